This design comes from an exercise in tuning for a short achievable clock period, few clock cycles per item and low power on the open sky130 flow, not from production work. Where RTL was checked, it was by simulation tests only, not by an equivalence proof against the original. The runs stand in the order in which they began. Some may have run side by side, so a run need not build on the results above it, and the first need not be the original design. Some runs may be left out. An edit can pass the tests and still lose a function that they never use. No functional check of the RTL was part of runs 3 to 9 and 21. Power and IR drop assume default switching activity.

[design.v]
package fp_pkg;
   typedef enum logic [1:0] {FP_ZERO, FP_NORM, FP_INF, FP_NAN} fp_class_e;
   localparam int FLG_INV = 3;
   localparam int FLG_OVF = 2;
   localparam int FLG_UNF = 1;
   localparam int FLG_INX = 0;
   function automatic int fp_width(input int exp_w, input int man_w);
      fp_width = 1 + exp_w + man_w;
   endfunction
   function automatic int fp_bias(input int exp_w);
      fp_bias = (1 << (exp_w - 1)) - 1;
   endfunction
   function automatic int fp_prod_w(input int man_w);
      fp_prod_w = 2 * man_w + 2;
   endfunction
endpackage
module fp_round_pack #(
   parameter  int EXP_W = 8,
   parameter  int MAN_W = 23,
   localparam int W     = fp_pkg::fp_width(EXP_W, MAN_W),
   localparam int PW    = fp_pkg::fp_prod_w(MAN_W)
) (
   input  logic             sign,
   input  fp_pkg::fp_class_e        cls_a,
   input  fp_pkg::fp_class_e        cls_b,
   input  logic [EXP_W+1:0] esum,
   input  logic [PW-1:0]    prod,
   output logic [W-1:0]     res,
   output logic [3:0]       flags
);
   localparam logic [EXP_W+1:0] EXP_MAX = {2'b00, {EXP_W{1'b1}}};
   logic [PW-2:0]    norm;
   logic [MAN_W-1:0] frac;
   logic             guard;
   logic             sticky;
   logic             rnd_up;
   logic [MAN_W:0]   frac_rnd;
   logic [EXP_W+1:0] exp_fin;
   logic             any_nan;
   logic             any_inf;
   logic             any_zero;
   logic             ovf;
   logic             unf;
   always_comb begin
      res      = '0;
      flags    = '0;
      norm     = prod[PW-1] ? prod[PW-2:0] : {prod[PW-3:0], 1'b0};
      frac     = norm[PW-2 -: MAN_W];
      guard    = norm[MAN_W];
      sticky   = |norm[MAN_W-1:0];
      rnd_up   = guard & (sticky | frac[0]);
      frac_rnd = {1'b0, frac} + {{MAN_W{1'b0}}, rnd_up};
      exp_fin  = esum + {{(EXP_W+1){1'b0}}, prod[PW-1]}
                      + {{(EXP_W+1){1'b0}}, frac_rnd[MAN_W]};
      ovf      = !exp_fin[EXP_W+1] && (exp_fin >= EXP_MAX);
      unf      = exp_fin[EXP_W+1] || (exp_fin == '0);
      any_nan  = (cls_a == fp_pkg::FP_NAN)  || (cls_b == fp_pkg::FP_NAN);
      any_inf  = (cls_a == fp_pkg::FP_INF)  || (cls_b == fp_pkg::FP_INF);
      any_zero = (cls_a == fp_pkg::FP_ZERO) || (cls_b == fp_pkg::FP_ZERO);
      if (any_nan || (any_inf && any_zero)) begin
         res            = {sign, {(EXP_W+MAN_W){1'b1}}};
         flags[fp_pkg::FLG_INV] = 1'b1;
      end else if (any_inf) begin
         res = {sign, {EXP_W{1'b1}}, {MAN_W{1'b0}}};
      end else if (any_zero) begin
         res = {sign, {(W-1){1'b0}}};
      end else if (ovf) begin
         res            = {sign, {EXP_W{1'b1}}, {MAN_W{1'b0}}};
         flags[fp_pkg::FLG_OVF] = 1'b1;
         flags[fp_pkg::FLG_INX] = 1'b1;
      end else if (unf) begin
         res            = {sign, {(W-1){1'b0}}};
         flags[fp_pkg::FLG_UNF] = 1'b1;
         flags[fp_pkg::FLG_INX] = 1'b1;
      end else begin
         res            = {sign, exp_fin[EXP_W-1:0], frac_rnd[MAN_W-1:0]};
         flags[fp_pkg::FLG_INX] = guard | sticky;
      end
   end
endmodule
module fp_mul_pipe #(
   parameter  int EXP_W = 8,
   parameter  int MAN_W = 23,
   localparam int W     = fp_pkg::fp_width(EXP_W, MAN_W)
) (
   input  logic         clk,
   input  logic         rst,
   input  logic         in_valid,
   output logic         in_ready,
   input  logic [W-1:0] op1,
   input  logic [W-1:0] op2,
   output logic         out_valid,
   input  logic         out_ready,
   output logic [W-1:0] res,
   output logic [3:0]   flags
);
   localparam int               PW   = fp_pkg::fp_prod_w(MAN_W);
   localparam logic [EXP_W+1:0] BIAS = (EXP_W+2)'(fp_pkg::fp_bias(EXP_W));
   function automatic fp_pkg::fp_class_e classify(input logic [EXP_W-1:0] e,
                                          input logic [MAN_W-1:0] f);
      if (e == '0)      classify = fp_pkg::FP_ZERO;
      else if (e == '1) classify = (f == '0) ? fp_pkg::FP_INF : fp_pkg::FP_NAN;
      else              classify = fp_pkg::FP_NORM;
   endfunction
   logic             en;
   logic             v1;
   logic             v2;
   logic             s1_sign;
   fp_pkg::fp_class_e        s1_ca;
   fp_pkg::fp_class_e        s1_cb;
   logic [EXP_W+1:0] s1_esum;
   logic [MAN_W:0]   s1_ma;
   logic [MAN_W:0]   s1_mb;
   logic             s2_sign;
   fp_pkg::fp_class_e        s2_ca;
   fp_pkg::fp_class_e        s2_cb;
   logic [EXP_W+1:0] s2_esum;
   logic [PW-1:0]    s2_prod;
   logic [W-1:0]     rp_res;
   logic [3:0]       rp_flags;
   assign en       = !out_valid || out_ready;
   assign in_ready = en;
   always_ff @(posedge clk or negedge rst) begin
      if (!rst) begin
         v1        <= 1'b0;
         v2        <= 1'b0;
         out_valid <= 1'b0;
         res       <= '0;
         flags     <= '0;
      end else if (en) begin
         v1        <= in_valid;
         v2        <= v1;
         out_valid <= v2;
         res       <= rp_res;
         flags     <= rp_flags;
      end
   end
   always_ff @(posedge clk) begin
      if (en && in_valid) begin
         s1_sign <= op1[W-1] ^ op2[W-1];
         s1_ca   <= classify(op1[W-2 -: EXP_W], op1[MAN_W-1:0]);
         s1_cb   <= classify(op2[W-2 -: EXP_W], op2[MAN_W-1:0]);
         s1_esum <= {2'b00, op1[W-2 -: EXP_W]} + {2'b00, op2[W-2 -: EXP_W]} - BIAS;
         s1_ma   <= {1'b1, op1[MAN_W-1:0]};
         s1_mb   <= {1'b1, op2[MAN_W-1:0]};
      end
      if (en) begin
         s2_sign <= s1_sign;
         s2_ca   <= s1_ca;
         s2_cb   <= s1_cb;
         s2_esum <= s1_esum;
         s2_prod <= PW'(s1_ma) * PW'(s1_mb);
      end
   end
   fp_round_pack #(.EXP_W(EXP_W), .MAN_W(MAN_W)) u_round_pack (
      .sign  (s2_sign),
      .cls_a (s2_ca),
      .cls_b (s2_cb),
      .esum  (s2_esum),
      .prod  (s2_prod),
      .res   (rp_res),
      .flags (rp_flags)
   );
endmodule
[run.sh]
#!/bin/bash
# synth_recipe.tcl (not shown) runs the flow's synth.tcl, then flattens the netlist and writes it again
# the make line also repeats each setting of config.mk as NAME=value (left out here)
make -C /OpenROAD-flow-scripts/flow DESIGN_CONFIG=/design/flow/config.mk WORK_HOME=/design/flow/orfs CLKGATE_MAP_FILE= SYNTH_SCRIPT=/design/flow/synth_recipe.tcl finish
[config.mk]
export PLATFORM = sky130hd
export DESIGN_NAME = fp_mul_pipe
export DESIGN_NICKNAME = fp_mul_pipe
export VERILOG_FILES = /design/flow/design.v
export SDC_FILE = /design/flow/constraint.sdc
export NUM_CORES = 4
export LEC_CHECK = 0
export CAP_MARGIN = 20
export CORE_MARGIN = 2
export CORE_UTILIZATION = 40
export SLEW_MARGIN = 20
[constraint.sdc]
create_clock -name core_clock -period 10.0 [get_ports {clk}]
set_input_delay 2.0000 -clock core_clock [delete_from_list [all_inputs] [get_ports {clk}]]
set_output_delay 2.0000 -clock core_clock [all_outputs]
set_load 0.01 [all_outputs]
==> impl_metrics.env, run 1 <==
export IMPL_rsz0062_at_grt="false"
export IMPL_finalSetupTns_ns=0
export IMPL_ys_seq_elements=163
export IMPL_worstPathMaxFanout=19
export IMPL_wl_per_cell_um=20.1
export IMPL_synth_area_sq_um=25900
export IMPL_hold_violations=0
export IMPL_synth_cells=2683
export IMPL_start_util_pct=40.3
export IMPL_cts_root_buf="clkbuf_16"
export IMPL_skew_ns=0.0205
export IMPL_die_width_um=259
export IMPL_detail_route_antenna_nets=0
export IMPL_grt_overflow=0
export IMPL_slowest_delay_ns=0.79
export IMPL_ys_warn_count=2
export IMPL_grt_pass1_wl_um=115000
export IMPL_hold_class="register to register"
export IMPL_cts_buffer_depth=2
export IMPL_async_reset_ff_share_pct=23.9
export IMPL_syn_to_final_growth_pct=9.81
export IMPL_synth_edff_count=124
export IMPL_grt_usage_pct=22.4
export IMPL_synth_area_leader_cell="fa_1"
export IMPL_antenna_found_initial=0
export IMPL_post_route_period_util_pct=78.9
export IMPL_critPathKind="register to register"
export IMPL_place_gp_congestion=0.908
export IMPL_crit_slowest_cell="edfxtp_1"
export IMPL_setup_viol=0
export IMPL_drive_gt1_share_pct=3.84
export IMPL_firstDrtPassIters=5
export IMPL_drt_initial_drc_count=1247
export IMPL_slew_violations=0
export IMPL_cts_resized=0
export IMPL_synth_ff_type="edfxtp_1"
export IMPL_required_ns=10.23
export IMPL_routed_wl_um=72000
export IMPL_syn_nets=3426
export IMPL_avgSynthCellArea_sq_um=9.66
export IMPL_clkLatencyLatePin_ns=0.48
export IMPL_timing_hold_ws_ns=0.419
export IMPL_rows=93
export IMPL_cts_hold_buf=0
export IMPL_place_hpwl_um=56200
export IMPL_synth_commonest_cells="588 x inv_1, 484 x fa_1, 325 x nand2_1, 253 x and2_1, 191 x ha_1"
export IMPL_io_pin_count=106
export IMPL_crit_path_end_kind="register"
export IMPL_yosysUniqueCellTypes=80
export IMPL_fin_cells=3587
export IMPL_dpl_cell_area_sq_um=27800
export IMPL_cts_setup_buffers=0
export IMPL_worst_pin_slew_ns=1.23
export IMPL_num_antenna_cells=0
export IMPL_clkSinkCount=163
export IMPL_vias_per_cell=5.17
export IMPL_final_area_sq_um=28500
export IMPL_htree_levels=4
export IMPL_dieArea_sq_um=66800
export IMPL_grt_pass1_vias=20000
export IMPL_layout_nets=3462
export IMPL_fp_dieH_um=259
export IMPL_fin_crit_ns=7.89
export IMPL_slew_headroom_pct=18.1
export IMPL_num_vias=18500
export IMPL_placed_cells=3554
export IMPL_cp_data_arrival_time_ns=8.12
export IMPL_ys_seq_area_share_pct=18.1
export IMPL_numCtsBuffers=17
export IMPL_cts_tree="built"
export IMPL_synth_area_leaders="fa_1 37%, edfxtp_1 14%, ha_1 9.2%, inv_1 8.5%, and2_1 6.1%"
export IMPL_post_synth_top_count_cell="inv_1"
export IMPL_synth_top_area_share_pct=37.4
export IMPL_core_area_sq_um=64200
export IMPL_clkTransAtPathRegs_ns=0.08
export IMPL_cap_violations=0
export IMPL_grt_max_degree=67
export IMPL_status="finished clean"
export IMPL_fmax_mhz=127
export IMPL_numPortBuffers=105
export IMPL_cp_start_kind="register"
export IMPL_drc=0
-- final cells by class --
type                    instances  area (sq um)
clock buffers                  17           425
clock inverters                15           199
fillers                      6155         35800
inverters                     591          2220
multi-input cells            1805         18500
flip-flops and latches        163          4700
well taps                     855          1070
repair buffers                141          1340
-- cell usage in the layout (no fill, tap or decap), drive strengths merged, types with 9 or more instances in the layout --
cell / instances
inv: 595
fa: 484
nand2: 326
and2: 253
ha: 191
edfxtp: 124
clkdlybuf4s50: 104
nor2: 98
a21oi: 79
xnor2: 59
nand3: 40
dfrtp: 39
o21ai: 38
buf: 37
xor2: 28
a21o: 25
o22ai: 22
nor4: 20
and3: 17
clkbuf: 17
nand4: 14
clkinv: 11
o21bai: 10
mux2i: 9
nor3: 9
-- logic make-up after synthesis --
family | Yosys count | share of synthesized area [%]
adder cells (fa/ha/maj) | 675 | 46.6
AO/OA/AOI/OAI | 224 | 5.98
multiplexers | 14 | 0.565
AND/OR/NAND/NOR | 805 | 15.3
XOR/XNOR | 87 | 2.94
buffers and inverters | 715 | 10.5
flip-flops | 163 | 18.1
-- sequential cells by signal, indices dropped and copies added (netlist names), 2 cells and up --
name and count:
s1_mb 23, res 32, flags 4, s2_prod 48, s1_cb 2, s2_esum 10
s1_esum 10, s2_cb 2, s2_ca 2, s1_ca 2, s1_ma 23
-- routing by layer --
metal  global-route usage [%]  vias to the layer above  part of all wire (%)
met1                     31.1                     9510                    43
met4                     6.21                        0                   2.7
met2                     36.1                      673                    47
met3                     4.25                      103                   7.3
met5                        0                        -                     0
li1                         -                     8254                     -
-- worst paths after layout --
kind	start	to	slack (ns)	depth (start not counted)
setup / recovery	s1_ma[7]	s2_prod[47]	2.11	25
hold / removal	s1_cb[1]	s2_cb[1]	0.42	0
setup reg to reg	s1_ma[7]	s2_prod[47]	2.11	25
hold reg to reg	s1_cb[1]	s2_cb[1]	0.42	0
max in group asynchronous	rst	res[4]	7.80	1
min in group asynchronous	rst	res[24]	1.63	1
-- stage by stage --
step	setup slack (ns)	utilization (%)
floorplan	3.24	-
global placement	2.34	43.3
detailed placement	2.20	43.3
CTS	2.20	44.3
global route	1.82	44.3
finish	2.11	44.3
-- critical path: cells and delay by family (launching register included) --
family / cells / cell delay [ns]
fa+ha+maj: 8 / 3.98
buf+inv: 7 / 0.85
xor+xnor: 1 / 0.12
flops: 1 / 0.79
compound gates: 6 / 1.27
simple gates: 3 / 0.63
Testbench counts, summed over its fixed seeds: cycles 32,024, items 32,000.
Power of run 1 is left out: the tool's default activity adds up to more than one toggle a clock period on the data nets, which glitch-free logic cannot reach.
==> run 2: too many edits to list; what changed since run 1 <==
design.v: 164 -> 3371 lines; modules unchanged: 0
  fp_round_pack: edited, 64 -> 49 lines
  fp_mul_pipe: edited, 84 -> 3306 lines, shown in part
==> module fp_round_pack as of run 2 <==
module fp_round_pack (
   input  logic        sign,
   input  logic [1:0]  spec,    
   input  logic [9:0]  esum,    
   input  logic [25:0] ph,      
   input  logic        st,      
   output logic [31:0] res,
   output logic [3:0]  flags
);
   logic        p47;
   logic [22:0] frac;
   logic        guard;
   logic        sticky;
   logic        rnd_up;
   logic [23:0] frac_rnd;
   logic [9:0]  exp_fin;
   logic        ovf;
   logic        unf;
   always_comb begin
      res      = '0;
      flags    = '0;
      p47      = ph[25];
      frac     = p47 ? ph[24:2] : ph[23:1];
      guard    = p47 ? ph[1] : ph[0];
      sticky   = st | (p47 & ph[0]);
      rnd_up   = guard & (sticky | frac[0]);
      frac_rnd = {1'b0, frac} + {23'd0, rnd_up};
      exp_fin  = esum + {9'd0, p47} + {9'd0, frac_rnd[23]};
      ovf      = !exp_fin[9] && (exp_fin >= 10'd255);
      unf      = exp_fin[9] || (exp_fin == 10'd0);
      if (spec == 2'd3) begin
         res   = {sign, 31'h7FFFFFFF};
         flags = 4'b1000;
      end else if (spec == 2'd2) begin
         res = {sign, 8'hFF, 23'h0};
      end else if (spec == 2'd1) begin
         res = {sign, 31'h0};
      end else if (ovf) begin
         res   = {sign, 8'hFF, 23'h0};
         flags = 4'b0101;
      end else if (unf) begin
         res   = {sign, 31'h0};
         flags = 4'b0011;
      end else begin
         res   = {sign, exp_fin[7:0], frac_rnd[22:0]};
         flags = {3'b000, guard | sticky};
      end
   end
endmodule
==> module fp_mul_pipe, changes in run 2, first 51 of 3376 lines <==
@@ -1,84 +1,3306 @@
-module fp_mul_pipe #(
-   parameter  int EXP_W = 8,
-   parameter  int MAN_W = 23,
-   localparam int W     = fp_pkg::fp_width(EXP_W, MAN_W)
-) (
-   input  logic         clk,
-   input  logic         rst,
-   input  logic         in_valid,
-   output logic         in_ready,
-   input  logic [W-1:0] op1,
-   input  logic [W-1:0] op2,
-   output logic         out_valid,
-   input  logic         out_ready,
-   output logic [W-1:0] res,
-   output logic [3:0]   flags
+module fp_mul_pipe (
+   input  logic        clk,
+   input  logic        rst,
+   input  logic        in_valid,
+   output logic        in_ready,
+   input  logic [31:0] op1,
+   input  logic [31:0] op2,
+   output logic        out_valid,
+   input  logic        out_ready,
+   output logic [31:0] res,
+   output logic [3:0]  flags
 );
-   localparam int               PW   = fp_pkg::fp_prod_w(MAN_W);
-   localparam logic [EXP_W+1:0] BIAS = (EXP_W+2)'(fp_pkg::fp_bias(EXP_W));
-   function automatic fp_pkg::fp_class_e classify(input logic [EXP_W-1:0] e,
-                                          input logic [MAN_W-1:0] f);
-      if (e == '0)      classify = fp_pkg::FP_ZERO;
-      else if (e == '1) classify = (f == '0) ? fp_pkg::FP_INF : fp_pkg::FP_NAN;
-      else              classify = fp_pkg::FP_NORM;
-   endfunction
-   logic             en;
-   logic             v1;
-   logic             v2;
-   logic             s1_sign;
-   fp_pkg::fp_class_e        s1_ca;
-   fp_pkg::fp_class_e        s1_cb;
-   logic [EXP_W+1:0] s1_esum;
-   logic [MAN_W:0]   s1_ma;
-   logic [MAN_W:0]   s1_mb;
-   logic             s2_sign;
-   fp_pkg::fp_class_e        s2_ca;
-   fp_pkg::fp_class_e        s2_cb;
-   logic [EXP_W+1:0] s2_esum;
-   logic [PW-1:0]    s2_prod;
-   logic [W-1:0]     rp_res;
==> impl_metrics.env, run 2 <==
export IMPL_status="finished clean"
export IMPL_fin_crit_ns=6.41
export IMPL_antenna_found_initial=3
export IMPL_worst_pin_slew_ns=1.16
export IMPL_setup_viol=0
export IMPL_cts_hold_buf=0
export IMPL_dieArea_sq_um=77000
export IMPL_synth_top_area_share_pct=32.5
export IMPL_cts_tree="built"
export IMPL_clkSinkCount=324
export IMPL_die_width_um=277
export IMPL_fp_dieH_um=277
export IMPL_synth_cells=2876
export IMPL_synth_ff_type="edfxtp_1"
export IMPL_largest_reg_flops=47
export IMPL_layout_nets=3581
export IMPL_slew_headroom_pct=22.2
export IMPL_wl_per_cell_um=19.8
export IMPL_async_reset_ff_share_pct=2.47
export IMPL_place_hpwl_um=55000
export IMPL_num_vias=20200
export IMPL_ys_warn_count=2
export IMPL_io_pin_count=106
export IMPL_clkTransAtPathRegs_ns=0.06
export IMPL_vias_per_cell=5.13
export IMPL_firstDrtPassIters=8
export IMPL_synth_commonest_cells="591 x inv_1, 486 x fa_1, 358 x and2_1, 253 x edfxtp_1, 249 x nand2_1"
export IMPL_p_per_area_nw_per_um2=281
export IMPL_regMostFlops="s1_x"
export IMPL_hold_class="register to register"
export IMPL_detail_route_antenna_nets=0
export IMPL_numPortBuffers=105
export IMPL_worstPathMaxFanout=63
export IMPL_hold_violations=0
export IMPL_required_ns=10.30
export IMPL_clkLatencyLatePin_ns=0.58
export IMPL_grt_overflow=0
export IMPL_layout_common_cells="590 x inv_1, 486 x fa_1, 358 x and2_1"
export IMPL_post_synth_top_count_cell="inv_1"
export IMPL_syn_nets=3521
export IMPL_synth_area_leader_cell="fa_1"
export IMPL_synth_area_leaders="fa_1 33%, edfxtp_1 25%, and2_1 7.5%, inv_1 7.4%, dfxtp_1 4.2%"
export IMPL_slew_violations=0
export IMPL_drt_initial_drc_count=1489
export IMPL_grt_pass1_vias=22100
export IMPL_cts_setup_buffers=0
export IMPL_ys_seq_elements=324
export IMPL_avgSynthCellArea_sq_um=10.4
export IMPL_total_power_uw=9370
export IMPL_cap_violations=0
export IMPL_power_leakage_uw=0.0149
export IMPL_cp_data_arrival_time_ns=6.71
export IMPL_cts_resized=0
export IMPL_cp_start_kind="register"
export IMPL_routed_wl_um=77900
export IMPL_critPathKind="register to register"
export IMPL_start_util_pct=40.3
export IMPL_cts_root_buf="clkbuf_16"
export IMPL_ys_seq_area_share_pct=30.3
export IMPL_htree_levels=2
export IMPL_num_antenna_cells=0
export IMPL_drive_gt1_share_pct=5.53
export IMPL_synth_edff_count=253
export IMPL_numCtsBuffers=40
export IMPL_synth_area_sq_um=29900
export IMPL_core_area_sq_um=74200
export IMPL_grt_max_degree=93
export IMPL_layout_commonest_cell="inv_1"
export IMPL_place_gp_congestion=0.879
export IMPL_grt_pass1_wl_um=124000
export IMPL_finalSetupTns_ns=0
export IMPL_rsz0062_at_grt="false"
export IMPL_rows=100
export IMPL_fmax_mhz=156
export IMPL_cts_buffer_depth=3
export IMPL_crit_path_end_kind="register"
export IMPL_post_route_period_util_pct=64.1
export IMPL_syn_to_final_growth_pct=11.6
export IMPL_ir_worst_vdd_v=0.000148
export IMPL_skew_ns=0.0276
export IMPL_drc=0
export IMPL_reg_top3="s1_x x47, s1_y x45"
export IMPL_yosysUniqueCellTypes=73
export IMPL_grt_usage_pct=20.7
==> run 2: cell count changes after synthesis, sizes merged, moves of 24 or more <==
| cell | delta |
|---|---|
| edfxtp | +129 |
| and2 | +105 |
| ha | -100 |
| nand2 | -77 |
| dfxtp | +63 |
| a21oi | +39 |
| dfrtp | -31 |
| mux2 | +28 |
| xnor2 | -24 |
==> run 2: worst max-delay path: stages (launching register included) <==
cell       delay (ns)
edfxtp_1         0.32
buf_4            0.47
nand2_1          0.14
a2111oi_1        0.73
nand4_1          0.32
nor3_1           0.60
nand2_1          0.18
a211oi_1         0.50
fa_1             0.33
ha_1             0.23
nand3_1          0.15
xnor2_1          0.29
nand2_1          0.08
or4_1            0.52
o21ba_2          0.23
and4_1           0.47
a41oi_1          0.42
a21oi_1          0.12
==> run 2: cell families (layout without fill, tap and decap cells) <==
group,count (synthesis),in the layout,synth area share [%]
flops,324,324,30.3
buf+inv,727,817,9.15
simple gates,860,860,14.9
xor+xnor,58,58,1.70
compound gates,288,288,6.08
mux,42,42,1.54
fa+ha+maj,577,577,36.3
==> run 2: worst paths after layout <==
check                      startpoint   endpoint  slack (ns)  depth (start not counted)
setup / recovery            s2_ph[25]    sk1[15]        3.59                         17
hold / removal                s0_sign    s1_sign        0.40                          0
setup reg to reg            s2_ph[25]    sk1[15]        3.59                         17
hold reg to reg               s0_sign    s1_sign        0.40                          0
max in group asynchronous         rst   in_ready        8.02                          1
min in group asynchronous         rst  out_valid        1.71                          1
==> run 2: area by class of cell <==
class,instances,area (sq um)
fill,6955,40800
inverter,592,2230
timing repair buffer,153,1430
clock buffer,48,1050
multi-input combinational,1825,18100
tap,969,1210
sequential,324,9060
clock inverter,24,280
==> run 2: metrics by stage <==
| step | utilization [%] | worst slack (ns) | hold slack, ns | instance area (sq um) | instances |
|---|---|---|---|---|---|
| after floorplan | - | 4.72 | 0.386 | 29900 | 2876 |
| after global placement | 43.2 | 3.80 | 0.397 | 32000 | 3862 |
| after detailed placement | 43.2 | 3.56 | 0.394 | 32100 | 3863 |
| after CTS | 45.0 | 3.54 | 0.403 | 33400 | 3935 |
| after global routing | 45.0 | 3.07 | 0.415 | 33400 | 3935 |
| final | 45.0 | 3.59 | 0.404 | 33400 | 3935 |
==> run 2: layer usage <==
| metal | GRT usage [%] | routed length, um |
|---|---|---|
| met2 | 33.9 | 36000 |
| met3 | 3.28 | 5820 |
| met5 | 0 | 12 |
| met1 | 27.7 | 33400 |
| met4 | 7.53 | 2710 |
==> run 2: report_power, final <==
part / total (uW) / internal [uW] / switching [uW]
Sequential: 2610 / 2370 / 243
Clock: 1450 / 846 / 600
Combinational: 5310 / 2190 / 3120
Testbench counts for the RTL of run 2, summed over its fixed seeds: cycles 32,032, items 32,000.
==> inputs of run 3 (changes only) <==
==> design.v (replaced) <==
package fp_pkg;
   typedef enum logic [1:0] {FP_ZERO, FP_NORM, FP_INF, FP_NAN} fp_class_e;
   localparam int FLG_INV = 3;
   localparam int FLG_OVF = 2;
   localparam int FLG_UNF = 1;
   localparam int FLG_INX = 0;
   function automatic int fp_width(input int exp_w, input int man_w);
      fp_width = 1 + exp_w + man_w;
   endfunction
   function automatic int fp_bias(input int exp_w);
      fp_bias = (1 << (exp_w - 1)) - 1;
   endfunction
   function automatic int fp_prod_w(input int man_w);
      fp_prod_w = 2 * man_w + 2;
   endfunction
endpackage
module fp_round_pack (
   input  logic        sign,
   input  logic [1:0]  spec,    
   input  logic [9:0]  esum,    
   input  logic [25:0] ph,      
   input  logic        st,      
   output logic [31:0] res,
   output logic [3:0]  flags
);
   logic        p47;
   logic        rh, rl;         
   logic [23:0] ih, il;         
   logic [22:0] frac;
   logic        cry;
   logic        inx;
   logic [9:0]  e0, e1, e2;
   logic [9:0]  exp_fin;
   logic        ovf, unf;
   function automatic logic f_ovf(input logic [9:0] e);
      f_ovf = !e[9] && (e[8] || (&e[7:0]));
   endfunction
   function automatic logic f_unf(input logic [9:0] e);
      f_unf = e[9] || (e == 10'd0);
   endfunction
   always_comb begin
      p47  = ph[25];
      rh   = ph[1] & (ph[0] | st | ph[2]);
      rl   = ph[0] & (st | ph[1]);
      ih   = {1'b0, ph[24:2]} + {23'd0, rh};
      il   = {1'b0, ph[23:1]} + {23'd0, rl};
      frac = p47 ? ih[22:0] : il[22:0];
      cry  = p47 ? ih[23] : il[23];
      inx  = p47 ? (ph[1] | ph[0] | st) : (ph[0] | st);
      e0   = esum;
      e1   = esum + 10'd1;
      e2   = esum + 10'd2;
      if (p47 && cry) begin
         exp_fin = e2;
         ovf     = f_ovf(e2);
         unf     = f_unf(e2);
      end else if (p47 || cry) begin
         exp_fin = e1;
         ovf     = f_ovf(e1);
         unf     = f_unf(e1);
      end else begin
         exp_fin = e0;
         ovf     = f_ovf(e0);
         unf     = f_unf(e0);
      end
      if (spec == 2'd3) begin
         res   = {sign, 31'h7FFFFFFF};
         flags = 4'b1000;
      end else if (spec == 2'd2) begin
         res   = {sign, 8'hFF, 23'h0};
         flags = 4'b0000;
      end else if (spec == 2'd1) begin
         res   = {sign, 31'h0};
         flags = 4'b0000;
      end else if (ovf) begin
         res   = {sign, 8'hFF, 23'h0};
         flags = 4'b0101;
      end else if (unf) begin
         res   = {sign, 31'h0};
         flags = 4'b0011;
      end else begin
         res   = {sign, exp_fin[7:0], frac};
         flags = {3'b000, inx};
      end
   end
endmodule
module fp_mul_pipe (
   input  logic        clk,
   input  logic        rst,
   input  logic        in_valid,
   output logic        in_ready,
   input  logic [31:0] op1,
   input  logic [31:0] op2,
   output logic        out_valid,
   input  logic        out_ready,
   output logic [31:0] res,
   output logic [3:0]  flags
);
   logic        en;         
   logic        v0, v1, v2;
   logic [1:0]  sk_n;       
   logic        sk_full;
   logic [35:0] sk1, sk2;
   logic        deliver, arrive, take;
   logic        s0_sign;
   logic [1:0]  s0_spec;
   logic [9:0]  s0_esum;
   logic [22:0] s0_fa;
   logic [22:0] s0_fb;
   logic [11:0] enc_one, enc_two;
   logic [10:0] enc_neg;
   logic        s1_sign;
   logic [1:0]  s1_spec;
   logic [9:0]  s1_esum;
   logic [47:0] s1_x, s1_y;
   logic        s2_sign;
   logic [1:0]  s2_spec;
   logic [9:0]  s2_esum;
   logic [25:0] s2_ph;
   logic        s2_st;
   logic [23:0] ma, mb;
   logic [24:0] bx;
   logic [11:0] b_one, b_two;
   logic [10:0] b_neg;
   logic [47:0] cs_x, cs_y;
   logic [1:0]  spec;
   logic        z1, z2, i1, i2, n1, n2;
   logic [22:0] lo;
   logic [21:0] zt;
   logic        c22;
   logic [26:0] hi;
   logic [31:0] rp_res;
   logic [3:0]  rp_flags;
   logic bp0;
   logic bp1;
   logic bp2;
   logic bp3;
   logic bp4;
   logic bp5;
   logic bp6;
   logic bp7;
   logic bp8;
   logic bp9;
   logic bp10;
   logic bp11;
   logic bp12;
   logic bp13;
   logic bp14;
   logic bp15;
   logic bp16;
   logic bp17;
   logic bp18;
   logic bp19;
   logic bp20;
   logic bp21;
   logic bp22;
   logic bp23;
   logic bp24;
   logic bn25;
   logic bp26;
   logic bp27;
   logic bp28;
   logic bp29;
   logic bp30;
   logic bp31;
   logic bp32;
   logic bp33;
   logic bp34;
   logic bp35;
   logic bp36;
   logic bp37;
   logic bp38;
   logic bp39;
   logic bp40;
   logic bp41;
   logic bp42;
   logic bp43;
   logic bp44;
   logic bp45;
   logic bp46;
   logic bp47;
   logic bp48;
   logic bp49;
   logic bp50;
   logic bn51;
   logic bp52;
   logic bp53;
   logic bp54;
   logic bp55;
   logic bp56;
   logic bp57;
   logic bp58;
   logic bp59;
   logic bp60;
   logic bp61;
   logic bp62;
   logic bp63;
   logic bp64;
   logic bp65;
   logic bp66;
   logic bp67;
   logic bp68;
   logic bp69;
   logic bp70;
   logic bp71;
   logic bp72;
   logic bp73;
   logic bp74;
   logic bp75;
   logic bp76;
   logic bn77;
   logic bp78;
   logic bp79;
   logic bp80;
   logic bp81;
   logic bp82;
   logic bp83;
   logic bp84;
   logic bp85;
   logic bp86;
   logic bp87;
   logic bp88;
   logic bp89;
   logic bp90;
   logic bp91;
   logic bp92;
   logic bp93;
   logic bp94;
   logic bp95;
   logic bp96;
   logic bp97;
   logic bp98;
   logic bp99;
   logic bp100;
   logic bp101;
   logic bp102;
   logic bn103;
   logic bp104;
   logic bp105;
   logic bp106;
   logic bp107;
   logic bp108;
   logic bp109;
   logic bp110;
   logic bp111;
   logic bp112;
   logic bp113;
   logic bp114;
   logic bp115;
   logic bp116;
   logic bp117;
   logic bp118;
   logic bp119;
   logic bp120;
   logic bp121;
   logic bp122;
   logic bp123;
   logic bp124;
   logic bp125;
   logic bp126;
   logic bp127;
   logic bp128;
   logic bn129;
   logic bp130;
   logic bp131;
   logic bp132;
   logic bp133;
   logic bp134;
   logic bp135;
   logic bp136;
   logic bp137;
   logic bp138;
   logic bp139;
   logic bp140;
   logic bp141;
   logic bp142;
   logic bp143;
   logic bp144;
   logic bp145;
   logic bp146;
   logic bp147;
   logic bp148;
   logic bp149;
   logic bp150;
   logic bp151;
   logic bp152;
   logic bp153;
   logic bp154;
   logic bn155;
   logic bp156;
   logic bp157;
   logic bp158;
   logic bp159;
   logic bp160;
   logic bp161;
   logic bp162;
   logic bp163;
   logic bp164;
   logic bp165;
   logic bp166;
   logic bp167;
   logic bp168;
   logic bp169;
   logic bp170;
   logic bp171;
   logic bp172;
   logic bp173;
   logic bp174;
   logic bp175;
   logic bp176;
   logic bp177;
   logic bp178;
   logic bp179;
   logic bp180;
   logic bn181;
   logic bp182;
   logic bp183;
   logic bp184;
   logic bp185;
   logic bp186;
   logic bp187;
   logic bp188;
   logic bp189;
   logic bp190;
   logic bp191;
   logic bp192;
   logic bp193;
   logic bp194;
   logic bp195;
   logic bp196;
   logic bp197;
   logic bp198;
   logic bp199;
   logic bp200;
   logic bp201;
   logic bp202;
   logic bp203;
   logic bp204;
   logic bp205;
   logic bp206;
   logic bn207;
   logic bp208;
   logic bp209;
   logic bp210;
   logic bp211;
   logic bp212;
   logic bp213;
   logic bp214;
   logic bp215;
   logic bp216;
   logic bp217;
   logic bp218;
   logic bp219;
   logic bp220;
   logic bp221;
   logic bp222;
   logic bp223;
   logic bp224;
   logic bp225;
   logic bp226;
   logic bp227;
   logic bp228;
   logic bp229;
   logic bp230;
   logic bp231;
   logic bp232;
   logic bn233;
   logic bp234;
   logic bp235;
   logic bp236;
   logic bp237;
   logic bp238;
   logic bp239;
   logic bp240;
   logic bp241;
   logic bp242;
   logic bp243;
   logic bp244;
   logic bp245;
   logic bp246;
   logic bp247;
   logic bp248;
   logic bp249;
   logic bp250;
   logic bp251;
   logic bp252;
   logic bp253;
   logic bp254;
   logic bp255;
   logic bp256;
   logic bp257;
   logic bp258;
   logic bn259;
   logic bp260;
   logic bp261;
   logic bp262;
   logic bp263;
   logic bp264;
   logic bp265;
   logic bp266;
   logic bp267;
   logic bp268;
   logic bp269;
   logic bp270;
   logic bp271;
   logic bp272;
   logic bp273;
   logic bp274;
   logic bp275;
   logic bp276;
   logic bp277;
   logic bp278;
   logic bp279;
   logic bp280;
   logic bp281;
   logic bp282;
   logic bp283;
   logic bp284;
   logic bn285;
   logic bp286;
   logic bp287;
   logic bp288;
   logic bp289;
   logic bp290;
   logic bp291;
   logic bp292;
   logic bp293;
   logic bp294;
   logic bp295;
   logic bp296;
   logic bp297;
   logic bp298;
   logic bp299;
   logic bp300;
   logic bp301;
   logic bp302;
   logic bp303;
   logic bp304;
   logic bp305;
   logic bp306;
   logic bp307;
   logic bp308;
   logic bp309;
   logic bp310;
   logic hs311;
   logic hc312;
   logic hs313;
   logic hc314;
   logic fs315;
   logic fc316;
   logic hs317;
   logic hc318;
   logic fs319;
   logic fc320;
   logic hs321;
   logic hc322;
   logic fs323;
   logic fc324;
   logic fs325;
   logic fc326;
   logic hs327;
   logic hc328;
   logic fs329;
   logic fc330;
   logic fs331;
   logic fc332;
   logic hs333;
   logic hc334;
   logic fs335;
   logic fc336;
   logic fs337;
   logic fc338;
   logic fs339;
   logic fc340;
   logic hs341;
   logic hc342;
   logic fs343;
   logic fc344;
   logic fs345;
   logic fc346;
   logic fs347;
   logic fc348;
   logic hs349;
   logic hc350;
   logic fs351;
   logic fc352;
   logic fs353;
   logic fc354;
   logic fs355;
   logic fc356;
   logic fs357;
   logic fc358;
   logic fs359;
   logic fc360;
   logic fs361;
   logic fc362;
   logic fs363;
   logic fc364;
   logic fs365;
   logic fc366;
   logic fs367;
   logic fc368;
   logic fs369;
   logic fc370;
   logic fs371;
   logic fc372;
   logic fs373;
   logic fc374;
   logic fs375;
   logic fc376;
   logic fs377;
   logic fc378;
   logic fs379;
   logic fc380;
   logic fs381;
   logic fc382;
   logic fs383;
   logic fc384;
   logic fs385;
   logic fc386;
   logic fs387;
   logic fc388;
   logic hs389;
   logic hc390;
   logic fs391;
   logic fc392;
   logic fs393;
   logic fc394;
   logic fs395;
   logic fc396;
   logic fs397;
   logic fc398;
   logic fs399;
   logic fc400;
   logic hs401;
   logic hc402;
   logic fs403;
   logic fc404;
   logic fs405;
   logic fc406;
   logic fs407;
   logic fc408;
   logic hs409;
   logic hc410;
   logic fs411;
   logic fc412;
   logic hs413;
   logic hc414;
   logic hs415;
   logic hc416;
   logic hs417;
   logic hc418;
   logic fs419;
   logic fc420;
   logic hs421;
   logic hc422;
   logic fs423;
   logic fc424;
   logic hs425;
   logic hc426;
   logic fs427;
   logic fc428;
   logic fs429;
   logic fc430;
   logic hs431;
   logic hc432;
   logic fs433;
   logic fc434;
   logic fs435;
   logic fc436;
   logic hs437;
   logic hc438;
   logic fs439;
   logic fc440;
   logic fs441;
   logic fc442;
   logic fs443;
   logic fc444;
   logic fs445;
   logic fc446;
   logic fs447;
   logic fc448;
   logic fs449;
   logic fc450;
   logic fs451;
   logic fc452;
   logic fs453;
   logic fc454;
   logic fs455;
   logic fc456;
   logic fs457;
   logic fc458;
   logic fs459;
   logic fc460;
   logic fs461;
   logic fc462;
   logic fs463;
   logic fc464;
   logic fs465;
   logic fc466;
   logic fs467;
   logic fc468;
   logic fs469;
   logic fc470;
   logic fs471;
   logic fc472;
   logic fs473;
   logic fc474;
   logic fs475;
   logic fc476;
   logic fs477;
   logic fc478;
   logic fs479;
   logic fc480;
   logic fs481;
   logic fc482;
   logic fs483;
   logic fc484;
   logic fs485;
   logic fc486;
   logic fs487;
   logic fc488;
   logic fs489;
   logic fc490;
   logic fs491;
   logic fc492;
   logic fs493;
   logic fc494;
   logic fs495;
   logic fc496;
   logic fs497;
   logic fc498;
   logic fs499;
   logic fc500;
   logic fs501;
   logic fc502;
   logic fs503;
   logic fc504;
   logic fs505;
   logic fc506;
   logic fs507;
   logic fc508;
   logic fs509;
   logic fc510;
   logic fs511;
   logic fc512;
   logic fs513;
   logic fc514;
   logic fs515;
   logic fc516;
   logic fs517;
   logic fc518;
   logic fs519;
   logic fc520;
   logic fs521;
   logic fc522;
   logic fs523;
   logic fc524;
   logic fs525;
   logic fc526;
   logic fs527;
   logic fc528;
   logic fs529;
   logic fc530;
   logic fs531;
   logic fc532;
   logic fs533;
   logic fc534;
   logic fs535;
   logic fc536;
   logic fs537;
   logic fc538;
   logic fs539;
   logic fc540;
   logic fs541;
   logic fc542;
   logic fs543;
   logic fc544;
   logic fs545;
   logic fc546;
   logic fs547;
   logic fc548;
   logic fs549;
   logic fc550;
   logic fs551;
   logic fc552;
   logic fs553;
   logic fc554;
   logic fs555;
   logic fc556;
   logic fs557;
   logic fc558;
   logic fs559;
   logic fc560;
   logic fs561;
   logic fc562;
   logic hs563;
   logic hc564;
   logic fs565;
   logic fc566;
   logic fs567;
   logic fc568;
   logic fs569;
   logic fc570;
   logic hs571;
   logic hc572;
   logic fs573;
   logic fc574;
   logic hs575;
   logic hc576;
   logic hs577;
   logic hc578;
   logic hs579;
   logic hc580;
   logic fs581;
   logic fc582;
   logic hs583;
   logic hc584;
   logic fs585;
   logic fc586;
   logic hs587;
   logic hc588;
   logic fs589;
   logic fc590;
   logic fs591;
   logic fc592;
   logic fs593;
   logic fc594;
   logic fs595;
   logic fc596;
   logic fs597;
   logic fc598;
   logic fs599;
   logic fc600;
   logic fs601;
   logic fc602;
   logic fs603;
   logic fc604;
   logic fs605;
   logic fc606;
   logic fs607;
   logic fc608;
   logic fs609;
   logic fc610;
   logic fs611;
   logic fc612;
   logic fs613;
   logic fc614;
   logic fs615;
   logic fc616;
   logic fs617;
   logic fc618;
   logic fs619;
   logic fc620;
   logic fs621;
   logic fc622;
   logic fs623;
   logic fc624;
   logic fs625;
   logic fc626;
   logic fs627;
   logic fc628;
   logic fs629;
   logic fc630;
   logic fs631;
   logic fc632;
   logic fs633;
   logic fc634;
   logic fs635;
   logic fc636;
   logic fs637;
   logic fc638;
   logic fs639;
   logic fc640;
   logic fs641;
   logic fc642;
   logic fs643;
   logic fc644;
   logic fs645;
   logic fc646;
   logic fs647;
   logic fc648;
   logic fs649;
   logic fc650;
   logic fs651;
   logic fc652;
   logic fs653;
   logic fc654;
   logic fs655;
   logic fc656;
   logic fs657;
   logic fc658;
   logic fs659;
   logic fc660;
   logic fs661;
   logic fc662;
   logic fs663;
   logic fc664;
   logic fs665;
   logic fc666;
   logic fs667;
   logic fc668;
   logic fs669;
   logic fc670;
   logic fs671;
   logic fc672;
   logic fs673;
   logic fc674;
   logic fs675;
   logic fc676;
   logic fs677;
   logic fc678;
   logic fs679;
   logic fc680;
   logic fs681;
   logic fc682;
   logic fs683;
   logic fc684;
   logic fs685;
   logic fc686;
   logic fs687;
   logic fc688;
   logic fs689;
   logic fc690;
   logic fs691;
   logic fc692;
   logic fs693;
   logic fc694;
   logic fs695;
   logic fc696;
   logic fs697;
   logic fc698;
   logic fs699;
   logic fc700;
   logic fs701;
   logic fc702;
   logic fs703;
   logic fc704;
   logic fs705;
   logic fc706;
   logic fs707;
   logic fc708;
   logic fs709;
   logic fc710;
   logic fs711;
   logic fc712;
   logic fs713;
   logic fc714;
   logic fs715;
   logic fc716;
   logic fs717;
   logic fc718;
   logic hs719;
   logic hc720;
   logic fs721;
   logic fc722;
   logic hs723;
   logic hc724;
   logic hs725;
   logic hc726;
   logic hs727;
   logic hc728;
   logic fs729;
   logic fc730;
   logic fs731;
   logic fc732;
   logic fs733;
   logic fc734;
   logic fs735;
   logic fc736;
   logic fs737;
   logic fc738;
   logic fs739;
   logic fc740;
   logic fs741;
   logic fc742;
   logic fs743;
   logic fc744;
   logic fs745;
   logic fc746;
   logic fs747;
   logic fc748;
   logic fs749;
   logic fc750;
   logic fs751;
   logic fc752;
   logic fs753;
   logic fc754;
   logic fs755;
   logic fc756;
   logic fs757;
   logic fc758;
   logic fs759;
   logic fc760;
   logic fs761;
   logic fc762;
   logic fs763;
   logic fc764;
   logic fs765;
   logic fc766;
   logic fs767;
   logic fc768;
   logic fs769;
   logic fc770;
   logic fs771;
   logic fc772;
   logic fs773;
   logic fc774;
   logic fs775;
   logic fc776;
   logic fs777;
   logic fc778;
   logic fs779;
   logic fc780;
   logic fs781;
   logic fc782;
   logic fs783;
   logic fc784;
   logic fs785;
   logic fc786;
   logic fs787;
   logic fc788;
   logic fs789;
   logic fc790;
   logic fs791;
   logic fc792;
   logic fs793;
   logic fc794;
   logic fs795;
   logic fc796;
   logic fs797;
   logic fc798;
   logic fs799;
   logic fc800;
   logic fs801;
   logic fc802;
   logic fs803;
   logic fc804;
   logic fs805;
   logic fc806;
   logic fs807;
   logic fc808;
   logic hs809;
   logic hc810;
   logic hs811;
   logic hc812;
   logic hs813;
   logic hc814;
   logic fs815;
   logic fc816;
   logic fs817;
   logic fc818;
   logic fs819;
   logic fc820;
   logic fs821;
   logic fc822;
   logic fs823;
   logic fc824;
   logic fs825;
   logic fc826;
   logic fs827;
   logic fc828;
   logic fs829;
   logic fc830;
   logic fs831;
   logic fc832;
   logic fs833;
   logic fc834;
   logic fs835;
   logic fc836;
   logic fs837;
   logic fc838;
   logic fs839;
   logic fc840;
   logic fs841;
   logic fc842;
   logic fs843;
   logic fc844;
   logic fs845;
   logic fc846;
   logic fs847;
   logic fc848;
   logic fs849;
   logic fc850;
   logic fs851;
   logic fc852;
   logic fs853;
   logic fc854;
   logic fs855;
   logic fc856;
   logic fs857;
   logic fc858;
   logic fs859;
   logic fc860;
   logic fs861;
   logic fc862;
   logic fs863;
   logic fc864;
   logic fs865;
   logic fc866;
   logic fs867;
   logic fc868;
   logic fs869;
   logic fc870;
   logic fs871;
   logic fc872;
   logic fs873;
   logic fc874;
   logic fs875;
   logic fc876;
   logic fs877;
   logic fc878;
   logic fs879;
   logic fc880;
   logic fs881;
   logic fc882;
   logic fs883;
   logic fc884;
   logic fs885;
   logic fc886;
   logic fs887;
   logic fc888;
   logic fs889;
   logic fc890;
   logic fs891;
   logic fc892;
   logic fs893;
   logic fc894;
   logic fs895;
   logic fc896;
   logic fs897;
   logic fc898;
   logic fs899;
   logic fc900;
   logic hs901;
   logic hc902;
   assign en = !sk_full;
   assign z1 = (op1[30:23] == 8'h00);
   assign z2 = (op2[30:23] == 8'h00);
   assign i1 = (op1[30:23] == 8'hFF) && (op1[22:0] == 23'h0);
   assign i2 = (op2[30:23] == 8'hFF) && (op2[22:0] == 23'h0);
   assign n1 = (op1[30:23] == 8'hFF) && (op1[22:0] != 23'h0);
   assign n2 = (op2[30:23] == 8'hFF) && (op2[22:0] != 23'h0);
   always_comb begin
      if (n1 || n2 || ((i1 || i2) && (z1 || z2))) spec = 2'd3;
      else if (i1 || i2)                          spec = 2'd2;
      else if (z1 || z2)                          spec = 2'd1;
      else                                        spec = 2'd0;
   end
   assign bx = {1'b1, s0_fb, 1'b0};
   always_comb begin
      for (int i = 0; i < 12; i++) begin
         enc_one[i] = bx[2*i+1] ^ bx[2*i];
         enc_two[i] = (bx[2*i+2] & ~bx[2*i+1] & ~bx[2*i]) |
                      (~bx[2*i+2] & bx[2*i+1] & bx[2*i]);
         if (i < 11) enc_neg[i] = bx[2*i+2];
      end
   end
   assign b_one = enc_one;
   assign b_two = enc_two;
   assign b_neg = enc_neg;
   always_ff @(posedge clk) begin
      s0_sign <= op1[31] ^ op2[31];
      s0_spec <= spec;
      s0_esum <= {2'b00, op1[30:23]} + {2'b00, op2[30:23]} - 10'd127;
      s0_fa   <= op1[22:0];
      s0_fb   <= op2[22:0];
   end
   assign ma = {1'b1, s0_fa};
   assign bp0 = ((b_one[0] & ma[0])) ^ b_neg[0];
   assign bp1 = ((b_one[0] & ma[1]) | (b_two[0] & ma[0])) ^ b_neg[0];
   assign bp2 = ((b_one[0] & ma[2]) | (b_two[0] & ma[1])) ^ b_neg[0];
   assign bp3 = ((b_one[0] & ma[3]) | (b_two[0] & ma[2])) ^ b_neg[0];
   assign bp4 = ((b_one[0] & ma[4]) | (b_two[0] & ma[3])) ^ b_neg[0];
   assign bp5 = ((b_one[0] & ma[5]) | (b_two[0] & ma[4])) ^ b_neg[0];
   assign bp6 = ((b_one[0] & ma[6]) | (b_two[0] & ma[5])) ^ b_neg[0];
   assign bp7 = ((b_one[0] & ma[7]) | (b_two[0] & ma[6])) ^ b_neg[0];
   assign bp8 = ((b_one[0] & ma[8]) | (b_two[0] & ma[7])) ^ b_neg[0];
   assign bp9 = ((b_one[0] & ma[9]) | (b_two[0] & ma[8])) ^ b_neg[0];
   assign bp10 = ((b_one[0] & ma[10]) | (b_two[0] & ma[9])) ^ b_neg[0];
   assign bp11 = ((b_one[0] & ma[11]) | (b_two[0] & ma[10])) ^ b_neg[0];
   assign bp12 = ((b_one[0] & ma[12]) | (b_two[0] & ma[11])) ^ b_neg[0];
   assign bp13 = ((b_one[0] & ma[13]) | (b_two[0] & ma[12])) ^ b_neg[0];
   assign bp14 = ((b_one[0] & ma[14]) | (b_two[0] & ma[13])) ^ b_neg[0];
   assign bp15 = ((b_one[0] & ma[15]) | (b_two[0] & ma[14])) ^ b_neg[0];
   assign bp16 = ((b_one[0] & ma[16]) | (b_two[0] & ma[15])) ^ b_neg[0];
   assign bp17 = ((b_one[0] & ma[17]) | (b_two[0] & ma[16])) ^ b_neg[0];
   assign bp18 = ((b_one[0] & ma[18]) | (b_two[0] & ma[17])) ^ b_neg[0];
   assign bp19 = ((b_one[0] & ma[19]) | (b_two[0] & ma[18])) ^ b_neg[0];
   assign bp20 = ((b_one[0] & ma[20]) | (b_two[0] & ma[19])) ^ b_neg[0];
   assign bp21 = ((b_one[0] & ma[21]) | (b_two[0] & ma[20])) ^ b_neg[0];
   assign bp22 = ((b_one[0] & ma[22]) | (b_two[0] & ma[21])) ^ b_neg[0];
   assign bp23 = ((b_one[0] & ma[23]) | (b_two[0] & ma[22])) ^ b_neg[0];
   assign bp24 = ((b_two[0] & ma[23])) ^ b_neg[0];
   assign bn25 = ~b_neg[0];
   assign bp26 = ((b_one[1] & ma[0])) ^ b_neg[1];
   assign bp27 = ((b_one[1] & ma[1]) | (b_two[1] & ma[0])) ^ b_neg[1];
   assign bp28 = ((b_one[1] & ma[2]) | (b_two[1] & ma[1])) ^ b_neg[1];
   assign bp29 = ((b_one[1] & ma[3]) | (b_two[1] & ma[2])) ^ b_neg[1];
   assign bp30 = ((b_one[1] & ma[4]) | (b_two[1] & ma[3])) ^ b_neg[1];
   assign bp31 = ((b_one[1] & ma[5]) | (b_two[1] & ma[4])) ^ b_neg[1];
   assign bp32 = ((b_one[1] & ma[6]) | (b_two[1] & ma[5])) ^ b_neg[1];
   assign bp33 = ((b_one[1] & ma[7]) | (b_two[1] & ma[6])) ^ b_neg[1];
   assign bp34 = ((b_one[1] & ma[8]) | (b_two[1] & ma[7])) ^ b_neg[1];
   assign bp35 = ((b_one[1] & ma[9]) | (b_two[1] & ma[8])) ^ b_neg[1];
   assign bp36 = ((b_one[1] & ma[10]) | (b_two[1] & ma[9])) ^ b_neg[1];
   assign bp37 = ((b_one[1] & ma[11]) | (b_two[1] & ma[10])) ^ b_neg[1];
   assign bp38 = ((b_one[1] & ma[12]) | (b_two[1] & ma[11])) ^ b_neg[1];
   assign bp39 = ((b_one[1] & ma[13]) | (b_two[1] & ma[12])) ^ b_neg[1];
   assign bp40 = ((b_one[1] & ma[14]) | (b_two[1] & ma[13])) ^ b_neg[1];
   assign bp41 = ((b_one[1] & ma[15]) | (b_two[1] & ma[14])) ^ b_neg[1];
   assign bp42 = ((b_one[1] & ma[16]) | (b_two[1] & ma[15])) ^ b_neg[1];
   assign bp43 = ((b_one[1] & ma[17]) | (b_two[1] & ma[16])) ^ b_neg[1];
   assign bp44 = ((b_one[1] & ma[18]) | (b_two[1] & ma[17])) ^ b_neg[1];
   assign bp45 = ((b_one[1] & ma[19]) | (b_two[1] & ma[18])) ^ b_neg[1];
   assign bp46 = ((b_one[1] & ma[20]) | (b_two[1] & ma[19])) ^ b_neg[1];
   assign bp47 = ((b_one[1] & ma[21]) | (b_two[1] & ma[20])) ^ b_neg[1];
   assign bp48 = ((b_one[1] & ma[22]) | (b_two[1] & ma[21])) ^ b_neg[1];
   assign bp49 = ((b_one[1] & ma[23]) | (b_two[1] & ma[22])) ^ b_neg[1];
   assign bp50 = ((b_two[1] & ma[23])) ^ b_neg[1];
   assign bn51 = ~b_neg[1];
   assign bp52 = ((b_one[2] & ma[0])) ^ b_neg[2];
   assign bp53 = ((b_one[2] & ma[1]) | (b_two[2] & ma[0])) ^ b_neg[2];
   assign bp54 = ((b_one[2] & ma[2]) | (b_two[2] & ma[1])) ^ b_neg[2];
   assign bp55 = ((b_one[2] & ma[3]) | (b_two[2] & ma[2])) ^ b_neg[2];
   assign bp56 = ((b_one[2] & ma[4]) | (b_two[2] & ma[3])) ^ b_neg[2];
   assign bp57 = ((b_one[2] & ma[5]) | (b_two[2] & ma[4])) ^ b_neg[2];
   assign bp58 = ((b_one[2] & ma[6]) | (b_two[2] & ma[5])) ^ b_neg[2];
   assign bp59 = ((b_one[2] & ma[7]) | (b_two[2] & ma[6])) ^ b_neg[2];
   assign bp60 = ((b_one[2] & ma[8]) | (b_two[2] & ma[7])) ^ b_neg[2];
   assign bp61 = ((b_one[2] & ma[9]) | (b_two[2] & ma[8])) ^ b_neg[2];
   assign bp62 = ((b_one[2] & ma[10]) | (b_two[2] & ma[9])) ^ b_neg[2];
   assign bp63 = ((b_one[2] & ma[11]) | (b_two[2] & ma[10])) ^ b_neg[2];
   assign bp64 = ((b_one[2] & ma[12]) | (b_two[2] & ma[11])) ^ b_neg[2];
   assign bp65 = ((b_one[2] & ma[13]) | (b_two[2] & ma[12])) ^ b_neg[2];
   assign bp66 = ((b_one[2] & ma[14]) | (b_two[2] & ma[13])) ^ b_neg[2];
   assign bp67 = ((b_one[2] & ma[15]) | (b_two[2] & ma[14])) ^ b_neg[2];
   assign bp68 = ((b_one[2] & ma[16]) | (b_two[2] & ma[15])) ^ b_neg[2];
   assign bp69 = ((b_one[2] & ma[17]) | (b_two[2] & ma[16])) ^ b_neg[2];
   assign bp70 = ((b_one[2] & ma[18]) | (b_two[2] & ma[17])) ^ b_neg[2];
   assign bp71 = ((b_one[2] & ma[19]) | (b_two[2] & ma[18])) ^ b_neg[2];
   assign bp72 = ((b_one[2] & ma[20]) | (b_two[2] & ma[19])) ^ b_neg[2];
   assign bp73 = ((b_one[2] & ma[21]) | (b_two[2] & ma[20])) ^ b_neg[2];
   assign bp74 = ((b_one[2] & ma[22]) | (b_two[2] & ma[21])) ^ b_neg[2];
   assign bp75 = ((b_one[2] & ma[23]) | (b_two[2] & ma[22])) ^ b_neg[2];
   assign bp76 = ((b_two[2] & ma[23])) ^ b_neg[2];
   assign bn77 = ~b_neg[2];
   assign bp78 = ((b_one[3] & ma[0])) ^ b_neg[3];
   assign bp79 = ((b_one[3] & ma[1]) | (b_two[3] & ma[0])) ^ b_neg[3];
   assign bp80 = ((b_one[3] & ma[2]) | (b_two[3] & ma[1])) ^ b_neg[3];
   assign bp81 = ((b_one[3] & ma[3]) | (b_two[3] & ma[2])) ^ b_neg[3];
   assign bp82 = ((b_one[3] & ma[4]) | (b_two[3] & ma[3])) ^ b_neg[3];
   assign bp83 = ((b_one[3] & ma[5]) | (b_two[3] & ma[4])) ^ b_neg[3];
   assign bp84 = ((b_one[3] & ma[6]) | (b_two[3] & ma[5])) ^ b_neg[3];
   assign bp85 = ((b_one[3] & ma[7]) | (b_two[3] & ma[6])) ^ b_neg[3];
   assign bp86 = ((b_one[3] & ma[8]) | (b_two[3] & ma[7])) ^ b_neg[3];
   assign bp87 = ((b_one[3] & ma[9]) | (b_two[3] & ma[8])) ^ b_neg[3];
   assign bp88 = ((b_one[3] & ma[10]) | (b_two[3] & ma[9])) ^ b_neg[3];
   assign bp89 = ((b_one[3] & ma[11]) | (b_two[3] & ma[10])) ^ b_neg[3];
   assign bp90 = ((b_one[3] & ma[12]) | (b_two[3] & ma[11])) ^ b_neg[3];
   assign bp91 = ((b_one[3] & ma[13]) | (b_two[3] & ma[12])) ^ b_neg[3];
   assign bp92 = ((b_one[3] & ma[14]) | (b_two[3] & ma[13])) ^ b_neg[3];
   assign bp93 = ((b_one[3] & ma[15]) | (b_two[3] & ma[14])) ^ b_neg[3];
   assign bp94 = ((b_one[3] & ma[16]) | (b_two[3] & ma[15])) ^ b_neg[3];
   assign bp95 = ((b_one[3] & ma[17]) | (b_two[3] & ma[16])) ^ b_neg[3];
   assign bp96 = ((b_one[3] & ma[18]) | (b_two[3] & ma[17])) ^ b_neg[3];
   assign bp97 = ((b_one[3] & ma[19]) | (b_two[3] & ma[18])) ^ b_neg[3];
   assign bp98 = ((b_one[3] & ma[20]) | (b_two[3] & ma[19])) ^ b_neg[3];
   assign bp99 = ((b_one[3] & ma[21]) | (b_two[3] & ma[20])) ^ b_neg[3];
   assign bp100 = ((b_one[3] & ma[22]) | (b_two[3] & ma[21])) ^ b_neg[3];
   assign bp101 = ((b_one[3] & ma[23]) | (b_two[3] & ma[22])) ^ b_neg[3];
   assign bp102 = ((b_two[3] & ma[23])) ^ b_neg[3];
   assign bn103 = ~b_neg[3];
   assign bp104 = ((b_one[4] & ma[0])) ^ b_neg[4];
   assign bp105 = ((b_one[4] & ma[1]) | (b_two[4] & ma[0])) ^ b_neg[4];
   assign bp106 = ((b_one[4] & ma[2]) | (b_two[4] & ma[1])) ^ b_neg[4];
   assign bp107 = ((b_one[4] & ma[3]) | (b_two[4] & ma[2])) ^ b_neg[4];
   assign bp108 = ((b_one[4] & ma[4]) | (b_two[4] & ma[3])) ^ b_neg[4];
   assign bp109 = ((b_one[4] & ma[5]) | (b_two[4] & ma[4])) ^ b_neg[4];
   assign bp110 = ((b_one[4] & ma[6]) | (b_two[4] & ma[5])) ^ b_neg[4];
   assign bp111 = ((b_one[4] & ma[7]) | (b_two[4] & ma[6])) ^ b_neg[4];
   assign bp112 = ((b_one[4] & ma[8]) | (b_two[4] & ma[7])) ^ b_neg[4];
   assign bp113 = ((b_one[4] & ma[9]) | (b_two[4] & ma[8])) ^ b_neg[4];
   assign bp114 = ((b_one[4] & ma[10]) | (b_two[4] & ma[9])) ^ b_neg[4];
   assign bp115 = ((b_one[4] & ma[11]) | (b_two[4] & ma[10])) ^ b_neg[4];
   assign bp116 = ((b_one[4] & ma[12]) | (b_two[4] & ma[11])) ^ b_neg[4];
   assign bp117 = ((b_one[4] & ma[13]) | (b_two[4] & ma[12])) ^ b_neg[4];
   assign bp118 = ((b_one[4] & ma[14]) | (b_two[4] & ma[13])) ^ b_neg[4];
   assign bp119 = ((b_one[4] & ma[15]) | (b_two[4] & ma[14])) ^ b_neg[4];
   assign bp120 = ((b_one[4] & ma[16]) | (b_two[4] & ma[15])) ^ b_neg[4];
   assign bp121 = ((b_one[4] & ma[17]) | (b_two[4] & ma[16])) ^ b_neg[4];
   assign bp122 = ((b_one[4] & ma[18]) | (b_two[4] & ma[17])) ^ b_neg[4];
   assign bp123 = ((b_one[4] & ma[19]) | (b_two[4] & ma[18])) ^ b_neg[4];
   assign bp124 = ((b_one[4] & ma[20]) | (b_two[4] & ma[19])) ^ b_neg[4];
   assign bp125 = ((b_one[4] & ma[21]) | (b_two[4] & ma[20])) ^ b_neg[4];
   assign bp126 = ((b_one[4] & ma[22]) | (b_two[4] & ma[21])) ^ b_neg[4];
   assign bp127 = ((b_one[4] & ma[23]) | (b_two[4] & ma[22])) ^ b_neg[4];
   assign bp128 = ((b_two[4] & ma[23])) ^ b_neg[4];
   assign bn129 = ~b_neg[4];
   assign bp130 = ((b_one[5] & ma[0])) ^ b_neg[5];
   assign bp131 = ((b_one[5] & ma[1]) | (b_two[5] & ma[0])) ^ b_neg[5];
   assign bp132 = ((b_one[5] & ma[2]) | (b_two[5] & ma[1])) ^ b_neg[5];
   assign bp133 = ((b_one[5] & ma[3]) | (b_two[5] & ma[2])) ^ b_neg[5];
   assign bp134 = ((b_one[5] & ma[4]) | (b_two[5] & ma[3])) ^ b_neg[5];
   assign bp135 = ((b_one[5] & ma[5]) | (b_two[5] & ma[4])) ^ b_neg[5];
   assign bp136 = ((b_one[5] & ma[6]) | (b_two[5] & ma[5])) ^ b_neg[5];
   assign bp137 = ((b_one[5] & ma[7]) | (b_two[5] & ma[6])) ^ b_neg[5];
   assign bp138 = ((b_one[5] & ma[8]) | (b_two[5] & ma[7])) ^ b_neg[5];
   assign bp139 = ((b_one[5] & ma[9]) | (b_two[5] & ma[8])) ^ b_neg[5];
   assign bp140 = ((b_one[5] & ma[10]) | (b_two[5] & ma[9])) ^ b_neg[5];
   assign bp141 = ((b_one[5] & ma[11]) | (b_two[5] & ma[10])) ^ b_neg[5];
   assign bp142 = ((b_one[5] & ma[12]) | (b_two[5] & ma[11])) ^ b_neg[5];
   assign bp143 = ((b_one[5] & ma[13]) | (b_two[5] & ma[12])) ^ b_neg[5];
   assign bp144 = ((b_one[5] & ma[14]) | (b_two[5] & ma[13])) ^ b_neg[5];
   assign bp145 = ((b_one[5] & ma[15]) | (b_two[5] & ma[14])) ^ b_neg[5];
   assign bp146 = ((b_one[5] & ma[16]) | (b_two[5] & ma[15])) ^ b_neg[5];
   assign bp147 = ((b_one[5] & ma[17]) | (b_two[5] & ma[16])) ^ b_neg[5];
   assign bp148 = ((b_one[5] & ma[18]) | (b_two[5] & ma[17])) ^ b_neg[5];
   assign bp149 = ((b_one[5] & ma[19]) | (b_two[5] & ma[18])) ^ b_neg[5];
   assign bp150 = ((b_one[5] & ma[20]) | (b_two[5] & ma[19])) ^ b_neg[5];
   assign bp151 = ((b_one[5] & ma[21]) | (b_two[5] & ma[20])) ^ b_neg[5];
   assign bp152 = ((b_one[5] & ma[22]) | (b_two[5] & ma[21])) ^ b_neg[5];
   assign bp153 = ((b_one[5] & ma[23]) | (b_two[5] & ma[22])) ^ b_neg[5];
   assign bp154 = ((b_two[5] & ma[23])) ^ b_neg[5];
   assign bn155 = ~b_neg[5];
   assign bp156 = ((b_one[6] & ma[0])) ^ b_neg[6];
   assign bp157 = ((b_one[6] & ma[1]) | (b_two[6] & ma[0])) ^ b_neg[6];
   assign bp158 = ((b_one[6] & ma[2]) | (b_two[6] & ma[1])) ^ b_neg[6];
   assign bp159 = ((b_one[6] & ma[3]) | (b_two[6] & ma[2])) ^ b_neg[6];
   assign bp160 = ((b_one[6] & ma[4]) | (b_two[6] & ma[3])) ^ b_neg[6];
   assign bp161 = ((b_one[6] & ma[5]) | (b_two[6] & ma[4])) ^ b_neg[6];
   assign bp162 = ((b_one[6] & ma[6]) | (b_two[6] & ma[5])) ^ b_neg[6];
   assign bp163 = ((b_one[6] & ma[7]) | (b_two[6] & ma[6])) ^ b_neg[6];
   assign bp164 = ((b_one[6] & ma[8]) | (b_two[6] & ma[7])) ^ b_neg[6];
   assign bp165 = ((b_one[6] & ma[9]) | (b_two[6] & ma[8])) ^ b_neg[6];
   assign bp166 = ((b_one[6] & ma[10]) | (b_two[6] & ma[9])) ^ b_neg[6];
   assign bp167 = ((b_one[6] & ma[11]) | (b_two[6] & ma[10])) ^ b_neg[6];
   assign bp168 = ((b_one[6] & ma[12]) | (b_two[6] & ma[11])) ^ b_neg[6];
   assign bp169 = ((b_one[6] & ma[13]) | (b_two[6] & ma[12])) ^ b_neg[6];
   assign bp170 = ((b_one[6] & ma[14]) | (b_two[6] & ma[13])) ^ b_neg[6];
   assign bp171 = ((b_one[6] & ma[15]) | (b_two[6] & ma[14])) ^ b_neg[6];
   assign bp172 = ((b_one[6] & ma[16]) | (b_two[6] & ma[15])) ^ b_neg[6];
   assign bp173 = ((b_one[6] & ma[17]) | (b_two[6] & ma[16])) ^ b_neg[6];
   assign bp174 = ((b_one[6] & ma[18]) | (b_two[6] & ma[17])) ^ b_neg[6];
   assign bp175 = ((b_one[6] & ma[19]) | (b_two[6] & ma[18])) ^ b_neg[6];
   assign bp176 = ((b_one[6] & ma[20]) | (b_two[6] & ma[19])) ^ b_neg[6];
   assign bp177 = ((b_one[6] & ma[21]) | (b_two[6] & ma[20])) ^ b_neg[6];
   assign bp178 = ((b_one[6] & ma[22]) | (b_two[6] & ma[21])) ^ b_neg[6];
   assign bp179 = ((b_one[6] & ma[23]) | (b_two[6] & ma[22])) ^ b_neg[6];
   assign bp180 = ((b_two[6] & ma[23])) ^ b_neg[6];
   assign bn181 = ~b_neg[6];
   assign bp182 = ((b_one[7] & ma[0])) ^ b_neg[7];
   assign bp183 = ((b_one[7] & ma[1]) | (b_two[7] & ma[0])) ^ b_neg[7];
   assign bp184 = ((b_one[7] & ma[2]) | (b_two[7] & ma[1])) ^ b_neg[7];
   assign bp185 = ((b_one[7] & ma[3]) | (b_two[7] & ma[2])) ^ b_neg[7];
   assign bp186 = ((b_one[7] & ma[4]) | (b_two[7] & ma[3])) ^ b_neg[7];
   assign bp187 = ((b_one[7] & ma[5]) | (b_two[7] & ma[4])) ^ b_neg[7];
   assign bp188 = ((b_one[7] & ma[6]) | (b_two[7] & ma[5])) ^ b_neg[7];
   assign bp189 = ((b_one[7] & ma[7]) | (b_two[7] & ma[6])) ^ b_neg[7];
   assign bp190 = ((b_one[7] & ma[8]) | (b_two[7] & ma[7])) ^ b_neg[7];
   assign bp191 = ((b_one[7] & ma[9]) | (b_two[7] & ma[8])) ^ b_neg[7];
   assign bp192 = ((b_one[7] & ma[10]) | (b_two[7] & ma[9])) ^ b_neg[7];
   assign bp193 = ((b_one[7] & ma[11]) | (b_two[7] & ma[10])) ^ b_neg[7];
   assign bp194 = ((b_one[7] & ma[12]) | (b_two[7] & ma[11])) ^ b_neg[7];
   assign bp195 = ((b_one[7] & ma[13]) | (b_two[7] & ma[12])) ^ b_neg[7];
   assign bp196 = ((b_one[7] & ma[14]) | (b_two[7] & ma[13])) ^ b_neg[7];
   assign bp197 = ((b_one[7] & ma[15]) | (b_two[7] & ma[14])) ^ b_neg[7];
   assign bp198 = ((b_one[7] & ma[16]) | (b_two[7] & ma[15])) ^ b_neg[7];
   assign bp199 = ((b_one[7] & ma[17]) | (b_two[7] & ma[16])) ^ b_neg[7];
   assign bp200 = ((b_one[7] & ma[18]) | (b_two[7] & ma[17])) ^ b_neg[7];
   assign bp201 = ((b_one[7] & ma[19]) | (b_two[7] & ma[18])) ^ b_neg[7];
   assign bp202 = ((b_one[7] & ma[20]) | (b_two[7] & ma[19])) ^ b_neg[7];
   assign bp203 = ((b_one[7] & ma[21]) | (b_two[7] & ma[20])) ^ b_neg[7];
   assign bp204 = ((b_one[7] & ma[22]) | (b_two[7] & ma[21])) ^ b_neg[7];
   assign bp205 = ((b_one[7] & ma[23]) | (b_two[7] & ma[22])) ^ b_neg[7];
   assign bp206 = ((b_two[7] & ma[23])) ^ b_neg[7];
   assign bn207 = ~b_neg[7];
   assign bp208 = ((b_one[8] & ma[0])) ^ b_neg[8];
   assign bp209 = ((b_one[8] & ma[1]) | (b_two[8] & ma[0])) ^ b_neg[8];
   assign bp210 = ((b_one[8] & ma[2]) | (b_two[8] & ma[1])) ^ b_neg[8];
   assign bp211 = ((b_one[8] & ma[3]) | (b_two[8] & ma[2])) ^ b_neg[8];
   assign bp212 = ((b_one[8] & ma[4]) | (b_two[8] & ma[3])) ^ b_neg[8];
   assign bp213 = ((b_one[8] & ma[5]) | (b_two[8] & ma[4])) ^ b_neg[8];
   assign bp214 = ((b_one[8] & ma[6]) | (b_two[8] & ma[5])) ^ b_neg[8];
   assign bp215 = ((b_one[8] & ma[7]) | (b_two[8] & ma[6])) ^ b_neg[8];
   assign bp216 = ((b_one[8] & ma[8]) | (b_two[8] & ma[7])) ^ b_neg[8];
   assign bp217 = ((b_one[8] & ma[9]) | (b_two[8] & ma[8])) ^ b_neg[8];
   assign bp218 = ((b_one[8] & ma[10]) | (b_two[8] & ma[9])) ^ b_neg[8];
   assign bp219 = ((b_one[8] & ma[11]) | (b_two[8] & ma[10])) ^ b_neg[8];
   assign bp220 = ((b_one[8] & ma[12]) | (b_two[8] & ma[11])) ^ b_neg[8];
   assign bp221 = ((b_one[8] & ma[13]) | (b_two[8] & ma[12])) ^ b_neg[8];
   assign bp222 = ((b_one[8] & ma[14]) | (b_two[8] & ma[13])) ^ b_neg[8];
   assign bp223 = ((b_one[8] & ma[15]) | (b_two[8] & ma[14])) ^ b_neg[8];
   assign bp224 = ((b_one[8] & ma[16]) | (b_two[8] & ma[15])) ^ b_neg[8];
   assign bp225 = ((b_one[8] & ma[17]) | (b_two[8] & ma[16])) ^ b_neg[8];
   assign bp226 = ((b_one[8] & ma[18]) | (b_two[8] & ma[17])) ^ b_neg[8];
   assign bp227 = ((b_one[8] & ma[19]) | (b_two[8] & ma[18])) ^ b_neg[8];
   assign bp228 = ((b_one[8] & ma[20]) | (b_two[8] & ma[19])) ^ b_neg[8];
   assign bp229 = ((b_one[8] & ma[21]) | (b_two[8] & ma[20])) ^ b_neg[8];
   assign bp230 = ((b_one[8] & ma[22]) | (b_two[8] & ma[21])) ^ b_neg[8];
   assign bp231 = ((b_one[8] & ma[23]) | (b_two[8] & ma[22])) ^ b_neg[8];
   assign bp232 = ((b_two[8] & ma[23])) ^ b_neg[8];
   assign bn233 = ~b_neg[8];
   assign bp234 = ((b_one[9] & ma[0])) ^ b_neg[9];
   assign bp235 = ((b_one[9] & ma[1]) | (b_two[9] & ma[0])) ^ b_neg[9];
   assign bp236 = ((b_one[9] & ma[2]) | (b_two[9] & ma[1])) ^ b_neg[9];
   assign bp237 = ((b_one[9] & ma[3]) | (b_two[9] & ma[2])) ^ b_neg[9];
   assign bp238 = ((b_one[9] & ma[4]) | (b_two[9] & ma[3])) ^ b_neg[9];
   assign bp239 = ((b_one[9] & ma[5]) | (b_two[9] & ma[4])) ^ b_neg[9];
   assign bp240 = ((b_one[9] & ma[6]) | (b_two[9] & ma[5])) ^ b_neg[9];
   assign bp241 = ((b_one[9] & ma[7]) | (b_two[9] & ma[6])) ^ b_neg[9];
   assign bp242 = ((b_one[9] & ma[8]) | (b_two[9] & ma[7])) ^ b_neg[9];
   assign bp243 = ((b_one[9] & ma[9]) | (b_two[9] & ma[8])) ^ b_neg[9];
   assign bp244 = ((b_one[9] & ma[10]) | (b_two[9] & ma[9])) ^ b_neg[9];
   assign bp245 = ((b_one[9] & ma[11]) | (b_two[9] & ma[10])) ^ b_neg[9];
   assign bp246 = ((b_one[9] & ma[12]) | (b_two[9] & ma[11])) ^ b_neg[9];
   assign bp247 = ((b_one[9] & ma[13]) | (b_two[9] & ma[12])) ^ b_neg[9];
   assign bp248 = ((b_one[9] & ma[14]) | (b_two[9] & ma[13])) ^ b_neg[9];
   assign bp249 = ((b_one[9] & ma[15]) | (b_two[9] & ma[14])) ^ b_neg[9];
   assign bp250 = ((b_one[9] & ma[16]) | (b_two[9] & ma[15])) ^ b_neg[9];
   assign bp251 = ((b_one[9] & ma[17]) | (b_two[9] & ma[16])) ^ b_neg[9];
   assign bp252 = ((b_one[9] & ma[18]) | (b_two[9] & ma[17])) ^ b_neg[9];
   assign bp253 = ((b_one[9] & ma[19]) | (b_two[9] & ma[18])) ^ b_neg[9];
   assign bp254 = ((b_one[9] & ma[20]) | (b_two[9] & ma[19])) ^ b_neg[9];
   assign bp255 = ((b_one[9] & ma[21]) | (b_two[9] & ma[20])) ^ b_neg[9];
   assign bp256 = ((b_one[9] & ma[22]) | (b_two[9] & ma[21])) ^ b_neg[9];
   assign bp257 = ((b_one[9] & ma[23]) | (b_two[9] & ma[22])) ^ b_neg[9];
   assign bp258 = ((b_two[9] & ma[23])) ^ b_neg[9];
   assign bn259 = ~b_neg[9];
   assign bp260 = ((b_one[10] & ma[0])) ^ b_neg[10];
   assign bp261 = ((b_one[10] & ma[1]) | (b_two[10] & ma[0])) ^ b_neg[10];
   assign bp262 = ((b_one[10] & ma[2]) | (b_two[10] & ma[1])) ^ b_neg[10];
   assign bp263 = ((b_one[10] & ma[3]) | (b_two[10] & ma[2])) ^ b_neg[10];
   assign bp264 = ((b_one[10] & ma[4]) | (b_two[10] & ma[3])) ^ b_neg[10];
   assign bp265 = ((b_one[10] & ma[5]) | (b_two[10] & ma[4])) ^ b_neg[10];
   assign bp266 = ((b_one[10] & ma[6]) | (b_two[10] & ma[5])) ^ b_neg[10];
   assign bp267 = ((b_one[10] & ma[7]) | (b_two[10] & ma[6])) ^ b_neg[10];
   assign bp268 = ((b_one[10] & ma[8]) | (b_two[10] & ma[7])) ^ b_neg[10];
   assign bp269 = ((b_one[10] & ma[9]) | (b_two[10] & ma[8])) ^ b_neg[10];
   assign bp270 = ((b_one[10] & ma[10]) | (b_two[10] & ma[9])) ^ b_neg[10];
   assign bp271 = ((b_one[10] & ma[11]) | (b_two[10] & ma[10])) ^ b_neg[10];
   assign bp272 = ((b_one[10] & ma[12]) | (b_two[10] & ma[11])) ^ b_neg[10];
   assign bp273 = ((b_one[10] & ma[13]) | (b_two[10] & ma[12])) ^ b_neg[10];
   assign bp274 = ((b_one[10] & ma[14]) | (b_two[10] & ma[13])) ^ b_neg[10];
   assign bp275 = ((b_one[10] & ma[15]) | (b_two[10] & ma[14])) ^ b_neg[10];
   assign bp276 = ((b_one[10] & ma[16]) | (b_two[10] & ma[15])) ^ b_neg[10];
   assign bp277 = ((b_one[10] & ma[17]) | (b_two[10] & ma[16])) ^ b_neg[10];
   assign bp278 = ((b_one[10] & ma[18]) | (b_two[10] & ma[17])) ^ b_neg[10];
   assign bp279 = ((b_one[10] & ma[19]) | (b_two[10] & ma[18])) ^ b_neg[10];
   assign bp280 = ((b_one[10] & ma[20]) | (b_two[10] & ma[19])) ^ b_neg[10];
   assign bp281 = ((b_one[10] & ma[21]) | (b_two[10] & ma[20])) ^ b_neg[10];
   assign bp282 = ((b_one[10] & ma[22]) | (b_two[10] & ma[21])) ^ b_neg[10];
   assign bp283 = ((b_one[10] & ma[23]) | (b_two[10] & ma[22])) ^ b_neg[10];
   assign bp284 = ((b_two[10] & ma[23])) ^ b_neg[10];
   assign bn285 = ~b_neg[10];
   assign bp286 = ~((b_one[11] & ma[0]));
   assign bp287 = ~((b_one[11] & ma[1]) | (b_two[11] & ma[0]));
   assign bp288 = ~((b_one[11] & ma[2]) | (b_two[11] & ma[1]));
   assign bp289 = ~((b_one[11] & ma[3]) | (b_two[11] & ma[2]));
   assign bp290 = ~((b_one[11] & ma[4]) | (b_two[11] & ma[3]));
   assign bp291 = ~((b_one[11] & ma[5]) | (b_two[11] & ma[4]));
   assign bp292 = ~((b_one[11] & ma[6]) | (b_two[11] & ma[5]));
   assign bp293 = ~((b_one[11] & ma[7]) | (b_two[11] & ma[6]));
   assign bp294 = ~((b_one[11] & ma[8]) | (b_two[11] & ma[7]));
   assign bp295 = ~((b_one[11] & ma[9]) | (b_two[11] & ma[8]));
   assign bp296 = ~((b_one[11] & ma[10]) | (b_two[11] & ma[9]));
   assign bp297 = ~((b_one[11] & ma[11]) | (b_two[11] & ma[10]));
   assign bp298 = ~((b_one[11] & ma[12]) | (b_two[11] & ma[11]));
   assign bp299 = ~((b_one[11] & ma[13]) | (b_two[11] & ma[12]));
   assign bp300 = ~((b_one[11] & ma[14]) | (b_two[11] & ma[13]));
   assign bp301 = ~((b_one[11] & ma[15]) | (b_two[11] & ma[14]));
   assign bp302 = ~((b_one[11] & ma[16]) | (b_two[11] & ma[15]));
   assign bp303 = ~((b_one[11] & ma[17]) | (b_two[11] & ma[16]));
   assign bp304 = ~((b_one[11] & ma[18]) | (b_two[11] & ma[17]));
   assign bp305 = ~((b_one[11] & ma[19]) | (b_two[11] & ma[18]));
   assign bp306 = ~((b_one[11] & ma[20]) | (b_two[11] & ma[19]));
   assign bp307 = ~((b_one[11] & ma[21]) | (b_two[11] & ma[20]));
   assign bp308 = ~((b_one[11] & ma[22]) | (b_two[11] & ma[21]));
   assign bp309 = ~((b_one[11] & ma[23]) | (b_two[11] & ma[22]));
   assign bp310 = ~((b_two[11] & ma[23]));
   assign hs311 = bp16 ^ bp40;
   assign hc312 = bp16 & bp40;
   assign hs313 = bp17 ^ bp41;
   assign hc314 = bp17 & bp41;
   assign fs315 = bp18 ^ bp42 ^ bp66;
   assign fc316 = (bp18 & bp42) | (bp18 & bp66) | (bp42 & bp66);
   assign hs317 = bp90 ^ bp114;
   assign hc318 = bp90 & bp114;
   assign fs319 = bp19 ^ bp43 ^ bp67;
   assign fc320 = (bp19 & bp43) | (bp19 & bp67) | (bp43 & bp67);
   assign hs321 = bp91 ^ bp115;
   assign hc322 = bp91 & bp115;
   assign fs323 = bp20 ^ bp44 ^ bp68;
   assign fc324 = (bp20 & bp44) | (bp20 & bp68) | (bp44 & bp68);
   assign fs325 = bp92 ^ bp116 ^ bp140;
   assign fc326 = (bp92 & bp116) | (bp92 & bp140) | (bp116 & bp140);
   assign hs327 = bp164 ^ bp188;
   assign hc328 = bp164 & bp188;
   assign fs329 = bp21 ^ bp45 ^ bp69;
   assign fc330 = (bp21 & bp45) | (bp21 & bp69) | (bp45 & bp69);
   assign fs331 = bp93 ^ bp117 ^ bp141;
   assign fc332 = (bp93 & bp117) | (bp93 & bp141) | (bp117 & bp141);
   assign hs333 = bp165 ^ bp189;
   assign hc334 = bp165 & bp189;
   assign fs335 = bp22 ^ bp46 ^ bp70;
   assign fc336 = (bp22 & bp46) | (bp22 & bp70) | (bp46 & bp70);
   assign fs337 = bp94 ^ bp118 ^ bp142;
   assign fc338 = (bp94 & bp118) | (bp94 & bp142) | (bp118 & bp142);
   assign fs339 = bp166 ^ bp190 ^ bp214;
   assign fc340 = (bp166 & bp190) | (bp166 & bp214) | (bp190 & bp214);
   assign hs341 = bp238 ^ bp262;
   assign hc342 = bp238 & bp262;
   assign fs343 = bp23 ^ bp47 ^ bp71;
   assign fc344 = (bp23 & bp47) | (bp23 & bp71) | (bp47 & bp71);
   assign fs345 = bp95 ^ bp119 ^ bp143;
   assign fc346 = (bp95 & bp119) | (bp95 & bp143) | (bp119 & bp143);
   assign fs347 = bp167 ^ bp191 ^ bp215;
   assign fc348 = (bp167 & bp191) | (bp167 & bp215) | (bp191 & bp215);
   assign hs349 = bp239 ^ bp263;
   assign hc350 = bp239 & bp263;
   assign fs351 = bp24 ^ bp48 ^ bp72;
   assign fc352 = (bp24 & bp48) | (bp24 & bp72) | (bp48 & bp72);
   assign fs353 = bp96 ^ bp120 ^ bp144;
   assign fc354 = (bp96 & bp120) | (bp96 & bp144) | (bp120 & bp144);
   assign fs355 = bp168 ^ bp192 ^ bp216;
   assign fc356 = (bp168 & bp192) | (bp168 & bp216) | (bp192 & bp216);
   assign fs357 = bp240 ^ bp264 ^ bp288;
   assign fc358 = (bp240 & bp264) | (bp240 & bp288) | (bp264 & bp288);
   assign fs359 = b_neg[0] ^ bp49 ^ bp73;
   assign fc360 = (b_neg[0] & bp49) | (b_neg[0] & bp73) | (bp49 & bp73);
   assign fs361 = bp97 ^ bp121 ^ bp145;
   assign fc362 = (bp97 & bp121) | (bp97 & bp145) | (bp121 & bp145);
   assign fs363 = bp169 ^ bp193 ^ bp217;
   assign fc364 = (bp169 & bp193) | (bp169 & bp217) | (bp193 & bp217);
   assign fs365 = bp241 ^ bp265 ^ bp289;
   assign fc366 = (bp241 & bp265) | (bp241 & bp289) | (bp265 & bp289);
   assign fs367 = b_neg[0] ^ bp50 ^ bp74;
   assign fc368 = (b_neg[0] & bp50) | (b_neg[0] & bp74) | (bp50 & bp74);
   assign fs369 = bp98 ^ bp122 ^ bp146;
   assign fc370 = (bp98 & bp122) | (bp98 & bp146) | (bp122 & bp146);
   assign fs371 = bp170 ^ bp194 ^ bp218;
   assign fc372 = (bp170 & bp194) | (bp170 & bp218) | (bp194 & bp218);
   assign fs373 = bp242 ^ bp266 ^ bp290;
   assign fc374 = (bp242 & bp266) | (bp242 & bp290) | (bp266 & bp290);
   assign fs375 = bn25 ^ bn51 ^ bp75;
   assign fc376 = (bn25 & bn51) | (bn25 & bp75) | (bn51 & bp75);
   assign fs377 = bp99 ^ bp123 ^ bp147;
   assign fc378 = (bp99 & bp123) | (bp99 & bp147) | (bp123 & bp147);
   assign fs379 = bp171 ^ bp195 ^ bp219;
   assign fc380 = (bp171 & bp195) | (bp171 & bp219) | (bp195 & bp219);
   assign fs381 = bp243 ^ bp267 ^ bp291;
   assign fc382 = (bp243 & bp267) | (bp243 & bp291) | (bp267 & bp291);
   assign fs383 = bp76 ^ bp100 ^ bp124;
   assign fc384 = (bp76 & bp100) | (bp76 & bp124) | (bp100 & bp124);
   assign fs385 = bp148 ^ bp172 ^ bp196;
   assign fc386 = (bp148 & bp172) | (bp148 & bp196) | (bp172 & bp196);
   assign fs387 = bp220 ^ bp244 ^ bp268;
   assign fc388 = (bp220 & bp244) | (bp220 & bp268) | (bp244 & bp268);
   assign hs389 = bp292 ^ ma[4];
   assign hc390 = bp292 & ma[4];
   assign fs391 = bn77 ^ bp101 ^ bp125;
   assign fc392 = (bn77 & bp101) | (bn77 & bp125) | (bp101 & bp125);
   assign fs393 = bp149 ^ bp173 ^ bp197;
   assign fc394 = (bp149 & bp173) | (bp149 & bp197) | (bp173 & bp197);
   assign fs395 = bp221 ^ bp245 ^ bp269;
   assign fc396 = (bp221 & bp245) | (bp221 & bp269) | (bp245 & bp269);
   assign fs397 = bp102 ^ bp126 ^ bp150;
   assign fc398 = (bp102 & bp126) | (bp102 & bp150) | (bp126 & bp150);
   assign fs399 = bp174 ^ bp198 ^ bp222;
   assign fc400 = (bp174 & bp198) | (bp174 & bp222) | (bp198 & bp222);
   assign hs401 = bp246 ^ bp270;
   assign hc402 = bp246 & bp270;
   assign fs403 = bn103 ^ bp127 ^ bp151;
   assign fc404 = (bn103 & bp127) | (bn103 & bp151) | (bp127 & bp151);
   assign fs405 = bp175 ^ bp199 ^ bp223;
   assign fc406 = (bp175 & bp199) | (bp175 & bp223) | (bp199 & bp223);
   assign fs407 = bp128 ^ bp152 ^ bp176;
   assign fc408 = (bp128 & bp152) | (bp128 & bp176) | (bp152 & bp176);
   assign hs409 = bp200 ^ bp224;
   assign hc410 = bp200 & bp224;
   assign fs411 = bn129 ^ bp153 ^ bp177;
   assign fc412 = (bn129 & bp153) | (bn129 & bp177) | (bp153 & bp177);
   assign hs413 = bp154 ^ bp178;
   assign hc414 = bp154 & bp178;
   assign hs415 = bp10 ^ bp34;
   assign hc416 = bp10 & bp34;
   assign hs417 = bp11 ^ bp35;
   assign hc418 = bp11 & bp35;
   assign fs419 = bp12 ^ bp36 ^ bp60;
   assign fc420 = (bp12 & bp36) | (bp12 & bp60) | (bp36 & bp60);
   assign hs421 = bp84 ^ bp108;
   assign hc422 = bp84 & bp108;
   assign fs423 = bp13 ^ bp37 ^ bp61;
   assign fc424 = (bp13 & bp37) | (bp13 & bp61) | (bp37 & bp61);
   assign hs425 = bp85 ^ bp109;
   assign hc426 = bp85 & bp109;
   assign fs427 = bp14 ^ bp38 ^ bp62;
   assign fc428 = (bp14 & bp38) | (bp14 & bp62) | (bp38 & bp62);
   assign fs429 = bp86 ^ bp110 ^ bp134;
   assign fc430 = (bp86 & bp110) | (bp86 & bp134) | (bp110 & bp134);
   assign hs431 = bp158 ^ bp182;
   assign hc432 = bp158 & bp182;
   assign fs433 = bp15 ^ bp39 ^ bp63;
   assign fc434 = (bp15 & bp39) | (bp15 & bp63) | (bp39 & bp63);
   assign fs435 = bp87 ^ bp111 ^ bp135;
   assign fc436 = (bp87 & bp111) | (bp87 & bp135) | (bp111 & bp135);
   assign hs437 = bp159 ^ bp183;
   assign hc438 = bp159 & bp183;
   assign fs439 = bp64 ^ bp88 ^ bp112;
   assign fc440 = (bp64 & bp88) | (bp64 & bp112) | (bp88 & bp112);
   assign fs441 = bp136 ^ bp160 ^ bp184;
   assign fc442 = (bp136 & bp160) | (bp136 & bp184) | (bp160 & bp184);
   assign fs443 = bp208 ^ b_neg[8] ^ hs311;
   assign fc444 = (bp208 & b_neg[8]) | (bp208 & hs311) | (b_neg[8] & hs311);
   assign fs445 = bp65 ^ bp89 ^ bp113;
   assign fc446 = (bp65 & bp89) | (bp65 & bp113) | (bp89 & bp113);
   assign fs447 = bp137 ^ bp161 ^ bp185;
   assign fc448 = (bp137 & bp161) | (bp137 & bp185) | (bp161 & bp185);
   assign fs449 = bp209 ^ hc312 ^ hs313;
   assign fc450 = (bp209 & hc312) | (bp209 & hs313) | (hc312 & hs313);
   assign fs451 = bp138 ^ bp162 ^ bp186;
   assign fc452 = (bp138 & bp162) | (bp138 & bp186) | (bp162 & bp186);
   assign fs453 = bp210 ^ bp234 ^ b_neg[9];
   assign fc454 = (bp210 & bp234) | (bp210 & b_neg[9]) | (bp234 & b_neg[9]);
   assign fs455 = hc314 ^ fs315 ^ hs317;
   assign fc456 = (hc314 & fs315) | (hc314 & hs317) | (fs315 & hs317);
   assign fs457 = bp139 ^ bp163 ^ bp187;
   assign fc458 = (bp139 & bp163) | (bp139 & bp187) | (bp163 & bp187);
   assign fs459 = bp211 ^ bp235 ^ fc316;
   assign fc460 = (bp211 & bp235) | (bp211 & fc316) | (bp235 & fc316);
   assign fs461 = hc318 ^ fs319 ^ hs321;
   assign fc462 = (hc318 & fs319) | (hc318 & hs321) | (fs319 & hs321);
   assign fs463 = bp212 ^ bp236 ^ bp260;
   assign fc464 = (bp212 & bp236) | (bp212 & bp260) | (bp236 & bp260);
   assign fs465 = b_neg[10] ^ fc320 ^ hc322;
   assign fc466 = (b_neg[10] & fc320) | (b_neg[10] & hc322) | (fc320 & hc322);
   assign fs467 = fs323 ^ fs325 ^ hs327;
   assign fc468 = (fs323 & fs325) | (fs323 & hs327) | (fs325 & hs327);
   assign fs469 = bp213 ^ bp237 ^ bp261;
   assign fc470 = (bp213 & bp237) | (bp213 & bp261) | (bp237 & bp261);
   assign fs471 = fc324 ^ fc326 ^ hc328;
   assign fc472 = (fc324 & fc326) | (fc324 & hc328) | (fc326 & hc328);
   assign fs473 = fs329 ^ fs331 ^ hs333;
   assign fc474 = (fs329 & fs331) | (fs329 & hs333) | (fs331 & hs333);
   assign fs475 = bp286 ^ 1'b1 ^ fc330;
   assign fc476 = (bp286 & 1'b1) | (bp286 & fc330) | (1'b1 & fc330);
   assign fs477 = fc332 ^ hc334 ^ fs335;
   assign fc478 = (fc332 & hc334) | (fc332 & fs335) | (hc334 & fs335);
   assign fs479 = fs337 ^ fs339 ^ hs341;
   assign fc480 = (fs337 & fs339) | (fs337 & hs341) | (fs339 & hs341);
   assign fs481 = bp287 ^ fc336 ^ fc338;
   assign fc482 = (bp287 & fc336) | (bp287 & fc338) | (fc336 & fc338);
   assign fs483 = fc340 ^ hc342 ^ fs343;
   assign fc484 = (fc340 & hc342) | (fc340 & fs343) | (hc342 & fs343);
   assign fs485 = fs345 ^ fs347 ^ hs349;
   assign fc486 = (fs345 & fs347) | (fs345 & hs349) | (fs347 & hs349);
   assign fs487 = ma[0] ^ fc344 ^ fc346;
   assign fc488 = (ma[0] & fc344) | (ma[0] & fc346) | (fc344 & fc346);
   assign fs489 = fc348 ^ hc350 ^ fs351;
   assign fc490 = (fc348 & hc350) | (fc348 & fs351) | (hc350 & fs351);
   assign fs491 = fs353 ^ fs355 ^ fs357;
   assign fc492 = (fs353 & fs355) | (fs353 & fs357) | (fs355 & fs357);
   assign fs493 = ma[1] ^ fc352 ^ fc354;
   assign fc494 = (ma[1] & fc352) | (ma[1] & fc354) | (fc352 & fc354);
   assign fs495 = fc356 ^ fc358 ^ fs359;
   assign fc496 = (fc356 & fc358) | (fc356 & fs359) | (fc358 & fs359);
   assign fs497 = fs361 ^ fs363 ^ fs365;
   assign fc498 = (fs361 & fs363) | (fs361 & fs365) | (fs363 & fs365);
   assign fs499 = ma[2] ^ fc360 ^ fc362;
   assign fc500 = (ma[2] & fc360) | (ma[2] & fc362) | (fc360 & fc362);
   assign fs501 = fc364 ^ fc366 ^ fs367;
   assign fc502 = (fc364 & fc366) | (fc364 & fs367) | (fc366 & fs367);
   assign fs503 = fs369 ^ fs371 ^ fs373;
   assign fc504 = (fs369 & fs371) | (fs369 & fs373) | (fs371 & fs373);
   assign fs505 = ma[3] ^ fc368 ^ fc370;
   assign fc506 = (ma[3] & fc368) | (ma[3] & fc370) | (fc368 & fc370);
   assign fs507 = fc372 ^ fc374 ^ fs375;
   assign fc508 = (fc372 & fc374) | (fc372 & fs375) | (fc374 & fs375);
   assign fs509 = fs377 ^ fs379 ^ fs381;
   assign fc510 = (fs377 & fs379) | (fs377 & fs381) | (fs379 & fs381);
   assign fs511 = 1'b1 ^ fc376 ^ fc378;
   assign fc512 = (1'b1 & fc376) | (1'b1 & fc378) | (fc376 & fc378);
   assign fs513 = fc380 ^ fc382 ^ fs383;
   assign fc514 = (fc380 & fc382) | (fc380 & fs383) | (fc382 & fs383);
   assign fs515 = fs385 ^ fs387 ^ hs389;
   assign fc516 = (fs385 & fs387) | (fs385 & hs389) | (fs387 & hs389);
   assign fs517 = bp293 ^ ma[5] ^ fc384;
   assign fc518 = (bp293 & ma[5]) | (bp293 & fc384) | (ma[5] & fc384);
   assign fs519 = fc386 ^ fc388 ^ hc390;
   assign fc520 = (fc386 & fc388) | (fc386 & hc390) | (fc388 & hc390);
   assign fs521 = fs391 ^ fs393 ^ fs395;
   assign fc522 = (fs391 & fs393) | (fs391 & fs395) | (fs393 & fs395);
   assign fs523 = bp294 ^ ma[6] ^ 1'b1;
   assign fc524 = (bp294 & ma[6]) | (bp294 & 1'b1) | (ma[6] & 1'b1);
   assign fs525 = fc392 ^ fc394 ^ fc396;
   assign fc526 = (fc392 & fc394) | (fc392 & fc396) | (fc394 & fc396);
   assign fs527 = fs397 ^ fs399 ^ hs401;
   assign fc528 = (fs397 & fs399) | (fs397 & hs401) | (fs399 & hs401);
   assign fs529 = bp247 ^ bp271 ^ bp295;
   assign fc530 = (bp247 & bp271) | (bp247 & bp295) | (bp271 & bp295);
   assign fs531 = ma[7] ^ fc398 ^ fc400;
   assign fc532 = (ma[7] & fc398) | (ma[7] & fc400) | (fc398 & fc400);
   assign fs533 = hc402 ^ fs403 ^ fs405;
   assign fc534 = (hc402 & fs403) | (hc402 & fs405) | (fs403 & fs405);
   assign fs535 = bp248 ^ bp272 ^ bp296;
   assign fc536 = (bp248 & bp272) | (bp248 & bp296) | (bp272 & bp296);
   assign fs537 = ma[8] ^ 1'b1 ^ fc404;
   assign fc538 = (ma[8] & 1'b1) | (ma[8] & fc404) | (1'b1 & fc404);
   assign fs539 = fc406 ^ fs407 ^ hs409;
   assign fc540 = (fc406 & fs407) | (fc406 & hs409) | (fs407 & hs409);
   assign fs541 = bp201 ^ bp225 ^ bp249;
   assign fc542 = (bp201 & bp225) | (bp201 & bp249) | (bp225 & bp249);
   assign fs543 = bp273 ^ bp297 ^ ma[9];
   assign fc544 = (bp273 & bp297) | (bp273 & ma[9]) | (bp297 & ma[9]);
   assign fs545 = fc408 ^ hc410 ^ fs411;
   assign fc546 = (fc408 & hc410) | (fc408 & fs411) | (hc410 & fs411);
   assign fs547 = bp202 ^ bp226 ^ bp250;
   assign fc548 = (bp202 & bp226) | (bp202 & bp250) | (bp226 & bp250);
   assign fs549 = bp274 ^ bp298 ^ ma[10];
   assign fc550 = (bp274 & bp298) | (bp274 & ma[10]) | (bp298 & ma[10]);
   assign fs551 = 1'b1 ^ fc412 ^ hs413;
   assign fc552 = (1'b1 & fc412) | (1'b1 & hs413) | (fc412 & hs413);
   assign fs553 = bn155 ^ bp179 ^ bp203;
   assign fc554 = (bn155 & bp179) | (bn155 & bp203) | (bp179 & bp203);
   assign fs555 = bp227 ^ bp251 ^ bp275;
   assign fc556 = (bp227 & bp251) | (bp227 & bp275) | (bp251 & bp275);
   assign fs557 = bp299 ^ ma[11] ^ hc414;
   assign fc558 = (bp299 & ma[11]) | (bp299 & hc414) | (ma[11] & hc414);
   assign fs559 = bp180 ^ bp204 ^ bp228;
   assign fc560 = (bp180 & bp204) | (bp180 & bp228) | (bp204 & bp228);
   assign fs561 = bp252 ^ bp276 ^ bp300;
   assign fc562 = (bp252 & bp276) | (bp252 & bp300) | (bp276 & bp300);
   assign hs563 = ma[12] ^ 1'b1;
   assign hc564 = ma[12] & 1'b1;
   assign fs565 = bn181 ^ bp205 ^ bp229;
   assign fc566 = (bn181 & bp205) | (bn181 & bp229) | (bp205 & bp229);
   assign fs567 = bp253 ^ bp277 ^ bp301;
   assign fc568 = (bp253 & bp277) | (bp253 & bp301) | (bp277 & bp301);
   assign fs569 = bp206 ^ bp230 ^ bp254;
   assign fc570 = (bp206 & bp230) | (bp206 & bp254) | (bp230 & bp254);
   assign hs571 = bp278 ^ bp302;
   assign hc572 = bp278 & bp302;
   assign fs573 = bn207 ^ bp231 ^ bp255;
   assign fc574 = (bn207 & bp231) | (bn207 & bp255) | (bp231 & bp255);
   assign hs575 = bp232 ^ bp256;
   assign hc576 = bp232 & bp256;
   assign hs577 = bp6 ^ bp30;
   assign hc578 = bp6 & bp30;
   assign hs579 = bp7 ^ bp31;
   assign hc580 = bp7 & bp31;
   assign fs581 = bp8 ^ bp32 ^ bp56;
   assign fc582 = (bp8 & bp32) | (bp8 & bp56) | (bp32 & bp56);
   assign hs583 = bp80 ^ bp104;
   assign hc584 = bp80 & bp104;
   assign fs585 = bp9 ^ bp33 ^ bp57;
   assign fc586 = (bp9 & bp33) | (bp9 & bp57) | (bp33 & bp57);
   assign hs587 = bp81 ^ bp105;
   assign hc588 = bp81 & bp105;
   assign fs589 = bp58 ^ bp82 ^ bp106;
   assign fc590 = (bp58 & bp82) | (bp58 & bp106) | (bp82 & bp106);
   assign fs591 = bp130 ^ b_neg[5] ^ hs415;
   assign fc592 = (bp130 & b_neg[5]) | (bp130 & hs415) | (b_neg[5] & hs415);
   assign fs593 = bp59 ^ bp83 ^ bp107;
   assign fc594 = (bp59 & bp83) | (bp59 & bp107) | (bp83 & bp107);
   assign fs595 = bp131 ^ hc416 ^ hs417;
   assign fc596 = (bp131 & hc416) | (bp131 & hs417) | (hc416 & hs417);
   assign fs597 = bp132 ^ bp156 ^ b_neg[6];
   assign fc598 = (bp132 & bp156) | (bp132 & b_neg[6]) | (bp156 & b_neg[6]);
   assign fs599 = hc418 ^ fs419 ^ hs421;
   assign fc600 = (hc418 & fs419) | (hc418 & hs421) | (fs419 & hs421);
   assign fs601 = bp133 ^ bp157 ^ fc420;
   assign fc602 = (bp133 & bp157) | (bp133 & fc420) | (bp157 & fc420);
   assign fs603 = hc422 ^ fs423 ^ hs425;
   assign fc604 = (hc422 & fs423) | (hc422 & hs425) | (fs423 & hs425);
   assign fs605 = b_neg[7] ^ fc424 ^ hc426;
   assign fc606 = (b_neg[7] & fc424) | (b_neg[7] & hc426) | (fc424 & hc426);
   assign fs607 = fs427 ^ fs429 ^ hs431;
   assign fc608 = (fs427 & fs429) | (fs427 & hs431) | (fs429 & hs431);
   assign fs609 = fc428 ^ fc430 ^ hc432;
   assign fc610 = (fc428 & fc430) | (fc428 & hc432) | (fc430 & hc432);
   assign fs611 = fs433 ^ fs435 ^ hs437;
   assign fc612 = (fs433 & fs435) | (fs433 & hs437) | (fs435 & hs437);
   assign fs613 = fc434 ^ fc436 ^ hc438;
   assign fc614 = (fc434 & fc436) | (fc434 & hc438) | (fc436 & hc438);
   assign fs615 = fs439 ^ fs441 ^ fs443;
   assign fc616 = (fs439 & fs441) | (fs439 & fs443) | (fs441 & fs443);
   assign fs617 = fc440 ^ fc442 ^ fs445;
   assign fc618 = (fc440 & fc442) | (fc440 & fs445) | (fc442 & fs445);
   assign fs619 = fs447 ^ fc444 ^ fs449;
   assign fc620 = (fs447 & fc444) | (fs447 & fs449) | (fc444 & fs449);
   assign fs621 = fc446 ^ fc448 ^ fs451;
   assign fc622 = (fc446 & fc448) | (fc446 & fs451) | (fc448 & fs451);
   assign fs623 = fs453 ^ fc450 ^ fs455;
   assign fc624 = (fs453 & fc450) | (fs453 & fs455) | (fc450 & fs455);
   assign fs625 = fc452 ^ fc454 ^ fs457;
   assign fc626 = (fc452 & fc454) | (fc452 & fs457) | (fc454 & fs457);
   assign fs627 = fc456 ^ fs459 ^ fs461;
   assign fc628 = (fc456 & fs459) | (fc456 & fs461) | (fs459 & fs461);
   assign fs629 = fc458 ^ fs463 ^ fc460;
   assign fc630 = (fc458 & fs463) | (fc458 & fc460) | (fs463 & fc460);
   assign fs631 = fc462 ^ fs465 ^ fs467;
   assign fc632 = (fc462 & fs465) | (fc462 & fs467) | (fs465 & fs467);
   assign fs633 = fc464 ^ fs469 ^ fc466;
   assign fc634 = (fc464 & fs469) | (fc464 & fc466) | (fs469 & fc466);
   assign fs635 = fc468 ^ fs471 ^ fs473;
   assign fc636 = (fc468 & fs471) | (fc468 & fs473) | (fs471 & fs473);
   assign fs637 = fc470 ^ fc472 ^ fc474;
   assign fc638 = (fc470 & fc472) | (fc470 & fc474) | (fc472 & fc474);
   assign fs639 = fs475 ^ fs477 ^ fs479;
   assign fc640 = (fs475 & fs477) | (fs475 & fs479) | (fs477 & fs479);
   assign fs641 = fc476 ^ fc478 ^ fc480;
   assign fc642 = (fc476 & fc478) | (fc476 & fc480) | (fc478 & fc480);
   assign fs643 = fs481 ^ fs483 ^ fs485;
   assign fc644 = (fs481 & fs483) | (fs481 & fs485) | (fs483 & fs485);
   assign fs645 = fc482 ^ fc484 ^ fc486;
   assign fc646 = (fc482 & fc484) | (fc482 & fc486) | (fc484 & fc486);
   assign fs647 = fs487 ^ fs489 ^ fs491;
   assign fc648 = (fs487 & fs489) | (fs487 & fs491) | (fs489 & fs491);
   assign fs649 = fc488 ^ fc490 ^ fc492;
   assign fc650 = (fc488 & fc490) | (fc488 & fc492) | (fc490 & fc492);
   assign fs651 = fs493 ^ fs495 ^ fs497;
   assign fc652 = (fs493 & fs495) | (fs493 & fs497) | (fs495 & fs497);
   assign fs653 = fc494 ^ fc496 ^ fc498;
   assign fc654 = (fc494 & fc496) | (fc494 & fc498) | (fc496 & fc498);
   assign fs655 = fs499 ^ fs501 ^ fs503;
   assign fc656 = (fs499 & fs501) | (fs499 & fs503) | (fs501 & fs503);
   assign fs657 = fc500 ^ fc502 ^ fc504;
   assign fc658 = (fc500 & fc502) | (fc500 & fc504) | (fc502 & fc504);
   assign fs659 = fs505 ^ fs507 ^ fs509;
   assign fc660 = (fs505 & fs507) | (fs505 & fs509) | (fs507 & fs509);
   assign fs661 = fc506 ^ fc508 ^ fc510;
   assign fc662 = (fc506 & fc508) | (fc506 & fc510) | (fc508 & fc510);
   assign fs663 = fs511 ^ fs513 ^ fs515;
   assign fc664 = (fs511 & fs513) | (fs511 & fs515) | (fs513 & fs515);
   assign fs665 = fc512 ^ fc514 ^ fc516;
   assign fc666 = (fc512 & fc514) | (fc512 & fc516) | (fc514 & fc516);
   assign fs667 = fs517 ^ fs519 ^ fs521;
   assign fc668 = (fs517 & fs519) | (fs517 & fs521) | (fs519 & fs521);
   assign fs669 = fs523 ^ fc518 ^ fc520;
   assign fc670 = (fs523 & fc518) | (fs523 & fc520) | (fc518 & fc520);
   assign fs671 = fc522 ^ fs525 ^ fs527;
   assign fc672 = (fc522 & fs525) | (fc522 & fs527) | (fs525 & fs527);
   assign fs673 = fc524 ^ fs529 ^ fc526;
   assign fc674 = (fc524 & fs529) | (fc524 & fc526) | (fs529 & fc526);
   assign fs675 = fc528 ^ fs531 ^ fs533;
   assign fc676 = (fc528 & fs531) | (fc528 & fs533) | (fs531 & fs533);
   assign fs677 = fc530 ^ fs535 ^ fc532;
   assign fc678 = (fc530 & fs535) | (fc530 & fc532) | (fs535 & fc532);
   assign fs679 = fc534 ^ fs537 ^ fs539;
   assign fc680 = (fc534 & fs537) | (fc534 & fs539) | (fs537 & fs539);
   assign fs681 = fc536 ^ fs541 ^ fs543;
   assign fc682 = (fc536 & fs541) | (fc536 & fs543) | (fs541 & fs543);
   assign fs683 = fc538 ^ fc540 ^ fs545;
   assign fc684 = (fc538 & fc540) | (fc538 & fs545) | (fc540 & fs545);
   assign fs685 = fc542 ^ fc544 ^ fs547;
   assign fc686 = (fc542 & fc544) | (fc542 & fs547) | (fc544 & fs547);
   assign fs687 = fs549 ^ fc546 ^ fs551;
   assign fc688 = (fs549 & fc546) | (fs549 & fs551) | (fc546 & fs551);
   assign fs689 = fc548 ^ fc550 ^ fs553;
   assign fc690 = (fc548 & fc550) | (fc548 & fs553) | (fc550 & fs553);
   assign fs691 = fs555 ^ fc552 ^ fs557;
   assign fc692 = (fs555 & fc552) | (fs555 & fs557) | (fc552 & fs557);
   assign fs693 = fc554 ^ fc556 ^ fs559;
   assign fc694 = (fc554 & fc556) | (fc554 & fs559) | (fc556 & fs559);
   assign fs695 = fs561 ^ hs563 ^ fc558;
   assign fc696 = (fs561 & hs563) | (fs561 & fc558) | (hs563 & fc558);
   assign fs697 = ma[13] ^ fc560 ^ fc562;
   assign fc698 = (ma[13] & fc560) | (ma[13] & fc562) | (fc560 & fc562);
   assign fs699 = hc564 ^ fs565 ^ fs567;
   assign fc700 = (hc564 & fs565) | (hc564 & fs567) | (fs565 & fs567);
   assign fs701 = ma[14] ^ 1'b1 ^ fc566;
   assign fc702 = (ma[14] & 1'b1) | (ma[14] & fc566) | (1'b1 & fc566);
   assign fs703 = fc568 ^ fs569 ^ hs571;
   assign fc704 = (fc568 & fs569) | (fc568 & hs571) | (fs569 & hs571);
   assign fs705 = bp279 ^ bp303 ^ ma[15];
   assign fc706 = (bp279 & bp303) | (bp279 & ma[15]) | (bp303 & ma[15]);
   assign fs707 = fc570 ^ hc572 ^ fs573;
   assign fc708 = (fc570 & hc572) | (fc570 & fs573) | (hc572 & fs573);
   assign fs709 = bp280 ^ bp304 ^ ma[16];
   assign fc710 = (bp280 & bp304) | (bp280 & ma[16]) | (bp304 & ma[16]);
   assign fs711 = 1'b1 ^ fc574 ^ hs575;
   assign fc712 = (1'b1 & fc574) | (1'b1 & hs575) | (fc574 & hs575);
   assign fs713 = bn233 ^ bp257 ^ bp281;
   assign fc714 = (bn233 & bp257) | (bn233 & bp281) | (bp257 & bp281);
   assign fs715 = bp305 ^ ma[17] ^ hc576;
   assign fc716 = (bp305 & ma[17]) | (bp305 & hc576) | (ma[17] & hc576);
   assign fs717 = bp258 ^ bp282 ^ bp306;
   assign fc718 = (bp258 & bp282) | (bp258 & bp306) | (bp282 & bp306);
   assign hs719 = ma[18] ^ 1'b1;
   assign hc720 = ma[18] & 1'b1;
   assign fs721 = bn259 ^ bp283 ^ bp307;
   assign fc722 = (bn259 & bp283) | (bn259 & bp307) | (bp283 & bp307);
   assign hs723 = bp284 ^ bp308;
   assign hc724 = bp284 & bp308;
   assign hs725 = bp4 ^ bp28;
   assign hc726 = bp4 & bp28;
   assign hs727 = bp5 ^ bp29;
   assign hc728 = bp5 & bp29;
   assign fs729 = bp54 ^ bp78 ^ b_neg[3];
   assign fc730 = (bp54 & bp78) | (bp54 & b_neg[3]) | (bp78 & b_neg[3]);
   assign fs731 = bp55 ^ bp79 ^ hc578;
   assign fc732 = (bp55 & bp79) | (bp55 & hc578) | (bp79 & hc578);
   assign fs733 = b_neg[4] ^ hc580 ^ fs581;
   assign fc734 = (b_neg[4] & hc580) | (b_neg[4] & fs581) | (hc580 & fs581);
   assign fs735 = fc582 ^ hc584 ^ fs585;
   assign fc736 = (fc582 & hc584) | (fc582 & fs585) | (hc584 & fs585);
   assign fs737 = fc586 ^ hc588 ^ fs589;
   assign fc738 = (fc586 & hc588) | (fc586 & fs589) | (hc588 & fs589);
   assign fs739 = fc590 ^ fs593 ^ fc592;
   assign fc740 = (fc590 & fs593) | (fc590 & fc592) | (fs593 & fc592);
   assign fs741 = fc594 ^ fs597 ^ fc596;
   assign fc742 = (fc594 & fs597) | (fc594 & fc596) | (fs597 & fc596);
   assign fs743 = fc598 ^ fc600 ^ fs601;
   assign fc744 = (fc598 & fc600) | (fc598 & fs601) | (fc600 & fs601);
   assign fs745 = fc602 ^ fc604 ^ fs605;
   assign fc746 = (fc602 & fc604) | (fc602 & fs605) | (fc604 & fs605);
   assign fs747 = fc606 ^ fc608 ^ fs609;
   assign fc748 = (fc606 & fc608) | (fc606 & fs609) | (fc608 & fs609);
   assign fs749 = fc610 ^ fc612 ^ fs613;
   assign fc750 = (fc610 & fc612) | (fc610 & fs613) | (fc612 & fs613);
   assign fs751 = fc614 ^ fs617 ^ fc616;
   assign fc752 = (fc614 & fs617) | (fc614 & fc616) | (fs617 & fc616);
   assign fs753 = fc618 ^ fs621 ^ fc620;
   assign fc754 = (fc618 & fs621) | (fc618 & fc620) | (fs621 & fc620);
   assign fs755 = fc622 ^ fs625 ^ fc624;
   assign fc756 = (fc622 & fs625) | (fc622 & fc624) | (fs625 & fc624);
   assign fs757 = fc626 ^ fc628 ^ fs629;
   assign fc758 = (fc626 & fc628) | (fc626 & fs629) | (fc628 & fs629);
   assign fs759 = fc630 ^ fc632 ^ fs633;
   assign fc760 = (fc630 & fc632) | (fc630 & fs633) | (fc632 & fs633);
   assign fs761 = fc634 ^ fc636 ^ fs637;
   assign fc762 = (fc634 & fc636) | (fc634 & fs637) | (fc636 & fs637);
   assign fs763 = fc638 ^ fc640 ^ fs641;
   assign fc764 = (fc638 & fc640) | (fc638 & fs641) | (fc640 & fs641);
   assign fs765 = fc642 ^ fc644 ^ fs645;
   assign fc766 = (fc642 & fc644) | (fc642 & fs645) | (fc644 & fs645);
   assign fs767 = fc646 ^ fc648 ^ fs649;
   assign fc768 = (fc646 & fc648) | (fc646 & fs649) | (fc648 & fs649);
   assign fs769 = fc650 ^ fc652 ^ fs653;
   assign fc770 = (fc650 & fc652) | (fc650 & fs653) | (fc652 & fs653);
   assign fs771 = fc654 ^ fc656 ^ fs657;
   assign fc772 = (fc654 & fc656) | (fc654 & fs657) | (fc656 & fs657);
   assign fs773 = fc658 ^ fc660 ^ fs661;
   assign fc774 = (fc658 & fc660) | (fc658 & fs661) | (fc660 & fs661);
   assign fs775 = fc662 ^ fc664 ^ fs665;
   assign fc776 = (fc662 & fc664) | (fc662 & fs665) | (fc664 & fs665);
   assign fs777 = fc666 ^ fc668 ^ fs669;
   assign fc778 = (fc666 & fc668) | (fc666 & fs669) | (fc668 & fs669);
   assign fs779 = fc670 ^ fc672 ^ fs673;
   assign fc780 = (fc670 & fc672) | (fc670 & fs673) | (fc672 & fs673);
   assign fs781 = fc674 ^ fc676 ^ fs677;
   assign fc782 = (fc674 & fc676) | (fc674 & fs677) | (fc676 & fs677);
   assign fs783 = fs681 ^ fc678 ^ fc680;
   assign fc784 = (fs681 & fc678) | (fs681 & fc680) | (fc678 & fc680);
   assign fs785 = fc682 ^ fs685 ^ fc684;
   assign fc786 = (fc682 & fs685) | (fc682 & fc684) | (fs685 & fc684);
   assign fs787 = fc686 ^ fs689 ^ fc688;
   assign fc788 = (fc686 & fs689) | (fc686 & fc688) | (fs689 & fc688);
   assign fs789 = fc690 ^ fs693 ^ fc692;
   assign fc790 = (fc690 & fs693) | (fc690 & fc692) | (fs693 & fc692);
   assign fs791 = fc694 ^ fs697 ^ fs699;
   assign fc792 = (fc694 & fs697) | (fc694 & fs699) | (fs697 & fs699);
   assign fs793 = fc698 ^ fc700 ^ fs701;
   assign fc794 = (fc698 & fc700) | (fc698 & fs701) | (fc700 & fs701);
   assign fs795 = fs705 ^ fc702 ^ fc704;
   assign fc796 = (fs705 & fc702) | (fs705 & fc704) | (fc702 & fc704);
   assign fs797 = fc706 ^ fs709 ^ fc708;
   assign fc798 = (fc706 & fs709) | (fc706 & fc708) | (fs709 & fc708);
   assign fs799 = fc710 ^ fs713 ^ fc712;
   assign fc800 = (fc710 & fs713) | (fc710 & fc712) | (fs713 & fc712);
   assign fs801 = fc714 ^ fs717 ^ hs719;
   assign fc802 = (fc714 & fs717) | (fc714 & hs719) | (fs717 & hs719);
   assign fs803 = ma[19] ^ fc718 ^ hc720;
   assign fc804 = (ma[19] & fc718) | (ma[19] & hc720) | (fc718 & hc720);
   assign fs805 = ma[20] ^ 1'b1 ^ fc722;
   assign fc806 = (ma[20] & 1'b1) | (ma[20] & fc722) | (1'b1 & fc722);
   assign fs807 = bn285 ^ bp309 ^ ma[21];
   assign fc808 = (bn285 & bp309) | (bn285 & ma[21]) | (bp309 & ma[21]);
   assign hs809 = bp310 ^ ma[22];
   assign hc810 = bp310 & ma[22];
   assign hs811 = bp2 ^ bp26;
   assign hc812 = bp2 & bp26;
   assign hs813 = bp3 ^ bp27;
   assign hc814 = bp3 & bp27;
   assign fs815 = bp52 ^ b_neg[2] ^ hs725;
   assign fc816 = (bp52 & b_neg[2]) | (bp52 & hs725) | (b_neg[2] & hs725);
   assign fs817 = bp53 ^ hc726 ^ hs727;
   assign fc818 = (bp53 & hc726) | (bp53 & hs727) | (hc726 & hs727);
   assign fs819 = hc728 ^ fs729 ^ hs577;
   assign fc820 = (hc728 & fs729) | (hc728 & hs577) | (fs729 & hs577);
   assign fs821 = fc730 ^ hs579 ^ fs731;
   assign fc822 = (fc730 & hs579) | (fc730 & fs731) | (hs579 & fs731);
   assign fs823 = hs583 ^ fc732 ^ fs733;
   assign fc824 = (hs583 & fc732) | (hs583 & fs733) | (fc732 & fs733);
   assign fs825 = hs587 ^ fc734 ^ fs735;
   assign fc826 = (hs587 & fc734) | (hs587 & fs735) | (fc734 & fs735);
   assign fs827 = fc736 ^ fs737 ^ fs591;
   assign fc828 = (fc736 & fs737) | (fc736 & fs591) | (fs737 & fs591);
   assign fs829 = fc738 ^ fs595 ^ fs739;
   assign fc830 = (fc738 & fs595) | (fc738 & fs739) | (fs595 & fs739);
   assign fs831 = fs599 ^ fc740 ^ fs741;
   assign fc832 = (fs599 & fc740) | (fs599 & fs741) | (fc740 & fs741);
   assign fs833 = fs603 ^ fc742 ^ fs743;
   assign fc834 = (fs603 & fc742) | (fs603 & fs743) | (fc742 & fs743);
   assign fs835 = fs607 ^ fc744 ^ fs745;
   assign fc836 = (fs607 & fc744) | (fs607 & fs745) | (fc744 & fs745);
   assign fs837 = fs611 ^ fc746 ^ fs747;
   assign fc838 = (fs611 & fc746) | (fs611 & fs747) | (fc746 & fs747);
   assign fs839 = fc748 ^ fs749 ^ fs615;
   assign fc840 = (fc748 & fs749) | (fc748 & fs615) | (fs749 & fs615);
   assign fs841 = fc750 ^ fs619 ^ fs751;
   assign fc842 = (fc750 & fs619) | (fc750 & fs751) | (fs619 & fs751);
   assign fs843 = fs623 ^ fc752 ^ fs753;
   assign fc844 = (fs623 & fc752) | (fs623 & fs753) | (fc752 & fs753);
   assign fs845 = fs627 ^ fc754 ^ fs755;
   assign fc846 = (fs627 & fc754) | (fs627 & fs755) | (fc754 & fs755);
   assign fs847 = fs631 ^ fc756 ^ fs757;
   assign fc848 = (fs631 & fc756) | (fs631 & fs757) | (fc756 & fs757);
   assign fs849 = fs635 ^ fc758 ^ fs759;
   assign fc850 = (fs635 & fc758) | (fs635 & fs759) | (fc758 & fs759);
   assign fs851 = fs639 ^ fc760 ^ fs761;
   assign fc852 = (fs639 & fc760) | (fs639 & fs761) | (fc760 & fs761);
   assign fs853 = fs643 ^ fc762 ^ fs763;
   assign fc854 = (fs643 & fc762) | (fs643 & fs763) | (fc762 & fs763);
   assign fs855 = fs647 ^ fc764 ^ fs765;
   assign fc856 = (fs647 & fc764) | (fs647 & fs765) | (fc764 & fs765);
   assign fs857 = fs651 ^ fc766 ^ fs767;
   assign fc858 = (fs651 & fc766) | (fs651 & fs767) | (fc766 & fs767);
   assign fs859 = fs655 ^ fc768 ^ fs769;
   assign fc860 = (fs655 & fc768) | (fs655 & fs769) | (fc768 & fs769);
   assign fs861 = fs659 ^ fc770 ^ fs771;
   assign fc862 = (fs659 & fc770) | (fs659 & fs771) | (fc770 & fs771);
   assign fs863 = fs663 ^ fc772 ^ fs773;
   assign fc864 = (fs663 & fc772) | (fs663 & fs773) | (fc772 & fs773);
   assign fs865 = fs667 ^ fc774 ^ fs775;
   assign fc866 = (fs667 & fc774) | (fs667 & fs775) | (fc774 & fs775);
   assign fs867 = fs671 ^ fc776 ^ fs777;
   assign fc868 = (fs671 & fc776) | (fs671 & fs777) | (fc776 & fs777);
   assign fs869 = fs675 ^ fc778 ^ fs779;
   assign fc870 = (fs675 & fc778) | (fs675 & fs779) | (fc778 & fs779);
   assign fs871 = fs679 ^ fc780 ^ fs781;
   assign fc872 = (fs679 & fc780) | (fs679 & fs781) | (fc780 & fs781);
   assign fs873 = fs683 ^ fc782 ^ fs783;
   assign fc874 = (fs683 & fc782) | (fs683 & fs783) | (fc782 & fs783);
   assign fs875 = fs687 ^ fc784 ^ fs785;
   assign fc876 = (fs687 & fc784) | (fs687 & fs785) | (fc784 & fs785);
   assign fs877 = fs691 ^ fc786 ^ fs787;
   assign fc878 = (fs691 & fc786) | (fs691 & fs787) | (fc786 & fs787);
   assign fs879 = fs695 ^ fc788 ^ fs789;
   assign fc880 = (fs695 & fc788) | (fs695 & fs789) | (fc788 & fs789);
   assign fs881 = fs791 ^ fc696 ^ fc790;
   assign fc882 = (fs791 & fc696) | (fs791 & fc790) | (fc696 & fc790);
   assign fs883 = fs703 ^ fc792 ^ fs793;
   assign fc884 = (fs703 & fc792) | (fs703 & fs793) | (fc792 & fs793);
   assign fs885 = fs707 ^ fc794 ^ fs795;
   assign fc886 = (fs707 & fc794) | (fs707 & fs795) | (fc794 & fs795);
   assign fs887 = fs711 ^ fc796 ^ fs797;
   assign fc888 = (fs711 & fc796) | (fs711 & fs797) | (fc796 & fs797);
   assign fs889 = fs715 ^ fc798 ^ fs799;
   assign fc890 = (fs715 & fc798) | (fs715 & fs799) | (fc798 & fs799);
   assign fs891 = fs801 ^ fc716 ^ fc800;
   assign fc892 = (fs801 & fc716) | (fs801 & fc800) | (fc716 & fc800);
   assign fs893 = fs721 ^ fc802 ^ fs803;
   assign fc894 = (fs721 & fc802) | (fs721 & fs803) | (fc802 & fs803);
   assign fs895 = hs723 ^ fc804 ^ fs805;
   assign fc896 = (hs723 & fc804) | (hs723 & fs805) | (fc804 & fs805);
   assign fs897 = fs807 ^ hc724 ^ fc806;
   assign fc898 = (fs807 & hc724) | (fs807 & fc806) | (hc724 & fc806);
   assign fs899 = 1'b1 ^ fc808 ^ hs809;
   assign fc900 = (1'b1 & fc808) | (1'b1 & hs809) | (fc808 & hs809);
   assign hs901 = ma[23] ^ hc810;
   assign hc902 = ma[23] & hc810;
   assign cs_x = {fc900, fc898, fc896, fc894, fc892, fc890, fc888, fc886, fc884, fc882, fc880, fc878, fc876, fc874, fc872, fc870, fc868, fc866, fc864, fc862, fc860, fc858, fc856, fc854, fc852, fc850, fc848, fc846, fc844, fc842, fc840, fc838, fc836, fc834, fc832, fc830, fc828, fc826, fc824, fc822, fc820, fc818, fc816, hc814, hc812, hs811, bp1, bp0};
   assign cs_y = {hs901, fs899, fs897, fs895, fs893, fs891, fs889, fs887, fs885, fs883, fs881, fs879, fs877, fs875, fs873, fs871, fs869, fs867, fs865, fs863, fs861, fs859, fs857, fs855, fs853, fs851, fs849, fs847, fs845, fs843, fs841, fs839, fs837, fs835, fs833, fs831, fs829, fs827, fs825, fs823, fs821, fs819, fs817, fs815, hs813, b_neg[1], 1'b0, b_neg[0]};
   always_ff @(posedge clk) begin
      if (en) begin
         s1_sign <= s0_sign;
         s1_spec <= s0_spec;
         s1_esum <= s0_esum;
         s1_x    <= cs_x;
         s1_y    <= cs_y;
      end
   end
   assign lo = {1'b0, s1_x[21:0]} + {1'b0, s1_y[21:0]};
   assign c22 = lo[22];
   assign zt[0] = ~(s1_x[0] ^ s1_y[0]);
   always_comb begin
      for (int i = 1; i < 22; i++)
         zt[i] = ~((s1_x[i] ^ s1_y[i]) ^ (s1_x[i-1] | s1_y[i-1]));
   end
   assign hi = {s1_x[47:22], c22} + {s1_y[47:22], c22};
   always_ff @(posedge clk) begin
      if (en) begin
         s2_sign <= s1_sign;
         s2_spec <= s1_spec;
         s2_esum <= s1_esum;
         s2_ph   <= hi[26:1];
         s2_st   <= ~(&zt);
      end
   end
   fp_round_pack u_round_pack (
      .sign  (s2_sign),
      .spec  (s2_spec),
      .esum  (s2_esum),
      .ph    (s2_ph),
      .st    (s2_st),
      .res   (rp_res),
      .flags (rp_flags)
   );
   assign deliver = out_valid && out_ready;
   assign arrive  = en && v2;
   assign take    = !out_valid || out_ready;    
   always_ff @(posedge clk or negedge rst) begin
      if (!rst) begin
         v0        <= 1'b0;
         v1        <= 1'b0;
         v2        <= 1'b0;
         out_valid <= 1'b0;
         sk_n      <= 2'd0;
         sk_full   <= 1'b0;
         in_ready  <= 1'b0;
      end else begin
         v0 <= in_valid && in_ready;
         if (en) begin
            v1 <= v0;
            v2 <= v1;
         end
         if (take) out_valid <= (sk_n != 2'd0) || arrive;
         case ({take, arrive})
            2'b10:   sk_n <= (sk_n == 2'd0) ? 2'd0 : sk_n - 2'd1;
            2'b01:   sk_n <= sk_n + 2'd1;
            default: sk_n <= sk_n;
         endcase
         sk_full  <= (sk_n == 2'd2 && !take) || (sk_n == 2'd1 && !take && arrive);
         in_ready <= (sk_n == 2'd0 && (take || !arrive)) || (sk_n == 2'd1 && take && !arrive);
      end
   end
   always_ff @(posedge clk) begin
      if (take) begin
         if (sk_n != 2'd0) {flags, res} <= sk1;
         else              {flags, res} <= {rp_flags, rp_res};
      end
      if (take && sk_n != 2'd0) begin
         sk1 <= (sk_n == 2'd2) ? sk2 : {rp_flags, rp_res};
      end else if (arrive && !take) begin
         if (sk_n == 2'd0) sk1 <= {rp_flags, rp_res};
         else              sk2 <= {rp_flags, rp_res};
      end
   end
endmodule
--- a/config.mk
+++ b/config.mk
@@ -6,6 +6,8 @@
 export NUM_CORES = 4
 export LEC_CHECK = 0
+export ABC_CLOCK_PERIOD_IN_PS = 3000
 export CAP_MARGIN = 20
 export CORE_MARGIN = 2
-export CORE_UTILIZATION = 40
+export CORE_UTILIZATION = 60
+export SETUP_SLACK_MARGIN = 5
 export SLEW_MARGIN = 20
==> impl_metrics.env, run 3 <==
export IMPL_cts_buffer_depth=3
export IMPL_regMostFlops="s1_x"
export IMPL_synth_cells=3826
export IMPL_layout_common_cells="400 x nor2_1, 370 x a21oi_1, 352 x inv_1"
export IMPL_grt_pass1_wl_um=150000
export IMPL_final_area_sq_um=34500
export IMPL_synth_area_leader_cell="edfxtp_1"
export IMPL_drive_gt1_share_pct=5.98
export IMPL_grt_usage_pct=34.4
export IMPL_reg2reg_depth=12
export IMPL_firstDrtPassIters=6
export IMPL_cp_common_cell="fa_1"
export IMPL_syn_to_final_growth_pct=7.66
export IMPL_async_reset_ff_share_pct=2.48
export IMPL_routed_wl_um=97900
export IMPL_rsz0062_at_grt="false"
export IMPL_ys_warn_count=2
export IMPL_numCtsBuffers=38
export IMPL_syn_nets=4278
export IMPL_critPathBufInv=4
export IMPL_synth_area_sq_um=32100
export IMPL_grt_overflow=0
export IMPL_seq_power_share_pct=30.2
export IMPL_cts_hold_buf=0
export IMPL_numPortBuffers=105
export IMPL_largest_reg_flops=48
export IMPL_fmax_mhz=203
export IMPL_detail_route_antenna_nets=0
export IMPL_synth_ff_type="edfxtp_1"
export IMPL_core_area_sq_um=52700
export IMPL_finalSetupTns_ns=0
export IMPL_ir_worst_vdd_v=0.000138
export IMPL_required_ns=10.33
export IMPL_synth_commonest_cells="405 x nor2_1, 370 x a21oi_1, 354 x inv_1, 318 x o21ai_0, 302 x nand2_1"
export IMPL_clkPwrFrac_pct=15.7
export IMPL_fin_crit_ns=4.92
export IMPL_skew_ns=0.0342
export IMPL_synth_top_area_share_pct=24.0
export IMPL_ys_seq_area_share_pct=28.3
export IMPL_drt_initial_drc_count=3329
export IMPL_htree_levels=2
export IMPL_status="finished clean"
export IMPL_hold_class="register to register"
export IMPL_clkLatencyLatePin_ns=0.58
export IMPL_crit_path_end_kind="register"
export IMPL_io_pin_count=106
export IMPL_synth_edff_count=256
export IMPL_wl_per_cell_um=22.3
export IMPL_yosysUniqueCellTypes=75
export IMPL_worstPathMaxFanout=19
export IMPL_cts_tree="built"
export IMPL_ys_seq_elements=323
export IMPL_drc=0
export IMPL_place_hpwl_um=66400
export IMPL_power_leakage_uw=0.0138
export IMPL_slew_violations=0
export IMPL_cts_root_buf="clkbuf_16"
export IMPL_rows=84
export IMPL_grt_pass1_vias=26600
export IMPL_path_depth=12
export IMPL_critPathKind="register to register"
export IMPL_antenna_found_initial=1
export IMPL_crit_family="adder cells"
export IMPL_post_route_period_util_pct=49.2
export IMPL_power_switching_uw=3790
export IMPL_die_width_um=235
export IMPL_clkSinkCount=323
export IMPL_worst_pin_slew_ns=1.12
export IMPL_switching_share_pct=42.2
export IMPL_power_internal_uw=5190
export IMPL_hp_start="s0_esum[7]"
export IMPL_slew_headroom_pct=25.5
export IMPL_r2r_end="s1_y[34]"
export IMPL_vias_per_cell=6.44
export IMPL_post_synth_top_count_cell="nor2_1"
export IMPL_pwr_share_comb_pct=54.2
export IMPL_dieArea_sq_um=55300
export IMPL_crit_chain="clkinv_1 -> nor2_1 -> nor2_1 -> a21oi_1 -> fa_1 -> inv_1 -> fa_1 -> fa_1 -> inv_1 -> fa_1 -> inv_1 -> fa_1"
export IMPL_register_area_sq_um=9100
export IMPL_place_gp_congestion=0.957
export IMPL_dpl_cell_area_sq_um=33100
export IMPL_grt_max_degree=110
export IMPL_layout_commonest_cell="nor2_1"
export IMPL_cap_violations=0
export IMPL_slowest_delay_ns=0.76
export IMPL_cp_data_arrival_time_ns=5.25
export IMPL_crit_slowest_cell="clkinv_1"
export IMPL_cp_start_kind="register"
export IMPL_timing_rr_start="s0_fb[11]"
export IMPL_synth_area_leaders="edfxtp_1 24%, fa_1 16%, a21oi_1 5.8%, ha_1 5.3%, o21ai_0 5.0%"
export IMPL_reg_top3="s1_x x48, s1_y x47"
export IMPL_whs_path_depth=0
export IMPL_fillers=4315
export IMPL_p_per_area_nw_per_um2=260
export IMPL_multi_input_area_sq_um=20300
export IMPL_hold_violations=0
export IMPL_setup_viol=0
export IMPL_layout_nets=4118
export IMPL_num_vias=28300
export IMPL_clkTransAtPathRegs_ns=0.06
export IMPL_fp_dieH_um=235
export IMPL_ff2ff_setup_slack_ns=5.08
export IMPL_hold_end="s1_esum[7]"
export IMPL_start_util_pct=60.9
export IMPL_avgSynthCellArea_sq_um=8.38
## run 3: logic make-up after synthesis
logic type	count (synthesis)	share of synthesized area [%]
AOI/OAI and AO/OA	1158	21.8
xor gates and xnor gates	127	3.47
adders and majority gates	449	22.9
buffers and inverters	741	8.73
DFF	323	28.3
muxes	41	1.39
and+or+nand+nor	987	13.4
## run 3: through the flow
step | power, uW | instances | hold slack (ns) | setup WS [ns] | utilization (%)
2_1_floorplan | 6010 | 3826 | 0.386 | 5.32 | -
3_3_place_gp | 7270 | 4303 | 0.386 | 4.85 | 62.8
3_5_place_dp | 7500 | 4303 | 0.389 | 4.70 | 62.8
4_1_cts | 8930 | 4373 | 0.403 | 4.98 | 65.2
5_1_grt | 9710 | 4384 | 0.408 | 5.00 | 65.5
6_report | 8980 | 4385 | 0.401 | 5.08 | 65.5
## run 3: final cells by class
cell class                 count  share of cell area [%]
antenna                        1                 0.00725
multi-input combinational   2762                    58.7
tap                          688                    2.49
sequential                   323                    26.4
clock buffer                  44                    2.88
timing repair buffer         174                    4.65
timing repair inverter         1                  0.0145
inverter                     366                    4.09
clock inverter                26                   0.783
## run 3: worst max path at each step
stage	start	to	slack, ns
floorplan	out_ready	sk1[0]	5.32
global placement	s0_fb[7]	s1_y[31]	4.85
detailed placement	s0_fb[7]	s1_y[25]	4.70
CTS	s0_fb[9]	s1_y[25]	4.98
global route	s0_fb[13]	s1_y[25]	5.00
finish	s0_fb[11]	s1_y[34]	5.08
## run 3: routing by layer
layer | global-route usage [%] | vias up | part of all wire [%]
li1 | - | 13000 | -
met1 | 45.6 | 13400 | 39
met2 | 52.9 | 1571 | 44
met3 | 7.63 | 350 | 11
met4 | 17.9 | 0 | 5.6
met5 | 0 | - | 0
## run 3: power by group through the flow
stage / logic [uW] / registers (uW) / clock network [uW]
2_1_floorplan: 3400 / 2610 / 0
3_3_place_gp: 4560 / 2710 / 0
3_5_place_dp: 4770 / 2730 / 0
4_1_cts: 4800 / 2700 / 1430
5_1_grt: 5470 / 2750 / 1480
6_report: 4860 / 2710 / 1410
## run 3: worst register-to-register path, stage by stage, from the launching register on
cell and delay, ns:
dfxtp_2 0.36, clkinv_1 0.76, nor2_1 0.64, nor2_1 0.10, a21oi_1 0.47, fa_1 0.50, inv_1 0.08, fa_1 0.43
fa_1 0.38, inv_1 0.08, fa_1 0.40, inv_1 0.07, fa_1 0.40
## run 3: repair_timing
| action | in CTS | in global routing |
|---|---|---|
| setup buffers | 0 | 8 |
| resized for setup | 3 | 21 |
| endpoints found under the hold margin | 0 | 0 |
| gates cloned | 0 | 1 |
| endpoints found under the setup margin | 27 | 29 |
==> inputs of run 4 (changes only) <==
--- a/config.mk
+++ b/config.mk
@@ -6,8 +6,6 @@
 export NUM_CORES = 4
 export LEC_CHECK = 0
-export ABC_CLOCK_PERIOD_IN_PS = 3000
 export CAP_MARGIN = 20
 export CORE_MARGIN = 2
-export CORE_UTILIZATION = 60
-export SETUP_SLACK_MARGIN = 5
+export CORE_UTILIZATION = 40
 export SLEW_MARGIN = 20
==> impl_metrics.env, run 4 <==
export IMPL_status="finished clean"
export IMPL_routed_wl_um=95800
export IMPL_clkSinkCount=323
export IMPL_fmax_mhz=199
export IMPL_layout_nets=4118
export IMPL_fp_dieH_um=287
export IMPL_grt_pass1_wl_um=148000
export IMPL_drc=0
export IMPL_io_pin_count=106
export IMPL_yosysUniqueCellTypes=75
export IMPL_cp_data_arrival_time_ns=5.32
export IMPL_rsz0062_at_grt="false"
export IMPL_cts_hold_buf=0
export IMPL_place_hpwl_um=65900
export IMPL_reg_top3="s1_x x48, s1_y x47"
export IMPL_grt_max_degree=92
export IMPL_switching_share_pct=41.7
export IMPL_synth_area_sq_um=32100
export IMPL_clkPwrFrac_pct=16.2
export IMPL_cap_violations=0
export IMPL_crit_start="s0_fb[7]"
export IMPL_largest_reg_flops=48
export IMPL_detail_route_antenna_nets=0
export IMPL_routed_top_layer="met4"
export IMPL_clkLatencyLatePin_ns=0.60
export IMPL_setup_viol=0
export IMPL_wl_per_cell_um=20.2
export IMPL_synth_top_area_share_pct=24.0
export IMPL_cp_start_kind="register"
export IMPL_required_ns=10.30
export IMPL_grt_pass1_vias=24700
export IMPL_num_vias=27000
export IMPL_wl_met1_um=42200
export IMPL_cts_tree="built"
export IMPL_cts_root_buf="clkbuf_16"
export IMPL_worst_pin_slew_ns=1.18
export IMPL_critPathKind="register to register"
export IMPL_die_width_um=287
export IMPL_power_leakage_uw=0.0138
export IMPL_slew_violations=0
export IMPL_layout_common_cells="400 x nor2_1, 370 x a21oi_1, 353 x inv_1"
export IMPL_numCtsBuffers=39
export IMPL_post_route_period_util_pct=50.2
export IMPL_layout_commonest_cell="nor2_1"
export IMPL_skew_ns=0.0450
export IMPL_syn_to_final_growth_pct=8.86
export IMPL_htree_levels=2
export IMPL_post_synth_top_count_cell="nor2_1"
export IMPL_synth_area_leader_cell="edfxtp_1"
export IMPL_cts_setup_buffers=0
export IMPL_hold_violations=0
export IMPL_cts_resized=0
export IMPL_synth_edff_count=256
export IMPL_start_util_pct=40.5
export IMPL_route_met3_wl_um=8950
export IMPL_core_area_sq_um=79100
export IMPL_rows=103
export IMPL_ys_warn_count=2
export IMPL_placed_cells=4674
export IMPL_vias_per_cell=5.69
export IMPL_antenna_found_initial=2
export IMPL_synth_cells=3826
export IMPL_drive_gt1_share_pct=5.41
export IMPL_num_antenna_cells=0
export IMPL_slew_headroom_pct=20.4
export IMPL_grt_usage_pct=23.0
export IMPL_firstDrtPassIters=6
export IMPL_timing_hold_ws_ns=0.404
export IMPL_worstPathMaxFanout=63
export IMPL_grt_overflow=0
export IMPL_synth_commonest_cells="405 x nor2_1, 370 x a21oi_1, 354 x inv_1, 318 x o21ai_0, 302 x nand2_1"
export IMPL_avgSynthCellArea_sq_um=8.38
export IMPL_regMostFlops="s1_x"
export IMPL_finalSetupTns_ns=0
export IMPL_pwr_share_comb_pct=53.8
export IMPL_numPortBuffers=105
export IMPL_place_gp_congestion=0.925
export IMPL_fin_crit_ns=5.02
export IMPL_synth_ff_type="edfxtp_1"
export IMPL_fin_cells=4747
export IMPL_async_reset_ff_share_pct=2.48
export IMPL_hold_class="register to register"
export IMPL_p_per_area_nw_per_um2=254
export IMPL_hp_start="s0_esum[2]"
export IMPL_crit_path_end_kind="register"
export IMPL_power_switching_uw=3700
export IMPL_ir_worst_vdd_v=0.000133
export IMPL_cts_buffer_depth=3
export IMPL_ys_seq_elements=323
export IMPL_clkTransAtPathRegs_ns=0.06
export IMPL_setup_slack_ns=4.98
export IMPL_drt_initial_drc_count=2980
export IMPL_ys_seq_area_share_pct=28.3
export IMPL_timing_rr_start="s0_fb[7]"
export IMPL_dr_wl_met2_um=41100
export IMPL_dieArea_sq_um=82400
export IMPL_final_util_pct=44.1
export IMPL_syn_nets=4278
export IMPL_seq_power_share_pct=30.0
export IMPL_dpl_worst_slack_ns=5.07
export IMPL_synth_area_leaders="edfxtp_1 24%, fa_1 16%, a21oi_1 5.8%, ha_1 5.3%, o21ai_0 5.0%"
export IMPL_power_internal_uw=5170
==> run 4: critical path: stages, from the launching register on <==
cell and delay (ns):
dfxtp_2 0.71, buf_4 0.63, nor2_1 0.11, nand2_1 0.09, o211ai_1 0.09, o21ai_0 0.10, o21ai_0 0.34, fa_1 0.66
fa_1 0.57, inv_1 0.06, fa_1 0.36, inv_1 0.08, fa_1 0.41, inv_1 0.08, fa_1 0.40
==> run 4: power groups by stage <==
stage / logic, uW / registers (uW) / clock network (uW)
floorplan: 3400 / 2620 / 0
global placement: 4630 / 2690 / 0
detailed placement: 4740 / 2700 / 0
CTS: 4760 / 2670 / 1480
global route: 5430 / 2730 / 1530
finish: 4780 / 2670 / 1440
==> run 4: kinds of logic (layout without fill, tap and decap cells) <==
logic type               after synthesis  count (layout)  synth area share [%]
buffers and inverters                741             612                  8.73
flip-flops                           323             323                  28.3
AO/OA/AOI/OAI                       1158            1158                  21.8
AND/OR/NAND/NOR                      987             987                  13.4
adder cells (fa/ha/maj)              449             449                  22.9
multiplexers                          41              41                  1.39
XOR/XNOR                             127             127                  3.47
==> run 4: path summary, 6_finish.rpt <==
kind / endpoint / slack, ns / cells after the start
worst max register to register: s1_y[25] / 4.98 / 14
min in group asynchronous: out_valid / 1.72 / 1
worst min register to register: s1_esum[2] / 0.40 / 0
worst min-delay path: s1_esum[2] / 0.40 / 0
max in group asynchronous: v1 / 8.00 / 1
worst max-delay path: s1_y[25] / 4.98 / 14
==> run 4: per-layer routing <==
metal  global-route usage, %  up-vias
met5                       0        -
met4                    7.75        0
met3                    4.46      186
met2                    34.8     1188
met1                    32.9    12700
li1                        -    13000
==> run 4: stage by stage <==
| stage | cell area (sq um) | total power [uW] |
|---|---|---|
| after floorplan | 32100 | 6010 |
| after global placement | 33600 | 7320 |
| after detailed placement | 33600 | 7430 |
| after CTS | 34900 | 8910 |
| after global routing | 34900 | 9690 |
| final | 34900 | 8880 |
==> run 4: area by class of cell <==
type	instances	area (sq um)
clock buffer	51	1040
clock inverter	21	258
fill	7773	44200
inverter	366	1380
multi-input combinational	2762	20200
sequential	323	9100
tap	1050	1310
timing repair buffer	174	1580
==> inputs of run 5 (changes only) <==
--- a/design.v
+++ b/design.v
@@ -107,5 +107,6 @@
    logic [9:0]  s0_esum;
    logic [22:0] s0_fa;
-   logic [22:0] s0_fb;
+   logic [11:0] s0_one, s0_two;
+   logic [10:0] s0_neg;
    logic [11:0] enc_one, enc_two;
    logic [10:0] enc_neg;
@@ -1048,5 +1049,5 @@
       else                                        spec = 2'd0;
    end
-   assign bx = {1'b1, s0_fb, 1'b0};
+   assign bx = {1'b1, op2[22:0], 1'b0};
    always_comb begin
       for (int i = 0; i < 12; i++) begin
@@ -1057,7 +1058,7 @@
       end
    end
-   assign b_one = enc_one;
-   assign b_two = enc_two;
-   assign b_neg = enc_neg;
+   assign b_one = s0_one;
+   assign b_two = s0_two;
+   assign b_neg = s0_neg;
    always_ff @(posedge clk) begin
       s0_sign <= op1[31] ^ op2[31];
@@ -1065,5 +1066,7 @@
       s0_esum <= {2'b00, op1[30:23]} + {2'b00, op2[30:23]} - 10'd127;
       s0_fa   <= op1[22:0];
-      s0_fb   <= op2[22:0];
+      s0_one  <= enc_one;
+      s0_two  <= enc_two;
+      s0_neg  <= enc_neg;
    end
    assign ma = {1'b1, s0_fa};
==> flow/run.sh (new file) <==
#!/bin/bash
set -euo pipefail
bash standard.sh SETUP_SLACK_MARGIN=6.6 finish > orfs_make.log 2>&1
==> standard.sh (new file) <==
#!/bin/bash
# synth_recipe.tcl (not shown) runs the flow's synth.tcl, then flattens the netlist and writes it again
# the make line also repeats each setting of config.mk as NAME=value (left out here)
make -C /OpenROAD-flow-scripts/flow DESIGN_CONFIG=/design/flow/config.mk WORK_HOME=/design/flow/orfs CLKGATE_MAP_FILE= SYNTH_SCRIPT=/design/flow/synth_recipe.tcl "${@:-finish}"
removed: run.sh
==> impl_metrics.env, run 5 <==
export IMPL_status="finished clean"
export IMPL_layout_common_cells="323 x inv_1, 256 x edfxtp_1, 227 x xnor2_1"
export IMPL_synth_top_area_share_pct=27.9
export IMPL_worstPathMaxFanout=4
export IMPL_setup_viol=0
export IMPL_post_synth_top_count_cell="inv_1"
export IMPL_slew_violations=0
export IMPL_rsz0062_at_grt="true"
export IMPL_detail_route_antenna_nets=0
export IMPL_cts_root_buf="clkbuf_16"
export IMPL_drt_initial_drc_count=2545
export IMPL_worst_pin_slew_ns=1.32
export IMPL_ys_seq_area_share_pct=33.8
export IMPL_num_vias=21600
export IMPL_fp_dieH_um=266
export IMPL_numPortBuffers=105
export IMPL_clkSinkCount=335
export IMPL_ir_worst_vdd_v=0.000191
export IMPL_synth_commonest_cells="374 x inv_1, 270 x xnor2_1, 256 x edfxtp_1, 252 x a22oi_1, 250 x fa_1"
export IMPL_place_gp_congestion=0.841
export IMPL_post_route_period_util_pct=39.4
export IMPL_rows=96
export IMPL_core_area_sq_um=68300
export IMPL_place_hpwl_um=49600
export IMPL_num_antenna_cells=0
export IMPL_die_width_um=266
export IMPL_cts_buffer_depth=3
export IMPL_hold_violations=0
export IMPL_layout_commonest_cell="inv_1"
export IMPL_critPathKind="register to register"
export IMPL_drive_gt1_share_pct=28.0
export IMPL_fin_crit_ns=3.94
export IMPL_grt_pass1_wl_um=131000
export IMPL_synth_ff_type="edfxtp_1"
export IMPL_finalSetupTns_ns=0
export IMPL_hold_class="register to register"
export IMPL_cts_hold_buf=0
export IMPL_numCtsBuffers=40
export IMPL_clkLatencyLatePin_ns=0.59
export IMPL_htree_levels=2
export IMPL_vias_per_cell=5.67
export IMPL_synth_area_sq_um=27500
export IMPL_p_per_area_nw_per_um2=304
export IMPL_fmax_mhz=254
export IMPL_reg_top3="s1_x x48, s1_y x47"
export IMPL_routed_wl_um=87200
export IMPL_synth_edff_count=256
export IMPL_syn_nets=3092
export IMPL_power_leakage_uw=0.0148
export IMPL_cap_violations=0
export IMPL_io_pin_count=106
export IMPL_wl_per_cell_um=22.9
export IMPL_clkTransAtPathRegs_ns=0.06
export IMPL_grt_max_degree=81
export IMPL_start_util_pct=40.3
export IMPL_avgSynthCellArea_sq_um=10.4
export IMPL_ys_warn_count=2
export IMPL_grt_overflow=0
export IMPL_cp_start_kind="register"
export IMPL_required_ns=10.32
export IMPL_slew_headroom_pct=11.9
export IMPL_total_power_uw=10900
export IMPL_cp_data_arrival_time_ns=4.26
export IMPL_yosysUniqueCellTypes=73
export IMPL_drc=0
export IMPL_firstDrtPassIters=6
export IMPL_synth_area_leader_cell="edfxtp_1"
export IMPL_largest_reg_flops=48
export IMPL_skew_ns=0.0196
export IMPL_synth_area_leaders="edfxtp_1 28%, fa_1 18%, xnor2_1 8.6%, a22oi_1 6.9%, ha_1 6.1%"
export IMPL_dieArea_sq_um=70900
export IMPL_cts_tree="built"
export IMPL_grt_pass1_vias=22100
export IMPL_async_reset_ff_share_pct=2.39
export IMPL_layout_nets=3351
export IMPL_antenna_found_initial=1
export IMPL_syn_to_final_growth_pct=30.9
export IMPL_ys_seq_elements=335
export IMPL_grt_usage_pct=24.1
export IMPL_regMostFlops="s1_x"
export IMPL_crit_path_end_kind="register"
export IMPL_synth_cells=2639
## run 5: cell types whose count changed in the layout (fill, tap and decap cells not counted), moves of 121 or more
cell     change
a22oi_2    +121
nor2_1     -283
nand2_1    -208
xnor2_1    +157
o21ai_0    -270
a21oi_1    -258
## run 5: final cells by class
type / count / area (sq um)
Multi-Input combinational cell: 1754 / 17900
Tap cell: 882 / 1100
Clock buffer: 49 / 1110
Inverter: 379 / 1470
Clock inverter: 24 / 318
Timing Repair Buffer: 388 / 4680
Sequential cell: 335 / 9460
Fill cell: 5670 / 32300
## run 5: worst max-delay path: stages (launching register included)
cell,delay [ns]
edfxtp_1,0.43
ha_4,0.31
nand4_1,0.22
nor4_4,0.37
buf_4,0.17
a22oi_2,0.09
and3_4,0.22
fa_2,0.33
nor2b_1,0.12
o21a_1,0.15
o21ai_2,0.08
a21o_1,0.21
a2111oi_4,0.42
o211ai_1,0.20
buf_4,0.19
nand2_4,0.07
a311oi_2,0.08
## run 5: report_power, final
part / total (uW) / switching [uW] / leakage, uW / internal [uW]
clock network: 1550 / 619 / 0.000694 / 932
registers: 2810 / 287 / 0.00333 / 2520
logic: 6580 / 3660 / 0.0108 / 2920
total: 10900 / 4560 / 0.0148 / 6380
## run 5: final timing paths
path | from | to | slack (ns) | depth (start not counted)
min | s0_esum[0] | s1_esum[0] | 0.40 | 0
min in group asynchronous | rst | sk_full | 1.70 | 1
max reg2reg | s1_y[21] | s2_ph[23] | 6.06 | 16
max | s1_y[21] | s2_ph[23] | 6.06 | 16
min reg2reg | s0_esum[0] | s1_esum[0] | 0.40 | 0
max in group asynchronous | rst | out_valid | 8.01 | 1
## run 5: timing repair
action | 4_1_cts | 5_1_grt
pin swaps | 149 | 154
gates cloned | 26 | 2
endpoints found under the setup margin | 269 | 192
gates resized for setup | 355 | 207
setup buffers | 155 | 60
endpoints found under the hold margin | 0 | 0
## run 5: cells by family after synthesis
family,share of synthesized area [%]
buf+inv,7.65
compound gates,13.7
mux,1.32
xor+xnor,11.9
flops,33.8
simple gates,7.30
fa+ha+maj,24.3
## run 5: per-stage QoR
| step | hold slack, ns | instance area (sq um) | instances | utilization (%) | setup slack, ns |
|---|---|---|---|---|---|
| global placement | 0.389 | 29900 | 3491 | 43.7 | 5.25 |
| detailed placement | 0.389 | 29900 | 3495 | 43.8 | 5.58 |
| CTS | 0.403 | 34700 | 3749 | 50.8 | 6.16 |
| floorplan | 0.386 | 28800 | 2639 | - | 6.26 |
| finish | 0.403 | 36000 | 3811 | 52.7 | 6.06 |
| global route | 0.418 | 36000 | 3811 | 52.7 | 5.89 |
## run 5: per-layer routing
layer / vias to the layer above / share of wire, % / track usage (%)
li1: 9525 / - / -
met1: 10500 / 38 / 30.5
met2: 1255 / 45 / 37.8
met3: 369 / 10 / 6.13
met4: 0 / 6.5 / 12.8
met5: - / 0 / 0
==> inputs of run 6 (changes only) <==
--- a/design.v
+++ b/design.v
@@ -127,8 +127,259 @@
    logic [1:0]  spec;
    logic        z1, z2, i1, i2, n1, n2;
-   logic [22:0] lo;
    logic [21:0] zt;
    logic        c22;
-   logic [26:0] hi;
+   logic [25:0] ph;
+   logic ag0;
+   logic ap0;
+   logic ag1;
+   logic ap1;
+   logic ag2;
+   logic ap2;
+   logic ag3;
+   logic ap3;
+   logic ag4;
+   logic ap4;
+   logic ag5;
+   logic ap5;
+   logic ag6;
+   logic ap6;
+   logic ag7;
+   logic ap7;
+   logic ag8;
+   logic ap8;
+   logic ag9;
+   logic ap9;
+   logic ag10;
+   logic ap10;
+   logic ag11;
+   logic ap11;
+   logic ag12;
+   logic ap12;
+   logic ag13;
+   logic ap13;
+   logic ag14;
+   logic ap14;
+   logic ag15;
+   logic ap15;
+   logic ag16;
+   logic ap16;
+   logic ag17;
+   logic ap17;
+   logic ag18;
+   logic ap18;
+   logic ag19;
+   logic ap19;
+   logic ag20;
+   logic ap20;
+   logic ag21;
+   logic ap21;
+   logic ag22;
+   logic ap22;
+   logic ag23;
+   logic ap23;
+   logic ag24;
+   logic ap24;
+   logic ag25;
+   logic ap25;
+   logic ag26;
+   logic ap26;
+   logic ag27;
+   logic ap27;
+   logic ag28;
+   logic ap28;
+   logic ag29;
+   logic ap29;
+   logic ag30;
+   logic ap30;
+   logic ag31;
+   logic ap31;
+   logic ag32;
+   logic ap32;
+   logic ag33;
+   logic ap33;
+   logic ag34;
+   logic ap34;
+   logic ag35;
+   logic ap35;
+   logic ag36;
+   logic ap36;
+   logic ag37;
+   logic ap37;
+   logic ag38;
+   logic ap38;
+   logic ag39;
+   logic ap39;
+   logic ag40;
+   logic ap40;
+   logic ag41;
+   logic ap41;
+   logic ag42;
+   logic ap42;
+   logic ag43;
+   logic ap43;
+   logic ag44;
+   logic ap44;
+   logic ag45;
+   logic ap45;
+   logic ag46;
+   logic ap46;
+   logic ag47;
+   logic ap47;
+   logic lg0;
+   logic lp0;
+   logic lg1;
+   logic lp1;
+   logic lg2;
+   logic lp2;
+   logic lg3;
+   logic lp3;
+   logic lg4;
+   logic lp4;
+   logic lg5;
+   logic lp5;
+   logic lg6;
+   logic lp6;
+   logic lg7;
+   logic lp7;
+   logic lg8;
+   logic lp8;
+   logic lg9;
+   logic lp9;
+   logic lg10;
+   logic lp10;
+   logic lg11;
+   logic lp11;
+   logic lg12;
+   logic lp12;
+   logic lg13;
+   logic lp13;
+   logic lg14;
+   logic lp14;
+   logic lg15;
+   logic lp15;
+   logic lg16;
+   logic lp16;
+   logic lg17;
+   logic lp17;
+   logic lg18;
+   logic lp18;
+   logic lg19;
+   logic lp19;
+   logic lg20;
+   logic lp20;
+   logic lg21;
+   logic lp21;
+   logic lg22;
+   logic lp22;
+   logic lg23;
+   logic lp23;
+   logic lg24;
+   logic lp24;
+   logic lg25;
+   logic lp25;
+   logic lg26;
+   logic lp26;
+   logic lg27;
+   logic lp27;
+   logic lg28;
+   logic lp28;
+   logic lg29;
+   logic lp29;
+   logic lg30;
+   logic lp30;
+   logic lg31;
+   logic lp31;
+   logic lg32;
+   logic lp32;
+   logic lg33;
+   logic lp33;
+   logic lg34;
+   logic lp34;
+   logic lg35;
+   logic lp35;
+   logic ug0;
+   logic up0;
+   logic ug1;
+   logic up1;
+   logic ug2;
+   logic up2;
+   logic ug3;
+   logic up3;
+   logic ug4;
+   logic up4;
+   logic ug5;
+   logic up5;
+   logic ug6;
+   logic up6;
+   logic ug7;
+   logic up7;
+   logic ug8;
+   logic up8;
+   logic ug9;
+   logic up9;
+   logic ug10;
+   logic up10;
+   logic ug11;
+   logic up11;
+   logic ug12;
+   logic up12;
+   logic ug13;
+   logic up13;
+   logic ug14;
+   logic up14;
+   logic ug15;
+   logic up15;
+   logic ug16;
+   logic up16;
+   logic ug17;
+   logic up17;
+   logic ug18;
+   logic up18;
+   logic ug19;
+   logic up19;
+   logic ug20;
+   logic up20;
+   logic ug21;
+   logic up21;
+   logic ug22;
+   logic up22;
+   logic ug23;
+   logic up23;
+   logic ug24;
+   logic up24;
+   logic ug25;
+   logic up25;
+   logic ug26;
+   logic up26;
+   logic ug27;
+   logic up27;
+   logic ug28;
+   logic up28;
+   logic ug29;
+   logic up29;
+   logic ug30;
+   logic up30;
+   logic ug31;
+   logic up31;
+   logic ug32;
+   logic up32;
+   logic ug33;
+   logic up33;
+   logic ug34;
+   logic up34;
+   logic ug35;
+   logic up35;
+   logic ug36;
+   logic up36;
+   logic ug37;
+   logic up37;
+   logic ug38;
+   logic up38;
+   logic ug39;
+   logic up39;
+   logic ug40;
+   logic up40;
+   logic ug41;
+   logic up41;
    logic [31:0] rp_res;
    logic [3:0]  rp_flags;
@@ -1985,6 +2236,4 @@
       end
    end
-   assign lo = {1'b0, s1_x[21:0]} + {1'b0, s1_y[21:0]};
-   assign c22 = lo[22];
    assign zt[0] = ~(s1_x[0] ^ s1_y[0]);
    always_comb begin
@@ -1992,5 +2241,283 @@
          zt[i] = ~((s1_x[i] ^ s1_y[i]) ^ (s1_x[i-1] | s1_y[i-1]));
    end
-   assign hi = {s1_x[47:22], c22} + {s1_y[47:22], c22};
+   assign ag0 = s1_x[0] & s1_y[0];
+   assign ap0 = s1_x[0] | s1_y[0];
+   assign ag1 = s1_x[1] & s1_y[1];
+   assign ap1 = s1_x[1] | s1_y[1];
+   assign ag2 = s1_x[2] & s1_y[2];
+   assign ap2 = s1_x[2] | s1_y[2];
+   assign ag3 = s1_x[3] & s1_y[3];
+   assign ap3 = s1_x[3] | s1_y[3];
+   assign ag4 = s1_x[4] & s1_y[4];
+   assign ap4 = s1_x[4] | s1_y[4];
+   assign ag5 = s1_x[5] & s1_y[5];
+   assign ap5 = s1_x[5] | s1_y[5];
+   assign ag6 = s1_x[6] & s1_y[6];
+   assign ap6 = s1_x[6] | s1_y[6];
+   assign ag7 = s1_x[7] & s1_y[7];
+   assign ap7 = s1_x[7] | s1_y[7];
+   assign ag8 = s1_x[8] & s1_y[8];
+   assign ap8 = s1_x[8] | s1_y[8];
+   assign ag9 = s1_x[9] & s1_y[9];
+   assign ap9 = s1_x[9] | s1_y[9];
+   assign ag10 = s1_x[10] & s1_y[10];
+   assign ap10 = s1_x[10] | s1_y[10];
+   assign ag11 = s1_x[11] & s1_y[11];
+   assign ap11 = s1_x[11] | s1_y[11];
+   assign ag12 = s1_x[12] & s1_y[12];
+   assign ap12 = s1_x[12] | s1_y[12];
+   assign ag13 = s1_x[13] & s1_y[13];
+   assign ap13 = s1_x[13] | s1_y[13];
+   assign ag14 = s1_x[14] & s1_y[14];
+   assign ap14 = s1_x[14] | s1_y[14];
+   assign ag15 = s1_x[15] & s1_y[15];
+   assign ap15 = s1_x[15] | s1_y[15];
+   assign ag16 = s1_x[16] & s1_y[16];
+   assign ap16 = s1_x[16] | s1_y[16];
+   assign ag17 = s1_x[17] & s1_y[17];
+   assign ap17 = s1_x[17] | s1_y[17];
+   assign ag18 = s1_x[18] & s1_y[18];
+   assign ap18 = s1_x[18] | s1_y[18];
+   assign ag19 = s1_x[19] & s1_y[19];
+   assign ap19 = s1_x[19] | s1_y[19];
+   assign ag20 = s1_x[20] & s1_y[20];
+   assign ap20 = s1_x[20] | s1_y[20];
+   assign ag21 = s1_x[21] & s1_y[21];
+   assign ap21 = s1_x[21] | s1_y[21];
+   assign ag22 = s1_x[22] & s1_y[22];
+   assign ap22 = s1_x[22] ^ s1_y[22];
+   assign ag23 = s1_x[23] & s1_y[23];
+   assign ap23 = s1_x[23] ^ s1_y[23];
+   assign ag24 = s1_x[24] & s1_y[24];
+   assign ap24 = s1_x[24] ^ s1_y[24];
+   assign ag25 = s1_x[25] & s1_y[25];
+   assign ap25 = s1_x[25] ^ s1_y[25];
+   assign ag26 = s1_x[26] & s1_y[26];
+   assign ap26 = s1_x[26] ^ s1_y[26];
+   assign ag27 = s1_x[27] & s1_y[27];
+   assign ap27 = s1_x[27] ^ s1_y[27];
+   assign ag28 = s1_x[28] & s1_y[28];
+   assign ap28 = s1_x[28] ^ s1_y[28];
+   assign ag29 = s1_x[29] & s1_y[29];
+   assign ap29 = s1_x[29] ^ s1_y[29];
+   assign ag30 = s1_x[30] & s1_y[30];
+   assign ap30 = s1_x[30] ^ s1_y[30];
+   assign ag31 = s1_x[31] & s1_y[31];
+   assign ap31 = s1_x[31] ^ s1_y[31];
+   assign ag32 = s1_x[32] & s1_y[32];
+   assign ap32 = s1_x[32] ^ s1_y[32];
+   assign ag33 = s1_x[33] & s1_y[33];
+   assign ap33 = s1_x[33] ^ s1_y[33];
+   assign ag34 = s1_x[34] & s1_y[34];
+   assign ap34 = s1_x[34] ^ s1_y[34];
+   assign ag35 = s1_x[35] & s1_y[35];
+   assign ap35 = s1_x[35] ^ s1_y[35];
+   assign ag36 = s1_x[36] & s1_y[36];
+   assign ap36 = s1_x[36] ^ s1_y[36];
+   assign ag37 = s1_x[37] & s1_y[37];
+   assign ap37 = s1_x[37] ^ s1_y[37];
+   assign ag38 = s1_x[38] & s1_y[38];
+   assign ap38 = s1_x[38] ^ s1_y[38];
+   assign ag39 = s1_x[39] & s1_y[39];
+   assign ap39 = s1_x[39] ^ s1_y[39];
+   assign ag40 = s1_x[40] & s1_y[40];
+   assign ap40 = s1_x[40] ^ s1_y[40];
+   assign ag41 = s1_x[41] & s1_y[41];
+   assign ap41 = s1_x[41] ^ s1_y[41];
+   assign ag42 = s1_x[42] & s1_y[42];
+   assign ap42 = s1_x[42] ^ s1_y[42];
+   assign ag43 = s1_x[43] & s1_y[43];
+   assign ap43 = s1_x[43] ^ s1_y[43];
+   assign ag44 = s1_x[44] & s1_y[44];
+   assign ap44 = s1_x[44] ^ s1_y[44];
+   assign ag45 = s1_x[45] & s1_y[45];
+   assign ap45 = s1_x[45] ^ s1_y[45];
+   assign ag46 = s1_x[46] & s1_y[46];
+   assign ap46 = s1_x[46] ^ s1_y[46];
+   assign ag47 = s1_x[47] & s1_y[47];
+   assign ap47 = s1_x[47] ^ s1_y[47];
+   assign lg0 = ag1 | (ap1 & ag0);
+   assign lp0 = ap1 & ap0;
+   assign lg1 = ag3 | (ap3 & ag2);
+   assign lp1 = ap3 & ap2;
+   assign lg2 = ag5 | (ap5 & ag4);
+   assign lp2 = ap5 & ap4;
+   assign lg3 = ag7 | (ap7 & ag6);
+   assign lp3 = ap7 & ap6;
+   assign lg4 = ag9 | (ap9 & ag8);
+   assign lp4 = ap9 & ap8;
+   assign lg5 = ag11 | (ap11 & ag10);
+   assign lp5 = ap11 & ap10;
+   assign lg6 = ag13 | (ap13 & ag12);
+   assign lp6 = ap13 & ap12;
+   assign lg7 = ag15 | (ap15 & ag14);
+   assign lp7 = ap15 & ap14;
+   assign lg8 = ag17 | (ap17 & ag16);
+   assign lp8 = ap17 & ap16;
+   assign lg9 = ag19 | (ap19 & ag18);
+   assign lp9 = ap19 & ap18;
+   assign lg10 = ag21 | (ap21 & ag20);
+   assign lp10 = ap21 & ap20;
+   assign lg11 = lg1 | (lp1 & lg0);
+   assign lp11 = lp1 & lp0;
+   assign lg12 = lg3 | (lp3 & lg2);
+   assign lp12 = lp3 & lp2;
+   assign lg13 = lg5 | (lp5 & lg4);
+   assign lp13 = lp5 & lp4;
+   assign lg14 = lg7 | (lp7 & lg6);
+   assign lp14 = lp7 & lp6;
+   assign lg15 = lg9 | (lp9 & lg8);
+   assign lp15 = lp9 & lp8;
+   assign lg16 = lg12 | (lp12 & lg11);
+   assign lp16 = lp12 & lp11;
+   assign lg17 = lg14 | (lp14 & lg13);
+   assign lp17 = lp14 & lp13;
+   assign lg18 = lg17 | (lp17 & lg16);
+   assign lp18 = lp17 & lp16;
+   assign lg19 = lg13 | (lp13 & lg16);
+   assign lp19 = lp13 & lp16;
+   assign lg20 = lg15 | (lp15 & lg18);
+   assign lp20 = lp15 & lp18;
+   assign lg21 = lg2 | (lp2 & lg11);
+   assign lp21 = lp2 & lp11;
+   assign lg22 = lg4 | (lp4 & lg16);
+   assign lp22 = lp4 & lp16;
+   assign lg23 = lg6 | (lp6 & lg19);
+   assign lp23 = lp6 & lp19;
+   assign lg24 = lg8 | (lp8 & lg18);
+   assign lp24 = lp8 & lp18;
+   assign lg25 = lg10 | (lp10 & lg20);
+   assign lp25 = lp10 & lp20;
+   assign lg26 = ag2 | (ap2 & lg0);
+   assign lp26 = ap2 & lp0;
+   assign lg27 = ag4 | (ap4 & lg11);
+   assign lp27 = ap4 & lp11;
+   assign lg28 = ag6 | (ap6 & lg21);
+   assign lp28 = ap6 & lp21;
+   assign lg29 = ag8 | (ap8 & lg16);
+   assign lp29 = ap8 & lp16;
+   assign lg30 = ag10 | (ap10 & lg22);
+   assign lp30 = ap10 & lp22;
+   assign lg31 = ag12 | (ap12 & lg19);
+   assign lp31 = ap12 & lp19;
+   assign lg32 = ag14 | (ap14 & lg23);
+   assign lp32 = ap14 & lp23;
+   assign lg33 = ag16 | (ap16 & lg18);
+   assign lp33 = ap16 & lp18;
+   assign lg34 = ag18 | (ap18 & lg24);
+   assign lp34 = ap18 & lp24;
+   assign lg35 = ag20 | (ap20 & lg20);
+   assign lp35 = ap20 & lp20;
+   assign c22 = lg25;
+   assign ug0 = ag23 | (ap23 & ag22);
+   assign up0 = ap23 & ap22;
+   assign ug1 = ag25 | (ap25 & ag24);
+   assign up1 = ap25 & ap24;
+   assign ug2 = ag27 | (ap27 & ag26);
+   assign up2 = ap27 & ap26;
+   assign ug3 = ag29 | (ap29 & ag28);
+   assign up3 = ap29 & ap28;
+   assign ug4 = ag31 | (ap31 & ag30);
+   assign up4 = ap31 & ap30;
+   assign ug5 = ag33 | (ap33 & ag32);
+   assign up5 = ap33 & ap32;
+   assign ug6 = ag35 | (ap35 & ag34);
+   assign up6 = ap35 & ap34;
+   assign ug7 = ag37 | (ap37 & ag36);
+   assign up7 = ap37 & ap36;
+   assign ug8 = ag39 | (ap39 & ag38);
+   assign up8 = ap39 & ap38;
+   assign ug9 = ag41 | (ap41 & ag40);
+   assign up9 = ap41 & ap40;
+   assign ug10 = ag43 | (ap43 & ag42);
+   assign up10 = ap43 & ap42;
+   assign ug11 = ag45 | (ap45 & ag44);
+   assign up11 = ap45 & ap44;
+   assign ug12 = ug1 | (up1 & ug0);
+   assign up12 = up1 & up0;
+   assign ug13 = ug3 | (up3 & ug2);
+   assign up13 = up3 & up2;
+   assign ug14 = ug5 | (up5 & ug4);
+   assign up14 = up5 & up4;
+   assign ug15 = ug7 | (up7 & ug6);
+   assign up15 = up7 & up6;
+   assign ug16 = ug9 | (up9 & ug8);
+   assign up16 = up9 & up8;
+   assign ug17 = ug11 | (up11 & ug10);
+   assign up17 = up11 & up10;
+   assign ug18 = ug13 | (up13 & ug12);
+   assign up18 = up13 & up12;
+   assign ug19 = ug15 | (up15 & ug14);
+   assign up19 = up15 & up14;
+   assign ug20 = ug17 | (up17 & ug16);
+   assign up20 = up17 & up16;
+   assign ug21 = ug19 | (up19 & ug18);
+   assign up21 = up19 & up18;
+   assign ug22 = ug20 | (up20 & ug21);
+   assign up22 = up20 & up21;
+   assign ug23 = ug14 | (up14 & ug18);
+   assign up23 = up14 & up18;
+   assign ug24 = ug16 | (up16 & ug21);
+   assign up24 = up16 & up21;
+   assign ug25 = ug2 | (up2 & ug12);
+   assign up25 = up2 & up12;
+   assign ug26 = ug4 | (up4 & ug18);
+   assign up26 = up4 & up18;
+   assign ug27 = ug6 | (up6 & ug23);
+   assign up27 = up6 & up23;
+   assign ug28 = ug8 | (up8 & ug21);
+   assign up28 = up8 & up21;
+   assign ug29 = ug10 | (up10 & ug24);
+   assign up29 = up10 & up24;
+   assign ug30 = ag24 | (ap24 & ug0);
+   assign up30 = ap24 & up0;
+   assign ug31 = ag26 | (ap26 & ug12);
+   assign up31 = ap26 & up12;
+   assign ug32 = ag28 | (ap28 & ug25);
+   assign up32 = ap28 & up25;
+   assign ug33 = ag30 | (ap30 & ug18);
+   assign up33 = ap30 & up18;
+   assign ug34 = ag32 | (ap32 & ug26);
+   assign up34 = ap32 & up26;
+   assign ug35 = ag34 | (ap34 & ug23);
+   assign up35 = ap34 & up23;
+   assign ug36 = ag36 | (ap36 & ug27);
+   assign up36 = ap36 & up27;
+   assign ug37 = ag38 | (ap38 & ug21);
+   assign up37 = ap38 & up21;
+   assign ug38 = ag40 | (ap40 & ug28);
+   assign up38 = ap40 & up28;
+   assign ug39 = ag42 | (ap42 & ug24);
+   assign up39 = ap42 & up24;
+   assign ug40 = ag44 | (ap44 & ug29);
+   assign up40 = ap44 & up29;
+   assign ug41 = ag46 | (ap46 & ug22);
+   assign up41 = ap46 & up22;
+   assign ph[0] = ap22 ^ c22;
+   assign ph[1] = ap23 ^ (ag22 | (ap22 & c22));
+   assign ph[2] = ap24 ^ (ug0 | (up0 & c22));
+   assign ph[3] = ap25 ^ (ug30 | (up30 & c22));
+   assign ph[4] = ap26 ^ (ug12 | (up12 & c22));
+   assign ph[5] = ap27 ^ (ug31 | (up31 & c22));
+   assign ph[6] = ap28 ^ (ug25 | (up25 & c22));
+   assign ph[7] = ap29 ^ (ug32 | (up32 & c22));
+   assign ph[8] = ap30 ^ (ug18 | (up18 & c22));
+   assign ph[9] = ap31 ^ (ug33 | (up33 & c22));
+   assign ph[10] = ap32 ^ (ug26 | (up26 & c22));
+   assign ph[11] = ap33 ^ (ug34 | (up34 & c22));
+   assign ph[12] = ap34 ^ (ug23 | (up23 & c22));
+   assign ph[13] = ap35 ^ (ug35 | (up35 & c22));
+   assign ph[14] = ap36 ^ (ug27 | (up27 & c22));
+   assign ph[15] = ap37 ^ (ug36 | (up36 & c22));
+   assign ph[16] = ap38 ^ (ug21 | (up21 & c22));
+   assign ph[17] = ap39 ^ (ug37 | (up37 & c22));
+   assign ph[18] = ap40 ^ (ug28 | (up28 & c22));
+   assign ph[19] = ap41 ^ (ug38 | (up38 & c22));
+   assign ph[20] = ap42 ^ (ug24 | (up24 & c22));
+   assign ph[21] = ap43 ^ (ug39 | (up39 & c22));
+   assign ph[22] = ap44 ^ (ug29 | (up29 & c22));
+   assign ph[23] = ap45 ^ (ug40 | (up40 & c22));
+   assign ph[24] = ap46 ^ (ug22 | (up22 & c22));
+   assign ph[25] = ap47 ^ (ug41 | (up41 & c22));
    always_ff @(posedge clk) begin
       if (en) begin
@@ -1998,5 +2525,5 @@
          s2_spec <= s1_spec;
          s2_esum <= s1_esum;
-         s2_ph   <= hi[26:1];
+         s2_ph   <= ph;
          s2_st   <= ~(&zt);
       end
==> flow/run.sh (replaced) <==
#!/bin/bash
set -euo pipefail
bash standard.sh SETUP_SLACK_MARGIN=6.0 finish > orfs_make.log 2>&1
--- a/config.mk
+++ b/config.mk
@@ -9,3 +9,6 @@
 export CORE_MARGIN = 2
 export CORE_UTILIZATION = 40
+export CTS_BUF_LIST = sky130_fd_sc_hd__clkbuf_8
+export CTS_CLUSTER_DIAMETER = 60
+export CTS_CLUSTER_SIZE = 20
 export SLEW_MARGIN = 20
==> impl_metrics.env, run 6 <==
export IMPL_reg_top3="s1_x x48, s1_y x47"
export IMPL_drive_gt1_share_pct=7.14
export IMPL_start_util_pct=40.3
export IMPL_synth_area_leaders="edfxtp_1 28%, fa_1 19%, xnor2_1 9.0%, a22oi_1 7.0%, ha_1 6.3%"
export IMPL_ys_seq_area_share_pct=34.5
export IMPL_critPathKind="register to register"
export IMPL_finalSetupTns_ns=0
export IMPL_largest_reg_flops=48
export IMPL_cp_start_kind="register"
export IMPL_fillers=6219
export IMPL_rows=95
export IMPL_worstPathMaxFanout=25
export IMPL_synth_ff_type="edfxtp_1"
export IMPL_status="finished clean"
export IMPL_power_switching_uw=3870
export IMPL_pwr_share_comb_pct=57.6
export IMPL_setup_viol=0
export IMPL_required_ns=10.36
export IMPL_cp_data_arrival_time_ns=4.27
export IMPL_crit_family="adder cells"
export IMPL_worst_pin_slew_ns=1.07
export IMPL_fmax_mhz=256
export IMPL_syn_nets=3006
export IMPL_cts_hold_buf=0
export IMPL_grt_usage_pct=20.1
export IMPL_post_route_period_util_pct=39.1
export IMPL_cts_buffer_depth=3
export IMPL_clkSinkCount=335
export IMPL_wl_per_cell_um=20.3
export IMPL_die_width_um=264
export IMPL_ys_seq_elements=335
export IMPL_slew_violations=0
export IMPL_seq_power_share_pct=31.9
export IMPL_layout_commonest_cell="inv_1"
export IMPL_ir_worst_vdd_v=0.000138
export IMPL_timing_hold_ws_ns=0.408
export IMPL_numCtsBuffers=34
export IMPL_switching_share_pct=43.2
export IMPL_regMostFlops="s1_x"
export IMPL_synth_top_area_share_pct=28.5
export IMPL_grt_max_degree=82
export IMPL_grt_pass1_vias=19800
export IMPL_async_reset_ff_share_pct=2.39
export IMPL_slew_headroom_pct=28.8
export IMPL_synth_cells=2552
export IMPL_post_synth_top_count_cell="inv_1"
export IMPL_yosysUniqueCellTypes=70
export IMPL_layout_common_cells="352 x inv_1, 275 x xnor2_1, 256 x edfxtp_1"
export IMPL_critPathBufInv=3
export IMPL_skew_ns=0.0503
export IMPL_synth_edff_count=256
export IMPL_dieArea_sq_um=69500
export IMPL_layout_nets=3033
export IMPL_synth_commonest_cells="352 x inv_1, 276 x xnor2_1, 256 x edfxtp_1, 253 x a22oi_1, 250 x fa_1"
export IMPL_hold_violations=0
export IMPL_syn_to_final_growth_pct=11.4
export IMPL_synth_area_leader_cell="edfxtp_1"
export IMPL_firstDrtPassIters=6
export IMPL_core_area_sq_um=66900
export IMPL_ys_warn_count=2
export IMPL_cap_violations=0
export IMPL_vias_per_cell=5.48
export IMPL_drc=0
export IMPL_clkLatencyLatePin_ns=0.64
export IMPL_routed_wl_um=70600
export IMPL_crit_path_end_kind="register"
export IMPL_synth_area_sq_um=27000
export IMPL_grt_pass1_wl_um=110000
export IMPL_fin_crit_ns=3.91
export IMPL_cts_root_buf="clkbuf_8"
export IMPL_power_leakage_uw=0.0122
export IMPL_crit_slowest_cell="fa_1"
export IMPL_antenna_found_initial=1
export IMPL_cp_common_cell="fa_1"
export IMPL_p_per_area_nw_per_um2=298
export IMPL_slowest_delay_ns=0.55
export IMPL_place_gp_congestion=0.859
export IMPL_grt_overflow=0
export IMPL_place_hpwl_um=49200
export IMPL_rsz0062_at_grt="true"
export IMPL_htree_levels=2
export IMPL_io_pin_count=106
export IMPL_clkPwrFrac_pct=10.6
export IMPL_avgSynthCellArea_sq_um=10.6
export IMPL_fp_dieH_um=264
export IMPL_cts_tree="built"
export IMPL_detail_route_antenna_nets=0
export IMPL_power_internal_uw=5090
export IMPL_crit_chain="buf_4 -> a22oi_1 -> xnor2_1 -> fa_1 -> inv_1 -> fa_1 -> fa_1 -> fa_1 -> inv_1 -> fa_1"
export IMPL_numPortBuffers=105
export IMPL_hold_class="register to register"
export IMPL_num_vias=19100
export IMPL_drt_initial_drc_count=1827
export IMPL_clkTransAtPathRegs_ns=0.10
[run 6: cell types whose count changed in the layout (fill, tap and decap cells not counted), sizes merged, moves of 9 or more]
| cell | change |
|---|---|
| a21o | -19 |
| o31ai | +10 |
| dlygate4sd2 | -40 |
| buf | -214 |
| a21oi | -11 |
| and3 | -13 |
| clkdlybuf4s50 | +48 |
| clkbuf | -12 |
| bufbuf | -9 |
| o21bai | +9 |
| nand2 | +11 |
[run 6: path summary, 6_finish.rpt]
check,start,endpoint,slack (ns),cells after the start
max,s0_fa[8],s1_y[23],6.09,10
min,s0_esum[5],s1_esum[5],0.41,0
max reg2reg,s0_fa[8],s1_y[23],6.09,10
min reg2reg,s0_esum[5],s1_esum[5],0.41,0
max in group asynchronous,rst,sk_n[1],8.11,1
min in group asynchronous,rst,sk_n[0],1.63,1
[run 6: power by group through the flow]
stage | logic, uW | registers [uW] | clock network (uW)
2_1_floorplan | 3680 | 2780 | 0
3_3_place_gp | 4890 | 2880 | 0
3_5_place_dp | 5140 | 2890 | 0
4_1_cts | 5160 | 2860 | 980
5_1_grt | 5920 | 2920 | 1030
6_report | 5160 | 2850 | 947
[run 6: cell type report]
class / instances / area [sq um] / area share, %
clock buffers: 35 / 482 / 1.60
diodes: 1 / 2.50 / 0.00833
repair buffers: 167 / 1820 / 6.06
clock inverters: 27 / 250 / 0.833
multi-input cells: 1683 / 15700 / 52.1
inverters: 358 / 1370 / 4.56
flip-flops and latches: 335 / 9370 / 31.2
well taps: 873 / 1090 / 3.63
[run 6: through the flow]
| step | utilization (%) | instance area (sq um) | power (uW) | cells | worst slack [ns] |
|---|---|---|---|---|---|
| global placement | 43.0 | 28800 | 7770 | 3402 | 5.03 |
| finish | 44.9 | 30100 | 8960 | 3479 | 6.09 |
| detailed placement | 43.1 | 28800 | 8030 | 3403 | 4.90 |
| global route | 44.9 | 30100 | 9870 | 3479 | 5.93 |
| floorplan | - | 27000 | 6460 | 2552 | 6.01 |
| CTS | 44.4 | 29700 | 9000 | 3467 | 6.00 |
[run 6: what timing repair did]
item	CTS	global route
setup buffers	2	9
pin swaps	0	5
gates cloned	0	2
endpoints found under the setup margin	54	50
gates resized for setup	41	62
[run 6: kinds of logic after synthesis]
kind of cell	synth area share, %
and+or+nand+nor	6.54
AOI/OAI and AO/OA	13.1
DFF	34.5
adders and majority gates	24.9
muxes	1.04
xor gates and xnor gates	12.3
buffers and inverters	7.63
[run 6: routing by layer]
metal  up-vias  part of all wire [%]  track usage [%]
met5         -                     0                0
met4         0                   2.9             6.67
met3       149                   8.8             4.46
met2       829                    46             32.5
met1      9406                    42             26.9
li1       8672                     -                -
==> inputs of run 7 (changes only) <==
--- a/config.mk
+++ b/config.mk
@@ -9,6 +9,6 @@
 export CORE_MARGIN = 2
 export CORE_UTILIZATION = 40
-export CTS_BUF_LIST = sky130_fd_sc_hd__clkbuf_8
-export CTS_CLUSTER_DIAMETER = 60
-export CTS_CLUSTER_SIZE = 20
+export CTS_BUF_LIST = sky130_fd_sc_hd__clkbuf_4 sky130_fd_sc_hd__clkbuf_8
+export CTS_CLUSTER_DIAMETER = 50
+export CTS_CLUSTER_SIZE = 15
 export SLEW_MARGIN = 20
==> impl_metrics.env, run 7 <==
export IMPL_status="finished clean"
export IMPL_place_gp_congestion=0.859
export IMPL_avgSynthCellArea_sq_um=10.6
export IMPL_cp_start_kind="register"
export IMPL_ys_seq_area_share_pct=34.5
export IMPL_synth_cells=2552
export IMPL_cap_violations=0
export IMPL_required_ns=10.37
export IMPL_cp_data_arrival_time_ns=4.29
export IMPL_hp_start="s0_esum[5]"
export IMPL_fin_cells=3496
export IMPL_hold_class="register to register"
export IMPL_ff2ff_setup_slack_ns=6.09
export IMPL_crit_start="s0_fa[15]"
export IMPL_synth_area_sq_um=27000
export IMPL_slowest_delay_ns=0.60
export IMPL_ir_worst_vdd_v=0.000117
export IMPL_drc=0
export IMPL_numCtsBuffers=44
export IMPL_crit_family="adder cells"
export IMPL_regMostFlops="s1_x"
export IMPL_layout_commonest_cell="inv_1"
export IMPL_syn_to_final_growth_pct=12.2
export IMPL_drive_gt1_share_pct=7.86
export IMPL_rsz0062_at_grt="true"
export IMPL_placed_cells=3403
export IMPL_num_vias=19100
export IMPL_htree_levels=2
export IMPL_layout_common_cells="350 x inv_1, 275 x xnor2_1, 256 x edfxtp_1"
export IMPL_setup_viol=0
export IMPL_timing_rr_start="s0_fa[15]"
export IMPL_numPortBuffers=105
export IMPL_reg2reg_depth=11
export IMPL_clkLatencyLatePin_ns=0.65
export IMPL_grt_overflow=0
export IMPL_synth_edff_count=256
export IMPL_cts_root_buf="clkbuf_8"
export IMPL_power_internal_uw=5290
export IMPL_worst_pin_slew_ns=1.07
export IMPL_synth_area_leaders="edfxtp_1 28%, fa_1 19%, xnor2_1 9.0%, a22oi_1 7.0%, ha_1 6.3%"
export IMPL_cts_hold_buf=0
export IMPL_syn_nets=3006
export IMPL_synth_area_leader_cell="edfxtp_1"
export IMPL_place_hpwl_um=49200
export IMPL_synth_commonest_cells="352 x inv_1, 276 x xnor2_1, 256 x edfxtp_1, 253 x a22oi_1, 250 x fa_1"
export IMPL_largest_reg_flops=48
export IMPL_slew_violations=0
export IMPL_skew_ns=0.0465
export IMPL_firstDrtPassIters=8
export IMPL_grt_pass1_wl_um=111000
export IMPL_final_area_sq_um=30300
export IMPL_fillers=6179
export IMPL_clkTransAtPathRegs_ns=0.09
export IMPL_fp_dieH_um=264
export IMPL_drt_initial_drc_count=1756
export IMPL_seq_power_share_pct=31.1
export IMPL_async_reset_ff_share_pct=2.39
export IMPL_dieArea_sq_um=69500
export IMPL_rows=95
export IMPL_cp_common_cell="fa_1"
export IMPL_cts_buffer_depth=3
export IMPL_p_per_area_nw_per_um2=303
export IMPL_slew_headroom_pct=28.8
export IMPL_grt_usage_pct=20.2
export IMPL_finalSetupTns_ns=0
export IMPL_routed_wl_um=70600
export IMPL_synth_top_area_share_pct=28.5
export IMPL_ys_seq_elements=335
export IMPL_ys_warn_count=2
export IMPL_crit_chain="buf_12 -> a22oi_2 -> xnor2_2 -> fa_1 -> inv_1 -> fa_1 -> inv_1 -> fa_2 -> fa_1 -> inv_1 -> fa_1"
export IMPL_clkPwrFrac_pct=12.8
export IMPL_yosysUniqueCellTypes=70
export IMPL_hold_violations=0
export IMPL_wl_per_cell_um=20.2
export IMPL_worstPathMaxFanout=13
export IMPL_power_leakage_uw=0.0123
export IMPL_crit_path_end_kind="register"
export IMPL_whs_path_depth=0
export IMPL_grt_max_degree=82
export IMPL_crit_slowest_cell="fa_1"
export IMPL_critPathBufInv=4
export IMPL_path_depth=11
export IMPL_layout_nets=3040
export IMPL_timing_hold_ws_ns=0.406
export IMPL_switching_share_pct=42.4
export IMPL_fmax_mhz=256
export IMPL_dpl_cell_area_sq_um=28800
export IMPL_r2r_end="s1_y[21]"
export IMPL_fin_crit_ns=3.91
export IMPL_hold_end="s1_esum[5]"
export IMPL_post_route_period_util_pct=39.1
export IMPL_cts_tree="built"
export IMPL_power_switching_uw=3890
export IMPL_vias_per_cell=5.45
export IMPL_final_util_pct=45.2
export IMPL_detail_route_antenna_nets=0
export IMPL_grt_pass1_vias=19900
export IMPL_post_synth_top_count_cell="inv_1"
export IMPL_io_pin_count=106
export IMPL_die_width_um=264
export IMPL_synth_ff_type="edfxtp_1"
export IMPL_critPathKind="register to register"
export IMPL_reg_top3="s1_x x48, s1_y x47"
export IMPL_core_area_sq_um=66900
export IMPL_clkSinkCount=335
export IMPL_antenna_found_initial=1
export IMPL_pwr_share_comb_pct=56.1
export IMPL_start_util_pct=40.3
run 7: logic make-up (layout without fill, tap and decap cells):
group,count (synthesis),count (layout),share of synthesized area [%]
mux,26,26,1.04
other cells,0,1,0
compound gates,521,521,13.1
flops,335,335,34.5
fa+ha+maj,386,386,24.9
xor+xnor,380,380,12.3
buf+inv,534,604,7.63
simple gates,370,370,6.54
run 7: cell type report:
class,count,area [sq um],area share [%]
multi-input cells,1683,15700,51.7
repair buffers,164,1770,5.84
well taps,873,1090,3.61
flip-flops and latches,335,9360,30.9
clock buffers,52,678,2.24
clock inverters,30,339,1.12
diodes,1,2.50,0.00827
inverters,358,1370,4.53
run 7: repair_timing:
| action | 4_1_cts | 5_1_grt |
|---|---|---|
| gates resized for setup | 37 | 61 |
| pin swaps | 0 | 3 |
| gates cloned | 0 | 1 |
| endpoints found under the hold margin | 0 | 0 |
| endpoints found under the setup margin | 54 | 57 |
| setup buffers | 2 | 7 |
run 7: worst max path at each step:
stage	to	slack, ns
finish	s1_y[21]	6.09
global route	s1_y[23]	5.93
CTS	s1_y[24]	6.00
detailed placement	s1_y[24]	4.90
global placement	s1_y[25]	5.03
floorplan	s1_y[22]	6.01
run 7: power groups by stage:
stage,Clock [uW],Sequential (uW),Combinational [uW]
2_1_floorplan,0,2780,3680
4_1_cts,1220,2860,5160
3_3_place_gp,0,2880,4890
5_1_grt,1270,2920,5910
3_5_place_dp,0,2890,5140
6_report,1170,2860,5150
run 7: through the flow:
| stage | power [uW] | setup slack, ns |
|---|---|---|
| after CTS | 9240 | 6.00 |
| after global routing | 10100 | 5.93 |
| after detailed placement | 8030 | 4.90 |
| after floorplan | 6460 | 6.01 |
| final | 9180 | 6.09 |
| after global placement | 7770 | 5.03 |
run 7: routing by layer:
layer	part of all wire, %	track usage, %	wire length, um
met3	9.0	4.44	6390
met2	46	32.4	32200
met1	42	27.1	29800
met5	0	0	0
met4	3.1	7.01	2210
run 7: worst reg2reg max path, cell delays in order (launching register included):
cell and delay (ns):
dfxtp_4 0.39, buf_12 0.16, a22oi_2 0.22, xnor2_2 0.11
fa_1 0.55, inv_1 0.06, fa_1 0.60, inv_1 0.09
fa_2 0.40, fa_1 0.52, inv_1 0.06, fa_1 0.48
==> inputs of run 8 (changes only) <==
--- a/design.v
+++ b/design.v
@@ -26,41 +26,70 @@
    logic        p47;
    logic        rh, rl;         
-   logic [23:0] ih, il;         
+   logic [22:0] fh, fl;         
+   logic [22:0] ah, al;         
    logic [22:0] frac;
-   logic        cry;
+   logic        ch, cl, cry;
    logic        inx;
-   logic [9:0]  e0, e1, e2;
-   logic [9:0]  exp_fin;
+   logic [7:0]  a1, a2;         
+   logic [7:0]  e0, e1, e2;
+   logic [7:0]  exp8;
+   logic [2:0]  ovf_k, unf_k;   
    logic        ovf, unf;
-   function automatic logic f_ovf(input logic [9:0] e);
-      f_ovf = !e[9] && (e[8] || (&e[7:0]));
-   endfunction
-   function automatic logic f_unf(input logic [9:0] e);
-      f_unf = e[9] || (e == 10'd0);
-   endfunction
+   assign p47 = ph[25];
+   assign fh  = ph[24:2];
+   assign fl  = ph[23:1];
+   assign rh  = ph[1] & (ph[0] | st | ph[2]);
+   assign rl  = ph[0] & (st | ph[1]);
+   assign inx = p47 ? (ph[1] | ph[0] | st) : (ph[0] | st);
+   genvar i;
+   generate
+      for (i = 0; i < 23; i++) begin : g_inc
+         if (i == 0) begin : g0
+            assign ah[i] = 1'b1;
+            assign al[i] = 1'b1;
+         end else begin : gi
+            assign ah[i] = &fh[i-1:0];
+            assign al[i] = &fl[i-1:0];
+         end
+      end
+      for (i = 0; i < 8; i++) begin : g_exp
+         if (i == 0) begin : g0
+            assign a1[i] = 1'b1;
+            assign a2[i] = 1'b0;
+         end else if (i == 1) begin : g1
+            assign a1[i] = esum[0];
+            assign a2[i] = 1'b1;
+         end else begin : gi
+            assign a1[i] = &esum[i-1:0];
+            assign a2[i] = &esum[i-1:1];
+         end
+      end
+   endgenerate
+   assign ch   = rh & (&fh);
+   assign cl   = rl & (&fl);
+   assign cry  = p47 ? ch : cl;
+   assign frac = p47 ? (fh ^ ({23{rh}} & ah)) : (fl ^ ({23{rl}} & al));
+   assign e0 = esum[7:0];
+   assign e1 = esum[7:0] ^ a1;
+   assign e2 = esum[7:0] ^ a2;
+   assign ovf_k[0] = !esum[9] && (esum[8] || (&esum[7:0]));
+   assign ovf_k[1] = !esum[9] && (esum[8] || (&esum[7:1]));
+   assign ovf_k[2] = !esum[9] && (esum[8] || ((&esum[7:2]) && (esum[1] || esum[0])));
+   assign unf_k[0] = esum[9] || (esum == 10'd0);
+   assign unf_k[1] = esum[9];
+   assign unf_k[2] = esum[9] && !(&esum[8:0]);
    always_comb begin
-      p47  = ph[25];
-      rh   = ph[1] & (ph[0] | st | ph[2]);
-      rl   = ph[0] & (st | ph[1]);
-      ih   = {1'b0, ph[24:2]} + {23'd0, rh};
-      il   = {1'b0, ph[23:1]} + {23'd0, rl};
-      frac = p47 ? ih[22:0] : il[22:0];
-      cry  = p47 ? ih[23] : il[23];
-      inx  = p47 ? (ph[1] | ph[0] | st) : (ph[0] | st);
-      e0   = esum;
-      e1   = esum + 10'd1;
-      e2   = esum + 10'd2;
       if (p47 && cry) begin
-         exp_fin = e2;
-         ovf     = f_ovf(e2);
-         unf     = f_unf(e2);
+         exp8 = e2;
+         ovf  = ovf_k[2];
+         unf  = unf_k[2];
       end else if (p47 || cry) begin
-         exp_fin = e1;
-         ovf     = f_ovf(e1);
-         unf     = f_unf(e1);
+         exp8 = e1;
+         ovf  = ovf_k[1];
+         unf  = unf_k[1];
       end else begin
-         exp_fin = e0;
-         ovf     = f_ovf(e0);
-         unf     = f_unf(e0);
+         exp8 = e0;
+         ovf  = ovf_k[0];
+         unf  = unf_k[0];
       end
       if (spec == 2'd3) begin
@@ -80,5 +109,5 @@
          flags = 4'b0011;
       end else begin
-         res   = {sign, exp_fin[7:0], frac};
+         res   = {sign, exp8, frac};
          flags = {3'b000, inx};
       end
@@ -105,5 +134,5 @@
    logic        s0_sign;
    logic [1:0]  s0_spec;
-   logic [9:0]  s0_esum;
+   logic [8:0]  s0_esum;     
    logic [22:0] s0_fa;
    logic [11:0] s0_one, s0_two;
@@ -1315,5 +1344,5 @@
       s0_sign <= op1[31] ^ op2[31];
       s0_spec <= spec;
-      s0_esum <= {2'b00, op1[30:23]} + {2'b00, op2[30:23]} - 10'd127;
+      s0_esum <= {1'b0, op1[30:23]} + {1'b0, op2[30:23]};
       s0_fa   <= op1[22:0];
       s0_one  <= enc_one;
@@ -2231,5 +2260,5 @@
          s1_sign <= s0_sign;
          s1_spec <= s0_spec;
-         s1_esum <= s0_esum;
+         s1_esum <= {1'b0, s0_esum} - 10'd127;
          s1_x    <= cs_x;
          s1_y    <= cs_y;
==> flow/run.sh (replaced) <==
#!/bin/bash
set -euo pipefail
bash standard.sh SETUP_SLACK_MARGIN=6.3 finish > orfs_make.log 2>&1
--- a/config.mk
+++ b/config.mk
@@ -9,6 +9,6 @@
 export CORE_MARGIN = 2
 export CORE_UTILIZATION = 40
-export CTS_BUF_LIST = sky130_fd_sc_hd__clkbuf_4 sky130_fd_sc_hd__clkbuf_8
-export CTS_CLUSTER_DIAMETER = 50
-export CTS_CLUSTER_SIZE = 15
+export CTS_BUF_LIST = sky130_fd_sc_hd__clkbuf_8
+export CTS_CLUSTER_DIAMETER = 60
+export CTS_CLUSTER_SIZE = 20
 export SLEW_MARGIN = 20
==> impl_metrics.env, run 8 <==
export IMPL_grt_overflow=0
export IMPL_async_reset_ff_share_pct=2.40
export IMPL_detail_route_antenna_nets=0
export IMPL_cts_buffer_depth=3
export IMPL_place_hpwl_um=48500
export IMPL_cts_root_buf="clkbuf_8"
export IMPL_synth_area_leaders="edfxtp_1 29%, fa_1 19%, xnor2_1 8.2%, a22oi_1 7.2%, ha_1 6.0%"
export IMPL_drt_initial_drc_count=1980
export IMPL_yosysUniqueCellTypes=81
export IMPL_synth_cells=2489
export IMPL_hold_end="s1_spec[0]"
export IMPL_layout_nets=3030
export IMPL_whs_path_depth=0
export IMPL_numCtsBuffers=35
export IMPL_crit_slowest_cell="fa_2"
export IMPL_synthAdderAreaFrac_pct=24.7
export IMPL_layout_commonest_cell="inv_1"
export IMPL_clkTransAtPathRegs_ns=0.11
export IMPL_power_switching_uw=3890
export IMPL_numPortBuffers=105
export IMPL_fmax_mhz=266
export IMPL_synth_ff_type="edfxtp_1"
export IMPL_skew_ns=0.0600
export IMPL_rows=94
export IMPL_clkSinkCount=334
export IMPL_synth_top_area_share_pct=28.7
export IMPL_cp_data_arrival_time_ns=4.11
export IMPL_start_util_pct=40.6
export IMPL_avgSynthCellArea_sq_um=10.8
export IMPL_path_depth=10
export IMPL_synth_compound_area_share_pct=13.3
export IMPL_layout_common_cells="337 x inv_1, 256 x edfxtp_1, 226 x xnor2_1"
export IMPL_finalSetupTns_ns=0
export IMPL_clkLatencyLatePin_ns=0.66
export IMPL_seq_power_share_pct=30.6
export IMPL_synth_area_leader_cell="edfxtp_1"
export IMPL_post_synth_top_count_cell="inv_1"
export IMPL_p_per_area_nw_per_um2=286
export IMPL_antenna_found_initial=3
export IMPL_cap_violations=0
export IMPL_switching_share_pct=42.8
export IMPL_cts_tree="built"
export IMPL_final_area_sq_um=31800
export IMPL_reg_top3="s1_x x48, s1_y x47"
export IMPL_cts_hold_buf=0
export IMPL_ys_seq_elements=334
export IMPL_largest_reg_flops=48
export IMPL_power_leakage_uw=0.0130
export IMPL_synth_xor_area_share_pct=11.3
export IMPL_ir_worst_vdd_v=0.000116
export IMPL_critPathKind="register to register"
export IMPL_hold_violations=0
export IMPL_regMostFlops="s1_x"
export IMPL_power_internal_uw=5200
export IMPL_slew_violations=0
export IMPL_io_pin_count=106
export IMPL_hp_start="s0_spec[0]"
export IMPL_slowest_delay_ns=0.58
export IMPL_crit_chain="buf_4 -> xnor2_1 -> fa_1 -> fa_2 -> inv_1 -> fa_1 -> inv_1 -> fa_1 -> inv_2 -> fa_1"
export IMPL_worst_pin_slew_ns=1.00
export IMPL_worstPathMaxFanout=9
export IMPL_setup_viol=0
export IMPL_syn_to_final_growth_pct=18.8
export IMPL_slew_headroom_pct=33.2
export IMPL_place_gp_congestion=0.874
export IMPL_grt_max_degree=78
export IMPL_firstDrtPassIters=6
export IMPL_critPathBufInv=4
export IMPL_ys_warn_count=2
export IMPL_die_width_um=263
export IMPL_drive_gt1_share_pct=16.8
export IMPL_final_util_pct=48.2
export IMPL_fp_dieH_um=263
export IMPL_crit_path_end_kind="register"
export IMPL_required_ns=10.35
export IMPL_pwr_share_comb_pct=57.8
export IMPL_dieArea_sq_um=69000
export IMPL_grt_pass1_vias=19600
export IMPL_synth_area_sq_um=26800
export IMPL_post_route_period_util_pct=37.6
export IMPL_synth_comb_area_leader="adder cells"
export IMPL_cp_start_kind="register"
export IMPL_rsz0062_at_grt="true"
export IMPL_routed_wl_um=75200
export IMPL_drc=0
export IMPL_timing_rr_start="s0_neg[2]"
export IMPL_synth_area_mux_share_pct=1.83
export IMPL_wl_per_cell_um=21.6
export IMPL_crit_family="adder cells"
export IMPL_num_vias=19200
export IMPL_ys_seq_area_share_pct=34.7
export IMPL_dpl_cell_area_sq_um=28500
export IMPL_cp_common_cell="fa_1"
export IMPL_hold_class="register to register"
export IMPL_r2r_end="s1_y[29]"
export IMPL_synth_edff_count=256
export IMPL_grt_usage_pct=21.3
export IMPL_vias_per_cell=5.53
export IMPL_htree_levels=2
export IMPL_synth_simple_area_share_pct=6.24
export IMPL_fin_crit_ns=3.76
export IMPL_syn_nets=2936
export IMPL_clkPwrFrac_pct=11.6
export IMPL_grt_pass1_wl_um=114000
export IMPL_core_area_sq_um=66000
export IMPL_ff2ff_setup_slack_ns=6.24
export IMPL_synth_commonest_cells="353 x inv_1, 256 x edfxtp_1, 255 x a22oi_1, 251 x xnor2_1, 250 x fa_1"
export IMPL_status="finished clean"
export IMPL_reg2reg_depth=10
-- run 8: cell count changes after synthesis, moves of 9 or more --
cell	before	now
a211oi_1	5	17
xnor2_1	276	251
nand3_1	29	15
a21oi_1	137	120
mux2_2	16	33
nor2_1	124	113
xor2_1	104	94
a31oi_2	0	9
-- run 8: cell families after synthesis --
group           count (synthesis)
flops                         334
compound gates                515
buf+inv                       529
xor+xnor                      345
mux                            43
fa+ha+maj                     379
simple gates                  344
-- run 8: final cells by class --
type	instances	area [sq um]
inverters	359	1390
multi-input cells	1628	16100
clock buffers	35	482
clock inverters	29	380
well taps	864	1080
flip-flops and latches	334	9400
diodes	1	2.50
fillers	5836	34200
repair buffers	225	2990
-- run 8: power groups by stage --
stage	clock, uW	sequential [uW]	combinational, uW
2_1_floorplan	0	2750	3510
3_3_place_gp	0	2800	4780
3_5_place_dp	0	2810	4980
4_1_cts	1090	2780	5120
5_1_grt	1140	2840	5960
6_report	1060	2780	5250
-- run 8: what timing repair did --
| action | 4_1_cts | 5_1_grt |
|---|---|---|
| pin swaps | 35 | 87 |
| gates cloned | 19 | 5 |
| endpoints found under the hold margin | 0 | 0 |
| setup buffers | 29 | 20 |
| endpoints found under the setup margin | 147 | 128 |
| gates resized for setup | 193 | 139 |
-- run 8: worst max path at each step --
stage | startpoint | to
2_1_floorplan | s0_fa[9] | s1_y[26]
5_1_grt | s0_fa[14] | s1_y[29]
3_5_place_dp | s0_neg[4] | s1_y[23]
3_3_place_gp | s0_neg[2] | s1_y[25]
6_report | s0_neg[2] | s1_y[29]
4_1_cts | out_ready | sk1[25]
-- run 8: layer usage --
metal / global-route usage, % / wire length, um / vias to the layer above
met3: 4.48 / 6760 / 179
li1: - / - / 8654
met2: 34.1 / 34100 / 877
met5: 0 / 18 / -
met4: 8.23 / 2810 / 2
met1: 28.4 / 31500 / 9488
-- run 8: metrics by stage --
step | std cells | total power [uW] | worst slack (ns) | hold WS [ns]
after floorplan | 2489 | 6260 | 6.30 | 0.386
after global placement | 3337 | 7580 | 5.36 | 0.399
after detailed placement | 3337 | 7790 | 5.29 | 0.391
after CTS | 3449 | 9000 | 6.23 | 0.428
after global routing | 3474 | 9940 | 6.11 | 0.435
final | 3475 | 9080 | 6.24 | 0.423
==> inputs of run 9 (changes only) <==
==> flow/run.sh (replaced) <==
#!/bin/bash
set -euo pipefail
bash standard.sh SETUP_SLACK_MARGIN=6.6 finish > orfs_make.log 2>&1
==> impl_metrics.env, run 9 <==
export IMPL_status="finished clean"
export IMPL_crit_path_end_kind="register"
export IMPL_fillers=5658
export IMPL_ys_seq_elements=334
export IMPL_async_reset_ff_share_pct=2.40
export IMPL_wl_per_cell_um=22.9
export IMPL_slowest_delay_ns=0.59
export IMPL_grt_max_degree=77
export IMPL_grt_usage_pct=22.9
export IMPL_post_synth_top_count_cell="inv_1"
export IMPL_clkSinkCount=334
export IMPL_p_per_area_nw_per_um2=282
export IMPL_synth_ff_type="edfxtp_1"
export IMPL_skew_ns=0.0547
export IMPL_hold_class="register to register"
export IMPL_setup_viol=0
export IMPL_clkLatencyLatePin_ns=0.65
export IMPL_synth_area_leader_cell="edfxtp_1"
export IMPL_syn_nets=2936
export IMPL_crit_chain="buf_6 -> a22oi_2 -> xnor2_2 -> fa_1 -> inv_2 -> fa_2 -> inv_2 -> fa_2 -> inv_2 -> fa_1 -> inv_1 -> fa_2"
export IMPL_avgSynthCellArea_sq_um=10.8
export IMPL_layout_common_cells="290 x inv_1, 256 x edfxtp_1, 204 x xnor2_1"
export IMPL_ys_warn_count=2
export IMPL_cts_root_buf="clkbuf_8"
export IMPL_drt_initial_drc_count=2072
export IMPL_routed_wl_um=81800
export IMPL_crit_start="s0_one[6]"
export IMPL_switching_share_pct=43.0
export IMPL_cts_hold_buf=0
export IMPL_multi_input_area_sq_um=16800
export IMPL_critPathKind="register to register"
export IMPL_synth_commonest_cells="353 x inv_1, 256 x edfxtp_1, 255 x a22oi_1, 251 x xnor2_1, 250 x fa_1"
export IMPL_final_util_pct=50.7
export IMPL_cts_buffer_depth=3
export IMPL_largest_reg_flops=48
export IMPL_critPathBufInv=5
export IMPL_synth_cells=2489
export IMPL_worstPathMaxFanout=7
export IMPL_numCtsBuffers=35
export IMPL_fin_crit_ns=3.74
export IMPL_layout_nets=3133
export IMPL_numPortBuffers=105
export IMPL_syn_to_final_growth_pct=25.0
export IMPL_yosysUniqueCellTypes=81
export IMPL_cp_data_arrival_time_ns=4.10
export IMPL_post_route_period_util_pct=37.4
export IMPL_slew_violations=0
export IMPL_dieArea_sq_um=69000
export IMPL_fmax_mhz=267
export IMPL_drive_gt1_share_pct=27.8
export IMPL_slew_headroom_pct=35.7
export IMPL_ir_worst_vdd_v=0.000126
export IMPL_clkPwrFrac_pct=11.1
export IMPL_start_util_pct=40.6
export IMPL_grt_overflow=0
export IMPL_timing_rr_start="s0_one[6]"
export IMPL_synth_area_leaders="edfxtp_1 29%, fa_1 19%, xnor2_1 8.2%, a22oi_1 7.2%, ha_1 6.0%"
export IMPL_place_gp_congestion=0.885
export IMPL_rows=94
export IMPL_num_vias=20100
export IMPL_required_ns=10.36
export IMPL_reg_top3="s1_x x48, s1_y x47"
export IMPL_core_area_sq_um=66000
export IMPL_crit_slowest_cell="fa_1"
export IMPL_drc=0
export IMPL_grt_pass1_vias=20500
export IMPL_hp_start="s0_spec[1]"
export IMPL_power_switching_uw=4060
export IMPL_power_leakage_uw=0.0136
export IMPL_place_hpwl_um=48700
export IMPL_antenna_found_initial=4
export IMPL_detail_route_antenna_nets=0
export IMPL_total_power_uw=9440
export IMPL_seq_power_share_pct=29.4
export IMPL_io_pin_count=106
export IMPL_layout_commonest_cell="inv_1"
export IMPL_cp_start_kind="register"
export IMPL_synth_area_sq_um=26800
export IMPL_clkTransAtPathRegs_ns=0.11
export IMPL_power_internal_uw=5390
export IMPL_synth_edff_count=256
export IMPL_pwr_share_comb_pct=59.4
export IMPL_finalSetupTns_ns=0
export IMPL_htree_levels=2
export IMPL_fp_dieH_um=263
export IMPL_synth_top_area_share_pct=28.7
export IMPL_hold_violations=0
export IMPL_die_width_um=263
export IMPL_register_area_sq_um=9440
export IMPL_vias_per_cell=5.61
export IMPL_grt_pass1_wl_um=121000
export IMPL_firstDrtPassIters=6
export IMPL_cap_violations=0
export IMPL_regMostFlops="s1_x"
export IMPL_worst_pin_slew_ns=0.964
export IMPL_crit_family="adder cells"
export IMPL_ys_seq_area_share_pct=34.7
export IMPL_rsz0062_at_grt="true"
export IMPL_cts_tree="built"
==> run 9: area by class of cell <==
cell class | count | area share, %
antenna | 1 | 0.00748
inverter | 359 | 4.14
clock inverter | 27 | 1.03
sequential | 334 | 28.2
tap | 864 | 3.23
clock buffer | 36 | 1.48
multi-input combinational | 1630 | 50.3
timing repair buffer | 326 | 11.6
==> run 9: power by group through the flow <==
stage	logic, uW	registers (uW)	clock network, uW
finish	5610	2780	1050
global route	6350	2840	1130
CTS	5390	2780	1080
detailed placement	5070	2860	0
global placement	4880	2830	0
floorplan	3650	2750	0
==> run 9: logic make-up after synthesis <==
logic type      after synthesis  share of synthesized area (%)
flops                       334                           34.7
simple gates                344                           6.24
mux                          43                           1.83
xor+xnor                    345                           11.3
compound gates              515                           13.3
buf+inv                     529                           7.88
fa+ha+maj                   379                           24.7
==> run 9: stage by stage <==
stage / cell area [sq um] / setup slack (ns) / hold slack (ns) / instances
after CTS: 32400 / 6.27 / 0.418 / 3535
after global routing: 33500 / 6.19 / 0.425 / 3577
after detailed placement: 28900 / 5.46 / 0.395 / 3323
after global placement: 28900 / 5.44 / 0.398 / 3323
after floorplan: 28000 / 6.38 / 0.386 / 2489
final: 33500 / 6.26 / 0.413 / 3577
==> run 9: worst paths after layout <==
kind	slack, ns	cells after the start	endpoint
setup / recovery	6.26	12	s1_y[24]
min in group asynchronous	1.62	1	sk_n[1]
hold / removal	0.41	0	s1_spec[1]
hold reg to reg	0.41	0	s1_spec[1]
max in group asynchronous	8.11	1	out_valid
setup reg to reg	6.26	12	s1_y[24]
==> run 9: layer usage <==
layer | part of all wire (%) | global-route usage (%) | up-vias
li1 | - | - | 8844
met1 | 40 | 29.5 | 9887
met2 | 45 | 36.5 | 1025
met3 | 9.5 | 5.35 | 306
met4 | 5.4 | 11.1 | 0
met5 | 0 | 0 | -
==> run 9: what timing repair did <==
item                                   4_1_cts  5_1_grt
gates cloned                                15        8
pin swaps                                  120      119
setup endpoints to repair                  236      180
endpoints found under the hold margin        0        0
setup buffers                              134       33
gates resized for setup                    330      159
==> run 10: too many edits to list; what changed since run 9 <==
design.v: 2609 -> 2619 lines; modules unchanged: 1
  fp_mul_pipe: edited, 2494 -> 2504 lines, shown in part
==> module fp_mul_pipe, changes in run 10, first 104 of 1933 lines <==
@@ -28,5 +28,6 @@
    logic [1:0]  s1_spec;
    logic [9:0]  s1_esum;
-   logic [47:0] s1_x, s1_y;
+   logic [47:11] s1_x, s1_y;
+   logic        s1_lc, s1_lz;
    logic        s2_sign;
    logic [1:0]  s2_spec;
@@ -39,31 +40,63 @@
    logic [10:0] b_neg;
    logic [47:0] cs_x, cs_y;
+   logic        lo_c, lo_z;
+   logic [10:0] lo_zt;
+   logic qg0;
+   logic qp0;
+   logic qg1;
+   logic qp1;
+   logic qg2;
+   logic qp2;
+   logic qg3;
+   logic qp3;
+   logic qg4;
+   logic qp4;
+   logic qg5;
+   logic qp5;
+   logic qg6;
+   logic qp6;
+   logic qg7;
+   logic qp7;
+   logic qg8;
+   logic qp8;
+   logic qg9;
+   logic qp9;
+   logic qg10;
+   logic qp10;
+   logic kg0;
+   logic kp0;
+   logic kg1;
+   logic kp1;
+   logic kg2;
+   logic kp2;
+   logic kg3;
+   logic kp3;
+   logic kg4;
+   logic kp4;
+   logic kg5;
+   logic kp5;
+   logic kg6;
+   logic kp6;
+   logic kg7;
+   logic kp7;
+   logic kg8;
+   logic kp8;
+   logic kg9;
+   logic kp9;
+   logic kg10;
+   logic kp10;
+   logic kg11;
+   logic kp11;
+   logic kg12;
+   logic kp12;
+   logic kg13;
+   logic kp13;
+   logic kg14;
+   logic kp14;
    logic [1:0]  spec;
    logic        z1, z2, i1, i2, n1, n2;
-   logic [21:0] zt;
+   logic [21:11] zt;
    logic        c22;
    logic [25:0] ph;
-   logic ag0;
-   logic ap0;
-   logic ag1;
-   logic ap1;
-   logic ag2;
-   logic ap2;
-   logic ag3;
-   logic ap3;
-   logic ag4;
-   logic ap4;
-   logic ag5;
-   logic ap5;
-   logic ag6;
-   logic ap6;
-   logic ag7;
-   logic ap7;
-   logic ag8;
-   logic ap8;
-   logic ag9;
-   logic ap9;
-   logic ag10;
-   logic ap10;
    logic ag11;
    logic ap11;
@@ -176,40 +209,4 @@
    logic lg17;
    logic lp17;
-   logic lg18;
-   logic lp18;
-   logic lg19;
-   logic lp19;
-   logic lg20;
-   logic lp20;
==> flow/run.sh (replaced) <==
#!/bin/bash
set -euo pipefail
bash standard.sh SETUP_SLACK_MARGIN=6.3 finish > orfs_make.log 2>&1
==> impl_metrics.env, run 10 <==
export IMPL_grt_max_degree=75
export IMPL_synth_area_leader_cell="edfxtp_1"
export IMPL_syn_nets=2923
export IMPL_start_util_pct=40.5
export IMPL_layout_commonest_cell="inv_1"
export IMPL_htree_levels=1
export IMPL_use_met1_pct=29.0
export IMPL_slew_headroom_pct=39.5
export IMPL_synth_simple_area_share_pct=6.31
export IMPL_rows=93
export IMPL_dieArea_sq_um=67100
export IMPL_ys_seq_elements=315
export IMPL_synth_xor_area_share_pct=11.7
export IMPL_ys_seq_area_share_pct=33.5
export IMPL_ir_worst_vdd_v=0.000130
export IMPL_cts_root_buf="clkbuf_8"
export IMPL_synth_cells=2476
export IMPL_placed_cells=3321
export IMPL_met3_usage_pct=3.97
export IMPL_cts_buffer_depth=3
export IMPL_dpl_cell_area_sq_um=27900
export IMPL_layout_common_cells="350 x inv_1, 237 x edfxtp_1, 227 x xnor2_1"
export IMPL_synth_comb_area_leader="adder cells"
export IMPL_synth_compound_area_share_pct=13.7
export IMPL_fin_cells=3462
export IMPL_place_hpwl_um=47000
export IMPL_ff2ff_setup_slack_ns=6.20
export IMPL_cap_violations=0
export IMPL_yosysUniqueCellTypes=66
export IMPL_grt_usage_pct=21.6
export IMPL_layout_nets=3029
export IMPL_synth_edff_count=237
export IMPL_cts_tree="built"
export IMPL_clkLatencyLatePin_ns=0.69
export IMPL_io_pin_count=106
export IMPL_numCtsBuffers=30
export IMPL_fp_dieH_um=259
export IMPL_fmax_mhz=263
export IMPL_firstDrtPassIters=8
export IMPL_crit_path_end_kind="register"
export IMPL_avgSynthCellArea_sq_um=10.5
export IMPL_async_reset_ff_share_pct=2.54
export IMPL_synth_area_mux_share_pct=1.41
export IMPL_critPathKind="register to register"
export IMPL_slew_violations=0
export IMPL_detail_route_antenna_nets=0
export IMPL_hold_class="register to register"
export IMPL_ys_warn_count=2
export IMPL_clkSinkCount=315
export IMPL_synth_area_sq_um=26000
export IMPL_drive_gt1_share_pct=15.8
export IMPL_final_area_sq_um=31200
export IMPL_grt_util_met2_pct=34.1
export IMPL_syn_to_final_growth_pct=20.0
export IMPL_num_vias=19400
export IMPL_required_ns=10.43
export IMPL_drt_initial_drc_count=2383
export IMPL_rsz0062_at_grt="true"
export IMPL_grt_pass1_wl_um=113000
export IMPL_cp_data_arrival_time_ns=4.23
export IMPL_numPortBuffers=105
export IMPL_finalSetupTns_ns=0
export IMPL_synth_ff_type="edfxtp_1"
export IMPL_antenna_found_initial=2
export IMPL_place_gp_congestion=0.884
export IMPL_post_synth_top_count_cell="inv_1"
export IMPL_drc=0
export IMPL_grt_pass1_vias=19500
export IMPL_p_per_area_nw_per_um2=281
export IMPL_fillers=5683
export IMPL_synthAdderAreaFrac_pct=25.5
export IMPL_hold_violations=0
export IMPL_cp_start_kind="register"
export IMPL_synth_top_area_share_pct=27.3
export IMPL_post_route_period_util_pct=38.0
export IMPL_setup_viol=0
export IMPL_worstPathMaxFanout=7
export IMPL_grt_most_used_layer="met2"
export IMPL_fin_crit_ns=3.80
export IMPL_clkTransAtPathRegs_ns=0.11
export IMPL_grt_overflow=0
export IMPL_vias_per_cell=5.62
export IMPL_reg_top3="s1_x x37, s1_y x37"
export IMPL_synth_commonest_cells="363 x inv_1, 253 x fa_1, 250 x a22oi_1, 247 x xnor2_1, 237 x edfxtp_1"
export IMPL_routed_wl_um=76300
export IMPL_synth_area_leaders="edfxtp_1 27%, fa_1 19%, xnor2_1 8.3%, a22oi_1 7.2%, ha_1 6.1%"
export IMPL_wl_per_cell_um=22.0
export IMPL_worst_pin_slew_ns=0.906
export IMPL_core_area_sq_um=64300
export IMPL_timing_hold_ws_ns=0.415
export IMPL_status="finished clean"
export IMPL_skew_ns=0.0225
export IMPL_die_width_um=259
export IMPL_power_leakage_uw=0.0128
## run 10: cell count changes in the layout (fill, tap and decap cells not counted), sizes merged, moves of 12 or more
cell,delta
buf,-99
clkdlybuf4s50,+39
dlygate4sd2,-37
edfxtp,-19
inv,+13
o21ai,+12
## run 10: cells by family after synthesis
family                   after synthesis
AO/OA/AOI/OAI                        524
XOR/XNOR                             348
adder cells (fa/ha/maj)              379
buffers and inverters                537
flip-flops                           315
multiplexers                          33
AND/OR/NAND/NOR                      340
## run 10: layout make-up
type | instances | area [sq um] | share of cell area, %
Inverter | 369 | 1430 | 4.56
Sequential cell | 315 | 8840 | 28.3
Timing Repair Buffer | 241 | 3340 | 10.7
Clock buffer | 31 | 427 | 1.37
Antenna cell | 1 | 2.50 | 0.00801
Multi-Input combinational cell | 1625 | 15800 | 50.7
Tap cell | 855 | 1070 | 3.42
Clock inverter | 25 | 298 | 0.953
## run 10: path summary, 6_finish.rpt
check / endpoint / depth (start not counted) / from
min in group asynchronous: v0 / 1 / rst
min reg2reg: s1_sign / 0 / s0_sign
max: s1_y[23] / 12 / s0_neg[0]
min: s1_sign / 0 / s0_sign
max in group asynchronous: sk_n[0] / 1 / rst
max reg2reg: s1_y[23] / 12 / s0_neg[0]
## run 10: critical path, cell delays in order (launching register included)
cell	delay, ns
dfxtp_2	0.35
buf_12	0.11
clkinvlp_4	0.13
buf_6	0.15
buf_12	0.14
buf_12	0.13
xnor2_4	0.16
fa_2	0.47
fa_2	0.36
fa_1	0.49
fa_1	0.55
inv_1	0.05
fa_1	0.45
## run 10: per-layer routing
metal  vias up  part of all wire (%)
met5         -                 0.024
met3       317                    10
met2      1149                    43
met4         2                   6.1
met1      9391                    40
li1       8581                     -
## run 10: timing repair
item / 4_1_cts / 5_1_grt
setup buffers: 22 / 34
setup endpoints to repair: 141 / 136
gates resized for setup: 200 / 149
hold buffers: 0 / 0
cloned: 14 / 14
pin swaps: 19 / 109
## run 10: stage by stage
step,worst slack [ns],power [uW],utilization [%]
after global routing,6.05,9660,48.6
after floorplan,6.30,6180,-
after detailed placement,5.03,7670,43.4
after CTS,6.12,8700,46.7
final,6.20,8780,48.6
after global placement,5.19,7450,43.4
## run 10: power breakdown
part | internal (uW) | switching, uW | leakage [uW]
clock network | 364 | 547 | 0.000368
registers | 2360 | 275 | 0.00311
logic | 2290 | 2940 | 0.00931
Testbench counts for the RTL of run 10, summed over its fixed seeds: cycles 32,032, items 32,000.
==> inputs of run 11 (changes only) <==
--- a/design.v
+++ b/design.v
@@ -1350,4 +1350,290 @@
    end
    assign ma = {1'b1, s0_fa};
+   fp_ha u_hs311 (.a(bp2), .b(bp26), .s(hs311), .co(hc312));
+   fp_ha u_hs313 (.a(bp3), .b(bp27), .s(hs313), .co(hc314));
+   fp_fa u_fs315 (.a(bp4), .b(bp28), .c(bp52), .s(fs315), .co(fc316));
+   fp_fa u_fs317 (.a(bp5), .b(bp29), .c(bp53), .s(fs317), .co(fc318));
+   fp_fa u_fs319 (.a(bp6), .b(bp30), .c(bp54), .s(fs319), .co(fc320));
+   fp_ha u_hs321 (.a(bp78), .b(b_neg[3]), .s(hs321), .co(hc322));
+   fp_fa u_fs323 (.a(bp7), .b(bp31), .c(bp55), .s(fs323), .co(fc324));
+   fp_fa u_fs325 (.a(bp8), .b(bp32), .c(bp56), .s(fs325), .co(fc326));
+   fp_fa u_fs327 (.a(bp80), .b(bp104), .c(b_neg[4]), .s(fs327), .co(fc328));
+   fp_fa u_fs329 (.a(bp9), .b(bp33), .c(bp57), .s(fs329), .co(fc330));
+   fp_ha u_hs331 (.a(bp81), .b(bp105), .s(hs331), .co(hc332));
+   fp_fa u_fs333 (.a(bp10), .b(bp34), .c(bp58), .s(fs333), .co(fc334));
+   fp_fa u_fs335 (.a(bp82), .b(bp106), .c(bp130), .s(fs335), .co(fc336));
+   fp_ha u_hs337 (.a(bp16), .b(bp40), .s(hs337), .co(hc338));
+   fp_ha u_hs339 (.a(bp17), .b(bp41), .s(hs339), .co(hc340));
+   fp_fa u_fs341 (.a(bp18), .b(bp42), .c(bp66), .s(fs341), .co(fc342));
+   fp_ha u_hs343 (.a(bp90), .b(bp114), .s(hs343), .co(hc344));
+   fp_fa u_fs345 (.a(bp19), .b(bp43), .c(bp67), .s(fs345), .co(fc346));
+   fp_ha u_hs347 (.a(bp91), .b(bp115), .s(hs347), .co(hc348));
+   fp_fa u_fs349 (.a(bp20), .b(bp44), .c(bp68), .s(fs349), .co(fc350));
+   fp_fa u_fs351 (.a(bp92), .b(bp116), .c(bp140), .s(fs351), .co(fc352));
+   fp_ha u_hs353 (.a(bp164), .b(bp188), .s(hs353), .co(hc354));
+   fp_fa u_fs355 (.a(bp21), .b(bp45), .c(bp69), .s(fs355), .co(fc356));
+   fp_fa u_fs357 (.a(bp93), .b(bp117), .c(bp141), .s(fs357), .co(fc358));
+   fp_ha u_hs359 (.a(bp165), .b(bp189), .s(hs359), .co(hc360));
+   fp_fa u_fs361 (.a(bp22), .b(bp46), .c(bp70), .s(fs361), .co(fc362));
+   fp_fa u_fs363 (.a(bp94), .b(bp118), .c(bp142), .s(fs363), .co(fc364));
+   fp_fa u_fs365 (.a(bp166), .b(bp190), .c(bp214), .s(fs365), .co(fc366));
+   fp_ha u_hs367 (.a(bp238), .b(bp262), .s(hs367), .co(hc368));
+   fp_fa u_fs369 (.a(bp23), .b(bp47), .c(bp71), .s(fs369), .co(fc370));
+   fp_fa u_fs371 (.a(bp95), .b(bp119), .c(bp143), .s(fs371), .co(fc372));
+   fp_fa u_fs373 (.a(bp167), .b(bp191), .c(bp215), .s(fs373), .co(fc374));
+   fp_ha u_hs375 (.a(bp239), .b(bp263), .s(hs375), .co(hc376));
+   fp_fa u_fs377 (.a(bp24), .b(bp48), .c(bp72), .s(fs377), .co(fc378));
+   fp_fa u_fs379 (.a(bp96), .b(bp120), .c(bp144), .s(fs379), .co(fc380));
+   fp_fa u_fs381 (.a(bp168), .b(bp192), .c(bp216), .s(fs381), .co(fc382));
+   fp_fa u_fs383 (.a(bp240), .b(bp264), .c(bp288), .s(fs383), .co(fc384));
+   fp_fa u_fs385 (.a(b_neg[0]), .b(bp49), .c(bp73), .s(fs385), .co(fc386));
+   fp_fa u_fs387 (.a(bp97), .b(bp121), .c(bp145), .s(fs387), .co(fc388));
+   fp_fa u_fs389 (.a(bp169), .b(bp193), .c(bp217), .s(fs389), .co(fc390));
+   fp_fa u_fs391 (.a(bp241), .b(bp265), .c(bp289), .s(fs391), .co(fc392));
+   fp_fa u_fs393 (.a(b_neg[0]), .b(bp50), .c(bp74), .s(fs393), .co(fc394));
+   fp_fa u_fs395 (.a(bp98), .b(bp122), .c(bp146), .s(fs395), .co(fc396));
+   fp_fa u_fs397 (.a(bp170), .b(bp194), .c(bp218), .s(fs397), .co(fc398));
+   fp_fa u_fs399 (.a(bp242), .b(bp266), .c(bp290), .s(fs399), .co(fc400));
+   fp_fa u_fs401 (.a(bn25), .b(bn51), .c(bp75), .s(fs401), .co(fc402));
+   fp_fa u_fs403 (.a(bp99), .b(bp123), .c(bp147), .s(fs403), .co(fc404));
+   fp_fa u_fs405 (.a(bp171), .b(bp195), .c(bp219), .s(fs405), .co(fc406));
+   fp_fa u_fs407 (.a(bp243), .b(bp267), .c(bp291), .s(fs407), .co(fc408));
+   fp_fa u_fs409 (.a(bp76), .b(bp100), .c(bp124), .s(fs409), .co(fc410));
+   fp_fa u_fs411 (.a(bp148), .b(bp172), .c(bp196), .s(fs411), .co(fc412));
+   fp_fa u_fs413 (.a(bp220), .b(bp244), .c(bp268), .s(fs413), .co(fc414));
+   fp_ha u_hs415 (.a(bp292), .b(ma[4]), .s(hs415), .co(hc416));
+   fp_fa u_fs417 (.a(bn77), .b(bp101), .c(bp125), .s(fs417), .co(fc418));
+   fp_fa u_fs419 (.a(bp149), .b(bp173), .c(bp197), .s(fs419), .co(fc420));
+   fp_fa u_fs421 (.a(bp221), .b(bp245), .c(bp269), .s(fs421), .co(fc422));
+   fp_fa u_fs423 (.a(bp102), .b(bp126), .c(bp150), .s(fs423), .co(fc424));
+   fp_fa u_fs425 (.a(bp174), .b(bp198), .c(bp222), .s(fs425), .co(fc426));
+   fp_ha u_hs427 (.a(bp246), .b(bp270), .s(hs427), .co(hc428));
+   fp_fa u_fs429 (.a(bn103), .b(bp127), .c(bp151), .s(fs429), .co(fc430));
+   fp_fa u_fs431 (.a(bp175), .b(bp199), .c(bp223), .s(fs431), .co(fc432));
+   fp_fa u_fs433 (.a(bp128), .b(bp152), .c(bp176), .s(fs433), .co(fc434));
+   fp_ha u_hs435 (.a(bp200), .b(bp224), .s(hs435), .co(hc436));
+   fp_fa u_fs437 (.a(bn129), .b(bp153), .c(bp177), .s(fs437), .co(fc438));
+   fp_ha u_hs439 (.a(bp154), .b(bp178), .s(hs439), .co(hc440));
+   fp_ha u_hs441 (.a(b_neg[2]), .b(hc314), .s(hs441), .co(hc442));
+   fp_ha u_hs443 (.a(fc316), .b(fs317), .s(hs443), .co(hc444));
+   fp_fa u_fs445 (.a(fc318), .b(fs319), .c(hs321), .s(fs445), .co(fc446));
+   fp_fa u_fs447 (.a(bp79), .b(fc320), .c(hc322), .s(fs447), .co(fc448));
+   fp_fa u_fs449 (.a(fc324), .b(fs325), .c(fs327), .s(fs449), .co(fc450));
+   fp_fa u_fs451 (.a(fc326), .b(fc328), .c(fs329), .s(fs451), .co(fc452));
+   fp_fa u_fs453 (.a(b_neg[5]), .b(fc330), .c(hc332), .s(fs453), .co(fc454));
+   fp_ha u_hs455 (.a(fs333), .b(fs335), .s(hs455), .co(hc456));
+   fp_fa u_fs457 (.a(bp11), .b(bp35), .c(bp59), .s(fs457), .co(fc458));
+   fp_fa u_fs459 (.a(bp83), .b(bp107), .c(bp131), .s(fs459), .co(fc460));
+   fp_fa u_fs461 (.a(bp12), .b(bp36), .c(bp60), .s(fs461), .co(fc462));
+   fp_fa u_fs463 (.a(bp84), .b(bp108), .c(bp132), .s(fs463), .co(fc464));
+   fp_fa u_fs465 (.a(bp13), .b(bp37), .c(bp61), .s(fs465), .co(fc466));
+   fp_ha u_hs467 (.a(bp85), .b(bp109), .s(hs467), .co(hc468));
+   fp_fa u_fs469 (.a(bp14), .b(bp38), .c(bp62), .s(fs469), .co(fc470));
+   fp_fa u_fs471 (.a(bp86), .b(bp110), .c(bp134), .s(fs471), .co(fc472));
+   fp_ha u_hs473 (.a(bp158), .b(bp182), .s(hs473), .co(hc474));
+   fp_fa u_fs475 (.a(bp15), .b(bp39), .c(bp63), .s(fs475), .co(fc476));
+   fp_fa u_fs477 (.a(bp87), .b(bp111), .c(bp135), .s(fs477), .co(fc478));
+   fp_ha u_hs479 (.a(bp159), .b(bp183), .s(hs479), .co(hc480));
+   fp_fa u_fs481 (.a(bp64), .b(bp88), .c(bp112), .s(fs481), .co(fc482));
+   fp_fa u_fs483 (.a(bp136), .b(bp160), .c(bp184), .s(fs483), .co(fc484));
+   fp_fa u_fs485 (.a(bp208), .b(b_neg[8]), .c(hs337), .s(fs485), .co(fc486));
+   fp_fa u_fs487 (.a(bp65), .b(bp89), .c(bp113), .s(fs487), .co(fc488));
+   fp_fa u_fs489 (.a(bp137), .b(bp161), .c(bp185), .s(fs489), .co(fc490));
+   fp_fa u_fs491 (.a(bp209), .b(hc338), .c(hs339), .s(fs491), .co(fc492));
+   fp_fa u_fs493 (.a(bp138), .b(bp162), .c(bp186), .s(fs493), .co(fc494));
+   fp_fa u_fs495 (.a(bp210), .b(bp234), .c(b_neg[9]), .s(fs495), .co(fc496));
+   fp_fa u_fs497 (.a(hc340), .b(fs341), .c(hs343), .s(fs497), .co(fc498));
+   fp_fa u_fs499 (.a(bp139), .b(bp163), .c(bp187), .s(fs499), .co(fc500));
+   fp_fa u_fs501 (.a(bp211), .b(bp235), .c(fc342), .s(fs501), .co(fc502));
+   fp_fa u_fs503 (.a(hc344), .b(fs345), .c(hs347), .s(fs503), .co(fc504));
+   fp_fa u_fs505 (.a(bp212), .b(bp236), .c(bp260), .s(fs505), .co(fc506));
+   fp_fa u_fs507 (.a(b_neg[10]), .b(fc346), .c(hc348), .s(fs507), .co(fc508));
+   fp_fa u_fs509 (.a(fs349), .b(fs351), .c(hs353), .s(fs509), .co(fc510));
+   fp_fa u_fs511 (.a(bp213), .b(bp237), .c(bp261), .s(fs511), .co(fc512));
+   fp_fa u_fs513 (.a(fc350), .b(fc352), .c(hc354), .s(fs513), .co(fc514));
+   fp_fa u_fs515 (.a(fs355), .b(fs357), .c(hs359), .s(fs515), .co(fc516));
+   fp_fa u_fs519 (.a(fc358), .b(hc360), .c(fs361), .s(fs519), .co(fc520));
+   fp_fa u_fs521 (.a(fs363), .b(fs365), .c(hs367), .s(fs521), .co(fc522));
+   fp_fa u_fs523 (.a(bp287), .b(fc362), .c(fc364), .s(fs523), .co(fc524));
+   fp_fa u_fs525 (.a(fc366), .b(hc368), .c(fs369), .s(fs525), .co(fc526));
+   fp_fa u_fs527 (.a(fs371), .b(fs373), .c(hs375), .s(fs527), .co(fc528));
+   fp_fa u_fs529 (.a(ma[0]), .b(fc370), .c(fc372), .s(fs529), .co(fc530));
+   fp_fa u_fs531 (.a(fc374), .b(hc376), .c(fs377), .s(fs531), .co(fc532));
+   fp_fa u_fs533 (.a(fs379), .b(fs381), .c(fs383), .s(fs533), .co(fc534));
+   fp_fa u_fs535 (.a(ma[1]), .b(fc378), .c(fc380), .s(fs535), .co(fc536));
+   fp_fa u_fs537 (.a(fc382), .b(fc384), .c(fs385), .s(fs537), .co(fc538));
+   fp_fa u_fs539 (.a(fs387), .b(fs389), .c(fs391), .s(fs539), .co(fc540));
+   fp_fa u_fs541 (.a(ma[2]), .b(fc386), .c(fc388), .s(fs541), .co(fc542));
+   fp_fa u_fs543 (.a(fc390), .b(fc392), .c(fs393), .s(fs543), .co(fc544));
+   fp_fa u_fs545 (.a(fs395), .b(fs397), .c(fs399), .s(fs545), .co(fc546));
+   fp_fa u_fs547 (.a(ma[3]), .b(fc394), .c(fc396), .s(fs547), .co(fc548));
+   fp_fa u_fs549 (.a(fc398), .b(fc400), .c(fs401), .s(fs549), .co(fc550));
+   fp_fa u_fs551 (.a(fs403), .b(fs405), .c(fs407), .s(fs551), .co(fc552));
+   fp_fa u_fs555 (.a(fc406), .b(fc408), .c(fs409), .s(fs555), .co(fc556));
+   fp_fa u_fs557 (.a(fs411), .b(fs413), .c(hs415), .s(fs557), .co(fc558));
+   fp_fa u_fs559 (.a(bp293), .b(ma[5]), .c(fc410), .s(fs559), .co(fc560));
+   fp_fa u_fs561 (.a(fc412), .b(fc414), .c(hc416), .s(fs561), .co(fc562));
+   fp_fa u_fs563 (.a(fs417), .b(fs419), .c(fs421), .s(fs563), .co(fc564));
+   fp_fa u_fs567 (.a(fc418), .b(fc420), .c(fc422), .s(fs567), .co(fc568));
+   fp_fa u_fs569 (.a(fs423), .b(fs425), .c(hs427), .s(fs569), .co(fc570));
+   fp_fa u_fs571 (.a(bp247), .b(bp271), .c(bp295), .s(fs571), .co(fc572));
+   fp_fa u_fs573 (.a(ma[7]), .b(fc424), .c(fc426), .s(fs573), .co(fc574));
+   fp_fa u_fs575 (.a(hc428), .b(fs429), .c(fs431), .s(fs575), .co(fc576));
+   fp_fa u_fs577 (.a(bp248), .b(bp272), .c(bp296), .s(fs577), .co(fc578));
+   fp_fa u_fs581 (.a(fc432), .b(fs433), .c(hs435), .s(fs581), .co(fc582));
+   fp_fa u_fs583 (.a(bp201), .b(bp225), .c(bp249), .s(fs583), .co(fc584));
+   fp_fa u_fs585 (.a(bp273), .b(bp297), .c(ma[9]), .s(fs585), .co(fc586));
+   fp_fa u_fs587 (.a(fc434), .b(hc436), .c(fs437), .s(fs587), .co(fc588));
+   fp_fa u_fs589 (.a(bp202), .b(bp226), .c(bp250), .s(fs589), .co(fc590));
+   fp_fa u_fs591 (.a(bp274), .b(bp298), .c(ma[10]), .s(fs591), .co(fc592));
+   fp_fa u_fs595 (.a(bn155), .b(bp179), .c(bp203), .s(fs595), .co(fc596));
+   fp_fa u_fs597 (.a(bp227), .b(bp251), .c(bp275), .s(fs597), .co(fc598));
+   fp_fa u_fs599 (.a(bp299), .b(ma[11]), .c(hc440), .s(fs599), .co(fc600));
+   fp_fa u_fs601 (.a(bp180), .b(bp204), .c(bp228), .s(fs601), .co(fc602));
+   fp_fa u_fs603 (.a(bp252), .b(bp276), .c(bp300), .s(fs603), .co(fc604));
+   fp_fa u_fs607 (.a(bn181), .b(bp205), .c(bp229), .s(fs607), .co(fc608));
+   fp_fa u_fs609 (.a(bp253), .b(bp277), .c(bp301), .s(fs609), .co(fc610));
+   fp_fa u_fs611 (.a(bp206), .b(bp230), .c(bp254), .s(fs611), .co(fc612));
+   fp_ha u_hs613 (.a(bp278), .b(bp302), .s(hs613), .co(hc614));
+   fp_fa u_fs615 (.a(bn207), .b(bp231), .c(bp255), .s(fs615), .co(fc616));
+   fp_ha u_hs617 (.a(bp232), .b(bp256), .s(hs617), .co(hc618));
+   fp_ha u_hs619 (.a(fs323), .b(fc446), .s(hs619), .co(hc620));
+   fp_ha u_hs621 (.a(fc448), .b(fs449), .s(hs621), .co(hc622));
+   fp_fa u_fs623 (.a(hs331), .b(fc450), .c(fs451), .s(fs623), .co(fc624));
+   fp_fa u_fs625 (.a(fc452), .b(fs453), .c(hs455), .s(fs625), .co(fc626));
+   fp_fa u_fs627 (.a(fs457), .b(fs459), .c(fc334), .s(fs627), .co(fc628));
+   fp_ha u_hs629 (.a(fc336), .b(fc454), .s(hs629), .co(hc630));
+   fp_fa u_fs631 (.a(bp156), .b(b_neg[6]), .c(fc458), .s(fs631), .co(fc632));
+   fp_fa u_fs633 (.a(fc460), .b(fs461), .c(fs463), .s(fs633), .co(fc634));
+   fp_fa u_fs635 (.a(bp133), .b(bp157), .c(fc462), .s(fs635), .co(fc636));
+   fp_fa u_fs637 (.a(fc464), .b(fs465), .c(hs467), .s(fs637), .co(fc638));
+   fp_fa u_fs639 (.a(b_neg[7]), .b(fc466), .c(hc468), .s(fs639), .co(fc640));
+   fp_fa u_fs641 (.a(fs469), .b(fs471), .c(hs473), .s(fs641), .co(fc642));
+   fp_fa u_fs643 (.a(fc470), .b(fc472), .c(hc474), .s(fs643), .co(fc644));
+   fp_fa u_fs645 (.a(fs475), .b(fs477), .c(hs479), .s(fs645), .co(fc646));
+   fp_fa u_fs647 (.a(fc476), .b(fc478), .c(hc480), .s(fs647), .co(fc648));
+   fp_fa u_fs649 (.a(fs481), .b(fs483), .c(fs485), .s(fs649), .co(fc650));
+   fp_fa u_fs651 (.a(fc482), .b(fc484), .c(fs487), .s(fs651), .co(fc652));
+   fp_fa u_fs653 (.a(fs489), .b(fc486), .c(fs491), .s(fs653), .co(fc654));
+   fp_fa u_fs655 (.a(fc488), .b(fc490), .c(fs493), .s(fs655), .co(fc656));
+   fp_fa u_fs657 (.a(fs495), .b(fc492), .c(fs497), .s(fs657), .co(fc658));
+   fp_fa u_fs659 (.a(fc494), .b(fc496), .c(fs499), .s(fs659), .co(fc660));
+   fp_fa u_fs661 (.a(fc498), .b(fs501), .c(fs503), .s(fs661), .co(fc662));
+   fp_fa u_fs663 (.a(fc500), .b(fs505), .c(fc502), .s(fs663), .co(fc664));
+   fp_fa u_fs665 (.a(fc504), .b(fs507), .c(fs509), .s(fs665), .co(fc666));
+   fp_fa u_fs667 (.a(fc506), .b(fs511), .c(fc508), .s(fs667), .co(fc668));
+   fp_fa u_fs669 (.a(fc510), .b(fs513), .c(fs515), .s(fs669), .co(fc670));
+   fp_fa u_fs671 (.a(fc512), .b(fc514), .c(fc516), .s(fs671), .co(fc672));
+   fp_fa u_fs673 (.a(fs517), .b(fs519), .c(fs521), .s(fs673), .co(fc674));
+   fp_fa u_fs675 (.a(fc518), .b(fc520), .c(fc522), .s(fs675), .co(fc676));
+   fp_fa u_fs677 (.a(fs523), .b(fs525), .c(fs527), .s(fs677), .co(fc678));
+   fp_fa u_fs679 (.a(fc524), .b(fc526), .c(fc528), .s(fs679), .co(fc680));
+   fp_fa u_fs681 (.a(fs529), .b(fs531), .c(fs533), .s(fs681), .co(fc682));
+   fp_fa u_fs683 (.a(fc530), .b(fc532), .c(fc534), .s(fs683), .co(fc684));
+   fp_fa u_fs685 (.a(fs535), .b(fs537), .c(fs539), .s(fs685), .co(fc686));
+   fp_fa u_fs687 (.a(fc536), .b(fc538), .c(fc540), .s(fs687), .co(fc688));
+   fp_fa u_fs689 (.a(fs541), .b(fs543), .c(fs545), .s(fs689), .co(fc690));
+   fp_fa u_fs691 (.a(fc542), .b(fc544), .c(fc546), .s(fs691), .co(fc692));
+   fp_fa u_fs693 (.a(fs547), .b(fs549), .c(fs551), .s(fs693), .co(fc694));
+   fp_fa u_fs695 (.a(fc548), .b(fc550), .c(fc552), .s(fs695), .co(fc696));
+   fp_fa u_fs697 (.a(fs553), .b(fs555), .c(fs557), .s(fs697), .co(fc698));
+   fp_fa u_fs699 (.a(fc554), .b(fc556), .c(fc558), .s(fs699), .co(fc700));
+   fp_fa u_fs701 (.a(fs559), .b(fs561), .c(fs563), .s(fs701), .co(fc702));
+   fp_fa u_fs703 (.a(fs565), .b(fc560), .c(fc562), .s(fs703), .co(fc704));
+   fp_fa u_fs705 (.a(fc564), .b(fs567), .c(fs569), .s(fs705), .co(fc706));
+   fp_fa u_fs707 (.a(fc566), .b(fs571), .c(fc568), .s(fs707), .co(fc708));
+   fp_fa u_fs709 (.a(fc570), .b(fs573), .c(fs575), .s(fs709), .co(fc710));
+   fp_fa u_fs711 (.a(fc572), .b(fs577), .c(fc574), .s(fs711), .co(fc712));
+   fp_fa u_fs713 (.a(fc576), .b(fs579), .c(fs581), .s(fs713), .co(fc714));
+   fp_fa u_fs715 (.a(fc578), .b(fs583), .c(fs585), .s(fs715), .co(fc716));
+   fp_fa u_fs717 (.a(fc580), .b(fc582), .c(fs587), .s(fs717), .co(fc718));
+   fp_fa u_fs719 (.a(fc584), .b(fc586), .c(fs589), .s(fs719), .co(fc720));
+   fp_fa u_fs721 (.a(fs591), .b(fc588), .c(fs593), .s(fs721), .co(fc722));
+   fp_fa u_fs723 (.a(fc590), .b(fc592), .c(fs595), .s(fs723), .co(fc724));
+   fp_fa u_fs725 (.a(fs597), .b(fc594), .c(fs599), .s(fs725), .co(fc726));
+   fp_fa u_fs727 (.a(fc596), .b(fc598), .c(fs601), .s(fs727), .co(fc728));
+   fp_fa u_fs729 (.a(fs603), .b(hs605), .c(fc600), .s(fs729), .co(fc730));
+   fp_fa u_fs731 (.a(ma[13]), .b(fc602), .c(fc604), .s(fs731), .co(fc732));
+   fp_fa u_fs733 (.a(hc606), .b(fs607), .c(fs609), .s(fs733), .co(fc734));
+   fp_fa u_fs737 (.a(fc610), .b(fs611), .c(hs613), .s(fs737), .co(fc738));
+   fp_fa u_fs739 (.a(bp279), .b(bp303), .c(ma[15]), .s(fs739), .co(fc740));
+   fp_fa u_fs741 (.a(fc612), .b(hc614), .c(fs615), .s(fs741), .co(fc742));
+   fp_fa u_fs743 (.a(bp280), .b(bp304), .c(ma[16]), .s(fs743), .co(fc744));
+   fp_fa u_fs747 (.a(bn233), .b(bp257), .c(bp281), .s(fs747), .co(fc748));
+   fp_fa u_fs749 (.a(bp305), .b(ma[17]), .c(hc618), .s(fs749), .co(fc750));
+   fp_fa u_fs751 (.a(bp258), .b(bp282), .c(bp306), .s(fs751), .co(fc752));
+   fp_fa u_fs755 (.a(bn259), .b(bp283), .c(bp307), .s(fs755), .co(fc756));
+   fp_ha u_hs757 (.a(bp284), .b(bp308), .s(hs757), .co(hc758));
+   fp_ha u_hs759 (.a(fs627), .b(hc456), .s(hs759), .co(hc760));
+   fp_fa u_fs761 (.a(fc628), .b(fs631), .c(fs633), .s(fs761), .co(fc762));
+   fp_fa u_fs763 (.a(fc632), .b(fc634), .c(fs635), .s(fs763), .co(fc764));
+   fp_fa u_fs765 (.a(fc636), .b(fc638), .c(fs639), .s(fs765), .co(fc766));
+   fp_fa u_fs767 (.a(fc640), .b(fc642), .c(fs643), .s(fs767), .co(fc768));
+   fp_fa u_fs769 (.a(fc644), .b(fc646), .c(fs647), .s(fs769), .co(fc770));
+   fp_fa u_fs771 (.a(fc648), .b(fs651), .c(fc650), .s(fs771), .co(fc772));
+   fp_fa u_fs773 (.a(fc652), .b(fs655), .c(fc654), .s(fs773), .co(fc774));
+   fp_fa u_fs775 (.a(fc656), .b(fs659), .c(fc658), .s(fs775), .co(fc776));
+   fp_fa u_fs777 (.a(fc660), .b(fc662), .c(fs663), .s(fs777), .co(fc778));
+   fp_fa u_fs779 (.a(fc664), .b(fc666), .c(fs667), .s(fs779), .co(fc780));
+   fp_fa u_fs781 (.a(fc668), .b(fc670), .c(fs671), .s(fs781), .co(fc782));
+   fp_fa u_fs783 (.a(fc672), .b(fc674), .c(fs675), .s(fs783), .co(fc784));
+   fp_fa u_fs785 (.a(fc676), .b(fc678), .c(fs679), .s(fs785), .co(fc786));
+   fp_fa u_fs787 (.a(fc680), .b(fc682), .c(fs683), .s(fs787), .co(fc788));
+   fp_fa u_fs789 (.a(fc684), .b(fc686), .c(fs687), .s(fs789), .co(fc790));
+   fp_fa u_fs791 (.a(fc688), .b(fc690), .c(fs691), .s(fs791), .co(fc792));
+   fp_fa u_fs793 (.a(fc692), .b(fc694), .c(fs695), .s(fs793), .co(fc794));
+   fp_fa u_fs795 (.a(fc696), .b(fc698), .c(fs699), .s(fs795), .co(fc796));
+   fp_fa u_fs797 (.a(fc700), .b(fc702), .c(fs703), .s(fs797), .co(fc798));
+   fp_fa u_fs799 (.a(fc704), .b(fc706), .c(fs707), .s(fs799), .co(fc800));
+   fp_fa u_fs801 (.a(fc708), .b(fc710), .c(fs711), .s(fs801), .co(fc802));
+   fp_fa u_fs803 (.a(fs715), .b(fc712), .c(fc714), .s(fs803), .co(fc804));
+   fp_fa u_fs805 (.a(fc716), .b(fs719), .c(fc718), .s(fs805), .co(fc806));
+   fp_fa u_fs807 (.a(fc720), .b(fs723), .c(fc722), .s(fs807), .co(fc808));
+   fp_fa u_fs809 (.a(fc724), .b(fs727), .c(fc726), .s(fs809), .co(fc810));
+   fp_fa u_fs811 (.a(fc728), .b(fs731), .c(fs733), .s(fs811), .co(fc812));
+   fp_fa u_fs813 (.a(fc732), .b(fc734), .c(fs735), .s(fs813), .co(fc814));
+   fp_fa u_fs815 (.a(fs739), .b(fc736), .c(fc738), .s(fs815), .co(fc816));
+   fp_fa u_fs817 (.a(fc740), .b(fs743), .c(fc742), .s(fs817), .co(fc818));
+   fp_fa u_fs819 (.a(fc744), .b(fs747), .c(fc746), .s(fs819), .co(fc820));
+   fp_fa u_fs821 (.a(fc748), .b(fs751), .c(hs753), .s(fs821), .co(fc822));
+   fp_fa u_fs823 (.a(ma[19]), .b(fc752), .c(hc754), .s(fs823), .co(fc824));
+   fp_fa u_fs827 (.a(bn285), .b(bp309), .c(ma[21]), .s(fs827), .co(fc828));
+   fp_ha u_hs829 (.a(bp310), .b(ma[22]), .s(hs829), .co(hc830));
+   fp_ha u_hs831 (.a(hs759), .b(fc626), .s(hs831), .co(hc832));
+   fp_fa u_fs833 (.a(hc760), .b(fs761), .c(hc630), .s(fs833), .co(fc834));
+   fp_fa u_fs835 (.a(fs637), .b(fc762), .c(fs763), .s(fs835), .co(fc836));
+   fp_fa u_fs837 (.a(fs641), .b(fc764), .c(fs765), .s(fs837), .co(fc838));
+   fp_fa u_fs839 (.a(fs645), .b(fc766), .c(fs767), .s(fs839), .co(fc840));
+   fp_fa u_fs841 (.a(fc768), .b(fs769), .c(fs649), .s(fs841), .co(fc842));
+   fp_fa u_fs843 (.a(fc770), .b(fs653), .c(fs771), .s(fs843), .co(fc844));
+   fp_fa u_fs845 (.a(fs657), .b(fc772), .c(fs773), .s(fs845), .co(fc846));
+   fp_fa u_fs847 (.a(fs661), .b(fc774), .c(fs775), .s(fs847), .co(fc848));
+   fp_fa u_fs849 (.a(fs665), .b(fc776), .c(fs777), .s(fs849), .co(fc850));
+   fp_fa u_fs851 (.a(fs669), .b(fc778), .c(fs779), .s(fs851), .co(fc852));
+   fp_fa u_fs853 (.a(fs673), .b(fc780), .c(fs781), .s(fs853), .co(fc854));
+   fp_fa u_fs855 (.a(fs677), .b(fc782), .c(fs783), .s(fs855), .co(fc856));
+   fp_fa u_fs857 (.a(fs681), .b(fc784), .c(fs785), .s(fs857), .co(fc858));
+   fp_fa u_fs859 (.a(fs685), .b(fc786), .c(fs787), .s(fs859), .co(fc860));
+   fp_fa u_fs861 (.a(fs689), .b(fc788), .c(fs789), .s(fs861), .co(fc862));
+   fp_fa u_fs863 (.a(fs693), .b(fc790), .c(fs791), .s(fs863), .co(fc864));
+   fp_fa u_fs865 (.a(fs697), .b(fc792), .c(fs793), .s(fs865), .co(fc866));
+   fp_fa u_fs867 (.a(fs701), .b(fc794), .c(fs795), .s(fs867), .co(fc868));
+   fp_fa u_fs869 (.a(fs705), .b(fc796), .c(fs797), .s(fs869), .co(fc870));
+   fp_fa u_fs871 (.a(fs709), .b(fc798), .c(fs799), .s(fs871), .co(fc872));
+   fp_fa u_fs873 (.a(fs713), .b(fc800), .c(fs801), .s(fs873), .co(fc874));
+   fp_fa u_fs875 (.a(fs717), .b(fc802), .c(fs803), .s(fs875), .co(fc876));
+   fp_fa u_fs877 (.a(fs721), .b(fc804), .c(fs805), .s(fs877), .co(fc878));
+   fp_fa u_fs879 (.a(fs725), .b(fc806), .c(fs807), .s(fs879), .co(fc880));
+   fp_fa u_fs881 (.a(fs729), .b(fc808), .c(fs809), .s(fs881), .co(fc882));
+   fp_fa u_fs883 (.a(fs811), .b(fc730), .c(fc810), .s(fs883), .co(fc884));
+   fp_fa u_fs885 (.a(fs737), .b(fc812), .c(fs813), .s(fs885), .co(fc886));
+   fp_fa u_fs887 (.a(fs741), .b(fc814), .c(fs815), .s(fs887), .co(fc888));
+   fp_fa u_fs889 (.a(fs745), .b(fc816), .c(fs817), .s(fs889), .co(fc890));
+   fp_fa u_fs891 (.a(fs749), .b(fc818), .c(fs819), .s(fs891), .co(fc892));
+   fp_fa u_fs893 (.a(fs821), .b(fc750), .c(fc820), .s(fs893), .co(fc894));
+   fp_fa u_fs895 (.a(fs755), .b(fc822), .c(fs823), .s(fs895), .co(fc896));
+   fp_fa u_fs897 (.a(hs757), .b(fc824), .c(fs825), .s(fs897), .co(fc898));
+   fp_fa u_fs899 (.a(fs827), .b(hc758), .c(fc826), .s(fs899), .co(fc900));
+   fp_ha u_hs903 (.a(ma[23]), .b(hc830), .s(hs903), .co(hc904));
    assign bp0 = ((b_one[0] & ma[0])) ^ b_neg[0];
    assign bp1 = ((b_one[0] & ma[1]) | (b_two[0] & ma[0])) ^ b_neg[0];
@@ -1661,598 +1947,26 @@
    assign bp309 = ~((b_one[11] & ma[23]) | (b_two[11] & ma[22]));
    assign bp310 = ~((b_two[11] & ma[23]));
-   assign hs311 = bp2 ^ bp26;
-   assign hc312 = bp2 & bp26;
-   assign hs313 = bp3 ^ bp27;
-   assign hc314 = bp3 & bp27;
-   assign fs315 = bp4 ^ bp28 ^ bp52;
-   assign fc316 = (bp4 & bp28) | (bp4 & bp52) | (bp28 & bp52);
-   assign fs317 = bp5 ^ bp29 ^ bp53;
-   assign fc318 = (bp5 & bp29) | (bp5 & bp53) | (bp29 & bp53);
-   assign fs319 = bp6 ^ bp30 ^ bp54;
-   assign fc320 = (bp6 & bp30) | (bp6 & bp54) | (bp30 & bp54);
-   assign hs321 = bp78 ^ b_neg[3];
-   assign hc322 = bp78 & b_neg[3];
-   assign fs323 = bp7 ^ bp31 ^ bp55;
-   assign fc324 = (bp7 & bp31) | (bp7 & bp55) | (bp31 & bp55);
-   assign fs325 = bp8 ^ bp32 ^ bp56;
-   assign fc326 = (bp8 & bp32) | (bp8 & bp56) | (bp32 & bp56);
-   assign fs327 = bp80 ^ bp104 ^ b_neg[4];
-   assign fc328 = (bp80 & bp104) | (bp80 & b_neg[4]) | (bp104 & b_neg[4]);
-   assign fs329 = bp9 ^ bp33 ^ bp57;
-   assign fc330 = (bp9 & bp33) | (bp9 & bp57) | (bp33 & bp57);
-   assign hs331 = bp81 ^ bp105;
-   assign hc332 = bp81 & bp105;
-   assign fs333 = bp10 ^ bp34 ^ bp58;
-   assign fc334 = (bp10 & bp34) | (bp10 & bp58) | (bp34 & bp58);
-   assign fs335 = bp82 ^ bp106 ^ bp130;
-   assign fc336 = (bp82 & bp106) | (bp82 & bp130) | (bp106 & bp130);
-   assign hs337 = bp16 ^ bp40;
-   assign hc338 = bp16 & bp40;
-   assign hs339 = bp17 ^ bp41;
-   assign hc340 = bp17 & bp41;
-   assign fs341 = bp18 ^ bp42 ^ bp66;
-   assign fc342 = (bp18 & bp42) | (bp18 & bp66) | (bp42 & bp66);
-   assign hs343 = bp90 ^ bp114;
-   assign hc344 = bp90 & bp114;
-   assign fs345 = bp19 ^ bp43 ^ bp67;
-   assign fc346 = (bp19 & bp43) | (bp19 & bp67) | (bp43 & bp67);
-   assign hs347 = bp91 ^ bp115;
-   assign hc348 = bp91 & bp115;
-   assign fs349 = bp20 ^ bp44 ^ bp68;
-   assign fc350 = (bp20 & bp44) | (bp20 & bp68) | (bp44 & bp68);
-   assign fs351 = bp92 ^ bp116 ^ bp140;
-   assign fc352 = (bp92 & bp116) | (bp92 & bp140) | (bp116 & bp140);
-   assign hs353 = bp164 ^ bp188;
-   assign hc354 = bp164 & bp188;
-   assign fs355 = bp21 ^ bp45 ^ bp69;
-   assign fc356 = (bp21 & bp45) | (bp21 & bp69) | (bp45 & bp69);
-   assign fs357 = bp93 ^ bp117 ^ bp141;
-   assign fc358 = (bp93 & bp117) | (bp93 & bp141) | (bp117 & bp141);
-   assign hs359 = bp165 ^ bp189;
-   assign hc360 = bp165 & bp189;
-   assign fs361 = bp22 ^ bp46 ^ bp70;
-   assign fc362 = (bp22 & bp46) | (bp22 & bp70) | (bp46 & bp70);
-   assign fs363 = bp94 ^ bp118 ^ bp142;
-   assign fc364 = (bp94 & bp118) | (bp94 & bp142) | (bp118 & bp142);
-   assign fs365 = bp166 ^ bp190 ^ bp214;
-   assign fc366 = (bp166 & bp190) | (bp166 & bp214) | (bp190 & bp214);
-   assign hs367 = bp238 ^ bp262;
-   assign hc368 = bp238 & bp262;
-   assign fs369 = bp23 ^ bp47 ^ bp71;
-   assign fc370 = (bp23 & bp47) | (bp23 & bp71) | (bp47 & bp71);
-   assign fs371 = bp95 ^ bp119 ^ bp143;
-   assign fc372 = (bp95 & bp119) | (bp95 & bp143) | (bp119 & bp143);
-   assign fs373 = bp167 ^ bp191 ^ bp215;
-   assign fc374 = (bp167 & bp191) | (bp167 & bp215) | (bp191 & bp215);
-   assign hs375 = bp239 ^ bp263;
-   assign hc376 = bp239 & bp263;
-   assign fs377 = bp24 ^ bp48 ^ bp72;
-   assign fc378 = (bp24 & bp48) | (bp24 & bp72) | (bp48 & bp72);
-   assign fs379 = bp96 ^ bp120 ^ bp144;
-   assign fc380 = (bp96 & bp120) | (bp96 & bp144) | (bp120 & bp144);
-   assign fs381 = bp168 ^ bp192 ^ bp216;
-   assign fc382 = (bp168 & bp192) | (bp168 & bp216) | (bp192 & bp216);
-   assign fs383 = bp240 ^ bp264 ^ bp288;
-   assign fc384 = (bp240 & bp264) | (bp240 & bp288) | (bp264 & bp288);
-   assign fs385 = b_neg[0] ^ bp49 ^ bp73;
-   assign fc386 = (b_neg[0] & bp49) | (b_neg[0] & bp73) | (bp49 & bp73);
-   assign fs387 = bp97 ^ bp121 ^ bp145;
-   assign fc388 = (bp97 & bp121) | (bp97 & bp145) | (bp121 & bp145);
-   assign fs389 = bp169 ^ bp193 ^ bp217;
-   assign fc390 = (bp169 & bp193) | (bp169 & bp217) | (bp193 & bp217);
-   assign fs391 = bp241 ^ bp265 ^ bp289;
-   assign fc392 = (bp241 & bp265) | (bp241 & bp289) | (bp265 & bp289);
-   assign fs393 = b_neg[0] ^ bp50 ^ bp74;
-   assign fc394 = (b_neg[0] & bp50) | (b_neg[0] & bp74) | (bp50 & bp74);
-   assign fs395 = bp98 ^ bp122 ^ bp146;
-   assign fc396 = (bp98 & bp122) | (bp98 & bp146) | (bp122 & bp146);
-   assign fs397 = bp170 ^ bp194 ^ bp218;
-   assign fc398 = (bp170 & bp194) | (bp170 & bp218) | (bp194 & bp218);
-   assign fs399 = bp242 ^ bp266 ^ bp290;
-   assign fc400 = (bp242 & bp266) | (bp242 & bp290) | (bp266 & bp290);
-   assign fs401 = bn25 ^ bn51 ^ bp75;
-   assign fc402 = (bn25 & bn51) | (bn25 & bp75) | (bn51 & bp75);
-   assign fs403 = bp99 ^ bp123 ^ bp147;
-   assign fc404 = (bp99 & bp123) | (bp99 & bp147) | (bp123 & bp147);
-   assign fs405 = bp171 ^ bp195 ^ bp219;
-   assign fc406 = (bp171 & bp195) | (bp171 & bp219) | (bp195 & bp219);
-   assign fs407 = bp243 ^ bp267 ^ bp291;
-   assign fc408 = (bp243 & bp267) | (bp243 & bp291) | (bp267 & bp291);
-   assign fs409 = bp76 ^ bp100 ^ bp124;
-   assign fc410 = (bp76 & bp100) | (bp76 & bp124) | (bp100 & bp124);
-   assign fs411 = bp148 ^ bp172 ^ bp196;
-   assign fc412 = (bp148 & bp172) | (bp148 & bp196) | (bp172 & bp196);
-   assign fs413 = bp220 ^ bp244 ^ bp268;
-   assign fc414 = (bp220 & bp244) | (bp220 & bp268) | (bp244 & bp268);
-   assign hs415 = bp292 ^ ma[4];
-   assign hc416 = bp292 & ma[4];
-   assign fs417 = bn77 ^ bp101 ^ bp125;
-   assign fc418 = (bn77 & bp101) | (bn77 & bp125) | (bp101 & bp125);
-   assign fs419 = bp149 ^ bp173 ^ bp197;
-   assign fc420 = (bp149 & bp173) | (bp149 & bp197) | (bp173 & bp197);
-   assign fs421 = bp221 ^ bp245 ^ bp269;
-   assign fc422 = (bp221 & bp245) | (bp221 & bp269) | (bp245 & bp269);
-   assign fs423 = bp102 ^ bp126 ^ bp150;
-   assign fc424 = (bp102 & bp126) | (bp102 & bp150) | (bp126 & bp150);
-   assign fs425 = bp174 ^ bp198 ^ bp222;
-   assign fc426 = (bp174 & bp198) | (bp174 & bp222) | (bp198 & bp222);
-   assign hs427 = bp246 ^ bp270;
-   assign hc428 = bp246 & bp270;
-   assign fs429 = bn103 ^ bp127 ^ bp151;
-   assign fc430 = (bn103 & bp127) | (bn103 & bp151) | (bp127 & bp151);
-   assign fs431 = bp175 ^ bp199 ^ bp223;
-   assign fc432 = (bp175 & bp199) | (bp175 & bp223) | (bp199 & bp223);
-   assign fs433 = bp128 ^ bp152 ^ bp176;
-   assign fc434 = (bp128 & bp152) | (bp128 & bp176) | (bp152 & bp176);
-   assign hs435 = bp200 ^ bp224;
-   assign hc436 = bp200 & bp224;
-   assign fs437 = bn129 ^ bp153 ^ bp177;
-   assign fc438 = (bn129 & bp153) | (bn129 & bp177) | (bp153 & bp177);
-   assign hs439 = bp154 ^ bp178;
-   assign hc440 = bp154 & bp178;
-   assign hs441 = b_neg[2] ^ hc314;
-   assign hc442 = b_neg[2] & hc314;
-   assign hs443 = fc316 ^ fs317;
-   assign hc444 = fc316 & fs317;
-   assign fs445 = fc318 ^ fs319 ^ hs321;
-   assign fc446 = (fc318 & fs319) | (fc318 & hs321) | (fs319 & hs321);
-   assign fs447 = bp79 ^ fc320 ^ hc322;
-   assign fc448 = (bp79 & fc320) | (bp79 & hc322) | (fc320 & hc322);
-   assign fs449 = fc324 ^ fs325 ^ fs327;
-   assign fc450 = (fc324 & fs325) | (fc324 & fs327) | (fs325 & fs327);
-   assign fs451 = fc326 ^ fc328 ^ fs329;
-   assign fc452 = (fc326 & fc328) | (fc326 & fs329) | (fc328 & fs329);
-   assign fs453 = b_neg[5] ^ fc330 ^ hc332;
-   assign fc454 = (b_neg[5] & fc330) | (b_neg[5] & hc332) | (fc330 & hc332);
-   assign hs455 = fs333 ^ fs335;
-   assign hc456 = fs333 & fs335;
-   assign fs457 = bp11 ^ bp35 ^ bp59;
-   assign fc458 = (bp11 & bp35) | (bp11 & bp59) | (bp35 & bp59);
-   assign fs459 = bp83 ^ bp107 ^ bp131;
-   assign fc460 = (bp83 & bp107) | (bp83 & bp131) | (bp107 & bp131);
-   assign fs461 = bp12 ^ bp36 ^ bp60;
-   assign fc462 = (bp12 & bp36) | (bp12 & bp60) | (bp36 & bp60);
-   assign fs463 = bp84 ^ bp108 ^ bp132;
-   assign fc464 = (bp84 & bp108) | (bp84 & bp132) | (bp108 & bp132);
-   assign fs465 = bp13 ^ bp37 ^ bp61;
-   assign fc466 = (bp13 & bp37) | (bp13 & bp61) | (bp37 & bp61);
-   assign hs467 = bp85 ^ bp109;
-   assign hc468 = bp85 & bp109;
-   assign fs469 = bp14 ^ bp38 ^ bp62;
-   assign fc470 = (bp14 & bp38) | (bp14 & bp62) | (bp38 & bp62);
-   assign fs471 = bp86 ^ bp110 ^ bp134;
-   assign fc472 = (bp86 & bp110) | (bp86 & bp134) | (bp110 & bp134);
-   assign hs473 = bp158 ^ bp182;
-   assign hc474 = bp158 & bp182;
-   assign fs475 = bp15 ^ bp39 ^ bp63;
-   assign fc476 = (bp15 & bp39) | (bp15 & bp63) | (bp39 & bp63);
-   assign fs477 = bp87 ^ bp111 ^ bp135;
-   assign fc478 = (bp87 & bp111) | (bp87 & bp135) | (bp111 & bp135);
-   assign hs479 = bp159 ^ bp183;
-   assign hc480 = bp159 & bp183;
-   assign fs481 = bp64 ^ bp88 ^ bp112;
-   assign fc482 = (bp64 & bp88) | (bp64 & bp112) | (bp88 & bp112);
-   assign fs483 = bp136 ^ bp160 ^ bp184;
-   assign fc484 = (bp136 & bp160) | (bp136 & bp184) | (bp160 & bp184);
-   assign fs485 = bp208 ^ b_neg[8] ^ hs337;
-   assign fc486 = (bp208 & b_neg[8]) | (bp208 & hs337) | (b_neg[8] & hs337);
-   assign fs487 = bp65 ^ bp89 ^ bp113;
-   assign fc488 = (bp65 & bp89) | (bp65 & bp113) | (bp89 & bp113);
-   assign fs489 = bp137 ^ bp161 ^ bp185;
-   assign fc490 = (bp137 & bp161) | (bp137 & bp185) | (bp161 & bp185);
-   assign fs491 = bp209 ^ hc338 ^ hs339;
-   assign fc492 = (bp209 & hc338) | (bp209 & hs339) | (hc338 & hs339);
-   assign fs493 = bp138 ^ bp162 ^ bp186;
-   assign fc494 = (bp138 & bp162) | (bp138 & bp186) | (bp162 & bp186);
-   assign fs495 = bp210 ^ bp234 ^ b_neg[9];
-   assign fc496 = (bp210 & bp234) | (bp210 & b_neg[9]) | (bp234 & b_neg[9]);
-   assign fs497 = hc340 ^ fs341 ^ hs343;
-   assign fc498 = (hc340 & fs341) | (hc340 & hs343) | (fs341 & hs343);
-   assign fs499 = bp139 ^ bp163 ^ bp187;
-   assign fc500 = (bp139 & bp163) | (bp139 & bp187) | (bp163 & bp187);
-   assign fs501 = bp211 ^ bp235 ^ fc342;
-   assign fc502 = (bp211 & bp235) | (bp211 & fc342) | (bp235 & fc342);
-   assign fs503 = hc344 ^ fs345 ^ hs347;
-   assign fc504 = (hc344 & fs345) | (hc344 & hs347) | (fs345 & hs347);
-   assign fs505 = bp212 ^ bp236 ^ bp260;
-   assign fc506 = (bp212 & bp236) | (bp212 & bp260) | (bp236 & bp260);
-   assign fs507 = b_neg[10] ^ fc346 ^ hc348;
-   assign fc508 = (b_neg[10] & fc346) | (b_neg[10] & hc348) | (fc346 & hc348);
-   assign fs509 = fs349 ^ fs351 ^ hs353;
-   assign fc510 = (fs349 & fs351) | (fs349 & hs353) | (fs351 & hs353);
-   assign fs511 = bp213 ^ bp237 ^ bp261;
-   assign fc512 = (bp213 & bp237) | (bp213 & bp261) | (bp237 & bp261);
-   assign fs513 = fc350 ^ fc352 ^ hc354;
-   assign fc514 = (fc350 & fc352) | (fc350 & hc354) | (fc352 & hc354);
-   assign fs515 = fs355 ^ fs357 ^ hs359;
-   assign fc516 = (fs355 & fs357) | (fs355 & hs359) | (fs357 & hs359);
    assign fs517 = bp286 ^ 1'b1 ^ fc356;
    assign fc518 = (bp286 & 1'b1) | (bp286 & fc356) | (1'b1 & fc356);
-   assign fs519 = fc358 ^ hc360 ^ fs361;
-   assign fc520 = (fc358 & hc360) | (fc358 & fs361) | (hc360 & fs361);
-   assign fs521 = fs363 ^ fs365 ^ hs367;
-   assign fc522 = (fs363 & fs365) | (fs363 & hs367) | (fs365 & hs367);
-   assign fs523 = bp287 ^ fc362 ^ fc364;
-   assign fc524 = (bp287 & fc362) | (bp287 & fc364) | (fc362 & fc364);
-   assign fs525 = fc366 ^ hc368 ^ fs369;
-   assign fc526 = (fc366 & hc368) | (fc366 & fs369) | (hc368 & fs369);
-   assign fs527 = fs371 ^ fs373 ^ hs375;
-   assign fc528 = (fs371 & fs373) | (fs371 & hs375) | (fs373 & hs375);
-   assign fs529 = ma[0] ^ fc370 ^ fc372;
-   assign fc530 = (ma[0] & fc370) | (ma[0] & fc372) | (fc370 & fc372);
-   assign fs531 = fc374 ^ hc376 ^ fs377;
-   assign fc532 = (fc374 & hc376) | (fc374 & fs377) | (hc376 & fs377);
-   assign fs533 = fs379 ^ fs381 ^ fs383;
-   assign fc534 = (fs379 & fs381) | (fs379 & fs383) | (fs381 & fs383);
-   assign fs535 = ma[1] ^ fc378 ^ fc380;
-   assign fc536 = (ma[1] & fc378) | (ma[1] & fc380) | (fc378 & fc380);
-   assign fs537 = fc382 ^ fc384 ^ fs385;
-   assign fc538 = (fc382 & fc384) | (fc382 & fs385) | (fc384 & fs385);
-   assign fs539 = fs387 ^ fs389 ^ fs391;
-   assign fc540 = (fs387 & fs389) | (fs387 & fs391) | (fs389 & fs391);
-   assign fs541 = ma[2] ^ fc386 ^ fc388;
-   assign fc542 = (ma[2] & fc386) | (ma[2] & fc388) | (fc386 & fc388);
-   assign fs543 = fc390 ^ fc392 ^ fs393;
-   assign fc544 = (fc390 & fc392) | (fc390 & fs393) | (fc392 & fs393);
-   assign fs545 = fs395 ^ fs397 ^ fs399;
-   assign fc546 = (fs395 & fs397) | (fs395 & fs399) | (fs397 & fs399);
-   assign fs547 = ma[3] ^ fc394 ^ fc396;
-   assign fc548 = (ma[3] & fc394) | (ma[3] & fc396) | (fc394 & fc396);
-   assign fs549 = fc398 ^ fc400 ^ fs401;
-   assign fc550 = (fc398 & fc400) | (fc398 & fs401) | (fc400 & fs401);
-   assign fs551 = fs403 ^ fs405 ^ fs407;
-   assign fc552 = (fs403 & fs405) | (fs403 & fs407) | (fs405 & fs407);
    assign fs553 = 1'b1 ^ fc402 ^ fc404;
    assign fc554 = (1'b1 & fc402) | (1'b1 & fc404) | (fc402 & fc404);
-   assign fs555 = fc406 ^ fc408 ^ fs409;
-   assign fc556 = (fc406 & fc408) | (fc406 & fs409) | (fc408 & fs409);
-   assign fs557 = fs411 ^ fs413 ^ hs415;
-   assign fc558 = (fs411 & fs413) | (fs411 & hs415) | (fs413 & hs415);
-   assign fs559 = bp293 ^ ma[5] ^ fc410;
-   assign fc560 = (bp293 & ma[5]) | (bp293 & fc410) | (ma[5] & fc410);
-   assign fs561 = fc412 ^ fc414 ^ hc416;
-   assign fc562 = (fc412 & fc414) | (fc412 & hc416) | (fc414 & hc416);
-   assign fs563 = fs417 ^ fs419 ^ fs421;
-   assign fc564 = (fs417 & fs419) | (fs417 & fs421) | (fs419 & fs421);
    assign fs565 = bp294 ^ ma[6] ^ 1'b1;
    assign fc566 = (bp294 & ma[6]) | (bp294 & 1'b1) | (ma[6] & 1'b1);
-   assign fs567 = fc418 ^ fc420 ^ fc422;
-   assign fc568 = (fc418 & fc420) | (fc418 & fc422) | (fc420 & fc422);
-   assign fs569 = fs423 ^ fs425 ^ hs427;
-   assign fc570 = (fs423 & fs425) | (fs423 & hs427) | (fs425 & hs427);
-   assign fs571 = bp247 ^ bp271 ^ bp295;
-   assign fc572 = (bp247 & bp271) | (bp247 & bp295) | (bp271 & bp295);
-   assign fs573 = ma[7] ^ fc424 ^ fc426;
-   assign fc574 = (ma[7] & fc424) | (ma[7] & fc426) | (fc424 & fc426);
-   assign fs575 = hc428 ^ fs429 ^ fs431;
-   assign fc576 = (hc428 & fs429) | (hc428 & fs431) | (fs429 & fs431);
-   assign fs577 = bp248 ^ bp272 ^ bp296;
-   assign fc578 = (bp248 & bp272) | (bp248 & bp296) | (bp272 & bp296);
    assign fs579 = ma[8] ^ 1'b1 ^ fc430;
    assign fc580 = (ma[8] & 1'b1) | (ma[8] & fc430) | (1'b1 & fc430);
-   assign fs581 = fc432 ^ fs433 ^ hs435;
-   assign fc582 = (fc432 & fs433) | (fc432 & hs435) | (fs433 & hs435);
-   assign fs583 = bp201 ^ bp225 ^ bp249;
-   assign fc584 = (bp201 & bp225) | (bp201 & bp249) | (bp225 & bp249);
-   assign fs585 = bp273 ^ bp297 ^ ma[9];
-   assign fc586 = (bp273 & bp297) | (bp273 & ma[9]) | (bp297 & ma[9]);
-   assign fs587 = fc434 ^ hc436 ^ fs437;
-   assign fc588 = (fc434 & hc436) | (fc434 & fs437) | (hc436 & fs437);
-   assign fs589 = bp202 ^ bp226 ^ bp250;
-   assign fc590 = (bp202 & bp226) | (bp202 & bp250) | (bp226 & bp250);
-   assign fs591 = bp274 ^ bp298 ^ ma[10];
-   assign fc592 = (bp274 & bp298) | (bp274 & ma[10]) | (bp298 & ma[10]);
    assign fs593 = 1'b1 ^ fc438 ^ hs439;
    assign fc594 = (1'b1 & fc438) | (1'b1 & hs439) | (fc438 & hs439);
-   assign fs595 = bn155 ^ bp179 ^ bp203;
-   assign fc596 = (bn155 & bp179) | (bn155 & bp203) | (bp179 & bp203);
-   assign fs597 = bp227 ^ bp251 ^ bp275;
-   assign fc598 = (bp227 & bp251) | (bp227 & bp275) | (bp251 & bp275);
-   assign fs599 = bp299 ^ ma[11] ^ hc440;
-   assign fc600 = (bp299 & ma[11]) | (bp299 & hc440) | (ma[11] & hc440);
-   assign fs601 = bp180 ^ bp204 ^ bp228;
-   assign fc602 = (bp180 & bp204) | (bp180 & bp228) | (bp204 & bp228);
-   assign fs603 = bp252 ^ bp276 ^ bp300;
-   assign fc604 = (bp252 & bp276) | (bp252 & bp300) | (bp276 & bp300);
    assign hs605 = ma[12] ^ 1'b1;
    assign hc606 = ma[12] & 1'b1;
-   assign fs607 = bn181 ^ bp205 ^ bp229;
-   assign fc608 = (bn181 & bp205) | (bn181 & bp229) | (bp205 & bp229);
-   assign fs609 = bp253 ^ bp277 ^ bp301;
-   assign fc610 = (bp253 & bp277) | (bp253 & bp301) | (bp277 & bp301);
-   assign fs611 = bp206 ^ bp230 ^ bp254;
-   assign fc612 = (bp206 & bp230) | (bp206 & bp254) | (bp230 & bp254);
-   assign hs613 = bp278 ^ bp302;
-   assign hc614 = bp278 & bp302;
-   assign fs615 = bn207 ^ bp231 ^ bp255;
-   assign fc616 = (bn207 & bp231) | (bn207 & bp255) | (bp231 & bp255);
-   assign hs617 = bp232 ^ bp256;
-   assign hc618 = bp232 & bp256;
-   assign hs619 = fs323 ^ fc446;
-   assign hc620 = fs323 & fc446;
-   assign hs621 = fc448 ^ fs449;
-   assign hc622 = fc448 & fs449;
-   assign fs623 = hs331 ^ fc450 ^ fs451;
-   assign fc624 = (hs331 & fc450) | (hs331 & fs451) | (fc450 & fs451);
-   assign fs625 = fc452 ^ fs453 ^ hs455;
-   assign fc626 = (fc452 & fs453) | (fc452 & hs455) | (fs453 & hs455);
-   assign fs627 = fs457 ^ fs459 ^ fc334;
-   assign fc628 = (fs457 & fs459) | (fs457 & fc334) | (fs459 & fc334);
-   assign hs629 = fc336 ^ fc454;
-   assign hc630 = fc336 & fc454;
-   assign fs631 = bp156 ^ b_neg[6] ^ fc458;
-   assign fc632 = (bp156 & b_neg[6]) | (bp156 & fc458) | (b_neg[6] & fc458);
-   assign fs633 = fc460 ^ fs461 ^ fs463;
-   assign fc634 = (fc460 & fs461) | (fc460 & fs463) | (fs461 & fs463);
-   assign fs635 = bp133 ^ bp157 ^ fc462;
-   assign fc636 = (bp133 & bp157) | (bp133 & fc462) | (bp157 & fc462);
-   assign fs637 = fc464 ^ fs465 ^ hs467;
-   assign fc638 = (fc464 & fs465) | (fc464 & hs467) | (fs465 & hs467);
-   assign fs639 = b_neg[7] ^ fc466 ^ hc468;
-   assign fc640 = (b_neg[7] & fc466) | (b_neg[7] & hc468) | (fc466 & hc468);
-   assign fs641 = fs469 ^ fs471 ^ hs473;
-   assign fc642 = (fs469 & fs471) | (fs469 & hs473) | (fs471 & hs473);
-   assign fs643 = fc470 ^ fc472 ^ hc474;
-   assign fc644 = (fc470 & fc472) | (fc470 & hc474) | (fc472 & hc474);
-   assign fs645 = fs475 ^ fs477 ^ hs479;
-   assign fc646 = (fs475 & fs477) | (fs475 & hs479) | (fs477 & hs479);
-   assign fs647 = fc476 ^ fc478 ^ hc480;
-   assign fc648 = (fc476 & fc478) | (fc476 & hc480) | (fc478 & hc480);
-   assign fs649 = fs481 ^ fs483 ^ fs485;
-   assign fc650 = (fs481 & fs483) | (fs481 & fs485) | (fs483 & fs485);
-   assign fs651 = fc482 ^ fc484 ^ fs487;
-   assign fc652 = (fc482 & fc484) | (fc482 & fs487) | (fc484 & fs487);
-   assign fs653 = fs489 ^ fc486 ^ fs491;
-   assign fc654 = (fs489 & fc486) | (fs489 & fs491) | (fc486 & fs491);
-   assign fs655 = fc488 ^ fc490 ^ fs493;
-   assign fc656 = (fc488 & fc490) | (fc488 & fs493) | (fc490 & fs493);
-   assign fs657 = fs495 ^ fc492 ^ fs497;
-   assign fc658 = (fs495 & fc492) | (fs495 & fs497) | (fc492 & fs497);
-   assign fs659 = fc494 ^ fc496 ^ fs499;
-   assign fc660 = (fc494 & fc496) | (fc494 & fs499) | (fc496 & fs499);
-   assign fs661 = fc498 ^ fs501 ^ fs503;
-   assign fc662 = (fc498 & fs501) | (fc498 & fs503) | (fs501 & fs503);
-   assign fs663 = fc500 ^ fs505 ^ fc502;
-   assign fc664 = (fc500 & fs505) | (fc500 & fc502) | (fs505 & fc502);
-   assign fs665 = fc504 ^ fs507 ^ fs509;
-   assign fc666 = (fc504 & fs507) | (fc504 & fs509) | (fs507 & fs509);
-   assign fs667 = fc506 ^ fs511 ^ fc508;
-   assign fc668 = (fc506 & fs511) | (fc506 & fc508) | (fs511 & fc508);
-   assign fs669 = fc510 ^ fs513 ^ fs515;
-   assign fc670 = (fc510 & fs513) | (fc510 & fs515) | (fs513 & fs515);
-   assign fs671 = fc512 ^ fc514 ^ fc516;
-   assign fc672 = (fc512 & fc514) | (fc512 & fc516) | (fc514 & fc516);
-   assign fs673 = fs517 ^ fs519 ^ fs521;
-   assign fc674 = (fs517 & fs519) | (fs517 & fs521) | (fs519 & fs521);
-   assign fs675 = fc518 ^ fc520 ^ fc522;
-   assign fc676 = (fc518 & fc520) | (fc518 & fc522) | (fc520 & fc522);
-   assign fs677 = fs523 ^ fs525 ^ fs527;
-   assign fc678 = (fs523 & fs525) | (fs523 & fs527) | (fs525 & fs527);
-   assign fs679 = fc524 ^ fc526 ^ fc528;
-   assign fc680 = (fc524 & fc526) | (fc524 & fc528) | (fc526 & fc528);
-   assign fs681 = fs529 ^ fs531 ^ fs533;
-   assign fc682 = (fs529 & fs531) | (fs529 & fs533) | (fs531 & fs533);
-   assign fs683 = fc530 ^ fc532 ^ fc534;
-   assign fc684 = (fc530 & fc532) | (fc530 & fc534) | (fc532 & fc534);
-   assign fs685 = fs535 ^ fs537 ^ fs539;
-   assign fc686 = (fs535 & fs537) | (fs535 & fs539) | (fs537 & fs539);
-   assign fs687 = fc536 ^ fc538 ^ fc540;
-   assign fc688 = (fc536 & fc538) | (fc536 & fc540) | (fc538 & fc540);
-   assign fs689 = fs541 ^ fs543 ^ fs545;
-   assign fc690 = (fs541 & fs543) | (fs541 & fs545) | (fs543 & fs545);
-   assign fs691 = fc542 ^ fc544 ^ fc546;
-   assign fc692 = (fc542 & fc544) | (fc542 & fc546) | (fc544 & fc546);
-   assign fs693 = fs547 ^ fs549 ^ fs551;
-   assign fc694 = (fs547 & fs549) | (fs547 & fs551) | (fs549 & fs551);
-   assign fs695 = fc548 ^ fc550 ^ fc552;
-   assign fc696 = (fc548 & fc550) | (fc548 & fc552) | (fc550 & fc552);
-   assign fs697 = fs553 ^ fs555 ^ fs557;
-   assign fc698 = (fs553 & fs555) | (fs553 & fs557) | (fs555 & fs557);
-   assign fs699 = fc554 ^ fc556 ^ fc558;
-   assign fc700 = (fc554 & fc556) | (fc554 & fc558) | (fc556 & fc558);
-   assign fs701 = fs559 ^ fs561 ^ fs563;
-   assign fc702 = (fs559 & fs561) | (fs559 & fs563) | (fs561 & fs563);
-   assign fs703 = fs565 ^ fc560 ^ fc562;
-   assign fc704 = (fs565 & fc560) | (fs565 & fc562) | (fc560 & fc562);
-   assign fs705 = fc564 ^ fs567 ^ fs569;
-   assign fc706 = (fc564 & fs567) | (fc564 & fs569) | (fs567 & fs569);
-   assign fs707 = fc566 ^ fs571 ^ fc568;
-   assign fc708 = (fc566 & fs571) | (fc566 & fc568) | (fs571 & fc568);
-   assign fs709 = fc570 ^ fs573 ^ fs575;
-   assign fc710 = (fc570 & fs573) | (fc570 & fs575) | (fs573 & fs575);
-   assign fs711 = fc572 ^ fs577 ^ fc574;
-   assign fc712 = (fc572 & fs577) | (fc572 & fc574) | (fs577 & fc574);
-   assign fs713 = fc576 ^ fs579 ^ fs581;
-   assign fc714 = (fc576 & fs579) | (fc576 & fs581) | (fs579 & fs581);
-   assign fs715 = fc578 ^ fs583 ^ fs585;
-   assign fc716 = (fc578 & fs583) | (fc578 & fs585) | (fs583 & fs585);
-   assign fs717 = fc580 ^ fc582 ^ fs587;
-   assign fc718 = (fc580 & fc582) | (fc580 & fs587) | (fc582 & fs587);
-   assign fs719 = fc584 ^ fc586 ^ fs589;
-   assign fc720 = (fc584 & fc586) | (fc584 & fs589) | (fc586 & fs589);
-   assign fs721 = fs591 ^ fc588 ^ fs593;
-   assign fc722 = (fs591 & fc588) | (fs591 & fs593) | (fc588 & fs593);
-   assign fs723 = fc590 ^ fc592 ^ fs595;
-   assign fc724 = (fc590 & fc592) | (fc590 & fs595) | (fc592 & fs595);
-   assign fs725 = fs597 ^ fc594 ^ fs599;
-   assign fc726 = (fs597 & fc594) | (fs597 & fs599) | (fc594 & fs599);
-   assign fs727 = fc596 ^ fc598 ^ fs601;
-   assign fc728 = (fc596 & fc598) | (fc596 & fs601) | (fc598 & fs601);
-   assign fs729 = fs603 ^ hs605 ^ fc600;
-   assign fc730 = (fs603 & hs605) | (fs603 & fc600) | (hs605 & fc600);
-   assign fs731 = ma[13] ^ fc602 ^ fc604;
-   assign fc732 = (ma[13] & fc602) | (ma[13] & fc604) | (fc602 & fc604);
-   assign fs733 = hc606 ^ fs607 ^ fs609;
-   assign fc734 = (hc606 & fs607) | (hc606 & fs609) | (fs607 & fs609);
    assign fs735 = ma[14] ^ 1'b1 ^ fc608;
    assign fc736 = (ma[14] & 1'b1) | (ma[14] & fc608) | (1'b1 & fc608);
-   assign fs737 = fc610 ^ fs611 ^ hs613;
-   assign fc738 = (fc610 & fs611) | (fc610 & hs613) | (fs611 & hs613);
-   assign fs739 = bp279 ^ bp303 ^ ma[15];
-   assign fc740 = (bp279 & bp303) | (bp279 & ma[15]) | (bp303 & ma[15]);
-   assign fs741 = fc612 ^ hc614 ^ fs615;
-   assign fc742 = (fc612 & hc614) | (fc612 & fs615) | (hc614 & fs615);
-   assign fs743 = bp280 ^ bp304 ^ ma[16];
-   assign fc744 = (bp280 & bp304) | (bp280 & ma[16]) | (bp304 & ma[16]);
    assign fs745 = 1'b1 ^ fc616 ^ hs617;
    assign fc746 = (1'b1 & fc616) | (1'b1 & hs617) | (fc616 & hs617);
-   assign fs747 = bn233 ^ bp257 ^ bp281;
-   assign fc748 = (bn233 & bp257) | (bn233 & bp281) | (bp257 & bp281);
-   assign fs749 = bp305 ^ ma[17] ^ hc618;
-   assign fc750 = (bp305 & ma[17]) | (bp305 & hc618) | (ma[17] & hc618);
-   assign fs751 = bp258 ^ bp282 ^ bp306;
-   assign fc752 = (bp258 & bp282) | (bp258 & bp306) | (bp282 & bp306);
    assign hs753 = ma[18] ^ 1'b1;
    assign hc754 = ma[18] & 1'b1;
-   assign fs755 = bn259 ^ bp283 ^ bp307;
-   assign fc756 = (bn259 & bp283) | (bn259 & bp307) | (bp283 & bp307);
-   assign hs757 = bp284 ^ bp308;
-   assign hc758 = bp284 & bp308;
-   assign hs759 = fs627 ^ hc456;
-   assign hc760 = fs627 & hc456;
-   assign fs761 = fc628 ^ fs631 ^ fs633;
-   assign fc762 = (fc628 & fs631) | (fc628 & fs633) | (fs631 & fs633);
-   assign fs763 = fc632 ^ fc634 ^ fs635;
-   assign fc764 = (fc632 & fc634) | (fc632 & fs635) | (fc634 & fs635);
-   assign fs765 = fc636 ^ fc638 ^ fs639;
-   assign fc766 = (fc636 & fc638) | (fc636 & fs639) | (fc638 & fs639);
-   assign fs767 = fc640 ^ fc642 ^ fs643;
-   assign fc768 = (fc640 & fc642) | (fc640 & fs643) | (fc642 & fs643);
-   assign fs769 = fc644 ^ fc646 ^ fs647;
-   assign fc770 = (fc644 & fc646) | (fc644 & fs647) | (fc646 & fs647);
-   assign fs771 = fc648 ^ fs651 ^ fc650;
-   assign fc772 = (fc648 & fs651) | (fc648 & fc650) | (fs651 & fc650);
-   assign fs773 = fc652 ^ fs655 ^ fc654;
-   assign fc774 = (fc652 & fs655) | (fc652 & fc654) | (fs655 & fc654);
-   assign fs775 = fc656 ^ fs659 ^ fc658;
-   assign fc776 = (fc656 & fs659) | (fc656 & fc658) | (fs659 & fc658);
-   assign fs777 = fc660 ^ fc662 ^ fs663;
-   assign fc778 = (fc660 & fc662) | (fc660 & fs663) | (fc662 & fs663);
-   assign fs779 = fc664 ^ fc666 ^ fs667;
-   assign fc780 = (fc664 & fc666) | (fc664 & fs667) | (fc666 & fs667);
-   assign fs781 = fc668 ^ fc670 ^ fs671;
-   assign fc782 = (fc668 & fc670) | (fc668 & fs671) | (fc670 & fs671);
-   assign fs783 = fc672 ^ fc674 ^ fs675;
-   assign fc784 = (fc672 & fc674) | (fc672 & fs675) | (fc674 & fs675);
-   assign fs785 = fc676 ^ fc678 ^ fs679;
-   assign fc786 = (fc676 & fc678) | (fc676 & fs679) | (fc678 & fs679);
-   assign fs787 = fc680 ^ fc682 ^ fs683;
-   assign fc788 = (fc680 & fc682) | (fc680 & fs683) | (fc682 & fs683);
-   assign fs789 = fc684 ^ fc686 ^ fs687;
-   assign fc790 = (fc684 & fc686) | (fc684 & fs687) | (fc686 & fs687);
-   assign fs791 = fc688 ^ fc690 ^ fs691;
-   assign fc792 = (fc688 & fc690) | (fc688 & fs691) | (fc690 & fs691);
-   assign fs793 = fc692 ^ fc694 ^ fs695;
-   assign fc794 = (fc692 & fc694) | (fc692 & fs695) | (fc694 & fs695);
-   assign fs795 = fc696 ^ fc698 ^ fs699;
-   assign fc796 = (fc696 & fc698) | (fc696 & fs699) | (fc698 & fs699);
-   assign fs797 = fc700 ^ fc702 ^ fs703;
-   assign fc798 = (fc700 & fc702) | (fc700 & fs703) | (fc702 & fs703);
-   assign fs799 = fc704 ^ fc706 ^ fs707;
-   assign fc800 = (fc704 & fc706) | (fc704 & fs707) | (fc706 & fs707);
-   assign fs801 = fc708 ^ fc710 ^ fs711;
-   assign fc802 = (fc708 & fc710) | (fc708 & fs711) | (fc710 & fs711);
-   assign fs803 = fs715 ^ fc712 ^ fc714;
-   assign fc804 = (fs715 & fc712) | (fs715 & fc714) | (fc712 & fc714);
-   assign fs805 = fc716 ^ fs719 ^ fc718;
-   assign fc806 = (fc716 & fs719) | (fc716 & fc718) | (fs719 & fc718);
-   assign fs807 = fc720 ^ fs723 ^ fc722;
-   assign fc808 = (fc720 & fs723) | (fc720 & fc722) | (fs723 & fc722);
-   assign fs809 = fc724 ^ fs727 ^ fc726;
-   assign fc810 = (fc724 & fs727) | (fc724 & fc726) | (fs727 & fc726);
-   assign fs811 = fc728 ^ fs731 ^ fs733;
-   assign fc812 = (fc728 & fs731) | (fc728 & fs733) | (fs731 & fs733);
-   assign fs813 = fc732 ^ fc734 ^ fs735;
-   assign fc814 = (fc732 & fc734) | (fc732 & fs735) | (fc734 & fs735);
-   assign fs815 = fs739 ^ fc736 ^ fc738;
-   assign fc816 = (fs739 & fc736) | (fs739 & fc738) | (fc736 & fc738);
-   assign fs817 = fc740 ^ fs743 ^ fc742;
-   assign fc818 = (fc740 & fs743) | (fc740 & fc742) | (fs743 & fc742);
-   assign fs819 = fc744 ^ fs747 ^ fc746;
-   assign fc820 = (fc744 & fs747) | (fc744 & fc746) | (fs747 & fc746);
-   assign fs821 = fc748 ^ fs751 ^ hs753;
-   assign fc822 = (fc748 & fs751) | (fc748 & hs753) | (fs751 & hs753);
-   assign fs823 = ma[19] ^ fc752 ^ hc754;
-   assign fc824 = (ma[19] & fc752) | (ma[19] & hc754) | (fc752 & hc754);
    assign fs825 = ma[20] ^ 1'b1 ^ fc756;
    assign fc826 = (ma[20] & 1'b1) | (ma[20] & fc756) | (1'b1 & fc756);
-   assign fs827 = bn285 ^ bp309 ^ ma[21];
-   assign fc828 = (bn285 & bp309) | (bn285 & ma[21]) | (bp309 & ma[21]);
-   assign hs829 = bp310 ^ ma[22];
-   assign hc830 = bp310 & ma[22];
-   assign hs831 = hs759 ^ fc626;
-   assign hc832 = hs759 & fc626;
-   assign fs833 = hc760 ^ fs761 ^ hc630;
-   assign fc834 = (hc760 & fs761) | (hc760 & hc630) | (fs761 & hc630);
-   assign fs835 = fs637 ^ fc762 ^ fs763;
-   assign fc836 = (fs637 & fc762) | (fs637 & fs763) | (fc762 & fs763);
-   assign fs837 = fs641 ^ fc764 ^ fs765;
-   assign fc838 = (fs641 & fc764) | (fs641 & fs765) | (fc764 & fs765);
-   assign fs839 = fs645 ^ fc766 ^ fs767;
-   assign fc840 = (fs645 & fc766) | (fs645 & fs767) | (fc766 & fs767);
-   assign fs841 = fc768 ^ fs769 ^ fs649;
-   assign fc842 = (fc768 & fs769) | (fc768 & fs649) | (fs769 & fs649);
-   assign fs843 = fc770 ^ fs653 ^ fs771;
-   assign fc844 = (fc770 & fs653) | (fc770 & fs771) | (fs653 & fs771);
-   assign fs845 = fs657 ^ fc772 ^ fs773;
-   assign fc846 = (fs657 & fc772) | (fs657 & fs773) | (fc772 & fs773);
-   assign fs847 = fs661 ^ fc774 ^ fs775;
-   assign fc848 = (fs661 & fc774) | (fs661 & fs775) | (fc774 & fs775);
-   assign fs849 = fs665 ^ fc776 ^ fs777;
-   assign fc850 = (fs665 & fc776) | (fs665 & fs777) | (fc776 & fs777);
-   assign fs851 = fs669 ^ fc778 ^ fs779;
-   assign fc852 = (fs669 & fc778) | (fs669 & fs779) | (fc778 & fs779);
-   assign fs853 = fs673 ^ fc780 ^ fs781;
-   assign fc854 = (fs673 & fc780) | (fs673 & fs781) | (fc780 & fs781);
-   assign fs855 = fs677 ^ fc782 ^ fs783;
-   assign fc856 = (fs677 & fc782) | (fs677 & fs783) | (fc782 & fs783);
-   assign fs857 = fs681 ^ fc784 ^ fs785;
-   assign fc858 = (fs681 & fc784) | (fs681 & fs785) | (fc784 & fs785);
-   assign fs859 = fs685 ^ fc786 ^ fs787;
-   assign fc860 = (fs685 & fc786) | (fs685 & fs787) | (fc786 & fs787);
-   assign fs861 = fs689 ^ fc788 ^ fs789;
-   assign fc862 = (fs689 & fc788) | (fs689 & fs789) | (fc788 & fs789);
-   assign fs863 = fs693 ^ fc790 ^ fs791;
-   assign fc864 = (fs693 & fc790) | (fs693 & fs791) | (fc790 & fs791);
-   assign fs865 = fs697 ^ fc792 ^ fs793;
-   assign fc866 = (fs697 & fc792) | (fs697 & fs793) | (fc792 & fs793);
-   assign fs867 = fs701 ^ fc794 ^ fs795;
-   assign fc868 = (fs701 & fc794) | (fs701 & fs795) | (fc794 & fs795);
-   assign fs869 = fs705 ^ fc796 ^ fs797;
-   assign fc870 = (fs705 & fc796) | (fs705 & fs797) | (fc796 & fs797);
-   assign fs871 = fs709 ^ fc798 ^ fs799;
-   assign fc872 = (fs709 & fc798) | (fs709 & fs799) | (fc798 & fs799);
-   assign fs873 = fs713 ^ fc800 ^ fs801;
-   assign fc874 = (fs713 & fc800) | (fs713 & fs801) | (fc800 & fs801);
-   assign fs875 = fs717 ^ fc802 ^ fs803;
-   assign fc876 = (fs717 & fc802) | (fs717 & fs803) | (fc802 & fs803);
-   assign fs877 = fs721 ^ fc804 ^ fs805;
-   assign fc878 = (fs721 & fc804) | (fs721 & fs805) | (fc804 & fs805);
-   assign fs879 = fs725 ^ fc806 ^ fs807;
-   assign fc880 = (fs725 & fc806) | (fs725 & fs807) | (fc806 & fs807);
-   assign fs881 = fs729 ^ fc808 ^ fs809;
-   assign fc882 = (fs729 & fc808) | (fs729 & fs809) | (fc808 & fs809);
-   assign fs883 = fs811 ^ fc730 ^ fc810;
-   assign fc884 = (fs811 & fc730) | (fs811 & fc810) | (fc730 & fc810);
-   assign fs885 = fs737 ^ fc812 ^ fs813;
-   assign fc886 = (fs737 & fc812) | (fs737 & fs813) | (fc812 & fs813);
-   assign fs887 = fs741 ^ fc814 ^ fs815;
-   assign fc888 = (fs741 & fc814) | (fs741 & fs815) | (fc814 & fs815);
-   assign fs889 = fs745 ^ fc816 ^ fs817;
-   assign fc890 = (fs745 & fc816) | (fs745 & fs817) | (fc816 & fs817);
-   assign fs891 = fs749 ^ fc818 ^ fs819;
-   assign fc892 = (fs749 & fc818) | (fs749 & fs819) | (fc818 & fs819);
-   assign fs893 = fs821 ^ fc750 ^ fc820;
-   assign fc894 = (fs821 & fc750) | (fs821 & fc820) | (fc750 & fc820);
-   assign fs895 = fs755 ^ fc822 ^ fs823;
-   assign fc896 = (fs755 & fc822) | (fs755 & fs823) | (fc822 & fs823);
-   assign fs897 = hs757 ^ fc824 ^ fs825;
-   assign fc898 = (hs757 & fc824) | (hs757 & fs825) | (fc824 & fs825);
-   assign fs899 = fs827 ^ hc758 ^ fc826;
-   assign fc900 = (fs827 & hc758) | (fs827 & fc826) | (hc758 & fc826);
    assign fs901 = 1'b1 ^ fc828 ^ hs829;
    assign fc902 = (1'b1 & fc828) | (1'b1 & hs829) | (fc828 & hs829);
-   assign hs903 = ma[23] ^ hc830;
-   assign hc904 = ma[23] & hc830;
    assign cs_x = {fc902, fc900, fc898, fc896, fc894, fc892, fc890, fc888, fc886, fc884, fc882, fc880, fc878, fc876, fc874, fc872, fc870, fc868, fc866, fc864, fc862, fc860, fc858, fc856, fc854, fc852, fc850, fc848, fc846, fc844, fc842, fc840, fc838, fc836, fc834, hc832, hs831, fc624, hc622, hc620, fs447, hc444, hc442, fs315, hc312, b_neg[1], bp1, bp0};
    assign cs_y = {hs903, fs901, fs899, fs897, fs895, fs893, fs891, fs889, fs887, fs885, fs883, fs881, fs879, fs877, fs875, fs873, fs871, fs869, fs867, fs865, fs863, fs861, fs859, fs857, fs855, fs853, fs851, fs849, fs847, fs845, fs843, fs841, fs839, fs837, fs835, fs833, hs629, fs625, fs623, hs621, hs619, fs445, hs443, hs441, hs313, hs311, 1'b0, b_neg[0]};
@@ -2618,2 +2332,21 @@
    end
 endmodule
+module fp_fa (
+   input  logic a,
+   input  logic b,
+   input  logic c,
+   output logic s,
+   output logic co
+);
+   assign s  = a ^ b ^ c;
+   assign co = (a & b) | (a & c) | (b & c);
+endmodule
+module fp_ha (
+   input  logic a,
+   input  logic b,
+   output logic s,
+   output logic co
+);
+   assign s  = a ^ b;
+   assign co = a & b;
+endmodule
--- a/config.mk
+++ b/config.mk
@@ -9,6 +9,7 @@
 export CORE_MARGIN = 2
 export CORE_UTILIZATION = 40
-export CTS_BUF_LIST = sky130_fd_sc_hd__clkbuf_8
-export CTS_CLUSTER_DIAMETER = 60
-export CTS_CLUSTER_SIZE = 20
+export CTS_BUF_LIST = sky130_fd_sc_hd__clkbuf_8 sky130_fd_sc_hd__clkbuf_16
+export CTS_CLUSTER_DIAMETER = 100
+export CTS_CLUSTER_SIZE = 30
 export SLEW_MARGIN = 20
+export SYNTH_HIERARCHICAL = 1
==> impl_metrics.env, run 11 <==
export IMPL_clkSinkCount=315
export IMPL_synth_comb_area_leader="adder cells"
export IMPL_start_util_pct=40.5
export IMPL_synth_ff_type="edfxtp_1"
export IMPL_antenna_found_initial=1
export IMPL_synth_area_leaders="edfxtp_1 28%, fa_1 20%, xnor2_1 10%, a22oi_1 7.7%, ha_1 6.3%"
export IMPL_power_switching_uw=3610
export IMPL_p_per_area_nw_per_um2=299
export IMPL_cts_root_buf="clkbuf_16"
export IMPL_switching_share_pct=41.0
export IMPL_drive_gt1_share_pct=14.9
export IMPL_skew_ns=0.0744
export IMPL_cp_data_arrival_time_ns=3.94
export IMPL_grt_max_degree=77
export IMPL_cts_tree="built"
export IMPL_clkTransAtPathRegs_ns=0.11
export IMPL_ys_seq_area_share_pct=34.2
export IMPL_synth_area_leader_cell="edfxtp_1"
export IMPL_critPathKind="register to register"
export IMPL_synth_xor_area_share_pct=12.0
export IMPL_synth_simple_area_share_pct=6.18
export IMPL_slew_headroom_pct=23.1
export IMPL_wl_per_cell_um=22.3
export IMPL_hold_violations=0
export IMPL_post_synth_top_count_cell="xnor2_1"
export IMPL_status="finished clean"
export IMPL_die_width_um=257
export IMPL_core_area_sq_um=63100
export IMPL_layout_nets=2663
export IMPL_synth_area_mux_share_pct=3.58
export IMPL_yosysUniqueCellTypes=86
export IMPL_place_gp_congestion=0.858
export IMPL_dieArea_sq_um=65800
export IMPL_ys_seq_elements=315
export IMPL_vias_per_cell=5.73
export IMPL_synth_cells=2169
export IMPL_placed_cells=3004
export IMPL_firstDrtPassIters=8
export IMPL_synth_commonest_cells="299 x xnor2_1, 262 x a22oi_1, 257 x fa_1, 237 x edfxtp_1, 129 x clkbuf_1"
export IMPL_drc=0
export IMPL_synthAdderAreaFrac_pct=26.4
export IMPL_fmax_mhz=273
export IMPL_numPortBuffers=105
export IMPL_ir_worst_vdd_v=0.000172
export IMPL_grt_pass1_wl_um=102000
export IMPL_fp_dieH_um=257
export IMPL_hp_start="s0_spec[1]"
export IMPL_drt_initial_drc_count=1516
export IMPL_crit_path_end_kind="register"
export IMPL_num_antenna_cells=0
export IMPL_cap_violations=0
export IMPL_layout_commonest_cell="xnor2_1"
export IMPL_fin_cells=3070
export IMPL_htree_levels=1
export IMPL_grt_usage_pct=19.3
export IMPL_cts_buffer_depth=3
export IMPL_reg_top3="s1_x x37, s1_y x37"
export IMPL_grt_overflow=0
export IMPL_syn_to_final_growth_pct=15.4
export IMPL_synth_area_sq_um=25500
export IMPL_power_leakage_uw=0.0108
export IMPL_rsz0062_at_grt="true"
export IMPL_numCtsBuffers=20
export IMPL_clkLatencyLatePin_ns=0.60
export IMPL_finalSetupTns_ns=0
export IMPL_detail_route_antenna_nets=0
export IMPL_layout_common_cells="292 x xnor2_1, 237 x edfxtp_1, 229 x a22oi_1, 229 x fa_1, 127 x inv_1"
export IMPL_clkPwrFrac_pct=10.4
export IMPL_slew_violations=0
export IMPL_pwr_share_comb_pct=59.6
export IMPL_async_reset_ff_share_pct=2.54
export IMPL_num_vias=17600
export IMPL_grt_pass1_vias=18100
export IMPL_hold_class="register to register"
export IMPL_synth_compound_area_share_pct=13.2
export IMPL_cp_start_kind="register"
export IMPL_place_hpwl_um=44100
export IMPL_fin_crit_ns=3.67
export IMPL_timing_rr_start="s0_one[4]"
export IMPL_synth_edff_count=237
export IMPL_ys_warn_count=8
export IMPL_setup_viol=0
export IMPL_synth_top_area_share_pct=27.9
export IMPL_syn_nets=2622
export IMPL_seq_power_share_pct=30.0
export IMPL_required_ns=10.27
export IMPL_io_pin_count=106
export IMPL_crit_start="s0_one[4]"
export IMPL_cts_hold_buf=0
export IMPL_power_internal_uw=5190
export IMPL_post_route_period_util_pct=36.7
export IMPL_avgSynthCellArea_sq_um=11.8
export IMPL_worstPathMaxFanout=24
export IMPL_routed_wl_um=68300
export IMPL_rows=92
export IMPL_worst_pin_slew_ns=1.15
[run 11: changes by cell type after synthesis, moves of 9 or more]
cell | previous run | this run
a22oi_1 | 250 | 262
mux2_2 | 30 | 74
nor3_1 | 14 | 29
nor2_1 | 102 | 44
nand2_1 | 106 | 68
xor2_1 | 101 | 51
clkbuf_1 | 142 | 129
o21ai_0 | 52 | 39
inv_1 | 363 | 124
buf_1 | 18 | 27
xnor2_1 | 247 | 299
a21oi_1 | 116 | 56
a31oi_1 | 20 | 2
[run 11: Yosys stat by module, one instance, submodules excluded]
| module | cells inside | times used | flip-flops and latches | area, sq um |
|---|---|---|---|---|
| fp_fa | 1 | 254 | 0 | 20.0 |
| fp_ha | 1 | 32 | 0 | 12.5 |
| fp_mul_pipe | 1594 | 1 | 315 | 18100 |
| fp_round_pack | 289 | 1 | 0 | 1920 |
[run 11: critical path: stages (launching register included)]
cell and delay, ns:
dfxtp_1 0.34, buf_12 0.17, a22oi_1 0.26, xnor2_1 0.19, fa_1 0.48, fa_1 0.46, fa_2 0.57, fa_1 0.43
fa_1 0.44
[run 11: through the flow]
step	setup WS [ns]	power [uW]	area, sq um	util, %	hold WS, ns
finish	6.33	8810	29500	46.7	0.418
global route	6.19	9590	29500	46.7	0.437
CTS	6.22	8660	28300	44.9	0.419
detailed placement	5.46	7700	27400	43.4	0.391
global placement	5.52	7520	27400	43.4	0.392
floorplan	6.30	6130	25600	-	0.386
[run 11: logic make-up (layout without fill, tap and decap cells)]
logic type,Yosys count,count (layout)
buffers and inverters,290,343
DFF,315,315
AOI/OAI and AO/OA,459,459
xor gates and xnor gates,350,350
and+or+nand+nor,287,289
other,1,1
muxes,82,82
adders and majority gates,385,385
[run 11: final timing paths]
kind	slack [ns]	depth (start not counted)	end
min in group asynchronous	1.66	1	v1
max reg2reg	6.33	8	s1_y[25]
min reg2reg	0.42	0	s1_spec[1]
max in group asynchronous	8.07	1	v0
max	6.33	8	s1_y[25]
min	0.42	0	s1_spec[1]
[run 11: final cells by class]
type	count	area, sq um
inverter	125	472
fill	5693	33600
clock inverter	14	173
clock buffer	22	539
multi-input combinational	1566	16100
tap	846	1060
sequential	315	8810
timing repair buffer	182	2310
[run 11: layer usage]
metal	GRT usage, %	part of all wire, %	vias to the layer above
met5	0	0	-
met3	2.96	7.7	180
li1	-	-	7805
met2	32.3	46	812
met1	26.2	42	8806
met4	5.28	4.2	0
[run 11: timing repair]
| action | in CTS | in global routing |
|---|---|---|
| resized for setup | 69 | 160 |
| setup endpoints to repair | 128 | 93 |
| setup buffers | 0 | 13 |
| pin swaps | 2 | 56 |
| cloned | 1 | 16 |
[run 11: power groups by stage]
stage / registers, uW / logic, uW / clock network [uW]
after floorplan: 2590 / 3540 / 0
after global placement: 2650 / 4870 / 0
after detailed placement: 2670 / 5040 / 0
after CTS: 2640 / 5080 / 948
after global routing: 2700 / 5910 / 986
final: 2640 / 5250 / 919
Testbench counts for the RTL of run 11, summed over its fixed seeds: cycles 32,032, items 32,000.
==> inputs of run 12 (changes only) <==
--- a/config.mk
+++ b/config.mk
@@ -9,7 +9,7 @@
 export CORE_MARGIN = 2
 export CORE_UTILIZATION = 40
-export CTS_BUF_LIST = sky130_fd_sc_hd__clkbuf_8 sky130_fd_sc_hd__clkbuf_16
-export CTS_CLUSTER_DIAMETER = 100
-export CTS_CLUSTER_SIZE = 30
+export CTS_BUF_LIST = sky130_fd_sc_hd__clkbuf_8
+export CTS_CLUSTER_DIAMETER = 60
+export CTS_CLUSTER_SIZE = 20
 export SLEW_MARGIN = 20
 export SYNTH_HIERARCHICAL = 1
==> impl_metrics.env, run 12 <==
export IMPL_num_vias=17500
export IMPL_post_route_period_util_pct=36.5
export IMPL_ys_warn_count=8
export IMPL_hold_end="s1_spec[1]"
export IMPL_antenna_found_initial=3
export IMPL_dr_wl_met2_um=32000
export IMPL_syn_nets=2622
export IMPL_cp_common_cell="fa_1"
export IMPL_reg_top3="s1_x x37, s1_y x37"
export IMPL_place_hpwl_um=44100
export IMPL_slowest_delay_ns=0.55
export IMPL_cp_start_kind="register"
export IMPL_cts_tree="built"
export IMPL_drc=0
export IMPL_layout_common_cells="296 x xnor2_1, 247 x fa_1, 246 x a22oi_1"
export IMPL_required_ns=10.41
export IMPL_synth_commonest_cells="299 x xnor2_1, 262 x a22oi_1, 257 x fa_1, 237 x edfxtp_1, 129 x clkbuf_1"
export IMPL_timing_rr_start="s0_two[9]"
export IMPL_crit_chain="buf_12 -> a22oi_1 -> xnor2_1 -> fa_2 -> fa_1 -> fa_2 -> fa_1 -> fa_1"
export IMPL_synth_area_leaders="edfxtp_1 28%, fa_1 20%, xnor2_1 10%, a22oi_1 7.7%, ha_1 6.3%"
export IMPL_fmax_mhz=274
export IMPL_dieArea_sq_um=65800
export IMPL_crit_slowest_cell="fa_2"
export IMPL_fin_cells=3087
export IMPL_grt_pass1_wl_um=102000
export IMPL_clkSinkCount=315
export IMPL_synth_area_leader_cell="edfxtp_1"
export IMPL_drt_initial_drc_count=1544
export IMPL_status="finished clean"
export IMPL_reg2reg_depth=8
export IMPL_vias_per_cell=5.68
export IMPL_yosysUniqueCellTypes=86
export IMPL_power_leakage_uw=0.0108
export IMPL_drive_gt1_share_pct=13.8
export IMPL_io_pin_count=106
export IMPL_hp_start="s0_spec[1]"
export IMPL_syn_to_final_growth_pct=14.8
export IMPL_hold_violations=0
export IMPL_routed_wl_um=68000
export IMPL_synth_xor_area_share_pct=12.0
export IMPL_clkLatencyLatePin_ns=0.68
export IMPL_post_synth_top_count_cell="xnor2_1"
export IMPL_rsz0062_at_grt="true"
export IMPL_cts_root_buf="clkbuf_8"
export IMPL_ys_seq_elements=315
export IMPL_hold_class="register to register"
export IMPL_detail_route_antenna_nets=0
export IMPL_grt_overflow=0
export IMPL_cts_hold_buf=0
export IMPL_fp_dieH_um=257
export IMPL_slew_headroom_pct=29.0
export IMPL_crit_path_end_kind="register"
export IMPL_avgSynthCellArea_sq_um=11.8
export IMPL_skew_ns=0.0323
export IMPL_fin_crit_ns=3.65
export IMPL_final_util_pct=46.4
export IMPL_slew_violations=0
export IMPL_synth_area_mux_share_pct=3.58
export IMPL_synth_ff_type="edfxtp_1"
export IMPL_placed_cells=3004
export IMPL_cts_buffer_depth=3
export IMPL_start_util_pct=40.5
export IMPL_crit_family="adder cells"
export IMPL_grt_usage_pct=19.3
export IMPL_core_area_sq_um=63100
export IMPL_grt_max_degree=77
export IMPL_r2r_end="s1_y[26]"
export IMPL_p_per_area_nw_per_um2=298
export IMPL_numCtsBuffers=29
export IMPL_rows=92
export IMPL_layout_nets=2670
export IMPL_synth_comb_area_leader="adder cells"
export IMPL_htree_levels=1
export IMPL_synth_area_sq_um=25500
export IMPL_async_reset_ff_share_pct=2.54
export IMPL_clkTransAtPathRegs_ns=0.11
export IMPL_route_met3_wl_um=5590
export IMPL_place_gp_congestion=0.858
export IMPL_cp_data_arrival_time_ns=4.06
export IMPL_setup_viol=0
export IMPL_layout_commonest_cell="xnor2_1"
export IMPL_worst_pin_slew_ns=1.06
export IMPL_synth_simple_area_share_pct=6.18
export IMPL_whs_path_depth=0
export IMPL_wl_met1_um=28100
export IMPL_finalSetupTns_ns=0
export IMPL_synth_cells=2169
export IMPL_synth_compound_area_share_pct=13.2
export IMPL_wl_per_cell_um=22.0
export IMPL_synth_top_area_share_pct=27.9
export IMPL_cap_violations=0
export IMPL_ff2ff_setup_slack_ns=6.35
export IMPL_synth_edff_count=237
export IMPL_numPortBuffers=105
export IMPL_die_width_um=257
export IMPL_ys_seq_area_share_pct=34.2
export IMPL_critPathBufInv=1
export IMPL_grt_pass1_vias=18100
export IMPL_synthAdderAreaFrac_pct=26.4
export IMPL_routed_top_layer="met4"
export IMPL_timing_hold_ws_ns=0.417
export IMPL_firstDrtPassIters=6
export IMPL_worstPathMaxFanout=24
export IMPL_critPathKind="register to register"
export IMPL_crit_start="s0_two[9]"
export IMPL_ir_worst_vdd_v=0.000170
==> run 12: cell type report <==
class | instances | area (sq um)
Timing Repair Buffer | 181 | 2340
Multi-Input combinational cell | 1565 | 15900
Inverter | 125 | 472
Clock inverter | 23 | 283
Clock buffer | 31 | 427
Tap cell | 846 | 1060
Fill cell | 5740 | 33800
Antenna cell | 1 | 2.50
Sequential cell | 315 | 8820
==> run 12: cells by family (layout without fill, tap and decap cells) <==
| group | Yosys count | in the layout |
|---|---|---|
| buffers and inverters | 290 | 360 |
| adders and majority gates | 385 | 385 |
| and+or+nand+nor | 287 | 288 |
| DFF | 315 | 315 |
| xor gates and xnor gates | 350 | 350 |
| muxes | 82 | 82 |
| other | 1 | 2 |
| AOI/OAI and AO/OA | 459 | 459 |
==> run 12: layer usage <==
metal / global-route usage [%] / vias up
li1: - / 7838
met1: 25.9 / 8735
met2: 32.1 / 802
met3: 3.30 / 148
met4: 5.72 / 0
met5: 0 / -
==> run 12: timing repair <==
| action | CTS | global route |
|---|---|---|
| setup buffers | 1 | 11 |
| pin swaps | 1 | 33 |
| endpoints found under the hold margin | 0 | 0 |
| cloned | 0 | 15 |
| resized for setup | 45 | 150 |
| setup endpoints to repair | 82 | 95 |
==> run 12: how the worst max path moves through the flow <==
stage,to,slack [ns],cells past startpoint
after floorplan,s1_y[22],6.30,9
after global placement,sk1[0],5.52,6
after detailed placement,sk1[4],5.46,6
after CTS,sk1[0],6.23,6
after global routing,res[3],6.25,7
final,s1_y[26],6.35,8
==> run 12: power by group <==
part           internal, uW  switching [uW]  total, uW
Clock                   379             523        902
Sequential             2350             286       2630
Combinational          2390            2790       5180
==> run 12: per-stage QoR <==
step                      total power (uW)  worst slack, ns  instance area (sq um)
after floorplan                       6130             6.30                  25600
after global placement                7520             5.52                  27400
after detailed placement              7700             5.46                  27400
after CTS                             8640             6.23                  28200
after global routing                  9530             6.25                  29300
final                                 8720             6.35                  29300
==> run 12: Yosys stat by module (local to each module, per instance) <==
module / cells / area [sq um] / copies in the design
fp_ha: 1 / 12.5 / 32
fp_fa: 1 / 20.0 / 254
fp_round_pack: 289 / 1920 / 1
fp_mul_pipe: 1594 / 18100 / 1
==> inputs of run 13 (changes only) <==
==> flow/run.sh (replaced) <==
#!/bin/bash
set -euo pipefail
bash standard.sh SETUP_SLACK_MARGIN=6.45 finish > orfs_make.log 2>&1
==> impl_metrics.env, run 13 <==
export IMPL_clkSinkCount=315
export IMPL_placed_cells=3005
export IMPL_slowest_delay_ns=0.79
export IMPL_cap_violations=0
export IMPL_hold_violations=0
export IMPL_setup_viol=0
export IMPL_worst_pin_slew_ns=1.09
export IMPL_avgSynthCellArea_sq_um=11.8
export IMPL_hold_class="register to register"
export IMPL_ys_warn_count=8
export IMPL_reg2reg_depth=9
export IMPL_synth_ff_type="edfxtp_1"
export IMPL_synth_top_area_share_pct=27.9
export IMPL_synthAdderAreaFrac_pct=26.4
export IMPL_grt_overflow=0
export IMPL_reg_top3="s1_x x37, s1_y x37"
export IMPL_clkTransAtPathRegs_ns=0.12
export IMPL_grt_pass1_wl_um=110000
export IMPL_rsz0062_at_grt="true"
export IMPL_post_route_period_util_pct=36.7
export IMPL_timing_rr_start="s0_fa[6]"
export IMPL_io_pin_count=106
export IMPL_routed_wl_um=71100
export IMPL_finalSetupTns_ns=0
export IMPL_crit_end="sk1[6]"
export IMPL_ys_seq_elements=315
export IMPL_vias_per_cell=5.77
export IMPL_post_synth_top_count_cell="xnor2_1"
export IMPL_cp_start_kind="input port"
export IMPL_rows=92
export IMPL_ys_seq_area_share_pct=34.2
export IMPL_fp_dieH_um=257
export IMPL_cp_data_arrival_time_ns=3.92
export IMPL_synth_commonest_cells="299 x xnor2_1, 262 x a22oi_1, 257 x fa_1, 237 x edfxtp_1, 129 x clkbuf_1"
export IMPL_layout_nets=2712
export IMPL_synth_compound_area_share_pct=13.2
export IMPL_yosysUniqueCellTypes=86
export IMPL_synth_cells=2169
export IMPL_numPortBuffers=105
export IMPL_async_reset_ff_share_pct=2.54
export IMPL_start_util_pct=40.5
export IMPL_crit_path_end_kind="register"
export IMPL_drive_gt1_share_pct=23.2
export IMPL_cts_hold_buf=0
export IMPL_drt_initial_drc_count=1613
export IMPL_fmax_mhz=273
export IMPL_grt_pass1_vias=18800
export IMPL_synth_area_leader_cell="edfxtp_1"
export IMPL_required_ns=10.26
export IMPL_status="finished clean"
export IMPL_layout_commonest_cell="xnor2_1"
export IMPL_critPathBufInv=2
export IMPL_final_area_sq_um=30800
export IMPL_cts_buffer_depth=3
export IMPL_synth_area_sq_um=25500
export IMPL_fin_crit_ns=3.67
export IMPL_synth_xor_area_share_pct=12.0
export IMPL_fin_cells=3128
export IMPL_crit_family="simple AND/OR/NAND/NOR gates"
export IMPL_p_per_area_nw_per_um2=288
export IMPL_skew_ns=0.0979
export IMPL_dpl_cell_area_sq_um=27400
export IMPL_synth_simple_area_share_pct=6.18
export IMPL_path_depth=6
export IMPL_cts_tree="built"
export IMPL_slew_headroom_pct=27.4
export IMPL_syn_nets=2622
export IMPL_dieArea_sq_um=65800
export IMPL_synth_edff_count=237
export IMPL_detail_route_antenna_nets=0
export IMPL_worstPathMaxFanout=36
export IMPL_cts_root_buf="clkbuf_8"
export IMPL_numCtsBuffers=28
export IMPL_synth_comb_area_leader="adder cells"
export IMPL_drc=0
export IMPL_num_vias=18100
export IMPL_place_hpwl_um=43900
export IMPL_layout_common_cells="267 x xnor2_1, 237 x edfxtp_1, 181 x a22oi_1"
export IMPL_grt_usage_pct=21.3
export IMPL_timing_hold_ws_ns=0.422
export IMPL_antenna_found_initial=3
export IMPL_clkLatencyLatePin_ns=0.71
export IMPL_ir_worst_vdd_v=0.000201
export IMPL_power_leakage_uw=0.0114
export IMPL_syn_to_final_growth_pct=20.5
export IMPL_die_width_um=257
export IMPL_grt_max_degree=77
export IMPL_r2r_end="s1_y[24]"
export IMPL_htree_levels=1
export IMPL_synth_area_mux_share_pct=3.58
export IMPL_firstDrtPassIters=6
export IMPL_wl_per_cell_um=22.7
export IMPL_core_area_sq_um=63100
export IMPL_synth_area_leaders="edfxtp_1 28%, fa_1 20%, xnor2_1 10%, a22oi_1 7.7%, ha_1 6.3%"
export IMPL_crit_chain="clkdlybuf4s50_1 -> nand2b_4 -> inv_4 -> ha_4 -> nor2b_4 -> nor2_4"
export IMPL_crit_slowest_cell="nor2_4"
export IMPL_critPathKind="input port to register"
export IMPL_slew_violations=0
export IMPL_ff2ff_setup_slack_ns=6.34
export IMPL_crit_start="out_ready"
export IMPL_place_gp_congestion=0.867
-- run 13: cell types whose count changed in the layout (fill, tap and decap cells not counted), sizes merged, moves of 3 or more --
cell,change
clkbuf,-14
buf,+37
bufbuf,+16
clkdlybuf4s50,-37
dlygate4sd2,+38
clkinv,+3
-- run 13: worst min path at each step --
stage / from / endpoint / slack [ns] / cells past startpoint
after floorplan: s0_sign / s1_sign / 0.39 / 0
after global placement: s0_spec[1] / s1_spec[1] / 0.39 / 0
after detailed placement: s0_spec[1] / s1_spec[1] / 0.39 / 0
after CTS: s0_spec[1] / s1_spec[1] / 0.42 / 0
after global routing: s0_spec[1] / s1_spec[1] / 0.43 / 0
final: s0_spec[1] / s1_spec[1] / 0.42 / 0
-- run 13: per-module statistics from Yosys (local to each module, per instance) --
module,cells inside,flip-flops and latches
fp_fa,1,0
fp_round_pack,289,0
fp_mul_pipe,1594,315
fp_ha,1,0
-- run 13: through the flow --
step	power, uW	utilization (%)	worst slack [ns]
6_report	8860	48.8	6.33
3_3_place_gp	7520	43.4	5.56
2_1_floorplan	6130	-	6.38
4_1_cts	8710	47.4	6.32
3_5_place_dp	7700	43.4	5.51
5_1_grt	9670	48.8	6.20
-- run 13: timing repair --
item                       4_1_cts  5_1_grt
hold endpoints to repair         0        0
pin swaps                       99       76
cloned                          23        4
setup buffers                   23       20
gates resized for setup        331      115
setup endpoints to repair      174      162
-- run 13: cell type report --
| cell class | count | area [sq um] |
|---|---|---|
| Antenna cell | 1 | 2.50 |
| Clock buffer | 28 | 385 |
| Clock inverter | 24 | 228 |
| Fill cell | 5555 | 32300 |
| Inverter | 125 | 474 |
| Multi-Input combinational cell | 1566 | 16700 |
| Sequential cell | 315 | 8840 |
| Tap cell | 846 | 1060 |
| Timing Repair Buffer | 223 | 3030 |
-- run 13: per-layer routing --
layer	vias up	wire [um]	share of wire (%)	global-route usage (%)
li1	7936	-	-	-
met1	8993	28400	40	27.5
met2	897	32700	46	34.5
met3	233	6210	8.7	4.20
met4	2	3760	5.3	9.82
met5	-	11	0.015	0
-- run 13: kinds of logic after synthesis --
family | after synthesis
adder cells (fa/ha/maj) | 385
flip-flops | 315
AND/OR/NAND/NOR | 287
multiplexers | 82
buffers and inverters | 290
other | 1
AO/OA/AOI/OAI | 459
XOR/XNOR | 350
-- run 13: where the power goes --
group          switching, uW  internal, uW
combinational           2890          2530
clock                    513           302
sequential               286          2350
-- run 13: worst reg2reg max path, stage by stage (launching register included) --
cell and delay [ns]:
dfxtp_4 0.37, buf_12 0.14, buf_12 0.15, a22oi_2 0.19, xnor2_2 0.12, fa_2 0.59, fa_2 0.45, fa_2 0.38
fa_2 0.54, fa_2 0.42
==> inputs of run 14 (changes only) <==
==> flow/run.sh (replaced) <==
#!/bin/bash
set -euo pipefail
bash standard.sh SETUP_SLACK_MARGIN=6.3 finish > orfs_make.log 2>&1
--- a/config.mk
+++ b/config.mk
@@ -8,5 +8,5 @@
 export CAP_MARGIN = 20
 export CORE_MARGIN = 2
-export CORE_UTILIZATION = 40
+export CORE_UTILIZATION = 50
 export CTS_BUF_LIST = sky130_fd_sc_hd__clkbuf_8
 export CTS_CLUSTER_DIAMETER = 60
==> impl_metrics.env, run 14 <==
export IMPL_crit_chain="buf_12 -> clkbuf_16 -> a21oi_1 -> xnor2_1 -> fa_1 -> fa_1 -> fa_1 -> fa_1 -> fa_1"
export IMPL_layout_common_cells="289 x xnor2_1, 241 x fa_1, 237 x edfxtp_1"
export IMPL_routed_top_layer="met5"
export IMPL_status="finished clean"
export IMPL_timing_rr_start="s0_two[5]"
export IMPL_slew_violations=0
export IMPL_synth_comb_area_leader="adder cells"
export IMPL_drt_initial_drc_count=1720
export IMPL_power_internal_uw=5190
export IMPL_synth_cells=2169
export IMPL_power_switching_uw=3720
export IMPL_synthAdderAreaFrac_pct=26.4
export IMPL_fp_dieH_um=230
export IMPL_ys_seq_area_share_pct=34.2
export IMPL_dpl_cell_area_sq_um=27200
export IMPL_seq_power_share_pct=29.4
export IMPL_place_hpwl_um=43100
export IMPL_synth_area_sq_um=25500
export IMPL_r2r_end="s1_y[34]"
export IMPL_layout_nets=2693
export IMPL_ff2ff_setup_slack_ns=6.28
export IMPL_avgSynthCellArea_sq_um=11.8
export IMPL_io_pin_count=106
export IMPL_ys_seq_elements=315
export IMPL_place_gp_congestion=0.859
export IMPL_cp_common_cell="fa_1"
export IMPL_dpl_worst_slack_ns=5.41
export IMPL_cts_hold_buf=0
export IMPL_hold_class="register to register"
export IMPL_crit_path_end_kind="register"
export IMPL_final_area_sq_um=29700
export IMPL_hold_end="s2_sign"
export IMPL_synth_area_leaders="edfxtp_1 28%, fa_1 20%, xnor2_1 10%, a22oi_1 7.7%, ha_1 6.3%"
export IMPL_grt_pass1_vias=18000
export IMPL_synth_edff_count=237
export IMPL_async_reset_ff_share_pct=2.54
export IMPL_clkPwrFrac_pct=10.3
export IMPL_synth_xor_area_share_pct=12.0
export IMPL_clkSinkCount=315
export IMPL_pwr_share_comb_pct=60.3
export IMPL_skew_ns=0.0553
export IMPL_p_per_area_nw_per_um2=300
export IMPL_post_route_period_util_pct=37.2
export IMPL_whs_path_depth=0
export IMPL_firstDrtPassIters=6
export IMPL_fillers=4055
export IMPL_routed_wl_um=68700
export IMPL_setup_viol=0
export IMPL_setup_slack_ns=6.28
export IMPL_cp_start_kind="register"
export IMPL_clkTransAtPathRegs_ns=0.11
export IMPL_ir_worst_vdd_v=0.000262
export IMPL_final_util_pct=59.2
export IMPL_synth_top_area_share_pct=27.9
export IMPL_switching_share_pct=41.7
export IMPL_drc=0
export IMPL_hold_violations=0
export IMPL_yosysUniqueCellTypes=86
export IMPL_rows=82
export IMPL_crit_slowest_cell="fa_1"
export IMPL_grt_pass1_wl_um=100000
export IMPL_wl_per_cell_um=23.4
export IMPL_num_vias=17700
export IMPL_synth_ff_type="edfxtp_1"
export IMPL_synth_commonest_cells="299 x xnor2_1, 262 x a22oi_1, 257 x fa_1, 237 x edfxtp_1, 129 x clkbuf_1"
export IMPL_cts_buffer_depth=3
export IMPL_rsz0062_at_grt="true"
export IMPL_numPortBuffers=105
export IMPL_synth_simple_area_share_pct=6.18
export IMPL_cp_data_arrival_time_ns=4.15
export IMPL_numCtsBuffers=30
export IMPL_post_synth_top_count_cell="xnor2_1"
export IMPL_synth_area_mux_share_pct=3.58
export IMPL_drive_gt1_share_pct=16.6
export IMPL_clkLatencyLatePin_ns=0.69
export IMPL_required_ns=10.43
export IMPL_worst_pin_slew_ns=1.01
export IMPL_grt_max_degree=67
export IMPL_slowest_delay_ns=0.53
export IMPL_dr_wl_met2_um=31500
export IMPL_reg_top3="s1_x x37, s1_y x37"
export IMPL_core_area_sq_um=50300
export IMPL_synth_area_leader_cell="edfxtp_1"
export IMPL_synth_compound_area_share_pct=13.2
export IMPL_hp_start="s1_sign"
export IMPL_reg2reg_depth=9
export IMPL_layout_commonest_cell="xnor2_1"
export IMPL_antenna_found_initial=1
export IMPL_syn_nets=2622
export IMPL_start_util_pct=50.8
export IMPL_crit_family="adder cells"
export IMPL_slew_headroom_pct=32.9
export IMPL_cts_tree="built"
export IMPL_fmax_mhz=269
export IMPL_grt_usage_pct=23.9
export IMPL_cap_violations=0
export IMPL_critPathKind="register to register"
export IMPL_htree_levels=1
export IMPL_detail_route_antenna_nets=0
export IMPL_die_width_um=230
export IMPL_dieArea_sq_um=52900
export IMPL_power_leakage_uw=0.0111
export IMPL_cts_root_buf="clkbuf_8"
export IMPL_route_met3_wl_um=6270
export IMPL_worstPathMaxFanout=12
export IMPL_grt_overflow=0
export IMPL_ys_warn_count=8
export IMPL_wl_met1_um=27500
export IMPL_critPathBufInv=2
export IMPL_finalSetupTns_ns=0
export IMPL_fin_crit_ns=3.72
export IMPL_syn_to_final_growth_pct=16.5
export IMPL_vias_per_cell=6.04
run 14: cell counts after synthesis:
No cell type changed its count.
run 14: logic make-up (layout without fill, tap and decap cells):
family	count (synthesis)	count (layout)
XOR/XNOR	350	350
adder cells (fa/ha/maj)	385	385
flip-flops	315	315
multiplexers	82	82
AO/OA/AOI/OAI	459	459
buffers and inverters	290	384
other	1	2
AND/OR/NAND/NOR	287	288
run 14: worst max path at each step:
stage,startpoint,end,slack [ns],cells after the start
after global placement,out_ready,sk1[26],5.45,6
after CTS,out_ready,sk2[26],6.20,4
after floorplan,s0_fa[12],s1_y[22],6.30,9
after global routing,s0_fa[4],s1_lz,6.16,12
final,s0_two[5],s1_y[34],6.28,9
after detailed placement,out_ready,sk1[28],5.41,6
run 14: power groups by stage:
stage | logic, uW | registers [uW] | clock network [uW]
floorplan | 3540 | 2590 | 0
global placement | 5010 | 2620 | 0
detailed placement | 5150 | 2640 | 0
CTS | 5190 | 2610 | 947
global route | 6010 | 2680 | 997
finish | 5380 | 2620 | 914
run 14: what timing repair did:
| action | 4_1_cts | 5_1_grt |
|---|---|---|
| gates resized for setup | 60 | 198 |
| pin swaps | 4 | 70 |
| setup endpoints to repair | 80 | 105 |
| gates cloned | 1 | 27 |
| setup buffers | 0 | 15 |
run 14: layout make-up:
| type | instances | area, sq um | share of cell area [%] |
|---|---|---|---|
| Multi-Input combinational cell | 1565 | 16100 | 54.0 |
| Timing Repair Buffer | 203 | 2780 | 9.36 |
| Clock buffer | 30 | 413 | 1.39 |
| Antenna cell | 1 | 2.50 | 0.00841 |
| Clock inverter | 26 | 323 | 1.09 |
| Sequential cell | 315 | 8830 | 29.7 |
| Inverter | 125 | 472 | 1.59 |
| Tap cell | 672 | 841 | 2.83 |
run 14: per-stage QoR:
step / cells / total power [uW] / hold slack [ns]
global route: 2936 / 9690 / 0.421
finish: 2937 / 8910 / 0.412
detailed placement: 2837 / 7790 / 0.391
global placement: 2837 / 7640 / 0.391
CTS: 2894 / 8750 / 0.416
floorplan: 2169 / 6130 / 0.386
run 14: routing by layer:
metal	vias up	GRT usage, %
met5	-	0
met2	876	39.4
met3	206	4.63
met1	8779	31.9
li1	7883	-
met4	2	7.80
run 14: per-module statistics from Yosys, one instance, submodules excluded:
module         flip-flops and latches  cells  times used  cell area (sq um)
fp_round_pack                       0    289           1               1920
fp_ha                               0      1          32               12.5
fp_mul_pipe                       315   1594           1              18100
fp_fa                               0      1         254               20.0
==> inputs of run 15 (changes only) <==
--- a/design.v
+++ b/design.v
@@ -132,4 +132,5 @@
    logic [35:0] sk1, sk2;
    logic        deliver, arrive, take;
+   logic        sn0, sn1, sn2, ld1, ld2;
    logic        s0_sign;
    logic [1:0]  s0_spec;
@@ -2319,15 +2320,13 @@
       end
    end
+   assign sn0     = (sk_n == 2'd0);
+   assign sn1     = (sk_n == 2'd1);
+   assign sn2     = (sk_n == 2'd2);
+   assign ld1     = out_ready ? !sn0 : (out_valid ? (arrive && sn0) : !sn0);
+   assign ld2     = !out_ready && out_valid && arrive && sn1;
    always_ff @(posedge clk) begin
-      if (take) begin
-         if (sk_n != 2'd0) {flags, res} <= sk1;
-         else              {flags, res} <= {rp_flags, rp_res};
-      end
-      if (take && sk_n != 2'd0) begin
-         sk1 <= (sk_n == 2'd2) ? sk2 : {rp_flags, rp_res};
-      end else if (arrive && !take) begin
-         if (sk_n == 2'd0) sk1 <= {rp_flags, rp_res};
-         else              sk2 <= {rp_flags, rp_res};
-      end
+      if (take) {flags, res} <= sn0 ? {rp_flags, rp_res} : sk1;
+      if (ld1)  sk1 <= sn2 ? sk2 : {rp_flags, rp_res};
+      if (ld2)  sk2 <= {rp_flags, rp_res};
    end
 endmodule
--- a/config.mk
+++ b/config.mk
@@ -8,5 +8,5 @@
 export CAP_MARGIN = 20
 export CORE_MARGIN = 2
-export CORE_UTILIZATION = 50
+export CORE_UTILIZATION = 40
 export CTS_BUF_LIST = sky130_fd_sc_hd__clkbuf_8
 export CTS_CLUSTER_DIAMETER = 60
==> impl_metrics.env, run 15 <==
export IMPL_layout_nets=2659
export IMPL_async_reset_ff_share_pct=2.54
export IMPL_post_synth_top_count_cell="xnor2_1"
export IMPL_synth_area_leaders="edfxtp_1 28%, fa_1 20%, xnor2_1 10%, a22oi_1 7.7%, ha_1 6.2%"
export IMPL_fin_crit_ns=3.67
export IMPL_final_util_pct=46.1
export IMPL_cts_buffer_depth=3
export IMPL_dieArea_sq_um=65700
export IMPL_power_leakage_uw=0.0107
export IMPL_finalSetupTns_ns=0
export IMPL_rows=92
export IMPL_cap_violations=0
export IMPL_grt_usage_pct=19.0
export IMPL_placed_cells=2999
export IMPL_clkSinkCount=315
export IMPL_numPortBuffers=105
export IMPL_fmax_mhz=272
export IMPL_synth_edff_count=237
export IMPL_slowest_delay_ns=0.59
export IMPL_crit_path_end_kind="register"
export IMPL_numCtsBuffers=30
export IMPL_fp_dieH_um=256
export IMPL_ff2ff_setup_slack_ns=6.33
export IMPL_crit_start="s0_fa[19]"
export IMPL_p_per_area_nw_per_um2=298
export IMPL_grt_pass1_vias=18000
export IMPL_reg_top3="s1_x x37, s1_y x37"
export IMPL_worstPathMaxFanout=13
export IMPL_io_pin_count=106
export IMPL_worst_pin_slew_ns=0.999
export IMPL_place_gp_congestion=0.886
export IMPL_cp_data_arrival_time_ns=4.08
export IMPL_slew_violations=0
export IMPL_grt_most_used_layer="met2"
export IMPL_synth_top_area_share_pct=28.0
export IMPL_syn_to_final_growth_pct=14.0
export IMPL_drive_gt1_share_pct=12.7
export IMPL_routed_wl_um=65400
export IMPL_layout_commonest_cell="xnor2_1"
export IMPL_ys_warn_count=8
export IMPL_met3_usage_pct=2.81
export IMPL_fin_cells=3078
export IMPL_antenna_found_initial=1
export IMPL_ir_worst_vdd_v=0.000201
export IMPL_start_util_pct=40.4
export IMPL_cp_start_kind="register"
export IMPL_firstDrtPassIters=6
export IMPL_crit_chain="buf_12 -> a22oi_1 -> xnor2_1 -> fa_1 -> fa_1 -> fa_1 -> fa_2 -> fa_1"
export IMPL_cts_root_buf="clkbuf_8"
export IMPL_grt_util_met2_pct=31.1
export IMPL_core_area_sq_um=63000
export IMPL_reg2reg_depth=8
export IMPL_yosysUniqueCellTypes=79
export IMPL_synth_area_sq_um=25500
export IMPL_slew_headroom_pct=33.4
export IMPL_htree_levels=1
export IMPL_wl_per_cell_um=21.2
export IMPL_avgSynthCellArea_sq_um=11.8
export IMPL_fillers=5709
export IMPL_synth_cells=2164
export IMPL_timing_rr_start="s0_fa[19]"
export IMPL_layout_common_cells="302 x xnor2_1, 251 x a22oi_1, 251 x fa_1"
export IMPL_grt_max_degree=69
export IMPL_clkTransAtPathRegs_ns=0.11
export IMPL_vias_per_cell=5.65
export IMPL_synth_ff_type="edfxtp_1"
export IMPL_drc=0
export IMPL_cts_tree="built"
export IMPL_drt_initial_drc_count=1440
export IMPL_cp_common_cell="fa_1"
export IMPL_multi_input_area_sq_um=15800
export IMPL_hold_class="register to register"
export IMPL_clkLatencyLatePin_ns=0.70
export IMPL_place_hpwl_um=43800
export IMPL_synth_commonest_cells="304 x xnor2_1, 262 x a22oi_1, 257 x fa_1, 237 x edfxtp_1, 130 x clkbuf_1"
export IMPL_use_met1_pct=25.9
export IMPL_skew_ns=0.0504
export IMPL_ys_seq_area_share_pct=34.2
export IMPL_grt_pass1_wl_um=101000
export IMPL_num_vias=17400
export IMPL_required_ns=10.41
export IMPL_critPathKind="register to register"
export IMPL_register_area_sq_um=8800
export IMPL_cts_hold_buf=0
export IMPL_rsz0062_at_grt="true"
export IMPL_status="finished clean"
export IMPL_syn_nets=2616
export IMPL_crit_slowest_cell="fa_2"
export IMPL_synth_area_leader_cell="edfxtp_1"
export IMPL_hold_violations=0
export IMPL_setup_viol=0
export IMPL_die_width_um=256
export IMPL_grt_overflow=0
export IMPL_ys_seq_elements=315
export IMPL_post_route_period_util_pct=36.7
export IMPL_crit_end="s1_y[28]"
export IMPL_r2r_end="s1_y[28]"
export IMPL_detail_route_antenna_nets=0
-- run 15: power breakdown --
group | internal, uW | switching [uW] | total [uW]
combinational | 2380 | 2720 | 5100
clock | 362 | 557 | 919
sequential | 2340 | 280 | 2620
-- run 15: timing repair --
action,4_1_cts,5_1_grt
endpoints found under the setup margin,57,31
setup buffers,2,10
pin swaps,2,21
gates resized for setup,71,84
cloned,2,8
-- run 15: cells by family (layout without fill, tap and decap cells) --
kind of cell	Yosys count	count (layout)	synth area share [%]
adders and majority gates	384	384	26.4
muxes	80	80	3.51
and+or+nand+nor	273	273	5.89
xor gates and xnor gates	355	355	12.2
buffers and inverters	291	358	4.45
AOI/OAI and AO/OA	465	465	13.2
other	1	2	0.0147
DFF	315	315	34.2
-- run 15: final cells by class --
class	instances	share of cell area (%)
Timing Repair Buffer	176	7.53
Antenna cell	1	0.00863
Clock buffer	33	1.57
Tap cell	846	3.65
Sequential cell	315	30.3
Multi-Input combinational cell	1558	54.3
Clock inverter	23	0.983
Inverter	126	1.64
-- run 15: metrics by stage --
step / hold slack [ns] / setup slack [ns] / cell area [sq um] / power [uW]
finish: 0.415 / 6.33 / 29000 / 8640
global route: 0.429 / 6.20 / 29000 / 9470
CTS: 0.394 / 6.26 / 28400 / 8660
detailed placement: 0.396 / 5.65 / 27300 / 7690
global placement: 0.395 / 5.49 / 27300 / 7520
floorplan: 0.386 / 6.30 / 25500 / 6160
-- run 15: critical path: cells and delay by family, from the launching register on --
kind / cells / cell delay [ns]
adders and majority gates: 5 / 2.43
DFF: 1 / 0.38
AOI/OAI and AO/OA: 1 / 0.22
xor gates and xnor gates: 1 / 0.17
buffers and inverters: 1 / 0.16
-- run 15: worst min-delay path by stage --
stage | cells after the start | end | start
floorplan | 0 | s1_sign | s0_sign
global route | 0 | s1_sign | s0_sign
CTS | 0 | s1_spec[0] | s0_spec[0]
detailed placement | 0 | s1_sign | s0_sign
global placement | 0 | s1_spec[1] | s0_spec[1]
finish | 0 | s1_sign | s0_sign
-- run 15: modules after synthesis (local to each module, per instance) --
module | cells | flip-flops and latches | times used | area, sq um
fp_fa | 1 | 0 | 254 | 20.0
fp_ha | 1 | 0 | 32 | 12.5
fp_mul_pipe | 1589 | 315 | 1 | 18100
fp_round_pack | 289 | 0 | 1 | 1920
-- run 15: routing by layer --
metal | vias up | share of wire [%]
met5 | - | 0
met4 | 0 | 4.2
met3 | 188 | 7.6
met2 | 746 | 46
met1 | 8627 | 42
li1 | 7817 | -
Testbench counts for the RTL of run 15, summed over its fixed seeds: cycles 32,032, items 32,000.
==> inputs of run 16 (changes only) <==
==> flow/run.sh (replaced) <==
#!/bin/bash
set -euo pipefail
bash standard.sh SETUP_SLACK_MARGIN=6.45 "BUFFER_PORTS_ARGS=-buffer_cell sky130_fd_sc_hd__buf_4" finish > orfs_make.log 2>&1
==> impl_metrics.env, run 16 <==
export IMPL_status="finished clean"
export IMPL_detail_route_antenna_nets=0
export IMPL_clkSinkCount=315
export IMPL_ys_seq_elements=315
export IMPL_dpl_cell_area_sq_um=27000
export IMPL_synth_cells=2164
export IMPL_place_hpwl_um=45000
export IMPL_layout_nets=2716
export IMPL_clkLatencyLatePin_ns=0.71
export IMPL_drc=0
export IMPL_crit_path_end_kind="register"
export IMPL_clkTransAtPathRegs_ns=0.10
export IMPL_synthAdderAreaFrac_pct=26.4
export IMPL_synth_edff_count=237
export IMPL_synth_ff_type="edfxtp_1"
export IMPL_skew_ns=0.0623
export IMPL_htree_levels=1
export IMPL_synth_area_sq_um=25500
export IMPL_ys_warn_count=8
export IMPL_grt_max_degree=67
export IMPL_multi_input_area_sq_um=16400
export IMPL_cts_tree="built"
export IMPL_power_leakage_uw=0.0114
export IMPL_die_width_um=256
export IMPL_crit_slowest_cell="fa_2"
export IMPL_numCtsBuffers=31
export IMPL_grt_usage_pct=21.2
export IMPL_dieArea_sq_um=65700
export IMPL_final_area_sq_um=30500
export IMPL_cts_root_buf="clkbuf_8"
export IMPL_cts_buffer_depth=3
export IMPL_synth_commonest_cells="304 x xnor2_1, 262 x a22oi_1, 257 x fa_1, 237 x edfxtp_1, 130 x clkbuf_1"
export IMPL_setup_viol=0
export IMPL_async_reset_ff_share_pct=2.54
export IMPL_dpl_worst_slack_ns=5.74
export IMPL_grt_pass1_vias=18700
export IMPL_grt_overflow=0
export IMPL_firstDrtPassIters=6
export IMPL_critPathKind="register to register"
export IMPL_avgSynthCellArea_sq_um=11.8
export IMPL_slowest_delay_ns=0.58
export IMPL_hold_class="register to register"
export IMPL_fin_crit_ns=3.66
export IMPL_rows=92
export IMPL_yosysUniqueCellTypes=79
export IMPL_fmax_mhz=274
export IMPL_post_synth_top_count_cell="xnor2_1"
export IMPL_critPathBufInv=2
export IMPL_reg_top3="s1_x x37, s1_y x37"
export IMPL_numPortBuffers=105
export IMPL_synth_area_leaders="edfxtp_1 28%, fa_1 20%, xnor2_1 10%, a22oi_1 7.7%, ha_1 6.2%"
export IMPL_syn_nets=2616
export IMPL_layout_commonest_cell="xnor2_1"
export IMPL_synth_xor_area_share_pct=12.2
export IMPL_fillers=5536
export IMPL_cp_common_cell="fa_2"
export IMPL_io_pin_count=106
export IMPL_rsz0062_at_grt="true"
export IMPL_hold_violations=0
export IMPL_wl_per_cell_um=23.8
export IMPL_worst_pin_slew_ns=1.07
export IMPL_synth_simple_area_share_pct=5.89
export IMPL_p_per_area_nw_per_um2=295
export IMPL_drt_initial_drc_count=1767
export IMPL_finalSetupTns_ns=0
export IMPL_vias_per_cell=5.79
export IMPL_synth_area_leader_cell="edfxtp_1"
export IMPL_grt_pass1_wl_um=110000
export IMPL_required_ns=10.41
export IMPL_syn_to_final_growth_pct=19.6
export IMPL_synth_area_mux_share_pct=3.51
export IMPL_setup_slack_ns=6.34
export IMPL_cts_hold_buf=0
export IMPL_crit_family="adder cells"
export IMPL_post_route_period_util_pct=36.6
export IMPL_synth_top_area_share_pct=28.0
export IMPL_ys_seq_area_share_pct=34.2
export IMPL_num_vias=18100
export IMPL_place_gp_congestion=0.859
export IMPL_antenna_found_initial=1
export IMPL_fin_cells=3137
export IMPL_start_util_pct=40.4
export IMPL_synth_compound_area_share_pct=13.2
export IMPL_drive_gt1_share_pct=26.2
export IMPL_routed_wl_um=74700
export IMPL_ir_worst_vdd_v=0.000198
export IMPL_register_area_sq_um=8860
export IMPL_slew_headroom_pct=28.3
export IMPL_core_area_sq_um=63000
export IMPL_cap_violations=0
export IMPL_worstPathMaxFanout=11
export IMPL_cp_data_arrival_time_ns=4.07
export IMPL_layout_common_cells="283 x xnor2_1, 237 x edfxtp_1, 197 x fa_1"
export IMPL_crit_chain="buf_12 -> buf_6 -> a22oi_2 -> xnor2_2 -> fa_2 -> fa_2 -> fa_2 -> fa_2 -> fa_2"
export IMPL_synth_comb_area_leader="adder cells"
export IMPL_fp_dieH_um=256
export IMPL_slew_violations=0
export IMPL_cp_start_kind="register"
export IMPL_placed_cells=2999
## run 16: cell counts after synthesis
Identical to the previous run, type by type.
## run 16: metal layers
layer	up-vias	part of all wire, %	track usage, %
met3	232	9.4	3.40
met5	-	0	0
met2	939	46	34.8
li1	7953	-	-
met4	0	5.6	8.20
met1	9025	39	28.3
## run 16: kinds of logic after synthesis
| logic type | after synthesis |
|---|---|
| AO/OA/AOI/OAI | 465 |
| AND/OR/NAND/NOR | 273 |
| multiplexers | 80 |
| adder cells (fa/ha/maj) | 384 |
| XOR/XNOR | 355 |
| buffers and inverters | 291 |
| other | 1 |
| flip-flops | 315 |
## run 16: per-stage QoR
stage                     power, uW  hold slack (ns)  utilization [%]
after floorplan                6170            0.386                -
after global placement         7470            0.402             43.0
after detailed placement       7660            0.408             43.0
after CTS                      8770            0.428             45.8
after global routing           9780            0.443             48.4
final                          8980            0.422             48.4
## run 16: final timing paths
path | startpoint | to | slack [ns] | depth (start not counted)
max | s0_fa[8] | s1_y[23] | 6.34 | 9
min | s0_spec[0] | s1_spec[0] | 0.42 | 0
max reg2reg | s0_fa[8] | s1_y[23] | 6.34 | 9
min reg2reg | s0_spec[0] | s1_spec[0] | 0.42 | 0
max in group asynchronous | rst | v0 | 8.75 | 1
min in group asynchronous | rst | v2 | 1.12 | 1
## run 16: modules after synthesis, one instance, submodules excluded
module	area, sq um	cells	flops+latches	times used
fp_round_pack	1920	289	0	1
fp_mul_pipe	18100	1589	315	1
fp_fa	20.0	1	0	254
fp_ha	12.5	1	0	32
## run 16: where the power goes
part,switching (uW),total (uW),internal (uW)
Sequential,290,2630,2340
Combinational,2860,5380,2520
Clock,558,970,413
Total,3710,8980,5270
## run 16: area by class of cell
class | instances | area share [%]
inverters | 126 | 1.56
multi-input cells | 1559 | 53.9
diodes | 2 | 0.0164
repair buffers | 231 | 9.44
flip-flops and latches | 315 | 29.1
clock inverters | 27 | 1.13
clock buffers | 31 | 1.40
well taps | 846 | 3.47
## run 16: timing repair
item / 4_1_cts / 5_1_grt
cloned: 9 / 18
setup endpoints to repair: 65 / 76
pin swaps: 14 / 87
resized for setup: 153 / 218
setup buffers: 19 / 32
==> inputs of run 17 (changes only) <==
==> flow/run.sh (replaced) <==
#!/bin/bash
set -euo pipefail
bash standard.sh SETUP_SLACK_MARGIN=6.3 finish > orfs_make.log 2>&1
--- a/config.mk
+++ b/config.mk
@@ -12,4 +12,5 @@
 export CTS_CLUSTER_DIAMETER = 60
 export CTS_CLUSTER_SIZE = 20
+export PLACE_DENSITY = 0.75
 export SLEW_MARGIN = 20
 export SYNTH_HIERARCHICAL = 1
==> impl_metrics.env, run 17 <==
export IMPL_synth_edff_count=237
export IMPL_wl_per_cell_um=21.6
export IMPL_ys_seq_elements=315
export IMPL_whs_path_depth=0
export IMPL_cap_violations=0
export IMPL_clkSinkCount=315
export IMPL_synth_commonest_cells="304 x xnor2_1, 262 x a22oi_1, 257 x fa_1, 237 x edfxtp_1, 130 x clkbuf_1"
export IMPL_clkTransAtPathRegs_ns=0.12
export IMPL_drc=0
export IMPL_start_util_pct=40.4
export IMPL_place_hpwl_um=43100
export IMPL_core_area_sq_um=63000
export IMPL_post_synth_top_count_cell="xnor2_1"
export IMPL_status="finished clean"
export IMPL_yosysUniqueCellTypes=79
export IMPL_synth_area_leaders="edfxtp_1 28%, fa_1 20%, xnor2_1 10%, a22oi_1 7.7%, ha_1 6.2%"
export IMPL_syn_nets=2616
export IMPL_grt_overflow=0
export IMPL_post_route_period_util_pct=37.1
export IMPL_grt_max_degree=71
export IMPL_place_gp_congestion=0.893
export IMPL_layout_nets=2654
export IMPL_grt_usage_pct=18.9
export IMPL_fin_crit_ns=3.71
export IMPL_io_pin_count=106
export IMPL_p_per_area_nw_per_um2=298
export IMPL_fp_dieH_um=256
export IMPL_hold_class="register to register"
export IMPL_num_vias=17900
export IMPL_dpl_worst_slack_ns=5.45
export IMPL_routed_wl_um=66500
export IMPL_finalSetupTns_ns=0
export IMPL_clkLatencyLatePin_ns=0.70
export IMPL_crit_path_end_kind="register"
export IMPL_drt_initial_drc_count=1896
export IMPL_avgSynthCellArea_sq_um=11.8
export IMPL_cp_start_kind="register"
export IMPL_numPortBuffers=105
export IMPL_skew_ns=0.0659
export IMPL_syn_to_final_growth_pct=13.4
export IMPL_numCtsBuffers=28
export IMPL_layout_commonest_cell="xnor2_1"
export IMPL_grt_pass1_wl_um=100000
export IMPL_setup_viol=0
export IMPL_cp_data_arrival_time_ns=4.22
export IMPL_fmax_mhz=270
export IMPL_drive_gt1_share_pct=12.5
export IMPL_slew_violations=0
export IMPL_fin_cells=3072
export IMPL_synth_ff_type="edfxtp_1"
export IMPL_vias_per_cell=5.82
export IMPL_hold_violations=0
export IMPL_dieArea_sq_um=65700
export IMPL_critPathKind="register to register"
export IMPL_antenna_found_initial=1
export IMPL_htree_levels=1
export IMPL_ir_worst_vdd_v=0.000162
export IMPL_total_power_uw=8610
export IMPL_synth_top_area_share_pct=28.0
export IMPL_cts_buffer_depth=3
export IMPL_placed_cells=2990
export IMPL_grt_pass1_vias=18200
export IMPL_slew_headroom_pct=30.4
export IMPL_rsz0062_at_grt="true"
export IMPL_cts_root_buf="clkbuf_8"
export IMPL_worstPathMaxFanout=25
export IMPL_rows=92
export IMPL_firstDrtPassIters=7
export IMPL_required_ns=10.52
export IMPL_setup_slack_ns=6.29
export IMPL_cts_tree="built"
export IMPL_cts_hold_buf=0
export IMPL_synth_area_leader_cell="edfxtp_1"
export IMPL_reg_top3="s1_x x37, s1_y x37"
export IMPL_ys_warn_count=8
export IMPL_detail_route_antenna_nets=0
export IMPL_layout_common_cells="300 x xnor2_1, 255 x a22oi_1, 253 x fa_1"
export IMPL_synth_cells=2164
export IMPL_power_leakage_uw=0.0106
export IMPL_die_width_um=256
export IMPL_ys_seq_area_share_pct=34.2
export IMPL_worst_pin_slew_ns=1.04
export IMPL_synth_area_sq_um=25500
export IMPL_async_reset_ff_share_pct=2.54
export IMPL_reg2reg_depth=12
## run 17: logic make-up after synthesis
| group | Yosys count | synth area share [%] |
|---|---|---|
| simple gates | 273 | 5.89 |
| buf+inv | 291 | 4.45 |
| flops | 315 | 34.2 |
| compound gates | 465 | 13.2 |
| other cells | 1 | 0.0147 |
| mux | 80 | 3.51 |
| fa+ha+maj | 384 | 26.4 |
| xor+xnor | 355 | 12.2 |
## run 17: area by class of cell
| type | instances | area, sq um |
|---|---|---|
| Antenna cell | 2 | 5.00 |
| Fill cell | 5556 | 34100 |
| Multi-Input combinational cell | 1560 | 15800 |
| Tap cell | 846 | 1060 |
| Timing Repair Buffer | 171 | 2060 |
| Inverter | 126 | 475 |
| Clock inverter | 23 | 284 |
| Sequential cell | 315 | 8830 |
| Clock buffer | 29 | 399 |
## run 17: worst paths after layout
check	start	end	slack, ns
worst max-delay path	s0_fa[6]	s1_lz	6.29
worst min-delay path	s0_sign	s1_sign	0.42
worst max register to register	s0_fa[6]	s1_lz	6.29
worst min register to register	s0_sign	s1_sign	0.42
max in group asynchronous	rst	out_valid	8.11
min in group asynchronous	rst	v0	1.62
## run 17: critical path, cell delays in order (launching register included)
cell	delay, ns
dfxtp_1	0.41
buf_12	0.22
a22oi_1	0.13
xnor2_1	0.28
fa_1	0.49
fa_1	0.43
fa_1	0.55
inv_1	0.06
ha_1	0.28
xnor2_1	0.13
nor4_1	0.18
nand4_1	0.18
nor4_2	0.18
## run 17: modules after synthesis, one instance, submodules excluded
module	flip-flops and latches	cell area (sq um)	cells inside
fp_round_pack	0	1920	289
fp_ha	0	12.5	1
fp_mul_pipe	315	18100	1589
fp_fa	0	20.0	1
## run 17: power by group
group	switching [uW]	leakage (uW)	total, uW	internal [uW]
combinational	2740	0.00714	5110	2370
clock	524	0.000350	865	342
sequential	301	0.00311	2640	2340
## run 17: metrics by stage
| stage | area [sq um] | util, % | hold WS [ns] |
|---|---|---|---|
| detailed placement | 27200 | 43.3 | 0.391 |
| CTS | 28100 | 44.6 | 0.416 |
| global placement | 27200 | 43.3 | 0.397 |
| floorplan | 25500 | - | 0.386 |
| global route | 28900 | 45.8 | 0.421 |
| finish | 28900 | 45.9 | 0.415 |
## run 17: per-layer routing
| layer | part of all wire, % | wire length [um] | track usage [%] |
|---|---|---|---|
| met1 | 39 | 26200 | 25.0 |
| met4 | 5.9 | 3890 | 6.82 |
| met2 | 45 | 29600 | 30.5 |
| met5 | 0 | 0 | 0 |
| met3 | 10 | 6730 | 4.01 |
## run 17: repair_timing
action / 4_1_cts / 5_1_grt
resized for setup: 57 / 100
endpoints found under the hold margin: 0 / 0
pin swaps: 1 / 18
setup buffers: 1 / 17
setup endpoints to repair: 96 / 69
cloned: 1 / 9
==> inputs of run 18 (changes only) <==
--- a/design.v
+++ b/design.v
@@ -18,5 +18,5 @@
    input  logic        sign,
    input  logic [1:0]  spec,    
-   input  logic [9:0]  esum,    
+   input  logic [8:0]  esum,    
    input  logic [25:0] ph,      
    input  logic        st,      
@@ -70,13 +70,13 @@
    assign cry  = p47 ? ch : cl;
    assign frac = p47 ? (fh ^ ({23{rh}} & ah)) : (fl ^ ({23{rl}} & al));
-   assign e0 = esum[7:0];
-   assign e1 = esum[7:0] ^ a1;
-   assign e2 = esum[7:0] ^ a2;
-   assign ovf_k[0] = !esum[9] && (esum[8] || (&esum[7:0]));
-   assign ovf_k[1] = !esum[9] && (esum[8] || (&esum[7:1]));
-   assign ovf_k[2] = !esum[9] && (esum[8] || ((&esum[7:2]) && (esum[1] || esum[0])));
-   assign unf_k[0] = esum[9] || (esum == 10'd0);
-   assign unf_k[1] = esum[9];
-   assign unf_k[2] = esum[9] && !(&esum[8:0]);
+   assign e0 = esum[7:0] ^ 8'h80;
+   assign e1 = (esum[7:0] ^ a1) ^ 8'h80;
+   assign e2 = (esum[7:0] ^ a2) ^ 8'h80;
+   assign ovf_k[0] = esum[8] && (esum[7] || (&esum[6:0]));
+   assign ovf_k[1] = esum[8] && (esum[7] || (&esum[6:1]));
+   assign ovf_k[2] = esum[8] && (esum[7] || ((&esum[6:2]) && (esum[1] || esum[0])));
+   assign unf_k[0] = !esum[8] && (!esum[7] || (esum[6:0] == 7'd0));
+   assign unf_k[1] = !esum[8] && !esum[7];
+   assign unf_k[2] = !esum[8] && !esum[7] && !(&esum[6:0]);
    always_comb begin
       if (p47 && cry) begin
@@ -130,5 +130,6 @@
    logic [1:0]  sk_n;       
    logic        sk_full;
-   logic [35:0] sk1, sk2;
+   logic [32:0] sk1, sk2;     
+   logic [3:0]  sk1_flags;
    logic        deliver, arrive, take;
    logic        sn0, sn1, sn2, ld1, ld2;
@@ -143,10 +144,10 @@
    logic        s1_sign;
    logic [1:0]  s1_spec;
-   logic [9:0]  s1_esum;
+   logic [8:0]  s1_esum;
    logic [47:11] s1_x, s1_y;
    logic        s1_lc, s1_lz;
    logic        s2_sign;
    logic [1:0]  s2_spec;
-   logic [9:0]  s2_esum;
+   logic [8:0]  s2_esum;     
    logic [25:0] s2_ph;
    logic        s2_st;
@@ -2041,5 +2042,5 @@
          s1_sign <= s0_sign;
          s1_spec <= s0_spec;
-         s1_esum <= {1'b0, s0_esum} - 10'd127;
+         s1_esum <= s0_esum;
          s1_x    <= cs_x[47:11];
          s1_y    <= cs_y[47:11];
@@ -2278,5 +2279,5 @@
          s2_sign <= s1_sign;
          s2_spec <= s1_spec;
-         s2_esum <= s1_esum;
+         s2_esum <= s1_esum + 9'd1;
          s2_ph   <= ph;
          s2_st   <= ~(s1_lz & (&zt));
@@ -2320,4 +2321,8 @@
       end
    end
+   assign sk1_flags = {(&sk1[30:23]) && (|sk1[22:0]),
+                       (&sk1[30:23]) && !(|sk1[22:0]) && sk1[32],
+                       !(|sk1[30:23]) && sk1[32],
+                       sk1[32]};
    assign sn0     = (sk_n == 2'd0);
    assign sn1     = (sk_n == 2'd1);
@@ -2326,7 +2331,7 @@
    assign ld2     = !out_ready && out_valid && arrive && sn1;
    always_ff @(posedge clk) begin
-      if (take) {flags, res} <= sn0 ? {rp_flags, rp_res} : sk1;
-      if (ld1)  sk1 <= sn2 ? sk2 : {rp_flags, rp_res};
-      if (ld2)  sk2 <= {rp_flags, rp_res};
+      if (take) {flags, res} <= sn0 ? {rp_flags, rp_res} : {sk1_flags, sk1[31:0]};
+      if (ld1)  sk1 <= sn2 ? sk2 : {rp_flags[0], rp_res};
+      if (ld2)  sk2 <= {rp_flags[0], rp_res};
    end
 endmodule
--- a/config.mk
+++ b/config.mk
@@ -12,5 +12,4 @@
 export CTS_CLUSTER_DIAMETER = 60
 export CTS_CLUSTER_SIZE = 20
-export PLACE_DENSITY = 0.75
 export SLEW_MARGIN = 20
 export SYNTH_HIERARCHICAL = 1
==> impl_metrics.env, run 18 <==
export IMPL_p_per_area_nw_per_um2=302
export IMPL_synth_area_leader_cell="edfxtp_1"
export IMPL_detail_route_antenna_nets=0
export IMPL_grt_pass1_wl_um=102000
export IMPL_crit_family="simple AND/OR/NAND/NOR gates"
export IMPL_fillers=5558
export IMPL_synth_top_area_share_pct=27.5
export IMPL_synth_commonest_cells="294 x xnor2_1, 263 x a22oi_1, 257 x fa_1, 229 x edfxtp_1, 136 x clkbuf_1"
export IMPL_fin_crit_ns=3.67
export IMPL_numPortBuffers=105
export IMPL_clkTransAtPathRegs_ns=0.11
export IMPL_grt_usage_pct=20.0
export IMPL_core_area_sq_um=61800
export IMPL_power_switching_uw=3610
export IMPL_async_reset_ff_share_pct=2.61
export IMPL_hold_violations=0
export IMPL_cts_hold_buf=0
export IMPL_drt_initial_drc_count=1791
export IMPL_finalSetupTns_ns=0
export IMPL_reg_top3="s1_x x37, s1_y x37"
export IMPL_multi_input_area_sq_um=15600
export IMPL_clkSinkCount=307
export IMPL_syn_nets=2617
export IMPL_fmax_mhz=272
export IMPL_dpl_cell_area_sq_um=26900
export IMPL_crit_path_end_kind="register"
export IMPL_hold_class="register to register"
export IMPL_worstPathMaxFanout=38
export IMPL_worst_pin_slew_ns=1.04
export IMPL_avgSynthCellArea_sq_um=11.6
export IMPL_slowest_delay_ns=0.48
export IMPL_rows=91
export IMPL_fp_dieH_um=254
export IMPL_status="finished clean"
export IMPL_vias_per_cell=5.66
export IMPL_synth_cells=2165
export IMPL_yosysUniqueCellTypes=77
export IMPL_layout_commonest_cell="xnor2_1"
export IMPL_layout_common_cells="291 x xnor2_1, 251 x a22oi_1, 249 x fa_1"
export IMPL_cts_root_buf="clkbuf_8"
export IMPL_cts_buffer_depth=3
export IMPL_seq_power_share_pct=29.4
export IMPL_switching_share_pct=41.4
export IMPL_start_util_pct=40.5
export IMPL_ys_seq_area_share_pct=33.9
export IMPL_drive_gt1_share_pct=12.6
export IMPL_die_width_um=254
export IMPL_synth_area_sq_um=25000
export IMPL_drc=0
export IMPL_power_leakage_uw=0.0107
export IMPL_clkPwrFrac_pct=10.9
export IMPL_place_hpwl_um=43400
export IMPL_slew_violations=0
export IMPL_reg2reg_depth=8
export IMPL_whs_path_depth=0
export IMPL_io_pin_count=106
export IMPL_cap_violations=0
export IMPL_path_depth=5
export IMPL_syn_to_final_growth_pct=15.5
export IMPL_pwr_share_comb_pct=59.7
export IMPL_rsz0062_at_grt="true"
export IMPL_ys_seq_elements=307
export IMPL_ys_warn_count=8
export IMPL_wl_per_cell_um=21.6
export IMPL_layout_nets=2672
export IMPL_cp_data_arrival_time_ns=3.96
export IMPL_post_synth_top_count_cell="xnor2_1"
export IMPL_cts_tree="built"
export IMPL_synth_edff_count=229
export IMPL_ir_worst_vdd_v=0.000193
export IMPL_synth_area_leaders="edfxtp_1 27%, fa_1 21%, xnor2_1 10%, a22oi_1 7.9%, ha_1 6.3%"
export IMPL_required_ns=10.29
export IMPL_critPathBufInv=2
export IMPL_clkLatencyLatePin_ns=0.69
export IMPL_grt_pass1_vias=18200
export IMPL_slew_headroom_pct=30.9
export IMPL_grt_max_degree=73
export IMPL_crit_chain="clkdlybuf4s50_1 -> nand2b_4 -> inv_1 -> ha_1 -> and2_4"
export IMPL_post_route_period_util_pct=36.7
export IMPL_dieArea_sq_um=64600
export IMPL_register_area_sq_um=8560
export IMPL_timing_hold_ws_ns=0.402
export IMPL_final_area_sq_um=28900
export IMPL_numCtsBuffers=30
export IMPL_place_gp_congestion=0.887
export IMPL_setup_viol=0
export IMPL_synth_ff_type="edfxtp_1"
export IMPL_grt_overflow=0
export IMPL_skew_ns=0.0592
export IMPL_crit_slowest_cell="and2_4"
export IMPL_firstDrtPassIters=7
export IMPL_critPathKind="input port to register"
export IMPL_cp_start_kind="input port"
export IMPL_htree_levels=1
export IMPL_antenna_found_initial=2
export IMPL_routed_wl_um=66700
export IMPL_num_vias=17500
export IMPL_power_internal_uw=5120
## run 18: changes by cell type after synthesis, sizes merged, moves of 6 or more
| cell | delta |
|---|---|
| a211oi | -9 |
| o311ai | -7 |
| xnor2 | -10 |
| o21ai | +15 |
| o31ai | +6 |
| clkbuf | +6 |
| a21oi | +13 |
| mux2 | -6 |
| nand3 | +6 |
| nor2 | +9 |
| nand2b | -6 |
| xor2 | +9 |
| edfxtp | -8 |
## run 18: cell families (layout without fill, tap and decap cells)
family	Yosys count	in the layout	share of synthesized area [%]
AOI/OAI and AO/OA	486	487	13.7
adders and majority gates	384	384	26.9
xor gates and xnor gates	354	354	12.4
DFF	307	307	33.9
buffers and inverters	293	371	4.47
and+or+nand+nor	270	270	5.59
muxes	70	70	3.14
other	1	2	0.0150
## run 18: final timing paths
check	from	endpoint	slack, ns
worst max register to register	s0_one[7]	s1_y[26]	6.33
min in group asynchronous	rst	in_ready	1.62
worst min-delay path	s0_esum[6]	s1_esum[6]	0.40
max in group asynchronous	rst	sk_n[0]	8.14
worst max-delay path	out_ready	sk2[28]	6.33
worst min register to register	s0_esum[6]	s1_esum[6]	0.40
## run 18: metrics by stage
step	util, %	std cells	worst slack (ns)	total power, uW
after floorplan	-	2165	6.30	6040
after global placement	43.6	2996	5.61	7480
after detailed placement	43.6	2996	5.52	7640
after CTS	45.1	3054	6.28	8650
after global routing	46.8	3082	6.25	9530
final	46.8	3082	6.33	8740
## run 18: power by group through the flow
stage	clock (uW)	sequential [uW]	combinational, uW
floorplan	0	2540	3500
global placement	0	2580	4900
detailed placement	0	2590	5050
CTS	984	2570	5100
global route	1030	2630	5870
finish	950	2570	5220
## run 18: layer usage
metal | track usage, % | routed length [um]
met1 | 26.8 | 27600
met2 | 33.1 | 31200
met3 | 3.52 | 5040
met4 | 6.39 | 2810
met5 | 0 | 18
## run 18: layout make-up
cell class                 instances  area share [%]
antenna                            1         0.00865
clock buffer                      33            1.57
timing repair buffer             188            8.31
clock inverter                    23            1.16
sequential                       307            29.6
multi-input combinational       1566            54.1
inverter                         127            1.67
tap                              837            3.62
## run 18: modules after synthesis, one instance, submodules excluded
module / cells / flip-flops and latches / times used / cell area [sq um]
fp_round_pack: 283 / 0 / 1 / 1680
fp_fa: 1 / 0 / 254 / 20.0
fp_mul_pipe: 1596 / 307 / 1 / 17900
fp_ha: 1 / 0 / 32 / 12.5
## run 18: repair_timing
action                                  4_1_cts  5_1_grt
setup buffers                                 1       12
pin swaps                                     2       28
gates resized for setup                      42      146
gates cloned                                  1       15
endpoints found under the setup margin      133      113
Testbench counts for the RTL of run 18, summed over its fixed seeds: cycles 32,032, items 32,000.
==> inputs of run 19 (changes only) <==
==> flow/run.sh (replaced) <==
#!/bin/bash
set -euo pipefail
bash standard.sh SETUP_SLACK_MARGIN=6.2 finish > orfs_make.log 2>&1
==> impl_metrics.env, run 19 <==
export IMPL_status="finished clean"
export IMPL_async_reset_ff_share_pct=2.61
export IMPL_required_ns=10.43
export IMPL_synth_compound_area_share_pct=13.7
export IMPL_whs_path_depth=0
export IMPL_multi_input_area_sq_um=15500
export IMPL_synth_area_leaders="edfxtp_1 27%, fa_1 21%, xnor2_1 10%, a22oi_1 7.9%, ha_1 6.3%"
export IMPL_clkLatencyLatePin_ns=0.69
export IMPL_hold_class="register to register"
export IMPL_grt_pass1_wl_um=102000
export IMPL_setup_slack_ns=6.27
export IMPL_vias_per_cell=5.59
export IMPL_ys_warn_count=8
export IMPL_num_vias=17100
export IMPL_rows=91
export IMPL_post_route_period_util_pct=37.3
export IMPL_synth_comb_area_leader="adder cells"
export IMPL_layout_common_cells="294 x xnor2_1, 263 x a22oi_1, 257 x fa_1"
export IMPL_layout_commonest_cell="xnor2_1"
export IMPL_dieArea_sq_um=64600
export IMPL_synth_area_sq_um=25000
export IMPL_cts_buffer_depth=3
export IMPL_crit_chain="buf_8 -> a22oi_1 -> xnor2_1 -> fa_1 -> fa_1 -> fa_1 -> fa_1 -> fa_1"
export IMPL_dpl_cell_area_sq_um=26900
export IMPL_ys_seq_elements=307
export IMPL_grt_overflow=0
export IMPL_crit_family="adder cells"
export IMPL_reg2reg_depth=8
export IMPL_drt_initial_drc_count=1337
export IMPL_critPathBufInv=1
export IMPL_synthAdderAreaFrac_pct=26.9
export IMPL_ys_seq_area_share_pct=33.9
export IMPL_slew_violations=0
export IMPL_grt_pass1_vias=18100
export IMPL_cts_hold_buf=0
export IMPL_numPortBuffers=105
export IMPL_setup_viol=0
export IMPL_reg_top3="s1_x x37, s1_y x37"
export IMPL_power_leakage_uw=0.0103
export IMPL_crit_path_end_kind="register"
export IMPL_cp_data_arrival_time_ns=4.16
export IMPL_fp_dieH_um=254
export IMPL_die_width_um=254
export IMPL_slowest_delay_ns=0.60
export IMPL_wl_per_cell_um=21.0
export IMPL_io_pin_count=106
export IMPL_yosysUniqueCellTypes=77
export IMPL_synth_commonest_cells="294 x xnor2_1, 263 x a22oi_1, 257 x fa_1, 229 x edfxtp_1, 136 x clkbuf_1"
export IMPL_firstDrtPassIters=6
export IMPL_synth_ff_type="edfxtp_1"
export IMPL_syn_to_final_growth_pct=11.5
export IMPL_cp_common_cell="fa_1"
export IMPL_detail_route_antenna_nets=0
export IMPL_p_per_area_nw_per_um2=303
export IMPL_total_power_uw=8460
export IMPL_synth_area_leader_cell="edfxtp_1"
export IMPL_path_depth=8
export IMPL_hold_violations=0
export IMPL_crit_slowest_cell="fa_1"
export IMPL_cp_start_kind="register"
export IMPL_fillers=5652
export IMPL_slew_headroom_pct=34.3
export IMPL_cts_tree="built"
export IMPL_cap_violations=0
export IMPL_synth_area_mux_share_pct=3.14
export IMPL_cts_root_buf="clkbuf_8"
export IMPL_routed_wl_um=64000
export IMPL_core_area_sq_um=61800
export IMPL_fin_crit_ns=3.73
export IMPL_final_area_sq_um=27900
export IMPL_numCtsBuffers=28
export IMPL_syn_nets=2617
export IMPL_worstPathMaxFanout=25
export IMPL_synth_edff_count=229
export IMPL_place_hpwl_um=43800
export IMPL_grt_usage_pct=20.2
export IMPL_layout_nets=2646
export IMPL_clkSinkCount=307
export IMPL_dpl_worst_slack_ns=5.52
export IMPL_avgSynthCellArea_sq_um=11.6
export IMPL_ir_worst_vdd_v=0.000240
export IMPL_clkTransAtPathRegs_ns=0.11
export IMPL_worst_pin_slew_ns=0.986
export IMPL_rsz0062_at_grt="true"
export IMPL_start_util_pct=40.5
export IMPL_grt_max_degree=74
export IMPL_drc=0
export IMPL_synth_simple_area_share_pct=5.59
export IMPL_place_gp_congestion=0.863
export IMPL_drive_gt1_share_pct=9.57
export IMPL_timing_hold_ws_ns=0.414
export IMPL_synth_top_area_share_pct=27.5
export IMPL_finalSetupTns_ns=0
export IMPL_antenna_found_initial=2
export IMPL_htree_levels=1
export IMPL_register_area_sq_um=8500
export IMPL_post_synth_top_count_cell="xnor2_1"
export IMPL_critPathKind="register to register"
export IMPL_skew_ns=0.0513
export IMPL_fmax_mhz=268
export IMPL_synth_cells=2165
export IMPL_synth_xor_area_share_pct=12.4
==> run 19: final cells by class <==
type	instances	share of cell area, %
antenna	1	0.00896
clock buffer	28	1.38
timing repair buffer	165	6.18
inverter	127	1.72
multi-input combinational	1565	55.5
tap	837	3.75
clock inverter	24	1.03
sequential	307	30.5
==> run 19: Yosys stat by module, one instance, submodules excluded <==
module	area [sq um]	times used
fp_fa	20.0	254
fp_mul_pipe	17900	1
fp_ha	12.5	32
fp_round_pack	1680	1
==> run 19: repair_timing <==
item,4_1_cts,5_1_grt
pin swaps,1,7
setup buffers,1,2
gates cloned,0,0
endpoints found under the hold margin,0,0
resized for setup,15,56
endpoints found under the setup margin,69,75
==> run 19: layer usage <==
layer | routed length (um) | track usage, %
met3 | 4620 | 3.26
met4 | 1800 | 6.15
met5 | 0 | 0
met2 | 30400 | 34.0
met1 | 27200 | 26.8
==> run 19: power breakdown <==
part           switching, uW  internal (uW)
Sequential               272           2290
Clock                    510            353
Combinational           2720           2310
Total                   3500           4960
==> run 19: final timing paths <==
check                                 from    endpoint  slack [ns]
worst max-delay path             s0_fa[16]    s1_y[29]        6.27
worst min-delay path            s0_esum[5]  s1_esum[5]        0.41
worst max register to register   s0_fa[16]    s1_y[29]        6.27
worst min register to register  s0_esum[5]  s1_esum[5]        0.41
max in group asynchronous              rst    in_ready        8.14
min in group asynchronous              rst     sk_n[1]        1.60
==> run 19: metrics by stage <==
| stage | std cells | utilization (%) |
|---|---|---|
| finish | 3054 | 45.2 |
| global route | 3054 | 45.2 |
| CTS | 3050 | 44.8 |
| detailed placement | 2997 | 43.6 |
| global placement | 2997 | 43.6 |
| floorplan | 2165 | - |
==> run 19: logic make-up after synthesis <==
logic type	count (synthesis)
simple gates	270
flops	307
buf+inv	293
mux	70
other cells	1
fa+ha+maj	384
xor+xnor	354
compound gates	486
==> run 19: worst reg2reg max path, delay by kind of cell, from the launching register on <==
family                   cells  cell delay [ns]
adder cells (fa/ha/maj)      5             2.47
buffers and inverters        1             0.24
AO/OA/AOI/OAI                1             0.18
flip-flops                   1             0.35
XOR/XNOR                     1             0.24
==> inputs of run 20 (changes only) <==
==> flow/run.sh (replaced) <==
#!/bin/bash
set -euo pipefail
bash standard.sh SETUP_SLACK_MARGIN=6.1 finish > orfs_make.log 2>&1
==> impl_metrics.env, run 20 <==
export IMPL_status="finished clean"
export IMPL_register_area_sq_um=8500
export IMPL_avgSynthCellArea_sq_um=11.6
export IMPL_setup_slack_ns=6.22
export IMPL_io_pin_count=106
export IMPL_cts_buffer_depth=3
export IMPL_grt_usage_pct=19.8
export IMPL_firstDrtPassIters=6
export IMPL_placed_cells=2995
export IMPL_place_hpwl_um=42800
export IMPL_cts_tree="built"
export IMPL_clkSinkCount=307
export IMPL_grt_pass1_vias=18100
export IMPL_clkTransAtPathRegs_ns=0.12
export IMPL_drc=0
export IMPL_num_vias=17100
export IMPL_ys_seq_area_share_pct=33.9
export IMPL_synth_commonest_cells="294 x xnor2_1, 263 x a22oi_1, 257 x fa_1, 229 x edfxtp_1, 136 x clkbuf_1"
export IMPL_fin_crit_ns=3.78
export IMPL_fmax_mhz=264
export IMPL_power_leakage_uw=0.0103
export IMPL_required_ns=10.46
export IMPL_antenna_found_initial=2
export IMPL_critPathKind="register to register"
export IMPL_detail_route_antenna_nets=0
export IMPL_skew_ns=0.0987
export IMPL_synth_edff_count=229
export IMPL_die_width_um=254
export IMPL_dpl_worst_slack_ns=5.20
export IMPL_ys_warn_count=8
export IMPL_grt_pass1_wl_um=101000
export IMPL_synth_area_leaders="edfxtp_1 27%, fa_1 21%, xnor2_1 10%, a22oi_1 7.9%, ha_1 6.3%"
export IMPL_async_reset_ff_share_pct=2.61
export IMPL_synth_top_area_share_pct=27.5
export IMPL_setup_viol=0
export IMPL_ys_seq_elements=307
export IMPL_fp_dieH_um=254
export IMPL_synth_ff_type="edfxtp_1"
export IMPL_post_route_period_util_pct=37.8
export IMPL_fillers=5610
export IMPL_reg_top3="s1_x x37, s1_y x37"
export IMPL_cp_data_arrival_time_ns=4.24
export IMPL_rows=91
export IMPL_worstPathMaxFanout=27
export IMPL_numPortBuffers=105
export IMPL_cts_hold_buf=0
export IMPL_layout_commonest_cell="xnor2_1"
export IMPL_slew_headroom_pct=28.9
export IMPL_drive_gt1_share_pct=9.48
export IMPL_cap_violations=0
export IMPL_multi_input_area_sq_um=15500
export IMPL_hold_violations=0
export IMPL_finalSetupTns_ns=0
export IMPL_yosysUniqueCellTypes=77
export IMPL_core_area_sq_um=61800
export IMPL_slew_violations=0
export IMPL_routed_wl_um=63000
export IMPL_start_util_pct=40.5
export IMPL_grt_max_degree=74
export IMPL_worst_pin_slew_ns=1.06
export IMPL_grt_overflow=0
export IMPL_place_gp_congestion=0.862
export IMPL_cts_root_buf="clkbuf_8"
export IMPL_syn_to_final_growth_pct=11.0
export IMPL_clkLatencyLatePin_ns=0.72
export IMPL_crit_path_end_kind="register"
export IMPL_cp_start_kind="register"
export IMPL_synth_cells=2165
export IMPL_p_per_area_nw_per_um2=303
export IMPL_numCtsBuffers=30
export IMPL_wl_per_cell_um=20.6
export IMPL_vias_per_cell=5.60
export IMPL_syn_nets=2617
export IMPL_rsz0062_at_grt="true"
export IMPL_synth_area_leader_cell="edfxtp_1"
export IMPL_hold_class="register to register"
export IMPL_fin_cells=3053
export IMPL_ir_worst_vdd_v=0.000222
export IMPL_layout_common_cells="294 x xnor2_1, 263 x a22oi_1, 257 x fa_1"
export IMPL_dieArea_sq_um=64600
export IMPL_post_synth_top_count_cell="xnor2_1"
export IMPL_htree_levels=1
export IMPL_layout_nets=2643
export IMPL_drt_initial_drc_count=1424
export IMPL_synth_area_sq_um=25000
[run 20: cell counts after synthesis]
No cell type changed its count.
[run 20: layout make-up]
| type | count | share of cell area, % |
|---|---|---|
| Sequential cell | 307 | 30.6 |
| Tap cell | 837 | 3.77 |
| Inverter | 127 | 1.72 |
| Multi-Input combinational cell | 1565 | 55.8 |
| Clock inverter | 25 | 0.954 |
| Antenna cell | 1 | 0.00900 |
| Clock buffer | 31 | 1.53 |
| Timing Repair Buffer | 160 | 5.69 |
[run 20: metrics by stage]
stage	instance area (sq um)	hold slack [ns]	util, %	power (uW)
6_report	27800	0.416	45.0	8420
5_1_grt	27800	0.426	45.0	9280
3_3_place_gp	26900	0.388	43.5	7410
3_5_place_dp	26900	0.390	43.5	7550
2_1_floorplan	25100	0.386	-	6030
4_1_cts	27700	0.419	44.7	8460
[run 20: layer usage]
layer / share of wire (%) / GRT usage (%)
met1: 43 / 26.6
met4: 2.9 / 6.91
met5: 0 / 0
met2: 47 / 32.6
met3: 7.5 / 3.33
[run 20: logic make-up after synthesis]
kind of cell / after synthesis / share of synthesized area (%)
fa+ha+maj: 384 / 26.9
xor+xnor: 354 / 12.4
other cells: 1 / 0.0150
buf+inv: 293 / 4.47
flops: 307 / 33.9
mux: 70 / 3.14
compound gates: 486 / 13.7
simple gates: 270 / 5.59
[run 20: what timing repair did]
| item | CTS | global route |
|---|---|---|
| resized for setup | 12 | 37 |
| pin swaps | 1 | 1 |
| setup endpoints to repair | 75 | 31 |
| setup buffers | 1 | 0 |
[run 20: final timing paths]
check / startpoint / endpoint / slack [ns] / cells past startpoint
max: s0_neg[5] / s1_y[30] / 6.22 / 7
max in group asynchronous: rst / sk_n[0] / 8.22 / 1
max reg2reg: s0_neg[5] / s1_y[30] / 6.22 / 7
min in group asynchronous: rst / out_valid / 1.53 / 1
min reg2reg: s0_esum[3] / s1_esum[3] / 0.42 / 0
min: s0_esum[3] / s1_esum[3] / 0.42 / 0
[run 20: worst max-delay path, stage by stage (launching register included)]
cell and delay, ns:
dfxtp_1 0.33, buf_4 0.48, xnor2_1 0.19, fa_1 0.59, fa_1 0.47, fa_1 0.41, fa_1 0.59, fa_1 0.43
[run 20: per-module statistics from Yosys, one instance, submodules excluded]
module         area [sq um]  cells
fp_fa                  20.0      1
fp_mul_pipe           17900   1596
fp_ha                  12.5      1
fp_round_pack          1680    283
[run 20: report_power, final]
group	leakage [uW]	switching (uW)	internal, uW
Clock	0.000373	519	356
Sequential	0.00302	289	2300
Combinational	0.00691	2670	2280
Total	0.0103	3480	4940
==> inputs of run 21 (changes only) <==
--- a/design.v
+++ b/design.v
@@ -1360,5 +1360,5 @@
    fp_fa u_fs323 (.a(bp7), .b(bp31), .c(bp55), .s(fs323), .co(fc324));
    fp_fa u_fs325 (.a(bp8), .b(bp32), .c(bp56), .s(fs325), .co(fc326));
-   fp_fa u_fs327 (.a(bp80), .b(bp104), .c(b_neg[4]), .s(fs327), .co(fc328));
+   fp_fa u_fs327 (.a(b_neg[4]), .b(bp80), .c(bp104), .s(fs327), .co(fc328));
    fp_fa u_fs329 (.a(bp9), .b(bp33), .c(bp57), .s(fs329), .co(fc330));
    fp_ha u_hs331 (.a(bp81), .b(bp105), .s(hs331), .co(hc332));
@@ -1419,9 +1419,9 @@
    fp_ha u_hs441 (.a(b_neg[2]), .b(hc314), .s(hs441), .co(hc442));
    fp_ha u_hs443 (.a(fc316), .b(fs317), .s(hs443), .co(hc444));
-   fp_fa u_fs445 (.a(fc318), .b(fs319), .c(hs321), .s(fs445), .co(fc446));
-   fp_fa u_fs447 (.a(bp79), .b(fc320), .c(hc322), .s(fs447), .co(fc448));
-   fp_fa u_fs449 (.a(fc324), .b(fs325), .c(fs327), .s(fs449), .co(fc450));
-   fp_fa u_fs451 (.a(fc326), .b(fc328), .c(fs329), .s(fs451), .co(fc452));
-   fp_fa u_fs453 (.a(b_neg[5]), .b(fc330), .c(hc332), .s(fs453), .co(fc454));
+   fp_fa u_fs445 (.a(hs321), .b(fc318), .c(fs319), .s(fs445), .co(fc446));
+   fp_fa u_fs447 (.a(bp79), .b(hc322), .c(fc320), .s(fs447), .co(fc448));
+   fp_fa u_fs449 (.a(fc324), .b(fs327), .c(fs325), .s(fs449), .co(fc450));
+   fp_fa u_fs451 (.a(fc328), .b(fc326), .c(fs329), .s(fs451), .co(fc452));
+   fp_fa u_fs453 (.a(b_neg[5]), .b(hc332), .c(fc330), .s(fs453), .co(fc454));
    fp_ha u_hs455 (.a(fs333), .b(fs335), .s(hs455), .co(hc456));
    fp_fa u_fs457 (.a(bp11), .b(bp35), .c(bp59), .s(fs457), .co(fc458));
@@ -1439,27 +1439,27 @@
    fp_fa u_fs481 (.a(bp64), .b(bp88), .c(bp112), .s(fs481), .co(fc482));
    fp_fa u_fs483 (.a(bp136), .b(bp160), .c(bp184), .s(fs483), .co(fc484));
-   fp_fa u_fs485 (.a(bp208), .b(b_neg[8]), .c(hs337), .s(fs485), .co(fc486));
+   fp_fa u_fs485 (.a(b_neg[8]), .b(bp208), .c(hs337), .s(fs485), .co(fc486));
    fp_fa u_fs487 (.a(bp65), .b(bp89), .c(bp113), .s(fs487), .co(fc488));
    fp_fa u_fs489 (.a(bp137), .b(bp161), .c(bp185), .s(fs489), .co(fc490));
    fp_fa u_fs491 (.a(bp209), .b(hc338), .c(hs339), .s(fs491), .co(fc492));
    fp_fa u_fs493 (.a(bp138), .b(bp162), .c(bp186), .s(fs493), .co(fc494));
-   fp_fa u_fs495 (.a(bp210), .b(bp234), .c(b_neg[9]), .s(fs495), .co(fc496));
-   fp_fa u_fs497 (.a(hc340), .b(fs341), .c(hs343), .s(fs497), .co(fc498));
+   fp_fa u_fs495 (.a(b_neg[9]), .b(bp210), .c(bp234), .s(fs495), .co(fc496));
+   fp_fa u_fs497 (.a(hc340), .b(hs343), .c(fs341), .s(fs497), .co(fc498));
    fp_fa u_fs499 (.a(bp139), .b(bp163), .c(bp187), .s(fs499), .co(fc500));
    fp_fa u_fs501 (.a(bp211), .b(bp235), .c(fc342), .s(fs501), .co(fc502));
-   fp_fa u_fs503 (.a(hc344), .b(fs345), .c(hs347), .s(fs503), .co(fc504));
+   fp_fa u_fs503 (.a(hc344), .b(hs347), .c(fs345), .s(fs503), .co(fc504));
    fp_fa u_fs505 (.a(bp212), .b(bp236), .c(bp260), .s(fs505), .co(fc506));
-   fp_fa u_fs507 (.a(b_neg[10]), .b(fc346), .c(hc348), .s(fs507), .co(fc508));
-   fp_fa u_fs509 (.a(fs349), .b(fs351), .c(hs353), .s(fs509), .co(fc510));
+   fp_fa u_fs507 (.a(b_neg[10]), .b(hc348), .c(fc346), .s(fs507), .co(fc508));
+   fp_fa u_fs509 (.a(hs353), .b(fs349), .c(fs351), .s(fs509), .co(fc510));
    fp_fa u_fs511 (.a(bp213), .b(bp237), .c(bp261), .s(fs511), .co(fc512));
-   fp_fa u_fs513 (.a(fc350), .b(fc352), .c(hc354), .s(fs513), .co(fc514));
-   fp_fa u_fs515 (.a(fs355), .b(fs357), .c(hs359), .s(fs515), .co(fc516));
-   fp_fa u_fs519 (.a(fc358), .b(hc360), .c(fs361), .s(fs519), .co(fc520));
-   fp_fa u_fs521 (.a(fs363), .b(fs365), .c(hs367), .s(fs521), .co(fc522));
+   fp_fa u_fs513 (.a(hc354), .b(fc350), .c(fc352), .s(fs513), .co(fc514));
+   fp_fa u_fs515 (.a(hs359), .b(fs355), .c(fs357), .s(fs515), .co(fc516));
+   fp_fa u_fs519 (.a(hc360), .b(fc358), .c(fs361), .s(fs519), .co(fc520));
+   fp_fa u_fs521 (.a(hs367), .b(fs363), .c(fs365), .s(fs521), .co(fc522));
    fp_fa u_fs523 (.a(bp287), .b(fc362), .c(fc364), .s(fs523), .co(fc524));
-   fp_fa u_fs525 (.a(fc366), .b(hc368), .c(fs369), .s(fs525), .co(fc526));
-   fp_fa u_fs527 (.a(fs371), .b(fs373), .c(hs375), .s(fs527), .co(fc528));
+   fp_fa u_fs525 (.a(hc368), .b(fc366), .c(fs369), .s(fs525), .co(fc526));
+   fp_fa u_fs527 (.a(hs375), .b(fs371), .c(fs373), .s(fs527), .co(fc528));
    fp_fa u_fs529 (.a(ma[0]), .b(fc370), .c(fc372), .s(fs529), .co(fc530));
-   fp_fa u_fs531 (.a(fc374), .b(hc376), .c(fs377), .s(fs531), .co(fc532));
+   fp_fa u_fs531 (.a(hc376), .b(fc374), .c(fs377), .s(fs531), .co(fc532));
    fp_fa u_fs533 (.a(fs379), .b(fs381), .c(fs383), .s(fs533), .co(fc534));
    fp_fa u_fs535 (.a(ma[1]), .b(fc378), .c(fc380), .s(fs535), .co(fc536));
@@ -1473,23 +1473,23 @@
    fp_fa u_fs551 (.a(fs403), .b(fs405), .c(fs407), .s(fs551), .co(fc552));
    fp_fa u_fs555 (.a(fc406), .b(fc408), .c(fs409), .s(fs555), .co(fc556));
-   fp_fa u_fs557 (.a(fs411), .b(fs413), .c(hs415), .s(fs557), .co(fc558));
-   fp_fa u_fs559 (.a(bp293), .b(ma[5]), .c(fc410), .s(fs559), .co(fc560));
-   fp_fa u_fs561 (.a(fc412), .b(fc414), .c(hc416), .s(fs561), .co(fc562));
+   fp_fa u_fs557 (.a(hs415), .b(fs411), .c(fs413), .s(fs557), .co(fc558));
+   fp_fa u_fs559 (.a(ma[5]), .b(bp293), .c(fc410), .s(fs559), .co(fc560));
+   fp_fa u_fs561 (.a(hc416), .b(fc412), .c(fc414), .s(fs561), .co(fc562));
    fp_fa u_fs563 (.a(fs417), .b(fs419), .c(fs421), .s(fs563), .co(fc564));
    fp_fa u_fs567 (.a(fc418), .b(fc420), .c(fc422), .s(fs567), .co(fc568));
-   fp_fa u_fs569 (.a(fs423), .b(fs425), .c(hs427), .s(fs569), .co(fc570));
+   fp_fa u_fs569 (.a(hs427), .b(fs423), .c(fs425), .s(fs569), .co(fc570));
    fp_fa u_fs571 (.a(bp247), .b(bp271), .c(bp295), .s(fs571), .co(fc572));
    fp_fa u_fs573 (.a(ma[7]), .b(fc424), .c(fc426), .s(fs573), .co(fc574));
    fp_fa u_fs575 (.a(hc428), .b(fs429), .c(fs431), .s(fs575), .co(fc576));
    fp_fa u_fs577 (.a(bp248), .b(bp272), .c(bp296), .s(fs577), .co(fc578));
-   fp_fa u_fs581 (.a(fc432), .b(fs433), .c(hs435), .s(fs581), .co(fc582));
+   fp_fa u_fs581 (.a(fc432), .b(hs435), .c(fs433), .s(fs581), .co(fc582));
    fp_fa u_fs583 (.a(bp201), .b(bp225), .c(bp249), .s(fs583), .co(fc584));
-   fp_fa u_fs585 (.a(bp273), .b(bp297), .c(ma[9]), .s(fs585), .co(fc586));
-   fp_fa u_fs587 (.a(fc434), .b(hc436), .c(fs437), .s(fs587), .co(fc588));
+   fp_fa u_fs585 (.a(ma[9]), .b(bp273), .c(bp297), .s(fs585), .co(fc586));
+   fp_fa u_fs587 (.a(hc436), .b(fc434), .c(fs437), .s(fs587), .co(fc588));
    fp_fa u_fs589 (.a(bp202), .b(bp226), .c(bp250), .s(fs589), .co(fc590));
-   fp_fa u_fs591 (.a(bp274), .b(bp298), .c(ma[10]), .s(fs591), .co(fc592));
+   fp_fa u_fs591 (.a(ma[10]), .b(bp274), .c(bp298), .s(fs591), .co(fc592));
    fp_fa u_fs595 (.a(bn155), .b(bp179), .c(bp203), .s(fs595), .co(fc596));
    fp_fa u_fs597 (.a(bp227), .b(bp251), .c(bp275), .s(fs597), .co(fc598));
-   fp_fa u_fs599 (.a(bp299), .b(ma[11]), .c(hc440), .s(fs599), .co(fc600));
+   fp_fa u_fs599 (.a(ma[11]), .b(bp299), .c(hc440), .s(fs599), .co(fc600));
    fp_fa u_fs601 (.a(bp180), .b(bp204), .c(bp228), .s(fs601), .co(fc602));
    fp_fa u_fs603 (.a(bp252), .b(bp276), .c(bp300), .s(fs603), .co(fc604));
@@ -1504,15 +1504,15 @@
    fp_fa u_fs623 (.a(hs331), .b(fc450), .c(fs451), .s(fs623), .co(fc624));
    fp_fa u_fs625 (.a(fc452), .b(fs453), .c(hs455), .s(fs625), .co(fc626));
-   fp_fa u_fs627 (.a(fs457), .b(fs459), .c(fc334), .s(fs627), .co(fc628));
+   fp_fa u_fs627 (.a(fc334), .b(fs457), .c(fs459), .s(fs627), .co(fc628));
    fp_ha u_hs629 (.a(fc336), .b(fc454), .s(hs629), .co(hc630));
-   fp_fa u_fs631 (.a(bp156), .b(b_neg[6]), .c(fc458), .s(fs631), .co(fc632));
+   fp_fa u_fs631 (.a(b_neg[6]), .b(bp156), .c(fc458), .s(fs631), .co(fc632));
    fp_fa u_fs633 (.a(fc460), .b(fs461), .c(fs463), .s(fs633), .co(fc634));
    fp_fa u_fs635 (.a(bp133), .b(bp157), .c(fc462), .s(fs635), .co(fc636));
-   fp_fa u_fs637 (.a(fc464), .b(fs465), .c(hs467), .s(fs637), .co(fc638));
-   fp_fa u_fs639 (.a(b_neg[7]), .b(fc466), .c(hc468), .s(fs639), .co(fc640));
-   fp_fa u_fs641 (.a(fs469), .b(fs471), .c(hs473), .s(fs641), .co(fc642));
-   fp_fa u_fs643 (.a(fc470), .b(fc472), .c(hc474), .s(fs643), .co(fc644));
-   fp_fa u_fs645 (.a(fs475), .b(fs477), .c(hs479), .s(fs645), .co(fc646));
-   fp_fa u_fs647 (.a(fc476), .b(fc478), .c(hc480), .s(fs647), .co(fc648));
+   fp_fa u_fs637 (.a(fc464), .b(hs467), .c(fs465), .s(fs637), .co(fc638));
+   fp_fa u_fs639 (.a(b_neg[7]), .b(hc468), .c(fc466), .s(fs639), .co(fc640));
+   fp_fa u_fs641 (.a(hs473), .b(fs469), .c(fs471), .s(fs641), .co(fc642));
+   fp_fa u_fs643 (.a(hc474), .b(fc470), .c(fc472), .s(fs643), .co(fc644));
+   fp_fa u_fs645 (.a(hs479), .b(fs475), .c(fs477), .s(fs645), .co(fc646));
+   fp_fa u_fs647 (.a(hc480), .b(fc476), .c(fc478), .s(fs647), .co(fc648));
    fp_fa u_fs649 (.a(fs481), .b(fs483), .c(fs485), .s(fs649), .co(fc650));
    fp_fa u_fs651 (.a(fc482), .b(fc484), .c(fs487), .s(fs651), .co(fc652));
@@ -1520,8 +1520,8 @@
    fp_fa u_fs655 (.a(fc488), .b(fc490), .c(fs493), .s(fs655), .co(fc656));
    fp_fa u_fs657 (.a(fs495), .b(fc492), .c(fs497), .s(fs657), .co(fc658));
-   fp_fa u_fs659 (.a(fc494), .b(fc496), .c(fs499), .s(fs659), .co(fc660));
+   fp_fa u_fs659 (.a(fc496), .b(fc494), .c(fs499), .s(fs659), .co(fc660));
    fp_fa u_fs661 (.a(fc498), .b(fs501), .c(fs503), .s(fs661), .co(fc662));
    fp_fa u_fs663 (.a(fc500), .b(fs505), .c(fc502), .s(fs663), .co(fc664));
-   fp_fa u_fs665 (.a(fc504), .b(fs507), .c(fs509), .s(fs665), .co(fc666));
+   fp_fa u_fs665 (.a(fs507), .b(fc504), .c(fs509), .s(fs665), .co(fc666));
    fp_fa u_fs667 (.a(fc506), .b(fs511), .c(fc508), .s(fs667), .co(fc668));
    fp_fa u_fs669 (.a(fc510), .b(fs513), .c(fs515), .s(fs669), .co(fc670));
@@ -1545,30 +1545,30 @@
    fp_fa u_fs705 (.a(fc564), .b(fs567), .c(fs569), .s(fs705), .co(fc706));
    fp_fa u_fs707 (.a(fc566), .b(fs571), .c(fc568), .s(fs707), .co(fc708));
-   fp_fa u_fs709 (.a(fc570), .b(fs573), .c(fs575), .s(fs709), .co(fc710));
+   fp_fa u_fs709 (.a(fs573), .b(fc570), .c(fs575), .s(fs709), .co(fc710));
    fp_fa u_fs711 (.a(fc572), .b(fs577), .c(fc574), .s(fs711), .co(fc712));
-   fp_fa u_fs713 (.a(fc576), .b(fs579), .c(fs581), .s(fs713), .co(fc714));
-   fp_fa u_fs715 (.a(fc578), .b(fs583), .c(fs585), .s(fs715), .co(fc716));
+   fp_fa u_fs713 (.a(fs579), .b(fc576), .c(fs581), .s(fs713), .co(fc714));
+   fp_fa u_fs715 (.a(fc578), .b(fs585), .c(fs583), .s(fs715), .co(fc716));
    fp_fa u_fs717 (.a(fc580), .b(fc582), .c(fs587), .s(fs717), .co(fc718));
-   fp_fa u_fs719 (.a(fc584), .b(fc586), .c(fs589), .s(fs719), .co(fc720));
+   fp_fa u_fs719 (.a(fc586), .b(fc584), .c(fs589), .s(fs719), .co(fc720));
    fp_fa u_fs721 (.a(fs591), .b(fc588), .c(fs593), .s(fs721), .co(fc722));
-   fp_fa u_fs723 (.a(fc590), .b(fc592), .c(fs595), .s(fs723), .co(fc724));
+   fp_fa u_fs723 (.a(fc592), .b(fc590), .c(fs595), .s(fs723), .co(fc724));
    fp_fa u_fs725 (.a(fs597), .b(fc594), .c(fs599), .s(fs725), .co(fc726));
    fp_fa u_fs727 (.a(fc596), .b(fc598), .c(fs601), .s(fs727), .co(fc728));
-   fp_fa u_fs729 (.a(fs603), .b(hs605), .c(fc600), .s(fs729), .co(fc730));
+   fp_fa u_fs729 (.a(hs605), .b(fs603), .c(fc600), .s(fs729), .co(fc730));
    fp_fa u_fs731 (.a(ma[13]), .b(fc602), .c(fc604), .s(fs731), .co(fc732));
    fp_fa u_fs733 (.a(hc606), .b(fs607), .c(fs609), .s(fs733), .co(fc734));
-   fp_fa u_fs737 (.a(fc610), .b(fs611), .c(hs613), .s(fs737), .co(fc738));
-   fp_fa u_fs739 (.a(bp279), .b(bp303), .c(ma[15]), .s(fs739), .co(fc740));
-   fp_fa u_fs741 (.a(fc612), .b(hc614), .c(fs615), .s(fs741), .co(fc742));
-   fp_fa u_fs743 (.a(bp280), .b(bp304), .c(ma[16]), .s(fs743), .co(fc744));
+   fp_fa u_fs737 (.a(fc610), .b(hs613), .c(fs611), .s(fs737), .co(fc738));
+   fp_fa u_fs739 (.a(ma[15]), .b(bp279), .c(bp303), .s(fs739), .co(fc740));
+   fp_fa u_fs741 (.a(hc614), .b(fc612), .c(fs615), .s(fs741), .co(fc742));
+   fp_fa u_fs743 (.a(ma[16]), .b(bp280), .c(bp304), .s(fs743), .co(fc744));
    fp_fa u_fs747 (.a(bn233), .b(bp257), .c(bp281), .s(fs747), .co(fc748));
-   fp_fa u_fs749 (.a(bp305), .b(ma[17]), .c(hc618), .s(fs749), .co(fc750));
+   fp_fa u_fs749 (.a(ma[17]), .b(bp305), .c(hc618), .s(fs749), .co(fc750));
    fp_fa u_fs751 (.a(bp258), .b(bp282), .c(bp306), .s(fs751), .co(fc752));
    fp_fa u_fs755 (.a(bn259), .b(bp283), .c(bp307), .s(fs755), .co(fc756));
    fp_ha u_hs757 (.a(bp284), .b(bp308), .s(hs757), .co(hc758));
    fp_ha u_hs759 (.a(fs627), .b(hc456), .s(hs759), .co(hc760));
-   fp_fa u_fs761 (.a(fc628), .b(fs631), .c(fs633), .s(fs761), .co(fc762));
-   fp_fa u_fs763 (.a(fc632), .b(fc634), .c(fs635), .s(fs763), .co(fc764));
-   fp_fa u_fs765 (.a(fc636), .b(fc638), .c(fs639), .s(fs765), .co(fc766));
+   fp_fa u_fs761 (.a(fs631), .b(fc628), .c(fs633), .s(fs761), .co(fc762));
+   fp_fa u_fs763 (.a(fc632), .b(fs635), .c(fc634), .s(fs763), .co(fc764));
+   fp_fa u_fs765 (.a(fc636), .b(fs639), .c(fc638), .s(fs765), .co(fc766));
    fp_fa u_fs767 (.a(fc640), .b(fc642), .c(fs643), .s(fs767), .co(fc768));
    fp_fa u_fs769 (.a(fc644), .b(fc646), .c(fs647), .s(fs769), .co(fc770));
@@ -1576,7 +1576,7 @@
    fp_fa u_fs773 (.a(fc652), .b(fs655), .c(fc654), .s(fs773), .co(fc774));
    fp_fa u_fs775 (.a(fc656), .b(fs659), .c(fc658), .s(fs775), .co(fc776));
-   fp_fa u_fs777 (.a(fc660), .b(fc662), .c(fs663), .s(fs777), .co(fc778));
-   fp_fa u_fs779 (.a(fc664), .b(fc666), .c(fs667), .s(fs779), .co(fc780));
-   fp_fa u_fs781 (.a(fc668), .b(fc670), .c(fs671), .s(fs781), .co(fc782));
+   fp_fa u_fs777 (.a(fc660), .b(fs663), .c(fc662), .s(fs777), .co(fc778));
+   fp_fa u_fs779 (.a(fc664), .b(fs667), .c(fc666), .s(fs779), .co(fc780));
+   fp_fa u_fs781 (.a(fc668), .b(fs671), .c(fc670), .s(fs781), .co(fc782));
    fp_fa u_fs783 (.a(fc672), .b(fc674), .c(fs675), .s(fs783), .co(fc784));
    fp_fa u_fs785 (.a(fc676), .b(fc678), .c(fs679), .s(fs785), .co(fc786));
@@ -1586,7 +1586,7 @@
    fp_fa u_fs793 (.a(fc692), .b(fc694), .c(fs695), .s(fs793), .co(fc794));
    fp_fa u_fs795 (.a(fc696), .b(fc698), .c(fs699), .s(fs795), .co(fc796));
-   fp_fa u_fs797 (.a(fc700), .b(fc702), .c(fs703), .s(fs797), .co(fc798));
-   fp_fa u_fs799 (.a(fc704), .b(fc706), .c(fs707), .s(fs799), .co(fc800));
-   fp_fa u_fs801 (.a(fc708), .b(fc710), .c(fs711), .s(fs801), .co(fc802));
+   fp_fa u_fs797 (.a(fc700), .b(fs703), .c(fc702), .s(fs797), .co(fc798));
+   fp_fa u_fs799 (.a(fc704), .b(fs707), .c(fc706), .s(fs799), .co(fc800));
+   fp_fa u_fs801 (.a(fc708), .b(fs711), .c(fc710), .s(fs801), .co(fc802));
    fp_fa u_fs803 (.a(fs715), .b(fc712), .c(fc714), .s(fs803), .co(fc804));
    fp_fa u_fs805 (.a(fc716), .b(fs719), .c(fc718), .s(fs805), .co(fc806));
@@ -1594,18 +1594,18 @@
    fp_fa u_fs809 (.a(fc724), .b(fs727), .c(fc726), .s(fs809), .co(fc810));
    fp_fa u_fs811 (.a(fc728), .b(fs731), .c(fs733), .s(fs811), .co(fc812));
-   fp_fa u_fs813 (.a(fc732), .b(fc734), .c(fs735), .s(fs813), .co(fc814));
+   fp_fa u_fs813 (.a(fs735), .b(fc732), .c(fc734), .s(fs813), .co(fc814));
    fp_fa u_fs815 (.a(fs739), .b(fc736), .c(fc738), .s(fs815), .co(fc816));
    fp_fa u_fs817 (.a(fc740), .b(fs743), .c(fc742), .s(fs817), .co(fc818));
    fp_fa u_fs819 (.a(fc744), .b(fs747), .c(fc746), .s(fs819), .co(fc820));
-   fp_fa u_fs821 (.a(fc748), .b(fs751), .c(hs753), .s(fs821), .co(fc822));
-   fp_fa u_fs823 (.a(ma[19]), .b(fc752), .c(hc754), .s(fs823), .co(fc824));
-   fp_fa u_fs827 (.a(bn285), .b(bp309), .c(ma[21]), .s(fs827), .co(fc828));
+   fp_fa u_fs821 (.a(hs753), .b(fc748), .c(fs751), .s(fs821), .co(fc822));
+   fp_fa u_fs823 (.a(ma[19]), .b(hc754), .c(fc752), .s(fs823), .co(fc824));
+   fp_fa u_fs827 (.a(bn285), .b(ma[21]), .c(bp309), .s(fs827), .co(fc828));
    fp_ha u_hs829 (.a(bp310), .b(ma[22]), .s(hs829), .co(hc830));
    fp_ha u_hs831 (.a(hs759), .b(fc626), .s(hs831), .co(hc832));
-   fp_fa u_fs833 (.a(hc760), .b(fs761), .c(hc630), .s(fs833), .co(fc834));
+   fp_fa u_fs833 (.a(hc630), .b(hc760), .c(fs761), .s(fs833), .co(fc834));
    fp_fa u_fs835 (.a(fs637), .b(fc762), .c(fs763), .s(fs835), .co(fc836));
    fp_fa u_fs837 (.a(fs641), .b(fc764), .c(fs765), .s(fs837), .co(fc838));
    fp_fa u_fs839 (.a(fs645), .b(fc766), .c(fs767), .s(fs839), .co(fc840));
-   fp_fa u_fs841 (.a(fc768), .b(fs769), .c(fs649), .s(fs841), .co(fc842));
+   fp_fa u_fs841 (.a(fc768), .b(fs649), .c(fs769), .s(fs841), .co(fc842));
    fp_fa u_fs843 (.a(fc770), .b(fs653), .c(fs771), .s(fs843), .co(fc844));
    fp_fa u_fs845 (.a(fs657), .b(fc772), .c(fs773), .s(fs845), .co(fc846));
@@ -1628,13 +1628,13 @@
    fp_fa u_fs879 (.a(fs725), .b(fc806), .c(fs807), .s(fs879), .co(fc880));
    fp_fa u_fs881 (.a(fs729), .b(fc808), .c(fs809), .s(fs881), .co(fc882));
-   fp_fa u_fs883 (.a(fs811), .b(fc730), .c(fc810), .s(fs883), .co(fc884));
+   fp_fa u_fs883 (.a(fc730), .b(fs811), .c(fc810), .s(fs883), .co(fc884));
    fp_fa u_fs885 (.a(fs737), .b(fc812), .c(fs813), .s(fs885), .co(fc886));
    fp_fa u_fs887 (.a(fs741), .b(fc814), .c(fs815), .s(fs887), .co(fc888));
    fp_fa u_fs889 (.a(fs745), .b(fc816), .c(fs817), .s(fs889), .co(fc890));
    fp_fa u_fs891 (.a(fs749), .b(fc818), .c(fs819), .s(fs891), .co(fc892));
-   fp_fa u_fs893 (.a(fs821), .b(fc750), .c(fc820), .s(fs893), .co(fc894));
-   fp_fa u_fs895 (.a(fs755), .b(fc822), .c(fs823), .s(fs895), .co(fc896));
+   fp_fa u_fs893 (.a(fc750), .b(fs821), .c(fc820), .s(fs893), .co(fc894));
+   fp_fa u_fs895 (.a(fs755), .b(fs823), .c(fc822), .s(fs895), .co(fc896));
    fp_fa u_fs897 (.a(hs757), .b(fc824), .c(fs825), .s(fs897), .co(fc898));
-   fp_fa u_fs899 (.a(fs827), .b(hc758), .c(fc826), .s(fs899), .co(fc900));
+   fp_fa u_fs899 (.a(hc758), .b(fs827), .c(fc826), .s(fs899), .co(fc900));
    fp_ha u_hs903 (.a(ma[23]), .b(hc830), .s(hs903), .co(hc904));
    assign bp0 = ((b_one[0] & ma[0])) ^ b_neg[0];
@@ -1949,24 +1949,24 @@
    assign bp309 = ~((b_one[11] & ma[23]) | (b_two[11] & ma[22]));
    assign bp310 = ~((b_two[11] & ma[23]));
-   assign fs517 = bp286 ^ 1'b1 ^ fc356;
-   assign fc518 = (bp286 & 1'b1) | (bp286 & fc356) | (1'b1 & fc356);
+   assign fs517 = 1'b1 ^ bp286 ^ fc356;
+   assign fc518 = (1'b1 & bp286) | (1'b1 & fc356) | (bp286 & fc356);
    assign fs553 = 1'b1 ^ fc402 ^ fc404;
    assign fc554 = (1'b1 & fc402) | (1'b1 & fc404) | (fc402 & fc404);
-   assign fs565 = bp294 ^ ma[6] ^ 1'b1;
-   assign fc566 = (bp294 & ma[6]) | (bp294 & 1'b1) | (ma[6] & 1'b1);
-   assign fs579 = ma[8] ^ 1'b1 ^ fc430;
-   assign fc580 = (ma[8] & 1'b1) | (ma[8] & fc430) | (1'b1 & fc430);
+   assign fs565 = 1'b1 ^ ma[6] ^ bp294;
+   assign fc566 = (1'b1 & ma[6]) | (1'b1 & bp294) | (ma[6] & bp294);
+   assign fs579 = 1'b1 ^ ma[8] ^ fc430;
+   assign fc580 = (1'b1 & ma[8]) | (1'b1 & fc430) | (ma[8] & fc430);
    assign fs593 = 1'b1 ^ fc438 ^ hs439;
    assign fc594 = (1'b1 & fc438) | (1'b1 & hs439) | (fc438 & hs439);
    assign hs605 = ma[12] ^ 1'b1;
    assign hc606 = ma[12] & 1'b1;
-   assign fs735 = ma[14] ^ 1'b1 ^ fc608;
-   assign fc736 = (ma[14] & 1'b1) | (ma[14] & fc608) | (1'b1 & fc608);
+   assign fs735 = 1'b1 ^ ma[14] ^ fc608;
+   assign fc736 = (1'b1 & ma[14]) | (1'b1 & fc608) | (ma[14] & fc608);
    assign fs745 = 1'b1 ^ fc616 ^ hs617;
    assign fc746 = (1'b1 & fc616) | (1'b1 & hs617) | (fc616 & hs617);
    assign hs753 = ma[18] ^ 1'b1;
    assign hc754 = ma[18] & 1'b1;
-   assign fs825 = ma[20] ^ 1'b1 ^ fc756;
-   assign fc826 = (ma[20] & 1'b1) | (ma[20] & fc756) | (1'b1 & fc756);
+   assign fs825 = 1'b1 ^ ma[20] ^ fc756;
+   assign fc826 = (1'b1 & ma[20]) | (1'b1 & fc756) | (ma[20] & fc756);
    assign fs901 = 1'b1 ^ fc828 ^ hs829;
    assign fc902 = (1'b1 & fc828) | (1'b1 & hs829) | (fc828 & hs829);
==> flow/run.sh (replaced) <==
#!/bin/bash
set -euo pipefail
bash standard.sh SETUP_SLACK_MARGIN=6.2 finish > orfs_make.log 2>&1
==> impl_metrics.env, run 21 <==
export IMPL_synth_area_leaders="edfxtp_1 27%, fa_1 21%, xnor2_1 10%, a22oi_1 7.9%, ha_1 6.3%"
export IMPL_wl_per_cell_um=20.5
export IMPL_place_hpwl_um=43500
export IMPL_setup_slack_ns=6.27
export IMPL_drt_initial_drc_count=1361
export IMPL_fin_crit_ns=3.73
export IMPL_ys_seq_area_share_pct=33.9
export IMPL_firstDrtPassIters=6
export IMPL_cts_root_buf="clkbuf_8"
export IMPL_drive_gt1_share_pct=9.75
export IMPL_reg_top3="s1_x x37, s1_y x37"
export IMPL_synth_area_leader_cell="edfxtp_1"
export IMPL_layout_nets=2644
export IMPL_rows=91
export IMPL_numPortBuffers=105
export IMPL_syn_to_final_growth_pct=11.0
export IMPL_grt_util_met2_pct=32.8
export IMPL_async_reset_ff_share_pct=2.61
export IMPL_place_gp_congestion=0.856
export IMPL_vias_per_cell=5.59
export IMPL_post_synth_top_count_cell="xnor2_1"
export IMPL_clkLatencyLatePin_ns=0.67
export IMPL_cts_tree="built"
export IMPL_clkTransAtPathRegs_ns=0.11
export IMPL_grt_overflow=0
export IMPL_worst_pin_slew_ns=1.00
export IMPL_power_leakage_uw=0.0103
export IMPL_numCtsBuffers=29
export IMPL_dpl_worst_slack_ns=5.54
export IMPL_antenna_found_initial=1
export IMPL_syn_nets=2618
export IMPL_yosysUniqueCellTypes=77
export IMPL_p_per_area_nw_per_um2=303
export IMPL_die_width_um=254
export IMPL_layout_commonest_cell="xnor2_1"
export IMPL_synth_commonest_cells="294 x xnor2_1, 263 x a22oi_1, 257 x fa_1, 229 x edfxtp_1, 134 x clkbuf_1"
export IMPL_hold_violations=0
export IMPL_cts_buffer_depth=3
export IMPL_core_area_sq_um=61800
export IMPL_cp_start_kind="register"
export IMPL_htree_levels=1
export IMPL_synth_ff_type="edfxtp_1"
export IMPL_synth_cells=2166
export IMPL_synth_area_sq_um=25000
export IMPL_ir_worst_vdd_v=0.000200
export IMPL_detail_route_antenna_nets=0
export IMPL_dieArea_sq_um=64600
export IMPL_hold_class="register to register"
export IMPL_post_route_period_util_pct=37.3
export IMPL_clkSinkCount=307
export IMPL_cp_data_arrival_time_ns=4.14
export IMPL_fmax_mhz=268
export IMPL_synth_top_area_share_pct=27.5
export IMPL_status="finished clean"
export IMPL_rsz0062_at_grt="true"
export IMPL_met3_usage_pct=3.04
export IMPL_finalSetupTns_ns=0
export IMPL_synth_edff_count=229
export IMPL_use_met1_pct=26.2
export IMPL_routed_wl_um=62500
export IMPL_cap_violations=0
export IMPL_grt_most_used_layer="met2"
export IMPL_grt_pass1_vias=17900
export IMPL_worstPathMaxFanout=25
export IMPL_crit_path_end_kind="register"
export IMPL_setup_viol=0
export IMPL_ys_seq_elements=307
export IMPL_cts_hold_buf=0
export IMPL_total_power_uw=8430
export IMPL_layout_common_cells="294 x xnor2_1, 263 x a22oi_1, 257 x fa_1"
export IMPL_num_vias=17100
export IMPL_slew_headroom_pct=33.3
export IMPL_grt_pass1_wl_um=99700
export IMPL_ys_warn_count=8
export IMPL_skew_ns=0.0481
export IMPL_avgSynthCellArea_sq_um=11.6
export IMPL_critPathKind="register to register"
export IMPL_fp_dieH_um=254
export IMPL_drc=0
export IMPL_grt_usage_pct=19.5
export IMPL_fillers=5664
export IMPL_io_pin_count=106
export IMPL_start_util_pct=40.5
export IMPL_slew_violations=0
export IMPL_required_ns=10.41
export IMPL_grt_max_degree=66
[run 21: final cells by class]
cell class	count	area, sq um	area share, %
multi-input combinational	1567	15500	55.9
clock buffer	30	413	1.49
inverter	127	483	1.74
antenna	1	2.50	0.00900
sequential	307	8520	30.6
clock inverter	24	263	0.945
timing repair buffer	160	1540	5.54
tap	837	1050	3.77
[run 21: through the flow]
stage          area, sq um  hold WS (ns)  util [%]  std cells
2_1_floorplan        25100         0.386         -       2166
3_3_place_gp         26900         0.388      43.5       2993
3_5_place_dp         26900         0.389      43.5       2993
4_1_cts              27600         0.403      44.7       3048
5_1_grt              27800         0.412      45.0       3053
6_report             27800         0.403      45.0       3053
[run 21: per-layer routing]
metal	share of wire, %	vias up
li1	-	7744
met1	43	8561
met2	48	648
met3	6.6	102
met4	2.3	0
met5	0	-
[run 21: kinds of logic (layout without fill, tap and decap cells)]
logic type               Yosys count  count (layout)  synth area share (%)
buffers and inverters            293             341                  4.47
flip-flops                       307             307                  33.9
AO/OA/AOI/OAI                    487             488                  13.7
multiplexers                      70              70                  3.14
adder cells (fa/ha/maj)          384             384                  26.9
AND/OR/NAND/NOR                  270             270                  5.60
XOR/XNOR                         354             354                  12.4
other                              1               2                0.0150
[run 21: critical path, stage by stage, from the launching register on]
cell	delay (ns)
dfxtp_1	0.33
buf_4	0.37
a22oi_1	0.18
xnor2_1	0.18
fa_1	0.60
fa_1	0.45
fa_1	0.41
fa_1	0.53
fa_1	0.43
[run 21: worst paths after layout]
path,slack (ns),endpoint,start,cells past startpoint
hold reg to reg,0.40,s1_spec[0],s0_spec[0],0
min in group asynchronous,1.62,out_valid,rst,1
hold / removal,0.40,s1_spec[0],s0_spec[0],0
max in group asynchronous,8.14,v0,rst,1
setup reg to reg,6.27,s1_y[28],s0_fa[9],8
setup / recovery,6.27,s1_y[28],s0_fa[9],8
[run 21: power by group]
group / switching [uW] / total [uW] / internal (uW) / leakage (uW)
combinational: 2690 / 4990 / 2300 / 0.00689
clock: 517 / 843 / 326 / 0.000346
sequential: 285 / 2590 / 2310 / 0.00302
[run 21: timing repair]
| action | in CTS | in global routing |
|---|---|---|
| gates cloned | 0 | 1 |
| setup buffers | 1 | 3 |
| endpoints found under the setup margin | 71 | 109 |
| gates resized for setup | 18 | 32 |
| pin swaps | 1 | 3 |
| hold endpoints to repair | 0 | 0 |
[run 21: per-module statistics from Yosys (local to each module, per instance)]
module         area [sq um]  flip-flops and latches  cells inside
fp_round_pack          1680                       0           283
fp_ha                  12.5                       0             1
fp_mul_pipe           17900                     307          1597
fp_fa                  20.0                       0             1

[afterwards: timing with drivers on the ports]
In the flow no input, the clock included, has a driving cell. The finished layouts below were timed again as built, in two steps.
Step 1 sets driving cells, clkbuf_16 on the clock port and buf_2 on the other inputs (assumed; they add their load-dependent delay and slew).
Step 2, shift: input delay + t, output delay - t, t = (earliest + latest rising clock arrival at the registers) / 2. This alone moves slack from input paths to output paths.
Slacks: no drivers / after step 1 / after step 2; pairs: no drivers / after step 1.
run | t, ns | setup WS [ns] | worst slew at a driven data input, ns
run 1 | 0.522 | 2.106 / 2.106 / 2.106 | 0.05
run 2 | 0.630 | 3.591 / 3.591 / 3.591 | 0.07
run 3 | 0.629 | 5.082 / 5.082 / 5.082 | 0.05
run 4 | 0.641 | 4.980 / 4.980 / 4.980 | 0.09
run 5 | 0.640 | 6.061 / 6.061 / 6.061 | 0.04
run 6 | 0.675 | 6.086 / 6.086 / 5.495 | 0.06
run 7 | 0.688 | 6.088 / 6.088 / 5.472 | 0.06
run 8 | 0.688 | 6.239 / 6.239 / 5.749 | 0.06
run 9 | 0.682 | 6.256 / 6.256 / 5.950 | 0.10
run 10 | 0.728 | 6.197 / 6.197 / 5.731 | 0.05
run 11 | 0.619 | 6.332 / 6.295 / 5.797 | 0.04
run 12 | 0.722 | 6.353 / 6.348 / 5.736 | 0.04
run 13 | 0.715 | 6.333 / 6.335 / 5.649 | 0.06
run 14 | 0.722 | 6.285 / 6.285 / 5.638 | 0.05
run 15 | 0.728 | 6.328 / 6.328 / 5.747 | 0.05
run 16 | 0.732 | 6.344 / 6.344 / 6.083 | 0.07
run 17 | 0.716 | 6.294 / 6.294 / 5.750 | 0.05
run 18 | 0.713 | 6.328 / 6.328 / 5.634 | 0.05
run 19 | 0.716 | 6.273 / 6.273 / 5.762 | 0.04
run 20 | 0.721 | 6.219 / 6.219 / 5.651 | 0.05
run 21 | 0.704 | 6.267 / 6.267 / 5.669 | 0.05
After both steps every run listed still meets setup and hold. The setup slack of run 18, which loses most, moves by 0.000 ns with the drivers and by -0.694 ns with both steps.
